This design comes from an exercise in tuning for small area, a short achievable clock period and few clock cycles per item on the open sky130 flow, not from production work.
Where RTL was checked, it was by simulation tests only, not by an equivalence proof against the original.
Runs are listed by start time; runs that overlapped did not see each other's results, and the first one shown may already differ from the original design.
Not every run is shown, and edits may drop behaviour that the tests do not exercise.
No functional check of the RTL was part of runs 14 to 16, 19, 23, 25, 26 and 33.
The clock input has no modelled driver; a real chip could not lean on it and would need a root buffer or a full tree.
Power is estimated from default activity; no workload was simulated.

===== design/flow/run.sh =====
#!/bin/bash
# synth_recipe.tcl (not shown) runs the flow's synth.tcl, then flattens the netlist and writes it again
# the make line also repeats each setting of config.mk as NAME=value (left out here)
make -C /OpenROAD-flow-scripts/flow DESIGN_CONFIG=/design/flow/config.mk WORK_HOME=/design/flow/orfs CLKGATE_MAP_FILE= SYNTH_SCRIPT=/design/flow/synth_recipe.tcl finish

===== design/flow/config.mk =====
export PLATFORM = sky130hd
export DESIGN_NAME = lz77_top
export DESIGN_NICKNAME = lz77_top
export VERILOG_FILES = /design/flow/design.v
export SDC_FILE = /design/flow/constraint.sdc
export NUM_CORES = 4
export LEC_CHECK = 0
export CAP_MARGIN = 20
export CORE_MARGIN = 2
export CORE_UTILIZATION = 40
export SLEW_MARGIN = 20

===== design/flow/constraint.sdc =====
create_clock -name core_clock -period 8.0 [get_ports {clk}]
set_input_delay 1.6000 -clock core_clock [delete_from_list [all_inputs] [get_ports {clk}]]
set_output_delay 1.6000 -clock core_clock [all_outputs]
set_load 0.01 [all_outputs]

===== design/flow/design.v =====
package lz77_pkg;
  localparam int DATA_WD = 8;
  localparam int WIN_SIZE = 16;
  localparam int DST_WD = 5;
  localparam int LEN_MAX = 8;
  localparam int LEN_MIN = 3;
  localparam int LEN_WD = 4;
  localparam int BLK_LEN_WD = 8;
  localparam logic [1:0] ST_IDLE = 2'd0;   
  localparam logic [1:0] ST_UPT  = 2'd1;   
  localparam logic [1:0] ST_SCH  = 2'd2;   
endpackage
`timescale 1ns/1ns
import lz77_pkg::*;
module lz77_window (
  input  logic                             clk,
  input  logic                             rstn,
  input  logic                             start_i,
  input  logic [BLK_LEN_WD-1:0]            cfg_len_i,
  input  logic [DATA_WD-1:0]               rd_dat_i,
  input  logic                             tok_pulse_i,
  input  logic [LEN_WD-1:0]                adv_len_i,
  input  logic                             blk_end_i,
  output logic                             rd_val_o,
  output logic                             sch_start_o,
  output logic [WIN_SIZE-1:0][DATA_WD-1:0] win_dat_o,
  output logic [DST_WD-1:0]                win_fill_o,
  output logic [LEN_MAX-1:0][DATA_WD-1:0]  inp_dat_o,
  output logic [LEN_WD-1:0]                inp_fill_o
);
  logic [1:0]                       cur_state_r;
  logic [1:0]                       nxt_state_w;
  logic [BLK_LEN_WD-1:0]            blk_len_r;
  logic [BLK_LEN_WD-1:0]            fet_cnt_r;
  logic [LEN_WD-1:0]                inp_fill_r;
  logic [DST_WD-1:0]                win_fill_r;
  logic [DST_WD-1:0]                win_sum_w;
  logic [WIN_SIZE-1:0][DATA_WD-1:0] win_dat_r;
  logic [WIN_SIZE-1:0][DATA_WD-1:0] win_shf_w;
  logic [LEN_MAX-1:0][DATA_WD-1:0]  inp_dat_r;
  logic [LEN_MAX-1:0][DATA_WD-1:0]  inp_shf_w;
  logic                             start_acc_w;
  logic                             more_w;
  logic                             shift_w;
  assign start_acc_w = (cur_state_r == ST_IDLE) && start_i;
  assign more_w      = (inp_fill_r < LEN_WD'(LEN_MAX)) && (fet_cnt_r < blk_len_r);
  assign rd_val_o    = (cur_state_r == ST_UPT) && more_w;
  assign sch_start_o = (cur_state_r == ST_UPT) && !more_w;
  assign shift_w     = (cur_state_r == ST_SCH) && tok_pulse_i;
  always_comb begin
    nxt_state_w = cur_state_r;
    case (cur_state_r)
      ST_IDLE: if (start_i) nxt_state_w = ST_UPT;
      ST_UPT:  if (!more_w) nxt_state_w = ST_SCH;
      ST_SCH:  if (tok_pulse_i) nxt_state_w = blk_end_i ? ST_IDLE : ST_UPT;
      default: nxt_state_w = ST_IDLE;
    endcase
  end
  always_ff @(posedge clk or negedge rstn) begin
    if (!rstn) begin
      cur_state_r <= ST_IDLE;
    end else begin
      cur_state_r <= nxt_state_w;
    end
  end
  assign win_sum_w = win_fill_r + DST_WD'(adv_len_i);
  always_ff @(posedge clk or negedge rstn) begin
    if (!rstn) begin
      blk_len_r  <= '0;
      fet_cnt_r  <= '0;
      inp_fill_r <= '0;
      win_fill_r <= '0;
    end else if (start_acc_w) begin
      blk_len_r  <= cfg_len_i;
      fet_cnt_r  <= '0;
      inp_fill_r <= '0;
      win_fill_r <= '0;
    end else if (rd_val_o) begin
      fet_cnt_r  <= fet_cnt_r + 1'b1;
      inp_fill_r <= inp_fill_r + 1'b1;
    end else if (shift_w) begin
      inp_fill_r <= inp_fill_r - adv_len_i;
      win_fill_r <= (win_sum_w > DST_WD'(WIN_SIZE)) ? DST_WD'(WIN_SIZE) : win_sum_w;
    end
  end
  always_comb begin
    for (int j = 0; j < WIN_SIZE; j++) begin
      if (j < adv_len_i) begin
        win_shf_w[j] = inp_dat_r[adv_len_i - 1 - j];
      end else begin
        win_shf_w[j] = win_dat_r[j - adv_len_i];
      end
    end
  end
  always_comb begin
    for (int j = 0; j < LEN_MAX; j++) begin
      if (j + adv_len_i < LEN_MAX) begin
        inp_shf_w[j] = inp_dat_r[j + adv_len_i];
      end else begin
        inp_shf_w[j] = '0;
      end
    end
  end
  always_ff @(posedge clk) begin
    if (start_acc_w) begin
      win_dat_r <= '0;
      inp_dat_r <= '0;
    end else if (rd_val_o) begin
      inp_dat_r[inp_fill_r] <= rd_dat_i;
    end else if (shift_w) begin
      win_dat_r <= win_shf_w;
      inp_dat_r <= inp_shf_w;
    end
  end
  assign win_dat_o  = win_dat_r;
  assign win_fill_o = win_fill_r;
  assign inp_dat_o  = inp_dat_r;
  assign inp_fill_o = inp_fill_r;
endmodule
`timescale 1ns/1ns
import lz77_pkg::*;
module lz77_match_search (
  input  logic                             clk,
  input  logic                             rstn,
  input  logic                             sch_start_i,
  input  logic [WIN_SIZE-1:0][DATA_WD-1:0] win_dat_i,
  input  logic [DST_WD-1:0]                win_fill_i,
  input  logic [LEN_MAX-1:0][DATA_WD-1:0]  inp_dat_i,
  input  logic [LEN_WD-1:0]                inp_fill_i,
  output logic                             sch_done_o,
  output logic [LEN_WD-1:0]                best_len_o,
  output logic [DST_WD-1:0]                best_dst_o
);
  logic                busy_r;
  logic [LEN_WD-1:0]   step_r;
  logic [WIN_SIZE-1:0] flg_r;
  logic [WIN_SIZE-1:0] flg_init_w;
  logic [WIN_SIZE-1:0] flg_nxt_w;
  logic [LEN_WD-1:0]   best_len_r;
  logic [DST_WD-1:0]   best_dst_r;
  logic [DST_WD-1:0]   prio_dst_w;
  logic                any_w;
  logic                stop_w;
  always_comb begin
    for (int i = 0; i < WIN_SIZE; i++) begin
      flg_init_w[i] = (i < win_fill_i);
    end
  end
  always_comb begin
    for (int i = 0; i < WIN_SIZE; i++) begin
      if (i < step_r) begin
        flg_nxt_w[i] = 1'b0;
      end else begin
        flg_nxt_w[i] = flg_r[i] && (inp_dat_i[step_r] == win_dat_i[i - step_r]);
      end
    end
  end
  assign any_w = |flg_nxt_w;
  always_comb begin
    prio_dst_w = '0;
    for (int i = WIN_SIZE - 1; i >= 0; i--) begin
      if (flg_nxt_w[i]) begin
        prio_dst_w = DST_WD'(i + 1);
      end
    end
  end
  assign stop_w     = !any_w || (step_r + LEN_WD'(1) == inp_fill_i);
  assign sch_done_o = busy_r && stop_w;
  assign best_len_o = any_w ? step_r + LEN_WD'(1) : best_len_r;
  assign best_dst_o = any_w ? prio_dst_w : best_dst_r;
  always_ff @(posedge clk or negedge rstn) begin
    if (!rstn) begin
      busy_r     <= 1'b0;
      step_r     <= '0;
      flg_r      <= '0;
      best_len_r <= '0;
      best_dst_r <= '0;
    end else if (sch_start_i) begin
      busy_r     <= 1'b1;
      step_r     <= '0;
      flg_r      <= flg_init_w;
      best_len_r <= '0;
      best_dst_r <= '0;
    end else if (busy_r) begin
      if (stop_w) begin
        busy_r <= 1'b0;
      end
      step_r <= step_r + 1'b1;
      flg_r  <= flg_nxt_w;
      if (any_w) begin
        best_len_r <= step_r + LEN_WD'(1);
        best_dst_r <= prio_dst_w;
      end
    end
  end
endmodule
`timescale 1ns/1ns
import lz77_pkg::*;
module lz77_token_out (
  input  logic                  clk,
  input  logic                  rstn,
  input  logic                  start_i,
  input  logic [BLK_LEN_WD-1:0] cfg_len_i,
  input  logic                  sch_done_i,
  input  logic [LEN_WD-1:0]     best_len_i,
  input  logic [DST_WD-1:0]     best_dst_i,
  input  logic [DATA_WD-1:0]    inp_first_i,
  output logic                  val_o,
  output logic                  flg_lit_o,
  output logic [DATA_WD-1:0]    dat_lit_o,
  output logic [LEN_WD-1:0]     dat_len_o,
  output logic [DST_WD-1:0]     dat_dst_o,
  output logic                  flg_lst_o,
  output logic                  done_o,
  output logic                  tok_pulse_o,
  output logic [LEN_WD-1:0]     adv_len_o,
  output logic                  blk_end_o
);
  logic                  run_r;
  logic [BLK_LEN_WD-1:0] blk_len_r;
  logic [BLK_LEN_WD-1:0] emit_cnt_r;
  logic [BLK_LEN_WD-1:0] cnt_nxt_w;
  logic                  val_r;
  logic                  done_r;
  logic                  blk_end_r;
  logic                  lit_r;
  logic [DATA_WD-1:0]    lit_dat_r;
  logic [LEN_WD-1:0]     len_r;
  logic [DST_WD-1:0]     dst_r;
  logic                  start_acc_w;
  logic                  lit_w;
  logic [LEN_WD-1:0]     adv_w;
  assign start_acc_w = start_i && !run_r;
  assign lit_w       = best_len_i < LEN_WD'(LEN_MIN);
  assign adv_w       = lit_w ? LEN_WD'(1) : best_len_i;
  assign cnt_nxt_w   = emit_cnt_r + BLK_LEN_WD'(adv_w);
  always_ff @(posedge clk or negedge rstn) begin
    if (!rstn) begin
      run_r      <= 1'b0;
      blk_len_r  <= '0;
      emit_cnt_r <= '0;
      blk_end_r  <= 1'b0;
    end else if (start_acc_w) begin
      run_r      <= 1'b1;
      blk_len_r  <= cfg_len_i;
      emit_cnt_r <= '0;
      blk_end_r  <= 1'b0;
    end else begin
      if (sch_done_i) begin
        emit_cnt_r <= cnt_nxt_w;
        if (cnt_nxt_w == blk_len_r) begin
          blk_end_r <= 1'b1;
        end
      end
      if (val_r && blk_end_r) begin
        run_r <= 1'b0;
      end
    end
  end
  always_ff @(posedge clk or negedge rstn) begin
    if (!rstn) begin
      val_r  <= 1'b0;
      done_r <= 1'b0;
    end else begin
      val_r  <= sch_done_i;
      done_r <= val_r && blk_end_r;
    end
  end
  always_ff @(posedge clk) begin
    if (sch_done_i) begin
      lit_r     <= lit_w;
      lit_dat_r <= inp_first_i;
      len_r     <= adv_w;
      dst_r     <= lit_w ? '0 : best_dst_i;
    end
  end
  assign val_o       = val_r;
  assign flg_lit_o   = val_r && lit_r;
  assign dat_lit_o   = (val_r && lit_r) ? lit_dat_r : '0;
  assign dat_len_o   = val_r ? len_r : '0;
  assign dat_dst_o   = val_r ? dst_r : '0;
  assign flg_lst_o   = val_r && blk_end_r;
  assign done_o      = done_r;
  assign tok_pulse_o = val_r;
  assign adv_len_o   = len_r;
  assign blk_end_o   = blk_end_r;
endmodule
`timescale 1ns/1ns
import lz77_pkg::*;
module lz77_top (
  input  logic                  clk,
  input  logic                  rstn,
  input  logic                  start_i,
  input  logic [BLK_LEN_WD-1:0] cfg_len_i,
  input  logic [DATA_WD-1:0]    rd_dat_i,
  output logic                  rd_val_o,
  output logic                  val_o,
  output logic                  flg_lit_o,
  output logic [DATA_WD-1:0]    dat_lit_o,
  output logic [LEN_WD-1:0]     dat_len_o,
  output logic [DST_WD-1:0]     dat_dst_o,
  output logic                  flg_lst_o,
  output logic                  done_o
);
  logic                             sch_start;
  logic [WIN_SIZE-1:0][DATA_WD-1:0] win_dat;
  logic [DST_WD-1:0]                win_fill;
  logic [LEN_MAX-1:0][DATA_WD-1:0]  inp_dat;
  logic [LEN_WD-1:0]                inp_fill;
  logic                             sch_done;
  logic [LEN_WD-1:0]                best_len;
  logic [DST_WD-1:0]                best_dst;
  logic                             tok_pulse;
  logic [LEN_WD-1:0]                adv_len;
  logic                             blk_end;
  lz77_window u_window (
    .clk         (clk),
    .rstn        (rstn),
    .start_i     (start_i),
    .cfg_len_i   (cfg_len_i),
    .rd_dat_i    (rd_dat_i),
    .tok_pulse_i (tok_pulse),
    .adv_len_i   (adv_len),
    .blk_end_i   (blk_end),
    .rd_val_o    (rd_val_o),
    .sch_start_o (sch_start),
    .win_dat_o   (win_dat),
    .win_fill_o  (win_fill),
    .inp_dat_o   (inp_dat),
    .inp_fill_o  (inp_fill)
  );
  lz77_match_search u_match_search (
    .clk         (clk),
    .rstn        (rstn),
    .sch_start_i (sch_start),
    .win_dat_i   (win_dat),
    .win_fill_i  (win_fill),
    .inp_dat_i   (inp_dat),
    .inp_fill_i  (inp_fill),
    .sch_done_o  (sch_done),
    .best_len_o  (best_len),
    .best_dst_o  (best_dst)
  );
  lz77_token_out u_token_out (
    .clk         (clk),
    .rstn        (rstn),
    .start_i     (start_i),
    .cfg_len_i   (cfg_len_i),
    .sch_done_i  (sch_done),
    .best_len_i  (best_len),
    .best_dst_i  (best_dst),
    .inp_first_i (inp_dat[0]),
    .val_o       (val_o),
    .flg_lit_o   (flg_lit_o),
    .dat_lit_o   (dat_lit_o),
    .dat_len_o   (dat_len_o),
    .dat_dst_o   (dat_dst_o),
    .flg_lst_o   (flg_lst_o),
    .done_o      (done_o),
    .tok_pulse_o (tok_pulse),
    .adv_len_o   (adv_len),
    .blk_end_o   (blk_end)
  );
endmodule

==> results of run 1 <==
worst max-delay path by stage:
stage,endpoint,cells after the start
detailed placement,u_token_out.blk_end_r,24
global route,u_token_out.blk_end_r,24
global placement,u_token_out.blk_end_r,24
CTS,u_token_out.blk_end_r,24
finish,u_token_out.blk_end_r,22
floorplan,u_token_out.blk_end_r,30
cell usage after synthesis, types with 12 or more instances:
library cell  instances  area, um^2
nand2_1             505        1900
a32oi_1              17         149
nand3_1              73         365
a31oi_1              50         313
xnor2_1             116        1020
a211oi_1             95         713
inv_1                52         195
mux2_2              168        1890
mux2i_1             390        3900
o22ai_1              59         369
a21o_1               19         143
a22oi_1              76         571
nand4b_1             13         114
buf_4                18         135
buf_6                15         169
and2_1               29         181
a22o_1               14         123
o21ai_0             284        1420
a21oi_1             255        1280
ha_1                 74         926
mux4_2              289        6510
o31ai_1              12        90.1
nand4_1              23         144
nand2b_1             31         194
a311oi_1             14         123
nor2b_1              25         156
clkbuf_1            333        1250
buf_1                71         267
a221o_1              13         130
and3_1               33         206
dfxtp_1             192        3840
a221oi_1             69         604
o221ai_1             48         420
o211ai_1             36         270
nor2_1              468        1760
edfxtp_1             18         541
dfrtp_1              77        1930
buf_2                40         200
nor3_1               73         365
or2_2                20         125
xor2_1               32         280
o21a_1               12        90.1
registers in the layout, summed over array words and instances, names as in the netlist, 4 cells and up:
register,flops
u_window.win_dat_r,128
u_window.inp_dat_r,64
u_match_search.flg_r,16
u_token_out.blk_len_r,8
u_token_out.emit_cnt_r,8
u_token_out.lit_dat_r,8
u_window.blk_len_r,8
u_window.fet_cnt_r,8
u_match_search.best_dst_r,5
u_token_out.dst_r,5
u_window.win_fill_r,5
u_match_search.best_len_r,4
u_match_search.step_r,4
u_token_out.len_r,4
u_window.inp_fill_r,4
through the flow:
step	instance area [um^2]	utilization (%)
after floorplan	37500	-
after global placement	38900	41.8
after detailed placement	38900	41.8
after CTS	40200	43.2
after global routing	40200	43.2
final	40200	43.2
final cells by class:
cell class,instances,area share (%)
multi-input combinational,3630,72.3
clock inverter,15,0.619
sequential,287,15.7
antenna,1,0.00622
timing repair buffer,204,4.18
tap,1254,3.90
inverter,59,0.551
clock buffer,55,2.70
per-layer routing:
layer | track usage [%] | up-vias | share of wire [%]
met4 | 23.3 | 0 | 7.7
met1 | 48.7 | 19000 | 38
met2 | 51.2 | 3077 | 40
met3 | 10.6 | 637 | 14
li1 | - | 16400 | -
met5 | 0.152 | - | 0
worst max-delay path: cells and delay by family (launching register included):
kind / cells / cell delay, ns
flops: 1 / 0.44
compound gates: 8 / 1.78
xor+xnor: 1 / 0.34
mux: 2 / 0.85
buf+inv: 2 / 0.88
fa+ha+maj: 1 / 0.29
simple gates: 8 / 2.41
cell families (layout without fill, tap and decap cells):
kind of cell,count (synthesis),after routing,share of synthesized area [%]
and+or+nand+nor,1358,1358,16.1
AOI/OAI and AO/OA,1185,1185,21.0
muxes,860,860,33.7
buffers and inverters,545,333,6.21
DFF,287,287,16.8
xor gates and xnor gates,150,150,3.55
adders and majority gates,77,77,2.63
other,0,1,0
==> results_dict.tcl, run 1 <==
set metrics [dict create \
    outcome "complete, no violations" \
    hold_ws_ns 0.488 \
    grt_pass1_vias 35500 \
    regArea_um2 6320 \
    finalCritPeriodShare_pct 89.7 \
    dp_cells 5434 \
    vias 39100 \
    layout_min_cycle_time_ns 7.18 \
    tightest_slew_ns 1.15 \
    htreeDepth 2 \
    fmax_mhz 139 \
    setup_viol 0 \
    worstPathCellList "buf_4 -> mux2i_1 -> mux4_2 -> nand2b_1 -> xnor2_1 -> nor4_1 -> nand4_1 -> nand2_1 -> nor4_4 -> buf_4 -> and2_1 -> a31o_2 -> ha_1 -> a21o_1 -> a21oi_1 -> nor2b_1 -> o21ai_1 -> nor3_1 -> a21oi_1 -> a211oi_1 -> a41o_1 -> a32o_1" \
    synth_area_um2 37500 \
    dp_hpwl_um 130000 \
    critPathKind "reg -> reg" \
    fp-row-count 112 \
    synth_cell_types 105 \
    dieWidth_um 310 \
    cts_buffers 38 \
    syn_area_per_cell_um2 8.40 \
    setup.worst_path.start "u_match_search.step_r[0]" \
    end_kind "flip-flop" \
    final_nets 4316 \
    synth_edf_count 18 \
    gp_congestion 1.08 \
    dr.pass1.iters 9 \
    layout_commonest_cell "nand2_1" \
    hp-class "reg -> reg" \
    finalWirelength_um 180000 \
    final.setup_skew_ns 0.0501 \
    r2r_end "u_token_out.blk_end_r" \
    clk_pin_slew_ns 0.06 \
    holdPathStages 2 \
    cts.path.max_buffers 3 \
    reg2reg_slack_ns 0.82 \
    setup_ws_ns 0.823 \
    grt_max_degree 180 \
    cts_tree "done" \
    die_h_um 310 \
    cts_root_buf "clkbuf_16" \
    synthFlopType "dfxtp_1" \
    slowest_delay_ns 0.71 \
    initial_utilization_pct 40.3 \
    ant_nets 0 \
    netlist_instances 4462 \
    crit_required_ns 8.50 \
    holdBufCountCts 0 \
    design.die.area_um2 96100 \
    async_flop_share_pct 26.8 \
    synthToLayoutAreaGrowth_pct 7.35 \
    drive_gt1_share_pct 18.2 \
    pre_cts_slack_ns 0.984 \
    finalHoldViolations 0 \
    crit_fanout 63 \
    final_cells 5505 \
    cts_sinks 287 \
    layout_common_cells "505 x nand2_1, 461 x nor2_1, 390 x mux2i_1" \
    synth_warnings 3 \
    slowest_stage "buf_4" \
    synth_seq_cells 287 \
    post_drt_wl_per_cell_um 32.6 \
    fill_cells 9292 \
    rr_startpoint "u_match_search.step_r[0]" \
    totalNegativeSetupSlack_ns 0 \
    post-cts-setup-buffers 0 \
    drcViolationCount 0 \
    critPathLaunchType "flip-flop" \
    hold_end "u_window.blk_len_r[0]" \
    min_from "u_window.blk_len_r[0]" \
    multiInputGateArea_um2 29100 \
    cts_resized 0 \
    drv_cap 0 \
    grt_pass1_wl_um 257000 \
    clk_latency_ns 0.62 \
    antenna_found_initial 3 \
    seq_area_frac_synth_pct 16.8 \
    pin_count 41 \
    vias_per_cell 7.11 \
    max_slew_margin_pct 22.7 \
    grt-ovfl-total 0 \
    syn-num-nets 4558 \
    rsz0062_at_grt "no" \
    reg2reg_depth 22 \
    io_buffers 40 \
    grt_usage_pct 36.5 \
    drtIter0Drc 6697 \
    finalMaxSlewViolations 0 \
    cp.arrival_ns 7.68 \
    core-area_um2 93000 \
]
Testbench counts, summed over its fixed seeds: cycles 164,569, bytes 39,715.
Power of run 1 is not shown: the default activity estimate is doubtful for this run.
==> run 2: changes to the inputs <==
==> design/flow/design.v (replaced) <==
package lz77_pkg;
  localparam int DATA_WD = 8;
  localparam int WIN_SIZE = 16;
  localparam int DST_WD = 5;
  localparam int LEN_MAX = 8;
  localparam int LEN_MIN = 3;
  localparam int LEN_WD = 4;
  localparam int BLK_LEN_WD = 8;
  localparam logic [1:0] ST_IDLE = 2'd0;   
  localparam logic [1:0] ST_UPT  = 2'd1;   
  localparam logic [1:0] ST_SCH  = 2'd2;   
endpackage
`timescale 1ns/1ns
import lz77_pkg::*;
module lz77_window (
  input  logic                  clk,
  input  logic                  rstn,
  input  logic                  start_i,
  input  logic [BLK_LEN_WD-1:0] cfg_len_i,
  input  logic [DATA_WD-1:0]    rd_dat_i,
  output logic                  rd_val_o,
  output logic [WIN_SIZE-1:0]   eq_o,
  output logic                  nv_o,
  output logic [DATA_WD-1:0]    lit_o
);
  logic                             rd_val_r;
  logic [BLK_LEN_WD-1:0]            rem_r;
  logic [DST_WD-1:0]                cnt_r;
  logic [WIN_SIZE-1:0][DATA_WD-1:0] hist_r;
  logic [WIN_SIZE-1:0]              vld_w;
  logic [WIN_SIZE-1:0]              eq_w;
  logic [WIN_SIZE-1:0]              eq_r;
  logic                             nv_r;
  always_ff @(posedge clk or negedge rstn) begin
    if (!rstn) begin
      rd_val_r <= 1'b0;
    end else if (start_i) begin
      rd_val_r <= 1'b1;
    end else if (rem_r == BLK_LEN_WD'(1)) begin
      rd_val_r <= 1'b0;
    end
  end
  always_ff @(posedge clk) begin
    rem_r <= start_i ? cfg_len_i : rem_r - 1'b1;
  end
  always_ff @(posedge clk) begin
    if (start_i) begin
      cnt_r <= '0;
    end else if (rd_val_r && !cnt_r[DST_WD-1]) begin
      cnt_r <= cnt_r + 1'b1;
    end
  end
  always_ff @(posedge clk) begin
    hist_r <= {hist_r[WIN_SIZE-2:0], rd_dat_i};
  end
  always_comb begin
    for (int i = 0; i < WIN_SIZE; i++) begin
      vld_w[i] = rd_val_r && (cnt_r > DST_WD'(i));
      eq_w[i]  = vld_w[i] && (rd_dat_i == hist_r[i]);
    end
  end
  always_ff @(posedge clk) begin
    eq_r <= eq_w;
  end
  always_ff @(posedge clk or negedge rstn) begin
    if (!rstn) begin
      nv_r <= 1'b0;
    end else begin
      nv_r <= rd_val_r;
    end
  end
  assign rd_val_o = rd_val_r;
  assign eq_o     = eq_r;
  assign nv_o     = nv_r;
  assign lit_o    = hist_r[2];
endmodule
`timescale 1ns/1ns
import lz77_pkg::*;
module lz77_match_search (
  input  logic                clk,
  input  logic                rstn,
  input  logic [WIN_SIZE-1:0] eq_i,
  input  logic                nv_i,
  output logic                tok_lit_o,
  output logic                tok_mat_o,
  output logic                tok_lst_o,
  output logic [LEN_WD-1:0]   mat_len_o,
  output logic [DST_WD-1:0]   mat_dst_o
);
  logic [LEN_WD-1:0]   step_r;
  logic [WIN_SIZE-1:0] p1_r;
  logic [WIN_SIZE-1:0] p2_r;
  logic                nv1_r;
  logic [WIN_SIZE-1:0] kill_w;
  logic [WIN_SIZE-1:0] ext_w;
  logic [WIN_SIZE-1:0] pair_w;
  logic                any_w;
  logic                lst_w;
  logic [DST_WD-1:0]   prio_dst_w;
  always_comb begin
    for (int i = 0; i < WIN_SIZE; i++) begin
      kill_w[i] = (step_r == LEN_WD'(LEN_MAX)) || (step_r == LEN_WD'(i + 1));
    end
  end
  assign ext_w  = p2_r & eq_i & ~kill_w;
  assign pair_w = p1_r & eq_i & {{(WIN_SIZE-1){1'b1}}, 1'b0};
  assign any_w  = |ext_w;
  always_comb begin
    prio_dst_w = '0;
    for (int i = WIN_SIZE - 1; i >= 0; i--) begin
      if (p2_r[i]) begin
        prio_dst_w = DST_WD'(i + 1);
      end
    end
  end
  assign tok_lit_o = (step_r == LEN_WD'(2)) && !any_w;
  assign tok_mat_o = (step_r >= LEN_WD'(LEN_MIN)) && !any_w;
  assign lst_w     = (step_r == LEN_WD'(2)) ? !nv1_r : !nv_i;
  assign tok_lst_o = lst_w;
  assign mat_len_o = step_r;
  assign mat_dst_o = prio_dst_w;
  always_ff @(posedge clk or negedge rstn) begin
    if (!rstn) begin
      step_r <= '0;
      nv1_r  <= 1'b0;
    end else begin
      nv1_r <= nv_i;
      case (step_r)
        LEN_WD'(0): if (nv_i) step_r <= LEN_WD'(1);
        LEN_WD'(1): step_r <= LEN_WD'(2);
        LEN_WD'(2): if (any_w) step_r <= LEN_WD'(3);
                    else if (lst_w) step_r <= LEN_WD'(0);
        default:    if (any_w) step_r <= step_r + 1'b1;
                    else step_r <= lst_w ? LEN_WD'(0) : LEN_WD'(1);
      endcase
    end
  end
  always_ff @(posedge clk) begin
    p1_r <= eq_i;
    if (step_r >= LEN_WD'(2) && any_w) begin
      p2_r <= ext_w;
    end else begin
      p2_r <= pair_w;
    end
  end
endmodule
`timescale 1ns/1ns
import lz77_pkg::*;
module lz77_token_out (
  input  logic                  clk,
  input  logic                  rstn,
  input  logic                  tok_lit_i,
  input  logic                  tok_mat_i,
  input  logic                  tok_lst_i,
  input  logic [DATA_WD-1:0]    lit_i,
  input  logic [LEN_WD-1:0]     mat_len_i,
  input  logic [DST_WD-1:0]     mat_dst_i,
  output logic                  val_o,
  output logic                  flg_lit_o,
  output logic [DATA_WD-1:0]    dat_lit_o,
  output logic [LEN_WD-1:0]     dat_len_o,
  output logic [DST_WD-1:0]     dat_dst_o,
  output logic                  flg_lst_o,
  output logic                  done_o
);
  logic               val_r;
  logic               lit_r;
  logic [DATA_WD-1:0] dat_r;
  logic [LEN_WD-1:0]  len_r;
  logic [DST_WD-1:0]  dst_r;
  logic               lst_r;
  logic               done_r;
  logic               tok_w;
  assign tok_w = tok_lit_i || tok_mat_i;
  always_ff @(posedge clk or negedge rstn) begin
    if (!rstn) begin
      val_r  <= 1'b0;
      lit_r  <= 1'b0;
      dat_r  <= '0;
      len_r  <= '0;
      dst_r  <= '0;
      lst_r  <= 1'b0;
      done_r <= 1'b0;
    end else begin
      val_r  <= tok_w;
      lit_r  <= tok_lit_i;
      dat_r  <= tok_lit_i ? lit_i : '0;
      len_r  <= tok_lit_i ? LEN_WD'(1) : (tok_mat_i ? mat_len_i : '0);
      dst_r  <= tok_mat_i ? mat_dst_i : '0;
      lst_r  <= tok_w && tok_lst_i;
      done_r <= lst_r;
    end
  end
  assign val_o     = val_r;
  assign flg_lit_o = lit_r;
  assign dat_lit_o = dat_r;
  assign dat_len_o = len_r;
  assign dat_dst_o = dst_r;
  assign flg_lst_o = lst_r;
  assign done_o    = done_r;
endmodule
`timescale 1ns/1ns
import lz77_pkg::*;
module lz77_top (
  input  logic                  clk,
  input  logic                  rstn,
  input  logic                  start_i,
  input  logic [BLK_LEN_WD-1:0] cfg_len_i,
  input  logic [DATA_WD-1:0]    rd_dat_i,
  output logic                  rd_val_o,
  output logic                  val_o,
  output logic                  flg_lit_o,
  output logic [DATA_WD-1:0]    dat_lit_o,
  output logic [LEN_WD-1:0]     dat_len_o,
  output logic [DST_WD-1:0]     dat_dst_o,
  output logic                  flg_lst_o,
  output logic                  done_o
);
  logic [WIN_SIZE-1:0] eq;
  logic                nv;
  logic [DATA_WD-1:0]  lit;
  logic                tok_lit;
  logic                tok_mat;
  logic                tok_lst;
  logic [LEN_WD-1:0]   mat_len;
  logic [DST_WD-1:0]   mat_dst;
  lz77_window u_window (
    .clk       (clk),
    .rstn      (rstn),
    .start_i   (start_i),
    .cfg_len_i (cfg_len_i),
    .rd_dat_i  (rd_dat_i),
    .rd_val_o  (rd_val_o),
    .eq_o      (eq),
    .nv_o      (nv),
    .lit_o     (lit)
  );
  lz77_match_search u_match_search (
    .clk       (clk),
    .rstn      (rstn),
    .eq_i      (eq),
    .nv_i      (nv),
    .tok_lit_o (tok_lit),
    .tok_mat_o (tok_mat),
    .tok_lst_o (tok_lst),
    .mat_len_o (mat_len),
    .mat_dst_o (mat_dst)
  );
  lz77_token_out u_token_out (
    .clk       (clk),
    .rstn      (rstn),
    .tok_lit_i (tok_lit),
    .tok_mat_i (tok_mat),
    .tok_lst_i (tok_lst),
    .lit_i     (lit),
    .mat_len_i (mat_len),
    .mat_dst_i (mat_dst),
    .val_o     (val_o),
    .flg_lit_o (flg_lit_o),
    .dat_lit_o (dat_lit_o),
    .dat_len_o (dat_len_o),
    .dat_dst_o (dat_dst_o),
    .flg_lst_o (flg_lst_o),
    .done_o    (done_o)
  );
endmodule
==> results_dict.tcl, run 2 <==
set metrics [dict create \
    leakage_nw 3.51 \
    regMostFlops "u_window.hist_r" \
    rsz0062_at_grt "no" \
    crit_fanout 19 \
    final_nets 750 \
    antenna_cells 0 \
    worstPathCellList "clkdlybuf4s50_1" \
    syn_area_per_cell_um2 11.2 \
    antenna_found_initial 0 \
    cp.arrival_ns 1.98 \
    grt-ovfl-total 0 \
    synth_seq_cells 216 \
    clkPwrFrac_pct 40.4 \
    pin_count 41 \
    layout_common_cells "188 x dfxtp_1, 71 x xnor2_1, 68 x xor2_1" \
    setup.worst_path.start "u_window.rd_val_r" \
    synth.area.top_cells "dfxtp_1 49%, dfrtp_1 9.2%, xnor2_1 8.2%" \
    synth_area_um2 7620 \
    grt_max_degree 29 \
    initial_utilization_pct 40.7 \
    totalNegativeSetupSlack_ns 0 \
    worst_ir_drop_vdd_uv 138 \
    comb_power_share_pct 12.8 \
    vias 4812 \
    seq_power_share_pct 46.8 \
    cts_sinks 216 \
    slowest_stage "dfrtp_1" \
    critPathTopFamily "flip-flops" \
    hp-class "reg -> reg" \
    io_buffers 40 \
    ant_nets 0 \
    reg.largest.list "u_window.hist_r x128, u_match_search.p2_r x16, u_window.eq_r x16" \
    design.die.area_um2 20200 \
    fill_cells 1645 \
    r2r_end "u_match_search.p2_r[14]" \
    grt_pass1_vias 4887 \
    htreeDepth 1 \
    finalMaxSlewViolations 0 \
    drive_gt1_share_pct 7.20 \
    holdBufCountCts 0 \
    synthFlopType "dfxtp_1" \
    cts_resized 0 \
    outcome "complete, no violations" \
    p_sw_mw 0.642 \
    synth.largest_area_cell "dfxtp_1" \
    rr_startpoint "u_match_search.step_r[0]" \
    async_flop_share_pct 13.0 \
    drtIter0Drc 410 \
    synth_warnings 3 \
    netlist_instances 683 \
    finalWirelength_um 15600 \
    critPathLaunchType "flip-flop" \
    final.setup_skew_ns 0.0145 \
    cts_tree "done" \
    finish.instance_area_um2 8940 \
    die_h_um 142 \
    tightest_slew_ns 1.05 \
    clk_latency_ns 0.51 \
    dpl_cell_area_um2 8190 \
    yosysTopAreaCellShare_pct 49.4 \
    multiInputGateArea_um2 2950 \
    cts_buffers 23 \
    fp-row-count 50 \
    finalHoldViolations 0 \
    switching_share_pct 25.1 \
    finalCritPeriodShare_pct 44.8 \
    syn-num-nets 713 \
    largest_reg_flops 128 \
    setup_viol 0 \
    dieWidth_um 142 \
    end_kind "output port" \
    gp_congestion 0.828 \
    crit_cells 1 \
    fmax_mhz 279 \
    synthToLayoutAreaGrowth_pct 17.4 \
    synth_edf_count 0 \
    drcViolationCount 0 \
    slowest_delay_ns 0.81 \
    critPathKind "reg -> out" \
    layout_commonest_cell "dfxtp_1" \
    max_slew_margin_pct 30.0 \
    synth.top_cells.by_count "188 x dfxtp_1, 71 x xnor2_1, 68 x xor2_1" \
    vias_per_cell 4.96 \
    critPathCapture "rd_val_o" \
    reg2reg_slack_ns 4.51 \
    grt_pass1_wl_um 25800 \
    crit_required_ns 6.40 \
    post-cts-setup-buffers 0 \
    drv_cap 0 \
    dp_hpwl_um 11100 \
    post_drt_wl_per_cell_um 16.1 \
    seq_area_frac_synth_pct 58.6 \
    dr.pass1.iters 4 \
    power_density_nw_per_um2 286 \
    cts_root_buf "clkbuf_16" \
    p_int_mw 1.91 \
    reg2reg_depth 8 \
    regArea_um2 4460 \
    grt_usage_pct 16.0 \
    cp_num_buf_inv 1 \
    core-area_um2 18700 \
    layout_min_cycle_time_ns 3.58 \
    clk_pin_slew_ns 0.06 \
    cts.path.max_buffers 3 \
    yosysMostFrequentCell "dfxtp_1" \
    synth_cell_types 59 \
]
==> run 2: cell types whose count changed after synthesis, sizes merged, moves of 133 or more <==
cell,previous run,this run
clkbuf,339,19
mux2,170,3
a21oi,257,15
nand2,505,36
mux2i,390,3
mux4,300,0
buf,147,14
nor2,471,33
o21ai,291,28
==> run 2: area by class of cell <==
| cell class | instances | area share [%] |
|---|---|---|
| clock inverters | 7 | 0.811 |
| repair buffers | 45 | 4.90 |
| clock buffers | 34 | 7.57 |
| flip-flops and latches | 216 | 49.9 |
| inverters | 13 | 0.546 |
| well taps | 234 | 3.27 |
| multi-input cells | 421 | 33.0 |
==> run 2: routing by layer <==
| layer | track usage (%) | wire, um |
|---|---|---|
| met1 | 22.7 | 7270 |
| met3 | 2.59 | 1080 |
| met2 | 24.9 | 7010 |
| met4 | 5.37 | 276 |
| met5 | 0 | 0 |
==> run 2: logic make-up (layout without fill, tap and decap cells) <==
kind of cell | count (synthesis) | in the layout | share of synthesized area, %
xor+xnor | 139 | 139 | 16.0
compound gates | 75 | 75 | 6.60
mux | 6 | 6 | 0.887
buf+inv | 46 | 99 | 2.74
fa+ha+maj | 11 | 11 | 1.81
simple gates | 190 | 190 | 13.4
flops | 216 | 216 | 58.6
==> run 2: power by group through the flow <==
stage | clock network, mW | registers, mW | logic [mW]
3_3_place_gp | 0 | 1.22 | 0.322
5_1_grt | 1.11 | 1.20 | 0.362
6_report | 1.03 | 1.20 | 0.328
3_5_place_dp | 0 | 1.22 | 0.327
2_1_floorplan | 0 | 1.21 | 0.225
4_1_cts | 1.06 | 1.20 | 0.329
==> run 2: metrics by stage <==
step           hold WS, ns  util [%]  std cells  power [mW]  setup slack (ns)
2_1_floorplan        0.344         -        683        1.44              5.00
3_3_place_gp         0.351      43.8        929        1.54              4.06
3_5_place_dp         0.353      43.8        929        1.55              4.10
4_1_cts              0.357      47.8        970        2.58              4.37
5_1_grt              0.362      47.8        970        2.67              4.32
6_report             0.355      47.8        970        2.56              4.42
==> run 2: worst min path at each step <==
stage	start	end	cells after the start
CTS	u_window.hist_r[4]	u_window.hist_r[12]	0
global placement	u_window.hist_r[100]	u_window.hist_r[108]	0
floorplan	u_window.eq_r[14]	u_match_search.p1_r[14]	0
finish	u_window.hist_r[57]	u_window.hist_r[65]	0
detailed placement	u_window.hist_r[27]	u_window.hist_r[35]	0
global route	u_window.hist_r[7]	u_window.hist_r[15]	0
Testbench counts for the RTL of run 2, summed over its fixed seeds: cycles 41,294, bytes 39,715.
==> run 3: changes to the inputs <==
--- a/design/flow/config.mk
+++ b/design/flow/config.mk
@@ -6,6 +6,8 @@
 export NUM_CORES = 4
 export LEC_CHECK = 0
+export ABC_CLOCK_PERIOD_IN_PS = 2500
 export CAP_MARGIN = 20
 export CORE_MARGIN = 2
 export CORE_UTILIZATION = 40
+export SETUP_SLACK_MARGIN = 5
 export SLEW_MARGIN = 20
==> results_dict.tcl, run 3 <==
set metrics [dict create \
    synth_warnings 3 \
    synthToLayoutAreaGrowth_pct 19.5 \
    cts_tree "done" \
    synth-xor-area-share_pct 16.0 \
    cts_sinks 216 \
    synthFlopType "dfxtp_1" \
    final_cells 976 \
    holdBufCountCts 0 \
    synth_area_um2 7620 \
    dieWidth_um 142 \
    layout_common_cells "188 x dfxtp_1, 71 x xnor2_1, 68 x xor2_1" \
    tightest_slew_ns 0.831 \
    slowest_delay_ns 0.54 \
    synth_cell_types 59 \
    seq_area_frac_synth_pct 58.6 \
    setup_viol 0 \
    slowest_stage "clkdlybuf4s50_1" \
    grt_pass1_vias 4847 \
    leakage_nw 3.59 \
    finalHoldViolations 0 \
    synthMuxAreaShare_pct 0.887 \
    worstPathCellList "clkdlybuf4s50_1" \
    synth.area.top_cells "dfxtp_1 49%, dfrtp_1 9.2%, xnor2_1 8.2%" \
    largest_reg_flops 128 \
    grt_pass1_wl_um 26300 \
    fmax_mhz 338 \
    cp.arrival_ns 1.36 \
    cts_root_buf "clkbuf_16" \
    finalMaxSlewViolations 0 \
    totalNegativeSetupSlack_ns 0 \
    gp_congestion 0.845 \
    die_h_um 142 \
    netlist_instances 683 \
    antenna_found_initial 0 \
    end_kind "output port" \
    max_slew_margin_pct 44.4 \
    grt_usage_pct 16.3 \
    pin_count 41 \
    drcViolationCount 0 \
    yosysMostFrequentCell "dfxtp_1" \
    hp-class "reg -> reg" \
    async_flop_share_pct 13.0 \
    regMostFlops "u_window.hist_r" \
    final_nets 757 \
    design.die.area_um2 20200 \
    layout_min_cycle_time_ns 2.96 \
    cp_num_buf_inv 1 \
    power_density_nw_per_um2 286 \
    cts_buffers 22 \
    reg.largest.list "u_window.hist_r x128, u_match_search.p2_r x16, u_window.eq_r x16" \
    vias_per_cell 4.94 \
    worst_ir_drop_vdd_uv 196 \
    synth_edf_count 0 \
    grt_max_degree 29 \
    critPathLaunchType "flip-flop" \
    synth_compound_area_share_pct 6.60 \
    core-area_um2 18700 \
    final.setup_skew_ns 0.00974 \
    dp_hpwl_um 11300 \
    layout_commonest_cell "dfxtp_1" \
    syn-num-nets 713 \
    drv_cap 0 \
    drive_gt1_share_pct 9.43 \
    grt-ovfl-total 0 \
    critPathKind "reg -> out" \
    rsz0062_at_grt "no" \
    dp_cells 931 \
    vias 4825 \
    outcome "complete, no violations" \
    dpl_cell_area_um2 8200 \
    crit_fanout 2 \
    post_drt_wl_per_cell_um 16.4 \
    synth.largest_area_cell "dfxtp_1" \
    synth.top_cells.by_count "188 x dfxtp_1, 71 x xnor2_1, 68 x xor2_1" \
    clk_pin_slew_ns 0.06 \
    synth_seq_cells 216 \
    synth_adder_area_share_pct 1.81 \
    io_buffers 40 \
    ant_nets 0 \
    initial_utilization_pct 40.7 \
    htreeDepth 1 \
    reg2reg_slack_ns 5.12 \
    finalWirelength_um 16000 \
    cts.path.max_buffers 3 \
    drtIter0Drc 352 \
    synth_comb_area_leader "XOR/XNOR gates" \
    critPathTopFamily "buffers and inverters" \
    antenna_cells 0 \
    syn_area_per_cell_um2 11.2 \
    finalCritPeriodShare_pct 37.0 \
    synthSimpleGateAreaFrac_pct 13.4 \
    clk_latency_ns 0.49 \
    dr.pass1.iters 4 \
    yosysTopAreaCellShare_pct 49.4 \
    crit_required_ns 6.40 \
    finish.instance_area_um2 9100 \
    fp-row-count 50 \
]
-- run 3: cell types whose count changed in the layout (fill, tap and decap cells not counted), moves of 2 or more --
cell | before | now
clkinv_2 | 2 | 4
ha_4 | 0 | 2
ha_1 | 11 | 7
buf_4 | 5 | 11
clkdlybuf4s50_1 | 40 | 35
clkdlybuf4s15_2 | 0 | 2
clkbuf_8 | 6 | 4
ha_2 | 0 | 2
dlymetal6s2s_1 | 0 | 2
-- run 3: cell families after synthesis --
group | count (synthesis)
mux | 6
fa+ha+maj | 11
flops | 216
compound gates | 75
buf+inv | 46
simple gates | 190
xor+xnor | 139
-- run 3: through the flow --
| stage | hold slack [ns] | setup WS (ns) | power (mW) | utilization, % |
|---|---|---|---|---|
| after floorplan | 0.344 | 5.01 | 1.44 | - |
| after global placement | 0.353 | 4.22 | 1.54 | 43.9 |
| after detailed placement | 0.355 | 4.15 | 1.55 | 43.9 |
| after CTS | 0.362 | 5.01 | 2.61 | 48.4 |
| after global routing | 0.366 | 5.00 | 2.71 | 48.7 |
| final | 0.361 | 5.04 | 2.60 | 48.7 |
-- run 3: worst reg2reg max path, stage by stage, from the launching register on --
cell,delay [ns]
dfrtp_1,0.48
inv_1,0.18
ha_4,0.26
nor2b_4,0.22
a21o_1,0.10
a21oi_1,0.14
or4_4,0.68
nor2_2,0.21
o32ai_1,0.11
o32a_1,0.38
-- run 3: what timing repair did --
| item | in CTS | in global routing |
|---|---|---|
| endpoints found under the setup margin | 46 | 37 |
| pin swaps | 1 | 3 |
| setup buffers | 3 | 2 |
| gates cloned | 1 | 0 |
| resized for setup | 15 | 10 |
-- run 3: layout make-up --
| cell class | count | area (um^2) |
|---|---|---|
| Inverter | 13 | 48.8 |
| Sequential cell | 216 | 4460 |
| Multi-Input combinational cell | 422 | 3030 |
| Clock inverter | 7 | 87.6 |
| Clock buffer | 32 | 671 |
| Fill cell | 1666 | 9600 |
| Timing Repair Buffer | 52 | 505 |
| Tap cell | 234 | 293 |
-- run 3: where the power goes --
part	switching, mW	internal, mW
clock	0.403	0.645
sequential	0.0518	1.14
combinational	0.187	0.169
-- run 3: routing by layer --
layer  wire length, um  vias up  global-route usage [%]
met5                 0        -                       0
met4               291        0                    4.16
met3               807       26                    3.10
met2              7190      109                    26.3
met1              7720     2292                    22.7
li1                  -     2398                       -
-- run 3: final timing paths --
kind,start,endpoint,cells past startpoint
min,u_window.hist_r[97],u_window.hist_r[105],0
min reg2reg,u_window.hist_r[97],u_window.hist_r[105],0
max reg2reg,u_match_search.step_r[1],u_match_search.step_r[0],9
min in group asynchronous,rstn,u_match_search.step_r[1],2
max,u_token_out.lst_r,flg_lst_o,1
max in group asynchronous,rstn,u_window.rd_val_r,2
==> run 4: changes to the inputs <==
--- a/design/flow/config.mk
+++ b/design/flow/config.mk
@@ -6,5 +6,4 @@
 export NUM_CORES = 4
 export LEC_CHECK = 0
-export ABC_CLOCK_PERIOD_IN_PS = 2500
 export CAP_MARGIN = 20
 export CORE_MARGIN = 2
==> results_dict.tcl, run 4 <==
set metrics [dict create \
    grtUsageMet1_pct 22.7 \
    finish.instance_area_um2 9100 \
    max_slew_margin_pct 44.4 \
    critPathTopFamily "buffers and inverters" \
    layout_commonest_cell "dfxtp_1" \
    holdBufCountCts 0 \
    cp.arrival_ns 1.36 \
    fin_util_pct 48.7 \
    syn_area_per_cell_um2 11.2 \
    finalHoldViolations 0 \
    antenna_cells 0 \
    finalMaxSlewViolations 0 \
    cts_root_buf "clkbuf_16" \
    crit_fanout 2 \
    grt_pass1_wl_um 26300 \
    synth_cell_types 59 \
    vias_per_cell 4.94 \
    reg2reg_slack_ns 5.12 \
    cts_buffers 22 \
    drv_cap 0 \
    multiInputGateArea_um2 3030 \
    synth_area_um2 7620 \
    slowest_delay_ns 0.54 \
    pin_count 41 \
    ant_nets 0 \
    holdPathStages 0 \
    cts.path.max_buffers 3 \
    synth_edf_count 0 \
    design.die.area_um2 20200 \
    grt_usage_pct 16.3 \
    synth.largest_area_cell "dfxtp_1" \
    largest_reg_flops 128 \
    synthToLayoutAreaGrowth_pct 19.5 \
    grt_use_met3_pct 3.10 \
    vias 4825 \
    clk_pin_slew_ns 0.06 \
    io_buffers 40 \
    cts_tree "done" \
    critPathKind "reg -> out" \
    post_drt_wl_per_cell_um 16.4 \
    drive_gt1_share_pct 9.43 \
    initial_utilization_pct 40.7 \
    worst_ir_drop_vdd_uv 196 \
    final.setup_skew_ns 0.00974 \
    regArea_um2 4460 \
    cts_sinks 216 \
    die_h_um 142 \
    dr.pass1.iters 4 \
    hold_end "u_window.hist_r[105]" \
    end_kind "output port" \
    syn-num-nets 713 \
    gp_congestion 0.845 \
    finalWirelength_um 16000 \
    worstPathCellList "clkdlybuf4s50_1" \
    layout_common_cells "188 x dfxtp_1, 71 x xnor2_1, 68 x xor2_1" \
    grt-ovfl-total 0 \
    htreeDepth 1 \
    drtIter0Drc 352 \
    final_nets 757 \
    totalNegativeSetupSlack_ns 0 \
    grt_pass1_vias 4847 \
    dpl_cell_area_um2 8200 \
    use_met2_pct 26.3 \
    cp_num_buf_inv 1 \
    crit_required_ns 6.40 \
    slowest_stage "clkdlybuf4s50_1" \
    min_from "u_window.hist_r[97]" \
    fp-row-count 50 \
    outcome "complete, no violations" \
    leakage_nw 3.59 \
    finalCritPeriodShare_pct 37.0 \
    fill_cells 1666 \
    async_flop_share_pct 13.0 \
    hold_ws_ns 0.361 \
    yosysMostFrequentCell "dfxtp_1" \
    clk_latency_ns 0.49 \
    synth_seq_cells 216 \
    core-area_um2 18700 \
    hp-class "reg -> reg" \
    dieWidth_um 142 \
    dp_hpwl_um 11300 \
    tightest_slew_ns 0.831 \
    yosysTopAreaCellShare_pct 49.4 \
    reg2reg_depth 9 \
    critPathLaunchType "flip-flop" \
    rr_startpoint "u_match_search.step_r[1]" \
    r2r_end "u_match_search.step_r[0]" \
    reg.largest.list "u_window.hist_r x128, u_match_search.p2_r x16, u_window.eq_r x16" \
    layout_min_cycle_time_ns 2.96 \
    netlist_instances 683 \
    power_density_nw_per_um2 286 \
    grt-busiest-layer "met2" \
    setup_viol 0 \
    regMostFlops "u_window.hist_r" \
    synth.area.top_cells "dfxtp_1 49%, dfrtp_1 9.2%, xnor2_1 8.2%" \
    synthFlopType "dfxtp_1" \
    seq_area_frac_synth_pct 58.6 \
    drcViolationCount 0 \
    synth_warnings 3 \
    grt_max_degree 29 \
    fmax_mhz 338 \
    antenna_found_initial 0 \
    rsz0062_at_grt "no" \
    synth.top_cells.by_count "188 x dfxtp_1, 71 x xnor2_1, 68 x xor2_1" \
]
-- run 4: cell counts after synthesis --
No cell type changed its count.
-- run 4: final cells by class --
| class | instances | area share, % |
|---|---|---|
| Clock buffer | 32 | 7.37 |
| Timing Repair Buffer | 52 | 5.55 |
| Multi-Input combinational cell | 422 | 33.3 |
| Clock inverter | 7 | 0.962 |
| Tap cell | 234 | 3.22 |
| Inverter | 13 | 0.536 |
| Sequential cell | 216 | 49.1 |
-- run 4: how the worst max path moves through the flow --
stage	startpoint	end	slack, ns	depth (start not counted)
after floorplan	rd_dat_i[7]	u_window.eq_r[9]	5.01	5
after global placement	rd_dat_i[3]	u_window.eq_r[12]	4.22	5
after detailed placement	rd_dat_i[4]	u_window.eq_r[9]	4.15	5
after CTS	u_window.rd_val_r	rd_val_o	5.01	1
after global routing	u_match_search.step_r[1]	u_match_search.step_r[1]	5.00	8
final	u_token_out.lst_r	flg_lst_o	5.04	1
-- run 4: logic make-up (layout without fill, tap and decap cells) --
logic type,count (synthesis),in the layout,synth area share [%]
simple gates,190,190,13.4
flops,216,216,58.6
mux,6,6,0.887
xor+xnor,139,139,16.0
compound gates,75,76,6.60
buf+inv,46,104,2.74
fa+ha+maj,11,11,1.81
-- run 4: layer usage --
metal	vias up	part of all wire [%]
met4	0	1.8
met2	109	45
li1	2398	-
met1	2292	48
met5	-	0
met3	26	5.0
-- run 4: repair_timing --
item | CTS | global route
endpoints found under the setup margin | 46 | 37
gates resized for setup | 15 | 10
cloned | 1 | 0
pin swaps | 1 | 3
setup buffers | 3 | 2
-- run 4: per-stage QoR --
step	setup slack, ns	total power, mW	cells
5_1_grt	5.00	2.71	976
4_1_cts	5.01	2.61	974
3_5_place_dp	4.15	1.55	931
2_1_floorplan	5.01	1.44	683
6_report	5.04	2.60	976
3_3_place_gp	4.22	1.54	931
-- run 4: power breakdown --
part           internal [mW]  switching, mW  total (mW)
Clock                  0.645          0.403        1.05
Sequential              1.14         0.0518        1.20
Combinational          0.169          0.187       0.356
Total                   1.96          0.641        2.60
==> run 5: changes to the inputs <==
--- a/design/flow/config.mk
+++ b/design/flow/config.mk
@@ -6,7 +6,8 @@
 export NUM_CORES = 4
 export LEC_CHECK = 0
+export ABC_AREA = 1
 export CAP_MARGIN = 20
 export CORE_MARGIN = 2
-export CORE_UTILIZATION = 40
+export CORE_UTILIZATION = 65
 export SETUP_SLACK_MARGIN = 5
 export SLEW_MARGIN = 20
==> results_dict.tcl, run 5 <==
set metrics [dict create \
    grt-busiest-layer "met2" \
    layout_common_cells "188 x dfxtp_1, 98 x nand2_1, 64 x nor2_1" \
    crit_required_ns 8.38 \
    layout_commonest_cell "dfxtp_1" \
    fin_util_pct 78.3 \
    netlist_instances 794 \
    syn-num-nets 824 \
    dpl_cell_area_um2 8060 \
    cts_root_buf "clkbuf_16" \
    design.die.area_um2 12600 \
    vias_per_cell 5.92 \
    initial_utilization_pct 66.6 \
    finish.instance_area_um2 8940 \
    htreeDepth 1 \
    final_cells 1003 \
    cp_num_buf_inv 4 \
    totalNegativeSetupSlack_ns 0 \
    clk_latency_ns 0.49 \
    critPathLaunchType "input pin" \
    synth_edf_count 0 \
    cts_tree "done" \
    finalMaxSlewViolations 0 \
    fp-row-count 39 \
    async_flop_share_pct 13.0 \
    drcViolationCount 0 \
    dp_cells 950 \
    critPathTopFamily "buffers and inverters" \
    drtIter0Drc 651 \
    antenna_cells 0 \
    hp-class "reg -> reg" \
    rr_startpoint "u_match_search.step_r[1]" \
    cts_buffers 21 \
    critPathKind "in -> reg" \
    dp_hpwl_um 13200 \
    hold_ws_ns 0.350 \
    cp.arrival_ns 3.39 \
    grt-ovfl-total 0 \
    synth_seq_cells 216 \
    synth.top_cells.by_count "188 x dfxtp_1, 98 x nand2_1, 69 x inv_1" \
    cts_sinks 216 \
    synthToLayoutAreaGrowth_pct 17.6 \
    setup_viol 0 \
    power_density_nw_per_um2 285 \
    fmax_mhz 332 \
    use_met2_pct 51.3 \
    yosysTopAreaCellShare_pct 49.5 \
    worst_ir_drop_vdd_uv 250 \
    reg2reg_slack_ns 5.38 \
    reg.largest.list "u_window.hist_r x128, u_match_search.p2_r x16, u_window.eq_r x16" \
    io_buffers 40 \
    die_h_um 112 \
    leakage_nw 3.80 \
    final.setup_skew_ns 0.0106 \
    setup_ws_ns 4.99 \
    vias 5937 \
    finalCritPeriodShare_pct 37.7 \
    largest_reg_flops 128 \
    slowest_stage "clkdlybuf4s50_1" \
    fill_cells 759 \
    max_slew_margin_pct 59.3 \
    setup.worst_path.start "rd_dat_i[4]" \
    total_power_mw 2.55 \
    synthFlopType "dfxtp_1" \
    antenna_found_initial 0 \
    grt_pass1_wl_um 29700 \
    regMostFlops "u_window.hist_r" \
    tightest_slew_ns 0.610 \
    core-area_um2 11400 \
    layout_min_cycle_time_ns 3.01 \
    dr.pass1.iters 6 \
    drv_cap 0 \
    final_nets 875 \
    grt_use_met3_pct 4.64 \
    pin_count 41 \
    rsz0062_at_grt "no" \
    end_kind "flip-flop" \
    synth_warnings 3 \
    gp_congestion 0.898 \
    grtUsageMet1_pct 38.4 \
    dieWidth_um 112 \
    synth.largest_area_cell "dfxtp_1" \
    clk_pin_slew_ns 0.06 \
    seq_area_frac_synth_pct 58.7 \
    post_drt_wl_per_cell_um 19.5 \
    cts.path.max_buffers 3 \
    yosysMostFrequentCell "dfxtp_1" \
    min_from "u_window.hist_r[10]" \
    crit_fanout 13 \
    pre_cts_slack_ns 3.93 \
    synth_area_um2 7610 \
    ant_nets 0 \
    slowest_delay_ns 0.46 \
    cpMostUsedCell "buf_4" \
    worstPathCellList "clkdlybuf4s50_1 -> buf_4 -> clkinvlp_4 -> buf_4 -> nand2_1 -> nand4_1 -> nor3_1" \
    holdBufCountCts 0 \
    grt_max_degree 32 \
    drive_gt1_share_pct 9.53 \
    finalHoldViolations 0 \
    grt_usage_pct 30.1 \
    outcome "complete, no violations" \
    finalWirelength_um 19600 \
    syn_area_per_cell_um2 9.58 \
    synth.area.top_cells "dfxtp_1 49%, dfrtp_1 9.2%, nand2_1 4.8%" \
    grt_pass1_vias 5709 \
    synth_cell_types 40 \
]
==> run 5: changes by cell type after synthesis, sizes merged, moves of 8 or more <==
cell,before,now
o21ai,28,47
nor2,33,66
nand3,25,52
or2,0,10
a221oi,0,8
nand2,36,99
a211oi,1,9
and2,11,0
xnor2,71,23
inv,13,72
o22ai,1,20
xor2,68,35
==> run 5: cell families (layout without fill, tap and decap cells) <==
kind of cell,after synthesis,in the layout,share of synthesized area (%)
buffers and inverters,103,169,5.61
XOR/XNOR,58,58,6.68
AND/OR/NAND/NOR,283,283,17.4
AO/OA/AOI/OAI,123,123,9.85
adder cells (fa/ha/maj),11,11,1.81
flip-flops,216,216,58.7
==> run 5: final timing paths <==
| path | cells past startpoint | to |
|---|---|---|
| max | 7 | u_window.eq_r[8] |
| min | 0 | u_window.hist_r[18] |
| max reg2reg | 12 | u_match_search.p2_r[10] |
| min reg2reg | 0 | u_window.hist_r[18] |
| max in group asynchronous | 2 | u_token_out.dst_r[2] |
| min in group asynchronous | 2 | u_token_out.len_r[1] |
==> run 5: worst reg2reg max path, delay by kind of cell, from the launching register on <==
| family | cells | cell delay [ns] |
|---|---|---|
| AOI/OAI and AO/OA | 1 | 0.10 |
| adders and majority gates | 1 | 0.31 |
| buffers and inverters | 2 | 0.25 |
| DFF | 1 | 0.43 |
| and+or+nand+nor | 8 | 1.44 |
==> run 5: layout make-up <==
type                    instances  area (um^2)  area share (%)
repair buffers                 54          520            5.82
well taps                     143          179            2.00
clock inverters                 7          114            1.27
inverters                      73          297            3.32
clock buffers                  31          614            6.87
flip-flops and latches        216         4460            49.9
multi-input cells             475         2730            30.5
repair inverters                4         25.0           0.280
==> run 5: per-layer routing <==
layer  share of wire [%]  up-vias  routed length, um
li1                    -     2786                  -
met4                 4.5        0                877
met5                   0        -                  0
met3                 7.1       75               1390
met2                  48      301               9440
met1                  40     2775               7840
==> run 5: power by group <==
| part | leakage (nW) | switching (mW) | internal (mW) |
|---|---|---|---|
| Combinational | 1.51 | 0.195 | 0.124 |
| Sequential | 1.93 | 0.0507 | 1.15 |
| Clock | 0.358 | 0.399 | 0.631 |
| Total | 3.80 | 0.645 | 1.90 |
==> run 5: repair_timing <==
action,4_1_cts,5_1_grt
setup buffers,0,11
hold endpoints to repair,0,0
endpoints found under the setup margin,17,10
gates resized for setup,27,10
gates cloned,2,2
==> run 6: changes to the inputs <==
--- a/design/flow/config.mk
+++ b/design/flow/config.mk
@@ -9,5 +9,5 @@
 export CAP_MARGIN = 20
 export CORE_MARGIN = 2
-export CORE_UTILIZATION = 65
+export CORE_UTILIZATION = 40
 export SETUP_SLACK_MARGIN = 5
 export SLEW_MARGIN = 20
==> results_dict.tcl, run 6 <==
set metrics [dict create \
    drive_gt1_share_pct 9.57 \
    fp-row-count 50 \
    synth_cell_types 40 \
    synth_adder_area_share_pct 1.81 \
    cts_sinks 216 \
    finalMaxSlewViolations 0 \
    outcome "complete, no violations" \
    p_int_mw 1.94 \
    p_sw_mw 0.652 \
    rsz0062_at_grt "no" \
    gp_congestion 0.923 \
    synth_area_um2 7610 \
    synth.largest_area_cell "dfxtp_1" \
    grt_pass1_vias 5269 \
    grt_max_degree 32 \
    antenna_found_initial 0 \
    fin_util_pct 48.5 \
    finalWirelength_um 18700 \
    holdBufCountCts 0 \
    fmax_mhz 338 \
    slowest_stage "clkdlybuf4s50_1" \
    grt-ovfl-total 0 \
    tightest_slew_ns 0.575 \
    finalCritPeriodShare_pct 36.9 \
    synth-xor-area-share_pct 6.68 \
    end_kind "output port" \
    design.die.area_um2 20100 \
    synth.area.top_cells "dfxtp_1 49%, dfrtp_1 9.2%, nand2_1 4.8%" \
    async_flop_share_pct 13.0 \
    synth.top_cells.by_count "188 x dfxtp_1, 98 x nand2_1, 69 x inv_1" \
    reg.largest.list "u_window.hist_r x128, u_match_search.p2_r x16, u_window.eq_r x16" \
    seq_power_share_pct 46.2 \
    worst_ir_drop_vdd_uv 152 \
    vias_per_cell 5.18 \
    clkPwrFrac_pct 41.9 \
    drcViolationCount 0 \
    layout_min_cycle_time_ns 2.96 \
    syn_area_per_cell_um2 9.58 \
    yosysMostFrequentCell "dfxtp_1" \
    vias 5649 \
    htreeDepth 1 \
    final_nets 872 \
    syn-num-nets 824 \
    cts.path.max_buffers 3 \
    worstPathCellList "clkdlybuf4s50_1" \
    cp.arrival_ns 1.36 \
    final.setup_skew_ns 0.0266 \
    antenna_cells 0 \
    critPathLaunchType "flip-flop" \
    synthToLayoutAreaGrowth_pct 19.2 \
    clk_latency_ns 0.51 \
    finalHoldViolations 0 \
    reg2reg_slack_ns 5.41 \
    core-area_um2 18700 \
    regMostFlops "u_window.hist_r" \
    post_drt_wl_per_cell_um 17.1 \
    largest_reg_flops 128 \
    synthMuxAreaShare_pct 0 \
    r2r_end "u_match_search.p2_r[6]" \
    cts_root_buf "clkbuf_16" \
    clk_pin_slew_ns 0.06 \
    synth_comb_area_leader "simple AND/OR/NAND/NOR gates" \
    cts_buffers 22 \
    comb_power_share_pct 11.9 \
    min_from "u_window.hist_r[19]" \
    crit_required_ns 6.40 \
    synthSimpleGateAreaFrac_pct 17.4 \
    critPathKind "reg -> out" \
    rr_startpoint "u_match_search.step_r[1]" \
    drv_cap 0 \
    switching_share_pct 25.1 \
    synth_compound_area_share_pct 9.85 \
    yosysTopAreaCellShare_pct 49.5 \
    ant_nets 0 \
    layout_commonest_cell "dfxtp_1" \
    hp-class "reg -> reg" \
    dr.pass1.iters 6 \
    dp_hpwl_um 13200 \
    hold_end "u_window.hist_r[27]" \
    totalNegativeSetupSlack_ns 0 \
    total_power_mw 2.59 \
    pin_count 41 \
    max_slew_margin_pct 61.6 \
    io_buffers 40 \
    leakage_nw 3.81 \
    drtIter0Drc 559 \
    reg2reg_depth 12 \
    layout_common_cells "188 x dfxtp_1, 98 x nand2_1, 64 x nor2_1" \
    synth_seq_cells 216 \
    power_density_nw_per_um2 286 \
    synth_warnings 3 \
    crit_fanout 1 \
    seq_area_frac_synth_pct 58.7 \
    die_h_um 142 \
    setup_viol 0 \
    synthFlopType "dfxtp_1" \
    critPathTopFamily "buffers and inverters" \
    slowest_delay_ns 0.54 \
    netlist_instances 794 \
    cp_num_buf_inv 1 \
    grt_pass1_wl_um 29100 \
    holdPathStages 0 \
    hold_ws_ns 0.347 \
    grt_usage_pct 18.6 \
    cts_tree "done" \
    synth_edf_count 0 \
    dieWidth_um 142 \
    initial_utilization_pct 40.7 \
]
## run 6: cell counts after synthesis
Identical to the previous run, type by type.
## run 6: final cells by class
| type | instances | area [um^2] |
|---|---|---|
| inverter | 73 | 289 |
| multi-input combinational | 475 | 2720 |
| timing repair buffer | 52 | 500 |
| sequential | 216 | 4470 |
| clock buffer | 31 | 657 |
| timing repair inverter | 2 | 12.5 |
| clock inverter | 8 | 125 |
| tap | 234 | 293 |
| fill | 1720 | 9640 |
## run 6: cells by family (layout without fill, tap and decap cells)
family                     after synthesis  count (layout)
and+or+nand+nor                        283             283
buffers and inverters                  103             166
AOI/OAI and AO/OA                      123             123
adders and majority gates               11              11
xor gates and xnor gates                58              58
DFF                                    216             216
## run 6: worst max-delay path by stage
stage	startpoint	to	slack, ns	cells after the start
after floorplan	rd_dat_i[6]	u_window.eq_r[13]	5.21	7
final	u_token_out.dat_r[3]	dat_lit_o[3]	5.04	1
after CTS	rd_dat_i[5]	u_window.eq_r[0]	4.96	6
after global routing	rd_dat_i[6]	u_window.eq_r[13]	5.00	7
after global placement	rd_dat_i[3]	u_window.eq_r[0]	4.00	5
after detailed placement	rd_dat_i[3]	u_window.eq_r[0]	3.94	5
## run 6: metal layers
layer | track usage (%) | routed length, um
met1 | 26.4 | 8590
met2 | 29.1 | 8350
met5 | 0 | 0
met3 | 3.58 | 1290
met4 | 5.37 | 462
## run 6: repair_timing
item                                    CTS  global route
gates cloned                              2             0
endpoints found under the setup margin   16             6
gates resized for setup                  27             9
setup buffers                             0            10
## run 6: power groups by stage
stage / clock network [mW] / logic [mW] / registers (mW)
2_1_floorplan: 0 / 0.182 / 1.21
3_3_place_gp: 0 / 0.300 / 1.22
3_5_place_dp: 0 / 0.299 / 1.22
4_1_cts: 1.11 / 0.301 / 1.20
5_1_grt: 1.15 / 0.342 / 1.20
6_report: 1.09 / 0.308 / 1.20
## run 6: metrics by stage
step | instances | instance area (um^2) | worst slack, ns
2_1_floorplan | 794 | 7610 | 5.21
3_3_place_gp | 1040 | 8160 | 4.00
3_5_place_dp | 1040 | 8160 | 3.94
4_1_cts | 1081 | 8970 | 4.96
5_1_grt | 1091 | 9060 | 5.00
6_report | 1091 | 9060 | 5.04
==> run 7: changes to the inputs <==
--- a/design/flow/design.v
+++ b/design/flow/design.v
@@ -45,5 +45,5 @@
   end
   always_ff @(posedge clk) begin
-    if (start_i) begin
+    if (start_i || (rd_val_r && rem_r == BLK_LEN_WD'(1))) begin
       cnt_r <= '0;
     end else if (rd_val_r && !cnt_r[DST_WD-1]) begin
@@ -56,5 +56,5 @@
   always_comb begin
     for (int i = 0; i < WIN_SIZE; i++) begin
-      vld_w[i] = rd_val_r && (cnt_r > DST_WD'(i));
+      vld_w[i] = (cnt_r > DST_WD'(i));
       eq_w[i]  = vld_w[i] && (rd_dat_i == hist_r[i]);
     end
@@ -91,19 +91,25 @@
   logic [WIN_SIZE-1:0] p1_r;
   logic [WIN_SIZE-1:0] p2_r;
+  logic                near_r;
   logic                nv1_r;
-  logic [WIN_SIZE-1:0] kill_w;
+  logic                st2_w;
+  logic                stm_w;
+  logic [WIN_SIZE-1:0] next_w;
   logic [WIN_SIZE-1:0] ext_w;
   logic [WIN_SIZE-1:0] pair_w;
   logic                any_w;
   logic                lst_w;
+  logic                take_w;
   logic [DST_WD-1:0]   prio_dst_w;
+  assign st2_w = (step_r == LEN_WD'(2));
+  assign stm_w = (step_r >= LEN_WD'(LEN_MIN));
   always_comb begin
     for (int i = 0; i < WIN_SIZE; i++) begin
-      kill_w[i] = (step_r == LEN_WD'(LEN_MAX)) || (step_r == LEN_WD'(i + 1));
-    end
-  end
-  assign ext_w  = p2_r & eq_i & ~kill_w;
-  assign pair_w = p1_r & eq_i & {{(WIN_SIZE-1){1'b1}}, 1'b0};
-  assign any_w  = |ext_w;
+      next_w[i] = (step_r + LEN_WD'(1) == LEN_WD'(i + 1)) && (i < LEN_MAX);
+    end
+  end
+  assign ext_w  = p2_r & eq_i;
+  assign pair_w = p1_r & eq_i & {{(WIN_SIZE-2){1'b1}}, 2'b00};
+  assign any_w  = (|ext_w) && !step_r[LEN_WD-1];
   always_comb begin
     prio_dst_w = '0;
@@ -113,8 +119,11 @@
       end
     end
-  end
-  assign tok_lit_o = (step_r == LEN_WD'(2)) && !any_w;
-  assign tok_mat_o = (step_r >= LEN_WD'(LEN_MIN)) && !any_w;
-  assign lst_w     = (step_r == LEN_WD'(2)) ? !nv1_r : !nv_i;
+    if (near_r) begin
+      prio_dst_w = DST_WD'(step_r);
+    end
+  end
+  assign tok_lit_o = st2_w && !any_w;
+  assign tok_mat_o = stm_w && !any_w;
+  assign lst_w     = st2_w ? !nv1_r : !nv_i;
   assign tok_lst_o = lst_w;
   assign mat_len_o = step_r;
@@ -123,7 +132,5 @@
     if (!rstn) begin
       step_r <= '0;
-      nv1_r  <= 1'b0;
     end else begin
-      nv1_r <= nv_i;
       case (step_r)
         LEN_WD'(0): if (nv_i) step_r <= LEN_WD'(1);
@@ -136,11 +143,10 @@
     end
   end
-  always_ff @(posedge clk) begin
-    p1_r <= eq_i;
-    if (step_r >= LEN_WD'(2) && any_w) begin
-      p2_r <= ext_w;
-    end else begin
-      p2_r <= pair_w;
-    end
+  assign take_w = stm_w || (st2_w && any_w);
+  always_ff @(posedge clk) begin
+    nv1_r  <= nv_i;
+    p1_r   <= eq_i;
+    p2_r   <= take_w ? (ext_w & ~next_w) : pair_w;
+    near_r <= |(ext_w & next_w);
   end
 endmodule
--- a/design/flow/config.mk
+++ b/design/flow/config.mk
@@ -6,5 +6,4 @@
 export NUM_CORES = 4
 export LEC_CHECK = 0
-export ABC_AREA = 1
 export CAP_MARGIN = 20
 export CORE_MARGIN = 2
==> results_dict.tcl, run 7 <==
set metrics [dict create \
    initial_utilization_pct 40.8 \
    grt-ovfl-total 0 \
    vias_per_cell 5.07 \
    syn-num-nets 712 \
    grtUsageMet1_pct 22.6 \
    syn_area_per_cell_um2 11.2 \
    crit_fanout 1 \
    setup_viol 0 \
    synth_area_um2 7640 \
    largest_reg_flops 128 \
    async_flop_share_pct 12.5 \
    synth_cell_types 62 \
    vias 4935 \
    dr.pass1.iters 5 \
    max_slew_margin_pct 57.8 \
    die_h_um 142 \
    yosysTopAreaCellShare_pct 49.5 \
    reg2reg_slack_ns 5.82 \
    critPathTopFamily "buffers and inverters" \
    fp-row-count 50 \
    drv_cap 0 \
    clk_latency_ns 0.51 \
    drive_gt1_share_pct 7.70 \
    finalHoldViolations 0 \
    synth.area.top_cells "dfxtp_1 50%, xnor2_1 12%, dfrtp_1 8.8%" \
    synth_warnings 3 \
    drcViolationCount 0 \
    holdBufCountCts 0 \
    critPathKind "reg -> out" \
    cts_sinks 216 \
    netlist_instances 682 \
    hp-class "reg -> reg" \
    pre_cts_slack_ns 4.17 \
    dieWidth_um 142 \
    finalWirelength_um 16100 \
    end_kind "output port" \
    gp_congestion 0.816 \
    synth.top_cells.by_count "189 x dfxtp_1, 102 x xnor2_1, 36 x xor2_1" \
    antenna_found_initial 0 \
    tightest_slew_ns 0.630 \
    grt-busiest-layer "met2" \
    critPathLaunchType "flip-flop" \
    synthToLayoutAreaGrowth_pct 18.4 \
    finalMaxSlewViolations 0 \
    synth.largest_area_cell "dfxtp_1" \
    worstPathCellList "clkdlybuf4s50_1" \
    cp_num_buf_inv 1 \
    fmax_mhz 337 \
    yosysMostFrequentCell "dfxtp_1" \
    cts.path.max_buffers 3 \
    use_met2_pct 26.8 \
    synthFlopType "dfxtp_1" \
    htreeDepth 1 \
    grt_use_met3_pct 3.43 \
    cts_buffers 23 \
    grt_usage_pct 16.6 \
    grt_pass1_wl_um 26900 \
    final.setup_skew_ns 0.0216 \
    core-area_um2 18700 \
    cp.arrival_ns 1.37 \
    seq_area_frac_synth_pct 58.4 \
    grt_max_degree 28 \
    design.die.area_um2 20200 \
    layout_min_cycle_time_ns 2.97 \
    crit_required_ns 6.40 \
    grt_pass1_vias 5089 \
    final_nets 753 \
    pin_count 41 \
    layout_common_cells "189 x dfxtp_1, 102 x xnor2_1, 36 x xor2_1" \
    io_buffers 40 \
    drtIter0Drc 268 \
    rsz0062_at_grt "no" \
    totalNegativeSetupSlack_ns 0 \
    dp_hpwl_um 11600 \
    cts_tree "done" \
    setup_ws_ns 5.03 \
    layout_commonest_cell "dfxtp_1" \
    leakage_nw 3.58 \
    cts_root_buf "clkbuf_16" \
    antenna_cells 0 \
    regMostFlops "u_window.hist_r" \
    slowest_delay_ns 0.54 \
    finalCritPeriodShare_pct 37.1 \
    reg.largest.list "u_window.hist_r x128, u_match_search.p2_r x16, u_window.eq_r x16" \
    ant_nets 0 \
    post_drt_wl_per_cell_um 16.5 \
    outcome "complete, no violations" \
    worst_ir_drop_vdd_uv 194 \
    power_density_nw_per_um2 290 \
    synth_seq_cells 216 \
    clk_pin_slew_ns 0.06 \
    synth_edf_count 0 \
    slowest_stage "clkdlybuf4s50_1" \
]
[run 7: changes by cell type after synthesis, moves of 16 or more]
cell	change
inv_1	-57
nand2_1	-63
nand3_1	-28
nor2_1	-41
o21ai_0	-23
o22ai_1	-16
xnor2_1	+79
[run 7: through the flow]
step	instances	total power [mW]	hold WS [ns]	area, um^2	util, %
after floorplan	682	1.45	0.345	7640	-
after global placement	931	1.56	0.353	8230	44.0
after detailed placement	931	1.57	0.354	8230	44.0
after CTS	974	2.65	0.361	9030	48.3
after global routing	974	2.74	0.371	9040	48.3
final	974	2.62	0.359	9040	48.3
[run 7: power by group]
| group | switching (mW) | internal [mW] | total [mW] |
|---|---|---|---|
| combinational | 0.197 | 0.148 | 0.346 |
| sequential | 0.0552 | 1.15 | 1.20 |
| clock | 0.416 | 0.658 | 1.07 |
| total | 0.668 | 1.95 | 2.62 |
[run 7: area by class of cell]
cell class,count,area (um^2)
flip-flops and latches,216,4460
clock buffers,34,678
multi-input cells,422,2980
inverters,12,45.0
clock inverters,8,115
well taps,234,293
fillers,1687,9660
repair buffers,48,467
[run 7: kinds of logic after synthesis]
| family | after synthesis | synth area share [%] |
|---|---|---|
| flops | 216 | 58.4 |
| xor+xnor | 138 | 15.8 |
| mux | 1 | 0.147 |
| fa+ha+maj | 11 | 1.80 |
| buf+inv | 44 | 2.54 |
| simple gates | 171 | 12.1 |
| compound gates | 101 | 9.22 |
[run 7: what timing repair did]
item / in CTS / in global routing
endpoints found under the hold margin: 0 / 0
setup endpoints to repair: 8 / 10
setup buffers: 1 / 0
gates resized for setup: 7 / 15
[run 7: worst paths after layout]
kind	from	endpoint	cells after the start
worst max-delay path	u_token_out.dat_r[0]	dat_lit_o[0]	1
worst min-delay path	u_window.hist_r[10]	u_window.hist_r[18]	0
worst max register to register	u_match_search.step_r[0]	u_match_search.step_r[1]	6
worst min register to register	u_window.hist_r[10]	u_window.hist_r[18]	0
max in group asynchronous	rstn	u_window.rd_val_r	2
min in group asynchronous	rstn	u_window.nv_r	2
[run 7: routing by layer]
layer,up-vias,share of wire [%],wire (um)
met5,-,0,0
met2,122,47,7510
met3,30,5.5,879
li1,2418,-,-
met1,2365,46,7350
met4,0,2.3,378
Testbench counts for the RTL of run 7, summed over its fixed seeds: cycles 41,294, bytes 39,715.
==> run 8: changes to the inputs <==
--- a/design/flow/config.mk
+++ b/design/flow/config.mk
@@ -9,4 +9,7 @@
 export CORE_MARGIN = 2
 export CORE_UTILIZATION = 40
+export CTS_BUF_LIST = sky130_fd_sc_hd__clkbuf_16
+export CTS_CLUSTER_DIAMETER = 80
+export CTS_CLUSTER_SIZE = 30
 export SETUP_SLACK_MARGIN = 5
 export SLEW_MARGIN = 20
==> results_dict.tcl, run 8 <==
set metrics [dict create \
    p_sw_mw 0.583 \
    clkPwrFrac_pct 28.2 \
    synth.top_cells.by_count "189 x dfxtp_1, 102 x xnor2_1, 36 x xor2_1" \
    ant_nets 0 \
    design.die.area_um2 20200 \
    layout_commonest_cell "dfxtp_1" \
    syn_area_per_cell_um2 11.2 \
    cts_root_buf "clkbuf_16" \
    dp_cells 931 \
    pre_cts_slack_ns 4.17 \
    core-area_um2 18700 \
    dieWidth_um 142 \
    regArea_um2 4460 \
    antenna_cells 0 \
    drtIter0Drc 275 \
    setup_viol 0 \
    post_drt_wl_per_cell_um 16.7 \
    dp_hpwl_um 11600 \
    hp-class "reg -> reg" \
    synth.area.top_cells "dfxtp_1 50%, xnor2_1 12%, dfrtp_1 8.8%" \
    tightest_slew_ns 0.650 \
    drv_cap 0 \
    synth_seq_cells 216 \
    die_h_um 142 \
    comb_power_share_pct 16.1 \
    final.setup_skew_ns 0.0126 \
    vias 4779 \
    async_flop_share_pct 12.5 \
    pin_count 41 \
    slowest_delay_ns 0.54 \
    seq_power_share_pct 55.7 \
    critPathLaunchType "flip-flop" \
    synthToLayoutAreaGrowth_pct 12.4 \
    rr_startpoint "u_match_search.step_r[0]" \
    htreeDepth 1 \
    end_kind "output port" \
    yosysMostFrequentCell "dfxtp_1" \
    fmax_mhz 340 \
    antenna_found_initial 0 \
    critPathCapture "flg_lst_o" \
    drcViolationCount 0 \
    outcome "complete, no violations" \
    power_density_nw_per_um2 251 \
    p_int_mw 1.57 \
    initial_utilization_pct 40.8 \
    layout_common_cells "189 x dfxtp_1, 102 x xnor2_1, 36 x xor2_1" \
    critPathKind "reg -> out" \
    final_nets 741 \
    grt_max_degree 32 \
    grt_usage_pct 16.2 \
    crit_fanout 2 \
    regMostFlops "u_window.hist_r" \
    cts_tree "done" \
    synthFlopType "dfxtp_1" \
    final_cells 947 \
    leakage_nw 3.26 \
    dr.pass1.iters 4 \
    synth_cell_types 62 \
    cts_sinks 216 \
    worst_ir_drop_vdd_uv 134 \
    max_slew_margin_pct 56.5 \
    clk_pin_slew_ns 0.11 \
    seq_area_frac_synth_pct 58.4 \
    grt_pass1_wl_um 26300 \
    cp.arrival_ns 1.34 \
    finalCritPeriodShare_pct 36.8 \
    grt-ovfl-total 0 \
    cts_buffers 11 \
    slowest_stage "clkdlybuf4s50_1" \
    finalHoldViolations 0 \
    cp_num_buf_inv 1 \
    synth_warnings 3 \
    worstPathCellList "clkdlybuf4s50_1" \
    totalNegativeSetupSlack_ns 0 \
    setup.worst_path.start "u_token_out.lst_r" \
    synth_area_um2 7640 \
    synth_edf_count 0 \
    critPathTopFamily "buffers and inverters" \
    gp_congestion 0.816 \
    reg2reg_slack_ns 5.81 \
    io_buffers 40 \
    finalMaxSlewViolations 0 \
    drive_gt1_share_pct 4.91 \
    finalWirelength_um 15800 \
    vias_per_cell 5.05 \
    reg.largest.list "u_window.hist_r x128, u_match_search.p2_r x16, u_window.eq_r x16" \
    multiInputGateArea_um2 2980 \
    grt_pass1_vias 4905 \
    synth.largest_area_cell "dfxtp_1" \
    clk_latency_ns 0.46 \
    fp-row-count 50 \
    switching_share_pct 27.0 \
    layout_min_cycle_time_ns 2.94 \
    syn-num-nets 712 \
    yosysTopAreaCellShare_pct 49.5 \
    largest_reg_flops 128 \
    setup_ws_ns 5.06 \
    r2r_end "u_match_search.step_r[1]" \
    reg2reg_depth 6 \
    netlist_instances 682 \
    fill_cells 1721 \
    crit_required_ns 6.40 \
    crit_cells 1 \
    cts.path.max_buffers 3 \
    rsz0062_at_grt "no" \
]
## run 8: cell counts after synthesis
No cell type changed its count.
## run 8: logic make-up after synthesis
logic type / Yosys count / share of synthesized area (%)
buffers and inverters: 44 / 2.54
AND/OR/NAND/NOR: 171 / 12.1
multiplexers: 1 / 0.147
adder cells (fa/ha/maj): 11 / 1.80
flip-flops: 216 / 58.4
AO/OA/AOI/OAI: 101 / 9.22
XOR/XNOR: 138 / 15.8
## run 8: worst min path at each step
stage / startpoint / to / slack (ns) / cells after the start
6_report: u_window.hist_r[54] / u_window.hist_r[62] / 0.36 / 0
2_1_floorplan: u_window.eq_r[2] / u_match_search.p1_r[2] / 0.34 / 0
5_1_grt: u_window.hist_r[118] / u_window.hist_r[126] / 0.38 / 0
3_5_place_dp: u_window.hist_r[10] / u_window.hist_r[18] / 0.35 / 0
4_1_cts: u_window.hist_r[10] / u_window.hist_r[18] / 0.36 / 0
3_3_place_gp: u_window.hist_r[117] / u_window.hist_r[125] / 0.35 / 0
## run 8: routing by layer
layer  wire (um)  up-vias  GRT usage (%)
met5           0        -              0
met1        7460     2300           22.7
met4         255        0           3.84
met2        7380       83           26.6
li1            -     2377              -
met3         728       19           2.36
## run 8: metrics by stage
step                      util (%)  hold slack (ns)  cell area (um^2)  power, mW
after floorplan                  -            0.345              7640       1.45
after global placement        44.0            0.353              8230       1.56
after detailed placement      44.0            0.354              8230       1.57
after CTS                     45.8            0.365              8570       2.18
after global routing          45.9            0.377              8580       2.26
final                         45.9            0.362              8580       2.16
## run 8: layout make-up
| cell class | instances | share of cell area [%] |
|---|---|---|
| Clock buffer | 12 | 3.50 |
| Clock inverter | 3 | 0.335 |
| Inverter | 12 | 0.525 |
| Multi-Input combinational cell | 422 | 34.8 |
| Sequential cell | 216 | 52.0 |
| Tap cell | 234 | 3.41 |
| Timing Repair Buffer | 48 | 5.48 |
## run 8: repair_timing
| item | 4_1_cts | 5_1_grt |
|---|---|---|
| resized for setup | 7 | 10 |
| setup buffers | 1 | 0 |
| hold buffers | 0 | 0 |
| endpoints found under the setup margin | 11 | 6 |
## run 8: power by group through the flow
stage / Clock (mW) / Sequential (mW) / Combinational, mW
6_report: 0.609 / 1.20 / 0.347
2_1_floorplan: 0 / 1.22 / 0.231
3_3_place_gp: 0 / 1.22 / 0.343
5_1_grt: 0.670 / 1.21 / 0.383
4_1_cts: 0.628 / 1.20 / 0.349
3_5_place_dp: 0 / 1.22 / 0.347
==> run 9: changes to the inputs <==
--- a/design/flow/config.mk
+++ b/design/flow/config.mk
@@ -9,7 +9,7 @@
 export CORE_MARGIN = 2
 export CORE_UTILIZATION = 40
-export CTS_BUF_LIST = sky130_fd_sc_hd__clkbuf_16
-export CTS_CLUSTER_DIAMETER = 80
-export CTS_CLUSTER_SIZE = 30
+export CTS_BUF_LIST = sky130_fd_sc_hd__clkbuf_8
+export CTS_CLUSTER_DIAMETER = 60
+export CTS_CLUSTER_SIZE = 20
 export SETUP_SLACK_MARGIN = 5
 export SLEW_MARGIN = 20
==> results_dict.tcl, run 9 <==
set metrics [dict create \
    dr.pass1.iters 5 \
    cts_root_buf "clkbuf_8" \
    yosysTopAreaCellShare_pct 49.5 \
    pre_cts_slack_ns 4.17 \
    setup_ws_ns 5.05 \
    vias_per_cell 5.06 \
    fp-row-count 50 \
    totalNegativeSetupSlack_ns 0 \
    holdBufCountCts 0 \
    grt_usage_pct 16.6 \
    fin_util_pct 45.6 \
    grt_pass1_wl_um 26700 \
    reg.largest.list "u_window.hist_r x128, u_match_search.p2_r x16, u_window.eq_r x16" \
    antenna_cells 0 \
    synth_cell_types 62 \
    finalMaxSlewViolations 0 \
    cts_tree "done" \
    slowest_stage "clkdlybuf4s50_1" \
    cts.path.max_buffers 3 \
    final_cells 956 \
    end_kind "output port" \
    design.die.area_um2 20200 \
    vias 4834 \
    drive_gt1_share_pct 5.82 \
    yosysMostFrequentCell "dfxtp_1" \
    outcome "complete, no violations" \
    grt_pass1_vias 4953 \
    final.setup_skew_ns 0.0230 \
    finalWirelength_um 16000 \
    post_drt_wl_per_cell_um 16.7 \
    dpl_cell_area_um2 8230 \
    synth.area.top_cells "dfxtp_1 50%, xnor2_1 12%, dfrtp_1 8.8%" \
    critPathTopFamily "buffers and inverters" \
    netlist_instances 682 \
    tightest_slew_ns 1.05 \
    finalHoldViolations 0 \
    setup_viol 0 \
    gp_congestion 0.816 \
    cp.arrival_ns 1.35 \
    clk_latency_ns 0.51 \
    hp-class "reg -> reg" \
    leakage_nw 3.39 \
    finish.instance_area_um2 8530 \
    pin_count 41 \
    drcViolationCount 0 \
    synth_seq_cells 216 \
    final_nets 746 \
    dieWidth_um 142 \
    hold_ws_ns 0.355 \
    core-area_um2 18700 \
    grt-ovfl-total 0 \
    die_h_um 142 \
    worst_ir_drop_vdd_uv 140 \
    regMostFlops "u_window.hist_r" \
    seq_area_frac_synth_pct 58.4 \
    largest_reg_flops 128 \
    critPathKind "reg -> out" \
    drv_cap 0 \
    layout_commonest_cell "dfxtp_1" \
    htreeDepth 1 \
    critPathLaunchType "flip-flop" \
    syn-num-nets 712 \
    initial_utilization_pct 40.8 \
    synth_area_um2 7640 \
    rsz0062_at_grt "no" \
    layout_common_cells "189 x dfxtp_1, 102 x xnor2_1, 36 x xor2_1" \
    clk_pin_slew_ns 0.12 \
    cts_buffers 16 \
    synth_edf_count 0 \
    synth.largest_area_cell "dfxtp_1" \
    cts_sinks 216 \
    total_power_mw 2.10 \
    antenna_found_initial 0 \
    fmax_mhz 339 \
    cp_num_buf_inv 1 \
    syn_area_per_cell_um2 11.2 \
    io_buffers 40 \
    dp_hpwl_um 11600 \
    synth.top_cells.by_count "189 x dfxtp_1, 102 x xnor2_1, 36 x xor2_1" \
    finalCritPeriodShare_pct 36.9 \
    drtIter0Drc 304 \
    layout_min_cycle_time_ns 2.95 \
    power_density_nw_per_um2 246 \
    synthFlopType "dfxtp_1" \
    max_slew_margin_pct 29.8 \
    async_flop_share_pct 12.5 \
    crit_fanout 1 \
    crit_required_ns 6.40 \
    grt_max_degree 28 \
    synthToLayoutAreaGrowth_pct 11.7 \
    dp_cells 931 \
    worstPathCellList "clkdlybuf4s50_1" \
    synth_warnings 3 \
    ant_nets 0 \
    slowest_delay_ns 0.52 \
]
run 9: cell counts after synthesis:
No cell type changed its count.
run 9: power by group:
group | internal [mW] | switching (mW)
sequential | 1.14 | 0.0553
combinational | 0.141 | 0.196
clock | 0.209 | 0.355
total | 1.50 | 0.606
run 9: area by class of cell:
| cell class | count | area (um^2) |
|---|---|---|
| fill | 1736 | 10200 |
| sequential | 216 | 4460 |
| multi-input combinational | 422 | 2980 |
| timing repair buffer | 48 | 453 |
| tap | 234 | 293 |
| clock buffer | 17 | 234 |
| clock inverter | 7 | 60.1 |
| inverter | 12 | 45.0 |
run 9: per-layer routing:
metal | vias to the layer above | track usage (%) | wire (um)
li1 | 2393 | - | -
met1 | 2325 | 22.7 | 7580
met2 | 88 | 26.6 | 7340
met3 | 28 | 3.36 | 669
met4 | 0 | 4.89 | 422
met5 | - | 0 | 0
run 9: kinds of logic after synthesis:
family,synth area share [%]
buffers and inverters,2.54
adder cells (fa/ha/maj),1.80
multiplexers,0.147
flip-flops,58.4
AND/OR/NAND/NOR,12.1
XOR/XNOR,15.8
AO/OA/AOI/OAI,9.22
run 9: what timing repair did:
item / CTS / global route
endpoints found under the setup margin: 20 / 9
pin swaps: 0 / 0
setup buffers: 1 / 0
gates resized for setup: 18 / 9
run 9: path summary, 6_finish.rpt:
check / slack [ns] / end / cells past startpoint / startpoint
max in group asynchronous: 6.27 / u_window.rd_val_r / 2 / rstn
min in group asynchronous: 1.46 / u_token_out.len_r[1] / 2 / rstn
max: 5.05 / dat_len_o[0] / 1 / u_token_out.len_r[0]
max reg2reg: 5.79 / u_match_search.step_r[1] / 6 / u_match_search.step_r[0]
min: 0.36 / u_window.hist_r[16] / 0 / u_window.hist_r[8]
min reg2reg: 0.36 / u_window.hist_r[16] / 0 / u_window.hist_r[8]
==> run 10: changes to the inputs <==
==> design/flow/flow/run.sh (new file) <==
#!/bin/bash
# The standard layout with a tighter timing-repair target and small port buffers;
# the clock period and constraints are the design's. ORFS keeps each step's log under orfs/logs.
set -euo pipefail
bash standard.sh SETUP_SLACK_MARGIN=5.3 "BUFFER_PORTS_ARGS=-buffer_cell sky130_fd_sc_hd__buf_2" finish > standard.log 2>&1
==> design/flow/standard.sh (new file) <==
#!/bin/bash
# synth_recipe.tcl (not shown) runs the flow's synth.tcl, then flattens the netlist and writes it again
# the make line also repeats each setting of config.mk as NAME=value (left out here)
make -C /OpenROAD-flow-scripts/flow DESIGN_CONFIG=/design/flow/config.mk WORK_HOME=/design/flow/orfs CLKGATE_MAP_FILE= SYNTH_SCRIPT=/design/flow/synth_recipe.tcl "${@:-finish}"
removed: design/flow/run.sh
==> results_dict.tcl, run 10 <==
set metrics [dict create \
    outcome "complete, no violations" \
    cts_sinks 216 \
    grt_pass1_wl_um 25600 \
    tightest_slew_ns 0.625 \
    dr.pass1.iters 4 \
    drcViolationCount 0 \
    final_nets 739 \
    finalWirelength_um 15600 \
    grt-ovfl-total 0 \
    layout_min_cycle_time_ns 2.68 \
    vias 4804 \
    yosysTopAreaCellShare_pct 49.5 \
    fin_util_pct 44.2 \
    critPathKind "reg -> out" \
    synthToLayoutAreaGrowth_pct 8.32 \
    clk_latency_ns 0.50 \
    crit_fanout 2 \
    grt_max_degree 28 \
    worst_ir_drop_vdd_uv 138 \
    die_h_um 142 \
    drive_gt1_share_pct 10.2 \
    initial_utilization_pct 40.8 \
    cts_buffers 15 \
    worstPathCellList "buf_6" \
    cts.path.max_buffers 3 \
    finalMaxSlewViolations 0 \
    async_flop_share_pct 12.5 \
    syn_area_per_cell_um2 11.2 \
    synth_warnings 3 \
    yosysMostFrequentCell "dfxtp_1" \
    layout_common_cells "189 x dfxtp_1, 102 x xnor2_1, 39 x buf_2" \
    synth.area.top_cells "dfxtp_1 50%, xnor2_1 12%, dfrtp_1 8.8%" \
    drtIter0Drc 280 \
    grt_usage_pct 15.8 \
    synth.largest_area_cell "dfxtp_1" \
    dpl_cell_area_um2 7990 \
    pin_count 41 \
    slowest_stage "dfrtp_2" \
    rsz0062_at_grt "yes" \
    core-area_um2 18700 \
    max_slew_margin_pct 58.2 \
    largest_reg_flops 128 \
    end_kind "output port" \
    reg2reg_depth 6 \
    cp_num_buf_inv 1 \
    seq_area_frac_synth_pct 58.4 \
    critPathTopFamily "flip-flops" \
    ant_nets 0 \
    finalCritPeriodShare_pct 33.5 \
    setup_viol 0 \
    hp-class "reg -> reg" \
    synthFlopType "dfxtp_1" \
    clk_pin_slew_ns 0.11 \
    synth_seq_cells 216 \
    totalNegativeSetupSlack_ns 0 \
    cts_tree "done" \
    fp-row-count 50 \
    critPathLaunchType "flip-flop" \
    holdBufCountCts 0 \
    crit_cells 1 \
    synth.top_cells.by_count "189 x dfxtp_1, 102 x xnor2_1, 36 x xor2_1" \
    synth_cell_types 62 \
    power_density_nw_per_um2 248 \
    antenna_cells 0 \
    syn-num-nets 712 \
    design.die.area_um2 20200 \
    fill_cells 1767 \
    cts_root_buf "clkbuf_8" \
    finish.instance_area_um2 8270 \
    htreeDepth 1 \
    leakage_nw 3.21 \
    io_buffers 40 \
    synth_edf_count 0 \
    regMostFlops "u_window.hist_r" \
    synth_area_um2 7640 \
    fmax_mhz 374 \
    drv_cap 0 \
    total_power_mw 2.05 \
    vias_per_cell 5.07 \
    dieWidth_um 142 \
    layout_commonest_cell "dfxtp_1" \
    crit_required_ns 6.40 \
    finalHoldViolations 0 \
    netlist_instances 682 \
    final.setup_skew_ns 0.0230 \
    post_drt_wl_per_cell_um 16.5 \
    grt_pass1_vias 4813 \
    antenna_found_initial 0 \
    gp_congestion 0.797 \
    holdPathStages 0 \
    slowest_delay_ns 0.45 \
    dp_hpwl_um 11400 \
    cp.arrival_ns 1.08 \
    reg.largest.list "u_window.hist_r x128, u_match_search.p2_r x16, u_window.eq_r x16" \
]
run 10: cell types whose count changed in the layout (fill, tap and decap cells not counted), sizes merged:
cell / change
dlymetal6s2s: -7
dlygate4sd2: -16
inv: -1
clkbuf: -1
clkinvlp: +1
buf: +34
clkinv: -2
clkdlybuf4s50: -16
run 10: final cells by class:
| cell class | count | area [um^2] | share of cell area (%) |
|---|---|---|---|
| clock inverter | 5 | 35.0 | 0.423 |
| clock buffer | 17 | 234 | 2.83 |
| tap | 234 | 293 | 3.54 |
| inverter | 12 | 45.0 | 0.544 |
| sequential | 216 | 4460 | 53.9 |
| timing repair buffer | 42 | 221 | 2.68 |
| multi-input combinational | 422 | 2980 | 36.1 |
run 10: stage by stage:
step / std cells / hold WS [ns] / worst slack (ns)
after CTS: 948 / 0.368 / 5.29
after floorplan: 682 / 0.345 / 5.33
after global routing: 948 / 0.372 / 5.27
after detailed placement: 925 / 0.355 / 5.01
final: 948 / 0.366 / 5.32
after global placement: 925 / 0.352 / 5.04
run 10: final timing paths:
| kind | slack, ns | start | end |
|---|---|---|---|
| max in group asynchronous | 6.51 | rstn | u_window.rd_val_r |
| min | 0.37 | u_window.hist_r[98] | u_window.hist_r[106] |
| max reg2reg | 5.82 | u_match_search.step_r[0] | u_match_search.step_r[1] |
| max | 5.32 | u_window.rd_val_r | rd_val_o |
| min in group asynchronous | 1.09 | rstn | u_token_out.dat_r[2] |
| min reg2reg | 0.37 | u_window.hist_r[98] | u_window.hist_r[106] |
run 10: routing by layer:
layer  GRT usage [%]  up-vias  share of wire (%)
li1                -     2378                  -
met1            22.0     2318                 49
met2            25.6       87                 46
met3            2.76       21                3.7
met4            4.26        0                2.0
met5               0        -                  0
run 10: cells by family after synthesis:
| family | count (synthesis) | share of synthesized area (%) |
|---|---|---|
| DFF | 216 | 58.4 |
| and+or+nand+nor | 171 | 12.1 |
| muxes | 1 | 0.147 |
| AOI/OAI and AO/OA | 101 | 9.22 |
| buffers and inverters | 44 | 2.54 |
| xor gates and xnor gates | 138 | 15.8 |
| adders and majority gates | 11 | 1.80 |
run 10: report_power, final:
part | switching [mW] | internal, mW | total, mW
Clock | 0.331 | 0.201 | 0.532
Combinational | 0.194 | 0.127 | 0.321
Sequential | 0.0555 | 1.14 | 1.20
Total | 0.580 | 1.47 | 2.05
run 10: timing repair:
item / 4_1_cts / 5_1_grt
resized for setup: 2 / 0
setup buffers: 1 / 0
endpoints found under the setup margin: 1 / 2
==> run 11: changes to the inputs <==
==> design/flow/flow/run.sh (replaced) <==
#!/bin/bash
# The standard layout with a tighter timing-repair target and small port buffers;
# the clock period and constraints are the design's. ORFS keeps each step's log under orfs/logs.
set -euo pipefail
bash standard.sh SETUP_SLACK_MARGIN=5.5 "BUFFER_PORTS_ARGS=-buffer_cell sky130_fd_sc_hd__buf_2" finish > standard.log 2>&1
==> results_dict.tcl, run 11 <==
set metrics [dict create \
    power_density_nw_per_um2 252 \
    synth_warnings 3 \
    yosysMostFrequentCell "dfxtp_1" \
    clk_latency_ns 0.51 \
    outcome "complete, no violations" \
    clk_pin_slew_ns 0.12 \
    final.setup_skew_ns 0.0172 \
    rsz0062_at_grt "yes" \
    finalCritPeriodShare_pct 33.5 \
    layout_commonest_cell "dfxtp_1" \
    clkPwrFrac_pct 27.4 \
    critPathTopFamily "flip-flops" \
    synth_area_um2 7640 \
    design.die.area_um2 20200 \
    switching_share_pct 27.7 \
    cp.arrival_ns 1.08 \
    reg2reg_slack_ns 5.85 \
    p_int_mw 1.52 \
    cts_tree "done" \
    synth.largest_area_cell "dfxtp_1" \
    synthFlopType "dfxtp_1" \
    crit_required_ns 6.40 \
    vias 4804 \
    seq_area_frac_synth_pct 58.4 \
    drcViolationCount 0 \
    largest_reg_flops 128 \
    dieWidth_um 142 \
    cts_root_buf "clkbuf_8" \
    slowest_delay_ns 0.45 \
    grt_max_degree 28 \
    total_power_mw 2.10 \
    syn-num-nets 712 \
    cts.path.max_buffers 3 \
    initial_utilization_pct 40.8 \
    end_kind "output port" \
    post_drt_wl_per_cell_um 16.2 \
    grt_pass1_wl_um 25500 \
    cts_buffers 15 \
    vias_per_cell 5.07 \
    worst_ir_drop_vdd_uv 163 \
    netlist_instances 682 \
    drive_gt1_share_pct 10.1 \
    critPathLaunchType "flip-flop" \
    gp_congestion 0.810 \
    seq_power_share_pct 57.0 \
    r2r_end "u_token_out.lst_r" \
    regMostFlops "u_window.hist_r" \
    fill_cells 1758 \
    ant_nets 0 \
    critPathCapture "rd_val_o" \
    htreeDepth 1 \
    die_h_um 142 \
    layout_min_cycle_time_ns 2.68 \
    async_flop_share_pct 12.5 \
    slowest_stage "dfrtp_2" \
    synth.area.top_cells "dfxtp_1 50%, xnor2_1 12%, dfrtp_1 8.8%" \
    synthToLayoutAreaGrowth_pct 9.19 \
    hp-class "reg -> reg" \
    yosysTopAreaCellShare_pct 49.5 \
    fp-row-count 50 \
    cts_sinks 216 \
    dr.pass1.iters 4 \
    layout_common_cells "189 x dfxtp_1, 102 x xnor2_1, 36 x xor2_1" \
    fmax_mhz 373 \
    grt_pass1_vias 5043 \
    max_slew_margin_pct 56.2 \
    reg2reg_depth 5 \
    core-area_um2 18700 \
    drv_cap 0 \
    finalMaxSlewViolations 0 \
    antenna_cells 0 \
    totalNegativeSetupSlack_ns 0 \
    syn_area_per_cell_um2 11.2 \
    worstPathCellList "buf_6" \
    p_sw_mw 0.582 \
    fin_util_pct 44.6 \
    io_buffers 40 \
    grt_usage_pct 15.6 \
    synth_edf_count 0 \
    leakage_nw 3.23 \
    tightest_slew_ns 0.655 \
    dpl_cell_area_um2 7990 \
    final_nets 739 \
    rr_startpoint "u_match_search.step_r[0]" \
    reg.largest.list "u_window.hist_r x128, u_match_search.p2_r x16, u_window.eq_r x16" \
    synth.top_cells.by_count "189 x dfxtp_1, 102 x xnor2_1, 36 x xor2_1" \
    pin_count 41 \
    antenna_found_initial 0 \
    synth_cell_types 62 \
    critPathKind "reg -> out" \
    cp_num_buf_inv 1 \
    drtIter0Drc 240 \
    finalWirelength_um 15400 \
    grt-ovfl-total 0 \
    hold_ws_ns 0.361 \
    synth_seq_cells 216 \
    finalHoldViolations 0 \
    finish.instance_area_um2 8340 \
    crit_cells 1 \
    crit_fanout 2 \
    setup_viol 0 \
    dp_hpwl_um 11300 \
    setup.worst_path.start "u_window.rd_val_r" \
    comb_power_share_pct 15.6 \
]
run 11: cell types whose count changed in the layout (fill, tap and decap cells not counted), sizes merged:
cell and delta:
inv -2, clkbuf +1, clkinv +1, buf -3, bufinv +2
run 11: per-layer routing:
metal	GRT usage (%)	share of wire, %	wire (um)
met1	20.8	47	7250
met2	26.1	46	7100
met3	2.79	4.4	677
met4	4.74	2.3	349
met5	0	0	0
run 11: worst min path at each step:
stage	cells after the start	from	endpoint	slack (ns)
floorplan	0	u_window.eq_r[2]	u_match_search.p1_r[2]	0.34
global placement	0	u_window.hist_r[2]	u_window.hist_r[10]	0.35
detailed placement	0	u_window.hist_r[61]	u_window.hist_r[69]	0.35
CTS	0	u_window.hist_r[91]	u_window.hist_r[99]	0.37
global route	0	u_window.hist_r[2]	u_window.hist_r[10]	0.37
finish	0	u_window.hist_r[61]	u_window.hist_r[69]	0.36
run 11: layout make-up:
cell class	instances	area, um^2	area share [%]
Clock inverter	6	91.3	1.10
Inverter	12	45.0	0.540
Timing Repair Buffer	42	259	3.11
Tap cell	234	293	3.51
Clock buffer	15	206	2.48
Sequential cell	216	4460	53.5
Multi-Input combinational cell	422	2980	35.8
run 11: power by group through the flow:
stage / registers [mW] / logic (mW) / clock network (mW)
4_1_cts: 1.20 / 0.327 / 0.595
3_5_place_dp: 1.22 / 0.322 / 0
6_report: 1.20 / 0.329 / 0.577
3_3_place_gp: 1.22 / 0.315 / 0
2_1_floorplan: 1.22 / 0.234 / 0
5_1_grt: 1.21 / 0.362 / 0.636
run 11: timing repair:
item | in CTS | in global routing
resized for setup | 5 | 6
setup buffers | 1 | 0
endpoints found under the setup margin | 23 | 24
pin swaps | 0 | 0
hold buffers | 0 | 0
run 11: logic make-up after synthesis:
group,after synthesis,synth area share (%)
buffers and inverters,44,2.54
xor gates and xnor gates,138,15.8
DFF,216,58.4
AOI/OAI and AO/OA,101,9.22
muxes,1,0.147
and+or+nand+nor,171,12.1
adders and majority gates,11,1.80
run 11: per-stage QoR:
stage | cells | worst slack [ns]
after floorplan | 682 | 5.41
after global placement | 925 | 5.05
after detailed placement | 925 | 4.95
after CTS | 947 | 5.30
after global routing | 947 | 5.27
final | 947 | 5.32
==> run 12: changes to the inputs <==
==> design/flow/flow/run.sh (replaced) <==
#!/bin/bash
# The standard layout with a tighter timing-repair target and small port buffers;
# the clock period and constraints are the design's. ORFS keeps each step's log under orfs/logs.
set -euo pipefail
bash standard.sh SETUP_SLACK_MARGIN=5.3 "BUFFER_PORTS_ARGS=-buffer_cell sky130_fd_sc_hd__buf_2" finish > standard.log 2>&1
--- a/design/flow/config.mk
+++ b/design/flow/config.mk
@@ -9,7 +9,7 @@
 export CORE_MARGIN = 2
 export CORE_UTILIZATION = 40
-export CTS_BUF_LIST = sky130_fd_sc_hd__clkbuf_8
-export CTS_CLUSTER_DIAMETER = 60
-export CTS_CLUSTER_SIZE = 20
+export CTS_BUF_LIST = sky130_fd_sc_hd__clkbuf_16
+export CTS_CLUSTER_DIAMETER = 80
+export CTS_CLUSTER_SIZE = 30
 export SETUP_SLACK_MARGIN = 5
 export SLEW_MARGIN = 20
==> results_dict.tcl, run 12 <==
set metrics [dict create \
    outcome "complete, no violations" \
    gp_congestion 0.797 \
    cts_sinks 216 \
    slowest_stage "dfrtp_2" \
    finalCritPeriodShare_pct 33.0 \
    synth.top_cells.by_count "189 x dfxtp_1, 102 x xnor2_1, 36 x xor2_1" \
    final_nets 735 \
    grt_pass1_wl_um 25600 \
    drcViolationCount 0 \
    rsz0062_at_grt "no" \
    seq_power_share_pct 57.0 \
    finalHoldViolations 0 \
    reg.largest.list "u_window.hist_r x128, u_match_search.p2_r x16, u_window.eq_r x16" \
    post_drt_wl_per_cell_um 16.5 \
    worst_ir_drop_vdd_uv 117 \
    htreeDepth 1 \
    synth.area.top_cells "dfxtp_1 50%, xnor2_1 12%, dfrtp_1 8.8%" \
    vias 4728 \
    syn-num-nets 712 \
    io_buffers 40 \
    totalNegativeSetupSlack_ns 0 \
    grt_pass1_vias 4770 \
    synthToLayoutAreaGrowth_pct 8.78 \
    max_slew_margin_pct 58.1 \
    seq_area_frac_synth_pct 58.4 \
    cts_tree "done" \
    p_int_mw 1.53 \
    fmax_mhz 378 \
    clk_latency_ns 0.46 \
    core-area_um2 18700 \
    synthFlopType "dfxtp_1" \
    leakage_nw 3.22 \
    antenna_cells 0 \
    slowest_delay_ns 0.44 \
    antenna_found_initial 0 \
    async_flop_share_pct 12.5 \
    grt-ovfl-total 0 \
    synth_cell_types 62 \
    yosysTopAreaCellShare_pct 49.5 \
    dp_hpwl_um 11400 \
    worstPathCellList "buf_2" \
    layout_min_cycle_time_ns 2.64 \
    switching_share_pct 27.3 \
    synth_warnings 3 \
    power_density_nw_per_um2 254 \
    ant_nets 0 \
    tightest_slew_ns 0.626 \
    cp.arrival_ns 1.04 \
    initial_utilization_pct 40.8 \
    fp-row-count 50 \
    crit_required_ns 6.40 \
    critPathKind "reg -> out" \
    regMostFlops "u_window.hist_r" \
    crit_fanout 2 \
    end_kind "output port" \
    largest_reg_flops 128 \
    clk_pin_slew_ns 0.11 \
    hp-class "reg -> reg" \
    finish.instance_area_um2 8310 \
    p_sw_mw 0.576 \
    finalWirelength_um 15500 \
    synth_area_um2 7640 \
    finalMaxSlewViolations 0 \
    dpl_cell_area_um2 7990 \
    comb_power_share_pct 15.2 \
    yosysMostFrequentCell "dfxtp_1" \
    drtIter0Drc 312 \
    layout_common_cells "189 x dfxtp_1, 102 x xnor2_1, 40 x buf_2" \
    vias_per_cell 5.02 \
    final_cells 942 \
    design.die.area_um2 20200 \
    dp_cells 925 \
    synth.largest_area_cell "dfxtp_1" \
    synth_seq_cells 216 \
    drv_cap 0 \
    critPathTopFamily "flip-flops" \
    die_h_um 142 \
    drive_gt1_share_pct 9.32 \
    fill_cells 1754 \
    final.setup_skew_ns 0.0166 \
    grt_max_degree 32 \
    netlist_instances 682 \
    cts_root_buf "clkbuf_16" \
    synth_edf_count 0 \
    setup_viol 0 \
    grt_usage_pct 15.7 \
    dieWidth_um 142 \
    pin_count 41 \
    dr.pass1.iters 4 \
    critPathLaunchType "flip-flop" \
    syn_area_per_cell_um2 11.2 \
    layout_commonest_cell "dfxtp_1" \
    clkPwrFrac_pct 27.9 \
    cts.path.max_buffers 3 \
    cp_num_buf_inv 1 \
    cts_buffers 11 \
]
==> run 12: power by group through the flow <==
stage	clock network (mW)	logic (mW)	registers [mW]
after floorplan	0	0.232	1.22
after global placement	0	0.315	1.22
after detailed placement	0	0.318	1.22
after CTS	0.608	0.320	1.20
after global routing	0.651	0.354	1.21
final	0.587	0.320	1.20
==> run 12: per-layer routing <==
layer / vias to the layer above / track usage, % / routed length (um) / share of wire, %
li1: 2364 / - / - / -
met1: 2289 / 22.1 / 7670 / 49
met2: 57 / 25.7 / 7160 / 46
met3: 18 / 2.09 / 370 / 2.4
met4: 0 / 4.16 / 299 / 1.9
met5: - / 0 / 0 / 0
==> run 12: stage by stage <==
step	hold WS [ns]	utilization (%)	setup WS [ns]	total power, mW
finish	0.351	44.4	5.36	2.11
global route	0.368	44.4	5.31	2.22
CTS	0.355	44.4	5.34	2.13
detailed placement	0.355	42.7	5.01	1.54
global placement	0.352	42.7	5.04	1.54
floorplan	0.345	-	5.33	1.45
==> run 12: cell families after synthesis <==
kind of cell | after synthesis | synth area share (%)
flops | 216 | 58.4
simple gates | 171 | 12.1
xor+xnor | 138 | 15.8
compound gates | 101 | 9.22
buf+inv | 44 | 2.54
fa+ha+maj | 11 | 1.80
mux | 1 | 0.147
==> run 12: layout make-up <==
cell class,instances,area [um^2],share of cell area [%]
Sequential cell,216,4460,53.7
Multi-Input combinational cell,422,2980,35.9
Tap cell,234,293,3.52
Clock buffer,11,275,3.31
Timing Repair Buffer,42,215,2.59
Inverter,12,45.0,0.542
Clock inverter,5,35.0,0.422
==> run 12: path summary, 6_finish.rpt <==
| path | startpoint | to | slack, ns | cells after the start |
|---|---|---|---|---|
| setup / recovery | u_window.rd_val_r | rd_val_o | 5.36 | 1 |
| hold reg to reg | u_window.hist_r[106] | u_window.hist_r[114] | 0.35 | 0 |
| setup reg to reg | u_match_search.step_r[0] | u_match_search.step_r[1] | 5.83 | 6 |
| max in group asynchronous | rstn | u_window.rd_val_r | 6.46 | 1 |
| hold / removal | u_window.hist_r[106] | u_window.hist_r[114] | 0.35 | 0 |
| min in group asynchronous | rstn | u_match_search.step_r[3] | 1.13 | 1 |
==> run 12: what timing repair did <==
item	in CTS	in global routing
setup buffers	1	0
resized for setup	1	0
hold buffers	0	0
setup endpoints to repair	1	0
==> run 13: changes to the inputs <==
==> design/flow/config.mk (replaced) <==
export PLATFORM = sky130hd
export DESIGN_NAME = lz77_top
export DESIGN_NICKNAME = lz77_top
export VERILOG_FILES = /design/flow/design.v
export SDC_FILE = /design/flow/constraint.sdc
export NUM_CORES = 4
export LEC_CHECK = 0
export CAP_MARGIN = 0
export CORE_MARGIN = 2
export CORE_UTILIZATION = 40
export CTS_BUF_LIST = sky130_fd_sc_hd__clkbuf_8
export CTS_CLUSTER_DIAMETER = 60
export CTS_CLUSTER_SIZE = 20
export SETUP_SLACK_MARGIN = 5
export SLEW_MARGIN = 0
==> results_dict.tcl, run 13 <==
set metrics [dict create \
    gp_congestion 0.797 \
    antenna_cells 0 \
    yosysMostFrequentCell "dfxtp_1" \
    ant_nets 0 \
    power_density_nw_per_um2 248 \
    crit_required_ns 6.40 \
    max_slew_margin_pct 58.2 \
    drtIter0Drc 280 \
    htreeDepth 1 \
    syn_area_per_cell_um2 11.2 \
    leakage_nw 3.21 \
    yosysTopAreaCellShare_pct 49.5 \
    finalMaxSlewViolations 0 \
    fill_cells 1767 \
    synthToLayoutAreaGrowth_pct 8.32 \
    finalWirelength_um 15600 \
    cts_buffers 15 \
    design.die.area_um2 20200 \
    syn-num-nets 712 \
    cts_sinks 216 \
    post_drt_wl_per_cell_um 16.5 \
    pin_count 41 \
    total_power_mw 2.05 \
    worst_ir_drop_vdd_uv 138 \
    largest_reg_flops 128 \
    cts.path.max_buffers 3 \
    grt-ovfl-total 0 \
    clk_pin_slew_ns 0.11 \
    synth_edf_count 0 \
    grt_max_degree 28 \
    synth_warnings 3 \
    finalHoldViolations 0 \
    reg2reg_slack_ns 5.82 \
    fin_util_pct 44.2 \
    synthFlopType "dfxtp_1" \
    worstPathCellList "buf_6" \
    critPathTopFamily "flip-flops" \
    setup_ws_ns 5.32 \
    outcome "complete, no violations" \
    grt_pass1_vias 4813 \
    vias 4804 \
    io_buffers 40 \
    clk_latency_ns 0.50 \
    initial_utilization_pct 40.8 \
    tightest_slew_ns 0.625 \
    synth.top_cells.by_count "189 x dfxtp_1, 102 x xnor2_1, 36 x xor2_1" \
    fp-row-count 50 \
    critPathLaunchType "flip-flop" \
    fmax_mhz 374 \
    dp_hpwl_um 11400 \
    rsz0062_at_grt "yes" \
    finalCritPeriodShare_pct 33.5 \
    dr.pass1.iters 4 \
    grt_usage_pct 15.8 \
    end_kind "output port" \
    seq_area_frac_synth_pct 58.4 \
    async_flop_share_pct 12.5 \
    crit_fanout 2 \
    slowest_stage "dfrtp_2" \
    final.setup_skew_ns 0.0230 \
    cp_num_buf_inv 1 \
    layout_commonest_cell "dfxtp_1" \
    slowest_delay_ns 0.45 \
    multiInputGateArea_um2 2980 \
    dp_cells 925 \
    antenna_found_initial 0 \
    synth_cell_types 62 \
    critPathKind "reg -> out" \
    synth_seq_cells 216 \
    finish.instance_area_um2 8270 \
    final_cells 948 \
    totalNegativeSetupSlack_ns 0 \
    drcViolationCount 0 \
    regArea_um2 4460 \
    hp-class "reg -> reg" \
    synth.largest_area_cell "dfxtp_1" \
    drive_gt1_share_pct 10.2 \
    dpl_cell_area_um2 7990 \
    drv_cap 0 \
    layout_common_cells "189 x dfxtp_1, 102 x xnor2_1, 39 x buf_2" \
    synth.area.top_cells "dfxtp_1 50%, xnor2_1 12%, dfrtp_1 8.8%" \
    setup_viol 0 \
    core-area_um2 18700 \
    netlist_instances 682 \
    pre_cts_slack_ns 5.01 \
    cts_root_buf "clkbuf_8" \
    hold_ws_ns 0.366 \
    cp.arrival_ns 1.08 \
    final_nets 739 \
    vias_per_cell 5.07 \
    reg.largest.list "u_window.hist_r x128, u_match_search.p2_r x16, u_window.eq_r x16" \
    layout_min_cycle_time_ns 2.68 \
    holdBufCountCts 0 \
    regMostFlops "u_window.hist_r" \
    dieWidth_um 142 \
    grt_pass1_wl_um 25600 \
    die_h_um 142 \
    synth_area_um2 7640 \
    cts_tree "done" \
]
## run 13: what timing repair did
action                                  CTS  global route
resized for setup                         2             0
setup buffers                             1             0
endpoints found under the setup margin    1             2
## run 13: layout make-up
cell class                 instances  area share (%)
timing repair buffer              42            2.68
multi-input combinational        422            36.1
clock buffer                      17            2.83
tap                              234            3.54
clock inverter                     5           0.423
sequential                       216            53.9
inverter                          12           0.544
## run 13: cell families after synthesis
logic type                 Yosys count  share of synthesized area [%]
adders and majority gates           11                           1.80
muxes                                1                          0.147
xor gates and xnor gates           138                           15.8
buffers and inverters               44                           2.54
AOI/OAI and AO/OA                  101                           9.22
DFF                                216                           58.4
and+or+nand+nor                    171                           12.1
## run 13: worst paths after layout
kind / start / end / depth (start not counted)
setup / recovery: u_window.rd_val_r / rd_val_o / 1
hold / removal: u_window.hist_r[98] / u_window.hist_r[106] / 0
setup reg to reg: u_match_search.step_r[0] / u_match_search.step_r[1] / 6
hold reg to reg: u_window.hist_r[98] / u_window.hist_r[106] / 0
max in group asynchronous: rstn / u_window.rd_val_r / 1
min in group asynchronous: rstn / u_token_out.dat_r[2] / 1
## run 13: per-layer routing
metal | track usage (%) | share of wire [%]
met1 | 22.0 | 49
met2 | 25.6 | 46
met3 | 2.76 | 3.7
met4 | 4.26 | 2.0
met5 | 0 | 0
## run 13: power breakdown
| group | internal, mW | switching, mW |
|---|---|---|
| Clock | 0.201 | 0.331 |
| Combinational | 0.127 | 0.194 |
| Sequential | 1.14 | 0.0555 |
## run 13: worst reg2reg max path, cell delays in order (launching register included)
cell and delay, ns:
dfrtp_1 0.49, inv_1 0.16, ha_1 0.36, o31a_1 0.38
a211oi_1 0.38, a221o_1 0.21, mux2_2 0.14
==> run 14: changes to the inputs <==
--- a/design/flow/design.v
+++ b/design/flow/design.v
@@ -25,4 +25,5 @@
 );
   logic                             rd_val_r;
+  logic                             rd_out_r;
   logic [BLK_LEN_WD-1:0]            rem_r;
   logic [DST_WD-1:0]                cnt_r;
@@ -35,8 +36,13 @@
     if (!rstn) begin
       rd_val_r <= 1'b0;
-    end else if (start_i) begin
-      rd_val_r <= 1'b1;
-    end else if (rem_r == BLK_LEN_WD'(1)) begin
-      rd_val_r <= 1'b0;
+    end else begin
+      rd_val_r <= start_i || (rd_val_r && rem_r > BLK_LEN_WD'(1));
+    end
+  end
+  always_ff @(posedge clk or negedge rstn) begin
+    if (!rstn) begin
+      rd_out_r <= 1'b0;
+    end else begin
+      rd_out_r <= start_i || (rd_out_r && rem_r != BLK_LEN_WD'(1));
     end
   end
@@ -70,5 +76,5 @@
     end
   end
-  assign rd_val_o = rd_val_r;
+  assign rd_val_o = rd_out_r;
   assign eq_o     = eq_r;
   assign nv_o     = nv_r;
==> design/flow/config.mk (replaced) <==
export PLATFORM = sky130hd
export DESIGN_NAME = lz77_top
export DESIGN_NICKNAME = lz77_top
export VERILOG_FILES = /design/flow/design.v
export SDC_FILE = /design/flow/constraint.sdc
export NUM_CORES = 4
export LEC_CHECK = 0
export CAP_MARGIN = 20
export CORE_MARGIN = 2
export CORE_UTILIZATION = 40
export CTS_BUF_LIST = sky130_fd_sc_hd__clkbuf_16
export CTS_CLUSTER_DIAMETER = 80
export CTS_CLUSTER_SIZE = 30
export SETUP_SLACK_MARGIN = 5
export SLEW_MARGIN = 20
==> results_dict.tcl, run 14 <==
set metrics [dict create \
    hp-class "reg -> reg" \
    max_slew_margin_pct 51.4 \
    cts_buffers 11 \
    seq_area_frac_synth_pct 58.7 \
    grt_pass1_wl_um 26600 \
    cts_resized 0 \
    dr.pass1.iters 4 \
    reg2reg_depth 6 \
    post-cts-setup-buffers 0 \
    cts_sinks 217 \
    gp_congestion 0.827 \
    layout_min_cycle_time_ns 2.66 \
    setup_viol 0 \
    setup.worst_path.start "rd_dat_i[6]" \
    rsz0062_at_grt "no" \
    synth_cell_types 59 \
    die_h_um 142 \
    cts.path.max_buffers 3 \
    clk_latency_ns 0.47 \
    power_density_nw_per_um2 258 \
    finalCritPeriodShare_pct 33.3 \
    holdBufCountCts 0 \
    htreeDepth 1 \
    synth.area.top_cells "dfxtp_1 50%, xnor2_1 12%, dfrtp_1 9.2%" \
    reg2reg_slack_ns 5.71 \
    grt-busiest-layer "met2" \
    vias_per_cell 5.06 \
    core-area_um2 18700 \
    yosysTopAreaCellShare_pct 49.6 \
    leakage_nw 3.19 \
    dp_hpwl_um 12200 \
    grt_usage_pct 16.7 \
    synth.largest_area_cell "dfxtp_1" \
    dpl_cell_area_um2 7990 \
    critPathCapture "u_window.eq_r[9]" \
    drv_cap 0 \
    outcome "complete, no violations" \
    design.die.area_um2 20200 \
    grt_max_degree 31 \
    crit_fanout 17 \
    initial_utilization_pct 40.8 \
    cts_root_buf "clkbuf_16" \
    regMostFlops "u_window.hist_r" \
    finalWirelength_um 16400 \
    final.setup_skew_ns 0.0169 \
    clk_pin_slew_ns 0.11 \
    finalHoldViolations 0 \
    post_drt_wl_per_cell_um 17.4 \
    final_nets 734 \
    drtIter0Drc 306 \
    synthFlopType "dfxtp_1" \
    worst_ir_drop_vdd_uv 172 \
    use_met2_pct 28.8 \
    reg.largest.list "u_window.hist_r x128, u_match_search.p2_r x16, u_window.eq_r x16" \
    finalMaxSlewViolations 0 \
    fmax_mhz 375 \
    synthToLayoutAreaGrowth_pct 8.70 \
    synth_area_um2 7630 \
    cts_tree "done" \
    antenna_found_initial 0 \
    end_kind "flip-flop" \
    yosysMostFrequentCell "dfxtp_1" \
    synth_seq_cells 217 \
    netlist_instances 682 \
    worstPathCellList "buf_2 -> xnor2_1 -> nand4_1 -> or4_1 -> nor4_1" \
    slowest_delay_ns 0.50 \
    critPathLaunchType "input pin" \
    finish.instance_area_um2 8300 \
    r2r_end "u_match_search.step_r[0]" \
    async_flop_share_pct 12.9 \
    layout_commonest_cell "dfxtp_1" \
    totalNegativeSetupSlack_ns 0 \
    largest_reg_flops 128 \
    drive_gt1_share_pct 9.05 \
    drcViolationCount 0 \
    syn_area_per_cell_um2 11.2 \
    fp-row-count 50 \
    rr_startpoint "u_match_search.p2_r[8]" \
    grt-ovfl-total 0 \
    pin_count 41 \
    syn-num-nets 712 \
    layout_common_cells "189 x dfxtp_1, 106 x xnor2_1, 40 x buf_2" \
    synth_edf_count 0 \
    synth_warnings 3 \
    grtUsageMet1_pct 22.3 \
    grt_pass1_vias 4983 \
    cp.arrival_ns 3.03 \
    vias 4760 \
    io_buffers 40 \
    critPathKind "in -> reg" \
    grt_use_met3_pct 1.92 \
    antenna_cells 0 \
    crit_required_ns 8.37 \
    ant_nets 0 \
    synth.top_cells.by_count "189 x dfxtp_1, 106 x xnor2_1, 37 x nand2_1" \
    tightest_slew_ns 0.729 \
    dieWidth_um 142 \
    slowest_stage "or4_1" \
]
## run 14: routing by layer
layer / vias to the layer above / wire length [um]
li1: 2360 / -
met1: 2290 / 7710
met2: 85 / 7830
met3: 25 / 501
met4: 0 / 344
met5: - / 0
## run 14: how the worst min path moves through the flow
stage	endpoint	startpoint	depth (start not counted)	slack [ns]
finish	u_window.hist_r[35]	u_window.hist_r[27]	0	0.37
global route	u_window.hist_r[87]	u_window.hist_r[79]	0	0.37
CTS	u_window.hist_r[87]	u_window.hist_r[79]	0	0.36
detailed placement	u_window.hist_r[16]	u_window.hist_r[8]	0	0.35
global placement	u_window.hist_r[91]	u_window.hist_r[83]	0	0.35
floorplan	u_match_search.p1_r[15]	u_window.eq_r[15]	0	0.34
## run 14: cell families (layout without fill, tap and decap cells)
| kind of cell | after synthesis | count (layout) | synth area share (%) |
|---|---|---|---|
| DFF | 217 | 217 | 58.7 |
| and+or+nand+nor | 166 | 166 | 11.7 |
| buffers and inverters | 45 | 70 | 2.49 |
| xor gates and xnor gates | 138 | 138 | 15.8 |
| adders and majority gates | 11 | 11 | 1.80 |
| AOI/OAI and AO/OA | 105 | 105 | 9.44 |
## run 14: area by class of cell
class	count	area (um^2)
clock inverter	5	30.0
tap	234	293
multi-input combinational	420	2960
clock buffer	11	275
fill	1769	10400
inverter	13	48.8
sequential	217	4480
timing repair buffer	41	208
## run 14: worst max-delay path: cells and delay by family
kind          cells  cell delay (ns)
buf+inv           1             0.42
simple gates      3             0.82
xor+xnor          1             0.19
## run 14: power by group
| group | switching, mW | internal [mW] | leakage (nW) |
|---|---|---|---|
| Combinational | 0.209 | 0.129 | 1.10 |
| Sequential | 0.0550 | 1.15 | 1.94 |
| Clock | 0.338 | 0.258 | 0.154 |
## run 14: through the flow
stage          util [%]  hold WS, ns  total power, mW  setup slack (ns)  cells
2_1_floorplan         -        0.345             1.46              5.29    682
3_3_place_gp       42.7        0.353             1.56              4.91    925
3_5_place_dp       42.7        0.354             1.57              4.89    925
4_1_cts            44.4        0.361             2.16              5.38    941
5_1_grt            44.4        0.366             2.24              5.31    941
6_report           44.4        0.367             2.14              5.34    941
==> run 15: changes to the inputs <==
==> design/flow/flow/run.sh (replaced) <==
#!/bin/bash
# The standard layout with a tighter timing-repair target and small port buffers;
# the clock period and constraints are the design's. ORFS keeps each step's log under orfs/logs.
set -euo pipefail
bash standard.sh SETUP_SLACK_MARGIN=5.37 "BUFFER_PORTS_ARGS=-buffer_cell sky130_fd_sc_hd__buf_2" finish > standard.log 2>&1
==> results_dict.tcl, run 15 <==
set metrics [dict create \
    initial_utilization_pct 40.8 \
    p_int_mw 1.54 \
    power_density_nw_per_um2 257 \
    dp_cells 925 \
    finalMaxSlewViolations 0 \
    grt_max_degree 32 \
    async_flop_share_pct 12.9 \
    fill_cells 1743 \
    crit_required_ns 8.36 \
    post_drt_wl_per_cell_um 17.0 \
    fp-row-count 50 \
    finalHoldViolations 0 \
    cp.arrival_ns 3.00 \
    final_cells 943 \
    antenna_found_initial 0 \
    syn-num-nets 712 \
    io_buffers 40 \
    clk_pin_slew_ns 0.11 \
    worstPathCellList "buf_2 -> xnor2_1 -> nand4_1 -> or4_1 -> nor4_1" \
    design.die.area_um2 20200 \
    critPathTopFamily "simple AND/OR/NAND/NOR gates" \
    fmax_mhz 378 \
    seq_power_share_pct 56.3 \
    critPathKind "in -> reg" \
    die_h_um 142 \
    clk_latency_ns 0.47 \
    outcome "complete, no violations" \
    hp-class "reg -> reg" \
    crit_fanout 17 \
    dp_hpwl_um 11800 \
    drv_cap 0 \
    final.setup_skew_ns 0.0139 \
    clkPwrFrac_pct 27.8 \
    synth_warnings 3 \
    synthToLayoutAreaGrowth_pct 9.11 \
    drcViolationCount 0 \
    cp_num_buf_inv 1 \
    cts_tree "done" \
    dr.pass1.iters 4 \
    seq_area_frac_synth_pct 58.7 \
    cts_root_buf "clkbuf_16" \
    reg.largest.list "u_window.hist_r x128, u_match_search.p2_r x16, u_window.eq_r x16" \
    layout_commonest_cell "dfxtp_1" \
    tightest_slew_ns 0.707 \
    leakage_nw 3.21 \
    drive_gt1_share_pct 9.03 \
    totalNegativeSetupSlack_ns 0 \
    finalWirelength_um 16000 \
    synth.largest_area_cell "dfxtp_1" \
    layout_common_cells "189 x dfxtp_1, 106 x xnor2_1, 37 x nand2_1" \
    pin_count 41 \
    netlist_instances 682 \
    p_sw_mw 0.601 \
    yosysTopAreaCellShare_pct 49.6 \
    regMostFlops "u_window.hist_r" \
    gp_congestion 0.808 \
    synth.top_cells.by_count "189 x dfxtp_1, 106 x xnor2_1, 37 x nand2_1" \
    finalCritPeriodShare_pct 33.1 \
    antenna_cells 0 \
    critPathLaunchType "input pin" \
    cts.path.max_buffers 3 \
    grt_usage_pct 16.5 \
    layout_min_cycle_time_ns 2.64 \
    vias 4754 \
    slowest_stage "buf_2" \
    comb_power_share_pct 15.9 \
    grt_pass1_vias 4877 \
    syn_area_per_cell_um2 11.2 \
    cts_buffers 11 \
    vias_per_cell 5.04 \
    yosysMostFrequentCell "dfxtp_1" \
    slowest_delay_ns 0.42 \
    setup_viol 0 \
    cts_sinks 217 \
    use_met2_pct 26.9 \
    final_nets 735 \
    ant_nets 0 \
    htreeDepth 1 \
    synth_cell_types 59 \
    end_kind "flip-flop" \
    max_slew_margin_pct 52.8 \
    grtUsageMet1_pct 22.7 \
    switching_share_pct 28.1 \
    dieWidth_um 142 \
    drtIter0Drc 227 \
    core-area_um2 18700 \
    synth_edf_count 0 \
    largest_reg_flops 128 \
    synth.area.top_cells "dfxtp_1 50%, xnor2_1 12%, dfrtp_1 9.2%" \
    grt-ovfl-total 0 \
    fin_util_pct 44.5 \
    synthFlopType "dfxtp_1" \
    synth_seq_cells 217 \
    grt_use_met3_pct 2.46 \
    synth_area_um2 7630 \
    worst_ir_drop_vdd_uv 201 \
    holdBufCountCts 0 \
    grt_pass1_wl_um 26400 \
    rsz0062_at_grt "yes" \
    grt-busiest-layer "met2" \
]
==> run 15: final timing paths <==
path | startpoint | to | slack (ns) | depth (start not counted)
max | rd_dat_i[5] | u_window.eq_r[15] | 5.36 | 5
min | u_window.hist_r[102] | u_window.hist_r[110] | 0.36 | 0
max reg2reg | u_match_search.p2_r[8] | u_match_search.step_r[0] | 5.71 | 6
min reg2reg | u_window.hist_r[102] | u_window.hist_r[110] | 0.36 | 0
max in group asynchronous | rstn | u_token_out.dst_r[3] | 6.46 | 1
min in group asynchronous | rstn | u_token_out.lit_r | 1.13 | 1
==> run 15: layer usage <==
layer | vias to the layer above | share of wire (%)
li1 | 2366 | -
met5 | - | 0
met1 | 2272 | 48
met4 | 0 | 2.5
met3 | 22 | 3.4
met2 | 94 | 46
==> run 15: timing repair <==
item	4_1_cts	5_1_grt
setup endpoints to repair	0	5
gates resized for setup	0	5
setup buffers	0	1
==> run 15: power groups by stage <==
stage / combinational (mW) / clock, mW / sequential [mW]
finish: 0.341 / 0.595 / 1.21
global route: 0.377 / 0.654 / 1.22
CTS: 0.340 / 0.613 / 1.21
detailed placement: 0.334 / 0 / 1.23
global placement: 0.330 / 0 / 1.23
floorplan: 0.238 / 0 / 1.22
==> run 15: area by class of cell <==
| cell class | count | area (um^2) | share of cell area [%] |
|---|---|---|---|
| inverters | 13 | 48.8 | 0.586 |
| flip-flops and latches | 217 | 4480 | 53.8 |
| well taps | 234 | 293 | 3.51 |
| repair buffers | 42 | 228 | 2.73 |
| clock buffers | 11 | 275 | 3.30 |
| clock inverters | 6 | 41.3 | 0.496 |
| multi-input cells | 420 | 2960 | 35.5 |
==> run 15: worst reg2reg max path, delay by kind of cell, from the launching register on <==
kind               cells  cell delay, ns
AOI/OAI and AO/OA      5            1.63
DFF                    1            0.36
and+or+nand+nor        1            0.21
==> run 15: metrics by stage <==
| stage | area (um^2) | total power [mW] | setup WS, ns | hold WS (ns) |
|---|---|---|---|---|
| floorplan | 7680 | 1.46 | 5.33 | 0.345 |
| global placement | 7990 | 1.56 | 4.89 | 0.352 |
| detailed placement | 7990 | 1.57 | 4.90 | 0.353 |
| CTS | 8310 | 2.16 | 5.38 | 0.364 |
| global route | 8330 | 2.25 | 5.36 | 0.371 |
| finish | 8330 | 2.14 | 5.36 | 0.359 |
==> run 15: cells by family (layout without fill, tap and decap cells) <==
logic type,after synthesis,after routing,synth area share [%]
buffers and inverters,45,72,2.49
AND/OR/NAND/NOR,166,166,11.7
XOR/XNOR,138,138,15.8
flip-flops,217,217,58.7
AO/OA/AOI/OAI,105,105,9.44
adder cells (fa/ha/maj),11,11,1.80
==> run 16: changes to the inputs <==
==> design/flow/flow/run.sh (replaced) <==
#!/bin/bash
# The standard layout with a tighter timing-repair target and small port buffers;
# the clock period and constraints are the design's. ORFS keeps each step's log under orfs/logs.
set -euo pipefail
bash standard.sh SETUP_SLACK_MARGIN=5.42 "BUFFER_PORTS_ARGS=-buffer_cell sky130_fd_sc_hd__buf_2" finish > standard.log 2>&1
==> results_dict.tcl, run 16 <==
set metrics [dict create \
    clk_latency_ns 0.46 \
    holdPathStages 0 \
    cts.path.max_buffers 3 \
    synth_edf_count 0 \
    cts_root_buf "clkbuf_16" \
    antenna_found_initial 0 \
    synthToLayoutAreaGrowth_pct 9.49 \
    drv_cap 0 \
    design.die.area_um2 20200 \
    holdBufCountCts 0 \
    cp_num_buf_inv 1 \
    drcViolationCount 0 \
    grt_pass1_vias 4909 \
    finalCritPeriodShare_pct 32.5 \
    layout_common_cells "189 x dfxtp_1, 103 x xnor2_1, 37 x nand2_1" \
    largest_reg_flops 128 \
    rr_startpoint "u_window.eq_r[8]" \
    hp-class "reg -> reg" \
    netlist_instances 682 \
    final_cells 941 \
    layout_commonest_cell "dfxtp_1" \
    layout_min_cycle_time_ns 2.60 \
    grt_usage_pct 17.2 \
    r2r_end "u_match_search.step_r[0]" \
    crit_required_ns 6.40 \
    critPathTopFamily "flip-flops" \
    dieWidth_um 142 \
    vias_per_cell 5.10 \
    end_kind "output port" \
    die_h_um 142 \
    core-area_um2 18700 \
    leakage_nw 3.22 \
    power_density_nw_per_um2 257 \
    setup_viol 0 \
    syn_area_per_cell_um2 11.2 \
    finalMaxSlewViolations 0 \
    crit_fanout 2 \
    finalWirelength_um 17100 \
    initial_utilization_pct 40.8 \
    cts_buffers 11 \
    worstPathCellList "buf_2" \
    reg2reg_slack_ns 5.57 \
    total_power_mw 2.15 \
    tightest_slew_ns 0.821 \
    antenna_cells 0 \
    htreeDepth 1 \
    max_slew_margin_pct 45.2 \
    seq_area_frac_synth_pct 58.7 \
    pin_count 41 \
    fin_util_pct 44.7 \
    grt_pass1_wl_um 26800 \
    hold_end "u_window.hist_r[111]" \
    reg.largest.list "u_window.hist_r x128, u_match_search.p2_r x16, u_window.eq_r x16" \
    synth_area_um2 7630 \
    synth.area.top_cells "dfxtp_1 50%, xnor2_1 12%, dfrtp_1 9.2%" \
    vias 4797 \
    cts_tree "done" \
    critPathKind "reg -> out" \
    worst_ir_drop_vdd_uv 152 \
    finalHoldViolations 0 \
    synth.top_cells.by_count "189 x dfxtp_1, 106 x xnor2_1, 37 x nand2_1" \
    fp-row-count 50 \
    post_drt_wl_per_cell_um 18.2 \
    syn-num-nets 712 \
    drtIter0Drc 264 \
    critPathLaunchType "flip-flop" \
    reg2reg_depth 6 \
    slowest_stage "dfrtp_1" \
    slowest_delay_ns 0.40 \
    synth_warnings 3 \
    outcome "complete, no violations" \
    regMostFlops "u_window.hist_r" \
    dp_hpwl_um 13000 \
    synth_seq_cells 217 \
    synth.largest_area_cell "dfxtp_1" \
    gp_congestion 0.900 \
    totalNegativeSetupSlack_ns 0 \
    drive_gt1_share_pct 9.48 \
    yosysMostFrequentCell "dfxtp_1" \
    dp_cells 925 \
    cts_sinks 217 \
    async_flop_share_pct 12.9 \
    grt-ovfl-total 0 \
    synth_cell_types 59 \
    clk_pin_slew_ns 0.11 \
    dr.pass1.iters 4 \
    ant_nets 0 \
    final_nets 735 \
    fmax_mhz 385 \
    yosysTopAreaCellShare_pct 49.6 \
    final.setup_skew_ns 0.0205 \
    rsz0062_at_grt "yes" \
    synthFlopType "dfxtp_1" \
    min_from "u_window.hist_r[103]" \
    cp.arrival_ns 1.00 \
    io_buffers 40 \
    grt_max_degree 32 \
]
-- run 16: cell types whose count changed in the layout (fill, tap and decap cells not counted) --
cell | previous run | this run
buf_2 | 35 | 31
clkbuf_4 | 5 | 8
xnor2_1 | 106 | 103
xnor2_2 | 0 | 3
inv_1 | 15 | 14
clkinv_8 | 1 | 0
clkinv_4 | 0 | 1
inv_6 | 1 | 0
buf_6 | 0 | 1
clkinv_1 | 1 | 0
inv_12 | 0 | 1
-- run 16: logic make-up after synthesis --
logic type               synth area share (%)
flip-flops                               58.7
adder cells (fa/ha/maj)                  1.80
AO/OA/AOI/OAI                            9.44
AND/OR/NAND/NOR                          11.7
buffers and inverters                    2.49
XOR/XNOR                                 15.8
-- run 16: repair_timing --
action | CTS | global route
setup buffers | 1 | 0
resized for setup | 0 | 9
hold endpoints to repair | 0 | 0
endpoints found under the setup margin | 12 | 25
-- run 16: final cells by class --
type,instances,area (um^2)
clock inverter,4,33.8
tap,234,293
timing repair buffer,42,241
inverter,13,48.8
fill,1761,10300
clock buffer,11,275
multi-input combinational,420,2980
sequential,217,4480
-- run 16: worst register-to-register path, cell delays in order, from the launching register on --
cell	delay [ns]
dfxtp_1	0.40
a22o_1	0.25
a221oi_2	0.29
nand4_1	0.20
o21ai_2	0.69
a21boi_0	0.23
o31a_1	0.28
-- run 16: report_power, final --
group | leakage (nW) | switching, mW | internal [mW]
Clock | 0.156 | 0.335 | 0.259
Combinational | 1.13 | 0.211 | 0.134
Sequential | 1.94 | 0.0558 | 1.15
-- run 16: metal layers --
metal / part of all wire [%] / routed length [um] / track usage (%)
met2: 50 / 8580 / 30.8
met4: 3.4 / 584 / 5.95
met3: 3.2 / 540 / 1.85
met5: 0 / 0 / 0
met1: 43 / 7390 / 21.7
-- run 16: through the flow --
stage / area, um^2 / setup WS [ns] / hold WS [ns]
2_1_floorplan: 7740 / 5.41 / 0.345
3_3_place_gp: 8020 / 4.96 / 0.352
3_5_place_dp: 8020 / 4.96 / 0.354
4_1_cts: 8330 / 5.38 / 0.352
5_1_grt: 8360 / 5.37 / 0.360
6_report: 8360 / 5.40 / 0.351
-- run 16: worst max-delay path by stage --
stage | startpoint | end | slack [ns] | cells after the start
floorplan | rd_dat_i[5] | u_window.eq_r[15] | 5.41 | 5
global placement | rd_dat_i[6] | u_window.eq_r[3] | 4.96 | 5
detailed placement | rd_dat_i[6] | u_window.eq_r[3] | 4.96 | 5
CTS | u_token_out.lst_r | flg_lst_o | 5.38 | 1
global route | u_token_out.lst_r | flg_lst_o | 5.37 | 1
finish | u_token_out.lst_r | flg_lst_o | 5.40 | 1
==> run 17: changes to the inputs <==
--- a/design/flow/design.v
+++ b/design/flow/design.v
@@ -153,5 +153,5 @@
     nv1_r  <= nv_i;
     p1_r   <= eq_i;
-    p2_r   <= take_w ? (ext_w & ~next_w) : pair_w;
+    p2_r   <= eq_i & (take_w ? (p2_r & ~next_w) : (p1_r & {{(WIN_SIZE-2){1'b1}}, 2'b00}));
     near_r <= |(ext_w & next_w);
   end
==> results_dict.tcl, run 17 <==
set metrics [dict create \
    fp-row-count 50 \
    synth.top_cells.by_count "189 x dfxtp_1, 106 x xnor2_1, 62 x nand2_1" \
    crit_required_ns 8.35 \
    synth_cell_types 48 \
    cts_root_buf "clkbuf_16" \
    reg.largest.list "u_window.hist_r x128, u_match_search.p2_r x16, u_window.eq_r x16" \
    clk_latency_ns 0.47 \
    synthToLayoutAreaGrowth_pct 9.87 \
    max_slew_margin_pct 57.2 \
    setup_viol 0 \
    antenna_found_initial 0 \
    vias_per_cell 4.91 \
    cp.arrival_ns 2.96 \
    synth_warnings 3 \
    setup_ws_ns 5.39 \
    cp_num_buf_inv 1 \
    synth_area_um2 7530 \
    grt_pass1_wl_um 24700 \
    critPathTopFamily "simple AND/OR/NAND/NOR gates" \
    top_layer_used "met4" \
    ant_nets 0 \
    synthFlopType "dfxtp_1" \
    cts_buffers 11 \
    die_h_um 141 \
    synth_edf_count 0 \
    crit_fanout 17 \
    dr.pass1.iters 4 \
    synth_seq_cells 217 \
    finalCritPeriodShare_pct 32.6 \
    yosysMostFrequentCell "dfxtp_1" \
    clk_pin_slew_ns 0.11 \
    hold_ws_ns 0.363 \
    layout_commonest_cell "dfxtp_1" \
    critPathKind "in -> reg" \
    initial_utilization_pct 40.5 \
    core-area_um2 18600 \
    slowest_stage "or4_1" \
    totalNegativeSetupSlack_ns 0 \
    power_density_nw_per_um2 256 \
    final_nets 733 \
    tightest_slew_ns 0.637 \
    finalWirelength_um 14900 \
    routed-wl-met3_um 468 \
    htreeDepth 1 \
    grt_usage_pct 15.5 \
    netlist_instances 679 \
    worst_ir_drop_vdd_uv 150 \
    drv_cap 0 \
    finalHoldViolations 0 \
    io_buffers 40 \
    regMostFlops "u_window.hist_r" \
    cts.path.max_buffers 3 \
    grt-ovfl-total 0 \
    async_flop_share_pct 12.9 \
    end_kind "flip-flop" \
    wl_met1_um 7240 \
    grt_pass1_vias 4692 \
    hp-class "reg -> reg" \
    antenna_cells 0 \
    synth.area.top_cells "dfxtp_1 50%, xnor2_1 12%, dfrtp_1 9.3%" \
    pre_cts_slack_ns 4.89 \
    fmax_mhz 383 \
    gp_congestion 0.857 \
    syn_area_per_cell_um2 11.1 \
    largest_reg_flops 128 \
    post_drt_wl_per_cell_um 15.8 \
    finalMaxSlewViolations 0 \
    layout_min_cycle_time_ns 2.61 \
    slowest_delay_ns 0.41 \
    met2_length_um 6870 \
    cts_tree "done" \
    drive_gt1_share_pct 8.78 \
    dieWidth_um 141 \
    layout_common_cells "189 x dfxtp_1, 102 x xnor2_1, 62 x nand2_1" \
    dp_hpwl_um 11000 \
    design.die.area_um2 19900 \
    critPathLaunchType "input pin" \
    pin_count 41 \
    grt_max_degree 32 \
    final.setup_skew_ns 0.0175 \
    leakage_nw 3.19 \
    seq_area_frac_synth_pct 59.5 \
    synth.largest_area_cell "dfxtp_1" \
    drtIter0Drc 250 \
    vias 4611 \
    outcome "complete, no violations" \
    worstPathCellList "buf_2 -> xnor2_1 -> nand4_1 -> or4_1 -> nor4_1" \
    yosysTopAreaCellShare_pct 50.2 \
    cts_sinks 217 \
    rsz0062_at_grt "yes" \
    syn-num-nets 709 \
    drcViolationCount 0 \
]
## run 17: repair_timing
action                     4_1_cts  5_1_grt
setup buffers                    0        0
hold buffers                     0        0
setup endpoints to repair       17       35
resized for setup                2        5
## run 17: kinds of logic after synthesis
| group | synth area share, % |
|---|---|
| AO/OA/AOI/OAI | 8.04 |
| XOR/XNOR | 16.0 |
| adder cells (fa/ha/maj) | 1.83 |
| buffers and inverters | 2.31 |
| flip-flops | 59.5 |
| AND/OR/NAND/NOR | 12.3 |
## run 17: worst paths after layout
kind,start,to,slack [ns],cells after the start
worst max-delay path,rd_dat_i[6],u_window.eq_r[15],5.39,5
worst min-delay path,u_window.hist_r[3],u_window.hist_r[11],0.36,0
worst max register to register,u_match_search.p2_r[5],u_token_out.dst_r[0],5.74,6
worst min register to register,u_window.hist_r[3],u_window.hist_r[11],0.36,0
max in group asynchronous,rstn,u_window.nv_r,6.46,1
min in group asynchronous,rstn,u_token_out.len_r[2],1.13,1
## run 17: area by class of cell
cell class	count	area (um^2)
fillers	1730	10300
flip-flops and latches	217	4480
multi-input cells	418	2910
well taps	234	293
clock buffers	11	275
repair buffers	40	223
inverters	15	56.3
clock inverters	5	36.3
## run 17: layer usage
metal	up-vias	GRT usage, %
met3	19	2.07
li1	2332	-
met4	0	4.42
met2	73	25.1
met1	2187	21.7
met5	-	0
## run 17: where the power goes
part | switching [mW] | leakage, nW | internal [mW] | total [mW]
Clock | 0.328 | 0.159 | 0.259 | 0.587
Combinational | 0.200 | 1.10 | 0.125 | 0.324
Sequential | 0.0549 | 1.94 | 1.15 | 1.21
## run 17: stage by stage
| stage | cell area, um^2 | utilization, % | total power, mW | std cells |
|---|---|---|---|---|
| finish | 8280 | 44.5 | 2.12 | 940 |
| detailed placement | 7940 | 42.7 | 1.55 | 924 |
| global placement | 7940 | 42.7 | 1.55 | 924 |
| global route | 8280 | 44.5 | 2.23 | 940 |
| floorplan | 7660 | - | 1.46 | 679 |
| CTS | 8260 | 44.4 | 2.14 | 940 |
Testbench counts for the RTL of run 17, summed over its fixed seeds: cycles 41,294, bytes 39,715.
==> run 18: changes to the inputs <==
==> design/flow/flow/run.sh (replaced) <==
#!/bin/bash
# The standard layout with a tighter timing-repair target and small port buffers;
# the clock period and constraints are the design's. ORFS keeps each step's log under orfs/logs.
set -euo pipefail
bash standard.sh SETUP_SLACK_MARGIN=5.46 "BUFFER_PORTS_ARGS=-buffer_cell sky130_fd_sc_hd__buf_2" finish > standard.log 2>&1
==> results_dict.tcl, run 18 <==
set metrics [dict create \
    crit_cells 1 \
    setup.worst_path.start "u_token_out.lst_r" \
    antenna_cells 0 \
    synth.area.top_cells "dfxtp_1 50%, xnor2_1 12%, dfrtp_1 9.3%" \
    die_h_um 141 \
    rsz0062_at_grt "yes" \
    gp_congestion 0.808 \
    min_from "u_window.hist_r[59]" \
    synthToLayoutAreaGrowth_pct 10.0 \
    pin_count 41 \
    drv_cap 0 \
    slowest_delay_ns 0.39 \
    holdBufCountCts 0 \
    design.die.area_um2 19900 \
    synth.top_cells.by_count "189 x dfxtp_1, 106 x xnor2_1, 62 x nand2_1" \
    fin_util_pct 44.6 \
    synth_seq_cells 217 \
    ant_nets 0 \
    fmax_mhz 386 \
    crit_required_ns 6.40 \
    dieWidth_um 141 \
    grt-ovfl-total 0 \
    end_kind "output port" \
    finalCritPeriodShare_pct 32.4 \
    synth.largest_area_cell "dfxtp_1" \
    outcome "complete, no violations" \
    yosysMostFrequentCell "dfxtp_1" \
    leakage_nw 3.20 \
    totalNegativeSetupSlack_ns 0 \
    reg2reg_depth 6 \
    synth_cell_types 48 \
    worst_ir_drop_vdd_uv 161 \
    setup_viol 0 \
    finish.instance_area_um2 8290 \
    synth_edf_count 0 \
    vias 4633 \
    core-area_um2 18600 \
    fp-row-count 50 \
    syn-num-nets 709 \
    regArea_um2 4480 \
    dr.pass1.iters 4 \
    crit_fanout 2 \
    routed-wl-met3_um 454 \
    cp.arrival_ns 0.99 \
    netlist_instances 679 \
    wl_met1_um 7160 \
    final.setup_skew_ns 0.0173 \
    layout_commonest_cell "dfxtp_1" \
    htreeDepth 1 \
    post_drt_wl_per_cell_um 15.8 \
    antenna_found_initial 0 \
    cts_root_buf "clkbuf_16" \
    max_slew_margin_pct 57.0 \
    drtIter0Drc 288 \
    grt_pass1_vias 4769 \
    dp_hpwl_um 10900 \
    grt_pass1_wl_um 24700 \
    reg2reg_slack_ns 5.69 \
    initial_utilization_pct 40.5 \
    clk_latency_ns 0.46 \
    vias_per_cell 4.93 \
    top_layer_used "met4" \
    yosysTopAreaCellShare_pct 50.2 \
    cts_tree "done" \
    syn_area_per_cell_um2 11.1 \
    slowest_stage "dfrtp_1" \
    async_flop_share_pct 12.9 \
    critPathKind "reg -> out" \
    hold_ws_ns 0.352 \
    cp_num_buf_inv 1 \
    critPathTopFamily "flip-flops" \
    finalMaxSlewViolations 0 \
    layout_common_cells "189 x dfxtp_1, 102 x xnor2_1, 62 x nand2_1" \
    largest_reg_flops 128 \
    finalHoldViolations 0 \
    tightest_slew_ns 0.636 \
    worstPathCellList "buf_2" \
    synth_warnings 3 \
    met2_length_um 7020 \
    critPathLaunchType "flip-flop" \
    io_buffers 40 \
    regMostFlops "u_window.hist_r" \
    dpl_cell_area_um2 7940 \
    synth_area_um2 7530 \
    reg.largest.list "u_window.hist_r x128, u_match_search.p2_r x16, u_window.eq_r x16" \
    layout_min_cycle_time_ns 2.59 \
    cts.path.max_buffers 3 \
    grt_usage_pct 15.2 \
    critPathCapture "flg_lst_o" \
    grt_max_degree 31 \
    power_density_nw_per_um2 257 \
    multiInputGateArea_um2 2910 \
    fill_cells 1713 \
    rr_startpoint "u_match_search.p2_r[5]" \
    finalWirelength_um 14900 \
    clk_pin_slew_ns 0.11 \
    synthFlopType "dfxtp_1" \
    seq_area_frac_synth_pct 59.5 \
    cts_sinks 217 \
    drcViolationCount 0 \
    final_nets 734 \
    r2r_end "u_token_out.dst_r[0]" \
    hp-class "reg -> reg" \
    cts_buffers 11 \
    drive_gt1_share_pct 9.21 \
]
[run 18: cell count changes in the layout (fill, tap and decap cells not counted)]
cell      before  now
clkbuf_4       2    7
o21a_1         3    2
clkinv_1       1    0
o21a_2         0    1
inv_1         17   16
clkinv_4       1    0
buf_4          2    1
buf_2         34   31
clkinv_2       0    1
inv_4          0    1
[run 18: how the worst min path moves through the flow]
stage | end | cells past startpoint | slack (ns)
final | u_window.hist_r[67] | 0 | 0.35
after global routing | u_window.hist_r[67] | 0 | 0.35
after CTS | u_window.hist_r[67] | 0 | 0.35
after detailed placement | u_window.hist_r[19] | 0 | 0.35
after global placement | u_window.hist_r[90] | 0 | 0.35
after floorplan | u_match_search.p1_r[7] | 0 | 0.34
[run 18: logic make-up after synthesis]
kind of cell               Yosys count  share of synthesized area [%]
xor gates and xnor gates           138                           16.0
AOI/OAI and AO/OA                   87                           8.04
and+or+nand+nor                    182                           12.3
adders and majority gates           11                           1.83
buffers and inverters               44                           2.31
DFF                                217                           59.5
[run 18: through the flow]
stage / total power [mW] / worst slack (ns) / instances
2_1_floorplan: 1.46 / 5.42 / 679
3_3_place_gp: 1.55 / 5.03 / 924
3_5_place_dp: 1.56 / 4.99 / 924
4_1_cts: 2.14 / 5.38 / 939
5_1_grt: 2.23 / 5.35 / 940
6_report: 2.13 / 5.41 / 940
[run 18: timing repair]
action                                  CTS  global route
setup buffers                             0             1
hold endpoints to repair                  0             0
endpoints found under the setup margin   22            40
resized for setup                         0            11
[run 18: final cells by class]
cell class	instances	area share (%)
clock buffer	11	3.32
clock inverter	4	0.377
inverter	15	0.679
multi-input combinational	418	35.1
sequential	217	54.1
tap	234	3.53
timing repair buffer	41	2.87
[run 18: layer usage]
metal  global-route usage [%]  vias to the layer above
met4                     3.21                        0
met2                     25.9                       65
met3                     1.73                       16
li1                         -                     2322
met1                     21.0                     2230
met5                        0                        -
[run 18: power breakdown]
part / switching [mW] / internal, mW / leakage, nW
Combinational: 0.200 / 0.127 / 1.10
Sequential: 0.0551 / 1.15 / 1.94
Clock: 0.335 / 0.259 / 0.157
==> run 19: changes to the inputs <==
--- a/design/flow/design.v
+++ b/design/flow/design.v
@@ -28,8 +28,7 @@
   logic [BLK_LEN_WD-1:0]            rem_r;
   logic [DST_WD-1:0]                cnt_r;
-  logic [WIN_SIZE-1:0][DATA_WD-1:0] hist_r;
+  logic [WIN_SIZE:0][DATA_WD-1:0]   hist_r;
   logic [WIN_SIZE-1:0]              vld_w;
   logic [WIN_SIZE-1:0]              eq_w;
-  logic [WIN_SIZE-1:0]              eq_r;
   logic                             nv_r;
   always_ff @(posedge clk or negedge rstn) begin
@@ -51,21 +50,18 @@
   end
   always_ff @(posedge clk) begin
-    if (start_i || (rd_val_r && rem_r == BLK_LEN_WD'(1))) begin
+    if (start_i || (nv_r && !rd_val_r)) begin
       cnt_r <= '0;
-    end else if (rd_val_r && !cnt_r[DST_WD-1]) begin
+    end else if (nv_r && !cnt_r[DST_WD-1]) begin
       cnt_r <= cnt_r + 1'b1;
     end
   end
   always_ff @(posedge clk) begin
-    hist_r <= {hist_r[WIN_SIZE-2:0], rd_dat_i};
+    hist_r <= {hist_r[WIN_SIZE-1:0], rd_dat_i};
   end
   always_comb begin
     for (int i = 0; i < WIN_SIZE; i++) begin
       vld_w[i] = (cnt_r > DST_WD'(i));
-      eq_w[i]  = vld_w[i] && (rd_dat_i == hist_r[i]);
-    end
-  end
-  always_ff @(posedge clk) begin
-    eq_r <= eq_w;
+      eq_w[i]  = vld_w[i] && (hist_r[0] == hist_r[i + 1]);
+    end
   end
   always_ff @(posedge clk or negedge rstn) begin
@@ -77,5 +73,5 @@
   end
   assign rd_val_o = rd_out_r;
-  assign eq_o     = eq_r;
+  assign eq_o     = eq_w;
   assign nv_o     = nv_r;
   assign lit_o    = hist_r[2];
==> results_dict.tcl, run 19 <==
set metrics [dict create \
    cts_buffers 11 \
    syn-num-nets 732 \
    clk_latency_ns 0.47 \
    worstPathCellList "ha_4 -> and3_4 -> ha_4 -> or3_4 -> nor3_4 -> a22oi_2 -> and4b_4 -> a21oi_4 -> buf_6 -> buf_6 -> o211ai_2 -> a21oi_2" \
    core-area_um2 19300 \
    max_slew_margin_pct 57.1 \
    post_drt_wl_per_cell_um 17.4 \
    finalHoldViolations 0 \
    outcome "complete, no violations" \
    io_buffers 40 \
    grtUsageMet1_pct 24.4 \
    setup_ws_ns 5.38 \
    critPathKind "reg -> reg" \
    fmax_mhz 382 \
    ant_nets 0 \
    synth_area_um2 7850 \
    antenna_found_initial 0 \
    antenna_cells 0 \
    final_nets 782 \
    synth.area.top_cells "dfxtp_1 46%, dfrtp_1 8.9%, xnor2_1 8.1%" \
    drv_cap 0 \
    rr_startpoint "u_window.cnt_r[0]" \
    cts.path.max_buffers 3 \
    clk_pin_slew_ns 0.11 \
    design.die.area_um2 20700 \
    grt_max_degree 32 \
    slowest_delay_ns 0.40 \
    dr.pass1.iters 4 \
    drtIter0Drc 296 \
    dieWidth_um 144 \
    cts_root_buf "clkbuf_16" \
    drcViolationCount 0 \
    cts_tree "done" \
    pre_cts_slack_ns 4.74 \
    grt_use_met3_pct 2.55 \
    crit_fanout 4 \
    syn_area_per_cell_um2 11.2 \
    vias_per_cell 5.04 \
    leakage_nw 3.55 \
    power_density_nw_per_um2 241 \
    finalCritPeriodShare_pct 32.8 \
    slowest_stage "dfxtp_4" \
    die_h_um 144 \
    synth.largest_area_cell "dfxtp_1" \
    largest_reg_flops 136 \
    holdBufCountCts 0 \
    seq_area_frac_synth_pct 55.1 \
    totalNegativeSetupSlack_ns 0 \
    drive_gt1_share_pct 20.1 \
    crit_required_ns 8.40 \
    reg2reg_slack_ns 5.38 \
    reg2reg_depth 12 \
    synthFlopType "dfxtp_1" \
    synth_seq_cells 209 \
    reg.largest.list "u_window.hist_r x136, u_match_search.p2_r x16, u_match_search.p1_r x14" \
    grt_pass1_wl_um 28100 \
    min_from "u_window.hist_r[14]" \
    r2r_end "u_match_search.p2_r[2]" \
    setup.worst_path.start "u_window.cnt_r[0]" \
    grt_pass1_vias 5165 \
    regMostFlops "u_window.hist_r" \
    pin_count 41 \
    vias 5144 \
    end_kind "flip-flop" \
    synth.top_cells.by_count "181 x dfxtp_1, 73 x xnor2_1, 62 x xor2_1" \
    grt-ovfl-total 0 \
    synth_cell_types 74 \
    critPathLaunchType "flip-flop" \
    hp-class "reg -> reg" \
    yosysTopAreaCellShare_pct 46.2 \
    initial_utilization_pct 40.6 \
    cts_sinks 209 \
    tightest_slew_ns 0.642 \
    layout_common_cells "169 x dfxtp_1, 73 x xnor2_1, 62 x xor2_1" \
    htreeDepth 1 \
    final.setup_skew_ns 0.0156 \
    synth_edf_count 0 \
    hold_ws_ns 0.362 \
    layout_commonest_cell "dfxtp_1" \
    grt_usage_pct 17.3 \
    worst_ir_drop_vdd_uv 112 \
    critPathCapture "u_match_search.p2_r[2]" \
    cp.arrival_ns 3.03 \
    finalWirelength_um 17700 \
    fill_cells 1747 \
    fp-row-count 51 \
    netlist_instances 702 \
    layout_min_cycle_time_ns 2.62 \
    setup_viol 0 \
    synth_warnings 3 \
    rsz0062_at_grt "yes" \
    use_met2_pct 27.3 \
    synthToLayoutAreaGrowth_pct 15.4 \
    dp_hpwl_um 12700 \
    yosysMostFrequentCell "dfxtp_1" \
    grt-busiest-layer "met2" \
    gp_congestion 0.906 \
    async_flop_share_pct 13.4 \
    finalMaxSlewViolations 0 \
]
run 19: cell count changes in the layout (fill, tap and decap cells not counted), sizes merged, moves of 6 or more:
cell / change
nand2: -25
nor3: +9
nor2: +6
o21ai: +12
nand4: -6
inv: +6
buf: +34
clkbuf: -6
dfxtp: -8
xnor2: -33
xor2: +30
a21oi: +10
nand3: +13
run 19: per-stage QoR:
stage | instance area (um^2) | utilization, % | total power [mW] | cells
floorplan | 7850 | - | 1.45 | 702
global placement | 8150 | 42.1 | 1.54 | 977
detailed placement | 8150 | 42.1 | 1.56 | 977
CTS | 8780 | 45.4 | 2.17 | 1011
global route | 9050 | 46.8 | 2.28 | 1020
finish | 9050 | 46.8 | 2.18 | 1020
run 19: critical path: cells and delay by family (launching register included):
kind	cells	cell delay [ns]
AOI/OAI and AO/OA	4	0.54
DFF	1	0.40
adders and majority gates	2	0.32
buffers and inverters	2	0.23
and+or+nand+nor	4	1.04
run 19: kinds of logic after synthesis:
logic type	after synthesis	share of synthesized area (%)
buffers and inverters	53	4.13
and+or+nand+nor	180	12.7
AOI/OAI and AO/OA	114	11.2
adders and majority gates	11	1.75
xor gates and xnor gates	135	15.1
DFF	209	55.1
run 19: area by class of cell:
| class | instances | area (um^2) | share of cell area, % |
|---|---|---|---|
| Multi-Input combinational cell | 440 | 3420 | 37.8 |
| Clock inverter | 5 | 45.0 | 0.498 |
| Tap cell | 265 | 332 | 3.66 |
| Timing Repair Buffer | 69 | 531 | 5.86 |
| Sequential cell | 209 | 4370 | 48.3 |
| Clock buffer | 11 | 275 | 3.04 |
| Inverter | 21 | 81.3 | 0.899 |
run 19: repair_timing:
item,CTS,global route
pin swaps,13,26
setup endpoints to repair,62,54
gates resized for setup,41,38
setup buffers,18,8
gates cloned,0,1
run 19: worst min-delay path by stage:
stage                                      end  slack [ns]  depth (start not counted)
after floorplan            u_window.hist_r[10]        0.33                          0
after global placement    u_window.hist_r[135]        0.35                          0
after detailed placement   u_window.hist_r[37]        0.35                          0
after CTS                  u_window.hist_r[22]        0.36                          0
after global routing       u_window.hist_r[60]        0.37                          0
final                      u_window.hist_r[22]        0.36                          0
run 19: metal layers:
metal / wire length (um) / share of wire (%)
met5: 0 / 0
met4: 526 / 3.0
met3: 761 / 4.3
met2: 7850 / 44
met1: 8600 / 48
run 19: where the power goes:
group	internal [mW]	switching [mW]	total [mW]	leakage [nW]
clock	0.263	0.341	0.604	0.162
sequential	1.11	0.0712	1.18	1.88
combinational	0.156	0.238	0.394	1.50
==> run 20: changes to the inputs <==
--- a/design/flow/design.v
+++ b/design/flow/design.v
@@ -28,7 +28,8 @@
   logic [BLK_LEN_WD-1:0]            rem_r;
   logic [DST_WD-1:0]                cnt_r;
-  logic [WIN_SIZE:0][DATA_WD-1:0]   hist_r;
+  logic [WIN_SIZE-1:0][DATA_WD-1:0] hist_r;
   logic [WIN_SIZE-1:0]              vld_w;
   logic [WIN_SIZE-1:0]              eq_w;
+  logic [WIN_SIZE-1:0]              eq_r;
   logic                             nv_r;
   always_ff @(posedge clk or negedge rstn) begin
@@ -50,18 +51,21 @@
   end
   always_ff @(posedge clk) begin
-    if (start_i || (nv_r && !rd_val_r)) begin
+    if (start_i || (rd_val_r && rem_r == BLK_LEN_WD'(1))) begin
       cnt_r <= '0;
-    end else if (nv_r && !cnt_r[DST_WD-1]) begin
+    end else if (rd_val_r && !cnt_r[DST_WD-1]) begin
       cnt_r <= cnt_r + 1'b1;
     end
   end
   always_ff @(posedge clk) begin
-    hist_r <= {hist_r[WIN_SIZE-1:0], rd_dat_i};
+    hist_r <= {hist_r[WIN_SIZE-2:0], rd_dat_i};
   end
   always_comb begin
     for (int i = 0; i < WIN_SIZE; i++) begin
       vld_w[i] = (cnt_r > DST_WD'(i));
-      eq_w[i]  = vld_w[i] && (hist_r[0] == hist_r[i + 1]);
-    end
+      eq_w[i]  = vld_w[i] && (rd_dat_i == hist_r[i]);
+    end
+  end
+  always_ff @(posedge clk) begin
+    eq_r <= eq_w;
   end
   always_ff @(posedge clk or negedge rstn) begin
@@ -73,5 +77,5 @@
   end
   assign rd_val_o = rd_out_r;
-  assign eq_o     = eq_w;
+  assign eq_o     = eq_r;
   assign nv_o     = nv_r;
   assign lit_o    = hist_r[2];
--- a/design/flow/config.mk
+++ b/design/flow/config.mk
@@ -8,8 +8,9 @@
 export CAP_MARGIN = 20
 export CORE_MARGIN = 2
-export CORE_UTILIZATION = 40
+export CORE_UTILIZATION = 60
 export CTS_BUF_LIST = sky130_fd_sc_hd__clkbuf_16
 export CTS_CLUSTER_DIAMETER = 80
 export CTS_CLUSTER_SIZE = 30
+export PLACE_DENSITY = 0.75
 export SETUP_SLACK_MARGIN = 5
 export SLEW_MARGIN = 20
==> results_dict.tcl, run 20 <==
set metrics [dict create \
    rr_startpoint "u_match_search.p2_r[9]" \
    critPathLaunchType "flip-flop" \
    tightest_slew_ns 0.668 \
    critPathKind "reg -> out" \
    outcome "complete, no violations" \
    cts_tree "done" \
    clk_pin_slew_ns 0.11 \
    htreeDepth 1 \
    r2r_end "u_token_out.dst_r[0]" \
    grt_max_degree 32 \
    synthToLayoutAreaGrowth_pct 9.37 \
    yosysTopAreaCellShare_pct 50.2 \
    ant_nets 0 \
    largest_reg_flops 128 \
    multiInputGateArea_um2 2910 \
    syn-num-nets 709 \
    max_slew_margin_pct 55.4 \
    synth_warnings 3 \
    synth_seq_cells 217 \
    drtIter0Drc 303 \
    setup_viol 0 \
    yosysMostFrequentCell "dfxtp_1" \
    cts.path.max_buffers 3 \
    hold_ws_ns 0.361 \
    fin_util_pct 68.0 \
    layout_min_cycle_time_ns 2.58 \
    holdBufCountCts 0 \
    rsz0062_at_grt "yes" \
    reg2reg_slack_ns 5.75 \
    die_h_um 116 \
    synth-xor-area-share_pct 16.0 \
    synthFlopType "dfxtp_1" \
    dp_cells 858 \
    worst_ir_drop_vdd_uv 195 \
    synth_adder_area_share_pct 1.83 \
    syn_area_per_cell_um2 11.1 \
    min_from "u_window.hist_r[14]" \
    synthSimpleGateAreaFrac_pct 12.3 \
    cts_buffers 11 \
    fp-row-count 40 \
    antenna_found_initial 0 \
    finish.instance_area_um2 8240 \
    dr.pass1.iters 6 \
    synth_cell_types 48 \
    slowest_delay_ns 0.38 \
    hold_end "u_window.hist_r[22]" \
    crit_required_ns 6.40 \
    leakage_nw 3.21 \
    reg.largest.list "u_window.hist_r x128, u_match_search.p2_r x16, u_window.eq_r x16" \
    worstPathCellList "buf_2" \
    cp.arrival_ns 0.98 \
    seq_area_frac_synth_pct 59.5 \
    synth.largest_area_cell "dfxtp_1" \
    hp-class "reg -> reg" \
    async_flop_share_pct 12.9 \
    slowest_stage "dfrtp_1" \
    post_drt_wl_per_cell_um 16.8 \
    regArea_um2 4480 \
    fmax_mhz 388 \
    synth.top_cells.by_count "189 x dfxtp_1, 106 x xnor2_1, 62 x nand2_1" \
    holdPathStages 0 \
    vias_per_cell 5.37 \
    synth_area_um2 7530 \
    pin_count 41 \
    seq_power_share_pct 56.7 \
    synth_compound_area_share_pct 8.04 \
    totalNegativeSetupSlack_ns 0 \
    cp_num_buf_inv 1 \
    final.setup_skew_ns 0.0236 \
    layout_commonest_cell "dfxtp_1" \
    cts_sinks 217 \
    dp_hpwl_um 10500 \
    p_int_mw 1.54 \
    initial_utilization_pct 62.2 \
    layout_common_cells "189 x dfxtp_1, 102 x xnor2_1, 62 x nand2_1" \
    grt_pass1_vias 4704 \
    synth.area.top_cells "dfxtp_1 50%, xnor2_1 12%, dfrtp_1 9.3%" \
    fill_cells 923 \
    cts_root_buf "clkbuf_16" \
    crit_fanout 1 \
    drive_gt1_share_pct 9.05 \
    clk_latency_ns 0.46 \
    antenna_cells 0 \
    finalCritPeriodShare_pct 32.2 \
    clkPwrFrac_pct 27.6 \
    comb_power_share_pct 15.7 \
    grt_pass1_wl_um 24000 \
    vias 4700 \
    design.die.area_um2 13500 \
    core-area_um2 12100 \
    power_density_nw_per_um2 259 \
    dieWidth_um 116 \
    p_sw_mw 0.588 \
    synthMuxAreaShare_pct 0 \
    dpl_cell_area_um2 7860 \
    gp_congestion 0.845 \
    finalWirelength_um 14700 \
    end_kind "output port" \
    finalMaxSlewViolations 0 \
    synth_edf_count 0 \
    final_nets 735 \
    finalHoldViolations 0 \
    netlist_instances 679 \
    grt-ovfl-total 0 \
    drcViolationCount 0 \
    synth_comb_area_leader "XOR/XNOR gates" \
    reg2reg_depth 6 \
    regMostFlops "u_window.hist_r" \
    io_buffers 40 \
    critPathTopFamily "flip-flops" \
    switching_share_pct 27.6 \
    grt_usage_pct 22.7 \
    drv_cap 0 \
    final_cells 875 \
]
==> run 20: changes by cell type in the layout (fill, tap and decap cells not counted), sizes merged, moves of 7 or more <==
cell   change
a21oi     -10
nand2     +25
nor3       -9
buf       -33
nand3     -13
dfxtp      +8
xor2      -30
o21ai     -12
inv        -7
xnor2     +33
==> run 20: stage by stage <==
step	power, mW	setup slack [ns]
5_1_grt	2.22	5.39
6_report	2.13	5.42
3_5_place_dp	1.55	4.98
2_1_floorplan	1.46	5.42
4_1_cts	2.13	5.41
3_3_place_gp	1.54	5.03
==> run 20: area by class of cell <==
cell class / instances / share of cell area, %
Sequential cell: 217 / 54.4
Multi-Input combinational cell: 418 / 35.3
Timing Repair Buffer: 42 / 3.20
Clock buffer: 11 / 3.34
Tap cell: 168 / 2.55
Inverter: 15 / 0.683
Clock inverter: 4 / 0.486
==> run 20: worst max path at each step <==
stage / slack [ns] / depth (start not counted) / start / end
final: 5.42 / 1 / u_token_out.dat_r[4] / dat_lit_o[4]
after global routing: 5.39 / 1 / u_token_out.dat_r[7] / dat_lit_o[7]
after CTS: 5.41 / 1 / u_token_out.dat_r[7] / dat_lit_o[7]
after detailed placement: 4.98 / 5 / rd_dat_i[1] / u_window.eq_r[9]
after global placement: 5.03 / 5 / rd_dat_i[0] / u_window.eq_r[15]
after floorplan: 5.42 / 4 / rd_dat_i[0] / u_window.eq_r[9]
==> run 20: what timing repair did <==
| item | 4_1_cts | 5_1_grt |
|---|---|---|
| hold endpoints to repair | 0 | 0 |
| setup buffers | 1 | 1 |
| endpoints found under the setup margin | 22 | 25 |
| gates resized for setup | 0 | 12 |
==> run 20: power groups by stage <==
stage	logic, mW	clock network [mW]	registers [mW]
finish	0.335	0.588	1.21
global route	0.371	0.635	1.22
CTS	0.323	0.598	1.21
detailed placement	0.320	0	1.23
global placement	0.313	0	1.23
floorplan	0.237	0	1.23
==> run 20: routing by layer <==
| metal | vias up | wire [um] | GRT usage (%) |
|---|---|---|---|
| met2 | 115 | 6740 | 36.1 |
| li1 | 2324 | - | - |
| met3 | 23 | 679 | 3.97 |
| met5 | - | 0 | 0 |
| met1 | 2238 | 7010 | 32.4 |
| met4 | 0 | 277 | 5.79 |
==> run 20: logic make-up (layout without fill, tap and decap cells) <==
family	count (synthesis)	count (layout)
DFF	217	217
and+or+nand+nor	182	182
xor gates and xnor gates	138	138
AOI/OAI and AO/OA	87	87
buffers and inverters	44	72
adders and majority gates	11	11
Testbench counts for the RTL of run 20, summed over its fixed seeds: cycles 41,294, bytes 39,715.
==> run 21: changes to the inputs <==
--- a/design/flow/config.mk
+++ b/design/flow/config.mk
@@ -8,9 +8,9 @@
 export CAP_MARGIN = 20
 export CORE_MARGIN = 2
-export CORE_UTILIZATION = 60
+export CORE_UTILIZATION = 40
 export CTS_BUF_LIST = sky130_fd_sc_hd__clkbuf_16
 export CTS_CLUSTER_DIAMETER = 80
 export CTS_CLUSTER_SIZE = 30
-export PLACE_DENSITY = 0.75
+export PLACE_DENSITY = 0.8
 export SETUP_SLACK_MARGIN = 5
 export SLEW_MARGIN = 20
==> results_dict.tcl, run 21 <==
set metrics [dict create \
    yosysMostFrequentCell "dfxtp_1" \
    cts_tree "done" \
    fill_cells 1677 \
    drive_gt1_share_pct 8.78 \
    gp_congestion 0.888 \
    design.die.area_um2 19900 \
    multiInputGateArea_um2 2910 \
    finalWirelength_um 14200 \
    largest_reg_flops 128 \
    synth_edf_count 0 \
    vias_per_cell 5.00 \
    vias 4700 \
    cts_resized 0 \
    finalMaxSlewViolations 0 \
    io_buffers 40 \
    hp-class "reg -> reg" \
    initial_utilization_pct 40.5 \
    grt-busiest-layer "met2" \
    setup.worst_path.start "u_window.rd_out_r" \
    cts_buffers 11 \
    synthFlopType "dfxtp_1" \
    fp-row-count 50 \
    antenna_cells 0 \
    synth.largest_area_cell "dfxtp_1" \
    holdBufCountCts 0 \
    use_met2_pct 24.0 \
    rr_startpoint "u_match_search.p2_r[5]" \
    htreeDepth 1 \
    layout_min_cycle_time_ns 2.60 \
    drcViolationCount 0 \
    cts_root_buf "clkbuf_16" \
    slowest_delay_ns 0.40 \
    drtIter0Drc 262 \
    dieWidth_um 141 \
    max_slew_margin_pct 58.2 \
    synth_seq_cells 217 \
    grt_usage_pct 14.8 \
    finalHoldViolations 0 \
    post_drt_wl_per_cell_um 15.1 \
    totalNegativeSetupSlack_ns 0 \
    crit_fanout 2 \
    fin_util_pct 44.5 \
    end_kind "output port" \
    dp_hpwl_um 10300 \
    regArea_um2 4480 \
    critPathKind "reg -> out" \
    fmax_mhz 384 \
    grt_pass1_wl_um 24000 \
    critPathTopFamily "flip-flops" \
    layout_common_cells "189 x dfxtp_1, 102 x xnor2_1, 62 x nand2_1" \
    tightest_slew_ns 0.622 \
    cp.arrival_ns 1.00 \
    syn_area_per_cell_um2 11.1 \
    min_from "u_window.hist_r[4]" \
    grtUsageMet1_pct 20.4 \
    rsz0062_at_grt "yes" \
    slowest_stage "dfrtp_1" \
    dr.pass1.iters 5 \
    cp_num_buf_inv 1 \
    synthToLayoutAreaGrowth_pct 9.80 \
    final_nets 733 \
    final.setup_skew_ns 0.0252 \
    seq_area_frac_synth_pct 59.5 \
    power_density_nw_per_um2 256 \
    pin_count 41 \
    grt_pass1_vias 4730 \
    reg.largest.list "u_window.hist_r x128, u_match_search.p2_r x16, u_window.eq_r x16" \
    synth_area_um2 7530 \
    clkPwrFrac_pct 27.8 \
    outcome "complete, no violations" \
    layout_commonest_cell "dfxtp_1" \
    worst_ir_drop_vdd_uv 152 \
    yosysTopAreaCellShare_pct 50.2 \
    die_h_um 141 \
    drv_cap 0 \
    critPathLaunchType "flip-flop" \
    grt_use_met3_pct 3.09 \
    antenna_found_initial 0 \
    total_power_mw 2.12 \
    seq_power_share_pct 57.0 \
    setup_viol 0 \
    p_int_mw 1.54 \
    p_sw_mw 0.581 \
    finalCritPeriodShare_pct 32.5 \
    switching_share_pct 27.4 \
    clk_pin_slew_ns 0.11 \
    synth_warnings 3 \
    clk_latency_ns 0.47 \
    comb_power_share_pct 15.2 \
    async_flop_share_pct 12.9 \
    leakage_nw 3.20 \
    post-cts-setup-buffers 0 \
    worstPathCellList "buf_2" \
    netlist_instances 679 \
    synth_cell_types 48 \
    cts.path.max_buffers 3 \
    grt-ovfl-total 0 \
    regMostFlops "u_window.hist_r" \
    grt_max_degree 32 \
    synth.top_cells.by_count "189 x dfxtp_1, 106 x xnor2_1, 62 x nand2_1" \
    ant_nets 0 \
    cts_sinks 217 \
    syn-num-nets 709 \
    core-area_um2 18600 \
    crit_required_ns 6.40 \
    synth.area.top_cells "dfxtp_1 50%, xnor2_1 12%, dfrtp_1 9.3%" \
]
run 21: cell counts after synthesis:
Identical to the previous run, type by type.
run 21: logic make-up (layout without fill, tap and decap cells):
| group | Yosys count | after routing | share of synthesized area (%) |
|---|---|---|---|
| AOI/OAI and AO/OA | 87 | 87 | 8.04 |
| xor gates and xnor gates | 138 | 138 | 16.0 |
| adders and majority gates | 11 | 11 | 1.83 |
| buffers and inverters | 44 | 71 | 2.31 |
| DFF | 217 | 217 | 59.5 |
| and+or+nand+nor | 182 | 182 | 12.3 |
run 21: path summary, 6_finish.rpt:
path	to	slack, ns	depth (start not counted)
worst max-delay path	rd_val_o	5.40	1
max in group asynchronous	u_token_out.len_r[3]	6.47	1
min in group asynchronous	u_match_search.step_r[2]	1.12	1
worst max register to register	u_token_out.dst_r[0]	5.70	6
worst min register to register	u_window.hist_r[12]	0.35	0
worst min-delay path	u_window.hist_r[12]	0.35	0
run 21: area by class of cell:
type / count / share of cell area (%)
sequential: 217 / 54.2
multi-input combinational: 418 / 35.2
tap: 234 / 3.54
clock buffer: 11 / 3.33
timing repair buffer: 40 / 2.63
inverter: 15 / 0.681
clock inverter: 5 / 0.439
run 21: metrics by stage:
stage | setup slack, ns | cell area (um^2) | hold WS (ns) | std cells
after floorplan | 5.42 | 7660 | 0.345 | 679
after global placement | 5.05 | 7940 | 0.350 | 924
after detailed placement | 5.00 | 7940 | 0.354 | 924
after CTS | 5.38 | 8250 | 0.353 | 940
after global routing | 5.35 | 8270 | 0.357 | 940
final | 5.40 | 8270 | 0.349 | 940
run 21: routing by layer:
metal | vias up | wire length [um]
met1 | 2239 | 6840
met4 | 0 | 241
met2 | 108 | 6470
li1 | 2331 | -
met3 | 22 | 659
met5 | - | 0
run 21: power groups by stage:
stage               combinational (mW)  clock, mW  sequential (mW)
floorplan                        0.237          0             1.23
global placement                 0.311          0             1.23
detailed placement               0.316          0             1.23
CTS                              0.318      0.602             1.21
global route                     0.360      0.643             1.22
finish                           0.321      0.589             1.21
==> run 22: changes to the inputs <==
==> design/flow/flow/run.sh (replaced) <==
#!/bin/bash
# The standard layout with a tighter timing-repair target, small port buffers and no dummy
# clock loads; the clock period and constraints are the design's. ORFS keeps each step's log
# under orfs/logs.
set -euo pipefail
bash standard.sh SETUP_SLACK_MARGIN=5.46 "BUFFER_PORTS_ARGS=-buffer_cell sky130_fd_sc_hd__buf_2" \
  "CTS_ARGS=-sink_clustering_enable -repair_clock_nets -sink_clustering_size 30 -sink_clustering_max_diameter 80 -buf_list sky130_fd_sc_hd__clkbuf_16 -dont_use_dummy_load" \
  finish > standard.log 2>&1
--- a/design/flow/config.mk
+++ b/design/flow/config.mk
@@ -12,5 +12,4 @@
 export CTS_CLUSTER_DIAMETER = 80
 export CTS_CLUSTER_SIZE = 30
-export PLACE_DENSITY = 0.8
 export SETUP_SLACK_MARGIN = 5
 export SLEW_MARGIN = 20
==> results_dict.tcl, run 22 <==
set metrics [dict create \
    vias_per_cell 4.97 \
    worstPathCellList "buf_2" \
    clk_latency_ns 0.46 \
    vias 4648 \
    synth_seq_cells 217 \
    crit_cells 1 \
    ant_nets 0 \
    cts_sinks 217 \
    synth.largest_area_cell "dfxtp_1" \
    outcome "complete, no violations" \
    seq_area_frac_synth_pct 59.5 \
    critPathTopFamily "flip-flops" \
    gp_congestion 0.808 \
    dr.pass1.iters 5 \
    finalMaxSlewViolations 0 \
    min_from "u_window.hist_r[59]" \
    syn-num-nets 709 \
    layout_common_cells "189 x dfxtp_1, 102 x xnor2_1, 62 x nand2_1" \
    cts_buffers 11 \
    cts_root_buf "clkbuf_16" \
    max_slew_margin_pct 56.8 \
    grt_pass1_wl_um 24600 \
    finalCritPeriodShare_pct 32.3 \
    design.die.area_um2 19900 \
    layout_commonest_cell "dfxtp_1" \
    initial_utilization_pct 40.5 \
    setup_viol 0 \
    syn_area_per_cell_um2 11.1 \
    cts_tree "done" \
    holdPathStages 0 \
    synthFlopType "dfxtp_1" \
    reg.largest.list "u_window.hist_r x128, u_match_search.p2_r x16, u_window.eq_r x16" \
    fp-row-count 50 \
    yosysMostFrequentCell "dfxtp_1" \
    synth_edf_count 0 \
    total_power_mw 2.10 \
    dieWidth_um 141 \
    worst_ir_drop_vdd_uv 160 \
    final.setup_skew_ns 0.0395 \
    fmax_mhz 387 \
    grt_pass1_vias 4768 \
    cts.path.max_buffers 3 \
    rsz0062_at_grt "yes" \
    end_kind "output port" \
    crit_required_ns 6.40 \
    clk_pin_slew_ns 0.11 \
    fin_util_pct 44.4 \
    finalHoldViolations 0 \
    drive_gt1_share_pct 8.83 \
    layout_min_cycle_time_ns 2.59 \
    core-area_um2 18600 \
    die_h_um 141 \
    synth.top_cells.by_count "189 x dfxtp_1, 106 x xnor2_1, 62 x nand2_1" \
    setup.worst_path.start "u_token_out.lst_r" \
    drtIter0Drc 289 \
    critPathKind "reg -> out" \
    regMostFlops "u_window.hist_r" \
    post_drt_wl_per_cell_um 15.8 \
    htreeDepth 1 \
    final_nets 734 \
    antenna_found_initial 0 \
    leakage_nw 3.18 \
    hp-class "reg -> reg" \
    crit_fanout 2 \
    grt_usage_pct 15.2 \
    power_density_nw_per_um2 254 \
    finalWirelength_um 14800 \
    synth_cell_types 48 \
    synthToLayoutAreaGrowth_pct 9.60 \
    cp_num_buf_inv 1 \
    netlist_instances 679 \
    yosysTopAreaCellShare_pct 50.2 \
    synth_warnings 3 \
    grt-ovfl-total 0 \
    async_flop_share_pct 12.9 \
    antenna_cells 0 \
    synth.area.top_cells "dfxtp_1 50%, xnor2_1 12%, dfrtp_1 9.3%" \
    grt_max_degree 31 \
    largest_reg_flops 128 \
    critPathLaunchType "flip-flop" \
    slowest_delay_ns 0.39 \
    synth_area_um2 7530 \
    dp_hpwl_um 10900 \
    tightest_slew_ns 0.638 \
    slowest_stage "dfrtp_1" \
    reg2reg_depth 6 \
    io_buffers 40 \
    drcViolationCount 0 \
    cp.arrival_ns 0.99 \
    rr_startpoint "u_match_search.p2_r[5]" \
    drv_cap 0 \
    totalNegativeSetupSlack_ns 0 \
    pin_count 41 \
]
[run 22: worst paths after layout]
kind / endpoint / slack (ns)
max: flg_lst_o / 5.41
min: u_window.hist_r[67] / 0.32
max reg2reg: u_token_out.dst_r[0] / 5.69
min reg2reg: u_window.hist_r[67] / 0.32
max in group asynchronous: u_token_out.dat_r[6] / 6.45
min in group asynchronous: u_token_out.lst_r / 1.14
[run 22: area by class of cell]
cell class              instances  area, um^2
inverters                      15        56.3
multi-input cells             418        2910
repair buffers                 41         238
clock buffers                  11         275
fillers                      1723       10300
well taps                     234         293
flip-flops and latches        217        4480
[run 22: cells by family (layout without fill, tap and decap cells)]
| family | after synthesis | in the layout | share of synthesized area [%] |
|---|---|---|---|
| AOI/OAI and AO/OA | 87 | 87 | 8.04 |
| xor gates and xnor gates | 138 | 138 | 16.0 |
| and+or+nand+nor | 182 | 182 | 12.3 |
| adders and majority gates | 11 | 11 | 1.83 |
| DFF | 217 | 217 | 59.5 |
| buffers and inverters | 44 | 67 | 2.31 |
[run 22: metrics by stage]
stage	hold slack [ns]	std cells	setup WS [ns]	area [um^2]
after floorplan	0.345	679	5.42	7660
after global placement	0.352	924	5.03	7940
after detailed placement	0.355	924	4.99	7940
after CTS	0.321	935	5.39	8210
after global routing	0.319	936	5.36	8260
final	0.319	936	5.41	8260
[run 22: power by group]
part	internal (mW)	leakage [nW]	total, mW	switching (mW)
registers	1.15	1.94	1.21	0.0552
logic	0.127	1.10	0.326	0.200
clock network	0.249	0.136	0.565	0.317
[run 22: routing by layer]
metal	routed length [um]	track usage [%]	part of all wire [%]
met1	7180	21.0	49
met2	6980	25.8	47
met3	425	1.73	2.9
met4	217	3.21	1.5
met5	0	0	0
[run 22: repair_timing]
item                                    CTS  global route
endpoints found under the setup margin   22            40
endpoints found under the hold margin     0             0
hold buffers                              0             0
gates resized for setup                   0            11
setup buffers                             0             1
==> run 23: changes to the inputs <==
--- a/design/flow/design.v
+++ b/design/flow/design.v
@@ -62,5 +62,5 @@
   always_comb begin
     for (int i = 0; i < WIN_SIZE; i++) begin
-      vld_w[i] = (cnt_r > DST_WD'(i));
+      vld_w[i] = rd_val_r;
       eq_w[i]  = vld_w[i] && (rd_dat_i == hist_r[i]);
     end
==> results_dict.tcl, run 23 <==
set metrics [dict create \
    grt_pass1_vias 4410 \
    antenna_cells 0 \
    io_buffers 40 \
    clk_pin_slew_ns 0.11 \
    critPathLaunchType "flip-flop" \
    yosysTopAreaCellShare_pct 51.4 \
    pre_cts_slack_ns 4.91 \
    power_density_nw_per_um2 262 \
    setup_viol 0 \
    cp.arrival_ns 0.98 \
    layout_common_cells "184 x dfxtp_1, 69 x xor2_1, 66 x xnor2_1" \
    reg2reg_slack_ns 5.68 \
    synthToLayoutAreaGrowth_pct 9.68 \
    rr_startpoint "u_match_search.p2_r[5]" \
    htreeDepth 1 \
    dr.pass1.iters 4 \
    synth_warnings 3 \
    seq_area_frac_synth_pct 61.2 \
    drtIter0Drc 214 \
    outcome "complete, no violations" \
    layout_commonest_cell "dfxtp_1" \
    antenna_found_initial 0 \
    drv_cap 0 \
    hold_ws_ns 0.313 \
    die_h_um 138 \
    slowest_delay_ns 0.39 \
    finalHoldViolations 0 \
    fmax_mhz 387 \
    final_nets 682 \
    gp_congestion 0.880 \
    critPathKind "reg -> out" \
    dp_hpwl_um 9770 \
    grt_usage_pct 15.3 \
    reg2reg_depth 6 \
    hp-class "reg -> reg" \
    layout_min_cycle_time_ns 2.58 \
    r2r_end "u_match_search.p2_r[5]" \
    grt_pass1_wl_um 22900 \
    design.die.area_um2 19000 \
    final.setup_skew_ns 0.0432 \
    synth_edf_count 0 \
    finalCritPeriodShare_pct 32.3 \
    worstPathCellList "buf_2" \
    setup_ws_ns 5.42 \
    critPathCapture "dat_len_o[1]" \
    cts.path.max_buffers 3 \
    cts_root_buf "clkbuf_16" \
    end_kind "output port" \
    max_slew_margin_pct 48.3 \
    cp_num_buf_inv 1 \
    initial_utilization_pct 41.1 \
    crit_required_ns 6.40 \
    critPathTopFamily "flip-flops" \
    netlist_instances 631 \
    leakage_nw 3.16 \
    ant_nets 0 \
    clk_latency_ns 0.46 \
    finalMaxSlewViolations 0 \
    vias 4305 \
    vias_per_cell 4.89 \
    drive_gt1_share_pct 9.01 \
    reg.largest.list "u_window.hist_r x128, u_match_search.p2_r x16, u_window.eq_r x16" \
    worst_ir_drop_vdd_uv 151 \
    finalWirelength_um 13700 \
    cts_sinks 212 \
    pin_count 41 \
    synthFlopType "dfxtp_1" \
    cts_tree "done" \
    synth.top_cells.by_count "184 x dfxtp_1, 69 x xor2_1, 66 x xnor2_1" \
    post_drt_wl_per_cell_um 15.6 \
    synth.area.top_cells "dfxtp_1 51%, dfrtp_1 9.8%, xor2_1 8.4%" \
    setup.worst_path.start "u_token_out.len_r[1]" \
    async_flop_share_pct 13.2 \
    cts_buffers 11 \
    fill_cells 1649 \
    syn_area_per_cell_um2 11.4 \
    largest_reg_flops 128 \
    yosysMostFrequentCell "dfxtp_1" \
    drcViolationCount 0 \
    rsz0062_at_grt "yes" \
    core-area_um2 17400 \
    grt-ovfl-total 0 \
    grt_max_degree 31 \
    slowest_stage "dfrtp_1" \
    synth_area_um2 7160 \
    synth_cell_types 47 \
    synth.largest_area_cell "dfxtp_1" \
    totalNegativeSetupSlack_ns 0 \
    crit_cells 1 \
    regMostFlops "u_window.hist_r" \
    fp-row-count 48 \
    dieWidth_um 138 \
    tightest_slew_ns 0.770 \
    syn-num-nets 656 \
    synth_seq_cells 212 \
    crit_fanout 1 \
]
[run 23: where the power goes]
group | internal (mW) | total (mW) | switching, mW | leakage (nW)
clock | 0.248 | 0.560 | 0.312 | 0.136
sequential | 1.13 | 1.17 | 0.0470 | 1.90
combinational | 0.128 | 0.330 | 0.201 | 1.12
[run 23: cell type report]
type                    instances  area (um^2)  area share [%]
inverters                      15         56.3           0.717
clock buffers                  11          275            3.50
repair buffers                 41          244            3.11
well taps                     225          282            3.58
flip-flops and latches        212         4380            55.8
multi-input cells             376         2620            33.3
[run 23: worst min-delay path by stage]
stage / startpoint / to / slack (ns) / cells after the start
floorplan: u_window.eq_r[9] / u_match_search.p1_r[9] / 0.35 / 0
global placement: u_token_out.lst_r / u_token_out.done_r / 0.35 / 0
detailed placement: u_window.hist_r[105] / u_window.hist_r[113] / 0.35 / 0
CTS: u_window.hist_r[4] / u_window.hist_r[12] / 0.32 / 0
global route: u_window.hist_r[4] / u_window.hist_r[12] / 0.32 / 0
finish: u_window.hist_r[4] / u_window.hist_r[12] / 0.31 / 0
[run 23: routing by layer]
layer | GRT usage [%] | routed length, um
met5 | 0 | 0
met2 | 24.8 | 6120
met1 | 21.3 | 6750
met3 | 2.50 | 567
met4 | 3.97 | 250
[run 23: what timing repair did]
action	4_1_cts	5_1_grt
cloned	0	0
hold buffers	0	0
gates resized for setup	5	8
setup endpoints to repair	24	26
setup buffers	1	0
[run 23: kinds of logic (layout without fill, tap and decap cells)]
kind of cell | count (synthesis) | in the layout | share of synthesized area [%]
adders and majority gates | 6 | 6 | 1.05
xor gates and xnor gates | 135 | 135 | 16.5
DFF | 212 | 212 | 61.2
and+or+nand+nor | 164 | 164 | 11.5
buffers and inverters | 43 | 67 | 2.50
muxes | 2 | 2 | 0.279
AOI/OAI and AO/OA | 69 | 69 | 6.93
[run 23: through the flow]
stage / utilization, % / std cells / area, um^2 / power [mW]
finish: 45.1 / 880 / 7860 / 2.06
global route: 45.1 / 880 / 7860 / 2.17
CTS: 44.9 / 880 / 7820 / 2.07
detailed placement: 43.2 / 868 / 7520 / 1.51
global placement: 43.2 / 868 / 7520 / 1.51
floorplan: - / 631 / 7280 / 1.43
==> run 24: changes to the inputs <==
--- a/design/flow/design.v
+++ b/design/flow/design.v
@@ -5,9 +5,7 @@
   localparam int LEN_MAX = 8;
   localparam int LEN_MIN = 3;
+  localparam int NCAND = WIN_SIZE - LEN_MIN + 1;
   localparam int LEN_WD = 4;
   localparam int BLK_LEN_WD = 8;
-  localparam logic [1:0] ST_IDLE = 2'd0;   
-  localparam logic [1:0] ST_UPT  = 2'd1;   
-  localparam logic [1:0] ST_SCH  = 2'd2;   
 endpackage
 `timescale 1ns/1ns
@@ -20,5 +18,5 @@
   input  logic [DATA_WD-1:0]    rd_dat_i,
   output logic                  rd_val_o,
-  output logic [WIN_SIZE-1:0]   eq_o,
+  output logic [NCAND-1:0]      eq_o,
   output logic                  nv_o,
   output logic [DATA_WD-1:0]    lit_o
@@ -29,7 +27,7 @@
   logic [DST_WD-1:0]                cnt_r;
   logic [WIN_SIZE-1:0][DATA_WD-1:0] hist_r;
-  logic [WIN_SIZE-1:0]              vld_w;
-  logic [WIN_SIZE-1:0]              eq_w;
-  logic [WIN_SIZE-1:0]              eq_r;
+  logic [NCAND-1:0]                 vld_w;
+  logic [NCAND-1:0]                 eq_w;
+  logic [NCAND-1:0]                 eq_r;
   logic                             nv_r;
   always_ff @(posedge clk or negedge rstn) begin
@@ -61,7 +59,7 @@
   end
   always_comb begin
-    for (int i = 0; i < WIN_SIZE; i++) begin
-      vld_w[i] = rd_val_r;
-      eq_w[i]  = vld_w[i] && (rd_dat_i == hist_r[i]);
+    for (int j = 0; j < NCAND; j++) begin
+      vld_w[j] = (cnt_r > DST_WD'(j + LEN_MIN - 1));
+      eq_w[j]  = vld_w[j] && (rd_dat_i == hist_r[j + LEN_MIN - 1]);
     end
   end
@@ -86,5 +84,5 @@
   input  logic                clk,
   input  logic                rstn,
-  input  logic [WIN_SIZE-1:0] eq_i,
+  input  logic [NCAND-1:0]    eq_i,
   input  logic                nv_i,
   output logic                tok_lit_o,
@@ -95,13 +93,13 @@
 );
   logic [LEN_WD-1:0]   step_r;
-  logic [WIN_SIZE-1:0] p1_r;
-  logic [WIN_SIZE-1:0] p2_r;
+  logic [NCAND-1:0]    p1_r;
+  logic [NCAND-1:0]    p2_r;
   logic                near_r;
   logic                nv1_r;
   logic                st2_w;
   logic                stm_w;
-  logic [WIN_SIZE-1:0] next_w;
-  logic [WIN_SIZE-1:0] ext_w;
-  logic [WIN_SIZE-1:0] pair_w;
+  logic [NCAND-1:0]    next_w;
+  logic [NCAND-1:0]    ext_w;
+  logic [NCAND-1:0]    pair_w;
   logic                any_w;
   logic                lst_w;
@@ -111,16 +109,16 @@
   assign stm_w = (step_r >= LEN_WD'(LEN_MIN));
   always_comb begin
-    for (int i = 0; i < WIN_SIZE; i++) begin
-      next_w[i] = (step_r + LEN_WD'(1) == LEN_WD'(i + 1)) && (i < LEN_MAX);
+    for (int j = 0; j < NCAND; j++) begin
+      next_w[j] = (step_r + LEN_WD'(1) == LEN_WD'(j + LEN_MIN)) && (j + LEN_MIN <= LEN_MAX);
     end
   end
   assign ext_w  = p2_r & eq_i;
-  assign pair_w = p1_r & eq_i & {{(WIN_SIZE-2){1'b1}}, 2'b00};
+  assign pair_w = p1_r & eq_i;
   assign any_w  = (|ext_w) && !step_r[LEN_WD-1];
   always_comb begin
     prio_dst_w = '0;
-    for (int i = WIN_SIZE - 1; i >= 0; i--) begin
-      if (p2_r[i]) begin
-        prio_dst_w = DST_WD'(i + 1);
+    for (int j = NCAND - 1; j >= 0; j--) begin
+      if (p2_r[j]) begin
+        prio_dst_w = DST_WD'(j + LEN_MIN);
       end
     end
@@ -153,5 +151,5 @@
     nv1_r  <= nv_i;
     p1_r   <= eq_i;
-    p2_r   <= eq_i & (take_w ? (p2_r & ~next_w) : (p1_r & {{(WIN_SIZE-2){1'b1}}, 2'b00}));
+    p2_r   <= eq_i & (take_w ? (p2_r & ~next_w) : p1_r);
     near_r <= |(ext_w & next_w);
   end
@@ -229,5 +227,5 @@
   output logic                  done_o
 );
-  logic [WIN_SIZE-1:0] eq;
+  logic [NCAND-1:0]    eq;
   logic                nv;
   logic [DATA_WD-1:0]  lit;
==> results_dict.tcl, run 24 <==
set metrics [dict create \
    outcome "complete, no violations" \
    netlist_instances 637 \
    layout_commonest_cell "dfxtp_1" \
    hold_ws_ns 0.301 \
    vias 4428 \
    synth_warnings 3 \
    synth.top_cells.by_count "185 x dfxtp_1, 100 x xnor2_1, 28 x dfrtp_1" \
    finalHoldViolations 0 \
    rr_startpoint "u_match_search.step_r[0]" \
    fp-row-count 49 \
    grt_pass1_vias 4485 \
    ant_nets 0 \
    async_flop_share_pct 13.1 \
    totalNegativeSetupSlack_ns 0 \
    critPathLaunchType "flip-flop" \
    drcViolationCount 0 \
    core-area_um2 18100 \
    tightest_slew_ns 0.924 \
    power_density_nw_per_um2 255 \
    cp.arrival_ns 0.98 \
    finalMaxSlewViolations 0 \
    crit_required_ns 6.40 \
    largest_reg_flops 128 \
    syn_area_per_cell_um2 11.7 \
    gp_congestion 0.818 \
    die_h_um 140 \
    finalWirelength_um 14000 \
    worstPathCellList "buf_2" \
    end_kind "output port" \
    layout_min_cycle_time_ns 2.58 \
    final.setup_skew_ns 0.0424 \
    dieWidth_um 140 \
    slowest_stage "dfrtp_1" \
    hp-class "reg -> reg" \
    dp_cells 875 \
    cts_tree "done" \
    final_nets 689 \
    seq_area_frac_synth_pct 59.3 \
    cp_num_buf_inv 1 \
    layout_common_cells "185 x dfxtp_1, 100 x xnor2_1, 39 x buf_2" \
    cts_root_buf "clkbuf_16" \
    regMostFlops "u_window.hist_r" \
    antenna_cells 0 \
    dr.pass1.iters 5 \
    finalCritPeriodShare_pct 32.2 \
    holdBufCountCts 0 \
    yosysTopAreaCellShare_pct 49.9 \
    grt_max_degree 31 \
    worst_ir_drop_vdd_uv 162 \
    setup_ws_ns 5.42 \
    syn-num-nets 666 \
    synthFlopType "dfxtp_1" \
    rsz0062_at_grt "yes" \
    synthToLayoutAreaGrowth_pct 8.35 \
    drv_cap 0 \
    critPathKind "reg -> out" \
    vias_per_cell 4.99 \
    post_drt_wl_per_cell_um 15.8 \
    antenna_found_initial 0 \
    grt-ovfl-total 0 \
    synth_area_um2 7430 \
    min_from "u_window.hist_r[1]" \
    max_slew_margin_pct 38.0 \
    grt_usage_pct 14.4 \
    cts_buffers 11 \
    synth_edf_count 0 \
    final_cells 887 \
    drive_gt1_share_pct 11.9 \
    clk_latency_ns 0.45 \
    slowest_delay_ns 0.39 \
    drtIter0Drc 273 \
    fmax_mhz 388 \
    clk_pin_slew_ns 0.10 \
    cts.path.max_buffers 3 \
    setup_viol 0 \
    htreeDepth 1 \
    grt_pass1_wl_um 23300 \
    critPathTopFamily "flip-flops" \
    yosysMostFrequentCell "dfxtp_1" \
    synth_cell_types 64 \
    crit_fanout 1 \
    synth.area.top_cells "dfxtp_1 50%, xnor2_1 12%, dfrtp_1 9.4%" \
    io_buffers 40 \
    dp_hpwl_um 10300 \
    cts_sinks 213 \
    setup.worst_path.start "u_token_out.dat_r[0]" \
    synth_seq_cells 213 \
    pre_cts_slack_ns 5.14 \
    fill_cells 1674 \
    pin_count 41 \
    design.die.area_um2 19700 \
    leakage_nw 3.03 \
    synth.largest_area_cell "dfxtp_1" \
    initial_utilization_pct 41.1 \
]
-- run 24: cells by family (layout without fill, tap and decap cells) --
family / Yosys count / after routing / share of synthesized area (%)
buf+inv: 49 / 70 / 3.08
compound gates: 102 / 102 / 10.3
fa+ha+maj: 10 / 10 / 1.68
flops: 213 / 213 / 59.3
xor+xnor: 122 / 122 / 14.4
simple gates: 141 / 141 / 11.2
-- run 24: final timing paths --
kind,end,slack [ns],cells past startpoint
setup / recovery,dat_lit_o[0],5.42,1
setup reg to reg,u_match_search.p2_r[5],5.93,6
hold / removal,u_window.hist_r[9],0.30,0
min in group asynchronous,u_match_search.step_r[1],1.16,1
hold reg to reg,u_window.hist_r[9],0.30,0
max in group asynchronous,u_window.rd_out_r,6.42,1
-- run 24: layout make-up --
| type | count | area, um^2 | area share (%) |
|---|---|---|---|
| clock buffer | 11 | 275 | 3.42 |
| sequential | 213 | 4400 | 54.7 |
| tap | 229 | 287 | 3.56 |
| inverter | 18 | 68.8 | 0.855 |
| multi-input combinational | 375 | 2800 | 34.8 |
| timing repair buffer | 41 | 214 | 2.66 |
-- run 24: timing repair --
action	in CTS	in global routing
setup endpoints to repair	22	22
setup buffers	0	1
pin swaps	0	0
gates resized for setup	0	1
-- run 24: per-layer routing --
layer  vias up  wire [um]  GRT usage, %
met5         -          0             0
met4         0        329          3.83
met1      2123       7000          20.2
met3        16        378          1.64
met2        77       6340          23.9
li1       2212          -             -
-- run 24: power breakdown --
part / switching, mW / internal (mW)
Clock: 0.305 / 0.248
Combinational: 0.191 / 0.122
Sequential: 0.0534 / 1.13
Total: 0.550 / 1.50
-- run 24: through the flow --
stage,util [%],instance area (um^2),power [mW]
global route,44.5,8050,2.15
detailed placement,42.9,7760,1.52
CTS,44.4,8040,2.07
finish,44.5,8050,2.05
floorplan,-,7470,1.44
global placement,42.9,7760,1.52
Testbench counts for the RTL of run 24, summed over its fixed seeds: cycles 41,294, bytes 39,715.
==> run 25: changes to the inputs <==
--- a/design/flow/design.v
+++ b/design/flow/design.v
@@ -110,5 +110,5 @@
   always_comb begin
     for (int j = 0; j < NCAND; j++) begin
-      next_w[j] = (step_r + LEN_WD'(1) == LEN_WD'(j + LEN_MIN)) && (j + LEN_MIN <= LEN_MAX);
+      next_w[j] = (step_r == LEN_WD'(j + LEN_MIN - 1)) && (j + LEN_MIN <= LEN_MAX);
     end
   end
==> results_dict.tcl, run 25 <==
set metrics [dict create \
    seq_area_frac_synth_pct 60.7 \
    grt_usage_pct 15.0 \
    worst_ir_drop_vdd_uv 280 \
    hp-class "reg -> reg" \
    die_h_um 139 \
    synth_edf_count 0 \
    cp.arrival_ns 1.01 \
    layout_min_cycle_time_ns 2.61 \
    regMostFlops "u_window.hist_r" \
    tightest_slew_ns 0.626 \
    synth_compound_area_share_pct 6.89 \
    hold_end "u_window.hist_r[15]" \
    fill_cells 1677 \
    rsz0062_at_grt "yes" \
    slowest_delay_ns 0.40 \
    synthToLayoutAreaGrowth_pct 9.53 \
    synthMuxAreaShare_pct 2.23 \
    synth_comb_area_leader "XOR/XNOR gates" \
    grt-ovfl-total 0 \
    antenna_found_initial 0 \
    vias 4258 \
    io_buffers 40 \
    synth.largest_area_cell "dfxtp_1" \
    vias_per_cell 4.85 \
    holdPathStages 0 \
    cts_sinks 213 \
    core-area_um2 17900 \
    syn-num-nets 653 \
    finalWirelength_um 14200 \
    max_slew_margin_pct 57.2 \
    post_drt_wl_per_cell_um 16.1 \
    synth_cell_types 59 \
    outcome "complete, no violations" \
    multiInputGateArea_um2 2680 \
    grt_pass1_vias 4451 \
    async_flop_share_pct 13.1 \
    synth_warnings 3 \
    antenna_cells 0 \
    layout_commonest_cell "dfxtp_1" \
    finish.instance_area_um2 7940 \
    layout_common_cells "185 x dfxtp_1, 103 x xnor2_1, 48 x nand2_1" \
    fmax_mhz 383 \
    synth.top_cells.by_count "185 x dfxtp_1, 103 x xnor2_1, 48 x nand2_1" \
    largest_reg_flops 128 \
    critPathKind "reg -> out" \
    synth_adder_area_share_pct 1.73 \
    grt_pass1_wl_um 23600 \
    pin_count 41 \
    htreeDepth 1 \
    finalHoldViolations 0 \
    finalMaxSlewViolations 0 \
    rr_startpoint "u_match_search.step_r[0]" \
    cts.path.max_buffers 3 \
    syn_area_per_cell_um2 11.6 \
    crit_fanout 2 \
    netlist_instances 624 \
    crit_required_ns 6.40 \
    fp-row-count 49 \
    synth_seq_cells 213 \
    min_from "u_window.hist_r[7]" \
    yosysMostFrequentCell "dfxtp_1" \
    synthFlopType "dfxtp_1" \
    initial_utilization_pct 40.5 \
    clk_latency_ns 0.47 \
    critPathLaunchType "flip-flop" \
    clk_pin_slew_ns 0.11 \
    finalCritPeriodShare_pct 32.6 \
    ant_nets 0 \
    reg2reg_slack_ns 6.07 \
    drcViolationCount 0 \
    dieWidth_um 139 \
    cp_num_buf_inv 1 \
    r2r_end "u_match_search.p2_r[4]" \
    cts_buffers 11 \
    slowest_stage "dfrtp_1" \
    drtIter0Drc 195 \
    design.die.area_um2 19200 \
    cts_root_buf "clkbuf_16" \
    critPathTopFamily "flip-flops" \
    grt_max_degree 31 \
    gp_congestion 0.820 \
    dr.pass1.iters 4 \
    drv_cap 0 \
    yosysTopAreaCellShare_pct 51.1 \
    synth_area_um2 7250 \
    reg2reg_depth 5 \
    power_density_nw_per_um2 256 \
    dp_hpwl_um 10400 \
    final.setup_skew_ns 0.0393 \
    drive_gt1_share_pct 10.5 \
    leakage_nw 3.02 \
    regArea_um2 4400 \
    synth-xor-area-share_pct 14.6 \
    cts_tree "done" \
    setup_viol 0 \
    final_nets 680 \
    end_kind "output port" \
    synthSimpleGateAreaFrac_pct 11.3 \
    totalNegativeSetupSlack_ns 0 \
    synth.area.top_cells "dfxtp_1 51%, xnor2_1 12%, dfrtp_1 9.7%" \
    dpl_cell_area_um2 7620 \
    worstPathCellList "buf_2" \
]
run 25: changes by cell type after synthesis, sizes merged, moves of 4 or more:
cell    delta
a211oi     -4
a21boi    -13
a22oi      -5
buf        -5
mux2i     +15
nand2     +26
nand2b     +5
nand3     -15
o21ai     -14
o221ai     -4
xor2       -4
run 25: metrics by stage:
stage | power [mW] | hold WS, ns | std cells | worst slack, ns | util [%]
3_5_place_dp | 1.50 | 0.312 | 866 | 4.81 | 42.6
4_1_cts | 2.05 | 0.338 | 878 | 5.38 | 44.2
2_1_floorplan | 1.42 | 0.310 | 624 | 5.33 | -
3_3_place_gp | 1.49 | 0.311 | 866 | 4.93 | 42.6
6_report | 2.03 | 0.339 | 878 | 5.39 | 44.4
5_1_grt | 2.13 | 0.343 | 878 | 5.36 | 44.4
run 25: area by class of cell:
cell class | count | area share, %
inverter | 15 | 0.709
timing repair buffer | 42 | 3.01
sequential | 213 | 55.5
clock buffer | 11 | 3.47
multi-input combinational | 368 | 33.7
tap | 229 | 3.61
run 25: how the worst max path moves through the flow:
stage                     slack (ns)              start                end  cells past startpoint
final                           5.39  u_window.rd_out_r           rd_val_o                      1
after global routing            5.36  u_window.rd_out_r           rd_val_o                      1
after CTS                       5.38  u_window.rd_out_r           rd_val_o                      1
after detailed placement        4.81        rd_dat_i[0]   u_window.eq_r[6]                      5
after global placement          4.93        rd_dat_i[0]   u_window.eq_r[6]                      5
after floorplan                 5.33        rd_dat_i[7]  u_window.eq_r[13]                      4
run 25: kinds of logic (layout without fill, tap and decap cells):
group / count (synthesis) / in the layout
buf+inv: 43 / 68
flops: 213 / 213
mux: 16 / 16
fa+ha+maj: 10 / 10
simple gates: 156 / 156
compound gates: 65 / 65
xor+xnor: 121 / 121
run 25: power by group:
group	internal (mW)	leakage [nW]	switching, mW
Clock	0.248	0.136	0.309
Sequential	1.13	1.91	0.0490
Combinational	0.132	0.979	0.168
Total	1.51	3.02	0.526
run 25: what timing repair did:
item,in CTS,in global routing
pin swaps,0,0
hold buffers,0,0
resized for setup,3,9
setup buffers,1,0
setup endpoints to repair,22,24
run 25: metal layers:
| metal | track usage (%) | part of all wire, % | vias up |
|---|---|---|---|
| met5 | 0 | 0 | - |
| met4 | 4.20 | 2.3 | 0 |
| met3 | 2.52 | 3.1 | 20 |
| met2 | 23.9 | 45 | 60 |
| met1 | 21.1 | 50 | 2029 |
| li1 | - | - | 2149 |
==> run 26: changes to the inputs <==
--- a/design/flow/design.v
+++ b/design/flow/design.v
@@ -142,6 +142,15 @@
         LEN_WD'(2): if (any_w) step_r <= LEN_WD'(3);
                     else if (lst_w) step_r <= LEN_WD'(0);
-        default:    if (any_w) step_r <= step_r + 1'b1;
-                    else step_r <= lst_w ? LEN_WD'(0) : LEN_WD'(1);
+        LEN_WD'(3): if (any_w) step_r <= LEN_WD'(4);
+                    else step_r <= lst_w ? LEN_WD'(0) : LEN_WD'(1);
+        LEN_WD'(4): if (any_w) step_r <= LEN_WD'(5);
+                    else step_r <= lst_w ? LEN_WD'(0) : LEN_WD'(1);
+        LEN_WD'(5): if (any_w) step_r <= LEN_WD'(6);
+                    else step_r <= lst_w ? LEN_WD'(0) : LEN_WD'(1);
+        LEN_WD'(6): if (any_w) step_r <= LEN_WD'(7);
+                    else step_r <= lst_w ? LEN_WD'(0) : LEN_WD'(1);
+        LEN_WD'(7): if (any_w) step_r <= LEN_WD'(8);
+                    else step_r <= lst_w ? LEN_WD'(0) : LEN_WD'(1);
+        default:    step_r <= lst_w ? LEN_WD'(0) : LEN_WD'(1);
       endcase
     end
==> results_dict.tcl, run 26 <==
set metrics [dict create \
    power_density_nw_per_um2 258 \
    final_nets 678 \
    crit_required_ns 6.40 \
    drcViolationCount 0 \
    hp-class "reg -> reg" \
    synth.top_cells.by_count "185 x dfxtp_1, 101 x xnor2_1, 49 x nand2_1" \
    gp_congestion 0.821 \
    grt-ovfl-total 0 \
    vias 4241 \
    finalMaxSlewViolations 0 \
    drive_gt1_share_pct 8.91 \
    die_h_um 138 \
    synth.largest_area_cell "dfxtp_1" \
    dieWidth_um 138 \
    finalHoldViolations 0 \
    setup_viol 0 \
    clk_pin_slew_ns 0.10 \
    hold_end "u_window.hist_r[20]" \
    finalCritPeriodShare_pct 32.5 \
    reg2reg_depth 6 \
    synth_area_um2 7140 \
    synth_warnings 3 \
    layout_common_cells "185 x dfxtp_1, 101 x xnor2_1, 49 x nand2_1" \
    largest_reg_flops 128 \
    grt_max_degree 31 \
    reg2reg_slack_ns 5.81 \
    cts_root_buf "clkbuf_16" \
    outcome "complete, no violations" \
    post_drt_wl_per_cell_um 15.6 \
    drv_cap 0 \
    critPathLaunchType "flip-flop" \
    total_power_mw 2.01 \
    finalWirelength_um 13600 \
    grt_pass1_wl_um 22500 \
    synth_cell_types 40 \
    max_slew_margin_pct 31.2 \
    antenna_cells 0 \
    antenna_found_initial 0 \
    cts_buffers 11 \
    ant_nets 0 \
    drtIter0Drc 260 \
    min_from "u_window.hist_r[12]" \
    layout_commonest_cell "dfxtp_1" \
    synth_seq_cells 213 \
    cts.path.max_buffers 3 \
    syn-num-nets 654 \
    core-area_um2 17400 \
    worst_ir_drop_vdd_uv 192 \
    regMostFlops "u_window.hist_r" \
    grt_usage_pct 15.1 \
    slowest_delay_ns 0.40 \
    dp_cells 863 \
    synth.area.top_cells "dfxtp_1 52%, xnor2_1 12%, dfrtp_1 9.8%" \
    tightest_slew_ns 1.03 \
    end_kind "output port" \
    dp_hpwl_um 10100 \
    yosysMostFrequentCell "dfxtp_1" \
    yosysTopAreaCellShare_pct 51.9 \
    grt_pass1_vias 4380 \
    cts_tree "done" \
    dr.pass1.iters 4 \
    crit_cells 1 \
    worstPathCellList "buf_2" \
    final_cells 876 \
    critPathKind "reg -> out" \
    vias_per_cell 4.84 \
    clk_latency_ns 0.45 \
    design.die.area_um2 18900 \
    syn_area_per_cell_um2 11.3 \
    final.setup_skew_ns 0.0292 \
    initial_utilization_pct 41.1 \
    cp_num_buf_inv 1 \
    htreeDepth 1 \
    netlist_instances 629 \
    layout_min_cycle_time_ns 2.60 \
    synth_edf_count 0 \
    r2r_end "u_match_search.p2_r[6]" \
    fmax_mhz 385 \
    slowest_stage "dfrtp_1" \
    synthToLayoutAreaGrowth_pct 9.48 \
    critPathTopFamily "flip-flops" \
    seq_area_frac_synth_pct 61.7 \
    leakage_nw 3.01 \
    pin_count 41 \
    async_flop_share_pct 13.1 \
    holdPathStages 0 \
    io_buffers 40 \
    crit_fanout 2 \
    rr_startpoint "u_match_search.p2_r[0]" \
    holdBufCountCts 0 \
    totalNegativeSetupSlack_ns 0 \
    cts_sinks 213 \
    rsz0062_at_grt "yes" \
    cp.arrival_ns 1.00 \
    synthFlopType "dfxtp_1" \
    fp-row-count 48 \
]
## run 26: changes by cell type after synthesis, sizes merged, moves of 5 or more
| cell | before | now |
|---|---|---|
| a21oi | 9 | 17 |
| nor3 | 15 | 20 |
| and2 | 8 | 1 |
| and3 | 2 | 10 |
| inv | 15 | 9 |
## run 26: worst max-delay path by stage
stage / start / to / slack (ns)
2_1_floorplan: rd_dat_i[7] / u_window.eq_r[13] / 5.33
3_3_place_gp: rd_dat_i[7] / u_window.eq_r[7] / 5.02
3_5_place_dp: rd_dat_i[7] / u_window.eq_r[13] / 4.90
4_1_cts: u_window.rd_out_r / rd_val_o / 5.38
5_1_grt: u_window.rd_out_r / rd_val_o / 5.37
6_report: u_window.rd_out_r / rd_val_o / 5.40
## run 26: layer usage
| metal | wire (um) | global-route usage [%] | share of wire, % | up-vias |
|---|---|---|---|---|
| met5 | 0 | 0 | 0 | - |
| met4 | 237 | 3.49 | 1.7 | 0 |
| met3 | 394 | 1.80 | 2.9 | 14 |
| met2 | 6330 | 24.8 | 46 | 62 |
| met1 | 6670 | 21.3 | 49 | 2021 |
| li1 | - | - | - | 2144 |
## run 26: power breakdown
group	switching (mW)	internal [mW]
clock	0.300	0.248
combinational	0.142	0.126
sequential	0.0637	1.13
## run 26: worst register-to-register path, cell delays in order, from the launching register on
cell     delay (ns)
dfxtp_1        0.48
a22oi_1        0.14
nand3_1        0.16
nor4_4         0.09
buf_6          0.16
a21oi_2        0.82
mux2i_1        0.27
## run 26: layout make-up
| type | count | area [um^2] |
|---|---|---|
| fillers | 1615 | 9540 |
| multi-input cells | 375 | 2560 |
| repair buffers | 43 | 260 |
| clock buffers | 11 | 275 |
| flip-flops and latches | 213 | 4400 |
| inverters | 9 | 33.8 |
| well taps | 225 | 282 |
## run 26: per-stage QoR
stage	cell area [um^2]	hold slack [ns]	util, %	worst slack [ns]
floorplan	7190	0.310	-	5.33
global placement	7490	0.310	43.1	5.02
detailed placement	7490	0.312	43.1	4.90
CTS	7780	0.333	44.8	5.38
global route	7810	0.330	45.0	5.37
finish	7810	0.333	45.0	5.40
## run 26: what timing repair did
item / in CTS / in global routing
pin swaps: 1 / 0
endpoints found under the setup margin: 31 / 22
gates resized for setup: 5 / 4
setup buffers: 1 / 0
## run 26: cells by family (layout without fill, tap and decap cells)
| logic type | Yosys count | count (layout) | synth area share (%) |
|---|---|---|---|
| AND/OR/NAND/NOR | 168 | 168 | 12.1 |
| multiplexers | 14 | 14 | 1.96 |
| buffers and inverters | 41 | 63 | 2.44 |
| flip-flops | 213 | 213 | 61.7 |
| XOR/XNOR | 123 | 123 | 15.1 |
| AO/OA/AOI/OAI | 64 | 64 | 5.61 |
| adder cells (fa/ha/maj) | 6 | 6 | 1.05 |
==> run 27: changes to the inputs <==
--- a/design/flow/design.v
+++ b/design/flow/design.v
@@ -31,4 +31,6 @@
   logic [NCAND-1:0]                 eq_r;
   logic                             nv_r;
+  logic [BLK_LEN_WD-1:0]            rem_dec_w;
+  logic [DST_WD-1:0]                cnt_inc_w;
   always_ff @(posedge clk or negedge rstn) begin
     if (!rstn) begin
@@ -45,6 +47,22 @@
     end
   end
-  always_ff @(posedge clk) begin
-    rem_r <= start_i ? cfg_len_i : rem_r - 1'b1;
+  always_comb begin
+    logic low_zero;
+    low_zero = 1'b1;
+    for (int i = 0; i < BLK_LEN_WD; i++) begin
+      rem_dec_w[i] = rem_r[i] ^ low_zero;
+      low_zero     = low_zero & !rem_r[i];
+    end
+  end
+  always_ff @(posedge clk) begin
+    rem_r <= start_i ? cfg_len_i : rem_dec_w;
+  end
+  always_comb begin
+    logic low_one;
+    low_one = 1'b1;
+    for (int i = 0; i < DST_WD; i++) begin
+      cnt_inc_w[i] = cnt_r[i] ^ low_one;
+      low_one      = low_one & cnt_r[i];
+    end
   end
   always_ff @(posedge clk) begin
@@ -52,5 +70,5 @@
       cnt_r <= '0;
     end else if (rd_val_r && !cnt_r[DST_WD-1]) begin
-      cnt_r <= cnt_r + 1'b1;
+      cnt_r <= cnt_inc_w;
     end
   end
==> results_dict.tcl, run 27 <==
set metrics [dict create \
    design.die.area_um2 18800 \
    power_density_nw_per_um2 257 \
    grt_usage_pct 14.8 \
    setup.worst_path.start "u_window.rd_out_r" \
    dpl_cell_area_um2 7430 \
    synth_seq_cells 213 \
    fmax_mhz 385 \
    seq_area_frac_synth_pct 62.3 \
    finish.instance_area_um2 7750 \
    tightest_slew_ns 0.915 \
    fill_cells 1604 \
    setup_viol 0 \
    post_drt_wl_per_cell_um 15.3 \
    drcViolationCount 0 \
    dp_hpwl_um 9690 \
    cts_root_buf "clkbuf_16" \
    final_nets 664 \
    syn_area_per_cell_um2 11.6 \
    grt_max_degree 31 \
    yosysMostFrequentCell "dfxtp_1" \
    vias 4115 \
    final.setup_skew_ns 0.0354 \
    initial_utilization_pct 40.9 \
    antenna_cells 0 \
    max_slew_margin_pct 39.0 \
    drtIter0Drc 288 \
    rr_startpoint "u_match_search.step_r[3]" \
    hold_ws_ns 0.330 \
    cp.arrival_ns 1.00 \
    synth.area.top_cells "dfxtp_1 52%, xnor2_1 13%, dfrtp_1 9.9%" \
    largest_reg_flops 128 \
    grt-ovfl-total 0 \
    totalNegativeSetupSlack_ns 0 \
    clk_pin_slew_ns 0.11 \
    regMostFlops "u_window.hist_r" \
    grt_pass1_wl_um 22000 \
    cp_num_buf_inv 1 \
    grt_pass1_vias 4307 \
    synthFlopType "dfxtp_1" \
    crit_fanout 2 \
    total_power_mw 1.99 \
    finalHoldViolations 0 \
    synth_area_um2 7070 \
    leakage_nw 3.05 \
    vias_per_cell 4.80 \
    rsz0062_at_grt "yes" \
    slowest_delay_ns 0.40 \
    synth_cell_types 45 \
    layout_common_cells "185 x dfxtp_1, 106 x xnor2_1, 39 x nand2_1" \
    yosysTopAreaCellShare_pct 52.4 \
    dieWidth_um 137 \
    holdBufCountCts 0 \
    critPathLaunchType "flip-flop" \
    worstPathCellList "buf_2" \
    dr.pass1.iters 4 \
    htreeDepth 1 \
    ant_nets 0 \
    critPathKind "reg -> out" \
    synth.largest_area_cell "dfxtp_1" \
    end_kind "output port" \
    finalCritPeriodShare_pct 32.5 \
    worst_ir_drop_vdd_uv 245 \
    syn-num-nets 638 \
    slowest_stage "dfrtp_1" \
    cts.path.max_buffers 3 \
    synthToLayoutAreaGrowth_pct 9.50 \
    hp-class "reg -> reg" \
    layout_min_cycle_time_ns 2.60 \
    netlist_instances 608 \
    synth_warnings 3 \
    fp-row-count 48 \
    layout_commonest_cell "dfxtp_1" \
    io_buffers 40 \
    pin_count 41 \
    finalMaxSlewViolations 0 \
    outcome "complete, no violations" \
    min_from "u_window.hist_r[10]" \
    crit_required_ns 6.40 \
    async_flop_share_pct 13.1 \
    finalWirelength_um 13200 \
    synth_edf_count 0 \
    cts_tree "done" \
    antenna_found_initial 0 \
    critPathTopFamily "flip-flops" \
    clk_latency_ns 0.46 \
    cts_buffers 11 \
    core-area_um2 17300 \
    synth.top_cells.by_count "185 x dfxtp_1, 106 x xnor2_1, 39 x nand2_1" \
    cts_sinks 213 \
    drv_cap 0 \
    die_h_um 137 \
    drive_gt1_share_pct 9.81 \
    gp_congestion 0.799 \
]
[run 27: cell count changes in the layout (fill, tap and decap cells not counted), sizes merged, moves of 5 or more]
| cell | previous run | this run |
|---|---|---|
| inv | 9 | 19 |
| nand2 | 49 | 39 |
| and2 | 1 | 11 |
| nor4 | 11 | 5 |
| xnor2 | 101 | 106 |
| and3 | 10 | 0 |
| nand2b | 11 | 2 |
| ha | 6 | 11 |
| nor3 | 20 | 14 |
| xor2 | 22 | 9 |
| a21oi | 17 | 9 |
| nand3 | 5 | 11 |
| mux2i | 14 | 19 |
[run 27: through the flow]
step           worst slack, ns  std cells  utilization, %
6_report                  5.40        857            44.8
5_1_grt                   5.35        857            44.8
4_1_cts                   5.37        856            44.6
3_5_place_dp              5.15        844            43.0
3_3_place_gp              5.25        844            43.0
2_1_floorplan             5.46        608               -
[run 27: logic make-up (layout without fill, tap and decap cells)]
| logic type | count (synthesis) | in the layout | share of synthesized area [%] |
|---|---|---|---|
| compound gates | 60 | 60 | 5.68 |
| xor+xnor | 115 | 115 | 14.2 |
| fa+ha+maj | 11 | 11 | 1.95 |
| buf+inv | 49 | 73 | 2.88 |
| flops | 213 | 213 | 62.3 |
| mux | 19 | 19 | 2.69 |
| simple gates | 141 | 141 | 10.3 |
[run 27: power breakdown]
part / switching, mW / internal (mW)
combinational: 0.134 / 0.116
sequential: 0.0476 / 1.13
clock: 0.309 / 0.248
[run 27: worst paths after layout]
| check | to | slack (ns) | cells after the start |
|---|---|---|---|
| worst max-delay path | rd_val_o | 5.40 | 1 |
| worst min-delay path | u_window.hist_r[18] | 0.33 | 0 |
| worst max register to register | u_match_search.p2_r[12] | 5.90 | 4 |
| worst min register to register | u_window.hist_r[18] | 0.33 | 0 |
| max in group asynchronous | u_token_out.dat_r[4] | 6.44 | 1 |
| min in group asynchronous | u_token_out.lit_r | 1.15 | 1 |
[run 27: layer usage]
layer	track usage, %	routed length, um	part of all wire, %
met1	20.1	6430	49
met4	3.78	257	2.0
met3	2.70	487	3.7
met5	0	0	0
met2	24.2	5970	45
[run 27: area by class of cell]
class / count / area (um^2) / share of cell area (%)
multi-input cells: 346 / 2470 / 31.8
flip-flops and latches: 213 / 4400 / 56.9
inverters: 19 / 71.3 / 0.921
clock buffers: 11 / 275 / 3.55
repair buffers: 43 / 248 / 3.20
well taps: 225 / 282 / 3.63
[run 27: timing repair]
item                                    CTS  global route
endpoints found under the setup margin   22            22
setup buffers                             1             1
resized for setup                         0             4
Testbench counts for the RTL of run 27, summed over its fixed seeds: cycles 41,294, bytes 39,715.
==> run 28: changes to the inputs <==
--- a/design/flow/design.v
+++ b/design/flow/design.v
@@ -44,5 +44,5 @@
       rd_out_r <= 1'b0;
     end else begin
-      rd_out_r <= start_i || (rd_out_r && rem_r != BLK_LEN_WD'(1));
+      rd_out_r <= start_i || (rd_val_r && rem_r != BLK_LEN_WD'(1));
     end
   end
--- a/design/flow/config.mk
+++ b/design/flow/config.mk
@@ -6,4 +6,5 @@
 export NUM_CORES = 4
 export LEC_CHECK = 0
+export ABC_AREA = 1
 export CAP_MARGIN = 20
 export CORE_MARGIN = 2
==> results_dict.tcl, run 28 <==
set metrics [dict create \
    cts_root_buf "clkbuf_16" \
    end_kind "output port" \
    outcome "complete, no violations" \
    syn-num-nets 757 \
    fp-row-count 49 \
    slowest_stage "dfrtp_1" \
    synthFlopType "dfxtp_1" \
    crit_fanout 1 \
    critPathTopFamily "flip-flops" \
    yosysTopAreaCellShare_pct 50.9 \
    synth_warnings 3 \
    drive_gt1_share_pct 11.1 \
    finish.instance_area_um2 7960 \
    finalWirelength_um 14600 \
    clk_pin_slew_ns 0.10 \
    dpl_cell_area_um2 7670 \
    drv_cap 0 \
    slowest_delay_ns 0.38 \
    synth_seq_cells 213 \
    critPathLaunchType "flip-flop" \
    grt_max_degree 31 \
    setup_viol 0 \
    dr.pass1.iters 5 \
    dieWidth_um 139 \
    gp_congestion 0.890 \
    synthToLayoutAreaGrowth_pct 9.48 \
    vias_per_cell 4.69 \
    fill_cells 1747 \
    ant_nets 0 \
    regMostFlops "u_window.hist_r" \
    largest_reg_flops 128 \
    htreeDepth 1 \
    layout_min_cycle_time_ns 2.58 \
    drtIter0Drc 308 \
    regArea_um2 4400 \
    hp-class "reg -> reg" \
    seq_area_frac_synth_pct 60.6 \
    antenna_found_initial 0 \
    dp_cells 981 \
    max_slew_margin_pct 49.6 \
    tightest_slew_ns 0.756 \
    design.die.area_um2 19300 \
    pin_count 41 \
    dp_hpwl_um 11000 \
    io_buffers 40 \
    post_drt_wl_per_cell_um 14.7 \
    vias 4653 \
    synth_edf_count 0 \
    cts_tree "done" \
    synth.area.top_cells "dfxtp_1 51%, dfrtp_1 9.6%, xor2_1 6.4%" \
    die_h_um 139 \
    worstPathCellList "buf_2" \
    cts_sinks 213 \
    core-area_um2 17900 \
    finalCritPeriodShare_pct 32.2 \
    cts_buffers 11 \
    crit_required_ns 6.40 \
    post-cts-setup-buffers 0 \
    finalHoldViolations 0 \
    synth.top_cells.by_count "185 x dfxtp_1, 101 x nand2_1, 74 x nor2_1" \
    final_nets 795 \
    layout_common_cells "185 x dfxtp_1, 101 x nand2_1, 74 x nor2_1" \
    worst_ir_drop_vdd_uv 182 \
    fmax_mhz 388 \
    grt_pass1_wl_um 23900 \
    grt_pass1_vias 4430 \
    yosysMostFrequentCell "dfxtp_1" \
    cp_num_buf_inv 1 \
    grt_usage_pct 15.4 \
    critPathKind "reg -> out" \
    finalMaxSlewViolations 0 \
    cp.arrival_ns 0.98 \
    grt-ovfl-total 0 \
    final.setup_skew_ns 0.0401 \
    rsz0062_at_grt "yes" \
    initial_utilization_pct 40.6 \
    power_density_nw_per_um2 249 \
    cts.path.max_buffers 3 \
    clk_latency_ns 0.46 \
    final_cells 992 \
    syn_area_per_cell_um2 10.0 \
    synth_area_um2 7270 \
    antenna_cells 0 \
    totalNegativeSetupSlack_ns 0 \
    drcViolationCount 0 \
    async_flop_share_pct 13.1 \
    layout_commonest_cell "dfxtp_1" \
    netlist_instances 727 \
    total_power_mw 1.98 \
    synth_cell_types 43 \
    leakage_nw 3.49 \
    multiInputGateArea_um2 2530 \
    synth.largest_area_cell "dfxtp_1" \
]
[run 28: changes by cell type after synthesis, sizes merged, moves of 12 or more]
cell / before / now
nand2: 39 / 104
nor2: 19 / 80
or2: 2 / 17
o21ai: 15 / 39
mux2i: 19 / 0
nand3: 11 / 23
inv: 19 / 65
xor2: 9 / 53
nor4: 5 / 21
clkbuf: 19 / 2
nand4: 30 / 9
xnor2: 106 / 28
[run 28: logic make-up after synthesis]
family                   Yosys count  share of synthesized area [%]
XOR/XNOR                          81                           9.76
flip-flops                       213                           60.6
buffers and inverters             81                           4.65
AO/OA/AOI/OAI                     79                           6.51
adder cells (fa/ha/maj)           11                           1.89
AND/OR/NAND/NOR                  262                           16.6
[run 28: per-stage QoR]
stage          setup WS, ns  utilization [%]  hold WS (ns)
6_report               5.42             44.5         0.333
4_1_cts                5.40             44.4         0.331
5_1_grt                5.36             44.5         0.339
3_5_place_dp           5.06             42.8         0.312
3_3_place_gp           5.10             42.8         0.310
2_1_floorplan          5.48                -         0.310
[run 28: per-layer routing]
layer	global-route usage, %	part of all wire [%]	vias to the layer above
li1	-	-	2398
met1	22.2	48	2124
met2	24.7	45	114
met3	2.59	5.5	17
met4	2.55	1.6	0
met5	0	0	-
[run 28: worst paths after layout]
check | startpoint | endpoint | slack, ns | cells past startpoint
setup / recovery | u_token_out.dat_r[0] | dat_lit_o[0] | 5.42 | 1
hold / removal | u_window.hist_r[14] | u_window.hist_r[22] | 0.33 | 0
setup reg to reg | u_window.rem_r[0] | u_window.rem_r[7] | 6.15 | 9
hold reg to reg | u_window.hist_r[14] | u_window.hist_r[22] | 0.33 | 0
max in group asynchronous | rstn | u_token_out.lst_r | 6.28 | 1
min in group asynchronous | rstn | u_window.nv_r | 1.20 | 1
[run 28: area by class of cell]
class	count	share of cell area (%)
clock buffer	11	3.46
multi-input combinational	433	31.8
tap	229	3.60
sequential	213	55.3
inverter	66	3.19
timing repair buffer	40	2.66
[run 28: power by group]
group / switching [mW] / total, mW / internal [mW]
sequential: 0.0451 / 1.18 / 1.13
combinational: 0.160 / 0.248 / 0.0873
clock: 0.308 / 0.557 / 0.248
[run 28: repair_timing]
| action | CTS | global route |
|---|---|---|
| pin swaps | 0 | 0 |
| hold buffers | 0 | 0 |
| cloned | 0 | 0 |
| endpoints found under the setup margin | 16 | 26 |
| gates resized for setup | 0 | 5 |
Testbench counts for the RTL of run 28, summed over its fixed seeds: cycles 41,294, bytes 39,715.
==> run 29: changes to the inputs <==
--- a/design/flow/config.mk
+++ b/design/flow/config.mk
@@ -6,5 +6,4 @@
 export NUM_CORES = 4
 export LEC_CHECK = 0
-export ABC_AREA = 1
 export CAP_MARGIN = 20
 export CORE_MARGIN = 2
==> results_dict.tcl, run 29 <==
set metrics [dict create \
    post_drt_wl_per_cell_um 15.2 \
    synth_seq_cells 213 \
    antenna_found_initial 0 \
    vias 4056 \
    drcViolationCount 0 \
    finalWirelength_um 13000 \
    finalMaxSlewViolations 0 \
    outcome "complete, no violations" \
    setup_viol 0 \
    grt-ovfl-total 0 \
    seq_area_frac_synth_pct 62.3 \
    final_nets 662 \
    hold_ws_ns 0.312 \
    fill_cells 1616 \
    core-area_um2 17300 \
    synthToLayoutAreaGrowth_pct 9.82 \
    drv_cap 0 \
    finalHoldViolations 0 \
    critPathLaunchType "flip-flop" \
    syn_area_per_cell_um2 11.7 \
    synthFlopType "dfxtp_1" \
    grt_max_degree 31 \
    hp-class "reg -> reg" \
    layout_min_cycle_time_ns 2.57 \
    cts_buffers 11 \
    wl_met1_um 6540 \
    critPathKind "reg -> out" \
    synth.largest_area_cell "dfxtp_1" \
    rsz0062_at_grt "yes" \
    initial_utilization_pct 40.9 \
    cts_sinks 213 \
    syn-num-nets 634 \
    finalCritPeriodShare_pct 32.1 \
    io_buffers 40 \
    layout_commonest_cell "dfxtp_1" \
    cp.arrival_ns 0.97 \
    ant_nets 0 \
    totalNegativeSetupSlack_ns 0 \
    yosysMostFrequentCell "dfxtp_1" \
    pin_count 41 \
    worstPathCellList "buf_2" \
    die_h_um 137 \
    drtIter0Drc 237 \
    largest_reg_flops 128 \
    synth_edf_count 0 \
    synth_area_um2 7070 \
    fmax_mhz 389 \
    slowest_delay_ns 0.39 \
    final.setup_skew_ns 0.0452 \
    yosysTopAreaCellShare_pct 52.4 \
    antenna_cells 0 \
    routed-wl-met3_um 361 \
    cts.path.max_buffers 3 \
    cts_tree "done" \
    netlist_instances 604 \
    clk_latency_ns 0.46 \
    drive_gt1_share_pct 10.0 \
    gp_congestion 0.788 \
    fp-row-count 48 \
    leakage_nw 3.11 \
    grt_usage_pct 14.6 \
    synth_warnings 3 \
    dr.pass1.iters 4 \
    met2_length_um 5880 \
    async_flop_share_pct 13.1 \
    max_slew_margin_pct 55.3 \
    cts_root_buf "clkbuf_16" \
    power_density_nw_per_um2 257 \
    layout_common_cells "185 x dfxtp_1, 91 x xnor2_1, 41 x nand2_1" \
    regMostFlops "u_window.hist_r" \
    design.die.area_um2 18800 \
    clk_pin_slew_ns 0.11 \
    worst_ir_drop_vdd_uv 144 \
    critPathTopFamily "flip-flops" \
    crit_required_ns 6.40 \
    cp_num_buf_inv 1 \
    synth_cell_types 51 \
    synth.area.top_cells "dfxtp_1 52%, xnor2_1 12%, dfrtp_1 9.9%" \
    dp_hpwl_um 9380 \
    tightest_slew_ns 0.671 \
    crit_fanout 2 \
    htreeDepth 1 \
    vias_per_cell 4.74 \
    grt_pass1_wl_um 21900 \
    slowest_stage "dfrtp_1" \
    end_kind "output port" \
    grt_pass1_vias 4287 \
    synth.top_cells.by_count "185 x dfxtp_1, 94 x xnor2_1, 41 x nand2_1" \
    dieWidth_um 137 \
    top_layer_used "met4" \
]
==> run 29: cell count changes after synthesis, moves of 9 or more <==
cell      change
xnor2_1      +66
nand2_1      -60
nor2_1       -48
inv_1        -46
xor2_1       -32
o21ai_0      -19
nand4_1      +16
or2_2        -16
mux2i_1      +15
clkbuf_1     +13
nand3_1      -12
nor4_1       -11
and2_1        +9
==> run 29: metal layers <==
layer	global-route usage, %	vias up
li1	-	2061
met2	24.4	58
met3	2.04	15
met5	0	-
met4	3.44	0
met1	20.1	1922
==> run 29: kinds of logic (layout without fill, tap and decap cells) <==
logic type	count (synthesis)	count (layout)	synth area share, %
mux	16	16	2.34
buf+inv	45	71	2.76
xor+xnor	115	115	14.2
compound gates	58	58	5.73
fa+ha+maj	11	11	1.95
flops	213	213	62.3
simple gates	146	146	10.7
==> run 29: repair_timing <==
| item | in CTS | in global routing |
|---|---|---|
| resized for setup | 4 | 4 |
| pin swaps | 0 | 0 |
| hold buffers | 0 | 0 |
| setup buffers | 1 | 0 |
| endpoints found under the setup margin | 22 | 22 |
==> run 29: final cells by class <==
| cell class | instances | area [um^2] | area share (%) |
|---|---|---|---|
| clock buffers | 11 | 275 | 3.54 |
| inverters | 19 | 71.3 | 0.918 |
| multi-input cells | 346 | 2490 | 32.1 |
| flip-flops and latches | 213 | 4400 | 56.7 |
| well taps | 225 | 282 | 3.62 |
| repair buffers | 41 | 239 | 3.08 |
==> run 29: final timing paths <==
path	start	slack [ns]	endpoint	cells after the start
max in group asynchronous	rstn	6.35	u_token_out.dat_r[6]	1
min in group asynchronous	rstn	1.17	u_token_out.dat_r[2]	1
setup reg to reg	u_match_search.step_r[3]	5.91	u_token_out.dat_r[6]	4
hold / removal	u_window.hist_r[51]	0.31	u_window.hist_r[59]	0
setup / recovery	u_token_out.lst_r	5.43	flg_lst_o	1
hold reg to reg	u_window.hist_r[51]	0.31	u_window.hist_r[59]	0
==> run 29: worst register-to-register path, stage by stage, from the launching register on <==
cell      delay [ns]
dfrtp_1         0.57
or4b_4          0.64
nand2b_1        0.25
inv_1           0.34
and2_1          0.19
==> run 29: per-stage QoR <==
stage | setup slack, ns | power (mW) | utilization, % | instances | instance area (um^2)
2_1_floorplan | 5.34 | 1.39 | - | 604 | 7170
3_3_place_gp | 4.96 | 1.45 | 43.1 | 843 | 7450
3_5_place_dp | 4.93 | 1.46 | 43.1 | 843 | 7450
4_1_cts | 5.41 | 2.01 | 44.8 | 855 | 7740
5_1_grt | 5.38 | 2.09 | 44.9 | 855 | 7770
6_report | 5.43 | 2.00 | 44.9 | 855 | 7770
==> run 29: power by group <==
group	total (mW)	leakage [nW]	switching [mW]	internal [mW]
combinational	0.261	1.07	0.144	0.117
sequential	1.18	1.90	0.0475	1.13
clock	0.558	0.136	0.310	0.248
total	2.00	3.11	0.501	1.49
==> run 30: changes to the inputs <==
--- a/design/flow/config.mk
+++ b/design/flow/config.mk
@@ -12,4 +12,5 @@
 export CTS_CLUSTER_DIAMETER = 80
 export CTS_CLUSTER_SIZE = 30
+export PLACE_DENSITY = 0.7
 export SETUP_SLACK_MARGIN = 5
 export SLEW_MARGIN = 20
==> results_dict.tcl, run 30 <==
set metrics [dict create \
    outcome "complete, no violations" \
    multiInputGateArea_um2 2490 \
    hp-class "reg -> reg" \
    critPathTopFamily "flip-flops" \
    drv_cap 0 \
    rsz0062_at_grt "yes" \
    yosysMostFrequentCell "dfxtp_1" \
    largest_reg_flops 128 \
    clk_pin_slew_ns 0.11 \
    dr.pass1.iters 4 \
    crit_required_ns 6.40 \
    total_power_mw 1.98 \
    grt-ovfl-total 0 \
    cts_root_buf "clkbuf_16" \
    seq_area_frac_synth_pct 62.3 \
    finalCritPeriodShare_pct 32.3 \
    synth.largest_area_cell "dfxtp_1" \
    final_nets 661 \
    synth_seq_cells 213 \
    setup_viol 0 \
    critPathKind "reg -> out" \
    final.setup_skew_ns 0.0497 \
    worstPathCellList "buf_2" \
    antenna_cells 0 \
    dieWidth_um 137 \
    post_drt_wl_per_cell_um 14.5 \
    slowest_delay_ns 0.39 \
    vias 4148 \
    clk_latency_ns 0.45 \
    drcViolationCount 0 \
    p_sw_mw 0.488 \
    comb_power_share_pct 12.9 \
    totalNegativeSetupSlack_ns 0 \
    syn_area_per_cell_um2 11.7 \
    layout_commonest_cell "dfxtp_1" \
    grt_usage_pct 13.9 \
    fp-row-count 48 \
    cts_sinks 213 \
    layout_min_cycle_time_ns 2.58 \
    slowest_stage "dfrtp_1" \
    synth_warnings 3 \
    netlist_instances 604 \
    core-area_um2 17300 \
    holdBufCountCts 0 \
    seq_power_share_pct 59.4 \
    htreeDepth 1 \
    hold_ws_ns 0.301 \
    die_h_um 137 \
    initial_utilization_pct 40.9 \
    syn-num-nets 634 \
    worst_ir_drop_vdd_uv 153 \
    synth_cell_types 51 \
    clkPwrFrac_pct 27.7 \
    layout_common_cells "185 x dfxtp_1, 91 x xnor2_1, 41 x nand2_1" \
    vias_per_cell 4.86 \
    cts_tree "done" \
    finalHoldViolations 0 \
    regMostFlops "u_window.hist_r" \
    synthToLayoutAreaGrowth_pct 9.78 \
    pin_count 41 \
    end_kind "output port" \
    grt_pass1_vias 4255 \
    p_int_mw 1.49 \
    drive_gt1_share_pct 9.86 \
    antenna_found_initial 0 \
    async_flop_share_pct 13.1 \
    crit_fanout 1 \
    cp.arrival_ns 0.98 \
    design.die.area_um2 18800 \
    dp_hpwl_um 8950 \
    ant_nets 0 \
    synth_area_um2 7070 \
    cts.path.max_buffers 3 \
    io_buffers 40 \
    max_slew_margin_pct 56.3 \
    finalMaxSlewViolations 0 \
    leakage_nw 3.10 \
    synth.top_cells.by_count "185 x dfxtp_1, 94 x xnor2_1, 41 x nand2_1" \
    switching_share_pct 24.6 \
    power_density_nw_per_um2 255 \
    finalWirelength_um 12400 \
    cts_buffers 11 \
    tightest_slew_ns 0.656 \
    synthFlopType "dfxtp_1" \
    yosysTopAreaCellShare_pct 52.4 \
    cp_num_buf_inv 1 \
    drtIter0Drc 170 \
    gp_congestion 0.865 \
    regArea_um2 4400 \
    fmax_mhz 387 \
    critPathLaunchType "flip-flop" \
    grt_pass1_wl_um 21000 \
    fill_cells 1599 \
    grt_max_degree 31 \
    synth.area.top_cells "dfxtp_1 52%, xnor2_1 12%, dfrtp_1 9.9%" \
    synth_edf_count 0 \
]
==> run 30: cell counts after synthesis <==
Identical to the previous run, type by type.
==> run 30: worst paths after layout <==
kind	from	to	slack, ns	cells past startpoint
max in group asynchronous	rstn	u_window.rd_val_r	6.40	1
max	u_token_out.dat_r[0]	dat_lit_o[0]	5.42	1
min reg2reg	u_window.hist_r[4]	u_window.hist_r[12]	0.30	0
min	u_window.hist_r[4]	u_window.hist_r[12]	0.30	0
min in group asynchronous	rstn	u_match_search.step_r[3]	1.16	1
max reg2reg	u_match_search.step_r[3]	u_match_search.p2_r[2]	5.98	3
==> run 30: metal layers <==
metal / share of wire [%] / GRT usage, % / up-vias
met1: 49 / 19.2 / 1987
met2: 45 / 22.3 / 73
li1: - / - / 2070
met4: 2.2 / 3.89 / 0
met3: 4.2 / 2.26 / 18
met5: 0 / 0 / -
==> run 30: kinds of logic (layout without fill, tap and decap cells) <==
group | Yosys count | in the layout | share of synthesized area (%)
compound gates | 58 | 58 | 5.73
xor+xnor | 115 | 115 | 14.2
fa+ha+maj | 11 | 11 | 1.95
buf+inv | 45 | 70 | 2.76
flops | 213 | 213 | 62.3
mux | 16 | 16 | 2.34
simple gates | 146 | 146 | 10.7
==> run 30: power by group through the flow <==
stage / clock [mW] / sequential [mW] / combinational [mW]
floorplan: 0 / 1.19 / 0.201
global placement: 0 / 1.20 / 0.249
detailed placement: 0 / 1.20 / 0.253
CTS: 0.565 / 1.18 / 0.254
global route: 0.604 / 1.19 / 0.285
finish: 0.549 / 1.18 / 0.256
==> run 30: area by class of cell <==
| type | count | area share (%) |
|---|---|---|
| flip-flops and latches | 213 | 56.7 |
| clock buffers | 11 | 3.55 |
| inverters | 19 | 0.919 |
| well taps | 225 | 3.63 |
| multi-input cells | 346 | 32.1 |
| repair buffers | 40 | 3.05 |
==> run 30: metrics by stage <==
stage          utilization, %  worst slack (ns)  instances  instance area, um^2
6_report                 44.9              5.42        854                 7760
5_1_grt                  44.9              5.38        854                 7760
4_1_cts                  44.7              5.41        854                 7730
3_5_place_dp             43.1              5.00        843                 7450
3_3_place_gp             43.1              5.00        843                 7450
2_1_floorplan               -              5.34        604                 7170
==> run 30: what timing repair did <==
item | CTS | global route
cloned | 0 | 0
endpoints found under the setup margin | 22 | 23
setup buffers | 0 | 0
gates resized for setup | 0 | 7
pin swaps | 0 | 0
==> run 31: changes to the inputs <==
--- a/design/flow/config.mk
+++ b/design/flow/config.mk
@@ -8,9 +8,8 @@
 export CAP_MARGIN = 20
 export CORE_MARGIN = 2
-export CORE_UTILIZATION = 40
+export CORE_UTILIZATION = 55
 export CTS_BUF_LIST = sky130_fd_sc_hd__clkbuf_16
 export CTS_CLUSTER_DIAMETER = 80
 export CTS_CLUSTER_SIZE = 30
-export PLACE_DENSITY = 0.7
 export SETUP_SLACK_MARGIN = 5
 export SLEW_MARGIN = 20
==> results_dict.tcl, run 31 <==
set metrics [dict create \
    outcome "complete, no violations" \
    synth_warnings 3 \
    grt_pass1_wl_um 20500 \
    layout_commonest_cell "dfxtp_1" \
    p_int_mw 1.49 \
    fmax_mhz 386 \
    grt_usage_pct 18.4 \
    syn_area_per_cell_um2 11.7 \
    fin_util_pct 61.3 \
    worstPathCellList "buf_2" \
    hp-class "reg -> reg" \
    netlist_instances 604 \
    critPathTopFamily "flip-flops" \
    dieWidth_um 117 \
    crit_required_ns 6.40 \
    seq_area_frac_synth_pct 62.3 \
    layout_min_cycle_time_ns 2.59 \
    synthToLayoutAreaGrowth_pct 8.97 \
    antenna_cells 0 \
    critPathLaunchType "flip-flop" \
    synth_edf_count 0 \
    die_h_um 117 \
    htreeDepth 1 \
    gp_congestion 0.803 \
    use_met2_pct 31.6 \
    grt-ovfl-total 0 \
    cts.path.max_buffers 3 \
    synth.area.top_cells "dfxtp_1 52%, xnor2_1 12%, dfrtp_1 9.9%" \
    vias 4068 \
    finalWirelength_um 12600 \
    seq_power_share_pct 59.1 \
    comb_power_share_pct 13.1 \
    leakage_nw 3.11 \
    critPathKind "reg -> out" \
    clkPwrFrac_pct 27.8 \
    design.die.area_um2 13800 \
    final_nets 661 \
    p_sw_mw 0.496 \
    pin_count 41 \
    cts_buffers 11 \
    async_flop_share_pct 13.1 \
    slowest_delay_ns 0.40 \
    final.setup_skew_ns 0.0367 \
    rsz0062_at_grt "yes" \
    crit_fanout 2 \
    ant_nets 0 \
    cts_tree "done" \
    layout_common_cells "185 x dfxtp_1, 91 x xnor2_1, 41 x nand2_1" \
    max_slew_margin_pct 56.4 \
    drive_gt1_share_pct 9.86 \
    drcViolationCount 0 \
    fp-row-count 41 \
    switching_share_pct 24.9 \
    synth_seq_cells 213 \
    synthFlopType "dfxtp_1" \
    grtUsageMet1_pct 24.3 \
    io_buffers 40 \
    dr.pass1.iters 4 \
    synth.largest_area_cell "dfxtp_1" \
    syn-num-nets 634 \
    setup_viol 0 \
    finalHoldViolations 0 \
    cp_num_buf_inv 1 \
    slowest_stage "dfrtp_1" \
    grt-busiest-layer "met2" \
    cts_root_buf "clkbuf_16" \
    grt_max_degree 31 \
    drtIter0Drc 264 \
    worst_ir_drop_vdd_uv 188 \
    cp.arrival_ns 0.99 \
    totalNegativeSetupSlack_ns 0 \
    largest_reg_flops 128 \
    initial_utilization_pct 56.3 \
    synth_cell_types 51 \
    cts_sinks 213 \
    tightest_slew_ns 0.654 \
    post_drt_wl_per_cell_um 15.7 \
    core-area_um2 12600 \
    finalCritPeriodShare_pct 32.4 \
    synth_area_um2 7070 \
    end_kind "output port" \
    clk_latency_ns 0.46 \
    grt_use_met3_pct 2.77 \
    yosysMostFrequentCell "dfxtp_1" \
    vias_per_cell 5.08 \
    power_density_nw_per_um2 258 \
    dp_hpwl_um 9350 \
    holdBufCountCts 0 \
    drv_cap 0 \
    antenna_found_initial 0 \
    finalMaxSlewViolations 0 \
    regMostFlops "u_window.hist_r" \
    yosysTopAreaCellShare_pct 52.4 \
    grt_pass1_vias 4057 \
    synth.top_cells.by_count "185 x dfxtp_1, 94 x xnor2_1, 41 x nand2_1" \
    clk_pin_slew_ns 0.11 \
]
[run 31: cells by family (layout without fill, tap and decap cells)]
group | count (synthesis) | after routing | share of synthesized area [%]
flops | 213 | 213 | 62.3
simple gates | 146 | 146 | 10.7
buf+inv | 45 | 70 | 2.76
fa+ha+maj | 11 | 11 | 1.95
mux | 16 | 16 | 2.34
compound gates | 58 | 58 | 5.73
xor+xnor | 115 | 115 | 14.2
[run 31: final timing paths]
path,from,to,slack [ns],depth (start not counted)
max in group asynchronous,rstn,u_token_out.dat_r[3],6.38,1
setup reg to reg,u_match_search.step_r[3],u_match_search.p2_r[13],5.91,3
setup / recovery,u_token_out.lst_r,flg_lst_o,5.41,1
hold reg to reg,u_window.hist_r[10],u_window.hist_r[18],0.29,0
min in group asynchronous,rstn,u_token_out.dat_r[5],1.16,1
hold / removal,u_window.hist_r[10],u_window.hist_r[18],0.29,0
[run 31: power by group through the flow]
stage	combinational [mW]	clock, mW	sequential, mW
after detailed placement	0.256	0	1.20
final	0.260	0.553	1.18
after floorplan	0.201	0	1.19
after global placement	0.254	0	1.20
after global routing	0.284	0.605	1.18
after CTS	0.259	0.568	1.18
[run 31: through the flow]
step,setup slack [ns],hold WS (ns),power [mW],cell area [um^2],cells
after CTS,5.39,0.294,2.00,7670,801
after global placement,4.95,0.311,1.45,7390,790
after global routing,5.36,0.295,2.07,7710,801
final,5.41,0.294,1.99,7710,801
after floorplan,5.34,0.310,1.39,7170,604
after detailed placement,4.96,0.312,1.45,7390,790
[run 31: routing by layer]
metal	vias to the layer above	part of all wire, %
li1	2064	-
met1	1922	46
met2	60	49
met3	22	2.8
met4	0	2.5
met5	-	0
[run 31: final cells by class]
| cell class | instances | area, um^2 |
|---|---|---|
| timing repair buffer | 40 | 245 |
| tap | 172 | 215 |
| multi-input combinational | 346 | 2490 |
| fill | 1052 | 4860 |
| inverter | 19 | 71.3 |
| sequential | 213 | 4400 |
| clock buffer | 11 | 275 |
[run 31: repair_timing]
action / in CTS / in global routing
setup endpoints to repair: 18 / 23
setup buffers: 0 / 0
resized for setup: 4 / 8
==> run 32: changes to the inputs <==
==> design/flow/flow/run.sh (replaced) <==
#!/bin/bash
# The standard layout with a tighter timing-repair target, small port buffers and no dummy
# clock loads; the clock period and constraints are the design's. ORFS keeps each step's log
# under orfs/logs.
set -euo pipefail
bash standard.sh SETUP_SLACK_MARGIN=5.46 "BUFFER_PORTS_ARGS=-buffer_cell sky130_fd_sc_hd__buf_2" \
  "CTS_ARGS=-repair_clock_nets -buf_list sky130_fd_sc_hd__clkbuf_16 -dont_use_dummy_load" \
  finish > standard.log 2>&1
--- a/design/flow/config.mk
+++ b/design/flow/config.mk
@@ -8,5 +8,5 @@
 export CAP_MARGIN = 20
 export CORE_MARGIN = 2
-export CORE_UTILIZATION = 55
+export CORE_UTILIZATION = 40
 export CTS_BUF_LIST = sky130_fd_sc_hd__clkbuf_16
 export CTS_CLUSTER_DIAMETER = 80
==> results_dict.tcl, run 32 <==
set metrics [dict create \
    cts_root_buf "clkbuf_16" \
    initial_utilization_pct 40.9 \
    grt_max_degree 29 \
    drv_cap 0 \
    yosysMostFrequentCell "dfxtp_1" \
    finalWirelength_um 13000 \
    finalCritPeriodShare_pct 31.7 \
    netlist_instances 604 \
    slowest_delay_ns 0.37 \
    comb_power_share_pct 12.2 \
    p_sw_mw 0.518 \
    pre_cts_slack_ns 4.93 \
    antenna_found_initial 0 \
    hp-class "reg -> reg" \
    design.die.area_um2 18800 \
    p_int_mw 1.62 \
    setup_viol 0 \
    final_nets 668 \
    setup_ws_ns 5.46 \
    tightest_slew_ns 0.659 \
    gp_congestion 0.788 \
    vias_per_cell 4.76 \
    holdBufCountCts 0 \
    io_buffers 40 \
    end_kind "output port" \
    syn_area_per_cell_um2 11.7 \
    htreeDepth 4 \
    crit_fanout 1 \
    dp_hpwl_um 9380 \
    clk_pin_slew_ns 0.07 \
    switching_share_pct 24.2 \
    largest_reg_flops 128 \
    finalMaxSlewViolations 0 \
    dr.pass1.iters 4 \
    syn-num-nets 634 \
    cts.path.max_buffers 2 \
    seq_power_share_pct 55.2 \
    slowest_stage "dfrtp_1" \
    finalHoldViolations 0 \
    critPathKind "reg -> out" \
    grt-ovfl-total 0 \
    worstPathCellList "buf_2" \
    fp-row-count 48 \
    yosysTopAreaCellShare_pct 52.4 \
    synth_area_um2 7070 \
    grt_pass1_vias 4310 \
    synth_seq_cells 213 \
    crit_required_ns 6.40 \
    cts_tree "done" \
    final_cells 861 \
    seq_area_frac_synth_pct 62.3 \
    vias 4099 \
    async_flop_share_pct 13.1 \
    layout_common_cells "185 x dfxtp_1, 91 x xnor2_1, 41 x nand2_1" \
    synth_edf_count 0 \
    post_drt_wl_per_cell_um 15.1 \
    outcome "complete, no violations" \
    clkPwrFrac_pct 32.6 \
    grt_pass1_wl_um 22000 \
    antenna_cells 0 \
    final.setup_skew_ns 0.0274 \
    cp_num_buf_inv 1 \
    drcViolationCount 0 \
    rsz0062_at_grt "yes" \
    die_h_um 137 \
    clk_latency_ns 0.43 \
    grt_usage_pct 15.4 \
    power_density_nw_per_um2 270 \
    synthFlopType "dfxtp_1" \
    dp_cells 843 \
    ant_nets 0 \
    synth.top_cells.by_count "185 x dfxtp_1, 94 x xnor2_1, 41 x nand2_1" \
    drive_gt1_share_pct 10.8 \
    synth.area.top_cells "dfxtp_1 52%, xnor2_1 12%, dfrtp_1 9.9%" \
    synth_cell_types 51 \
    dieWidth_um 137 \
    synthToLayoutAreaGrowth_pct 11.9 \
    fill_cells 1596 \
    synth_warnings 3 \
    cp.arrival_ns 0.94 \
    drtIter0Drc 199 \
    critPathTopFamily "flip-flops" \
    hold_ws_ns 0.328 \
    totalNegativeSetupSlack_ns 0 \
    fmax_mhz 394 \
    cts_sinks 213 \
    pin_count 41 \
    layout_commonest_cell "dfxtp_1" \
    max_slew_margin_pct 56.1 \
    worst_ir_drop_vdd_uv 162 \
    layout_min_cycle_time_ns 2.54 \
    core-area_um2 17300 \
    regMostFlops "u_window.hist_r" \
    cts_buffers 17 \
    critPathLaunchType "flip-flop" \
    leakage_nw 3.19 \
    synth.largest_area_cell "dfxtp_1" \
]
[run 32: through the flow]
stage	cell area (um^2)	utilization (%)	total power, mW
floorplan	7170	-	1.39
global placement	7450	43.1	1.45
detailed placement	7450	43.1	1.46
CTS	7900	45.6	2.15
global route	7920	45.8	2.23
finish	7920	45.8	2.14
[run 32: timing repair]
action / in CTS / in global routing
setup buffers: 1 / 0
pin swaps: 0 / 0
endpoints found under the setup margin: 7 / 17
gates resized for setup: 4 / 4
[run 32: path summary, 6_finish.rpt]
check | start | endpoint | slack, ns | depth (start not counted)
max in group asynchronous | rstn | u_token_out.len_r[2] | 6.35 | 1
hold / removal | u_window.hist_r[5] | u_window.hist_r[13] | 0.33 | 0
setup reg to reg | u_match_search.step_r[3] | u_match_search.p2_r[8] | 5.97 | 3
min in group asynchronous | rstn | u_token_out.dat_r[5] | 1.20 | 1
setup / recovery | u_token_out.dat_r[0] | dat_lit_o[0] | 5.46 | 1
hold reg to reg | u_window.hist_r[5] | u_window.hist_r[13] | 0.33 | 0
[run 32: power groups by stage]
stage | clock [mW] | combinational [mW] | sequential, mW
floorplan | 0 | 0.201 | 1.19
CTS | 0.714 | 0.259 | 1.18
detailed placement | 0 | 0.256 | 1.20
global route | 0.756 | 0.290 | 1.19
global placement | 0 | 0.252 | 1.20
finish | 0.697 | 0.261 | 1.18
[run 32: kinds of logic after synthesis]
group | synth area share [%]
AOI/OAI and AO/OA | 5.73
muxes | 2.34
adders and majority gates | 1.95
and+or+nand+nor | 10.7
xor gates and xnor gates | 14.2
buffers and inverters | 2.76
DFF | 62.3
[run 32: per-layer routing]
| metal | share of wire (%) | up-vias | GRT usage (%) |
|---|---|---|---|
| met3 | 3.4 | 15 | 3.85 |
| li1 | - | 2081 | - |
| met5 | 0 | - | 0 |
| met1 | 49 | 1940 | 20.1 |
| met2 | 46 | 63 | 24.7 |
| met4 | 1.5 | 0 | 5.84 |
[run 32: area by class of cell]
class                           count  area [um^2]  area share, %
Sequential cell                   213         4400           55.6
Multi-Input combinational cell    346         2490           31.5
Clock buffer                       17          425           5.37
Tap cell                          225          282           3.56
Timing Repair Buffer               41          239           3.02
Inverter                           19         71.3          0.901
==> run 33: changes to the inputs <==
--- a/design/flow/design.v
+++ b/design/flow/design.v
@@ -25,12 +25,9 @@
   logic                             rd_out_r;
   logic [BLK_LEN_WD-1:0]            rem_r;
-  logic [DST_WD-1:0]                cnt_r;
   logic [WIN_SIZE-1:0][DATA_WD-1:0] hist_r;
-  logic [NCAND-1:0]                 vld_w;
   logic [NCAND-1:0]                 eq_w;
   logic [NCAND-1:0]                 eq_r;
   logic                             nv_r;
   logic [BLK_LEN_WD-1:0]            rem_dec_w;
-  logic [DST_WD-1:0]                cnt_inc_w;
   always_ff @(posedge clk or negedge rstn) begin
     if (!rstn) begin
@@ -58,19 +55,4 @@
     rem_r <= start_i ? cfg_len_i : rem_dec_w;
   end
-  always_comb begin
-    logic low_one;
-    low_one = 1'b1;
-    for (int i = 0; i < DST_WD; i++) begin
-      cnt_inc_w[i] = cnt_r[i] ^ low_one;
-      low_one      = low_one & cnt_r[i];
-    end
-  end
-  always_ff @(posedge clk) begin
-    if (start_i || (rd_val_r && rem_r == BLK_LEN_WD'(1))) begin
-      cnt_r <= '0;
-    end else if (rd_val_r && !cnt_r[DST_WD-1]) begin
-      cnt_r <= cnt_inc_w;
-    end
-  end
   always_ff @(posedge clk) begin
     hist_r <= {hist_r[WIN_SIZE-2:0], rd_dat_i};
@@ -78,6 +60,5 @@
   always_comb begin
     for (int j = 0; j < NCAND; j++) begin
-      vld_w[j] = (cnt_r > DST_WD'(j + LEN_MIN - 1));
-      eq_w[j]  = vld_w[j] && (rd_dat_i == hist_r[j + LEN_MIN - 1]);
+      eq_w[j]  = (rd_dat_i == hist_r[j + LEN_MIN - 1]);
     end
   end
@@ -102,4 +83,5 @@
   input  logic                clk,
   input  logic                rstn,
+  input  logic                start_i,
   input  logic [NCAND-1:0]    eq_i,
   input  logic                nv_i,
@@ -115,4 +97,7 @@
   logic                near_r;
   logic                nv1_r;
+  logic [DST_WD-1:0]   pos_r;
+  logic [DST_WD-1:0]   pos_inc_w;
+  logic [NCAND-1:0]    vld_w;
   logic                st2_w;
   logic                stm_w;
@@ -131,7 +116,27 @@
     end
   end
+  always_comb begin
+    logic low_one;
+    low_one = 1'b1;
+    for (int i = 0; i < DST_WD; i++) begin
+      pos_inc_w[i] = pos_r[i] ^ low_one;
+      low_one      = low_one & pos_r[i];
+    end
+  end
+  always_ff @(posedge clk) begin
+    if (start_i) begin
+      pos_r <= '0;
+    end else if (nv_i && !(pos_r[DST_WD-1] && pos_r[0])) begin
+      pos_r <= pos_inc_w;
+    end
+  end
+  always_comb begin
+    for (int j = 0; j < NCAND; j++) begin
+      vld_w[j] = (pos_r > DST_WD'(j + LEN_MIN));
+    end
+  end
   assign ext_w  = p2_r & eq_i;
-  assign pair_w = p1_r & eq_i;
-  assign any_w  = (|ext_w) && !step_r[LEN_WD-1];
+  assign pair_w = p1_r & eq_i & vld_w;
+  assign any_w  = (|ext_w) && !step_r[LEN_WD-1] && nv_i;
   always_comb begin
     prio_dst_w = '0;
@@ -178,5 +183,5 @@
     nv1_r  <= nv_i;
     p1_r   <= eq_i;
-    p2_r   <= eq_i & (take_w ? (p2_r & ~next_w) : p1_r);
+    p2_r   <= eq_i & (take_w ? (p2_r & ~next_w) : (p1_r & vld_w));
     near_r <= |(ext_w & next_w);
   end
@@ -276,4 +281,5 @@
     .clk       (clk),
     .rstn      (rstn),
+    .start_i   (start_i),
     .eq_i      (eq),
     .nv_i      (nv),
--- a/design/flow/flow/run.sh
+++ b/design/flow/flow/run.sh
@@ -5,4 +5,4 @@
 set -euo pipefail
 bash standard.sh SETUP_SLACK_MARGIN=5.46 "BUFFER_PORTS_ARGS=-buffer_cell sky130_fd_sc_hd__buf_2" \
-  "CTS_ARGS=-repair_clock_nets -buf_list sky130_fd_sc_hd__clkbuf_16 -dont_use_dummy_load" \
+  "CTS_ARGS=-sink_clustering_enable -repair_clock_nets -sink_clustering_size 30 -sink_clustering_max_diameter 80 -buf_list sky130_fd_sc_hd__clkbuf_16 -dont_use_dummy_load" \
   finish > standard.log 2>&1
==> results_dict.tcl, run 33 <==
set metrics [dict create \
    synth_area_um2 7150 \
    rsz0062_at_grt "yes" \
    cts_tree "done" \
    p_int_mw 1.51 \
    regMostFlops "u_window.hist_r" \
    final.setup_skew_ns 0.0437 \
    layout_commonest_cell "dfxtp_1" \
    fmax_mhz 389 \
    syn-num-nets 656 \
    grt_max_degree 31 \
    cp.arrival_ns 0.97 \
    end_kind "output port" \
    cts_buffers 11 \
    synth.largest_area_cell "dfxtp_1" \
    reg2reg_depth 5 \
    r2r_end "u_token_out.dst_r[0]" \
    regArea_um2 4400 \
    clkPwrFrac_pct 27.4 \
    layout_min_cycle_time_ns 2.57 \
    vias_per_cell 4.91 \
    multiInputGateArea_um2 2560 \
    hp-class "reg -> reg" \
    setup_viol 0 \
    critPathKind "reg -> out" \
    vias 4276 \
    drive_gt1_share_pct 8.98 \
    synth_warnings 3 \
    crit_fanout 2 \
    drtIter0Drc 221 \
    total_power_mw 2.01 \
    grt_usage_pct 15.0 \
    pin_count 41 \
    worstPathCellList "buf_6" \
    synth_edf_count 0 \
    reg2reg_slack_ns 5.74 \
    hold_end "u_window.hist_r[16]" \
    synth_seq_cells 213 \
    outcome "complete, no violations" \
    cts.path.max_buffers 3 \
    initial_utilization_pct 41.2 \
    gp_congestion 0.848 \
    design.die.area_um2 19000 \
    grt-ovfl-total 0 \
    finalMaxSlewViolations 0 \
    slowest_delay_ns 0.40 \
    holdPathStages 0 \
    netlist_instances 626 \
    critPathLaunchType "flip-flop" \
    worst_ir_drop_vdd_uv 166 \
    max_slew_margin_pct 52.7 \
    comb_power_share_pct 13.2 \
    critPathTopFamily "flip-flops" \
    finalHoldViolations 0 \
    finalCritPeriodShare_pct 32.2 \
    crit_required_ns 6.40 \
    htreeDepth 1 \
    core-area_um2 17400 \
    holdBufCountCts 0 \
    dr.pass1.iters 4 \
    cts_root_buf "clkbuf_16" \
    min_from "u_window.hist_r[8]" \
    seq_power_share_pct 59.4 \
    drcViolationCount 0 \
    tightest_slew_ns 0.706 \
    yosysMostFrequentCell "dfxtp_1" \
    antenna_cells 0 \
    async_flop_share_pct 13.1 \
    die_h_um 138 \
    cp_num_buf_inv 1 \
    finalWirelength_um 13500 \
    leakage_nw 3.08 \
    synthToLayoutAreaGrowth_pct 9.65 \
    yosysTopAreaCellShare_pct 51.8 \
    switching_share_pct 24.9 \
    io_buffers 40 \
    drv_cap 0 \
    fp-row-count 48 \
    antenna_found_initial 0 \
    clk_pin_slew_ns 0.10 \
    dp_hpwl_um 9730 \
    synth_cell_types 54 \
    grt_pass1_wl_um 22200 \
    largest_reg_flops 128 \
    p_sw_mw 0.500 \
    layout_common_cells "185 x dfxtp_1, 114 x xnor2_1, 39 x nor2_1" \
    power_density_nw_per_um2 256 \
    clk_latency_ns 0.46 \
    rr_startpoint "u_match_search.p2_r[7]" \
    ant_nets 0 \
    slowest_stage "dfrtp_1" \
    seq_area_frac_synth_pct 61.6 \
    synth.top_cells.by_count "185 x dfxtp_1, 114 x xnor2_1, 39 x nor2_1" \
    post_drt_wl_per_cell_um 15.5 \
    fill_cells 1621 \
    totalNegativeSetupSlack_ns 0 \
    grt_pass1_vias 4289 \
    synth.area.top_cells "dfxtp_1 52%, xnor2_1 14%, dfrtp_1 9.8%" \
    cts_sinks 213 \
    dieWidth_um 138 \
    final_nets 678 \
    synthFlopType "dfxtp_1" \
    syn_area_per_cell_um2 11.4 \
]
run 33: cell count changes after synthesis, sizes merged, moves of 8 or more:
cell	previous run	this run
xor2	21	0
xnor2	94	114
a21boi	0	13
nor2	26	39
and3	2	13
clkbuf	15	26
nand2	41	30
o211ai	0	11
mux2i	15	6
nor4	10	2
run 33: how the worst max path moves through the flow:
stage	start	endpoint	slack (ns)	cells past startpoint
finish	u_token_out.lst_r	flg_lst_o	5.43	1
global route	u_token_out.lst_r	flg_lst_o	5.38	1
CTS	u_token_out.lst_r	flg_lst_o	5.41	1
detailed placement	rd_dat_i[4]	u_window.eq_r[7]	5.40	4
global placement	rd_dat_i[4]	u_window.eq_r[7]	5.39	4
floorplan	rd_dat_i[0]	u_window.eq_r[0]	5.47	5
run 33: power groups by stage:
stage,combinational (mW),sequential (mW),clock (mW)
finish,0.265,1.19,0.550
global route,0.298,1.21,0.604
CTS,0.255,1.19,0.571
detailed placement,0.251,1.21,0
global placement,0.246,1.21,0
floorplan,0.184,1.20,0
run 33: layer usage:
layer  global-route usage, %  routed length, um  up-vias
li1                        -                  -     2137
met1                    20.7               6410     2016
met2                    24.1               6050       95
met3                    2.21                594       28
met4                    5.38                438        0
met5                       0                  0        -
run 33: stage by stage:
stage                     util [%]  setup WS (ns)  area [um^2]  std cells  hold slack (ns)
after detailed placement      43.2           5.40         7490        858            0.312
after CTS                     44.9           5.41         7790        870            0.287
after global placement        43.2           5.39         7490        858            0.310
after global routing          45.1           5.38         7840        871            0.287
after floorplan                  -           5.47         7160        626            0.310
final                         45.1           5.43         7840        871            0.283
run 33: layout make-up:
cell class / instances / share of cell area, %
clock buffer: 11 / 3.51
inverter: 19 / 0.910
multi-input combinational: 361 / 32.6
sequential: 213 / 56.2
tap: 225 / 3.59
timing repair buffer: 42 / 3.15
run 33: logic make-up (layout without fill, tap and decap cells):
logic type,Yosys count,in the layout,share of synthesized area (%)
buf+inv,52,72,2.87
simple gates,150,150,10.6
xor+xnor,114,114,14.0
mux,6,6,0.840
compound gates,80,80,8.16
fa+ha+maj,11,11,1.93
flops,213,213,61.6
run 33: what timing repair did:
| item | in CTS | in global routing |
|---|---|---|
| cloned | 0 | 0 |
| endpoints found under the setup margin | 23 | 34 |
| setup buffers | 1 | 1 |
| hold endpoints to repair | 0 | 0 |
| resized for setup | 1 | 6 |
==> run 34: changes to the inputs <==
==> design/flow/design.v: back to that of run 28 <==
==> design/flow/flow/run.sh (replaced) <==
#!/bin/bash
# The standard layout with a tighter timing-repair target, small port buffers, no dummy
# clock loads and a two-level clock tree (flow/clock_levels.tcl, run before global routing);
# the clock period and constraints are the design's. ORFS keeps each step's log under orfs/logs.
set -euo pipefail
bash standard.sh SETUP_SLACK_MARGIN=5.46 "BUFFER_PORTS_ARGS=-buffer_cell sky130_fd_sc_hd__buf_2" \
  "CTS_ARGS=-sink_clustering_enable -repair_clock_nets -sink_clustering_size 30 -sink_clustering_max_diameter 80 -buf_list sky130_fd_sc_hd__clkbuf_16 -dont_use_dummy_load" \
  "PRE_GLOBAL_ROUTE_TCL=$PWD/flow/clock_levels.tcl" \
  finish > standard.log 2>&1
==> design/flow/flow/clock_levels.tcl (new file) <==
# Sourced by ORFS before global routing (PRE_GLOBAL_ROUTE_TCL). The clock tree CTS builds for
# this small design is root buffer -> two branch buffers -> leaf buffers -> flip-flops. This
# drops the branch level: the root buffer drives every leaf buffer directly, so all registers
# keep the same number of buffers on their clock path and the tree stays balanced.
set block [ord::get_db_block]
set root [$block findInst clkbuf_0_clk]
if {$root ne "NULL"} {
  set rootnet [[$root findITerm X] getNet]
  set mids {}
  foreach it [$rootnet getITerms] {
    set inst [$it getInst]
    if {[$inst getName] eq [$root getName]} { continue }
    if {![string match "sky130_fd_sc_hd__clkbuf_*" [[$inst getMaster] getName]]} { continue }
    set onet [[$inst findITerm X] getNet]
    set only_bufs 1
    foreach lt [$onet getITerms] {
      set li [$lt getInst]
      if {[$li getName] eq [$inst getName]} { continue }
      if {![string match "sky130_fd_sc_hd__clkbuf_*" [[$li getMaster] getName]]} { set only_bufs 0 }
    }
    if {$only_bufs} { lappend mids $inst }
  }
  foreach inst $mids {
    set onet [[$inst findITerm X] getNet]
    set loads {}
    foreach lt [$onet getITerms] {
      if {[[$lt getInst] getName] ne [$inst getName]} { lappend loads $lt }
    }
    foreach lt $loads {
      $lt disconnect
      $lt connect $rootnet
    }
    puts "clock_levels: removed [$inst getName], [llength $loads] leaf buffers now on [$rootnet getName]"
    [$inst findITerm A] disconnect
    [$inst findITerm X] disconnect
    odb::dbInst_destroy $inst
    odb::dbNet_destroy $onet
  }
}
==> results_dict.tcl, run 34 <==
set metrics [dict create \
    netlist_instances 604 \
    max_slew_margin_pct 55.2 \
    finish.instance_area_um2 7710 \
    critPathCapture "u_window.eq_r[9]" \
    yosysMostFrequentCell "dfxtp_1" \
    finalWirelength_um 13000 \
    drtIter0Drc 259 \
    setup.worst_path.start "rd_dat_i[6]" \
    power_density_nw_per_um2 252 \
    synth_compound_area_share_pct 5.73 \
    synthMuxAreaShare_pct 2.34 \
    outcome "complete, no violations" \
    cts_sinks 213 \
    worst_ir_drop_vdd_uv 141 \
    end_kind "flip-flop" \
    post_drt_wl_per_cell_um 15.3 \
    cp_num_buf_inv 1 \
    vias_per_cell 4.74 \
    layout_commonest_cell "dfxtp_1" \
    r2r_end "u_token_out.dat_r[6]" \
    seq_area_frac_synth_pct 62.3 \
    total_power_mw 1.94 \
    synth_comb_area_leader "XOR/XNOR gates" \
    synth_area_um2 7070 \
    ant_nets 0 \
    synth.top_cells.by_count "185 x dfxtp_1, 94 x xnor2_1, 41 x nand2_1" \
    rsz0062_at_grt "yes" \
    tightest_slew_ns 0.672 \
    yosysTopAreaCellShare_pct 52.4 \
    synth_seq_cells 213 \
    vias 4039 \
    grt-ovfl-total 0 \
    dpl_cell_area_um2 7450 \
    antenna_found_initial 0 \
    dp_hpwl_um 9380 \
    syn_area_per_cell_um2 11.7 \
    setup_ws_ns 5.48 \
    finalMaxSlewViolations 0 \
    design.die.area_um2 18800 \
    crit_required_ns 8.30 \
    dieWidth_um 137 \
    drv_cap 0 \
    crit_fanout 15 \
    pin_count 41 \
    clk_latency_ns 0.39 \
    cp.arrival_ns 2.82 \
    gp_congestion 0.788 \
    regMostFlops "u_window.hist_r" \
    grt_pass1_wl_um 21900 \
    io_buffers 40 \
    reg2reg_depth 4 \
    finalHoldViolations 0 \
    hp-class "reg -> reg" \
    layout_common_cells "185 x dfxtp_1, 91 x xnor2_1, 41 x nand2_1" \
    core-area_um2 17300 \
    die_h_um 137 \
    grt_usage_pct 15.2 \
    largest_reg_flops 128 \
    synthSimpleGateAreaFrac_pct 10.7 \
    finalCritPeriodShare_pct 31.5 \
    clk_pin_slew_ns 0.11 \
    pre_cts_slack_ns 4.93 \
    synth.largest_area_cell "dfxtp_1" \
    initial_utilization_pct 40.9 \
    crit_cells 4 \
    critPathKind "in -> reg" \
    reg2reg_slack_ns 5.91 \
    synth-xor-area-share_pct 14.2 \
    synth_edf_count 0 \
    totalNegativeSetupSlack_ns 0 \
    final.setup_skew_ns 0.0462 \
    critPathLaunchType "input pin" \
    setup_viol 0 \
    final_nets 660 \
    worstPathCellList "clkbuf_4 -> xor2_1 -> or4_1 -> nor4_1" \
    grt_max_degree 31 \
    fmax_mhz 397 \
    synthToLayoutAreaGrowth_pct 8.97 \
    async_flop_share_pct 13.1 \
    drcViolationCount 0 \
    rr_startpoint "u_match_search.step_r[3]" \
    slowest_delay_ns 0.52 \
    grt_pass1_vias 4268 \
    synth.area.top_cells "dfxtp_1 52%, xnor2_1 12%, dfrtp_1 9.9%" \
    drive_gt1_share_pct 9.71 \
    synthFlopType "dfxtp_1" \
    synth_adder_area_share_pct 1.95 \
    syn-num-nets 634 \
    synth_cell_types 51 \
    leakage_nw 3.09 \
    dr.pass1.iters 4 \
    layout_min_cycle_time_ns 2.52 \
    slowest_stage "or4_1" \
    critPathTopFamily "simple AND/OR/NAND/NOR gates" \
    synth_warnings 3 \
    antenna_cells 0 \
    fp-row-count 48 \
]
## run 34: layer usage
| layer | GRT usage (%) | up-vias | routed length, um |
|---|---|---|---|
| met1 | 20.1 | 1921 | 6530 |
| met5 | 0 | - | 0 |
| met2 | 24.4 | 51 | 5920 |
| met3 | 3.85 | 12 | 395 |
| li1 | - | 2055 | - |
| met4 | 4.81 | 0 | 170 |
## run 34: area by class of cell
type | instances | area (um^2)
Fill cell | 1624 | 9590
Sequential cell | 213 | 4400
Multi-Input combinational cell | 346 | 2490
Tap cell | 225 | 282
Timing Repair Buffer | 41 | 229
Clock buffer | 9 | 225
Inverter | 19 | 71.3
## run 34: where the power goes
part	switching (mW)	internal, mW	leakage (nW)
Clock	0.302	0.204	0.111
Sequential	0.0464	1.13	1.90
Combinational	0.144	0.114	1.07
## run 34: metrics by stage
step,cells,hold slack (ns),utilization [%]
finish,853,0.311,44.6
global route,853,0.313,44.6
CTS,855,0.312,44.8
detailed placement,843,0.312,43.1
global placement,843,0.312,43.1
floorplan,604,0.310,-
## run 34: timing repair
action                                  4_1_cts  5_1_grt
resized for setup                             4        3
cloned                                        0        0
endpoints found under the setup margin       22       13
setup buffers                                 1        0
hold buffers                                  0        0
## run 34: worst min-delay path by stage
| stage | from | endpoint | slack, ns | cells after the start |
|---|---|---|---|---|
| final | u_window.hist_r[51] | u_window.hist_r[59] | 0.31 | 0 |
| after global routing | u_window.hist_r[51] | u_window.hist_r[59] | 0.31 | 0 |
| after CTS | u_window.hist_r[51] | u_window.hist_r[59] | 0.31 | 0 |
| after detailed placement | u_window.hist_r[9] | u_window.hist_r[17] | 0.31 | 0 |
| after global placement | u_window.hist_r[2] | u_window.hist_r[10] | 0.31 | 0 |
| after floorplan | u_window.hist_r[2] | u_window.hist_r[10] | 0.31 | 0 |
## run 34: kinds of logic after synthesis
group           after synthesis
flops                       213
simple gates                146
xor+xnor                    115
compound gates               58
buf+inv                      45
mux                          16
fa+ha+maj                    11
## run 34: worst reg2reg max path, stage by stage, from the launching register on
cell      delay, ns
dfrtp_1        0.57
or4b_4         0.64
nand2b_1       0.25
inv_1          0.33
and2_1         0.19
Testbench counts for the RTL of run 34, summed over its fixed seeds: cycles 41,294, bytes 39,715.
==> run 35: changes to the inputs <==
--- a/design/flow/flow/run.sh
+++ b/design/flow/flow/run.sh
@@ -4,5 +4,5 @@
 # the clock period and constraints are the design's. ORFS keeps each step's log under orfs/logs.
 set -euo pipefail
-bash standard.sh SETUP_SLACK_MARGIN=5.46 "BUFFER_PORTS_ARGS=-buffer_cell sky130_fd_sc_hd__buf_2" \
+bash standard.sh SETUP_SLACK_MARGIN=5.56 "BUFFER_PORTS_ARGS=-buffer_cell sky130_fd_sc_hd__buf_2" \
   "CTS_ARGS=-sink_clustering_enable -repair_clock_nets -sink_clustering_size 30 -sink_clustering_max_diameter 80 -buf_list sky130_fd_sc_hd__clkbuf_16 -dont_use_dummy_load" \
   "PRE_GLOBAL_ROUTE_TCL=$PWD/flow/clock_levels.tcl" \
==> results_dict.tcl, run 35 <==
set metrics [dict create \
    fmax_mhz 399 \
    worstPathCellList "buf_2" \
    crit_cells 1 \
    die_h_um 137 \
    cp.arrival_ns 0.91 \
    seq_area_frac_synth_pct 62.3 \
    cp_num_buf_inv 1 \
    layout_min_cycle_time_ns 2.51 \
    totalNegativeSetupSlack_ns 0 \
    ant_nets 0 \
    clk_latency_ns 0.39 \
    holdBufCountCts 0 \
    max_slew_margin_pct 55.4 \
    critPathKind "reg -> out" \
    synth_warnings 3 \
    initial_utilization_pct 40.9 \
    synth_seq_cells 213 \
    synth.largest_area_cell "dfxtp_1" \
    finalCritPeriodShare_pct 31.3 \
    critPathTopFamily "flip-flops" \
    synth_cell_types 51 \
    post_drt_wl_per_cell_um 14.9 \
    final.setup_skew_ns 0.0574 \
    syn_area_per_cell_um2 11.7 \
    yosysMostFrequentCell "dfxtp_1" \
    worst_ir_drop_vdd_uv 138 \
    crit_required_ns 6.40 \
    synth_edf_count 0 \
    hp-class "reg -> reg" \
    final_nets 659 \
    synthToLayoutAreaGrowth_pct 9.43 \
    grt_pass1_vias 4184 \
    end_kind "output port" \
    core-area_um2 17300 \
    finalMaxSlewViolations 0 \
    slowest_stage "dfrtp_1" \
    grt_pass1_wl_um 21400 \
    vias_per_cell 4.76 \
    grt_usage_pct 14.8 \
    holdPathStages 0 \
    leakage_nw 3.09 \
    fp-row-count 48 \
    dp_hpwl_um 9230 \
    drv_cap 0 \
    largest_reg_flops 128 \
    io_buffers 40 \
    yosysTopAreaCellShare_pct 52.4 \
    vias 4055 \
    design.die.area_um2 18800 \
    dieWidth_um 137 \
    async_flop_share_pct 13.1 \
    antenna_cells 0 \
    crit_fanout 2 \
    grt_max_degree 31 \
    setup_viol 0 \
    grt-ovfl-total 0 \
    rsz0062_at_grt "yes" \
    layout_common_cells "185 x dfxtp_1, 91 x xnor2_1, 41 x nand2_1" \
    setup_ws_ns 5.49 \
    power_density_nw_per_um2 251 \
    cts_resized 5 \
    post-cts-setup-buffers 0 \
    regMostFlops "u_window.hist_r" \
    slowest_delay_ns 0.39 \
    netlist_instances 604 \
    drive_gt1_share_pct 9.89 \
    gp_congestion 0.793 \
    synth_area_um2 7070 \
    pre_cts_slack_ns 4.97 \
    drcViolationCount 0 \
    final_cells 852 \
    cts_sinks 213 \
    antenna_found_initial 0 \
    drtIter0Drc 183 \
    finalWirelength_um 12700 \
    outcome "complete, no violations" \
    reg2reg_depth 4 \
    synth.top_cells.by_count "185 x dfxtp_1, 94 x xnor2_1, 41 x nand2_1" \
    tightest_slew_ns 0.669 \
    pin_count 41 \
    dp_cells 843 \
    dr.pass1.iters 4 \
    synthFlopType "dfxtp_1" \
    syn-num-nets 634 \
    synth.area.top_cells "dfxtp_1 52%, xnor2_1 12%, dfrtp_1 9.9%" \
    layout_commonest_cell "dfxtp_1" \
    critPathLaunchType "flip-flop" \
    clk_pin_slew_ns 0.10 \
    finalHoldViolations 0 \
]
[run 35: cell counts after synthesis]
No cell type changed its count.
[run 35: path summary, 6_finish.rpt]
check	from	slack (ns)	end
setup / recovery	u_token_out.lst_r	5.49	flg_lst_o
hold reg to reg	u_window.hist_r[11]	0.29	u_window.hist_r[19]
max in group asynchronous	rstn	6.26	u_token_out.dat_r[6]
hold / removal	u_window.hist_r[11]	0.29	u_window.hist_r[19]
setup reg to reg	u_match_search.step_r[3]	5.88	u_token_out.dat_r[6]
min in group asynchronous	rstn	1.24	u_match_search.step_r[3]
[run 35: cell families (layout without fill, tap and decap cells)]
kind of cell               after synthesis  count (layout)  share of synthesized area [%]
and+or+nand+nor                        146             146                           10.7
AOI/OAI and AO/OA                       58              58                           5.73
adders and majority gates               11              11                           1.95
DFF                                    213             213                           62.3
muxes                                   16              16                           2.34
buffers and inverters                   45              68                           2.76
xor gates and xnor gates               115             115                           14.2
[run 35: final cells by class]
class                      instances  area [um^2]
inverter                          19         72.6
fill                            1633         9560
multi-input combinational        346         2500
sequential                       213         4400
timing repair buffer              40          254
clock buffer                       9          225
tap                              225          282
[run 35: power by group]
group	switching, mW	internal [mW]	leakage (nW)
Clock	0.298	0.204	0.111
Combinational	0.143	0.119	1.07
Sequential	0.0477	1.13	1.90
[run 35: per-stage QoR]
stage / hold WS (ns) / total power, mW / util (%) / instance area [um^2]
floorplan: 0.310 / 1.39 / - / 7180
global placement: 0.312 / 1.45 / 43.1 / 7450
detailed placement: 0.312 / 1.45 / 43.1 / 7450
CTS: 0.291 / 2.01 / 44.8 / 7740
global route: 0.280 / 2.03 / 44.7 / 7740
finish: 0.294 / 1.94 / 44.7 / 7740
[run 35: metal layers]
layer | wire, um | track usage, % | vias to the layer above
met4 | 281 | 5.27 | 0
met3 | 379 | 3.70 | 19
li1 | - | - | 2060
met1 | 6480 | 20.1 | 1909
met2 | 5580 | 23.0 | 67
met5 | 0 | 0 | -
==> run 36: changes to the inputs <==
--- a/design/flow/flow/run.sh
+++ b/design/flow/flow/run.sh
@@ -4,5 +4,5 @@
 # the clock period and constraints are the design's. ORFS keeps each step's log under orfs/logs.
 set -euo pipefail
-bash standard.sh SETUP_SLACK_MARGIN=5.56 "BUFFER_PORTS_ARGS=-buffer_cell sky130_fd_sc_hd__buf_2" \
+bash standard.sh SETUP_SLACK_MARGIN=5.52 "BUFFER_PORTS_ARGS=-buffer_cell sky130_fd_sc_hd__buf_2" \
   "CTS_ARGS=-sink_clustering_enable -repair_clock_nets -sink_clustering_size 30 -sink_clustering_max_diameter 80 -buf_list sky130_fd_sc_hd__clkbuf_16 -dont_use_dummy_load" \
   "PRE_GLOBAL_ROUTE_TCL=$PWD/flow/clock_levels.tcl" \
==> results_dict.tcl, run 36 <==
set metrics [dict create \
    outcome "complete, no violations" \
    antenna_found_initial 0 \
    dp_hpwl_um 9300 \
    fmax_mhz 398 \
    wl_met1_um 6470 \
    slowest_stage "dfrtp_1" \
    largest_reg_flops 128 \
    comb_power_share_pct 13.4 \
    grt_pass1_vias 4092 \
    routed-wl-met3_um 365 \
    crit_cells 1 \
    layout_common_cells "185 x dfxtp_1, 91 x xnor2_1, 41 x nand2_1" \
    fp-row-count 48 \
    io_buffers 40 \
    total_power_mw 1.94 \
    regMostFlops "u_window.hist_r" \
    synthToLayoutAreaGrowth_pct 9.34 \
    setup_viol 0 \
    synth.top_cells.by_count "185 x dfxtp_1, 94 x xnor2_1, 41 x nand2_1" \
    finalMaxSlewViolations 0 \
    tightest_slew_ns 0.721 \
    synth_area_um2 7070 \
    worstPathCellList "buf_2" \
    yosysTopAreaCellShare_pct 52.4 \
    reg2reg_depth 3 \
    synth_warnings 3 \
    die_h_um 137 \
    clkPwrFrac_pct 25.9 \
    grt-ovfl-total 0 \
    switching_share_pct 25.2 \
    post-cts-setup-buffers 0 \
    end_kind "output port" \
    worst_ir_drop_vdd_uv 162 \
    drive_gt1_share_pct 9.89 \
    crit_required_ns 6.40 \
    critPathKind "reg -> out" \
    leakage_nw 3.09 \
    gp_congestion 0.798 \
    layout_commonest_cell "dfxtp_1" \
    design.die.area_um2 18800 \
    synth_cell_types 51 \
    p_int_mw 1.45 \
    top_layer_used "met4" \
    rsz0062_at_grt "yes" \
    grt_max_degree 31 \
    post_drt_wl_per_cell_um 15.0 \
    drtIter0Drc 195 \
    hp-class "reg -> reg" \
    finalCritPeriodShare_pct 31.4 \
    dieWidth_um 137 \
    netlist_instances 604 \
    critPathLaunchType "flip-flop" \
    crit_fanout 1 \
    drcViolationCount 0 \
    clk_latency_ns 0.39 \
    totalNegativeSetupSlack_ns 0 \
    holdPathStages 0 \
    grt_pass1_wl_um 21200 \
    core-area_um2 17300 \
    cp_num_buf_inv 1 \
    fin_util_pct 44.7 \
    finalHoldViolations 0 \
    dr.pass1.iters 4 \
    vias_per_cell 4.75 \
    antenna_cells 0 \
    final.setup_skew_ns 0.0340 \
    pin_count 41 \
    slowest_delay_ns 0.39 \
    pre_cts_slack_ns 4.97 \
    synth.largest_area_cell "dfxtp_1" \
    initial_utilization_pct 40.9 \
    async_flop_share_pct 13.1 \
    layout_min_cycle_time_ns 2.51 \
    syn_area_per_cell_um2 11.7 \
    yosysMostFrequentCell "dfxtp_1" \
    synth_seq_cells 213 \
    drv_cap 0 \
    seq_power_share_pct 60.6 \
    ant_nets 0 \
    final_nets 659 \
    syn-num-nets 634 \
    holdBufCountCts 0 \
    dpl_cell_area_um2 7450 \
    clk_pin_slew_ns 0.11 \
    p_sw_mw 0.489 \
    finalWirelength_um 12800 \
    fill_cells 1615 \
    setup_ws_ns 5.49 \
    synth_edf_count 0 \
    vias 4048 \
    cts_sinks 213 \
    met2_length_um 5790 \
    seq_area_frac_synth_pct 62.3 \
    critPathTopFamily "flip-flops" \
    max_slew_margin_pct 51.3 \
    grt_usage_pct 14.9 \
    cp.arrival_ns 0.91 \
    finish.instance_area_um2 7730 \
    synth.area.top_cells "dfxtp_1 52%, xnor2_1 12%, dfrtp_1 9.9%" \
    synthFlopType "dfxtp_1" \
    power_density_nw_per_um2 251 \
]
==> run 36: power by group through the flow <==
stage          combinational (mW)  clock (mW)  sequential (mW)
2_1_floorplan               0.202           0             1.19
3_3_place_gp                0.253           0             1.20
3_5_place_dp                0.254           0             1.20
4_1_cts                     0.256       0.575             1.18
5_1_grt                     0.289       0.558             1.19
6_report                    0.261       0.503             1.18
==> run 36: layer usage <==
| layer | up-vias | GRT usage (%) |
|---|---|---|
| met5 | - | 0 |
| met4 | 0 | 4.01 |
| met3 | 10 | 3.89 |
| met2 | 61 | 23.9 |
| met1 | 1920 | 20.0 |
| li1 | 2057 | - |
==> run 36: repair_timing <==
| action | CTS | global route |
|---|---|---|
| pin swaps | 0 | 0 |
| setup endpoints to repair | 23 | 23 |
| resized for setup | 5 | 8 |
| gates cloned | 0 | 0 |
==> run 36: layout make-up <==
type	instances	area, um^2	share of cell area (%)
Sequential cell	213	4400	57.0
Multi-Input combinational cell	346	2500	32.3
Tap cell	225	282	3.64
Timing Repair Buffer	40	248	3.20
Clock buffer	9	225	2.91
Inverter	19	72.6	0.939
==> run 36: final timing paths <==
kind | start | to | slack (ns)
hold reg to reg | u_window.hist_r[12] | u_window.hist_r[20] | 0.33
hold / removal | u_window.hist_r[12] | u_window.hist_r[20] | 0.33
setup / recovery | u_token_out.dat_r[2] | dat_lit_o[2] | 5.49
max in group asynchronous | rstn | u_token_out.dst_r[4] | 6.31
min in group asynchronous | rstn | u_token_out.dat_r[6] | 1.23
setup reg to reg | u_match_search.step_r[3] | u_match_search.p2_r[13] | 5.94
==> run 36: logic make-up (layout without fill, tap and decap cells) <==
logic type	Yosys count	count (layout)	synth area share, %
mux	16	16	2.34
flops	213	213	62.3
compound gates	58	58	5.73
xor+xnor	115	115	14.2
simple gates	146	146	10.7
fa+ha+maj	11	11	1.95
buf+inv	45	68	2.76
==> run 36: metrics by stage <==
stage	hold WS [ns]	std cells
2_1_floorplan	0.310	604
3_3_place_gp	0.311	843
3_5_place_dp	0.314	843
4_1_cts	0.337	854
5_1_grt	0.346	852
6_report	0.335	852
==> run 37: changes to the inputs <==
==> design/flow/flow/run.sh (replaced) <==
#!/bin/bash
# The standard layout with a tighter timing-repair target, small port buffers, no dummy
# clock loads and a two-level clock tree with four roots (flow/clock_levels.tcl, run before global
# routing);
# the clock period and constraints are the design's. ORFS keeps each step's log under orfs/logs.
set -euo pipefail
bash standard.sh SETUP_SLACK_MARGIN=5.6 "BUFFER_PORTS_ARGS=-buffer_cell sky130_fd_sc_hd__buf_2" \
  "CTS_ARGS=-sink_clustering_enable -repair_clock_nets -sink_clustering_size 30 -sink_clustering_max_diameter 80 -buf_list sky130_fd_sc_hd__clkbuf_16 -dont_use_dummy_load" \
  "PRE_GLOBAL_ROUTE_TCL=$PWD/flow/clock_levels.tcl" \
  finish > standard.log 2>&1
--- a/design/flow/flow/clock_levels.tcl
+++ b/design/flow/flow/clock_levels.tcl
@@ -1,10 +1,9 @@
-# Sourced by ORFS before global routing (PRE_GLOBAL_ROUTE_TCL). The clock tree CTS builds for
-# this small design is root buffer -> two branch buffers -> leaf buffers -> flip-flops. This
-# drops the branch level: the root buffer drives every leaf buffer directly, so all registers
-# keep the same number of buffers on their clock path and the tree stays balanced.
+set nroot 4
 set block [ord::get_db_block]
 set root [$block findInst clkbuf_0_clk]
 if {$root ne "NULL"} {
+  set clknet [[$root findITerm A] getNet]
   set rootnet [[$root findITerm X] getNet]
+  # branch buffers: clock buffers on the root net that drive only clock buffers
   set mids {}
   foreach it [$rootnet getITerms] {
@@ -37,3 +36,42 @@
     odb::dbNet_destroy $onet
   }
+  # split the root when it only drives leaf buffers, grouping the leaves by position
+  set leaves {}
+  set only_bufs 1
+  foreach it [$rootnet getITerms] {
+    set inst [$it getInst]
+    if {[$inst getName] eq [$root getName]} { continue }
+    if {![string match "sky130_fd_sc_hd__clkbuf_*" [[$inst getMaster] getName]]} { set only_bufs 0 }
+    set loc [$inst getLocation]
+    lappend leaves [list [lindex $loc 0] [lindex $loc 1] $it]
+  }
+  if {$only_bufs && [llength [$clknet getITerms]] == 1 && [llength $leaves] >= $nroot} {
+    set leaves [lsort -integer -index 0 $leaves]
+    set per [expr {int(ceil(double([llength $leaves]) / $nroot))}]
+    set rloc [$root getLocation]
+    set master [$root getMaster]
+    for {set r 1} {$r < $nroot} {incr r} {
+      set group [lrange $leaves [expr {$r * $per}] [expr {($r + 1) * $per - 1}]]
+      if {[llength $group] == 0} { continue }
+      set inst [odb::dbInst_create $block $master "clkbuf_0_clk_r$r"]
+      set net [odb::dbNet_create $block "clknet_0_clk_r$r"]
+      $net setSigType CLOCK
+      [$inst findITerm A] connect $clknet
+      [$inst findITerm X] connect $net
+      set sx 0
+      set sy 0
+      foreach k $group {
+        set sx [expr {$sx + [lindex $k 0]}]
+        set sy [expr {$sy + [lindex $k 1]}]
+        set lt [lindex $k 2]
+        $lt disconnect
+        $lt connect $net
+      }
+      set n [llength $group]
+      $inst setLocation [expr {($sx / $n + [lindex $rloc 0]) / 2}] [expr {($sy / $n + [lindex $rloc 1]) / 2}]
+      $inst setPlacementStatus PLACED
+      puts "clock_levels: added [$inst getName] driving $n leaf buffers"
+    }
+    detailed_placement
+  }
 }
==> results_dict.tcl, run 37 <==
set metrics [dict create \
    design.die.area_um2 18800 \
    dpl_cell_area_um2 7450 \
    drive_gt1_share_pct 10.9 \
    finalWirelength_um 12900 \
    finalCritPeriodShare_pct 30.2 \
    dp_cells 843 \
    slowest_delay_ns 0.40 \
    outcome "complete, no violations" \
    synth.largest_area_cell "dfxtp_1" \
    pin_count 41 \
    clk_pin_slew_ns 0.11 \
    power_density_nw_per_um2 255 \
    min_from "u_window.hist_r[3]" \
    synth_adder_area_share_pct 1.95 \
    hp-class "reg -> reg" \
    leakage_nw 3.16 \
    grt-ovfl-total 0 \
    final_cells 857 \
    fin_util_pct 45.5 \
    finalMaxSlewViolations 0 \
    synth_seq_cells 213 \
    synth_edf_count 0 \
    post_drt_wl_per_cell_um 15.1 \
    hold_end "u_window.hist_r[11]" \
    dp_hpwl_um 9400 \
    synth_area_um2 7070 \
    crit_cells 1 \
    seq_area_frac_synth_pct 62.3 \
    initial_utilization_pct 40.9 \
    antenna_found_initial 0 \
    drv_cap 0 \
    final.setup_skew_ns 0.0564 \
    grt_usage_pct 14.7 \
    vias_per_cell 4.77 \
    slowest_stage "dfrtp_1" \
    pre_cts_slack_ns 4.95 \
    totalNegativeSetupSlack_ns 0 \
    yosysTopAreaCellShare_pct 52.4 \
    layout_commonest_cell "dfxtp_1" \
    critPathLaunchType "flip-flop" \
    reg2reg_depth 4 \
    layout_min_cycle_time_ns 2.42 \
    synthFlopType "dfxtp_1" \
    synth_warnings 3 \
    dieWidth_um 137 \
    synthMuxAreaShare_pct 2.34 \
    largest_reg_flops 128 \
    cp.arrival_ns 0.82 \
    worst_ir_drop_vdd_uv 161 \
    critPathKind "reg -> out" \
    final_nets 664 \
    crit_fanout 1 \
    reg2reg_slack_ns 5.93 \
    antenna_cells 0 \
    setup_viol 0 \
    async_flop_share_pct 13.1 \
    core-area_um2 17300 \
    grt_pass1_vias 4091 \
    synth.top_cells.by_count "185 x dfxtp_1, 94 x xnor2_1, 41 x nand2_1" \
    grt_max_degree 31 \
    holdPathStages 0 \
    fmax_mhz 414 \
    total_power_mw 2.01 \
    synth-xor-area-share_pct 14.2 \
    yosysMostFrequentCell "dfxtp_1" \
    drtIter0Drc 245 \
    cp_num_buf_inv 1 \
    critPathTopFamily "flip-flops" \
    synthToLayoutAreaGrowth_pct 11.4 \
    finalHoldViolations 0 \
    end_kind "output port" \
    regMostFlops "u_window.hist_r" \
    syn-num-nets 634 \
    grt_pass1_wl_um 21500 \
    fp-row-count 48 \
    max_slew_margin_pct 56.1 \
    clk_latency_ns 0.31 \
    ant_nets 0 \
    vias 4084 \
    netlist_instances 604 \
    layout_common_cells "185 x dfxtp_1, 90 x xnor2_1, 41 x nand2_1" \
    synth_cell_types 51 \
    io_buffers 40 \
    synth_compound_area_share_pct 5.73 \
    dr.pass1.iters 4 \
    hold_ws_ns 0.282 \
    rr_startpoint "u_match_search.step_r[3]" \
    die_h_um 137 \
    synthSimpleGateAreaFrac_pct 10.7 \
    synth.area.top_cells "dfxtp_1 52%, xnor2_1 12%, dfrtp_1 9.9%" \
    tightest_slew_ns 0.659 \
    syn_area_per_cell_um2 11.7 \
    cts_sinks 213 \
    worstPathCellList "buf_6" \
    synth_comb_area_leader "XOR/XNOR gates" \
    drcViolationCount 0 \
    r2r_end "u_token_out.dat_r[6]" \
    gp_congestion 0.796 \
    setup_ws_ns 5.58 \
    finish.instance_area_um2 7880 \
    crit_required_ns 6.40 \
    rsz0062_at_grt "yes" \
]
==> run 37: cell count changes in the layout (fill, tap and decap cells not counted) <==
cell / previous run / this run
clkbuf_4: 1 / 2
or4_4: 0 / 1
buf_12: 0 / 4
buf_6: 6 / 4
xnor2_1: 91 / 90
xnor2_2: 3 / 4
clkbuf_16: 9 / 12
buf_4: 3 / 2
or4_1: 2 / 1
==> run 37: per-layer routing <==
| layer | vias to the layer above | share of wire (%) | GRT usage [%] | routed length (um) |
|---|---|---|---|---|
| met5 | - | 0 | 0 | 0 |
| met2 | 70 | 45 | 23.8 | 5870 |
| met1 | 1934 | 49 | 19.8 | 6360 |
| met4 | 0 | 2.2 | 4.93 | 284 |
| met3 | 15 | 3.1 | 2.67 | 401 |
| li1 | 2065 | - | - | - |
==> run 37: what timing repair did <==
action	CTS	global route
endpoints found under the setup margin	23	25
setup buffers	1	1
cloned	0	0
gates resized for setup	9	18
pin swaps	0	1
hold buffers	0	0
==> run 37: final cells by class <==
cell class,instances,area (um^2)
repair buffers,42,305
inverters,19,72.6
well taps,225,282
multi-input cells,346,2510
fillers,1610,9420
clock buffers,9,225
plain buffers,3,75.1
flip-flops and latches,213,4400
==> run 37: cell families after synthesis <==
logic type | Yosys count
AND/OR/NAND/NOR | 146
multiplexers | 16
flip-flops | 213
AO/OA/AOI/OAI | 58
buffers and inverters | 45
adder cells (fa/ha/maj) | 11
XOR/XNOR | 115
==> run 37: how the worst max path moves through the flow <==
stage	startpoint	slack (ns)	end
detailed placement	rd_dat_i[4]	4.95	u_window.eq_r[9]
global route	u_token_out.lst_r	5.54	flg_lst_o
CTS	u_token_out.dst_r[1]	5.41	dat_dst_o[1]
floorplan	rd_dat_i[6]	5.34	u_window.eq_r[9]
global placement	rd_dat_i[4]	5.01	u_window.eq_r[9]
finish	u_token_out.dst_r[1]	5.58	dat_dst_o[1]
==> run 37: power by group <==
| part | leakage, nW | switching (mW) | internal (mW) |
|---|---|---|---|
| clock | 0.148 | 0.302 | 0.271 |
| combinational | 1.11 | 0.143 | 0.115 |
| sequential | 1.90 | 0.0457 | 1.13 |
==> run 37: worst reg2reg max path, stage by stage (launching register included) <==
cell	delay, ns
dfrtp_1	0.57
or4b_4	0.64
nand2b_1	0.24
inv_1	0.33
and2_1	0.19
==> run 38: changes to the inputs <==
--- a/design/flow/flow/run.sh
+++ b/design/flow/flow/run.sh
@@ -5,5 +5,5 @@
 # the clock period and constraints are the design's. ORFS keeps each step's log under orfs/logs.
 set -euo pipefail
-bash standard.sh SETUP_SLACK_MARGIN=5.6 "BUFFER_PORTS_ARGS=-buffer_cell sky130_fd_sc_hd__buf_2" \
+bash standard.sh SETUP_SLACK_MARGIN=5.58 "BUFFER_PORTS_ARGS=-buffer_cell sky130_fd_sc_hd__buf_2" \
   "CTS_ARGS=-sink_clustering_enable -repair_clock_nets -sink_clustering_size 30 -sink_clustering_max_diameter 80 -buf_list sky130_fd_sc_hd__clkbuf_16 -dont_use_dummy_load" \
   "PRE_GLOBAL_ROUTE_TCL=$PWD/flow/clock_levels.tcl" \
==> results_dict.tcl, run 38 <==
set metrics [dict create \
    finalHoldViolations 0 \
    hold_ws_ns 0.336 \
    io_buffers 40 \
    finalCritPeriodShare_pct 30.3 \
    power_density_nw_per_um2 256 \
    cp.arrival_ns 0.83 \
    seq_area_frac_synth_pct 62.3 \
    synth_seq_cells 213 \
    final_cells 856 \
    dp_cells 843 \
    largest_reg_flops 128 \
    rr_startpoint "u_match_search.step_r[3]" \
    crit_fanout 1 \
    layout_common_cells "185 x dfxtp_1, 91 x xnor2_1, 41 x nand2_1" \
    antenna_found_initial 0 \
    tightest_slew_ns 0.694 \
    gp_congestion 0.790 \
    cp_num_buf_inv 1 \
    synth_edf_count 0 \
    holdBufCountCts 0 \
    max_slew_margin_pct 53.1 \
    dr.pass1.iters 4 \
    drive_gt1_share_pct 10.5 \
    async_flop_share_pct 13.1 \
    antenna_cells 0 \
    finalWirelength_um 12900 \
    synth.area.top_cells "dfxtp_1 52%, xnor2_1 12%, dfrtp_1 9.9%" \
    netlist_instances 604 \
    post_drt_wl_per_cell_um 15.1 \
    final_nets 663 \
    dieWidth_um 137 \
    pin_count 41 \
    yosysTopAreaCellShare_pct 52.4 \
    design.die.area_um2 18800 \
    synth.top_cells.by_count "185 x dfxtp_1, 94 x xnor2_1, 41 x nand2_1" \
    syn_area_per_cell_um2 11.7 \
    drtIter0Drc 167 \
    grt_pass1_vias 4256 \
    yosysMostFrequentCell "dfxtp_1" \
    end_kind "output port" \
    setup_ws_ns 5.57 \
    outcome "complete, no violations" \
    setup.worst_path.start "u_token_out.dat_r[0]" \
    final.setup_skew_ns 0.0426 \
    holdPathStages 0 \
    min_from "u_window.hist_r[14]" \
    grt_max_degree 31 \
    critPathKind "reg -> out" \
    synthToLayoutAreaGrowth_pct 11.2 \
    setup_viol 0 \
    pre_cts_slack_ns 4.96 \
    reg2reg_depth 3 \
    total_power_mw 2.01 \
    ant_nets 0 \
    vias 4067 \
    fmax_mhz 412 \
    clk_pin_slew_ns 0.10 \
    leakage_nw 3.15 \
    worstPathCellList "buf_2" \
    die_h_um 137 \
    syn-num-nets 634 \
    worst_ir_drop_vdd_uv 198 \
    vias_per_cell 4.75 \
    synthFlopType "dfxtp_1" \
    regMostFlops "u_window.hist_r" \
    grt_usage_pct 14.8 \
    dp_hpwl_um 9380 \
    crit_cells 1 \
    synth_warnings 3 \
    finalMaxSlewViolations 0 \
    crit_required_ns 6.40 \
    core-area_um2 17300 \
    slowest_stage "dfrtp_1" \
    clk_latency_ns 0.31 \
    synth_area_um2 7070 \
    grt_pass1_wl_um 21500 \
    fill_cells 1614 \
    layout_commonest_cell "dfxtp_1" \
    grt-ovfl-total 0 \
    critPathTopFamily "flip-flops" \
    drv_cap 0 \
    hp-class "reg -> reg" \
    rsz0062_at_grt "yes" \
    critPathLaunchType "flip-flop" \
    synth_cell_types 51 \
    synth.largest_area_cell "dfxtp_1" \
    initial_utilization_pct 40.9 \
    totalNegativeSetupSlack_ns 0 \
    drcViolationCount 0 \
    slowest_delay_ns 0.38 \
    fp-row-count 48 \
    layout_min_cycle_time_ns 2.43 \
    cts_sinks 213 \
]
-- run 38: cell types whose count changed in the layout (fill, tap and decap cells not counted) --
| cell | before | now |
|---|---|---|
| or4_1 | 1 | 2 |
| buf_6 | 4 | 6 |
| clkbuf_4 | 2 | 0 |
| xnor2_2 | 4 | 3 |
| xnor2_1 | 90 | 91 |
| buf_4 | 2 | 1 |
| or4_4 | 1 | 0 |
-- run 38: metal layers --
layer,share of wire [%],GRT usage [%]
met1,49,19.6
met4,2.0,5.38
met2,46,24.3
met5,0,0
met3,2.8,2.59
-- run 38: area by class of cell --
type | instances | area [um^2] | share of cell area, %
timing repair buffer | 41 | 305 | 3.88
sequential | 213 | 4400 | 56.0
tap | 225 | 282 | 3.58
multi-input combinational | 346 | 2500 | 31.8
inverter | 19 | 72.6 | 0.923
clock buffer | 9 | 225 | 2.86
buffer | 3 | 75.1 | 0.955
-- run 38: power breakdown --
group          internal, mW  switching [mW]  total [mW]
sequential             1.13          0.0458        1.18
clock                 0.271           0.303       0.573
combinational         0.120           0.143       0.263
-- run 38: path summary, 6_finish.rpt --
check	endpoint	slack, ns
min	u_window.hist_r[22]	0.34
max	dat_lit_o[0]	5.57
max in group asynchronous	u_token_out.dst_r[4]	6.22
min in group asynchronous	u_token_out.dat_r[7]	1.31
min reg2reg	u_window.hist_r[22]	0.34
max reg2reg	u_match_search.p2_r[13]	5.92
-- run 38: logic make-up after synthesis --
family                     after synthesis  synth area share (%)
DFF                                    213                  62.3
and+or+nand+nor                        146                  10.7
xor gates and xnor gates               115                  14.2
AOI/OAI and AO/OA                       58                  5.73
buffers and inverters                   45                  2.76
muxes                                   16                  2.34
adders and majority gates               11                  1.95
-- run 38: timing repair --
item,4_1_cts,5_1_grt
setup endpoints to repair,23,17
gates cloned,0,0
pin swaps,0,1
resized for setup,6,19
setup buffers,1,0
-- run 38: stage by stage --
stage | area (um^2) | utilization, %
final | 7870 | 45.5
after detailed placement | 7450 | 43.1
after floorplan | 7190 | -
after global placement | 7450 | 43.1
after global routing | 7870 | 45.5
after CTS | 7750 | 44.8
==> run 39: changes to the inputs <==
==> design/flow/flow/run.sh (replaced) <==
#!/bin/bash
# The standard layout with a tighter timing-repair target, small port buffers, no dummy
# clock loads and a two-level clock tree with two roots (flow/clock_levels.tcl, run before global
# routing);
# the clock period and constraints are the design's. ORFS keeps each step's log under orfs/logs.
set -euo pipefail
bash standard.sh SETUP_SLACK_MARGIN=5.55 "BUFFER_PORTS_ARGS=-buffer_cell sky130_fd_sc_hd__buf_2" \
  "CTS_ARGS=-sink_clustering_enable -repair_clock_nets -sink_clustering_size 30 -sink_clustering_max_diameter 80 -buf_list sky130_fd_sc_hd__clkbuf_16 -dont_use_dummy_load" \
  "PRE_GLOBAL_ROUTE_TCL=$PWD/flow/clock_levels.tcl" \
  finish > standard.log 2>&1
--- a/design/flow/flow/clock_levels.tcl
+++ b/design/flow/flow/clock_levels.tcl
@@ -1,3 +1,8 @@
-set nroot 4
+# Sourced by ORFS before global routing (PRE_GLOBAL_ROUTE_TCL). The clock tree CTS builds for
+# this small design is root buffer -> two branch buffers -> leaf buffers -> flip-flops. This
+# drops the branch level and splits the root: the clock port drives two root buffers, each
+# driving half of the leaf buffers. Every
+# register keeps the same number of buffers on its clock path and the tree stays balanced.
+set nroot 2
 set block [ord::get_db_block]
 set root [$block findInst clkbuf_0_clk]
==> results_dict.tcl, run 39 <==
set metrics [dict create \
    outcome "complete, no violations" \
    finalHoldViolations 0 \
    design.die.area_um2 18800 \
    clk_pin_slew_ns 0.10 \
    largest_reg_flops 128 \
    netlist_instances 604 \
    dp_hpwl_um 9230 \
    finalWirelength_um 12700 \
    initial_utilization_pct 40.9 \
    layout_min_cycle_time_ns 2.45 \
    synth_warnings 3 \
    cts_sinks 213 \
    synth.largest_area_cell "dfxtp_1" \
    critPathLaunchType "flip-flop" \
    antenna_cells 0 \
    ant_nets 0 \
    synth_edf_count 0 \
    drive_gt1_share_pct 10.0 \
    hp-class "reg -> reg" \
    finalMaxSlewViolations 0 \
    async_flop_share_pct 13.1 \
    max_slew_margin_pct 54.7 \
    setup_ws_ns 5.55 \
    end_kind "output port" \
    total_power_mw 1.97 \
    slowest_delay_ns 0.39 \
    crit_required_ns 6.40 \
    synthFlopType "dfxtp_1" \
    synth_adder_area_share_pct 1.95 \
    synth-xor-area-share_pct 14.2 \
    syn_area_per_cell_um2 11.7 \
    synthToLayoutAreaGrowth_pct 10.4 \
    regMostFlops "u_window.hist_r" \
    synth_area_um2 7070 \
    final_nets 660 \
    dr.pass1.iters 4 \
    synth.area.top_cells "dfxtp_1 52%, xnor2_1 12%, dfrtp_1 9.9%" \
    grt_max_degree 31 \
    drv_cap 0 \
    grt-ovfl-total 0 \
    synth_compound_area_share_pct 5.73 \
    slowest_stage "dfrtp_1" \
    grt_pass1_wl_um 21500 \
    vias_per_cell 4.76 \
    cp.arrival_ns 0.85 \
    yosysTopAreaCellShare_pct 52.4 \
    leakage_nw 3.12 \
    layout_common_cells "185 x dfxtp_1, 91 x xnor2_1, 41 x nand2_1" \
    clk_latency_ns 0.33 \
    synth_cell_types 51 \
    critPathKind "reg -> out" \
    critPathTopFamily "flip-flops" \
    antenna_found_initial 0 \
    io_buffers 40 \
    fp-row-count 48 \
    post-cts-setup-buffers 0 \
    setup_viol 0 \
    gp_congestion 0.793 \
    crit_fanout 2 \
    multiInputGateArea_um2 2500 \
    drcViolationCount 0 \
    regArea_um2 4400 \
    crit_cells 1 \
    syn-num-nets 634 \
    synth.top_cells.by_count "185 x dfxtp_1, 94 x xnor2_1, 41 x nand2_1" \
    layout_commonest_cell "dfxtp_1" \
    seq_area_frac_synth_pct 62.3 \
    final.setup_skew_ns 0.0573 \
    die_h_um 137 \
    pin_count 41 \
    core-area_um2 17300 \
    synthMuxAreaShare_pct 2.34 \
    drtIter0Drc 214 \
    vias 4064 \
    tightest_slew_ns 0.670 \
    post_drt_wl_per_cell_um 14.9 \
    synth_seq_cells 213 \
    pre_cts_slack_ns 4.97 \
    dieWidth_um 137 \
    grt_usage_pct 14.6 \
    rsz0062_at_grt "yes" \
    power_density_nw_per_um2 252 \
    grt_pass1_vias 4197 \
    synthSimpleGateAreaFrac_pct 10.7 \
    worst_ir_drop_vdd_uv 135 \
    cp_num_buf_inv 1 \
    synth_comb_area_leader "XOR/XNOR gates" \
    totalNegativeSetupSlack_ns 0 \
    fill_cells 1630 \
    finalCritPeriodShare_pct 30.6 \
    worstPathCellList "buf_2" \
    yosysMostFrequentCell "dfxtp_1" \
    fmax_mhz 409 \
    reg2reg_depth 4 \
    holdPathStages 0 \
]
## run 39: cell families (layout without fill, tap and decap cells)
| group | after synthesis | in the layout |
|---|---|---|
| xor+xnor | 115 | 115 |
| mux | 16 | 16 |
| fa+ha+maj | 11 | 11 |
| compound gates | 58 | 58 |
| buf+inv | 45 | 69 |
| simple gates | 146 | 146 |
| flops | 213 | 213 |
## run 39: power breakdown
part	leakage, nW	total (mW)	internal (mW)	switching [mW]
sequential	1.90	1.18	1.13	0.0476
combinational	1.09	0.265	0.122	0.143
clock	0.123	0.523	0.227	0.297
## run 39: final timing paths
kind                                                from                  endpoint  slack (ns)
worst max-delay path                   u_token_out.lst_r                 flg_lst_o        5.55
worst min-delay path                 u_window.hist_r[11]       u_window.hist_r[19]        0.29
worst max register to register  u_match_search.step_r[3]      u_token_out.dat_r[6]        5.88
worst min register to register       u_window.hist_r[11]       u_window.hist_r[19]        0.29
max in group asynchronous                           rstn      u_token_out.dat_r[6]        6.20
min in group asynchronous                           rstn  u_match_search.step_r[3]        1.30
## run 39: layout make-up
class / instances / area share, %
well taps: 225 / 3.61
multi-input cells: 346 / 32.1
plain buffers: 1 / 0.321
clock buffers: 9 / 2.89
flip-flops and latches: 213 / 56.4
inverters: 19 / 0.930
repair buffers: 40 / 3.77
## run 39: repair_timing
action                     4_1_cts  5_1_grt
resized for setup                5       20
setup endpoints to repair       23       21
hold buffers                     0        0
## run 39: stage by stage
step           hold slack (ns)  std cells  util (%)  area, um^2
6_report                 0.292        853      45.1        7800
5_1_grt                  0.280        853      45.1        7800
4_1_cts                  0.291        854      44.8        7740
3_5_place_dp             0.312        843      43.1        7450
3_3_place_gp             0.312        843      43.1        7450
2_1_floorplan            0.310        604         -        7180
## run 39: routing by layer
| metal | global-route usage, % | vias to the layer above | part of all wire [%] |
|---|---|---|---|
| li1 | - | 2061 | - |
| met1 | 20.1 | 1915 | 50 |
| met2 | 23.0 | 68 | 44 |
| met3 | 2.44 | 20 | 3.3 |
| met4 | 5.15 | 0 | 2.4 |
| met5 | 0 | - | 0 |

re-timing with driven ports:
No port has a modelled driver above. Below, the same layouts with a new extraction and two added sets of constraints.
Step 1 (the two cells are an assumption about what drives the block):
set clk [get_ports {clk}]
set_driving_cell -lib_cell sky130_fd_sc_hd__clkbuf_16 $clk
set_driving_cell -lib_cell sky130_fd_sc_hd__buf_2 [delete_from_list [all_inputs] $clk]
Step 2 adds t to the input delays and takes it off the output delays; t is the mean of the earliest and latest rising clock arrival at the registers after step 1. Input paths then give back, and output paths get back, about the clock's delay inside the block.
Three values: ideal ports, drivers, drivers and shift; two values: the first two.
run	t, ns	setup slack, ns	worst setup path at the end	worst slew at a driven data input, ns	cell pins on the clock port's net
run 1	0.665	0.823 / 0.823 / 0.823	register to register	0.10	1
run 2	0.542	4.418 / 4.374 / 4.141	input to register	0.03	1
run 3	0.530	5.037 / 4.996 / 4.590	input to register	0.05	1
run 4	0.530	5.037 / 4.996 / 4.590	input to register	0.05	1
run 5	0.526	4.987 / 4.994 / 4.468	input to register	0.04	1
run 6	0.538	5.045 / 5.001 / 4.555	input to register	0.06	1
run 7	0.547	5.034 / 4.990 / 4.585	input to register	0.04	1
run 8	0.494	5.056 / 5.013 / 4.658	input to register	0.04	1
run 9	0.544	5.049 / 5.009 / 4.587	input to register	0.04	1
run 10	0.532	5.323 / 5.284 / 4.989	input to register	0.04	1
run 11	0.537	5.321 / 5.283 / 5.020	input to register	0.03	1
run 12	0.494	5.357 / 5.313 / 4.990	input to register	0.04	1
run 13	0.532	5.323 / 5.284 / 4.989	input to register	0.04	1
run 14	0.502	5.335 / 5.359 / 4.857	input to register	0.03	1
run 15	0.508	5.355 / 5.352 / 4.871	input to register	0.04	1
run 16	0.497	5.403 / 5.359 / 5.025	input to register	0.04	1
run 17	0.503	5.392 / 5.359 / 4.912	input to register	0.03	1
run 18	0.493	5.409 / 5.367 / 5.115	input to register	0.03	1
run 19	0.508	5.379 / 5.343 / 5.379	register to register	0.03	1
run 20	0.490	5.421 / 5.381 / 5.115	input to register	0.04	1
run 21	0.504	5.397 / 5.353 / 5.140	input to register	0.03	1
run 22	0.482	5.414 / 5.373 / 5.128	input to register	0.03	1
run 23	0.482	5.419 / 5.375 / 5.125	input to register	0.04	1
run 24	0.475	5.420 / 5.379 / 5.151	input to register	0.03	1
run 25	0.491	5.391 / 5.345 / 5.076	input to register	0.04	1
run 26	0.479	5.401 / 5.359 / 5.049	input to register	0.03	1
run 27	0.481	5.401 / 5.360 / 5.163	input to register	0.03	1
run 28	0.480	5.423 / 5.385 / 5.040	input to register	0.03	1
run 29	0.476	5.429 / 5.387 / 5.035	input to register	0.03	1
run 30	0.469	5.418 / 5.380 / 5.048	input to register	0.03	1
run 31	0.478	5.406 / 5.368 / 5.118	input to register	0.04	1
run 32	0.466	5.463 / 5.420 / 5.020	input to register	0.03	1
run 33	0.484	5.426 / 5.381 / 5.376	input to register	0.04	1
run 34	0.412	5.483 / 5.451 / 5.093	input to register	0.03	1
run 35	0.403	5.493 / 5.453 / 5.149	input to register	0.04	1
run 36	0.418	5.490 / 5.449 / 5.118	input to register	0.04	1
run 37	0.355	5.582 / 5.509 / 5.343	input to register	0.07	4
run 38	0.362	5.574 / 5.501 / 5.326	input to register	0.06	4
run 39	0.355	5.554 / 5.502 / 5.227	input to register	0.06	2
After both steps every run listed still meets setup and hold. For run 5, which loses most, drivers alone change the setup slack by +0.007 ns; drivers and shift together by -0.519 ns.
